Source: an optimization exercise on an open RTL-to-GDS flow (aim: small area, a short achievable clock period and few clock cycles per item). Production flows keep margins and buffers that such runs may drop. Where RTL was checked, it was by simulation tests only, not by an equivalence proof against the original. Runs are listed by start time; runs that overlapped did not see each other's results, and the first one shown may already differ from the original design. Not every run is shown, and edits may drop behaviour that the tests do not exercise. For runs 2 to 5, 8 to 13, 16 to 26, 28, 30, 33 to 36, 38 to 40, 45, 50 to 52, 56 and 57, only the layout was checked, not whether the RTL still works. Power and IR drop assume default switching activity.

--- flow/design.v ---
module dct8_stream #(
    parameter int IN_W        = 8,
    parameter int OUT_W       = 14,
    parameter int LEVEL_SHIFT = 0
) (
    input  logic                    clk,
    input  logic                    rst,
    input  logic                    en,
    input  logic                    in_valid,
    output logic                    in_ready,
    input  logic [IN_W-1:0]         x0,
    input  logic [IN_W-1:0]         x1,
    input  logic [IN_W-1:0]         x2,
    input  logic [IN_W-1:0]         x3,
    input  logic [IN_W-1:0]         x4,
    input  logic [IN_W-1:0]         x5,
    input  logic [IN_W-1:0]         x6,
    input  logic [IN_W-1:0]         x7,
    output logic                    out_valid,
    input  logic                    out_ready,
    output logic signed [OUT_W-1:0] y0,
    output logic signed [OUT_W-1:0] y1,
    output logic signed [OUT_W-1:0] y2,
    output logic signed [OUT_W-1:0] y3,
    output logic signed [OUT_W-1:0] y4,
    output logic signed [OUT_W-1:0] y5,
    output logic signed [OUT_W-1:0] y6,
    output logic signed [OUT_W-1:0] y7
);
    localparam int ACC_W = IN_W + 17;
    localparam int PW    = IN_W + 14;
    localparam int RW    = ACC_W + 1 - 12;
    localparam int SW    = ((RW > OUT_W) ? RW : OUT_W) + 1;
    localparam logic signed [IN_W:0] OFFS = {2'b01, {(IN_W-1){1'b0}}};
    localparam logic signed [SW-1:0] MAXV = {{(SW-OUT_W+1){1'b0}}, {(OUT_W-1){1'b1}}};
    localparam logic signed [SW-1:0] MINV = {{(SW-OUT_W+1){1'b1}}, {(OUT_W-1){1'b0}}};
    typedef enum logic [1:0] {IDLE, CALC, OUT} state_t;
    state_t                  state;
    logic [2:0]              n;
    logic [IN_W-1:0]         xin      [8];
    logic [IN_W-1:0]         xs       [8];
    logic signed [ACC_W-1:0] acc      [8];
    logic signed [OUT_W-1:0] y        [8];
    logic signed [12:0]      c_k      [8];
    logic signed [PW-1:0]    prod     [8];
    logic signed [ACC_W-1:0] acc_next [8];
    logic signed [ACC_W:0]   rsum     [8];
    logic signed [SW-1:0]    r        [8];
    logic signed [OUT_W-1:0] y_next   [8];
    logic [IN_W-1:0]         x_cur;
    logic signed [IN_W:0]    s_cur;
    function automatic logic signed [12:0] coef(input int k, input int nn);
        int                 m;
        int                 idx;
        logic               neg;
        logic signed [12:0] mag;
        m = (k * (2 * nn + 1)) % 32;
        if (m <= 8) begin
            idx = m;      neg = 1'b0;
        end else if (m <= 16) begin
            idx = 16 - m; neg = 1'b1;
        end else if (m <= 24) begin
            idx = m - 16; neg = 1'b1;
        end else begin
            idx = 32 - m; neg = 1'b0;
        end
        case (idx)
            0:       mag = 13'sd1448;
            1:       mag = 13'sd2009;
            2:       mag = 13'sd1892;
            3:       mag = 13'sd1703;
            4:       mag = 13'sd1448;
            5:       mag = 13'sd1138;
            6:       mag = 13'sd784;
            7:       mag = 13'sd400;
            default: mag = 13'sd0;
        endcase
        coef = neg ? -mag : mag;
    endfunction
    assign xin[0] = x0;
    assign xin[1] = x1;
    assign xin[2] = x2;
    assign xin[3] = x3;
    assign xin[4] = x4;
    assign xin[5] = x5;
    assign xin[6] = x6;
    assign xin[7] = x7;
    assign x_cur = xs[n];
    assign s_cur = (LEVEL_SHIFT != 0) ? ($signed({1'b0, x_cur}) - OFFS)
                                      : $signed({1'b0, x_cur});
    always_comb begin
        for (int k = 0; k < 8; k++) begin
            c_k[k]      = coef(k, int'(n));
            prod[k]     = PW'(s_cur) * PW'(c_k[k]);
            acc_next[k] = acc[k] + ACC_W'(prod[k]);
            rsum[k]     = {acc_next[k][ACC_W-1], acc_next[k]} + (ACC_W+1)'(2048);
            r[k]        = SW'(rsum[k] >>> 12);
            if (r[k] > MAXV)
                y_next[k] = MAXV[OUT_W-1:0];
            else if (r[k] < MINV)
                y_next[k] = MINV[OUT_W-1:0];
            else
                y_next[k] = r[k][OUT_W-1:0];
        end
    end
    assign in_ready = (state == IDLE) || ((state == OUT) && out_ready);
    always_ff @(posedge clk) begin
        if (rst) begin
            state     <= IDLE;
            n         <= 3'd0;
            out_valid <= 1'b0;
            for (int i = 0; i < 8; i++) begin
                acc[i] <= '0;
                y[i]   <= '0;
                xs[i]  <= '0;
            end
        end else if (en) begin
            case (state)
                IDLE: begin
                    if (in_valid) begin
                        for (int i = 0; i < 8; i++) begin
                            xs[i]  <= xin[i];
                            acc[i] <= '0;
                        end
                        n     <= 3'd0;
                        state <= CALC;
                    end
                end
                CALC: begin
                    for (int i = 0; i < 8; i++) acc[i] <= acc_next[i];
                    n <= n + 3'd1;
                    if (n == 3'd7) begin
                        for (int i = 0; i < 8; i++) y[i] <= y_next[i];
                        out_valid <= 1'b1;
                        state     <= OUT;
                    end
                end
                OUT: begin
                    if (out_ready) begin
                        out_valid <= 1'b0;
                        if (in_valid) begin
                            for (int i = 0; i < 8; i++) begin
                                xs[i]  <= xin[i];
                                acc[i] <= '0;
                            end
                            n     <= 3'd0;
                            state <= CALC;
                        end else begin
                            state <= IDLE;
                        end
                    end
                end
                default: state <= IDLE;
            endcase
        end
    end
    assign y0 = y[0];
    assign y1 = y[1];
    assign y2 = y[2];
    assign y3 = y[3];
    assign y4 = y[4];
    assign y5 = y[5];
    assign y6 = y[6];
    assign y7 = y[7];
endmodule
--- flow/run.sh ---
#!/bin/bash
# synth_recipe.tcl (not shown) runs the flow's synth.tcl, then flattens the netlist and writes it again
# the make line also repeats each setting of config.mk as NAME=value (left out here)
make -C /OpenROAD-flow-scripts/flow DESIGN_CONFIG=/design/flow/config.mk WORK_HOME=/design/flow/orfs CLKGATE_MAP_FILE= SYNTH_SCRIPT=/design/flow/synth_recipe.tcl finish
--- flow/config.mk ---
export PLATFORM = sky130hd
export DESIGN_NAME = dct8_stream
export DESIGN_NICKNAME = dct8_stream
export VERILOG_FILES = /design/flow/design.v
export SDC_FILE = /design/flow/constraint.sdc
export NUM_CORES = 4
export LEC_CHECK = 0
export CAP_MARGIN = 20
export CORE_MARGIN = 2
export CORE_UTILIZATION = 40
export SLEW_MARGIN = 20
--- flow/constraint.sdc ---
create_clock -name core_clock -period 12.0 [get_ports {clk}]
set_input_delay 2.4000 -clock core_clock [delete_from_list [all_inputs] [get_ports {clk}]]
set_output_delay 2.4000 -clock core_clock [all_outputs]
set_load 0.01 [all_outputs]
==> metrics.md, run 1 <==
| Metric | Value |
|---|---|
| Post-synth EDFFs | 0 |
| CTS root buffer | clkbuf_16 |
| Cells on Worst Hold Path | 2 |
| Fin Setup TNS | 0 ns |
| N_diodes | 0 |
| Top cell type's share of synthesized area | 28.6% |
| Pleak | 26.0 nW |
| Mapped Cells | 5974 |
| Max Cap Viol | 0 |
| Skew-Pair Late Insertion Delay | 0.69 ns |
| FF+latch count, synth | 372 |
| Residual DRC count | 0 |
| FF-to-FF End | y[1][10] |
| Ratio of cells with drive above 1 in the final layout | 3.57% |
| Worst-margin pin slew | 1.08 ns |
| Origin of the critical flop-to-flop path | n[1] |
| Critical path class | reg -> reg |
| Synthesis Warnings | 11 |
| Die H | 356 um |
| WP data required | 12.55 ns |
| Minimum clock period | 10.49 ns |
| Port bufs | 182 |
| Most frequent cell after synthesis | inv_1 |
| Fillcell total | 12237 |
| Adder-cell share of the synthesized area | 39.7% |
| Avg WL per Cell | 18.2 um |
| Fin. max-slew vios | 0 |
| Drt total wl | 140000 um |
| Top FF cell, synth | dfxtp_1 |
| Clk sinks | 372 |
| Critical path startpoint category | flip-flop |
| Final Util | 44.3% |
| CP max FO | 47 |
| I/O pins | 183 |
| Post-synth ARST share | 0% |
| Seq/Total Area, Yosys | 15.0% |
| CP Buf/Inv Count | 4 |
| Drt first pass iters | 6 |
| Status | no timing/DRC/antenna violations |
| Top area cells in the synthesized netlist | fa_1 (29%), dfxtp_1 (15%), ha_1 (11%), inv_1 (7.9%), nor2_1 (4.8%) |
| Synth area leader | fa_1 |
| Iter 0 DRT Violations | 2502 |
| Global route overflow | 0 |
| Largest net degree at the start of global routing | 86 |
| Synth top cells by count | inv_1 (1043), fa_1 (708), nor2_1 (628), nand2_1 (615), ha_1 (442) |
| H-tree lvl count | 2 |
| Clock skew | 0.0313 ns |
| Hold path start | xs[2][2] |
| Crit path max-delay family | adder cells |
| Worst setup path start | n[1] |
| Largest family of logic cells by synthesized area | adder cells |
| Relative slew margins | 27.1% |
| GRT Resource Usage Total | 22.2% |
| Dpl hpwl | 107000 um |
| Placement Cell Area | 52900 um2 |
| CTS tree | built |
| Max stage delay on crit path | 0.74 ns |
| VDD IR-drop max | 0.128 mV |
| Worst r2r path cells | 26 |
| Routability cong. | 0.879 |
| Final setup fails | 0 |
| Worst hold endpoint | xs[2][2] |
| CP arrival | 11.04 ns |
| Area Overhead vs Synth | 10.2% |
| Die ar. | 127000 um2 |
| Hold/Removal Path Class | reg -> reg |
| Post-synthesis mux area share | 0.555% |
| TritonCTS buffer count | 51 |
| Max Root-Sink Buffers | 3 |
| Setup bufs post-CTS | 0 |
| R2r setup slk | 1.51 ns |
| Initial core utilization | 40.2% |
| Post-CTS Resized | 0 |
| Core region area | 123000 um2 |
| Vias in the first global route | 41553 |
| Xor/xnor cell area share of the yosys netlist | 3.73% |
| First-pass GRT wire length | 226000 um |
| Avg Inst Size Synth | 8.30 um2 |
| Clk slew on worst S/H paths | 0.06 ns |
| Top cell by count, worst path | fa_1 |
| Die Width | 356 um |
| Final Net Count | 7207 |
| RSZ-0062 raised after global routing | false |
| Finished Cell Area | 54600 um2 |
| Final Hold Viols | 0 |
| Unique masters post-synth | 97 |
| Final period util | 87.4% |
| CTS hold repair buffers | 0 |
| Pwr Density | 116 nW/um2 |
| Final antenna-violating net count | 0 |
| Vias per inst | 5.31 |
| Compound-Gate Fraction of Synth Area | 14.1% |
| Routed vias | 40682 |
| # rows | 129 |
| Initial antenna violation count | 2 |
| F_max | 0.0953 GHz |
| Setup crit end kind | flip-flop |
| Final hold slack | 0.450 ns |
| Simple-gate share of the synthesized area | 16.8% |
| Synthesized cell area | 49600 um2 |
| Slowest-stage cell, CP | a41oi_4 |
==> final cells by class <==
type                            instances  area (um2)  area share, %
Clock buffer                           65        1390           2.54
Inverter                             1048        3930           7.20
Timing Repair Buffer                  231        2190           4.02
Tap cell                             1637        2050           3.75
Multi-Input combinational cell       4284       37300           68.2
Clock inverter                         28         365          0.669
Sequential cell                       372        7450           13.6
==> how the worst max path moves through the flow <==
stage / endpoint / slack, ns / cells past startpoint
after CTS: y[1][10] / 1.61 / 26
after detailed placement: y[1][10] / 1.69 / 26
final: y[1][10] / 1.51 / 26
after global placement: y[1][10] / 1.91 / 26
after floorplan: y[3][13] / 2.91 / 32
after global routing: y[1][10] / 0.84 / 26
==> per-layer routing <==
| metal | vias up | track usage [%] | wire [um] |
|---|---|---|---|
| met2 | 851 | 38.7 | 69000 |
| met5 | - | 0 | 0 |
| met3 | 197 | 2.58 | 5820 |
| met1 | 20166 | 29.0 | 61000 |
| li1 | 19468 | - | - |
| met4 | 0 | 6.12 | 3920 |
==> flip-flops by register name, indices dropped and copies added (netlist names) <==
name,flops
acc,190
n,3
out_valid,1
state,2
xs,64
y,112
==> metrics by stage <==
stage	setup WS, ns	cells	power (mW)
floorplan	2.91	5974	3.85
global placement	1.91	7572	4.67
detailed placement	1.69	7572	4.70
CTS	1.61	7665	6.41
global route	0.838	7665	6.90
finish	1.51	7665	6.35
==> where the power goes <==
group	internal (mW)	total [mW]	switching, mW
Clock	0.957	1.65	0.694
Combinational	1.24	3.39	2.15
Sequential	1.27	1.30	0.0272
Total	3.47	6.35	2.87
==> cells in the final DEF (no fill, tap or decap), types with 14 or more instances in the layout <==
master	n
xnor2_1	134
a211o_1	14
nor2_1	626
inv_1	1042
mux2i_1	14
fa_1	708
a21oi_1	348
nand3_1	159
a21boi_0	16
nand4_1	47
and4_1	15
and2_1	35
or4_1	21
nor2b_1	26
clkbuf_16	52
a211oi_1	85
o31ai_1	18
a311oi_1	32
a21o_1	73
a31oi_1	47
nor4_1	22
dfxtp_1	371
ha_1	441
nand2_1	613
clkdlybuf4s50_1	181
o21ai_0	118
o211ai_1	30
buf_4	49
and3_1	39
xor2_1	77
nor3_1	81
nand2b_1	34
nand3b_1	19
o21a_1	44
o21bai_1	24
or3_1	36
a22oi_1	68
==> worst min-delay path, cell delays in order (launching register included) <==
cell     delay (ns)
dfxtp_1        0.30
nand2_1        0.05
a21oi_1        0.05
==> kinds of logic (layout without fill, tap and decap cells) <==
family	count (synthesis)	count (layout)
buf+inv	1318	1372
flops	372	372
compound gates	1055	1055
xor+xnor	211	211
mux	26	26
simple gates	1842	1842
fa+ha+maj	1150	1150
Testbench counts, summed over its fixed seeds: cycles 9,224, items 1,024.
--- run 2: outline of the changes from run 1 ---
flow/design.v: 165 -> 2989 lines; modules unchanged: 0
  dct8_stream: edited, 165 -> 2989 lines, shown in part
==> module dct8_stream, changes in run 2, first 21 of 3077 lines <==
@@ -29,52 +29,31 @@
 );
-    localparam int ACC_W = IN_W + 17;
-    localparam int PW    = IN_W + 14;
-    localparam int RW    = ACC_W + 1 - 12;
-    localparam int SW    = ((RW > OUT_W) ? RW : OUT_W) + 1;
-    localparam logic signed [IN_W:0] OFFS = {2'b01, {(IN_W-1){1'b0}}};
-    localparam logic signed [SW-1:0] MAXV = {{(SW-OUT_W+1){1'b0}}, {(OUT_W-1){1'b1}}};
-    localparam logic signed [SW-1:0] MINV = {{(SW-OUT_W+1){1'b1}}, {(OUT_W-1){1'b0}}};
-    typedef enum logic [1:0] {IDLE, CALC, OUT} state_t;
-    state_t                  state;
-    logic [2:0]              n;
-    logic [IN_W-1:0]         xin      [8];
-    logic [IN_W-1:0]         xs       [8];
-    logic signed [ACC_W-1:0] acc      [8];
-    logic signed [OUT_W-1:0] y        [8];
-    logic signed [12:0]      c_k      [8];
-    logic signed [PW-1:0]    prod     [8];
-    logic signed [ACC_W-1:0] acc_next [8];
-    logic signed [ACC_W:0]   rsum     [8];
-    logic signed [SW-1:0]    r        [8];
==> run 2 against run 1 <==
Flip-flop and latch count is 83 lower. Worst hold slack better by 0.020 ns. Critical path depth is 7 lower. First-iteration DRC count is 60% lower. Global-route usage is 3.2 points lower. Sequential share of layout area is 6.9 points higher. Cell count is 42% lower. Clock skew is 0.024 ns higher. Non-clock buffer count is 11 lower. Final area is 29% lower. Via count is 48% lower. Die area is 30% lower. Largest cell class unchanged.
==> metrics.md, run 2 <==
| Metric | Value |
|---|---|
| Status | no timing/DRC/antenna violations |
| Initial core utilization | 40.4% |
| Max FFs per register | 80 |
| FF+latch count, synth | 289 |
| CTS root buffer | clkbuf_16 |
| WP data required | 12.33 ns |
| Met3 WL | 5560 um |
| Final period util | 60.5% |
| Post-synth EDFFs | 221 |
| Vias in the first global route | 22831 |
| WL met2 | 37600 um |
| Worst-path cell chain | inv_1 -> fa_1 -> inv_1 -> fa_1 -> fa_1 -> fa_1 -> inv_1 -> fa_1 -> fa_1 -> fa_1 -> inv_1 -> ha_1 -> and3_1 -> a221oi_1 -> o21ai_0 -> o21ai_2 -> o21ai_0 -> o41ai_1 -> xor2_1 |
| Worst r2r path cells | 19 |
| Fillcell total | 8039 |
| Routed vias | 21297 |
| CP arrival | 7.58 ns |
| Commonest non-fill, non-tap cells in the layout | inv_1 (889), fa_1 (613), ha_1 (375) |
| Critical path startpoint category | flip-flop |
| Avg Inst Size Synth | 11.3 um2 |
| Final antenna-violating net count | 0 |
| Post-synth ARST share | 0% |
| Worst-margin pin slew | 1.02 ns |
| # rows | 107 |
| Core region area | 85100 um2 |
| Met2 Usage GRT | 30.5% |
| Setup crit end kind | flip-flop |
| Clock skew | 0.0556 ns |
| Met3 global-route usage | 4.34% |
| First-pass GRT wire length | 128000 um |
| Most common cell after layout, fill and taps aside | inv_1 |
| GRT Resource Usage Total | 19.0% |
| I/O pins | 183 |
| Drt first pass iters | 7 |
| Initial antenna violation count | 0 |
| Routability cong. | 0.916 |
| Global routing usage on met1 | 25.7% |
| RSZ-0062 raised after global routing | false |
| Die ar. | 88300 um2 |
| Ratio of cells with drive above 1 in the final layout | 5.96% |
| Mapped Cells | 3046 |
| Hold/Removal Path Class | reg -> reg |
| Fin Setup TNS | 0 ns |
| Most frequent cell after synthesis | inv_1 |
| Final Net Count | 4318 |
| Uppermost layer routed | met4 |
| CTS tree | built |
| Relative slew margins | 31.8% |
| Cells on Worst Hold Path | 1 |
| Iter 0 DRT Violations | 993 |
| N_diodes | 0 |
| TritonCTS buffer count | 38 |
| Top cell by count, worst path | fa_1 |
| Largest regs | yr x80, sk x64, xr x64 |
| Top area cells in the synthesized netlist | fa_1 (36%), edfxtp_1 (19%), ha_1 (14%), inv_1 (9.7%), dfxtp_1 (4.0%) |
| Max stage delay on crit path | 0.77 ns |
| Seq/Total Area, Yosys | 23.3% |
| Synth area leader | fa_1 |
| Reg with most FFs | yr |
| Max Root-Sink Buffers | 3 |
| Clk sinks | 289 |
| Die H | 297 um |
| Post-CTS Resized | 0 |
| CTS hold repair buffers | 0 |
| F_max | 0.138 GHz |
| Avg WL per Cell | 18.3 um |
| Port bufs | 178 |
| Slowest-stage cell, CP | edfxtp_1 |
| Top FF cell, synth | edfxtp_1 |
| Critical path class | reg -> reg |
| Metal-1 WL | 35600 um |
| Final Hold Viols | 0 |
| Area Overhead vs Synth | 13.3% |
| Largest net degree at the start of global routing | 71 |
| Top cell type's share of synthesized area | 35.7% |
| Synthesis Warnings | 9 |
| Global route overflow | 0 |
| Final setup fails | 0 |
| Drt total wl | 81200 um |
| Synth top cells by count | inv_1 (890), fa_1 (613), ha_1 (375), edfxtp_1 (221), a21oi_1 (140) |
| Setup bufs post-CTS | 0 |
| Clk slew on worst S/H paths | 0.06 ns |
| Fin. max-slew vios | 0 |
| Skew-Pair Late Insertion Delay | 0.61 ns |
| H-tree lvl count | 2 |
| Die Width | 297 um |
| Unique masters post-synth | 67 |
| Residual DRC count | 0 |
| CP max FO | 10 |
| Max Cap Viol | 0 |
| Busiest layer in global routing | met2 |
| Synthesized cell area | 34400 um2 |
| Dpl hpwl | 64800 um |
| Minimum clock period | 7.25 ns |
| Vias per inst | 4.80 |
==> run 2: cell types whose count changed in the layout (fill, tap and decap cells not counted), sizes merged, moves of 153 or more <==
| cell | previous run | this run |
|---|---|---|
| inv | 1052 | 899 |
| edfxtp | 0 | 221 |
| nand2 | 615 | 38 |
| dfxtp | 372 | 68 |
| a21oi | 351 | 142 |
| nor2 | 628 | 62 |
==> run 2: layout make-up <==
cell class / count / area, um2 / area share (%)
Sequential cell: 289 / 8000 / 20.5
Timing Repair Buffer: 220 / 2100 / 5.39
Clock buffer: 46 / 1080 / 2.76
Tap cell: 1144 / 1430 / 3.68
Inverter: 890 / 3340 / 8.58
Clock inverter: 24 / 224 / 0.575
Multi-Input combinational cell: 1822 / 22800 / 58.5
==> run 2: worst max-delay path: cells and delay by family (launching register included) <==
kind,cells,cell delay [ns]
simple gates,1,0.22
buf+inv,4,0.65
compound gates,5,1.22
fa+ha+maj,8,3.99
flops,1,0.77
xor+xnor,1,0.12
==> run 2: path summary, 6_finish.rpt <==
| check | endpoint | from | slack, ns |
|---|---|---|---|
| min reg2reg | sk[1][6] | sk[1][6] | 0.47 |
| max reg2reg | yr[7][9] | b_r[0][1] | 4.75 |
| min | sk[1][6] | sk[1][6] | 0.47 |
| max | yr[7][9] | b_r[0][1] | 4.75 |
==> run 2: logic make-up after synthesis <==
family,count (synthesis),share of synthesized area (%)
XOR/XNOR,162,4.13
AND/OR/NAND/NOR,209,3.09
flip-flops,289,23.3
multiplexers,65,2.13
buffers and inverters,938,10.6
AO/OA/AOI/OAI,394,7.42
other,1,0.0109
adder cells (fa/ha/maj),988,49.4
==> run 2: stage by stage <==
step	setup slack [ns]	hold slack, ns	utilization [%]	cell area [um2]	cells
2_1_floorplan	2.32	0.436	-	34400	3049
3_3_place_gp	4.76	0.454	44.2	37600	4365
3_5_place_dp	4.69	0.459	44.2	37600	4365
4_1_cts	4.66	0.472	45.7	38900	4435
5_1_grt	4.20	0.490	45.7	38900	4435
6_report	4.75	0.469	45.7	38900	4435
Power of run 2 is left out: the tool's default activity adds up to more than one toggle a clock period on the data nets, which glitch-free logic cannot reach.
## Run 3: large edit since run 2, in outline
flow/design.v: 2989 -> 2337 lines; modules unchanged: 0
  dct8_stream: edited, 2989 -> 2318 lines, shown in part
  dct_fa: new, 10 lines
  dct_ha: new, 9 lines
==> module dct8_stream, changes in run 3, first 13 of 2372 lines <==
@@ -30,4 +30,4 @@
     logic sv;             
-    logic v1, v2;         
-    logic r1, r2, r3;     
+    logic v2;             
+    logic r2, r3;         
     logic acc;
@@ -37,3 +37,2 @@
     assign r2 = ~v2 | r3;
-    assign r1 = ~v1 | r2;
     always_ff @(posedge clk) begin
@@ -41,3 +40,2 @@
             sv        <= 1'b0;
==> module dct_fa as of run 3 <==
module dct_fa (
    input  logic a,
    input  logic b,
    input  logic c,
    output logic s,
    output logic co
);
    assign s  = a ^ b ^ c;
    assign co = (a & b) | (a & c) | (b & c);
endmodule
==> module dct_ha as of run 3 <==
module dct_ha (
    input  logic a,
    input  logic b,
    output logic s,
    output logic co
);
    assign s  = a ^ b;
    assign co = a & b;
endmodule
--- a/flow/config.mk
+++ b/flow/config.mk
@@ -7,5 +7,8 @@
 export LEC_CHECK = 0
+export ABC_CLOCK_PERIOD_IN_PS = 5000
 export CAP_MARGIN = 20
 export CORE_MARGIN = 2
-export CORE_UTILIZATION = 40
+export CORE_UTILIZATION = 50
+export SETUP_SLACK_MARGIN = 5
 export SLEW_MARGIN = 20
+export SYNTH_HIERARCHICAL = 1
==> run 3 against run 2 <==
Die area decreased by 28%. Global-route usage is 6.1 points higher. Area after synthesis fell by 11%. Worst hold slack improved by 0.019 ns. Flip-flop and latch count decreased by 74. Synthesized cell count fell by 14%. Worst setup slack improved by 0.60 ns. Sequential share of layout area down 3.8 points. Critical path type unchanged.
==> metrics.md, run 3 <==
| Metric | Value |
|---|---|
| Status | no timing/DRC/antenna violations |
| Top cell by count, worst path | a21oi_1 |
| Drt first pass iters | 5 |
| Place WS | 4.70 ns |
| Top area cells in the synthesized netlist | fa_1 (40%), ha_1 (15%), edfxtp_1 (14%), inv_1 (6.7%), dfxtp_1 (4.4%) |
| Global routing usage on met1 | 34.7% |
| Final antenna-violating net count | 0 |
| Die ar. | 63400 um2 |
| Most common cell after layout, fill and taps aside | fa_1 |
| Top cell type's share of synthesized area | 40.1% |
| Area Overhead vs Synth | 12.7% |
| Worst-path cell chain | buf_6 -> ha_1 -> a21oi_1 -> o21a_1 -> o21bai_1 -> a21oi_1 -> o21bai_1 -> a21oi_1 -> o31ai_1 -> ha_1 -> inv_1 -> nor4_1 -> a2111o_1 -> or2_2 -> fa_1 -> fa_1 -> fa_1 -> ha_1 -> a21o_1 -> a21oi_1 -> a21oi_2 -> o31ai_1 -> nor2b_1 -> xnor2_1 |
| Busiest layer in global routing | met2 |
| Commonest non-fill, non-tap cells in the layout | fa_1 (614), inv_1 (549), ha_1 (367) |
| Crit path max-delay family | compound AO/OA/AOI/OAI gates |
| Met3 WL | 4960 um |
| Routed vias | 19222 |
| Vias per inst | 5.30 |
| RSZ-0062 raised after global routing | false |
| CP Buf/Inv Count | 2 |
| WL met2 | 35300 um |
| Ratio of cells with drive above 1 in the final layout | 5.84% |
| FF+latch count, synth | 215 |
| CTS hold repair buffers | 0 |
| Stages on worst setup path | 24 |
| N_diodes | 0 |
| First-pass GRT wire length | 121000 um |
| Initial core utilization | 50.7% |
| Setup crit end kind | flip-flop |
| Met2 Usage GRT | 41.1% |
| Clock skew | 0.0125 ns |
| Core region area | 60500 um2 |
| Clk slew on worst S/H paths | 0.06 ns |
| Avg Inst Size Synth | 11.8 um2 |
| Die H | 252 um |
| Max Cap Viol | 0 |
| Met3 global-route usage | 5.29% |
| Fin Setup TNS | 0 ns |
| CP arrival | 7.01 ns |
| Die Width | 252 um |
| Largest regs | yr x80, sk x64 |
| Avg WL per Cell | 20.8 um |
| Fin. max-slew vios | 0 |
| Clk sinks | 215 |
| Final period util | 55.5% |
| CTS tree | built |
| # rows | 90 |
| Post-synth ARST share | 0% |
| CTS root buffer | clkbuf_16 |
| Initial antenna violation count | 1 |
| Hold/Removal Path Class | reg -> reg |
| Max stage delay on crit path | 0.47 ns |
| CP max FO | 20 |
| H-tree lvl count | 1 |
| Max FFs per register | 80 |
| I/O pins | 183 |
| Worst-margin pin slew | 1.11 ns |
| Worst r2r path cells | 24 |
| Top FF cell, synth | edfxtp_1 |
| Final Net Count | 3871 |
| Synth top cells by count | fa_1 (614), inv_1 (551), ha_1 (368), edfxtp_1 (148), a21oi_1 (125) |
| Vias in the first global route | 21641 |
| Relative slew margins | 25.4% |
| F_max | 0.150 GHz |
| Residual DRC count | 0 |
| Synth area leader | fa_1 |
| Worst setup margin | 5.34 ns |
| Iter 0 DRT Violations | 1009 |
| Drt total wl | 75300 um |
| Post-synth EDFFs | 148 |
| Unique masters post-synth | 77 |
| Final Hold Viols | 0 |
| WP data required | 12.35 ns |
| Max Root-Sink Buffers | 3 |
| Placement Cell Area | 33500 um2 |
| Metal-1 WL | 33400 um |
| Synthesis Warnings | 14 |
| Seq/Total Area, Yosys | 18.9% |
| Skew-Pair Late Insertion Delay | 0.60 ns |
| Layout Cells excl Fill | 3625 |
| TritonCTS buffer count | 29 |
| Slowest-stage cell, CP | fa_1 |
| Cells on Worst Hold Path | 2 |
| Finished Cell Area | 34600 um2 |
| Dpl hpwl | 58800 um |
| Critical path startpoint category | flip-flop |
| Routability cong. | 0.853 |
| GRT Resource Usage Total | 25.1% |
| Cells after DPL | 3568 |
| Global route overflow | 0 |
| Most frequent cell after synthesis | fa_1 |
| Minimum clock period | 6.66 ns |
| Critical path class | reg -> reg |
| Final setup fails | 0 |
| Mapped Cells | 2607 |
| Port bufs | 178 |
| Reg with most FFs | yr |
| Uppermost layer routed | met4 |
| Synthesized cell area | 30700 um2 |
| Largest net degree at the start of global routing | 70 |
==> run 3: cell count changes after synthesis, moves of 5 or more <==
cell      change
a21o_1       -14
a21oi_1      -15
edfxtp_1     -73
ha_1          -7
inv_1       -339
mux2_2       -36
mux2i_1      +38
nand2b_1      +9
nor2_1       +24
o21ai_0      -20
o21ba_2       -5
o21bai_1      +9
or3_1        +11
xnor2_1      -10
==> run 3: metrics by stage <==
step	hold slack, ns	util, %
floorplan	0.439	-
global placement	0.468	55.4
detailed placement	0.476	55.4
CTS	0.493	57.0
global route	0.515	57.2
finish	0.489	57.2
==> run 3: final cells by class <==
| type | count | area (um2) |
|---|---|---|
| timing repair buffer | 227 | 2170 |
| clock inverter | 11 | 83.8 |
| fill | 5022 | 25900 |
| tap | 782 | 978 |
| multi-input combinational | 1795 | 22700 |
| sequential | 215 | 5790 |
| inverter | 552 | 2080 |
| clock buffer | 43 | 830 |
==> run 3: cell families (layout without fill, tap and decap cells) <==
group	after synthesis	count (layout)	synth area share, %
XOR/XNOR	152	152	4.36
other	1	4	0.0122
adder cells (fa/ha/maj)	982	982	55.1
multiplexers	67	67	2.30
AO/OA/AOI/OAI	349	349	7.80
flip-flops	215	215	18.9
buffers and inverters	600	833	7.74
AND/OR/NAND/NOR	241	241	3.86
==> run 3: modules after synthesis, one instance, submodules excluded <==
module / copies in the design / cells inside / area [um2] / flops+latches
dct8_stream: 1 / 1948 / 17900 / 215
dct_fa: 600 / 1 / 20.0 / 0
dct_ha: 59 / 1 / 12.5 / 0
==> run 3: worst min-delay path: stages (launching register included) <==
cell and delay [ns]:
dfxtp_1 0.30, mux2i_1 0.08, inv_1 0.07
==> run 3: path summary, 6_finish.rpt <==
path | from | end | slack [ns]
worst max register to register | a0_r[0] | yr[0][8] | 5.34
worst min register to register | sk[5][5] | sk[5][5] | 0.49
worst max-delay path | a0_r[0] | yr[0][8] | 5.34
worst min-delay path | sk[5][5] | sk[5][5] | 0.49
==> run 3: repair_timing <==
| item | 4_1_cts | 5_1_grt |
|---|---|---|
| pin swaps | 0 | 2 |
| setup buffers | 0 | 3 |
| gates resized for setup | 2 | 19 |
| endpoints found under the setup margin | 8 | 16 |
Power of run 3 is left out for the same reason.
==> run 4: changes to the inputs <==
--- a/flow/config.mk
+++ b/flow/config.mk
@@ -7,7 +7,5 @@
 export LEC_CHECK = 0
-export ABC_CLOCK_PERIOD_IN_PS = 5000
 export CAP_MARGIN = 20
 export CORE_MARGIN = 2
-export CORE_UTILIZATION = 50
-export SETUP_SLACK_MARGIN = 5
+export CORE_UTILIZATION = 40
 export SLEW_MARGIN = 20
==> run 4 against run 3 <==
Die area grew 25%. Utilization shrank 11 points. Worst setup slack lost 0.67 ns.
==> metrics.md, run 4 <==
| Metric | Value |
|---|---|
| Status | no timing/DRC/antenna violations |
| Critical path startpoint category | flip-flop |
| RSZ-0062 raised after global routing | false |
| Top cell type's share of synthesized area | 40.1% |
| Setup bufs post-CTS | 0 |
| Unique masters post-synth | 77 |
| Setup crit end kind | flip-flop |
| Minimum clock period | 7.33 ns |
| Global route overflow | 0 |
| Iter 0 DRT Violations | 1215 |
| Post-CTS Resized | 0 |
| Seq/Total Area, Yosys | 18.9% |
| Xor/xnor cell area share of the yosys netlist | 4.36% |
| Compound-Gate Fraction of Synth Area | 7.80% |
| Cells on Worst Hold Path | 2 |
| Final Net Count | 3870 |
| Fillcell total | 6838 |
| Residual DRC count | 0 |
| I/O pins | 183 |
| Max Cap Viol | 0 |
| Top area cells in the synthesized netlist | fa_1 (40%), ha_1 (15%), edfxtp_1 (14%), inv_1 (6.7%), dfxtp_1 (4.4%) |
| Multi-input combinational cell area | 22500 um2 |
| Max FFs per register | 80 |
| Largest family of logic cells by synthesized area | adder cells |
| Max stage delay on crit path | 0.66 ns |
| Routability cong. | 0.888 |
| CTS tree | built |
| Initial core utilization | 40.4% |
| Slowest-stage cell, CP | xnor2_1 |
| Die ar. | 78900 um2 |
| Core region area | 75900 um2 |
| Clk sinks | 215 |
| Vias per inst | 5.03 |
| Clock skew | 0.0181 ns |
| Post-synth ARST share | 0% |
| Worst setup margin | 4.67 ns |
| GRT Resource Usage Total | 20.5% |
| Synthesis Warnings | 14 |
| Adder-cell share of the synthesized area | 55.1% |
| Layout Cells excl Fill | 3873 |
| Worst-margin pin slew | 1.03 ns |
| Most common cell after layout, fill and taps aside | fa_1 |
| Skew-Pair Late Insertion Delay | 0.59 ns |
| Routed vias | 19476 |
| Relative slew margins | 31.1% |
| Simple-gate share of the synthesized area | 3.86% |
| Max Root-Sink Buffers | 3 |
| Commonest non-fill, non-tap cells in the layout | fa_1 (614), inv_1 (550), ha_1 (368) |
| FF+latch count, synth | 215 |
| Cells after DPL | 3819 |
| H-tree lvl count | 1 |
| First-pass GRT wire length | 124000 um |
| Post-synth EDFFs | 148 |
| WP data required | 12.32 ns |
| Final setup fails | 0 |
| Die Width | 281 um |
| Die H | 281 um |
| Clk slew on worst S/H paths | 0.06 ns |
| Fin Setup TNS | 0 ns |
| CP arrival | 7.66 ns |
| Hold/Removal Path Class | reg -> reg |
| Reg with most FFs | yr |
| Most frequent cell after synthesis | fa_1 |
| Worst r2r path cells | 30 |
| TritonCTS buffer count | 28 |
| Synthesized cell area | 30700 um2 |
| Final period util | 61.1% |
| Critical path class | reg -> reg |
| CP max FO | 18 |
| Place WS | 4.73 ns |
| F_max | 0.136 GHz |
| Avg Inst Size Synth | 11.8 um2 |
| Final antenna-violating net count | 0 |
| Ratio of cells with drive above 1 in the final layout | 5.63% |
| Dpl hpwl | 60800 um |
| Post-synthesis mux area share | 2.30% |
| CTS hold repair buffers | 0 |
| Avg WL per Cell | 20.1 um |
| Top FF cell, synth | edfxtp_1 |
| Port bufs | 178 |
| Drt total wl | 77800 um |
| Synth top cells by count | fa_1 (614), inv_1 (551), ha_1 (368), edfxtp_1 (148), a21oi_1 (125) |
| CTS root buffer | clkbuf_16 |
| Largest regs | yr x80, sk x64 |
| Initial antenna violation count | 2 |
| Drt first pass iters | 5 |
| Final hold slack | 0.494 ns |
| Largest net degree at the start of global routing | 68 |
| Mapped Cells | 2607 |
| Register Area | 5790 um2 |
| # rows | 101 |
| Vias in the first global route | 21950 |
| Synth area leader | fa_1 |
| Top cell by count, worst path | inv_1 |
| Area Overhead vs Synth | 13.6% |
| Fin. max-slew vios | 0 |
| Final Hold Viols | 0 |
-- run 4: cell counts after synthesis --
No cell type changed its count.
-- run 4: cell families after synthesis --
kind of cell             count (synthesis)
flip-flops                             215
other                                    1
adder cells (fa/ha/maj)                982
buffers and inverters                  600
AO/OA/AOI/OAI                          349
XOR/XNOR                               152
multiplexers                            67
AND/OR/NAND/NOR                        241
-- run 4: final timing paths --
kind / startpoint / slack (ns) / endpoint
max: a1_r[0] / 4.67 / yr[4][9]
min: sk[5][5] / 0.49 / sk[5][5]
min reg2reg: sk[5][5] / 0.49 / sk[5][5]
max reg2reg: a1_r[0] / 4.67 / yr[4][9]
-- run 4: Yosys stat by module, one instance, submodules excluded --
module       times used  cells inside  flops+latches
dct_fa              600             1              0
dct_ha               59             1              0
dct8_stream           1          1948            215
-- run 4: metrics by stage --
| stage | area (um2) | util, % |
|---|---|---|
| after floorplan | 30700 | - |
| after global placement | 33800 | 44.6 |
| after detailed placement | 33800 | 44.6 |
| after CTS | 34800 | 45.9 |
| after global routing | 34800 | 45.9 |
| final | 34800 | 45.9 |
-- run 4: metal layers --
layer  global-route usage [%]  wire (um)
met3                     3.32       5020
met1                     28.0      33900
met2                     34.2      36900
met4                     5.03       1960
met5                        0          0
-- run 4: critical path, delay by kind of cell, from the launching register on --
| family | cells | cell delay, ns |
|---|---|---|
| AO/OA/AOI/OAI | 11 | 1.93 |
| adder cells (fa/ha/maj) | 7 | 2.51 |
| AND/OR/NAND/NOR | 3 | 0.56 |
| flip-flops | 1 | 0.32 |
| XOR/XNOR | 3 | 0.94 |
| buffers and inverters | 6 | 0.78 |
-- run 4: cell type report --
class,count,share of cell area (%)
inverters,552,5.95
multi-input cells,1795,64.7
well taps,1030,3.70
clock inverters,16,0.535
repair buffers,227,6.17
diodes,2,0.0144
clock buffers,36,2.31
flip-flops and latches,215,16.6
Power of run 4 is left out for the same reason.
==> run 5: changes to the inputs <==
--- a/flow/design.v
+++ b/flow/design.v
@@ -71,7 +71,6 @@
     logic [8:0] b_n [4];
-    always_comb
-        for (int i = 0; i < 4; i++) begin
-            a_n[i] = {1'b0, xm[i]} + {1'b0, xm[7-i]};
-            b_n[i] = {1'b0, xm[i]} - {1'b0, xm[7-i]};
-        end
+    for (genvar i = 0; i < 4; i++) begin : g_bfly
+        dct_addsub #(.W(8), .SUB(0)) ua (.a(xm[i]), .b(xm[7-i]), .y(a_n[i]));
+        dct_addsub #(.W(8), .SUB(1)) ub (.a(xm[i]), .b(xm[7-i]), .y(b_n[i]));
+    end
     logic [8:0] a0_r, a1_r, a2_r, a3_r;
@@ -158,2 +157,3 @@
     logic [18:0] t0_a, t0_b, t0;
+    logic [18:9] t0_y;
     logic s65;
@@ -237,2 +237,3 @@
     logic [18:0] t4_a, t4_b, t4;
+    logic [18:9] t4_y;
     logic s143;
@@ -342,2 +343,3 @@
     logic [19:0] t2_a, t2_b, t2;
+    logic [19:10] t2_y;
     logic s247;
@@ -445,2 +447,3 @@
     logic [19:0] t6_a, t6_b, t6;
+    logic [19:10] t6_y;
     logic s349;
@@ -704,2 +707,3 @@
     logic [21:0] t1_a, t1_b, t1;
+    logic [21:12] t1_y;
     logic s607;
@@ -971,2 +975,3 @@
     logic [21:0] t3_a, t3_b, t3;
+    logic [21:12] t3_y;
     logic s873;
@@ -1246,2 +1251,3 @@
     logic [21:0] t5_a, t5_b, t5;
+    logic [21:12] t5_y;
     logic s1147;
@@ -1513,8 +1519,9 @@
     logic [21:0] t7_a, t7_b, t7;
-    assign p03 = {1'b0, a0_r} + {1'b0, a3_r};
-    assign p12 = {1'b0, a1_r} + {1'b0, a2_r};
-    assign d0  = {1'b0, a0_r} - {1'b0, a3_r};
-    assign d1  = {1'b0, a1_r} - {1'b0, a2_r};
-    assign s_e = {1'b0, p03} + {1'b0, p12};
-    assign e_e = {1'b0, p03} - {1'b0, p12};
+    logic [21:12] t7_y;
+    dct_addsub #(.W(9), .SUB(0)) up03 (.a(a0_r), .b(a3_r), .y(p03));
+    dct_addsub #(.W(9), .SUB(0)) up12 (.a(a1_r), .b(a2_r), .y(p12));
+    dct_addsub #(.W(9), .SUB(1)) ud0 (.a(a0_r), .b(a3_r), .y(d0));
+    dct_addsub #(.W(9), .SUB(1)) ud1 (.a(a1_r), .b(a2_r), .y(d1));
+    dct_addsub #(.W(10), .SUB(0)) us (.a(p03), .b(p12), .y(s_e));
+    dct_addsub #(.W(10), .SUB(1)) ue (.a(p03), .b(p12), .y(e_e));
     dct_ha us1 (.a(s_e[7]), .b(s_e[5]), .s(s1), .co(c2));
@@ -1558,3 +1565,3 @@
     assign t0_b = {c64, c62, c60, c58, ~c56, ~c54, c52, c50, c48, ~c46, ~c44, c42, c40, ~c38, s37, s_e[1], s_e[0], 1'b0, 1'b0};
-    assign t0 = t0_a + t0_b;
+    dct_cpa #(.W(19), .LO(9)) ut0 (.a(t0_a), .b(t0_b), .y(t0_y));
     dct_ha us65 (.a(e_e[7]), .b(e_e[5]), .s(s65), .co(c66));
@@ -1606,3 +1613,3 @@
     assign t4_b = {c140, c138, c136, c134, c132, ~c130, ~c128, c126, c124, ~c122, ~c120, c118, c116, ~c114, s113, e_e[1], e_e[0], 1'b0, 1'b0};
-    assign t4 = t4_a + t4_b;
+    dct_cpa #(.W(19), .LO(9)) ut4 (.a(t4_a), .b(t4_b), .y(t4_y));
     dct_ha us143 (.a(d0[0]), .b(d1[7]), .s(s143), .co(c144));
@@ -1667,3 +1674,3 @@
     assign t2_b = {c246, c244, c242, c240, c238, ~c236, ~c234, ~c232, ~c230, c228, ~c226, c224, ~c222, c220, c218, ~c216, s215, d1[0], 1'b0, 1'b0};
-    assign t2 = t2_a + t2_b;
+    dct_cpa #(.W(20), .LO(10)) ut2 (.a(t2_a), .b(t2_b), .y(t2_y));
     dct_ha us247 (.a(d0[1]), .b(d1[9]), .s(s247), .co(c248));
@@ -1727,3 +1734,3 @@
     assign t6_b = {c348, c346, c344, ~c342, ~c340, ~c338, ~c336, ~c334, ~c332, c330, c328, c326, c324, c322, c320, c318, s317, ~d1[2], ~d1[0], 1'b0};
-    assign t6 = t6_a + t6_b;
+    dct_cpa #(.W(20), .LO(10)) ut6 (.a(t6_a), .b(t6_b), .y(t6_y));
     dct_fa us349 (.a(b0_r[8]), .b(b0_r[0]), .c(b1_r[6]), .s(s349), .co(c350));
@@ -1862,3 +1869,3 @@
     assign t1_b = {1'b0, c606, c604, c602, c600, c598, c596, c594, c592, ~c590, ~c588, ~c586, ~c584, c582, ~c580, c578, ~c576, c574, c572, c570, ~s569, ~b0_r[0]};
-    assign t1 = t1_a + t1_b;
+    dct_cpa #(.W(22), .LO(12)) ut1 (.a(t1_a), .b(t1_b), .y(t1_y));
     dct_fa us607 (.a(b0_r[6]), .b(b0_r[4]), .c(b0_r[0]), .s(s607), .co(c608));
@@ -2005,3 +2012,3 @@
     assign t3_b = {c872, ~c870, ~c868, ~c866, ~c864, ~c862, c860, c858, c856, c854, c852, c850, ~c848, c846, ~c844, c842, c840, ~c838, ~c836, ~c834, s833, ~b2_r[0]};
-    assign t3 = t3_a + t3_b;
+    dct_cpa #(.W(22), .LO(12)) ut3 (.a(t3_a), .b(t3_b), .y(t3_y));
     dct_fa us873 (.a(b0_r[4]), .b(b0_r[1]), .c(b1_r[6]), .s(s873), .co(c874));
@@ -2153,3 +2160,3 @@
     assign t5_b = {c1146, c1144, c1142, c1140, c1138, c1136, c1134, c1132, c1130, c1128, c1126, ~c1124, c1122, c1120, c1118, c1116, ~c1114, c1112, ~c1110, ~c1108, s1107, ~b3_r[0]};
-    assign t5 = t5_a + t5_b;
+    dct_cpa #(.W(22), .LO(12)) ut5 (.a(t5_a), .b(t5_b), .y(t5_y));
     dct_ha us1147 (.a(b0_r[7]), .b(b0_r[2]), .s(s1147), .co(c1148));
@@ -2295,11 +2302,11 @@
     assign t7_b = {c1412, ~c1410, c1408, c1406, c1404, c1402, c1400, c1398, c1396, c1394, ~c1392, ~c1390, c1388, c1386, c1384, c1382, c1380, ~c1378, ~c1376, ~c1374, s1373, ~b3_r[0]};
-    assign t7 = t7_a + t7_b;
-    assign yn[0] = t0[18:9];
-    assign yn[1] = t1[21:12];
-    assign yn[2] = t2[19:10];
-    assign yn[3] = t3[21:12];
-    assign yn[4] = t4[18:9];
-    assign yn[5] = t5[21:12];
-    assign yn[6] = t6[19:10];
-    assign yn[7] = t7[21:12];
+    dct_cpa #(.W(22), .LO(12)) ut7 (.a(t7_a), .b(t7_b), .y(t7_y));
+    assign yn[0] = t0_y;
+    assign yn[1] = t1_y;
+    assign yn[2] = t2_y;
+    assign yn[3] = t3_y;
+    assign yn[4] = t4_y;
+    assign yn[5] = t5_y;
+    assign yn[6] = t6_y;
+    assign yn[7] = t7_y;
     logic [9:0] yr [8];
@@ -2337 +2344,27 @@
 endmodule
+module dct_cpa #(
+    parameter int W  = 22,
+    parameter int LO = 12
+) (
+    input  logic [W-1:0]  a,
+    input  logic [W-1:0]  b,
+    output logic [W-1:LO] y
+);
+    logic [W-1:0] t;
+    assign t = a + b;
+    assign y = t[W-1:LO];
+endmodule
+module dct_addsub #(
+    parameter int W   = 9,
+    parameter int SUB = 0
+) (
+    input  logic [W-1:0] a,
+    input  logic [W-1:0] b,
+    output logic [W:0]   y
+);
+    if (SUB != 0) begin : g_sub
+        assign y = {1'b0, a} - {1'b0, b};
+    end else begin : g_add
+        assign y = {1'b0, a} + {1'b0, b};
+    end
+endmodule
==> flow/flow/run.sh (new file) <==
#!/bin/bash
# Standard ORFS layout, with repair_timing aiming below the clock period.
set -euo pipefail
bash standard.sh SETUP_SLACK_MARGIN=${MARGIN:-7} finish > standard_flow.log 2>&1
==> flow/standard.sh (new file) <==
#!/bin/bash
# synth_recipe.tcl (not shown) runs the flow's synth.tcl, then flattens the netlist and writes it again
# the make line also repeats each setting of config.mk as NAME=value (left out here)
make -C /OpenROAD-flow-scripts/flow DESIGN_CONFIG=/design/flow/config.mk WORK_HOME=/design/flow/orfs CLKGATE_MAP_FILE= SYNTH_SCRIPT=/design/flow/synth_recipe.tcl "${@:-finish}"
--- a/flow/config.mk
+++ b/flow/config.mk
@@ -9,3 +9,3 @@
 export CORE_MARGIN = 2
-export CORE_UTILIZATION = 40
+export CORE_UTILIZATION = 50
 export SLEW_MARGIN = 20
removed: flow/run.sh
==> run 5 against run 4 <==
Still clean. Utilization grew 18 points. Worst setup slack gained 1.6 ns. Register-to-register slack gained 1.6 ns. Die area shrank 13%.
==> metrics.md, run 5 <==
| Metric | Value |
|---|---|
| Max Root-Sink Buffers | 3 |
| Drt first pass iters | 5 |
| CTS hold repair buffers | 0 |
| Iter 0 DRT Violations | 1615 |
| Minimum clock period | 5.74 ns |
| Clk sinks | 219 |
| Largest net degree at the start of global routing | 74 |
| Most common cell after layout, fill and taps aside | fa_1 |
| Commonest non-fill, non-tap cells in the layout | fa_1 (571), inv_1 (504), ha_1 (305) |
| WP data required | 12.35 ns |
| Worst-path cell chain | ha_2 -> inv_2 -> fa_2 -> nor2b_4 -> o2111ai_2 -> a31oi_2 -> xor2_1 -> buf_4 -> ha_1 -> a21oi_1 -> o21ai_1 -> a31oi_4 -> xnor2_4 -> fa_2 -> fa_2 -> fa_2 -> ha_4 -> and3_1 -> and2_2 -> and3_1 -> a21oi_4 -> xnor2_1 |
| GRT Resource Usage Total | 27.6% |
| Vias in the first global route | 25208 |
| Synth area leader | fa_1 |
| Largest regs | yr x80, sk x64 |
| Slowest-stage cell, CP | fa_2 |
| Relative slew margins | 29.1% |
| Top FF cell, synth | edfxtp_1 |
| Initial antenna violation count | 6 |
| RSZ-0062 raised after global routing | true |
| Synthesized cell area | 33300 um2 |
| Top area cells in the synthesized netlist | fa_1 (37%), ha_1 (14%), edfxtp_1 (14%), inv_1 (6.1%), dfxtp_1 (4.0%) |
| I/O pins | 183 |
| Max Cap Viol | 0 |
| Vias per inst | 5.55 |
| TritonCTS buffer count | 29 |
| CTS root buffer | clkbuf_16 |
| Post-CTS Resized | 278 |
| Unique masters post-synth | 80 |
| Top cell by count, worst path | fa_2 |
| Routability cong. | 0.876 |
| Routed vias | 23944 |
| CP max FO | 6 |
| Max FFs per register | 80 |
| Setup crit end kind | flip-flop |
| Dpl hpwl | 68700 um |
| Fin Setup TNS | 0 ns |
| Ratio of cells with drive above 1 in the final layout | 23.4% |
| Top cell type's share of synthesized area | 36.9% |
| Layout Cells excl Fill | 4312 |
| Critical path class | reg -> reg |
| Worst-margin pin slew | 1.06 ns |
| Avg Inst Size Synth | 11.2 um2 |
| Post-synth ARST share | 0% |
| Mapped Cells | 2964 |
| Port bufs | 178 |
| Initial core utilization | 50.5% |
| Final Net Count | 4482 |
| Die ar. | 68700 um2 |
| Residual DRC count | 0 |
| Die H | 262 um |
| First-pass GRT wire length | 144000 um |
| Fin. max-slew vios | 0 |
| Final hold slack | 0.503 ns |
| # rows | 94 |
| Synth top cells by count | fa_1 (614), inv_1 (538), ha_1 (375), a21oi_1 (170), edfxtp_1 (152) |
| Most frequent cell after synthesis | fa_1 |
| Seq/Total Area, Yosys | 17.7% |
| Fillcell total | 5175 |
| CTS tree | built |
| Area Overhead vs Synth | 26.3% |
| Clk slew on worst S/H paths | 0.06 ns |
| Die Width | 262 um |
| Drt total wl | 93600 um |
| Synthesis Warnings | 19 |
| Post-synth EDFFs | 152 |
| Global route overflow | 0 |
| Avg WL per Cell | 21.7 um |
| Skew-Pair Late Insertion Delay | 0.62 ns |
| FF+latch count, synth | 219 |
| CP arrival | 6.10 ns |
| H-tree lvl count | 1 |
| Cells after DPL | 4023 |
| Core region area | 65900 um2 |
| Clock skew | 0.0168 ns |
| Hold/Removal Path Class | reg -> reg |
| Final setup fails | 0 |
| Final Hold Viols | 0 |
| F_max | 0.174 GHz |
| Crit path max-delay family | adder cells |
| Status | no timing/DRC/antenna violations |
| Final Util | 63.8% |
| Max stage delay on crit path | 0.61 ns |
| Setup bufs post-CTS | 149 |
| Critical path startpoint category | flip-flop |
| Final period util | 47.9% |
| Final antenna-violating net count | 0 |
| CP Buf/Inv Count | 2 |
| Reg with most FFs | yr |
run 5: cell families (layout without fill, tap and decap cells):
family | Yosys count | count (layout) | synth area share, %
AOI/OAI and AO/OA | 527 | 527 | 11.4
xor gates and xnor gates | 152 | 152 | 4.00
buffers and inverters | 593 | 1056 | 7.22
muxes | 72 | 72 | 2.41
adders and majority gates | 989 | 989 | 51.0
other | 2 | 23 | 0.0226
and+or+nand+nor | 410 | 410 | 6.19
DFF | 219 | 219 | 17.7
run 5: final cells by class:
type,instances,area [um2],share of cell area [%]
multi-input cells,2172,27600,65.6
clock buffers,39,803,1.91
repair buffers,458,4470,10.6
inverters,544,2070,4.93
flip-flops and latches,219,5910,14.1
clock inverters,15,114,0.271
well taps,864,1080,2.57
diodes,1,2.50,0.00595
run 5: final timing paths:
kind	startpoint	to	slack [ns]	cells after the start
worst max-delay path	a2_r[0]	yr[0][9]	6.26	22
worst min-delay path	sk[6][3]	sk[6][3]	0.50	1
worst max register to register	a2_r[0]	yr[0][9]	6.26	22
worst min register to register	sk[6][3]	sk[6][3]	0.50	1
run 5: per-layer routing:
layer  global-route usage, %  part of all wire (%)  up-vias
met3                    5.06                   7.0      118
met5                       0                 0.014        -
met4                    5.84                   2.3        2
met1                    40.5                    46    12220
met2                    43.0                    45      755
li1                        -                     -    10849
run 5: modules after synthesis, one instance, submodules excluded, a selection:
module / cell area [um2] / cells
dct8_stream: 9120 / 794
dct_fa: 20.0 / 1
dct_ha: 12.5 / 1
run 5: per-stage QoR:
stage | area (um2) | setup WS [ns]
after global placement | 36700 | 5.93
after floorplan | 33900 | 6.31
after global routing | 42000 | 6.03
after detailed placement | 36700 | 5.81
final | 42000 | 6.26
after CTS | 40200 | 6.25
run 5: worst reg2reg max path: stages (launching register included):
cell and delay [ns]:
edfxtp_1 0.37, ha_2 0.20, inv_2 0.04, fa_2 0.38, nor2b_4 0.13, o2111ai_2 0.16, a31oi_2 0.21, xor2_1 0.17
buf_4 0.15, ha_1 0.30, a21oi_1 0.23, o21ai_1 0.16, a31oi_4 0.23, xnor2_4 0.13, fa_2 0.41, fa_2 0.47
fa_2 0.61, ha_4 0.23, and3_1 0.19, and2_2 0.25, and3_1 0.23, a21oi_4 0.16, xnor2_1 0.08
Power of run 5 is left out for the same reason.
--- run 6: outline of the changes from run 5 ---
flow/design.v: 2370 -> 2651 lines; modules unchanged: 4
  dct8_stream: edited, 2325 -> 2606 lines, shown in part
==> module dct8_stream, changes in run 6, first 25 of 1911 lines <==
@@ -91,3 +91,2 @@
     logic [9:0] p03, p12, d0, d1;
-    logic [10:0] s_e, e_e;
     logic s1;
@@ -156,4 +155,2 @@
     logic c64;
-    logic [18:0] t0_a, t0_b, t0;
-    logic [18:9] t0_y;
     logic s65;
@@ -236,4 +233,2 @@
     logic c142;
-    logic [18:0] t4_a, t4_b, t4;
-    logic [18:9] t4_y;
     logic s143;
@@ -252,2 +247,4 @@
     logic c156;
+    logic [18:0] t0_a, t0_b, t0;
+    logic [18:9] t0_y;
     logic s157;
@@ -342,4 +339,2 @@
     logic c246;
-    logic [19:0] t2_a, t2_b, t2;
-    logic [19:10] t2_y;
     logic s247;
@@ -430,2 +425,4 @@
removed: flow/flow/run.sh
removed: flow/standard.sh
==> flow/run.sh (new file) <==
#!/bin/bash
# synth_recipe.tcl (not shown) runs the flow's synth.tcl, then flattens the netlist and writes it again
# the make line also repeats each setting of config.mk as NAME=value (left out here)
make -C /OpenROAD-flow-scripts/flow DESIGN_CONFIG=/design/flow/config.mk WORK_HOME=/design/flow/orfs CLKGATE_MAP_FILE= SYNTH_SCRIPT=/design/flow/synth_recipe.tcl finish
--- a/flow/config.mk
+++ b/flow/config.mk
@@ -10,2 +10,3 @@
 export CORE_UTILIZATION = 50
+export SETUP_SLACK_MARGIN = 5
 export SLEW_MARGIN = 20
==> run 6 against run 5 <==
Area after synthesis grew 3.7%. Critical path depth shrank 4. Clock-buffer cell count grew 7. Final area shrank 8.0%. Highest routed layer unchanged. Clock skew grew 0.013 ns. Non-clock buffer count shrank 216. Still clean. Maximum frequency shrank 5.5%.
==> metrics.md, run 6 <==
| Metric | Value |
|---|---|
| Vias in the first global route | 25307 |
| Die H | 267 um |
| Routability cong. | 0.876 |
| Synthesized cell area | 34500 um2 |
| Origin of the critical flop-to-flop path | a0_r[1] |
| Dpl hpwl | 67100 um |
| Critical path class | reg -> reg |
| Vias per inst | 5.51 |
| Clk slew on worst S/H paths | 0.06 ns |
| Largest regs | yr x80, sk x64 |
| TritonCTS buffer count | 29 |
| Post-CTS Resized | 0 |
| RSZ-0062 raised after global routing | false |
| Commonest non-fill, non-tap cells in the layout | fa_1 (700), inv_1 (590), ha_1 (362) |
| Top FF cell, synth | edfxtp_1 |
| Setup crit end kind | flip-flop |
| H-tree lvl count | 1 |
| Layout Cells excl Fill | 4153 |
| Synthesis Warnings | 19 |
| Reg with most FFs | yr |
| Max Root-Sink Buffers | 3 |
| CTS hold repair buffers | 0 |
| Critical path startpoint category | flip-flop |
| Relative slew margins | 34.1% |
| Initial core utilization | 50.4% |
| Iter 0 DRT Violations | 1291 |
| CP arrival | 6.39 ns |
| Worst setup path start | a0_r[1] |
| Port bufs | 178 |
| FF+latch count, synth | 219 |
| Final hold slack | 0.493 ns |
| Final Net Count | 4380 |
| Largest net degree at the start of global routing | 74 |
| Area Overhead vs Synth | 11.9% |
| Status | no timing/DRC/antenna violations |
| Place WS | 5.89 ns |
| N_diodes | 0 |
| Worst-margin pin slew | 0.988 ns |
| CP max FO | 13 |
| Post-synth EDFFs | 152 |
| Ratio of cells with drive above 1 in the final layout | 8.01% |
| Skew-Pair Late Insertion Delay | 0.58 ns |
| First-pass GRT wire length | 137000 um |
| Max FFs per register | 80 |
| Final antenna-violating net count | 0 |
| Top area cells in the synthesized netlist | fa_1 (41%), edfxtp_1 (13%), ha_1 (13%), inv_1 (6.4%), dfxtp_1 (3.9%) |
| Seq/Total Area, Yosys | 17.1% |
| # rows | 96 |
| Synth top cells by count | fa_1 (700), inv_1 (590), ha_1 (362), edfxtp_1 (152), a21oi_1 (148) |
| Global route overflow | 0 |
| Most frequent cell after synthesis | fa_1 |
| Hold/Removal Path Class | reg -> reg |
| Avg WL per Cell | 20.5 um |
| Fin Setup TNS | 0 ns |
| Max Cap Viol | 0 |
| Fin. max-slew vios | 0 |
| F_max | 0.165 GHz |
| Worst setup margin | 5.92 ns |
| Core region area | 68500 um2 |
| Initial antenna violation count | 1 |
| Residual DRC count | 0 |
| Post-synth ARST share | 0% |
| Mapped Cells | 3012 |
| Most common cell after layout, fill and taps aside | fa_1 |
| GRT Resource Usage Total | 24.9% |
| Top cell type's share of synthesized area | 40.6% |
| Final period util | 50.7% |
| Die ar. | 71200 um2 |
| CTS root buffer | clkbuf_16 |
| Final setup fails | 0 |
| CTS tree | built |
| I/O pins | 183 |
| WP data required | 12.31 ns |
| Minimum clock period | 6.08 ns |
| Final Hold Viols | 0 |
| Unique masters post-synth | 80 |
| Fillcell total | 5776 |
| Drt first pass iters | 5 |
| Routed vias | 22887 |
| Setup bufs post-CTS | 0 |
| Clk sinks | 219 |
| Cells after DPL | 4100 |
| Hold path start | sk[7][3] |
| Drt total wl | 85100 um |
| Synth area leader | fa_1 |
| Avg Inst Size Synth | 11.5 um2 |
| Clock skew | 0.0297 ns |
| Die Width | 267 um |
-- run 6: worst max-delay path: stages (launching register included) --
cell	delay, ns
edfxtp_1	0.47
ha_1	0.32
a21o_1	0.12
a21oi_2	0.08
o31ai_2	0.35
a31o_1	0.74
fa_1	0.54
fa_1	0.40
fa_1	0.49
inv_1	0.05
fa_1	0.47
inv_1	0.05
fa_1	0.43
ha_1	0.39
a21oi_1	0.18
o21ai_1	0.13
a31o_1	0.27
a221oi_2	0.23
xnor2_1	0.09
-- run 6: per-module statistics from Yosys (local to each module, per instance), excerpt --
module       copies in the design  flops+latches  cells inside
dct8_stream                     1            219           859
dct_fa                        688              0             1
dct_ha                         67              0             1
-- run 6: through the flow --
step	utilization [%]	instance area (um2)
2_1_floorplan	-	34600
3_3_place_gp	55.0	37700
3_5_place_dp	55.0	37700
4_1_cts	56.5	38700
5_1_grt	56.5	38700
6_report	56.5	38700
-- run 6: layer usage --
layer / wire length (um) / up-vias / GRT usage, % / share of wire [%]
met1: 33700 / 11814 / 30.5 / 40
li1: - / 10387 / - / -
met3: 3730 / 139 / 3.14 / 4.4
met5: 11 / - / 0 / 0.013
met4: 2580 / 2 / 6.88 / 3.0
met2: 45000 / 545 / 45.9 / 53
-- run 6: area by class of cell --
cell class,instances,area (um2),share of cell area [%]
flip-flops and latches,219,5910,15.3
clock inverters,7,46.3,0.120
inverters,596,2240,5.79
multi-input cells,2161,26100,67.7
well taps,882,1100,2.86
repair buffers,242,2260,5.85
clock buffers,46,943,2.44
-- run 6: cell families after synthesis --
group           count (synthesis)  share of synthesized area (%)
simple gates                  396                           5.65
xor+xnor                      132                           3.35
buf+inv                       647                           7.52
compound gates                482                           10.4
mux                            72                           2.32
fa+ha+maj                    1062                           53.7
other cells                     2                         0.0217
flops                         219                           17.1
-- run 6: path summary, 6_finish.rpt --
check / endpoint / slack [ns] / cells after the start
max reg2reg: yr[0][7] / 5.92 / 18
max: yr[0][7] / 5.92 / 18
min reg2reg: sk[7][3] / 0.49 / 1
min: sk[7][3] / 0.49 / 1
Testbench counts for the RTL of run 6, summed over its fixed seeds: cycles 1,040, items 1,024.
Power of run 6 is left out for the same reason.
==> run 7: changes to the inputs <==
==> flow/flow/run.sh (new file) <==
#!/bin/bash
# Standard ORFS layout, with repair_timing aiming below the clock period.
set -euo pipefail
bash standard.sh SETUP_SLACK_MARGIN=${MARGIN:-6.5} finish > standard_flow.log 2>&1
==> flow/standard.sh (new file) <==
#!/bin/bash
# synth_recipe.tcl (not shown) runs the flow's synth.tcl, then flattens the netlist and writes it again
# the make line also repeats each setting of config.mk as NAME=value (left out here)
make -C /OpenROAD-flow-scripts/flow DESIGN_CONFIG=/design/flow/config.mk WORK_HOME=/design/flow/orfs CLKGATE_MAP_FILE= SYNTH_SCRIPT=/design/flow/synth_recipe.tcl "${@:-finish}"
--- a/flow/config.mk
+++ b/flow/config.mk
@@ -10,3 +10,2 @@
 export CORE_UTILIZATION = 50
-export SETUP_SLACK_MARGIN = 5
 export SLEW_MARGIN = 20
removed: flow/run.sh
==> run 7 against run 6 <==
Still clean. Die area is the same. Flip-flop and latch count did not move. Routed wire length up 3.5%. Critical path depth rose by 2. Synthesized cell count is the same. Utilization is 2.0 points higher. Cell count grew 1.5%. Worst hold slack worse by 0.0019 ns. Clock skew fell by 0.011 ns. Area after synthesis unchanged. First-iteration DRC count fell by 12%. Maximum frequency rose by 10%. Critical endpoint unchanged. Highest routed layer is now met4.
==> metrics.md, run 7 <==
| Metric | Value |
|---|---|
| Status | no timing/DRC/antenna violations |
| Die Width | 267 um |
| Largest net degree at the start of global routing | 74 |
| Uppermost layer routed | met4 |
| Initial core utilization | 50.4% |
| Minimum clock period | 5.51 ns |
| FF+latch count, synth | 219 |
| Mapped Cells | 3012 |
| Finished Cell Area | 40000 um2 |
| Top FF cell, synth | edfxtp_1 |
| Final setup fails | 0 |
| Most frequent cell after synthesis | fa_1 |
| Global route overflow | 0 |
| Dpl hpwl | 67400 um |
| Clk sinks | 219 |
| Final Hold Viols | 0 |
| Synth area leader | fa_1 |
| Drt first pass iters | 5 |
| Post-synth EDFFs | 152 |
| CTS tree | built |
| F_max | 0.181 GHz |
| Reg with most FFs | yr |
| TritonCTS buffer count | 27 |
| Top cell by count, worst path | fa_1 |
| Relative slew margins | 33.6% |
| Setup crit end kind | flip-flop |
| Slowest-stage cell, CP | fa_1 |
| Top area cells in the synthesized netlist | fa_1 (41%), edfxtp_1 (13%), ha_1 (13%), inv_1 (6.4%), dfxtp_1 (3.9%) |
| Port bufs | 178 |
| Cells after DPL | 4089 |
| Synthesis Warnings | 19 |
| Iter 0 DRT Violations | 1133 |
| Vias per inst | 5.51 |
| Fin Setup TNS | 0 ns |
| Top cell type's share of synthesized area | 40.6% |
| First-pass GRT wire length | 141000 um |
| Final antenna-violating net count | 0 |
| Clock skew | 0.0191 ns |
| Hold/Removal Path Class | reg -> reg |
| Critical path startpoint category | flip-flop |
| Avg Inst Size Synth | 11.5 um2 |
| Metal-1 WL | 34600 um |
| CP Buf/Inv Count | 3 |
| Routability cong. | 0.904 |
| Area Overhead vs Synth | 15.9% |
| Unique masters post-synth | 80 |
| Routed vias | 23229 |
| Most common cell after layout, fill and taps aside | fa_1 |
| Worst-margin pin slew | 0.996 ns |
| Final hold slack | 0.492 ns |
| RSZ-0062 raised after global routing | true |
| Drt total wl | 88100 um |
| Layout Cells excl Fill | 4214 |
| Vias in the first global route | 25929 |
| WL met2 | 46200 um |
| Largest regs | yr x80, sk x64 |
| I/O pins | 183 |
| Place WS | 5.89 ns |
| Met3 WL | 3800 um |
| Seq/Total Area, Yosys | 17.1% |
| Crit path max-delay family | adder cells |
| CTS hold repair buffers | 0 |
| Skew-Pair Late Insertion Delay | 0.57 ns |
| Core region area | 68500 um2 |
| CP arrival | 5.82 ns |
| Max Cap Viol | 0 |
| CTS root buffer | clkbuf_16 |
| CP max FO | 6 |
| Worst-path cell chain | ha_2 -> inv_2 -> fa_2 -> nor2b_4 -> o2111ai_4 -> a31oi_4 -> xor2_4 -> ha_4 -> fa_1 -> fa_1 -> inv_1 -> fa_1 -> inv_2 -> fa_1 -> ha_4 -> a21oi_2 -> o21ai_2 -> a31o_1 -> a221oi_2 -> xnor2_1 |
| GRT Resource Usage Total | 25.8% |
| Avg WL per Cell | 20.9 um |
| Final Util | 58.5% |
| Fin. max-slew vios | 0 |
| Max stage delay on crit path | 0.55 ns |
| Max FFs per register | 80 |
| Synthesized cell area | 34500 um2 |
| Post-synth ARST share | 0% |
| # rows | 96 |
| Placement Cell Area | 37700 um2 |
| Worst setup margin | 6.49 ns |
| Die H | 267 um |
| WP data required | 12.31 ns |
| Final Net Count | 4441 |
| Die ar. | 71200 um2 |
| Max Root-Sink Buffers | 3 |
| Ratio of cells with drive above 1 in the final layout | 12.9% |
| H-tree lvl count | 1 |
| Residual DRC count | 0 |
| Synth top cells by count | fa_1 (700), inv_1 (590), ha_1 (362), edfxtp_1 (152), a21oi_1 (148) |
| Initial antenna violation count | 1 |
| Commonest non-fill, non-tap cells in the layout | fa_1 (692), inv_1 (585), ha_1 (332) |
| Critical path class | reg -> reg |
| Final period util | 45.9% |
| Clk slew on worst S/H paths | 0.06 ns |
[run 7: cell counts after synthesis]
No cell type changed its count.
[run 7: logic make-up after synthesis]
kind of cell | after synthesis | synth area share [%]
fa+ha+maj | 1062 | 53.7
buf+inv | 647 | 7.52
compound gates | 482 | 10.4
simple gates | 396 | 5.65
flops | 219 | 17.1
xor+xnor | 132 | 3.35
mux | 72 | 2.32
other cells | 2 | 0.0217
[run 7: worst paths after layout]
path / start / to / slack [ns] / depth (start not counted)
setup / recovery: a0_r[0] / yr[0][7] / 6.49 / 20
hold / removal: sk[7][7] / sk[7][7] / 0.49 / 1
setup reg to reg: a0_r[0] / yr[0][7] / 6.49 / 20
hold reg to reg: sk[7][7] / sk[7][7] / 0.49 / 1
[run 7: modules after synthesis, one instance, submodules excluded, excerpt]
module	copies in the design	flip-flops and latches
dct_ha	67	0
dct_fa	688	0
dct8_stream	1	219
[run 7: final cells by class]
| cell class | count | area [um2] |
|---|---|---|
| fillers | 5652 | 28400 |
| clock inverters | 18 | 145 |
| flip-flops and latches | 219 | 5910 |
| inverters | 596 | 2240 |
| multi-input cells | 2164 | 27100 |
| well taps | 882 | 1100 |
| diodes | 1 | 2.50 |
| clock buffers | 32 | 748 |
| repair buffers | 302 | 2770 |
[run 7: worst register-to-register path, cell delays in order, from the launching register on]
cell and delay [ns]:
edfxtp_1 0.35, ha_2 0.19, inv_2 0.04, fa_2 0.36, nor2b_4 0.17, o2111ai_4 0.15
a31oi_4 0.26, xor2_4 0.30, ha_4 0.26, fa_1 0.46, fa_1 0.52, inv_1 0.06
fa_1 0.49, inv_2 0.04, fa_1 0.55, ha_4 0.24, a21oi_2 0.16, o21ai_2 0.09
a31o_1 0.22, a221oi_2 0.24, xnor2_1 0.10
[run 7: metal layers]
metal,global-route usage [%],up-vias
met1,31.5,12007
met4,8.97,0
met3,2.99,176
met2,47.0,536
li1,-,10510
met5,0,-
[run 7: timing repair]
item                                    in CTS  in global routing
setup buffers                               34                 37
cloned                                       1                  2
endpoints found under the setup margin      27                 34
gates resized for setup                     60                 82
pin swaps                                   21                 50
Power of run 7 is left out for the same reason.
==> run 8: changes to the inputs <==
--- a/flow/design.v
+++ b/flow/design.v
@@ -89,3 +89,3 @@
     end
-    logic [9:0] yn [8];
+    logic [9:0] yv [8];
     logic [9:0] p03, p12, d0, d1;
@@ -247,4 +247,6 @@
     logic c156;
-    logic [18:0] t0_a, t0_b, t0;
-    logic [18:9] t0_y;
+    logic t0_c;
+    logic [9:0] t0_an, t0_ar;
+    logic [9:0] t0_bn, t0_br;
+    logic t0_cr;
     logic s157;
@@ -425,4 +427,6 @@
     logic c332;
-    logic [18:0] t4_a, t4_b, t4;
-    logic [18:9] t4_y;
+    logic t4_c;
+    logic [9:0] t4_an, t4_ar;
+    logic [9:0] t4_bn, t4_br;
+    logic t4_cr;
     logic s333;
@@ -531,4 +535,6 @@
     logic c436;
-    logic [19:0] t2_a, t2_b, t2;
-    logic [19:10] t2_y;
+    logic t2_c;
+    logic [9:0] t2_an, t2_ar;
+    logic [9:0] t2_bn, t2_br;
+    logic t2_cr;
     logic s437;
@@ -635,4 +641,6 @@
     logic c538;
-    logic [19:0] t6_a, t6_b, t6;
-    logic [19:10] t6_y;
+    logic t6_c;
+    logic [9:0] t6_an, t6_ar;
+    logic [9:0] t6_bn, t6_br;
+    logic t6_cr;
     logic s539;
@@ -895,4 +903,6 @@
     logic c796;
-    logic [21:0] t1_a, t1_b, t1;
-    logic [21:12] t1_y;
+    logic t1_c;
+    logic [9:0] t1_an, t1_ar;
+    logic [8:0] t1_bn, t1_br;
+    logic t1_cr;
     logic s797;
@@ -1163,4 +1173,6 @@
     logic c1062;
-    logic [21:0] t3_a, t3_b, t3;
-    logic [21:12] t3_y;
+    logic t3_c;
+    logic [9:0] t3_an, t3_ar;
+    logic [9:0] t3_bn, t3_br;
+    logic t3_cr;
     logic s1063;
@@ -1439,4 +1451,6 @@
     logic c1336;
-    logic [21:0] t5_a, t5_b, t5;
-    logic [21:12] t5_y;
+    logic t5_c;
+    logic [9:0] t5_an, t5_ar;
+    logic [9:0] t5_bn, t5_br;
+    logic t5_cr;
     logic s1337;
@@ -1707,4 +1721,6 @@
     logic c1602;
-    logic [21:0] t7_a, t7_b, t7;
-    logic [21:12] t7_y;
+    logic t7_c;
+    logic [9:0] t7_an, t7_ar;
+    logic [9:0] t7_bn, t7_br;
+    logic t7_cr;
     dct_addsub #(.W(9), .SUB(0)) up03 (.a(a0_r), .b(a3_r), .y(p03));
@@ -1794,5 +1810,5 @@
     dct_ha us155 (.a(1'b1), .b(c122), .s(s155), .co(c156));
-    assign t0_a = {s155, s153, ~s151, ~s149, ~s147, ~s145, ~s143, ~s141, s139, s137, s135, ~s133, s131, s129, s127, s125, s91, p03[1], p03[0]};
-    assign t0_b = {c154, ~c152, ~c150, ~c148, ~c146, ~c144, ~c142, c140, c138, c136, ~c134, c132, c130, c128, c126, c124, s123, p12[1], p12[0]};
-    dct_cpa #(.W(19), .LO(9)) ut0 (.a(t0_a), .b(t0_b), .y(t0_y));
+    dct_carry #(.W(9)) ut0c (.a({s135, ~s133, s131, s129, s127, s125, s91, p03[1], p03[0]}), .b({~c134, c132, c130, c128, c126, c124, s123, p12[1], p12[0]}), .co(t0_c));
+    assign t0_an = {s155, s153, ~s151, ~s149, ~s147, ~s145, ~s143, ~s141, s139, s137};
+    assign t0_bn = {c154, ~c152, ~c150, ~c148, ~c146, ~c144, ~c142, c140, c138, c136};
     dct_ha us157 (.a(p03[8]), .b(p03[6]), .s(s157), .co(c158));
@@ -1892,5 +1908,5 @@
     assign c332 = p03[9] & ~c296;
-    assign t4_a = {~s331, s329, s327, s325, s323, s321, ~s319, ~s317, ~s315, s313, ~s311, ~s309, ~s307, s305, ~s303, ~s301, s299, ~p12[1], ~p12[0]};
-    assign t4_b = {c330, c328, c326, c324, c322, ~c320, ~c318, ~c316, c314, ~c312, ~c310, ~c308, c306, ~c304, ~c302, c300, c298, s297, ~p03[0]};
-    dct_cpa #(.W(19), .LO(9)) ut4 (.a(t4_a), .b(t4_b), .y(t4_y));
+    dct_carry #(.W(9)) ut4c (.a({~s311, ~s309, ~s307, s305, ~s303, ~s301, s299, ~p12[1], ~p12[0]}), .b({~c310, ~c308, c306, ~c304, ~c302, c300, c298, s297, ~p03[0]}), .co(t4_c));
+    assign t4_an = {~s331, s329, s327, s325, s323, s321, ~s319, ~s317, ~s315, s313};
+    assign t4_bn = {c330, c328, c326, c324, c322, ~c320, ~c318, ~c316, c314, ~c312};
     dct_ha us333 (.a(d0[0]), .b(d1[7]), .s(s333), .co(c334));
@@ -1953,5 +1969,5 @@
     assign c436 = ~d0[9] & c404;
-    assign t2_a = {1'b1, ~s435, s433, s431, s429, s427, ~s425, ~s423, ~s421, ~s419, s417, ~s415, s413, ~s411, s409, s407, d1[1], d0[2], d0[1], d0[0]};
-    assign t2_b = {c436, c434, c432, c430, c428, ~c426, ~c424, ~c422, ~c420, c418, ~c416, c414, ~c412, c410, c408, ~c406, s405, d1[0], 1'b0, 1'b0};
-    dct_cpa #(.W(20), .LO(10)) ut2 (.a(t2_a), .b(t2_b), .y(t2_y));
+    dct_carry #(.W(10)) ut2c (.a({s417, ~s415, s413, ~s411, s409, s407, d1[1], d0[2], d0[1], d0[0]}), .b({~c416, c414, ~c412, c410, c408, ~c406, s405, d1[0], 1'b0, 1'b0}), .co(t2_c));
+    assign t2_an = {1'b1, ~s435, s433, s431, s429, s427, ~s425, ~s423, ~s421, ~s419};
+    assign t2_bn = {c436, c434, c432, c430, c428, ~c426, ~c424, ~c422, ~c420, c418};
     dct_ha us437 (.a(d0[1]), .b(d1[9]), .s(s437), .co(c438));
@@ -2013,5 +2029,5 @@
     assign c538 = d1[9] & ~c506;
-    assign t6_a = {1'b1, ~s537, s535, s533, ~s531, ~s529, ~s527, ~s525, ~s523, ~s521, s519, s517, s515, s513, s511, s509, ~d1[3], d0[0], ~d1[1], d1[0]};
-    assign t6_b = {c538, c536, c534, ~c532, ~c530, ~c528, ~c526, ~c524, ~c522, c520, c518, c516, c514, c512, c510, c508, s507, ~d1[2], ~d1[0], 1'b0};
-    dct_cpa #(.W(20), .LO(10)) ut6 (.a(t6_a), .b(t6_b), .y(t6_y));
+    dct_carry #(.W(10)) ut6c (.a({s519, s517, s515, s513, s511, s509, ~d1[3], d0[0], ~d1[1], d1[0]}), .b({c518, c516, c514, c512, c510, c508, s507, ~d1[2], ~d1[0], 1'b0}), .co(t6_c));
+    assign t6_an = {1'b1, ~s537, s535, s533, ~s531, ~s529, ~s527, ~s525, ~s523, ~s521};
+    assign t6_bn = {c538, c536, c534, ~c532, ~c530, ~c528, ~c526, ~c524, ~c522, c520};
     dct_fa us539 (.a(b0_r[8]), .b(b0_r[0]), .c(b1_r[6]), .s(s539), .co(c540));
@@ -2148,5 +2164,5 @@
     dct_fa us795 (.a(c720), .b(~s757), .c(c756), .s(s795), .co(c796));
-    assign t1_a = {1'b1, ~c758, s795, s793, s791, s789, s787, s785, s783, s781, ~s779, ~s777, ~s775, ~s773, s771, ~s769, s767, ~s765, s763, s761, s721, ~b1_r[0]};
-    assign t1_b = {1'b0, c796, c794, c792, c790, c788, c786, c784, c782, ~c780, ~c778, ~c776, ~c774, c772, ~c770, c768, ~c766, c764, c762, c760, ~s759, ~b0_r[0]};
-    dct_cpa #(.W(22), .LO(12)) ut1 (.a(t1_a), .b(t1_b), .y(t1_y));
+    dct_carry #(.W(12)) ut1c (.a({~s779, ~s777, ~s775, ~s773, s771, ~s769, s767, ~s765, s763, s761, s721, ~b1_r[0]}), .b({~c778, ~c776, ~c774, c772, ~c770, c768, ~c766, c764, c762, c760, ~s759, ~b0_r[0]}), .co(t1_c));
+    assign t1_an = {1'b1, ~c758, s795, s793, s791, s789, s787, s785, s783, s781};
+    assign t1_bn = {c796, c794, c792, c790, c788, c786, c784, c782, ~c780};
     dct_fa us797 (.a(b0_r[6]), .b(b0_r[4]), .c(b0_r[0]), .s(s797), .co(c798));
@@ -2291,5 +2307,5 @@
     dct_ha us1061 (.a(c988), .b(c1022), .s(s1061), .co(c1062));
-    assign t3_a = {1'b1, s1061, ~s1059, ~s1057, ~s1055, ~s1053, ~s1051, s1049, s1047, s1045, s1043, s1041, s1039, ~s1037, s1035, ~s1033, s1031, s1029, ~s1027, ~s1025, ~b3_r[0], ~b0_r[0]};
-    assign t3_b = {c1062, ~c1060, ~c1058, ~c1056, ~c1054, ~c1052, c1050, c1048, c1046, c1044, c1042, c1040, ~c1038, c1036, ~c1034, c1032, c1030, ~c1028, ~c1026, ~c1024, s1023, ~b2_r[0]};
-    dct_cpa #(.W(22), .LO(12)) ut3 (.a(t3_a), .b(t3_b), .y(t3_y));
+    dct_carry #(.W(12)) ut3c (.a({s1043, s1041, s1039, ~s1037, s1035, ~s1033, s1031, s1029, ~s1027, ~s1025, ~b3_r[0], ~b0_r[0]}), .b({c1042, c1040, ~c1038, c1036, ~c1034, c1032, c1030, ~c1028, ~c1026, ~c1024, s1023, ~b2_r[0]}), .co(t3_c));
+    assign t3_an = {1'b1, s1061, ~s1059, ~s1057, ~s1055, ~s1053, ~s1051, s1049, s1047, s1045};
+    assign t3_bn = {c1062, ~c1060, ~c1058, ~c1056, ~c1054, ~c1052, c1050, c1048, c1046, c1044};
     dct_fa us1063 (.a(b0_r[4]), .b(b0_r[1]), .c(b1_r[6]), .s(s1063), .co(c1064));
@@ -2439,5 +2455,5 @@
     assign c1336 = ~c1260 & c1296;
-    assign t5_a = {1'b1, ~s1335, s1333, s1331, s1329, s1327, s1325, s1323, s1321, s1319, s1317, s1315, ~s1313, s1311, s1309, s1307, s1305, ~s1303, s1301, ~s1299, ~b0_r[0], ~b1_r[0]};
-    assign t5_b = {c1336, c1334, c1332, c1330, c1328, c1326, c1324, c1322, c1320, c1318, c1316, ~c1314, c1312, c1310, c1308, c1306, ~c1304, c1302, ~c1300, ~c1298, s1297, ~b3_r[0]};
-    dct_cpa #(.W(22), .LO(12)) ut5 (.a(t5_a), .b(t5_b), .y(t5_y));
+    dct_carry #(.W(12)) ut5c (.a({s1317, s1315, ~s1313, s1311, s1309, s1307, s1305, ~s1303, s1301, ~s1299, ~b0_r[0], ~b1_r[0]}), .b({c1316, ~c1314, c1312, c1310, c1308, c1306, ~c1304, c1302, ~c1300, ~c1298, s1297, ~b3_r[0]}), .co(t5_c));
+    assign t5_an = {1'b1, ~s1335, s1333, s1331, s1329, s1327, s1325, s1323, s1321, s1319};
+    assign t5_bn = {c1336, c1334, c1332, c1330, c1328, c1326, c1324, c1322, c1320, c1318};
     dct_ha us1337 (.a(b0_r[7]), .b(b0_r[2]), .s(s1337), .co(c1338));
@@ -2581,26 +2597,49 @@
     assign c1602 = c1528 & ~c1562;
-    assign t7_a = {1'b1, ~s1601, ~s1599, s1597, s1595, s1593, s1591, s1589, s1587, s1585, s1583, ~s1581, ~s1579, s1577, s1575, s1573, s1571, s1569, ~s1567, ~s1565, ~b3_r[1], ~b2_r[0]};
-    assign t7_b = {c1602, ~c1600, c1598, c1596, c1594, c1592, c1590, c1588, c1586, c1584, ~c1582, ~c1580, c1578, c1576, c1574, c1572, c1570, ~c1568, ~c1566, ~c1564, s1563, ~b3_r[0]};
-    dct_cpa #(.W(22), .LO(12)) ut7 (.a(t7_a), .b(t7_b), .y(t7_y));
-    assign yn[0] = t0_y;
-    assign yn[1] = t1_y;
-    assign yn[2] = t2_y;
-    assign yn[3] = t3_y;
-    assign yn[4] = t4_y;
-    assign yn[5] = t5_y;
-    assign yn[6] = t6_y;
-    assign yn[7] = t7_y;
-    logic [9:0] yr [8];
+    dct_carry #(.W(12)) ut7c (.a({s1583, ~s1581, ~s1579, s1577, s1575, s1573, s1571, s1569, ~s1567, ~s1565, ~b3_r[1], ~b2_r[0]}), .b({~c1582, ~c1580, c1578, c1576, c1574, c1572, c1570, ~c1568, ~c1566, ~c1564, s1563, ~b3_r[0]}), .co(t7_c));
+    assign t7_an = {1'b1, ~s1601, ~s1599, s1597, s1595, s1593, s1591, s1589, s1587, s1585};
+    assign t7_bn = {c1602, ~c1600, c1598, c1596, c1594, c1592, c1590, c1588, c1586, c1584};
     always_ff @(posedge clk) begin
-        if (en & r3)
-            for (int i = 0; i < 8; i++) yr[i] <= yn[i];
+        if (en & r3) begin
+            t0_ar <= t0_an;
+            t0_br <= t0_bn;
+            t0_cr <= t0_c;
+            t4_ar <= t4_an;
+            t4_br <= t4_bn;
+            t4_cr <= t4_c;
+            t2_ar <= t2_an;
+            t2_br <= t2_bn;
+            t2_cr <= t2_c;
+            t6_ar <= t6_an;
+            t6_br <= t6_bn;
+            t6_cr <= t6_c;
+            t1_ar <= t1_an;
+            t1_br <= t1_bn;
+            t1_cr <= t1_c;
+            t3_ar <= t3_an;
+            t3_br <= t3_bn;
+            t3_cr <= t3_c;
+            t5_ar <= t5_an;
+            t5_br <= t5_bn;
+            t5_cr <= t5_c;
+            t7_ar <= t7_an;
+            t7_br <= t7_bn;
+            t7_cr <= t7_c;
+        end
     end
-    assign y0 = {4'd0, yr[0]};
-    assign y1 = {{4{yr[1][9]}}, yr[1]};
-    assign y2 = {{4{yr[2][9]}}, yr[2]};
-    assign y3 = {{4{yr[3][9]}}, yr[3]};
-    assign y4 = {{4{yr[4][9]}}, yr[4]};
-    assign y5 = {{4{yr[5][9]}}, yr[5]};
-    assign y6 = {{4{yr[6][9]}}, yr[6]};
-    assign y7 = {{4{yr[7][9]}}, yr[7]};
+    dct_cpa_out #(.W(10), .NA(10), .NB(10)) ut0o (.a(t0_ar), .b(t0_br), .ci(t0_cr), .y(yv[0]));
+    dct_cpa_out #(.W(10), .NA(10), .NB(9)) ut1o (.a(t1_ar), .b(t1_br), .ci(t1_cr), .y(yv[1]));
+    dct_cpa_out #(.W(10), .NA(10), .NB(10)) ut2o (.a(t2_ar), .b(t2_br), .ci(t2_cr), .y(yv[2]));
+    dct_cpa_out #(.W(10), .NA(10), .NB(10)) ut3o (.a(t3_ar), .b(t3_br), .ci(t3_cr), .y(yv[3]));
+    dct_cpa_out #(.W(10), .NA(10), .NB(10)) ut4o (.a(t4_ar), .b(t4_br), .ci(t4_cr), .y(yv[4]));
+    dct_cpa_out #(.W(10), .NA(10), .NB(10)) ut5o (.a(t5_ar), .b(t5_br), .ci(t5_cr), .y(yv[5]));
+    dct_cpa_out #(.W(10), .NA(10), .NB(10)) ut6o (.a(t6_ar), .b(t6_br), .ci(t6_cr), .y(yv[6]));
+    dct_cpa_out #(.W(10), .NA(10), .NB(10)) ut7o (.a(t7_ar), .b(t7_br), .ci(t7_cr), .y(yv[7]));
+    assign y0 = {4'd0, yv[0]};
+    assign y1 = {{4{yv[1][9]}}, yv[1]};
+    assign y2 = {{4{yv[2][9]}}, yv[2]};
+    assign y3 = {{4{yv[3][9]}}, yv[3]};
+    assign y4 = {{4{yv[4][9]}}, yv[4]};
+    assign y5 = {{4{yv[5][9]}}, yv[5]};
+    assign y6 = {{4{yv[6][9]}}, yv[6]};
+    assign y7 = {{4{yv[7][9]}}, yv[7]};
 endmodule
@@ -2651 +2690,24 @@
 endmodule
+module dct_carry #(
+    parameter int W = 12
+) (
+    input  logic [W-1:0] a,
+    input  logic [W-1:0] b,
+    output logic         co
+);
+    logic [W:0] t;
+    assign t  = {1'b0, a} + {1'b0, b};
+    assign co = t[W];
+endmodule
+module dct_cpa_out #(
+    parameter int W  = 10,
+    parameter int NA = 10,
+    parameter int NB = 10
+) (
+    input  logic [NA-1:0] a,
+    input  logic [NB-1:0] b,
+    input  logic          ci,
+    output logic [W-1:0]  y
+);
+    assign y = W'(a) + W'(b) + W'(ci);
+endmodule
==> flow/flow/run.sh (replaced) <==
#!/bin/bash
# Standard ORFS layout, with repair_timing aiming below the clock period.
set -euo pipefail
bash standard.sh SETUP_SLACK_MARGIN=${MARGIN:-7.5} finish > standard_flow.log 2>&1
==> run 8 against run 7 <==
Still clean on timing, DRC and antenna. Synthesized cell count down 5.1%. Worst setup slack better by 0.53 ns. Clock-buffer cell count rose by 11. Cell count increased by 0.14%. Via count is 4.4% lower. First-iteration DRC count shrank 1.4%. Critical path type is now reg -> out.
==> metrics.md, run 8 <==
| Metric | Value |
|---|---|
| Status | no timing/DRC/antenna violations |
| Largest family of logic cells by synthesized area | adder cells |
| Die Width | 270 um |
| Routability cong. | 0.868 |
| Busiest layer in global routing | met2 |
| CTS tree | built |
| Die ar. | 72900 um2 |
| Dpl hpwl | 63600 um |
| Vias per inst | 5.26 |
| CTS hold repair buffers | 0 |
| Met3 global-route usage | 5.53% |
| Top area cells in the synthesized netlist | fa_1 (41%), edfxtp_1 (20%), ha_1 (13%), inv_1 (6.7%), dfxtp_1 (3.8%) |
| CP max FO | 2 |
| Final hold slack | 0.494 ns |
| Adder-cell share of the synthesized area | 53.0% |
| # rows | 97 |
| Layout Cells excl Fill | 4220 |
| Top cell type's share of synthesized area | 40.5% |
| Final Net Count | 4391 |
| CP arrival | 2.58 ns |
| Ratio of cells with drive above 1 in the final layout | 20.7% |
| Worst-path cell chain | inv_2 -> fa_2 -> fa_2 -> nand2b_4 -> a21oi_4 -> a21o_1 -> a21oi_2 -> xnor2_1 -> buf_2 |
| Most frequent cell after synthesis | fa_1 |
| Post-synthesis mux area share | 2.15% |
| Most common cell after layout, fill and taps aside | fa_1 |
| Core region area | 70000 um2 |
| Final setup fails | 0 |
| Max Cap Viol | 0 |
| Clk sinks | 300 |
| TritonCTS buffer count | 36 |
| Global routing usage on met1 | 35.0% |
| Commonest non-fill, non-tap cells in the layout | fa_1 (684), inv_1 (598), ha_1 (327) |
| Post-synth ARST share | 0% |
| H-tree lvl count | 2 |
| Critical path startpoint category | flip-flop |
| Critical path class | reg -> out |
| Top FF cell, synth | edfxtp_1 |
| Max stage delay on crit path | 0.42 ns |
| Reg with most FFs | sk |
| Relative slew margins | 31.7% |
| Setup crit end kind | output port |
| Drt total wl | 86100 um |
| Synth top cells by count | fa_1 (716), inv_1 (636), ha_1 (354), edfxtp_1 (233), xnor2_1 (94) |
| Simple-gate share of the synthesized area | 3.81% |
| Post-synth EDFFs | 233 |
| Synthesized cell area | 35400 um2 |
| Synthesis Warnings | 16 |
| Iter 0 DRT Violations | 1117 |
| Residual DRC count | 0 |
| RSZ-0062 raised after global routing | true |
| Clk slew on worst S/H paths | 0.06 ns |
| Drt first pass iters | 5 |
| Cells after DPL | 4004 |
| Fin. max-slew vios | 0 |
| Port bufs | 178 |
| Die H | 270 um |
| Area Overhead vs Synth | 20.1% |
| Clock skew | 0.0248 ns |
| Max FFs per register | 64 |
| Met2 Usage GRT | 38.3% |
| N_diodes | 0 |
| First-pass GRT wire length | 137000 um |
| Max Root-Sink Buffers | 3 |
| Compound-Gate Fraction of Synth Area | 6.53% |
| Unique masters post-synth | 60 |
| Global route overflow | 0 |
| Worst-margin pin slew | 1.02 ns |
| F_max | 0.201 GHz |
| Top cell by count, worst path | fa_2 |
| WP data required | 9.60 ns |
| I/O pins | 183 |
| Final antenna-violating net count | 0 |
| Final Hold Viols | 0 |
| Minimum clock period | 4.98 ns |
| Largest net degree at the start of global routing | 73 |
| Slowest-stage cell, CP | fa_2 |
| Mapped Cells | 2858 |
| FF+latch count, synth | 300 |
| Skew-Pair Late Insertion Delay | 0.58 ns |
| Fin Setup TNS | 0 ns |
| Routed vias | 22214 |
| Vias in the first global route | 24429 |
| Xor/xnor cell area share of the yosys netlist | 3.24% |
| Seq/Total Area, Yosys | 23.6% |
| Hold/Removal Path Class | reg -> reg |
| Avg Inst Size Synth | 12.4 um2 |
| Initial core utilization | 50.5% |
| Initial antenna violation count | 3 |
| CTS root buffer | clkbuf_16 |
| GRT Resource Usage Total | 24.4% |
| Avg WL per Cell | 20.4 um |
| Synth area leader | fa_1 |
| Final period util | 41.5% |
==> run 8: kinds of logic after synthesis <==
family,Yosys count
compound gates,328
xor+xnor,131
fa+ha+maj,1070
buf+inv,681
flops,300
mux,68
other cells,2
simple gates,278
==> run 8: area by class of cell <==
type | count | area, um2
Fill cell | 5532 | 27500
Timing Repair Buffer | 383 | 3360
Clock inverter | 23 | 277
Sequential cell | 300 | 8340
Multi-Input combinational cell | 1889 | 26000
Inverter | 642 | 2440
Tap cell | 940 | 1180
Clock buffer | 43 | 948
==> run 8: repair_timing <==
item,in CTS,in global routing
gates cloned,0,0
setup buffers,73,77
endpoints found under the setup margin,192,122
pin swaps,127,144
resized for setup,611,190
==> run 8: worst paths after layout <==
path / cells after the start / from / slack, ns / end
setup / recovery: 9 / t6_cr / 7.02 / y6[8]
hold / removal: 1 / sk[6][2] / 0.49 / sk[6][2]
setup reg to reg: 19 / a3_r[0] / 7.35 / t4_cr
hold reg to reg: 1 / sk[6][2] / 0.49 / sk[6][2]
==> run 8: routing by layer <==
metal  wire length (um)  up-vias  part of all wire, %
met1              39000    11502                   45
met2              39900      598                   46
met3               5680      101                  6.6
met5                 13        -                0.015
met4               1540        2                  1.8
li1                   -    10011                    -
==> run 8: critical path, delay by kind of cell (launching register included) <==
kind,cells,cell delay (ns)
AOI/OAI and AO/OA,3,0.33
DFF,1,0.34
buffers and inverters,2,0.20
and+or+nand+nor,1,0.17
xor gates and xnor gates,1,0.16
adders and majority gates,2,0.82
==> run 8: metrics by stage <==
stage | util [%] | setup WS (ns) | instance area (um2)
floorplan | - | 6.49 | 35700
global placement | 55.4 | 6.94 | 38800
detailed placement | 55.4 | 6.84 | 38800
CTS | 58.7 | 6.98 | 41100
global route | 60.7 | 6.88 | 42500
finish | 60.7 | 7.02 | 42500
==> run 8: modules after synthesis, one instance, submodules excluded, a selection <==
module / cells / flops+latches / cell area [um2] / times used
dct8_stream: 940 / 300 / 11800 / 1
dct_fa: 1 / 0 / 20.0 / 688
dct_ha: 1 / 0 / 12.5 / 67
Power of run 8 is left out for the same reason.
==> run 9: changes to the inputs <==
==> flow/run.sh (new file) <==
#!/bin/bash
# synth_recipe.tcl (not shown) runs the flow's synth.tcl, then flattens the netlist and writes it again
# the make line also repeats each setting of config.mk as NAME=value (left out here)
make -C /OpenROAD-flow-scripts/flow DESIGN_CONFIG=/design/flow/config.mk WORK_HOME=/design/flow/orfs CLKGATE_MAP_FILE= SYNTH_SCRIPT=/design/flow/synth_recipe.tcl finish
--- a/flow/config.mk
+++ b/flow/config.mk
@@ -10,2 +10,3 @@
 export CORE_UTILIZATION = 50
+export SETUP_SLACK_MARGIN = 5
 export SLEW_MARGIN = 20
removed: flow/flow/run.sh
removed: flow/standard.sh
==> run 9 against run 8 <==
Area after synthesis is the same. Final area decreased by 6.2%. Utilization shrank 3.7 points. Clock-buffer cell count increased by 7. Worst setup slack worse by 0.62 ns. Cell count shrank 3.2%. Non-clock buffer count shrank 139. Synthesized cell count unchanged. First-iteration DRC count shrank 11%. Die area stayed put. Maximum frequency is 11% lower. Largest cell class unchanged.
==> metrics.md, run 9 <==
| Metric | Value |
|---|---|
| Initial antenna violation count | 0 |
| Seq/Total Area, Yosys | 23.6% |
| Busiest layer in global routing | met2 |
| Max Root-Sink Buffers | 3 |
| Clk slew on worst S/H paths | 0.06 ns |
| Setup bufs post-CTS | 0 |
| Top cell by count, worst path | fa_1 |
| FF+latch count, synth | 300 |
| Ratio of cells with drive above 1 in the final layout | 6.84% |
| Global route overflow | 0 |
| Global routing usage on met1 | 29.2% |
| CTS root buffer | clkbuf_16 |
| Drt total wl | 82100 um |
| Port bufs | 178 |
| Vias in the first global route | 24896 |
| CTS tree | built |
| F_max | 0.179 GHz |
| Hold/Removal Path Class | reg -> reg |
| Met3 global-route usage | 3.38% |
| Met2 Usage GRT | 42.8% |
| Most frequent cell after synthesis | fa_1 |
| Die H | 270 um |
| Status | no timing/DRC/antenna violations |
| Synthesis Warnings | 16 |
| Most common cell after layout, fill and taps aside | fa_1 |
| Clk sinks | 300 |
| Final period util | 46.7% |
| Crit path max-delay family | adder cells |
| Final setup fails | 0 |
| Fin Setup TNS | 0 ns |
| Initial core utilization | 50.5% |
| Mapped Cells | 2858 |
| Synth top cells by count | fa_1 (716), inv_1 (636), ha_1 (354), edfxtp_1 (233), xnor2_1 (94) |
| Area Overhead vs Synth | 12.7% |
| Final antenna-violating net count | 0 |
| Core region area | 70000 um2 |
| Fin. max-slew vios | 0 |
| Critical path class | reg -> out |
| CP Buf/Inv Count | 2 |
| Max stage delay on crit path | 0.55 ns |
| I/O pins | 183 |
| Vias per inst | 5.26 |
| Worst-margin pin slew | 0.979 ns |
| Top FF cell, synth | edfxtp_1 |
| Critical path startpoint category | flip-flop |
| Largest net degree at the start of global routing | 74 |
| Setup crit end kind | output port |
| Minimum clock period | 5.60 ns |
| Die ar. | 72900 um2 |
| CTS hold repair buffers | 0 |
| First-pass GRT wire length | 134000 um |
| Max Cap Viol | 0 |
| Reg with most FFs | sk |
| H-tree lvl count | 2 |
| Final Net Count | 4254 |
| Routability cong. | 0.854 |
| Avg WL per Cell | 20.1 um |
| Die Width | 270 um |
| Relative slew margins | 34.7% |
| Synth area leader | fa_1 |
| CP arrival | 3.20 ns |
| Iter 0 DRT Violations | 989 |
| Worst-path cell chain | inv_1 -> fa_1 -> fa_1 -> nand2b_1 -> a21oi_1 -> a21o_1 -> a21oi_2 -> xnor2_1 -> clkdlybuf4s50_1 |
| Post-synth ARST share | 0% |
| WP data required | 9.60 ns |
| Skew-Pair Late Insertion Delay | 0.59 ns |
| Top cell type's share of synthesized area | 40.5% |
| Commonest non-fill, non-tap cells in the layout | fa_1 (716), inv_1 (636), ha_1 (354) |
| Post-synth EDFFs | 233 |
| RSZ-0062 raised after global routing | false |
| # rows | 97 |
| Post-CTS Resized | 0 |
| Final Hold Viols | 0 |
| Max FFs per register | 64 |
| Residual DRC count | 0 |
| Synthesized cell area | 35400 um2 |
| Unique masters post-synth | 60 |
| Top area cells in the synthesized netlist | fa_1 (41%), edfxtp_1 (20%), ha_1 (13%), inv_1 (6.7%), dfxtp_1 (3.8%) |
| CP max FO | 2 |
| Dpl hpwl | 63400 um |
| GRT Resource Usage Total | 23.9% |
| Clock skew | 0.0475 ns |
| Avg Inst Size Synth | 12.4 um2 |
| TritonCTS buffer count | 38 |
| Slowest-stage cell, CP | clkdlybuf4s50_1 |
| N_diodes | 0 |
| Drt first pass iters | 5 |
| Routed vias | 21474 |
[run 9: final cells by class]
cell class | instances | area, um2
Timing Repair Buffer | 244 | 2280
Tap cell | 940 | 1180
Inverter | 642 | 2410
Clock inverter | 20 | 171
Multi-Input combinational cell | 1889 | 24400
Clock buffer | 50 | 1090
Sequential cell | 300 | 8340
Fill cell | 5903 | 30100
[run 9: modules after synthesis, one instance, submodules excluded, a selection]
module / flops+latches / cells inside / cell area [um2] / copies in the design
dct8_stream: 300 / 940 / 11800 / 1
dct_fa: 0 / 1 / 20.0 / 688
dct_ha: 0 / 1 / 12.5 / 67
[run 9: logic make-up after synthesis]
kind of cell	synth area share [%]
simple gates	3.81
buf+inv	7.66
compound gates	6.53
other cells	0.0212
mux	2.15
flops	23.6
xor+xnor	3.24
fa+ha+maj	53.0
[run 9: worst paths after layout]
path	from	to	slack, ns	cells past startpoint
setup / recovery	t3_ar[0]	y3[8]	6.40	9
hold / removal	sk[6][7]	sk[6][7]	0.50	1
setup reg to reg	a0_r[1]	t0_cr	7.06	16
hold reg to reg	sk[6][7]	sk[6][7]	0.50	1
[run 9: routing by layer]
| layer | vias up | part of all wire [%] |
|---|---|---|
| met5 | - | 0 |
| met4 | 0 | 3.9 |
| met3 | 154 | 3.9 |
| met2 | 437 | 53 |
| met1 | 11139 | 40 |
| li1 | 9744 | - |
[run 9: metrics by stage]
step / hold slack, ns / setup WS [ns] / util (%) / cell area (um2) / cells
floorplan: 0.465 / 5.30 / - / 35400 / 2870
global placement: 0.482 / 6.94 / 55.2 / 38600 / 4015
detailed placement: 0.491 / 6.94 / 55.2 / 38600 / 4015
CTS: 0.504 / 6.31 / 57.0 / 39900 / 4085
global route: 0.525 / 6.25 / 57.0 / 39900 / 4085
finish: 0.498 / 6.40 / 57.0 / 39900 / 4085
Power of run 9 is left out for the same reason.
==> run 10: changes to the inputs <==
--- a/flow/design.v
+++ b/flow/design.v
@@ -247,6 +247,4 @@
     logic c156;
-    logic t0_c;
-    logic [9:0] t0_an, t0_ar;
-    logic [9:0] t0_bn, t0_br;
-    logic t0_cr;
+    logic t0_cn, t0_cr;
+    logic [9:0] t0_un, t0_ur;
     logic s157;
@@ -427,6 +425,4 @@
     logic c332;
-    logic t4_c;
-    logic [9:0] t4_an, t4_ar;
-    logic [9:0] t4_bn, t4_br;
-    logic t4_cr;
+    logic t4_cn, t4_cr;
+    logic [9:0] t4_un, t4_ur;
     logic s333;
@@ -535,6 +531,4 @@
     logic c436;
-    logic t2_c;
-    logic [9:0] t2_an, t2_ar;
-    logic [9:0] t2_bn, t2_br;
-    logic t2_cr;
+    logic t2_cn, t2_cr;
+    logic [9:0] t2_un, t2_ur;
     logic s437;
@@ -641,6 +635,4 @@
     logic c538;
-    logic t6_c;
-    logic [9:0] t6_an, t6_ar;
-    logic [9:0] t6_bn, t6_br;
-    logic t6_cr;
+    logic t6_cn, t6_cr;
+    logic [9:0] t6_un, t6_ur;
     logic s539;
@@ -903,6 +895,4 @@
     logic c796;
-    logic t1_c;
-    logic [9:0] t1_an, t1_ar;
-    logic [8:0] t1_bn, t1_br;
-    logic t1_cr;
+    logic t1_cn, t1_cr;
+    logic [9:0] t1_un, t1_ur;
     logic s797;
@@ -1173,6 +1163,4 @@
     logic c1062;
-    logic t3_c;
-    logic [9:0] t3_an, t3_ar;
-    logic [9:0] t3_bn, t3_br;
-    logic t3_cr;
+    logic t3_cn, t3_cr;
+    logic [9:0] t3_un, t3_ur;
     logic s1063;
@@ -1451,6 +1439,4 @@
     logic c1336;
-    logic t5_c;
-    logic [9:0] t5_an, t5_ar;
-    logic [9:0] t5_bn, t5_br;
-    logic t5_cr;
+    logic t5_cn, t5_cr;
+    logic [9:0] t5_un, t5_ur;
     logic s1337;
@@ -1721,6 +1707,4 @@
     logic c1602;
-    logic t7_c;
-    logic [9:0] t7_an, t7_ar;
-    logic [9:0] t7_bn, t7_br;
-    logic t7_cr;
+    logic t7_cn, t7_cr;
+    logic [9:0] t7_un, t7_ur;
     dct_addsub #(.W(9), .SUB(0)) up03 (.a(a0_r), .b(a3_r), .y(p03));
@@ -1810,5 +1794,4 @@
     dct_ha us155 (.a(1'b1), .b(c122), .s(s155), .co(c156));
-    dct_carry #(.W(9)) ut0c (.a({s135, ~s133, s131, s129, s127, s125, s91, p03[1], p03[0]}), .b({~c134, c132, c130, c128, c126, c124, s123, p12[1], p12[0]}), .co(t0_c));
-    assign t0_an = {s155, s153, ~s151, ~s149, ~s147, ~s145, ~s143, ~s141, s139, s137};
-    assign t0_bn = {c154, ~c152, ~c150, ~c148, ~c146, ~c144, ~c142, c140, c138, c136};
+    dct_carry #(.W(9)) ut0c (.a({s135, ~s133, s131, s129, s127, s125, s91, p03[1], p03[0]}), .b({~c134, c132, c130, c128, c126, c124, s123, p12[1], p12[0]}), .co(t0_cn));
+    dct_sum #(.W(10)) ut0u (.a({s155, s153, ~s151, ~s149, ~s147, ~s145, ~s143, ~s141, s139, s137}), .b({c154, ~c152, ~c150, ~c148, ~c146, ~c144, ~c142, c140, c138, c136}), .y(t0_un));
     dct_ha us157 (.a(p03[8]), .b(p03[6]), .s(s157), .co(c158));
@@ -1908,5 +1891,4 @@
     assign c332 = p03[9] & ~c296;
-    dct_carry #(.W(9)) ut4c (.a({~s311, ~s309, ~s307, s305, ~s303, ~s301, s299, ~p12[1], ~p12[0]}), .b({~c310, ~c308, c306, ~c304, ~c302, c300, c298, s297, ~p03[0]}), .co(t4_c));
-    assign t4_an = {~s331, s329, s327, s325, s323, s321, ~s319, ~s317, ~s315, s313};
-    assign t4_bn = {c330, c328, c326, c324, c322, ~c320, ~c318, ~c316, c314, ~c312};
+    dct_carry #(.W(9)) ut4c (.a({~s311, ~s309, ~s307, s305, ~s303, ~s301, s299, ~p12[1], ~p12[0]}), .b({~c310, ~c308, c306, ~c304, ~c302, c300, c298, s297, ~p03[0]}), .co(t4_cn));
+    dct_sum #(.W(10)) ut4u (.a({~s331, s329, s327, s325, s323, s321, ~s319, ~s317, ~s315, s313}), .b({c330, c328, c326, c324, c322, ~c320, ~c318, ~c316, c314, ~c312}), .y(t4_un));
     dct_ha us333 (.a(d0[0]), .b(d1[7]), .s(s333), .co(c334));
@@ -1969,5 +1951,4 @@
     assign c436 = ~d0[9] & c404;
-    dct_carry #(.W(10)) ut2c (.a({s417, ~s415, s413, ~s411, s409, s407, d1[1], d0[2], d0[1], d0[0]}), .b({~c416, c414, ~c412, c410, c408, ~c406, s405, d1[0], 1'b0, 1'b0}), .co(t2_c));
-    assign t2_an = {1'b1, ~s435, s433, s431, s429, s427, ~s425, ~s423, ~s421, ~s419};
-    assign t2_bn = {c436, c434, c432, c430, c428, ~c426, ~c424, ~c422, ~c420, c418};
+    dct_carry #(.W(10)) ut2c (.a({s417, ~s415, s413, ~s411, s409, s407, d1[1], d0[2], d0[1], d0[0]}), .b({~c416, c414, ~c412, c410, c408, ~c406, s405, d1[0], 1'b0, 1'b0}), .co(t2_cn));
+    dct_sum #(.W(10)) ut2u (.a({1'b1, ~s435, s433, s431, s429, s427, ~s425, ~s423, ~s421, ~s419}), .b({c436, c434, c432, c430, c428, ~c426, ~c424, ~c422, ~c420, c418}), .y(t2_un));
     dct_ha us437 (.a(d0[1]), .b(d1[9]), .s(s437), .co(c438));
@@ -2029,5 +2010,4 @@
     assign c538 = d1[9] & ~c506;
-    dct_carry #(.W(10)) ut6c (.a({s519, s517, s515, s513, s511, s509, ~d1[3], d0[0], ~d1[1], d1[0]}), .b({c518, c516, c514, c512, c510, c508, s507, ~d1[2], ~d1[0], 1'b0}), .co(t6_c));
-    assign t6_an = {1'b1, ~s537, s535, s533, ~s531, ~s529, ~s527, ~s525, ~s523, ~s521};
-    assign t6_bn = {c538, c536, c534, ~c532, ~c530, ~c528, ~c526, ~c524, ~c522, c520};
+    dct_carry #(.W(10)) ut6c (.a({s519, s517, s515, s513, s511, s509, ~d1[3], d0[0], ~d1[1], d1[0]}), .b({c518, c516, c514, c512, c510, c508, s507, ~d1[2], ~d1[0], 1'b0}), .co(t6_cn));
+    dct_sum #(.W(10)) ut6u (.a({1'b1, ~s537, s535, s533, ~s531, ~s529, ~s527, ~s525, ~s523, ~s521}), .b({c538, c536, c534, ~c532, ~c530, ~c528, ~c526, ~c524, ~c522, c520}), .y(t6_un));
     dct_fa us539 (.a(b0_r[8]), .b(b0_r[0]), .c(b1_r[6]), .s(s539), .co(c540));
@@ -2164,5 +2144,4 @@
     dct_fa us795 (.a(c720), .b(~s757), .c(c756), .s(s795), .co(c796));
-    dct_carry #(.W(12)) ut1c (.a({~s779, ~s777, ~s775, ~s773, s771, ~s769, s767, ~s765, s763, s761, s721, ~b1_r[0]}), .b({~c778, ~c776, ~c774, c772, ~c770, c768, ~c766, c764, c762, c760, ~s759, ~b0_r[0]}), .co(t1_c));
-    assign t1_an = {1'b1, ~c758, s795, s793, s791, s789, s787, s785, s783, s781};
-    assign t1_bn = {c796, c794, c792, c790, c788, c786, c784, c782, ~c780};
+    dct_carry #(.W(12)) ut1c (.a({~s779, ~s777, ~s775, ~s773, s771, ~s769, s767, ~s765, s763, s761, s721, ~b1_r[0]}), .b({~c778, ~c776, ~c774, c772, ~c770, c768, ~c766, c764, c762, c760, ~s759, ~b0_r[0]}), .co(t1_cn));
+    dct_sum #(.W(10)) ut1u (.a({1'b1, ~c758, s795, s793, s791, s789, s787, s785, s783, s781}), .b({1'b0, c796, c794, c792, c790, c788, c786, c784, c782, ~c780}), .y(t1_un));
     dct_fa us797 (.a(b0_r[6]), .b(b0_r[4]), .c(b0_r[0]), .s(s797), .co(c798));
@@ -2307,5 +2286,4 @@
     dct_ha us1061 (.a(c988), .b(c1022), .s(s1061), .co(c1062));
-    dct_carry #(.W(12)) ut3c (.a({s1043, s1041, s1039, ~s1037, s1035, ~s1033, s1031, s1029, ~s1027, ~s1025, ~b3_r[0], ~b0_r[0]}), .b({c1042, c1040, ~c1038, c1036, ~c1034, c1032, c1030, ~c1028, ~c1026, ~c1024, s1023, ~b2_r[0]}), .co(t3_c));
-    assign t3_an = {1'b1, s1061, ~s1059, ~s1057, ~s1055, ~s1053, ~s1051, s1049, s1047, s1045};
-    assign t3_bn = {c1062, ~c1060, ~c1058, ~c1056, ~c1054, ~c1052, c1050, c1048, c1046, c1044};
+    dct_carry #(.W(12)) ut3c (.a({s1043, s1041, s1039, ~s1037, s1035, ~s1033, s1031, s1029, ~s1027, ~s1025, ~b3_r[0], ~b0_r[0]}), .b({c1042, c1040, ~c1038, c1036, ~c1034, c1032, c1030, ~c1028, ~c1026, ~c1024, s1023, ~b2_r[0]}), .co(t3_cn));
+    dct_sum #(.W(10)) ut3u (.a({1'b1, s1061, ~s1059, ~s1057, ~s1055, ~s1053, ~s1051, s1049, s1047, s1045}), .b({c1062, ~c1060, ~c1058, ~c1056, ~c1054, ~c1052, c1050, c1048, c1046, c1044}), .y(t3_un));
     dct_fa us1063 (.a(b0_r[4]), .b(b0_r[1]), .c(b1_r[6]), .s(s1063), .co(c1064));
@@ -2455,5 +2433,4 @@
     assign c1336 = ~c1260 & c1296;
-    dct_carry #(.W(12)) ut5c (.a({s1317, s1315, ~s1313, s1311, s1309, s1307, s1305, ~s1303, s1301, ~s1299, ~b0_r[0], ~b1_r[0]}), .b({c1316, ~c1314, c1312, c1310, c1308, c1306, ~c1304, c1302, ~c1300, ~c1298, s1297, ~b3_r[0]}), .co(t5_c));
-    assign t5_an = {1'b1, ~s1335, s1333, s1331, s1329, s1327, s1325, s1323, s1321, s1319};
-    assign t5_bn = {c1336, c1334, c1332, c1330, c1328, c1326, c1324, c1322, c1320, c1318};
+    dct_carry #(.W(12)) ut5c (.a({s1317, s1315, ~s1313, s1311, s1309, s1307, s1305, ~s1303, s1301, ~s1299, ~b0_r[0], ~b1_r[0]}), .b({c1316, ~c1314, c1312, c1310, c1308, c1306, ~c1304, c1302, ~c1300, ~c1298, s1297, ~b3_r[0]}), .co(t5_cn));
+    dct_sum #(.W(10)) ut5u (.a({1'b1, ~s1335, s1333, s1331, s1329, s1327, s1325, s1323, s1321, s1319}), .b({c1336, c1334, c1332, c1330, c1328, c1326, c1324, c1322, c1320, c1318}), .y(t5_un));
     dct_ha us1337 (.a(b0_r[7]), .b(b0_r[2]), .s(s1337), .co(c1338));
@@ -2597,41 +2574,32 @@
     assign c1602 = c1528 & ~c1562;
-    dct_carry #(.W(12)) ut7c (.a({s1583, ~s1581, ~s1579, s1577, s1575, s1573, s1571, s1569, ~s1567, ~s1565, ~b3_r[1], ~b2_r[0]}), .b({~c1582, ~c1580, c1578, c1576, c1574, c1572, c1570, ~c1568, ~c1566, ~c1564, s1563, ~b3_r[0]}), .co(t7_c));
-    assign t7_an = {1'b1, ~s1601, ~s1599, s1597, s1595, s1593, s1591, s1589, s1587, s1585};
-    assign t7_bn = {c1602, ~c1600, c1598, c1596, c1594, c1592, c1590, c1588, c1586, c1584};
+    dct_carry #(.W(12)) ut7c (.a({s1583, ~s1581, ~s1579, s1577, s1575, s1573, s1571, s1569, ~s1567, ~s1565, ~b3_r[1], ~b2_r[0]}), .b({~c1582, ~c1580, c1578, c1576, c1574, c1572, c1570, ~c1568, ~c1566, ~c1564, s1563, ~b3_r[0]}), .co(t7_cn));
+    dct_sum #(.W(10)) ut7u (.a({1'b1, ~s1601, ~s1599, s1597, s1595, s1593, s1591, s1589, s1587, s1585}), .b({c1602, ~c1600, c1598, c1596, c1594, c1592, c1590, c1588, c1586, c1584}), .y(t7_un));
     always_ff @(posedge clk) begin
         if (en & r3) begin
-            t0_ar <= t0_an;
-            t0_br <= t0_bn;
-            t0_cr <= t0_c;
-            t4_ar <= t4_an;
-            t4_br <= t4_bn;
-            t4_cr <= t4_c;
-            t2_ar <= t2_an;
-            t2_br <= t2_bn;
-            t2_cr <= t2_c;
-            t6_ar <= t6_an;
-            t6_br <= t6_bn;
-            t6_cr <= t6_c;
-            t1_ar <= t1_an;
-            t1_br <= t1_bn;
-            t1_cr <= t1_c;
-            t3_ar <= t3_an;
-            t3_br <= t3_bn;
-            t3_cr <= t3_c;
-            t5_ar <= t5_an;
-            t5_br <= t5_bn;
-            t5_cr <= t5_c;
-            t7_ar <= t7_an;
-            t7_br <= t7_bn;
-            t7_cr <= t7_c;
+            t0_ur <= t0_un;
+            t0_cr <= t0_cn;
+            t4_ur <= t4_un;
+            t4_cr <= t4_cn;
+            t2_ur <= t2_un;
+            t2_cr <= t2_cn;
+            t6_ur <= t6_un;
+            t6_cr <= t6_cn;
+            t1_ur <= t1_un;
+            t1_cr <= t1_cn;
+            t3_ur <= t3_un;
+            t3_cr <= t3_cn;
+            t5_ur <= t5_un;
+            t5_cr <= t5_cn;
+            t7_ur <= t7_un;
+            t7_cr <= t7_cn;
         end
     end
-    dct_cpa_out #(.W(10), .NA(10), .NB(10)) ut0o (.a(t0_ar), .b(t0_br), .ci(t0_cr), .y(yv[0]));
-    dct_cpa_out #(.W(10), .NA(10), .NB(9)) ut1o (.a(t1_ar), .b(t1_br), .ci(t1_cr), .y(yv[1]));
-    dct_cpa_out #(.W(10), .NA(10), .NB(10)) ut2o (.a(t2_ar), .b(t2_br), .ci(t2_cr), .y(yv[2]));
-    dct_cpa_out #(.W(10), .NA(10), .NB(10)) ut3o (.a(t3_ar), .b(t3_br), .ci(t3_cr), .y(yv[3]));
-    dct_cpa_out #(.W(10), .NA(10), .NB(10)) ut4o (.a(t4_ar), .b(t4_br), .ci(t4_cr), .y(yv[4]));
-    dct_cpa_out #(.W(10), .NA(10), .NB(10)) ut5o (.a(t5_ar), .b(t5_br), .ci(t5_cr), .y(yv[5]));
-    dct_cpa_out #(.W(10), .NA(10), .NB(10)) ut6o (.a(t6_ar), .b(t6_br), .ci(t6_cr), .y(yv[6]));
-    dct_cpa_out #(.W(10), .NA(10), .NB(10)) ut7o (.a(t7_ar), .b(t7_br), .ci(t7_cr), .y(yv[7]));
+    dct_inc #(.W(10)) ut0o (.a(t0_ur), .ci(t0_cr), .y(yv[0]));
+    dct_inc #(.W(10)) ut1o (.a(t1_ur), .ci(t1_cr), .y(yv[1]));
+    dct_inc #(.W(10)) ut2o (.a(t2_ur), .ci(t2_cr), .y(yv[2]));
+    dct_inc #(.W(10)) ut3o (.a(t3_ur), .ci(t3_cr), .y(yv[3]));
+    dct_inc #(.W(10)) ut4o (.a(t4_ur), .ci(t4_cr), .y(yv[4]));
+    dct_inc #(.W(10)) ut5o (.a(t5_ur), .ci(t5_cr), .y(yv[5]));
+    dct_inc #(.W(10)) ut6o (.a(t6_ur), .ci(t6_cr), .y(yv[6]));
+    dct_inc #(.W(10)) ut7o (.a(t7_ur), .ci(t7_cr), .y(yv[7]));
     assign y0 = {4'd0, yv[0]};
@@ -2701,13 +2669,19 @@
 endmodule
-module dct_cpa_out #(
-    parameter int W  = 10,
-    parameter int NA = 10,
-    parameter int NB = 10
+module dct_sum #(
+    parameter int W = 10
 ) (
-    input  logic [NA-1:0] a,
-    input  logic [NB-1:0] b,
-    input  logic          ci,
-    output logic [W-1:0]  y
+    input  logic [W-1:0] a,
+    input  logic [W-1:0] b,
+    output logic [W-1:0] y
+);
+    assign y = a + b;
+endmodule
+module dct_inc #(
+    parameter int W = 10
+) (
+    input  logic [W-1:0] a,
+    input  logic         ci,
+    output logic [W-1:0] y
 );
-    assign y = W'(a) + W'(b) + W'(ci);
+    assign y = a + W'(ci);
 endmodule
==> flow/flow/run.sh (new file) <==
#!/bin/bash
# Standard ORFS layout, with repair_timing aiming below the clock period.
set -euo pipefail
bash standard.sh SETUP_SLACK_MARGIN=${MARGIN:-7} finish > standard_flow.log 2>&1
==> flow/standard.sh (new file) <==
#!/bin/bash
# synth_recipe.tcl (not shown) runs the flow's synth.tcl, then flattens the netlist and writes it again
# the make line also repeats each setting of config.mk as NAME=value (left out here)
make -C /OpenROAD-flow-scripts/flow DESIGN_CONFIG=/design/flow/config.mk WORK_HOME=/design/flow/orfs CLKGATE_MAP_FILE= SYNTH_SCRIPT=/design/flow/synth_recipe.tcl "${@:-finish}"
--- a/flow/config.mk
+++ b/flow/config.mk
@@ -10,3 +10,2 @@
 export CORE_UTILIZATION = 50
-export SETUP_SLACK_MARGIN = 5
 export SLEW_MARGIN = 20
removed: flow/run.sh
==> run 10 against run 9 <==
Still clean on timing, DRC and antenna. First-iteration DRC count grew 30%. Area after synthesis shrank 1.8%. Final area grew 3.6%. Flip-flop and latch count shrank 73. Largest cell class unchanged.
==> metrics.md, run 10 <==
| Metric | Value |
|---|---|
| Die H | 268 um |
| Post-synth EDFFs | 160 |
| Critical path startpoint category | flip-flop |
| Final hold slack | 0.502 ns |
| Mapped Cells | 2938 |
| Final Util | 60.2% |
| Final Net Count | 4457 |
| Die Width | 268 um |
| Post-synth ARST share | 0% |
| Dpl hpwl | 67300 um |
| Final Hold Viols | 0 |
| CTS tree | built |
| Global route overflow | 0 |
| Clk slew on worst S/H paths | 0.06 ns |
| Initial core utilization | 50.6% |
| Die ar. | 71600 um2 |
| Max Cap Viol | 0 |
| Core region area | 68700 um2 |
| RSZ-0062 raised after global routing | true |
| Reg with most FFs | sk |
| Port bufs | 178 |
| Unique masters post-synth | 65 |
| Max Root-Sink Buffers | 3 |
| Iter 0 DRT Violations | 1281 |
| Commonest non-fill, non-tap cells in the layout | fa_1 (681), inv_1 (566), ha_1 (342) |
| WP data required | 12.35 ns |
| Cells after DPL | 4073 |
| Most common cell after layout, fill and taps aside | fa_1 |
| Finished Cell Area | 41300 um2 |
| CP max FO | 4 |
| TritonCTS buffer count | 29 |
| Drt first pass iters | 5 |
| Synth area leader | fa_1 |
| Final setup fails | 0 |
| # rows | 96 |
| Minimum clock period | 5.55 ns |
| Final antenna-violating net count | 0 |
| Max FFs per register | 64 |
| Largest net degree at the start of global routing | 74 |
| Worst-margin pin slew | 1.03 ns |
| I/O pins | 183 |
| N_diodes | 0 |
| First-pass GRT wire length | 139000 um |
| GRT Resource Usage Total | 25.5% |
| Layout Cells excl Fill | 4256 |
| Skew-Pair Late Insertion Delay | 0.60 ns |
| CTS hold repair buffers | 0 |
| Fillcell total | 5647 |
| Synth top cells by count | fa_1 (708), inv_1 (588), ha_1 (378), edfxtp_1 (160), xnor2_1 (102) |
| H-tree lvl count | 1 |
| Synthesized cell area | 34700 um2 |
| Fin Setup TNS | 0 ns |
| Critical path class | reg -> reg |
| Residual DRC count | 0 |
| Status | no timing/DRC/antenna violations |
| Routed vias | 22695 |
| CP arrival | 5.89 ns |
| Placement Cell Area | 38200 um2 |
| CTS root buffer | clkbuf_16 |
| Ratio of cells with drive above 1 in the final layout | 15.5% |
| F_max | 0.180 GHz |
| FF+latch count, synth | 227 |
| Synthesis Warnings | 16 |
| Setup crit end kind | flip-flop |
| Avg WL per Cell | 20.4 um |
| Initial antenna violation count | 3 |
| Avg Inst Size Synth | 11.8 um2 |
| Worst setup margin | 6.45 ns |
| Top area cells in the synthesized netlist | fa_1 (41%), edfxtp_1 (14%), ha_1 (14%), inv_1 (6.4%), dfxtp_1 (3.9%) |
| Routability cong. | 0.846 |
| Drt total wl | 86900 um |
| Vias per inst | 5.33 |
| Hold/Removal Path Class | reg -> reg |
| Fin. max-slew vios | 0 |
| Relative slew margins | 31.2% |
| Vias in the first global route | 25224 |
| Final period util | 46.2% |
| Top FF cell, synth | edfxtp_1 |
| Place WS | 5.88 ns |
| Top cell type's share of synthesized area | 40.8% |
| Seq/Total Area, Yosys | 17.7% |
| Most frequent cell after synthesis | fa_1 |
| Clock skew | 0.0228 ns |
| Area Overhead vs Synth | 19.0% |
| Clk sinks | 227 |
[run 10: changes by cell type after synthesis, sizes merged, moves of 16 or more]
cell / delta
a2111oi: +16
a31oi: -16
and3: +40
edfxtp: -73
ha: +24
inv: -48
nand2: +16
nor3: +48
or3: +16
xor2: +49
[run 10: routing by layer]
metal	global-route usage, %	vias up	wire length (um)
met3	5.17	103	5520
met2	39.9	604	39800
met1	36.9	11659	39900
met4	5.62	2	1650
li1	-	10327	-
met5	0	-	13
[run 10: worst paths after layout]
path	from	slack [ns]	endpoint	cells after the start
min	sk[7][7]	0.50	sk[7][7]	1
min reg2reg	sk[7][7]	0.50	sk[7][7]	1
max	a3_r[0]	6.45	t0_ur[9]	20
max reg2reg	a3_r[0]	6.45	t0_ur[9]	20
[run 10: cell families (layout without fill, tap and decap cells)]
logic type	after synthesis	after routing	share of synthesized area (%)
fa+ha+maj	1086	1086	54.4
buf+inv	633	1007	7.28
simple gates	406	406	6.33
compound gates	328	328	7.35
flops	227	227	17.7
xor+xnor	188	188	4.74
mux	68	68	2.19
other cells	2	15	0.0216
[run 10: modules after synthesis, one instance, submodules excluded, excerpt]
module       cells inside  copies in the design  flip-flops and latches  area, um2
dct_fa                  1                   688                       0       20.0
dct8_stream           867                     1                     227       9590
dct_ha                  1                    67                       0       12.5
[run 10: area by class of cell]
type                       instances  area [um2]  area share, %
multi-input combinational       2091       27300           66.1
sequential                       227        6150           14.9
timing repair buffer             359        3470           8.40
inverter                         594        2250           5.45
tap                              931        1160           2.82
clock buffer                      33         803           1.94
clock inverter                    21         161          0.390
[run 10: critical path: stages (launching register included)]
cell,delay (ns)
edfxtp_1,0.36
ha_2,0.20
inv_2,0.04
fa_2,0.36
nor2b_4,0.15
o2111ai_4,0.14
nand3b_1,0.21
xor2_4,0.13
buf_6,0.15
fa_2,0.39
fa_2,0.37
fa_1,0.53
inv_2,0.04
fa_1,0.49
inv_2,0.04
fa_1,0.46
ha_1,0.30
a21o_1,0.24
a2111oi_4,0.39
o211a_1,0.24
nor3_2,0.05
[run 10: timing repair]
action,4_1_cts,5_1_grt
gates resized for setup,112,134
pin swaps,75,73
setup buffers,71,58
endpoints found under the hold margin,0,0
endpoints found under the setup margin,70,82
Power of run 10 is left out for the same reason.
==> run 11: changes to the inputs <==
==> flow/flow/run.sh (replaced) <==
#!/bin/bash
# Standard ORFS layout, with repair_timing aiming below the clock period.
set -euo pipefail
bash standard.sh SETUP_SLACK_MARGIN=${MARGIN:-8} finish > standard_flow.log 2>&1
==> run 11 against run 10 <==
Worst hold slack lost 0.015 ns. Die area unchanged. Critical path type unchanged. Worst setup slack better by 0.089 ns. Flip-flop and latch count is the same. Sequential share of layout area is 1.8 points lower. First-iteration DRC count is 6.5% higher. Still clean on timing, DRC and antenna. Clock skew fell by 0.0070 ns. Routed wire length is 10% higher. Area after synthesis did not move.
==> metrics.md, run 11 <==
| Metric | Value |
|---|---|
| Hold/Removal Path Class | reg -> reg |
| Max Cap Viol | 0 |
| Routed vias | 24533 |
| Metal-1 WL | 41100 um |
| Die ar. | 71600 um2 |
| Skew-Pair Late Insertion Delay | 0.62 ns |
| Max stage delay on crit path | 0.55 ns |
| Fin Setup TNS | 0 ns |
| Seq/Total Area, Yosys | 17.7% |
| TritonCTS buffer count | 30 |
| Final antenna-violating net count | 0 |
| Post-synth ARST share | 0% |
| Ratio of cells with drive above 1 in the final layout | 36.0% |
| Max Root-Sink Buffers | 3 |
| Top area cells in the synthesized netlist | fa_1 (41%), edfxtp_1 (14%), ha_1 (14%), inv_1 (6.4%), dfxtp_1 (3.9%) |
| Relative slew margins | 30.9% |
| Global route overflow | 0 |
| Critical path class | reg -> reg |
| Worst setup margin | 6.54 ns |
| Crit path max-delay family | adder cells |
| Routability cong. | 0.873 |
| Avg WL per Cell | 20.9 um |
| CTS root buffer | clkbuf_16 |
| Residual DRC count | 0 |
| WP data required | 12.36 ns |
| Dpl hpwl | 64900 um |
| Synthesized cell area | 34700 um2 |
| Drt first pass iters | 5 |
| Final period util | 45.5% |
| Max FFs per register | 64 |
| Met3 WL | 7770 um |
| Critical path startpoint category | flip-flop |
| Largest net degree at the start of global routing | 74 |
| Most frequent cell after synthesis | fa_1 |
| Area Overhead vs Synth | 35.2% |
| Worst-margin pin slew | 1.04 ns |
| CTS tree | built |
| Worst-path cell chain | ha_2 -> inv_2 -> fa_2 -> nor2b_4 -> o2111ai_4 -> a31oi_4 -> xor2_4 -> buf_12 -> fa_2 -> fa_2 -> fa_1 -> inv_1 -> fa_1 -> inv_1 -> fa_2 -> ha_1 -> a21o_1 -> buf_4 -> a2111oi_4 -> nor3_1 -> xnor2_1 |
| Most common cell after layout, fill and taps aside | fa_1 |
| Port bufs | 178 |
| Cells after DPL | 4069 |
| Uppermost layer routed | met5 |
| CP arrival | 5.82 ns |
| Clk sinks | 227 |
| I/O pins | 183 |
| Layout Cells excl Fill | 4584 |
| Unique masters post-synth | 65 |
| Avg Inst Size Synth | 11.8 um2 |
| Iter 0 DRT Violations | 1364 |
| F_max | 0.183 GHz |
| Top cell type's share of synthesized area | 40.8% |
| CP Buf/Inv Count | 5 |
| Post-synth EDFFs | 160 |
| Synth top cells by count | fa_1 (708), inv_1 (588), ha_1 (378), edfxtp_1 (160), xnor2_1 (102) |
| Core region area | 68700 um2 |
| Initial antenna violation count | 5 |
| RSZ-0062 raised after global routing | true |
| Finished Cell Area | 47000 um2 |
| Mapped Cells | 2938 |
| Final setup fails | 0 |
| Final Hold Viols | 0 |
| Vias per inst | 5.35 |
| Initial core utilization | 50.6% |
| Top cell by count, worst path | fa_2 |
| Minimum clock period | 5.46 ns |
| Commonest non-fill, non-tap cells in the layout | fa_1 (562), inv_1 (535), buf_4 (313) |
| Final Net Count | 4783 |
| GRT Resource Usage Total | 27.4% |
| # rows | 96 |
| Status | no timing/DRC/antenna violations |
| R2r setup slk | 6.54 ns |
| Synth area leader | fa_1 |
| H-tree lvl count | 1 |
| Place WS | 5.87 ns |
| CP max FO | 4 |
| Drt total wl | 95900 um |
| First-pass GRT wire length | 149000 um |
| Clk slew on worst S/H paths | 0.06 ns |
| WL met2 | 44000 um |
| Die Width | 268 um |
| Synthesis Warnings | 16 |
| Slowest-stage cell, CP | fa_2 |
| FF+latch count, synth | 227 |
| Setup crit end kind | flip-flop |
| Vias in the first global route | 26808 |
| Top FF cell, synth | edfxtp_1 |
| Placement Cell Area | 38800 um2 |
| Clock skew | 0.0158 ns |
| Die H | 268 um |
| Reg with most FFs | sk |
| Fin. max-slew vios | 0 |
[run 11: layout make-up]
cell class              count  area [um2]
repair buffers            684        6710
multi-input cells        2091       29700
clock inverters            19         184
flip-flops and latches    227        6150
fillers                  4945       21700
clock buffers              37         817
well taps                 931        1160
inverters                 594        2280
diodes                      1        2.50
[run 11: metal layers]
metal / up-vias / track usage, %
li1: 10988 / -
met1: 12586 / 38.1
met2: 775 / 42.8
met3: 180 / 6.78
met4: 4 / 7.73
met5: - / 0
[run 11: through the flow]
step,utilization [%],hold WS [ns]
floorplan,-,0.465
global placement,56.4,0.480
detailed placement,56.4,0.485
CTS,64.9,0.488
global route,68.4,0.503
finish,68.4,0.487
[run 11: cells by family (layout without fill, tap and decap cells)]
logic type      Yosys count  after routing  share of synthesized area (%)
flops                   227            227                           17.7
buf+inv                 633           1334                           7.28
simple gates            406            406                           6.33
fa+ha+maj              1086           1086                           54.4
other cells               2             16                         0.0216
xor+xnor                188            188                           4.74
compound gates          328            328                           7.35
mux                      68             68                           2.19
[run 11: path summary, 6_finish.rpt]
check             depth (start not counted)      from  endpoint
setup / recovery                         21   a1_r[0]  t0_ur[7]
hold reg to reg                           1  sk[3][0]  sk[3][0]
hold / removal                            1  sk[3][0]  sk[3][0]
setup reg to reg                         21   a1_r[0]  t0_ur[7]
[run 11: what timing repair did]
action | CTS | global route
pin swaps | 306 | 231
gates resized for setup | 981 | 256
hold buffers | 0 | 0
setup buffers | 304 | 146
cloned | 7 | 1
endpoints found under the setup margin | 250 | 239
[run 11: modules after synthesis (local to each module, per instance), excerpt]
module       flip-flops and latches  cells  cell area, um2
dct8_stream                     227    867            9590
dct_fa                            0      1            20.0
dct_ha                            0      1            12.5
Power of run 11 is left out for the same reason.
--- run 12: outline of the changes from run 11 ---
flow/design.v: 2687 -> 2406 lines; modules unchanged: 7
  dct8_stream: edited, 2613 -> 2332 lines, shown in part
==> module dct8_stream, changes in run 12, first 37 of 1904 lines <==
@@ -91,2 +91,3 @@
     logic [9:0] p03, p12, d0, d1;
+    logic [10:0] s_e, e_e;
     logic s1;
@@ -155,2 +156,4 @@
     logic c64;
+    logic t0_cn, t0_cr;
+    logic [9:0] t0_un, t0_ur;
     logic s65;
@@ -233,2 +236,4 @@
     logic c142;
+    logic t4_cn, t4_cr;
+    logic [9:0] t4_un, t4_ur;
     logic s143;
@@ -247,4 +252,2 @@
     logic c156;
-    logic t0_cn, t0_cr;
-    logic [9:0] t0_un, t0_ur;
     logic s157;
@@ -339,2 +342,4 @@
     logic c246;
+    logic t2_cn, t2_cr;
+    logic [9:0] t2_un, t2_ur;
     logic s247;
@@ -425,4 +430,2 @@
     logic c332;
-    logic t4_cn, t4_cr;
-    logic [9:0] t4_un, t4_ur;
     logic s333;
@@ -443,2 +446,4 @@
     logic c348;
+    logic t6_cn, t6_cr;
+    logic [9:0] t6_un, t6_ur;
     logic s349;
@@ -531,4 +536,2 @@
     logic c436;
-    logic t2_cn, t2_cr;
==> flow/flow/run.sh (replaced) <==
#!/bin/bash
# Standard ORFS layout, with repair_timing aiming below the clock period.
set -euo pipefail
bash standard.sh SETUP_SLACK_MARGIN=${MARGIN:-7} finish > standard_flow.log 2>&1
==> run 12 against run 11 <==
Highest routed layer is now met4. Largest cell class unchanged. Flip-flop and latch count is the same. Global-route usage shrank 2.8 points. Critical path depth grew 2. Non-clock buffer count shrank 361. Cell count shrank 10%. Utilization shrank 8.2 points. Critical path type unchanged. Clock skew grew 0.0058 ns.
==> metrics.md, run 12 <==
| Metric | Value |
|---|---|
| Status | no timing/DRC/antenna violations |
| Initial antenna violation count | 2 |
| Final period util | 47.2% |
| CP arrival | 5.97 ns |
| I/O pins | 183 |
| WP data required | 12.31 ns |
| F_max | 0.177 GHz |
| Max FFs per register | 64 |
| Port bufs | 178 |
| Compound-Gate Fraction of Synth Area | 8.42% |
| Iter 0 DRT Violations | 1041 |
| Unique masters post-synth | 72 |
| GRT Resource Usage Total | 24.6% |
| Residual DRC count | 0 |
| FF-to-FF End | t0_ur[8] |
| Hold path start | sk[6][7] |
| Cells on Worst Hold Path | 1 |
| Top area cells in the synthesized netlist | fa_1 (37%), ha_1 (15%), edfxtp_1 (14%), inv_1 (6.0%), dfxtp_1 (4.0%) |
| TritonCTS buffer count | 29 |
| Simple-gate share of the synthesized area | 6.96% |
| Clk sinks | 227 |
| Final setup fails | 0 |
| Seq/Total Area, Yosys | 18.3% |
| Die ar. | 69200 um2 |
| CTS tree | built |
| RSZ-0062 raised after global routing | true |
| Final Hold Viols | 0 |
| Synth top cells by count | fa_1 (622), inv_1 (537), ha_1 (391), edfxtp_1 (160), xnor2_1 (112) |
| Routed vias | 22236 |
| Vias in the first global route | 24680 |
| Adder-cell share of the synthesized area | 51.7% |
| Post-synth ARST share | 0% |
| Die H | 263 um |
| Mapped Cells | 2893 |
| Post-synth EDFFs | 160 |
| Synthesized cell area | 33500 um2 |
| Avg WL per Cell | 20.1 um |
| Drt first pass iters | 4 |
| Most common cell after layout, fill and taps aside | fa_1 |
| Worst hold endpoint | sk[6][7] |
| Setup crit end kind | flip-flop |
| Initial core utilization | 50.7% |
| Minimum clock period | 5.66 ns |
| Commonest non-fill, non-tap cells in the layout | fa_1 (599), inv_1 (515), ha_1 (352) |
| Final Util | 60.1% |
| FF+latch count, synth | 227 |
| Ratio of cells with drive above 1 in the final layout | 15.3% |
| Most frequent cell after synthesis | fa_1 |
| R2r setup slk | 6.34 ns |
| Origin of the critical flop-to-flop path | a1_r[1] |
| Core region area | 66100 um2 |
| Fin. max-slew vios | 0 |
| Critical path startpoint category | flip-flop |
| CTS root buffer | clkbuf_16 |
| First-pass GRT wire length | 133000 um |
| Avg Inst Size Synth | 11.6 um2 |
| Synthesis Warnings | 16 |
| Die Width | 263 um |
| Multi-input combinational cell area | 26400 um2 |
| Vias per inst | 5.41 |
| Xor/xnor cell area share of the yosys netlist | 5.33% |
| Final Net Count | 4306 |
| Clk slew on worst S/H paths | 0.06 ns |
| Final antenna-violating net count | 0 |
| Max Root-Sink Buffers | 3 |
| Largest net degree at the start of global routing | 74 |
| Reg with most FFs | sk |
| Max Cap Viol | 0 |
| Routability cong. | 0.889 |
| Fin Setup TNS | 0 ns |
| Post-synthesis mux area share | 2.27% |
| Worst r2r path cells | 23 |
| Final hold slack | 0.493 ns |
| Largest family of logic cells by synthesized area | adder cells |
| Relative slew margins | 31.9% |
| Synth area leader | fa_1 |
| H-tree lvl count | 1 |
| Register Area | 6150 um2 |
| Clock skew | 0.0216 ns |
| Dpl hpwl | 63800 um |
| Top FF cell, synth | edfxtp_1 |
| Global route overflow | 0 |
| Worst-margin pin slew | 1.02 ns |
| Skew-Pair Late Insertion Delay | 0.58 ns |
| CP max FO | 4 |
| Top cell type's share of synthesized area | 37.1% |
| Drt total wl | 82500 um |
| Hold/Removal Path Class | reg -> reg |
| # rows | 94 |
| Area Overhead vs Synth | 18.5% |
| Fillcell total | 5375 |
| Critical path class | reg -> reg |
-- run 12: per-module statistics from Yosys (local to each module, per instance), excerpt --
| module | cell area [um2] | flip-flops and latches | cells inside | copies in the design |
|---|---|---|---|---|
| dct_ha | 12.5 | 0 | 1 | 59 |
| dct8_stream | 9360 | 227 | 802 | 1 |
| dct_fa | 20.0 | 0 | 1 | 600 |
-- run 12: layout make-up --
class                           instances  area share (%)
Multi-Input combinational cell       2100            66.4
Inverter                              543            5.15
Clock buffer                           47            2.47
Clock inverter                          7           0.139
Tap cell                              864            2.72
Antenna cell                            1         0.00630
Sequential cell                       227            15.5
Timing Repair Buffer                  323            7.65
-- run 12: critical path, cell delays in order (launching register included) --
cell and delay (ns):
edfxtp_1 0.36, buf_4 0.14, inv_2 0.04, fa_2 0.41, nor2b_4 0.14, o21a_1 0.12, nor2_1 0.04, xnor2_1 0.24
ha_1 0.33, and2_4 0.16, o21a_1 0.17, a31o_4 0.23, o41ai_4 0.25, xnor2_2 0.23, fa_2 0.28, inv_2 0.05
fa_1 0.53, fa_2 0.47, ha_4 0.18, fa_2 0.35, a21oi_2 0.17, o211ai_1 0.14, o41ai_2 0.25, xnor2_1 0.11
-- run 12: worst max path at each step --
stage	endpoint	start	depth (start not counted)	slack (ns)
2_1_floorplan	t0_ur[8]	a1_r[0]	23	6.57
3_3_place_gp	t4_ur[9]	a1_r[1]	22	6.04
3_5_place_dp	t4_ur[9]	a1_r[1]	22	6.00
4_1_cts	t4_ur[9]	a1_r[0]	26	6.28
5_1_grt	t4_ur[9]	a2_r[0]	26	6.13
6_report	t0_ur[8]	a1_r[1]	23	6.34
-- run 12: metrics by stage --
step	setup slack, ns	instances	instance area (um2)
6_report	6.34	4112	39700
5_1_grt	6.13	4111	39700
4_1_cts	6.28	4068	38900
3_5_place_dp	6.00	3959	36900
3_3_place_gp	6.04	3958	36900
2_1_floorplan	6.57	2909	34000
-- run 12: what timing repair did --
action                     CTS  global route
setup endpoints to repair   59            75
hold buffers                 0             0
setup buffers               55            43
resized for setup           94           107
pin swaps                   79            88
-- run 12: per-layer routing --
layer  global-route usage (%)  share of wire [%]
met5                        0                  0
met4                     5.78                2.3
met3                     2.18                3.6
met2                     45.6                 53
met1                     31.0                 41
Power of run 12 is left out for the same reason.
--- run 13: outline of the changes from run 12 ---
flow/design.v: 2406 -> 2800 lines; modules unchanged: 7
  dct8_stream: edited, 2332 -> 2726 lines, shown in part
==> module dct8_stream, changes in run 13, first 46 of 2011 lines <==
@@ -90,4 +90,2 @@
     logic [9:0] yv [8];
-    logic [9:0] p03, p12, d0, d1;
-    logic [10:0] s_e, e_e;
     logic s1;
@@ -156,4 +154,2 @@
     logic c64;
-    logic t0_cn, t0_cr;
-    logic [9:0] t0_un, t0_ur;
     logic s65;
@@ -166,2 +162,3 @@
     logic c72;
+    logic [9:0] d0, d1;
     logic s73;
@@ -236,4 +233,2 @@
     logic c142;
-    logic t4_cn, t4_cr;
-    logic [9:0] t4_un, t4_ur;
     logic s143;
@@ -324,2 +319,4 @@
     logic c228;
+    logic t0_cn, t0_cr;
+    logic [9:0] t0_un, t0_ur;
     logic s229;
@@ -342,4 +339,2 @@
     logic c246;
-    logic t2_cn, t2_cr;
-    logic [9:0] t2_un, t2_ur;
     logic s247;
@@ -446,4 +441,2 @@
     logic c348;
-    logic t6_cn, t6_cr;
-    logic [9:0] t6_un, t6_ur;
     logic s349;
@@ -506,2 +499,4 @@
     logic c406;
+    logic t4_cn, t4_cr;
+    logic [9:0] t4_un, t4_ur;
     logic s407;
@@ -610,2 +605,4 @@
     logic c510;
+    logic t2_cn, t2_cr;
+    logic [9:0] t2_un, t2_ur;
     logic s511;
@@ -706,4 +703,2 @@
     logic c606;
==> run 13 against run 12 <==
Utilization fell by 0.78 points. First-iteration DRC count fell by 2.6%. Sequential share of layout area fell by 0.39 points. Worst hold slack improved by 0.0012 ns. Clock skew fell by 0.0031 ns. Critical path depth fell by 8. Largest cell class unchanged. Via count rose by 0.24%. Highest routed layer unchanged. Cell count rose by 2.1%. Non-clock buffer count rose by 21. Die area rose by 3.5%. Routed wire length rose by 4.2%.
==> metrics.md, run 13 <==
| Metric | Value |
|---|---|
| Status | no timing/DRC/antenna violations |
| Final period util | 43.5% |
| F_max | 0.191 GHz |
| Ratio of cells with drive above 1 in the final layout | 14.3% |
| Fin Setup TNS | 0 ns |
| Hold/Removal Path Class | reg -> reg |
| Clk slew on worst S/H paths | 0.06 ns |
| Synth top cells by count | fa_1 (737), inv_1 (580), ha_1 (366), edfxtp_1 (160), xnor2_1 (96) |
| Post-synth ARST share | 0% |
| Worst-margin pin slew | 1.05 ns |
| Max FFs per register | 64 |
| Initial core utilization | 50.6% |
| Avg Inst Size Synth | 12.0 um2 |
| CP arrival | 5.56 ns |
| # rows | 96 |
| Vias per inst | 5.31 |
| Area Overhead vs Synth | 17.4% |
| Core region area | 68700 um2 |
| Synth area leader | fa_1 |
| Port bufs | 178 |
| FF+latch count, synth | 227 |
| I/O pins | 183 |
| Mapped Cells | 2891 |
| Reg with most FFs | sk |
| Final antenna-violating net count | 0 |
| Fin. max-slew vios | 0 |
| Clock skew | 0.0186 ns |
| Minimum clock period | 5.22 ns |
| Most frequent cell after synthesis | fa_1 |
| WP data required | 12.34 ns |
| Max Cap Viol | 0 |
| Top area cells in the synthesized netlist | fa_1 (42%), edfxtp_1 (14%), ha_1 (13%), inv_1 (6.3%), dfxtp_1 (3.9%) |
| Routed vias | 22289 |
| Relative slew margins | 30.0% |
| H-tree lvl count | 1 |
| RSZ-0062 raised after global routing | true |
| Final hold slack | 0.495 ns |
| Drt total wl | 86000 um |
| Vias in the first global route | 25531 |
| Final Hold Viols | 0 |
| Critical path startpoint category | flip-flop |
| Largest net degree at the start of global routing | 74 |
| Final setup fails | 0 |
| Die Width | 268 um |
| Skew-Pair Late Insertion Delay | 0.61 ns |
| Global route overflow | 0 |
| Commonest non-fill, non-tap cells in the layout | fa_1 (701), inv_1 (561), ha_1 (340) |
| Iter 0 DRT Violations | 1014 |
| Layout Cells excl Fill | 4200 |
| Unique masters post-synth | 61 |
| Most common cell after layout, fill and taps aside | fa_1 |
| Synthesis Warnings | 16 |
| Critical path class | reg -> reg |
| Avg WL per Cell | 20.5 um |
| Final Util | 59.3% |
| Top cell type's share of synthesized area | 42.5% |
| Initial antenna violation count | 0 |
| Clk sinks | 227 |
| Drt first pass iters | 5 |
| Seq/Total Area, Yosys | 17.7% |
| Max Root-Sink Buffers | 3 |
| CP max FO | 3 |
| Cells after DPL | 4019 |
| Die ar. | 71600 um2 |
| Post-synth EDFFs | 160 |
| CTS root buffer | clkbuf_16 |
| TritonCTS buffer count | 31 |
| Synthesized cell area | 34700 um2 |
| First-pass GRT wire length | 139000 um |
| Routability cong. | 0.864 |
| Top FF cell, synth | edfxtp_1 |
| N_diodes | 0 |
| Final Net Count | 4416 |
| Dpl hpwl | 66800 um |
| Setup crit end kind | flip-flop |
| CTS tree | built |
| Residual DRC count | 0 |
| GRT Resource Usage Total | 25.3% |
| Die H | 268 um |
[run 13: critical path: stages, from the launching register on]
cell,delay (ns)
edfxtp_1,0.45
fa_1,0.53
fa_2,0.41
buf_4,0.17
buf_4,0.14
fa_1,0.46
fa_1,0.46
fa_1,0.50
inv_1,0.05
fa_1,0.43
ha_1,0.26
fa_2,0.39
a21oi_4,0.14
o211ai_1,0.13
o41ai_2,0.32
xnor2_1,0.11
[run 13: logic make-up after synthesis]
group	synth area share (%)
other	0.0216
multiplexers	2.19
flip-flops	17.7
buffers and inverters	7.20
XOR/XNOR	4.39
adder cells (fa/ha/maj)	55.7
AO/OA/AOI/OAI	6.80
AND/OR/NAND/NOR	6.05
[run 13: area by class of cell]
class                      instances  area, um2
clock buffer                      44        876
sequential                       227       6150
tap                              931       1160
inverter                         586       2220
multi-input combinational       2054      27000
fill                            5585      27900
timing repair buffer             344       3220
clock inverter                    14        149
[run 13: path summary, 6_finish.rpt]
path	to	cells after the start	slack, ns	from
setup / recovery	t4_ur[8]	15	6.78	a3_r[1]
hold / removal	sk[6][5]	1	0.49	sk[6][5]
setup reg to reg	t4_ur[8]	15	6.78	a3_r[1]
hold reg to reg	sk[6][5]	1	0.49	sk[6][5]
[run 13: metal layers]
metal  vias to the layer above  routed length, um  track usage (%)  share of wire, %
met5                         -                  0                0                 0
met3                       138               3720             3.11               4.3
li1                      10112                  -                -                 -
met2                       441              45400             46.0                53
met4                         0               2450             6.85               2.8
met1                     11598              34400             31.9                40
[run 13: timing repair]
| action | 4_1_cts | 5_1_grt |
|---|---|---|
| pin swaps | 105 | 49 |
| hold buffers | 0 | 0 |
| gates cloned | 0 | 0 |
| resized for setup | 104 | 78 |
| setup buffers | 83 | 40 |
| endpoints found under the setup margin | 45 | 81 |
[run 13: per-module statistics from Yosys (local to each module, per instance), excerpt]
module | flip-flops and latches | cell area (um2)
dct8_stream | 227 | 9640
dct_fa | 0 | 20.0
dct_ha | 0 | 12.5
[run 13: through the flow]
stage	instance area, um2	setup WS, ns
after floorplan	35000	6.82
after global placement	38000	6.44
after detailed placement	38000	6.31
after CTS	40100	6.77
after global routing	40800	6.59
final	40800	6.78
Power of run 13 is left out for the same reason.
==> run 14: too many edits to list; what changed since run 13 <==
flow/design.v: 2800 -> 2856 lines; modules unchanged: 4
  dct8_stream: edited, 2726 -> 2758 lines, not shown
  dct_carry: edited, 11 -> 11 lines
  dct_carry_ci: new, 12 lines, not shown
  dct_sum: edited, 9 -> 9 lines
  dct_sum_co: new, 10 lines, not shown
  dct_out: new, 11 lines, not shown
  removed: dct_inc
==> module dct_carry, changes in run 14 <==
@@ -1,3 +1,3 @@
 module dct_carry #(
-    parameter int W = 12
+    parameter int W = 8
 ) (
==> module dct_sum, changes in run 14 <==
@@ -1,3 +1,3 @@
 module dct_sum #(
-    parameter int W = 10
+    parameter int W = 5
 ) (
==> flow/flow/run.sh (replaced) <==
#!/bin/bash
# Standard ORFS layout, with repair_timing aiming below the clock period.
set -euo pipefail
bash standard.sh SETUP_SLACK_MARGIN=${MARGIN:-7.6} finish > standard_flow.log 2>&1
==> run 14 against run 13 <==
Largest cell class unchanged. Area after synthesis decreased by 2.1%. Maximum frequency increased by 6.7%. Routed wire length decreased by 2.4%. Critical endpoint is now y6[9]. Critical path depth decreased by 6. Worst setup slack improved by 0.33 ns. Critical path type is now reg -> out. Register-to-register slack improved by 0.41 ns. Highest routed layer is now met5. Flip-flop and latch count increased by 8.
==> metrics.md, run 14 <==
| Metric | Value |
|---|---|
| Status | no timing/DRC/antenna violations |
| Seq/Total Area, Yosys | 18.8% |
| Max Cap Viol | 0 |
| Skew-Pair Late Insertion Delay | 0.59 ns |
| Drt total wl | 83900 um |
| Die Width | 265 um |
| Fin. max-slew vios | 0 |
| Worst-margin pin slew | 0.980 ns |
| CTS hold repair buffers | 0 |
| Core region area | 67300 um2 |
| Routed vias | 21147 |
| Critical path class | reg -> out |
| Avg WL per Cell | 20.5 um |
| RSZ-0062 raised after global routing | true |
| Clock skew | 0.0148 ns |
| CTS tree | built |
| Top area cells in the synthesized netlist | fa_1 (44%), edfxtp_1 (15%), ha_1 (14%), inv_1 (6.9%), dfxtp_1 (3.9%) |
| TritonCTS buffer count | 30 |
| Clk slew on worst S/H paths | 0.06 ns |
| Iter 0 DRT Violations | 852 |
| Met3 global-route usage | 3.70% |
| Max Root-Sink Buffers | 3 |
| Top FF cell, synth | edfxtp_1 |
| Top cell type's share of synthesized area | 44.3% |
| CP max FO | 5 |
| Commonest non-fill, non-tap cells in the layout | fa_1 (652), inv_1 (566), ha_1 (316) |
| First-pass GRT wire length | 133000 um |
| CTS root buffer | clkbuf_16 |
| Max FFs per register | 64 |
| Most frequent cell after synthesis | fa_1 |
| Synth area leader | fa_1 |
| Post-synth ARST share | 0% |
| Die H | 265 um |
| Ratio of cells with drive above 1 in the final layout | 24.6% |
| Final antenna-violating net count | 0 |
| FF+latch count, synth | 235 |
| Initial antenna violation count | 4 |
| Residual DRC count | 0 |
| F_max | 0.204 GHz |
| Busiest layer in global routing | met2 |
| Fin Setup TNS | 0 ns |
| Unique masters post-synth | 54 |
| Mapped Cells | 2743 |
| Final Net Count | 4392 |
| Global routing usage on met1 | 31.5% |
| Vias per inst | 5.16 |
| Synthesized cell area | 34000 um2 |
| Drt first pass iters | 4 |
| WP data required | 9.60 ns |
| Met2 Usage GRT | 44.4% |
| Synth top cells by count | fa_1 (753), inv_1 (624), ha_1 (374), edfxtp_1 (168), xnor2_1 (104) |
| Port bufs | 178 |
| Area Overhead vs Synth | 22.6% |
| CP arrival | 2.49 ns |
| Die ar. | 70100 um2 |
| Global route overflow | 0 |
| Most common cell after layout, fill and taps aside | fa_1 |
| # rows | 95 |
| Reg with most FFs | sk |
| Clk sinks | 235 |
| Hold/Removal Path Class | reg -> reg |
| H-tree lvl count | 1 |
| Synthesis Warnings | 16 |
| Avg Inst Size Synth | 12.4 um2 |
| Vias in the first global route | 23933 |
| Initial core utilization | 50.5% |
| Setup crit end kind | output port |
| Routability cong. | 0.896 |
| I/O pins | 183 |
| Minimum clock period | 4.89 ns |
| Largest net degree at the start of global routing | 73 |
| Final setup fails | 0 |
| Fillcell total | 5313 |
| Relative slew margins | 34.7% |
| Dpl hpwl | 64200 um |
| Final Hold Viols | 0 |
| Final period util | 40.8% |
| Finished Cell Area | 41700 um2 |
| Critical path startpoint category | flip-flop |
| Placement Cell Area | 37400 um2 |
| GRT Resource Usage Total | 24.9% |
| Post-synth EDFFs | 168 |
[run 14: worst paths after layout]
path,from,to,slack [ns],cells past startpoint
max,t6_u0r[0],y6[9],7.11,9
max reg2reg,a1_r[1],t4_u0r[4],7.19,15
min reg2reg,sk[7][4],sk[7][4],0.49,1
min,sk[7][4],sk[7][4],0.49,1
[run 14: kinds of logic after synthesis]
kind of cell	count (synthesis)	share of synthesized area [%]
compound gates	280	5.77
xor+xnor	150	4.04
fa+ha+maj	1127	58.1
buf+inv	669	7.84
flops	235	18.8
mux	68	2.24
other cells	2	0.0221
simple gates	212	3.18
[run 14: worst max-delay path, cell delays in order, from the launching register on]
cell and delay, ns:
edfxtp_1 0.34, ha_2 0.20, and3_4 0.19, nand3_2 0.08
fa_2 0.38, inv_2 0.08, ha_4 0.15, nand3_4 0.10
xnor2_4 0.22, buf_2 0.17
[run 14: layout make-up]
type	count	area [um2]	area share (%)
repair buffers	444	4120	9.90
clock buffers	50	992	2.38
diodes	2	5.00	0.0120
well taps	873	1090	2.62
clock inverters	6	90.1	0.216
multi-input cells	1855	26600	63.8
inverters	630	2390	5.73
flip-flops and latches	235	6390	15.3
[run 14: per-stage QoR]
stage | cells | hold WS (ns) | utilization, % | worst slack [ns]
final | 4095 | 0.491 | 61.9 | 7.11
after global placement | 3811 | 0.479 | 55.6 | 6.77
after detailed placement | 3811 | 0.483 | 55.6 | 6.70
after floorplan | 2758 | 0.465 | - | 7.23
after global routing | 4095 | 0.513 | 61.9 | 6.97
after CTS | 3973 | 0.497 | 59.5 | 7.01
[run 14: per-module statistics from Yosys (local to each module, per instance), a selection]
module	cells	flops+latches	times used
dct8_stream	879	235	1
dct_fa	1	0	719
dct_ha	1	0	69
dct_out	19	0	8
[run 14: repair_timing]
item | in CTS | in global routing
setup endpoints to repair | 239 | 206
setup buffers | 106 | 119
gates cloned | 0 | 1
resized for setup | 548 | 200
pin swaps | 110 | 108
[run 14: routing by layer]
layer,vias to the layer above,wire [um]
li1,9593,-
met1,10967,33700
met2,447,43500
met3,138,3780
met4,2,2930
met5,-,20
Testbench counts for the RTL of run 14, summed over its fixed seeds: cycles 1,040, items 1,024.
Power of run 14 is left out for the same reason.
==> run 15: changes to the inputs <==
==> flow/flow/run.sh (replaced) <==
#!/bin/bash
# Standard ORFS layout, with repair_timing aiming below the clock period.
set -euo pipefail
bash standard.sh SETUP_SLACK_MARGIN=${MARGIN:-7} finish > standard_flow.log 2>&1
==> run 15 against run 14 <==
Synthesized cell count is the same. Critical path type unchanged. Register-to-register slack worse by 0.12 ns. Sequential share of layout area increased by 0.91 points. Highest routed layer is now met4. Worst hold slack improved by 0.0022 ns. Non-clock buffer count decreased by 135. Routed wire length is 4.7% lower. Worst setup slack got worse by 0.13 ns. Final area is 5.6% lower. Via count down 2.2%. Global-route usage shrank 0.94 points. Maximum frequency down 2.5%.
==> metrics.md, run 15 <==
| Metric | Value |
|---|---|
| Top FF cell, synth | edfxtp_1 |
| R2r setup slk | 7.07 ns |
| I/O pins | 183 |
| Cells on Worst Hold Path | 1 |
| GRT Resource Usage Total | 24.0% |
| Residual DRC count | 0 |
| Worst setup path start | t4_u0r[0] |
| Top cell type's share of synthesized area | 44.3% |
| Synthesis Warnings | 16 |
| Vias in the first global route | 23826 |
| Top area cells in the synthesized netlist | fa_1 (44%), edfxtp_1 (15%), ha_1 (14%), inv_1 (6.9%), dfxtp_1 (3.9%) |
| CTS hold repair buffers | 0 |
| Dpl hpwl | 63000 um |
| Relative slew margins | 29.7% |
| FF-to-FF End | t0_u0r[4] |
| Die Width | 265 um |
| Fin. max-slew vios | 0 |
| Minimum clock period | 5.02 ns |
| Ratio of cells with drive above 1 in the final layout | 14.2% |
| Critical path startpoint category | flip-flop |
| Synth top cells by count | fa_1 (753), inv_1 (624), ha_1 (374), edfxtp_1 (168), xnor2_1 (104) |
| TritonCTS buffer count | 31 |
| Synthesized cell area | 34000 um2 |
| Origin of the critical flop-to-flop path | a0_r[4] |
| Worst-path cell chain | ha_2 -> and3_4 -> nand3_4 -> fa_2 -> inv_2 -> ha_4 -> nand3_4 -> xnor2_4 -> buf_6 -> buf_6 -> buf_6 |
| First-pass GRT wire length | 129000 um |
| Crit path max-delay family | adder cells |
| Worst r2r path cells | 12 |
| CP Buf/Inv Count | 4 |
| Clock skew | 0.0298 ns |
| Unique masters post-synth | 54 |
| Max FFs per register | 64 |
| CTS tree | built |
| Clk slew on worst S/H paths | 0.07 ns |
| Worst-margin pin slew | 1.05 ns |
| Hold/Removal Path Class | reg -> reg |
| Vias per inst | 5.22 |
| Hold path start | sk[3][0] |
| Max Root-Sink Buffers | 3 |
| Final Net Count | 4257 |
| Commonest non-fill, non-tap cells in the layout | fa_1 (718), inv_1 (610), ha_1 (354) |
| Drt first pass iters | 7 |
| WP data required | 9.60 ns |
| Skew-Pair Late Insertion Delay | 0.63 ns |
| Top cell by count, worst path | buf_6 |
| Fillcell total | 5530 |
| Global route overflow | 0 |
| Mapped Cells | 2743 |
| Core region area | 67300 um2 |
| Critical path class | reg -> out |
| Post-synth ARST share | 0% |
| Iter 0 DRT Violations | 995 |
| N_diodes | 0 |
| Status | no timing/DRC/antenna violations |
| H-tree lvl count | 1 |
| Avg WL per Cell | 20.2 um |
| CP arrival | 2.62 ns |
| Max stage delay on crit path | 0.37 ns |
| Largest net degree at the start of global routing | 74 |
| Final period util | 41.8% |
| Initial antenna violation count | 0 |
| Initial core utilization | 50.5% |
| Avg Inst Size Synth | 12.4 um2 |
| Slowest-stage cell, CP | fa_2 |
| Final setup fails | 0 |
| CP max FO | 4 |
| Die H | 265 um |
| Port bufs | 178 |
| F_max | 0.199 GHz |
| Final antenna-violating net count | 0 |
| Routability cong. | 0.913 |
| FF+latch count, synth | 235 |
| Most frequent cell after synthesis | fa_1 |
| Area Overhead vs Synth | 15.8% |
| CTS root buffer | clkbuf_16 |
| # rows | 95 |
| Reg with most FFs | sk |
| Die ar. | 70100 um2 |
| Routed vias | 20672 |
| Fin Setup TNS | 0 ns |
| Clk sinks | 235 |
| Most common cell after layout, fill and taps aside | fa_1 |
| Seq/Total Area, Yosys | 18.8% |
| Worst hold endpoint | sk[3][0] |
| Drt total wl | 80000 um |
| Post-synth EDFFs | 168 |
| RSZ-0062 raised after global routing | true |
| Final Hold Viols | 0 |
| Setup crit end kind | output port |
| Max Cap Viol | 0 |
| Synth area leader | fa_1 |
[run 15: cell counts after synthesis]
Identical to the previous run, type by type.
[run 15: how the worst max path moves through the flow]
stage | endpoint | slack [ns] | cells past startpoint
detailed placement | t6_u0r[4] | 6.54 | 18
CTS | y4[13] | 6.81 | 10
global placement | t6_u0r[4] | 6.57 | 18
floorplan | t6_u0r[4] | 7.02 | 18
global route | y4[11] | 6.84 | 11
finish | y4[11] | 6.98 | 11
[run 15: per-layer routing]
| layer | wire, um | global-route usage (%) |
|---|---|---|
| met5 | 0 | 0 |
| met4 | 2750 | 7.10 |
| met3 | 3040 | 3.18 |
| met2 | 43100 | 44.1 |
| met1 | 31100 | 29.5 |
[run 15: metrics by stage]
stage                     worst slack (ns)  std cells  hold WS [ns]  instance area [um2]  utilization, %
after CTS                             6.81       3901         0.500                38600            57.3
after detailed placement              6.54       3816         0.484                37000            55.0
after floorplan                       7.02       2758         0.465                34100               -
final                                 6.98       3957         0.494                39400            58.5
after global routing                  6.84       3957         0.515                39400            58.5
after global placement                6.57       3816         0.477                37000            55.0
[run 15: worst reg2reg max path: cells and delay by family, from the launching register on]
kind | cells | cell delay [ns]
buffers and inverters | 1 | 0.05
flip-flops | 1 | 0.48
AO/OA/AOI/OAI | 2 | 0.37
adder cells (fa/ha/maj) | 8 | 3.70
XOR/XNOR | 1 | 0.08
[run 15: cell type report]
class / instances / area [um2] / area share [%]
Sequential cell: 235 / 6390 / 16.2
Inverter: 630 / 2370 / 6.03
Multi-Input combinational cell: 1854 / 25700 / 65.3
Clock buffer: 42 / 936 / 2.38
Tap cell: 873 / 1090 / 2.78
Timing Repair Buffer: 309 / 2720 / 6.91
Clock inverter: 14 / 131 / 0.334
[run 15: timing repair]
item,CTS,global route
cloned,0,0
resized for setup,249,87
pin swaps,27,43
endpoints found under the setup margin,76,71
setup buffers,29,56
[run 15: cell families (layout without fill, tap and decap cells)]
logic type / count (synthesis) / after routing / share of synthesized area, %
simple gates: 212 / 212 / 3.18
xor+xnor: 150 / 150 / 4.04
buf+inv: 669 / 995 / 7.84
other cells: 2 / 17 / 0.0221
mux: 68 / 68 / 2.24
fa+ha+maj: 1127 / 1127 / 58.1
flops: 235 / 235 / 18.8
compound gates: 280 / 280 / 5.77
Power of run 15 is left out for the same reason.
--- run 16: outline of the changes from run 15 ---
flow/design.v: 2856 -> 2819 lines; modules unchanged: 8
  dct8_stream: edited, 2758 -> 2719 lines, not shown
  dct_csel: new, 13 lines
  removed: dct_out
==> module dct_csel as of run 16 <==
module dct_csel #(
    parameter int W = 10
) (
    input  logic [W-1:0] a,
    input  logic [W-1:0] b,
    input  logic         ci,
    output logic [W-1:0] y
);
    logic [W-1:0] s0, s1;
    assign s0 = a + b;
    assign s1 = a + b + W'(1);
    assign y  = ci ? s1 : s0;
endmodule
==> run 16 against run 15 <==
Synthesized cell count increased by 1.5%. Register-to-register slack got worse by 0.75 ns. Flip-flop and latch count decreased by 16. Still clean on timing, DRC and antenna. Utilization increased by 6.2 points. Worst setup slack got worse by 0.66 ns. Via count increased by 8.9%. Cell count increased by 6.4%. Non-clock buffer count increased by 216. Area after synthesis decreased by 0.80%. Worst hold slack improved by 0.0050 ns. Highest routed layer unchanged. Clock-buffer cell count decreased by 5. Die area decreased by 0.78%.
==> metrics.md, run 16 <==
| Metric | Value |
|---|---|
| Commonest non-fill, non-tap cells in the layout | fa_1 (627), inv_1 (528), ha_1 (301) |
| N_diodes | 0 |
| Die ar. | 69500 um2 |
| Max Cap Viol | 0 |
| Residual DRC count | 0 |
| Post-synth EDFFs | 152 |
| Clk sinks | 219 |
| # rows | 95 |
| I/O pins | 183 |
| Final Net Count | 4479 |
| Synth top cells by count | fa_1 (737), inv_1 (568), ha_1 (358), edfxtp_1 (152), xnor2_1 (112) |
| Status | no timing/DRC/antenna violations |
| Skew-Pair Late Insertion Delay | 0.60 ns |
| Seq/Total Area, Yosys | 17.5% |
| Routed vias | 22503 |
| Avg WL per Cell | 21.7 um |
| Clock skew | 0.0410 ns |
| Initial antenna violation count | 0 |
| Max stage delay on crit path | 0.54 ns |
| Unique masters post-synth | 57 |
| Top FF cell, synth | edfxtp_1 |
| Most frequent cell after synthesis | fa_1 |
| CP max FO | 4 |
| CTS hold repair buffers | 0 |
| Drt first pass iters | 5 |
| Routability cong. | 0.862 |
| F_max | 0.176 GHz |
| GRT Resource Usage Total | 26.9% |
| Fin Setup TNS | 0 ns |
| Most common cell after layout, fill and taps aside | fa_1 |
| WP data required | 12.31 ns |
| Die H | 264 um |
| FF+latch count, synth | 219 |
| Initial core utilization | 50.4% |
| Drt total wl | 91400 um |
| CTS tree | built |
| Synth area leader | fa_1 |
| RSZ-0062 raised after global routing | true |
| Vias in the first global route | 25759 |
| Finished Cell Area | 43300 um2 |
| Critical path startpoint category | flip-flop |
| Final hold slack | 0.499 ns |
| CP arrival | 5.99 ns |
| Vias per inst | 5.35 |
| Port bufs | 178 |
| Synthesized cell area | 33700 um2 |
| TritonCTS buffer count | 29 |
| Post-synth ARST share | 0% |
| Final Hold Viols | 0 |
| Die Width | 264 um |
| Largest regs | yr x80, sk x64 |
| Worst-margin pin slew | 1.05 ns |
| First-pass GRT wire length | 143000 um |
| Setup crit end kind | flip-flop |
| Final antenna-violating net count | 0 |
| Ratio of cells with drive above 1 in the final layout | 26.4% |
| Fin. max-slew vios | 0 |
| Fillcell total | 5020 |
| Area Overhead vs Synth | 28.5% |
| Largest net degree at the start of global routing | 74 |
| Worst-path cell chain | buf_6 -> fa_1 -> fa_2 -> buf_6 -> fa_1 -> fa_1 -> fa_1 -> fa_1 -> inv_2 -> fa_2 -> a21o_4 -> a31oi_4 -> o21bai_1 -> xor2_1 -> and4_1 -> xor2_1 |
| Final period util | 47.3% |
| Iter 0 DRT Violations | 1204 |
| Top area cells in the synthesized netlist | fa_1 (44%), edfxtp_1 (14%), ha_1 (13%), inv_1 (6.3%), dfxtp_1 (4.0%) |
| Reg with most FFs | yr |
| Clk slew on worst S/H paths | 0.06 ns |
| Mapped Cells | 2783 |
| Core region area | 66900 um2 |
| Slowest-stage cell, CP | fa_1 |
| Minimum clock period | 5.68 ns |
| CTS root buffer | clkbuf_16 |
| Synthesis Warnings | 19 |
| Hold/Removal Path Class | reg -> reg |
| Global route overflow | 0 |
| H-tree lvl count | 1 |
| Critical path class | reg -> reg |
| Placement Cell Area | 37300 um2 |
| Max FFs per register | 80 |
| Max Root-Sink Buffers | 3 |
| Final setup fails | 0 |
| Top cell by count, worst path | fa_1 |
| Top cell type's share of synthesized area | 43.8% |
| Dpl hpwl | 66400 um |
| Relative slew margins | 30.3% |
| Avg Inst Size Synth | 12.1 um2 |
-- run 16: cell count changes after synthesis, sizes merged, moves of 16 or more --
cell | previous run | this run
inv | 630 | 574
nand2 | 37 | 69
xor2 | 46 | 78
and4 | 0 | 16
edfxtp | 168 | 152
fa | 753 | 737
ha | 374 | 358
nor3 | 15 | 31
o21ai | 33 | 49
-- run 16: critical path: cells and delay by family (launching register included) --
family | cells | cell delay [ns]
fa+ha+maj | 7 | 3.36
simple gates | 1 | 0.27
xor+xnor | 2 | 0.37
flops | 1 | 0.46
compound gates | 3 | 0.54
buf+inv | 3 | 0.38
-- run 16: logic make-up after synthesis --
kind of cell	share of synthesized area, %
DFF	17.5
other	0.0223
xor gates and xnor gates	4.93
and+or+nand+nor	3.95
muxes	2.52
buffers and inverters	7.28
AOI/OAI and AO/OA	6.74
adders and majority gates	57.0
-- run 16: worst paths after layout --
path / start / depth (start not counted) / slack [ns] / endpoint
max: a0_r[3] / 16 / 6.32 / yr[4][8]
min: sk[4][2] / 1 / 0.50 / sk[4][2]
max reg2reg: a0_r[3] / 16 / 6.32 / yr[4][8]
min reg2reg: sk[4][2] / 1 / 0.50 / sk[4][2]
-- run 16: metrics by stage --
stage	setup slack, ns	std cells	utilization [%]
2_1_floorplan	6.41	2798	-
3_3_place_gp	6.06	3852	55.7
3_5_place_dp	5.98	3853	55.8
4_1_cts	6.39	4125	62.0
5_1_grt	6.11	4210	64.7
6_report	6.32	4210	64.7
-- run 16: layout make-up --
class | instances | area, um2 | share of cell area [%]
multi-input cells | 1966 | 27900 | 64.5
flip-flops and latches | 219 | 5910 | 13.6
repair buffers | 525 | 5220 | 12.1
inverters | 574 | 2190 | 5.05
well taps | 873 | 1090 | 2.52
clock buffers | 37 | 800 | 1.85
clock inverters | 16 | 183 | 0.422
-- run 16: timing repair --
item,CTS,global route
setup endpoints to repair,72,59
setup buffers,215,84
cloned,4,1
pin swaps,203,197
gates resized for setup,268,237
-- run 16: routing by layer --
| layer | GRT usage, % | wire (um) |
|---|---|---|
| met3 | 3.60 | 4270 |
| met1 | 34.1 | 36600 |
| met2 | 48.0 | 47200 |
| met4 | 8.53 | 3290 |
| met5 | 0 | 0 |
Power of run 16 is left out for the same reason.
==> run 17: too many edits to list; what changed since run 16 <==
flow/design.v: 2819 -> 2895 lines; modules unchanged: 8
  dct8_stream: edited, 2719 -> 2789 lines, not shown
  dct_out: new, 19 lines
  removed: dct_csel
==> module dct_out as of run 17 <==
module dct_out (
    input  logic [4:0] u0,
    input  logic [4:0] u1,
    input  logic       c5,
    input  logic       cl,
    output logic [9:0] y
);
    logic       ch;
    logic [4:0] p0, p1;    
    assign p0[0] = 1'b1;
    assign p1[0] = 1'b1;
    for (genvar j = 1; j < 5; j++) begin : g_p
        assign p0[j] = &u0[j-1:0];
        assign p1[j] = &u1[j-1:0];
    end
    assign ch     = c5 | (cl & (&u0));
    assign y[4:0] = u0 ^ ({5{cl}} & p0);
    assign y[9:5] = u1 ^ ({5{ch}} & p1);
endmodule
==> run 17 against run 16 <==
Critical path depth is 3 lower. Maximum frequency is 16% higher. Worst setup slack better by 0.76 ns. Via count is 4.0% lower. Worst hold slack worse by 0.0036 ns. Utilization is 7.3 points lower. Still clean on timing, DRC and antenna. First-iteration DRC count is 2.6% lower. Final area is 9.5% lower. Clock skew is 0.015 ns lower. Clock-buffer cell count is 2 higher. Die area is 1.8% higher.
==> metrics.md, run 17 <==
| Metric | Value |
|---|---|
| Synthesis Warnings | 16 |
| Fin Setup TNS | 0 ns |
| FF+latch count, synth | 235 |
| Die H | 266 um |
| Max Root-Sink Buffers | 3 |
| Post-synth EDFFs | 168 |
| Largest net degree at the start of global routing | 68 |
| Clock buffers | 39 |
| # rows | 96 |
| Avg Inst Size Synth | 12.1 um2 |
| TritonCTS buffer count | 30 |
| Post-synth ARST share | 0% |
| Top cell type's share of synthesized area | 41.6% |
| Port bufs | 178 |
| Die Width | 266 um |
| Top cell by count, worst path | fa_1 |
| GRT Resource Usage Total | 24.5% |
| Data buffer area share | 6.55% |
| F_max | 0.203 GHz |
| Seq/Total Area, Yosys | 18.6% |
| First-pass GRT wire length | 132000 um |
| Sequential cell count | 235 |
| WP data required | 12.36 ns |
| Mapped Cells | 2850 |
| Drt total wl | 82600 um |
| Inverters | 575 |
| Minimum clock period | 4.91 ns |
| Worst-margin pin slew | 0.928 ns |
| Fillcell total | 5618 |
| Critical path startpoint category | flip-flop |
| Top area cells in the synthesized netlist | fa_1 (42%), edfxtp_1 (15%), ha_1 (13%), inv_1 (6.2%), dfxtp_1 (3.9%) |
| Skew-Pair Late Insertion Delay | 0.61 ns |
| Status | no timing/DRC/antenna violations |
| Most common cell after layout, fill and taps aside | fa_1 |
| Most frequent cell after synthesis | fa_1 |
| Max Cap Viol | 0 |
| Residual DRC count | 0 |
| Core region area | 68300 um2 |
| CP arrival | 5.27 ns |
| CTS tree | built |
| Vias in the first global route | 23830 |
| Max FFs per register | 64 |
| Reg with most FFs | sk |
| CP max FO | 6 |
| Fraction of area in multi-input gates | 66.3% |
| Layout Cells excl Fill | 4045 |
| Max stage delay on crit path | 0.55 ns |
| CP Buf/Inv Count | 2 |
| Clk slew on worst S/H paths | 0.06 ns |
| Dpl hpwl | 65100 um |
| Avg WL per Cell | 20.4 um |
| Multi-input comb cells | 2015 |
| Buffers excl. clock | 281 |
| Synth area leader | fa_1 |
| Register Area | 6390 um2 |
| Final setup fails | 0 |
| Synth top cells by count | fa_1 (713), inv_1 (569), ha_1 (364), edfxtp_1 (168), xnor2_1 (119) |
| CTS root buffer | clkbuf_16 |
| Routability cong. | 0.875 |
| Slowest-stage cell, CP | maj3_1 |
| Top FF cell, synth | edfxtp_1 |
| Final antenna-violating net count | 0 |
| Iter 0 DRT Violations | 1173 |
| Clk sinks | 235 |
| Hold/Removal Path Class | reg -> reg |
| Setup crit end kind | flip-flop |
| Worst-path cell chain | maj3_1 -> maj3_1 -> ha_1 -> fa_1 -> fa_1 -> inv_1 -> fa_1 -> fa_1 -> inv_1 -> fa_1 -> a21o_1 -> a21oi_2 -> xnor2_1 |
| Final period util | 41.0% |
| Crit path max-delay family | adder cells |
| Critical path class | reg -> reg |
| Commonest non-fill, non-tap cells in the layout | fa_1 (708), inv_1 (564), ha_1 (363) |
| Ratio of cells with drive above 1 in the final layout | 10.9% |
| Initial core utilization | 50.2% |
| Die ar. | 70800 um2 |
| Cells after DPL | 3936 |
| Final Hold Viols | 0 |
| N_diodes | 1 |
| Register share of the cell area | 16.3% |
| Relative slew margins | 38.1% |
| Vias per inst | 5.34 |
| Multi-input combinational cell area | 26000 um2 |
| Area Overhead vs Synth | 14.2% |
| RSZ-0062 raised after global routing | true |
| Routed vias | 21596 |
| Initial antenna violation count | 3 |
| Fin. max-slew vios | 0 |
| Final Net Count | 4284 |
| Drt first pass iters | 5 |
| Tap Count | 882 |
| H-tree lvl count | 1 |
| CTS hold repair buffers | 0 |
| Clock buf/inv share | 2.50% |
| I/O pins | 183 |
| Unique masters post-synth | 56 |
| Global route overflow | 0 |
| Synthesized cell area | 34300 um2 |
| Clock skew | 0.0259 ns |
| Top class by area | multi-input gates |
## run 17: changes by cell type after synthesis, sizes merged, moves of 15 or more
cell,change
and4,-16
edfxtp,+16
maj3,+20
nor2b,+16
fa,-24
o21ai,+28
nor3,-15
o211ai,+25
## run 17: path summary, 6_finish.rpt
kind / startpoint / to / slack, ns / cells past startpoint
setup / recovery: a3_r[5] / t4_u0r[4] / 7.09 / 13
hold / removal: sk[7][0] / sk[7][0] / 0.50 / 1
setup reg to reg: a3_r[5] / t4_u0r[4] / 7.09 / 13
hold reg to reg: sk[7][0] / sk[7][0] / 0.50 / 1
## run 17: per-stage QoR
step                instance area (um2)  util (%)  hold slack (ns)  worst slack, ns
detailed placement                37400      54.8            0.482             6.51
global route                      39200      57.4            0.512             6.89
CTS                               38600      56.4            0.497             6.87
finish                            39200      57.4            0.495             7.09
floorplan                         34400         -            0.453             7.04
global placement                  37400      54.8            0.480             6.58
## run 17: timing repair
item / 4_1_cts / 5_1_grt
setup buffers: 8 / 44
resized for setup: 14 / 50
setup endpoints to repair: 43 / 47
pin swaps: 9 / 32
cloned: 0 / 0
## run 17: worst register-to-register path: stages (launching register included)
cell      delay (ns)
edfxtp_1        0.51
maj3_1          0.46
maj3_1          0.55
ha_1            0.39
fa_1            0.46
fa_1            0.38
inv_1           0.08
fa_1            0.42
fa_1            0.49
inv_1           0.07
fa_1            0.45
a21o_1          0.21
a21oi_2         0.14
xnor2_1         0.07
## run 17: cells by family (layout without fill, tap and decap cells)
family | Yosys count | in the layout | synth area share, %
other | 2 | 18 | 0.0219
multiplexers | 68 | 68 | 2.22
adder cells (fa/ha/maj) | 1097 | 1097 | 55.4
flip-flops | 235 | 235 | 18.6
AND/OR/NAND/NOR | 253 | 253 | 3.89
buffers and inverters | 615 | 912 | 7.07
XOR/XNOR | 203 | 203 | 5.32
AO/OA/AOI/OAI | 377 | 377 | 7.48
## run 17: metal layers
metal	GRT usage, %	wire length (um)	vias to the layer above
li1	-	-	9763
met1	35.4	37000	11164
met2	38.9	38200	586
met3	5.06	6060	83
met4	4.54	1290	0
met5	0	0	-
Power of run 17 is left out for the same reason.
==> run 18: changes to the inputs <==
==> flow/flow/run.sh (replaced) <==
#!/bin/bash
# Standard ORFS layout, with repair_timing aiming below the clock period and
# plain buffers on the ports.
set -euo pipefail
bash standard.sh SETUP_SLACK_MARGIN=7 "BUFFER_PORTS_ARGS=-buffer_cell sky130_fd_sc_hd__buf_2" finish > standard_flow.log 2>&1
==> run 18 against run 17 <==
Critical endpoint is now t6_u0r[4]. Clock skew increased by 0.0010 ns. Non-clock buffer count decreased by 18. Flip-flop and latch count unchanged. Maximum frequency about the same. Largest cell class unchanged. Final area decreased by 2.3%. Worst setup slack improved by 0.0021 ns. Die area unchanged. Routed wire length decreased by 0.32%. Register-to-register slack about the same. Cell count decreased by 0.42%. First-iteration DRC count decreased by 4.0%. Worst hold slack improved by 0.00070 ns.
==> metrics.md, run 18 <==
| Metric | Value |
|---|---|
| WP data required | 12.34 ns |
| Critical path class | reg -> reg |
| Layout Cells excl Fill | 4028 |
| Final Hold Viols | 0 |
| Finished Cell Area | 38300 um2 |
| I/O pins | 183 |
| Synth top cells by count | fa_1 (713), inv_1 (569), ha_1 (364), edfxtp_1 (168), xnor2_1 (119) |
| Uppermost layer routed | met4 |
| Max Cap Viol | 0 |
| Clk sinks | 235 |
| Reg with most FFs | sk |
| Relative slew margins | 38.0% |
| Final antenna-violating net count | 0 |
| Final Net Count | 4267 |
| Cells after DPL | 3937 |
| # rows | 96 |
| Final period util | 40.9% |
| Initial core utilization | 50.2% |
| CTS root buffer | clkbuf_16 |
| Final Util | 56.1% |
| GRT Resource Usage Total | 24.4% |
| H-tree lvl count | 1 |
| Top FF cell, synth | edfxtp_1 |
| Max FFs per register | 64 |
| F_max | 0.204 GHz |
| Critical path startpoint category | flip-flop |
| Final setup fails | 0 |
| Residual DRC count | 0 |
| Fin. max-slew vios | 0 |
| Top cell type's share of synthesized area | 41.6% |
| Die ar. | 70800 um2 |
| N_diodes | 0 |
| Iter 0 DRT Violations | 1126 |
| Most frequent cell after synthesis | fa_1 |
| First-pass GRT wire length | 131000 um |
| Vias per inst | 5.34 |
| Area Overhead vs Synth | 11.6% |
| Post-synth EDFFs | 168 |
| Mapped Cells | 2850 |
| Most common cell after layout, fill and taps aside | fa_1 |
| Crit path max-delay family | adder cells |
| Top area cells in the synthesized netlist | fa_1 (42%), edfxtp_1 (15%), ha_1 (13%), inv_1 (6.2%), dfxtp_1 (3.9%) |
| CTS tree | built |
| CP max FO | 3 |
| Drt first pass iters | 7 |
| CP arrival | 5.26 ns |
| Ratio of cells with drive above 1 in the final layout | 16.3% |
| Routability cong. | 0.884 |
| Die Width | 266 um |
| Avg WL per Cell | 20.4 um |
| Placement Cell Area | 36500 um2 |
| Port bufs | 178 |
| Global routing usage on met1 | 35.4% |
| Clock skew | 0.0269 ns |
| Core region area | 68300 um2 |
| Commonest non-fill, non-tap cells in the layout | fa_1 (709), inv_1 (564), ha_1 (362) |
| Clk slew on worst S/H paths | 0.06 ns |
| Synth area leader | fa_1 |
| Synthesized cell area | 34300 um2 |
| Vias in the first global route | 23680 |
| Max stage delay on crit path | 0.51 ns |
| Met3 global-route usage | 4.73% |
| RSZ-0062 raised after global routing | true |
| Seq/Total Area, Yosys | 18.6% |
| Busiest layer in global routing | met2 |
| Hold/Removal Path Class | reg -> reg |
| Die H | 266 um |
| Avg Inst Size Synth | 12.1 um2 |
| FF+latch count, synth | 235 |
| Worst-path cell chain | inv_1 -> ha_2 -> inv_2 -> fa_2 -> a21oi_2 -> o22ai_2 -> o41ai_4 -> xnor2_4 -> fa_2 -> fa_1 -> inv_1 -> fa_1 -> fa_1 -> inv_2 -> fa_2 -> a21o_1 -> a21oi_2 -> xnor2_1 |
| Dpl hpwl | 64800 um |
| Initial antenna violation count | 2 |
| Met2 Usage GRT | 38.6% |
| Synthesis Warnings | 16 |
| Fin Setup TNS | 0 ns |
| WL met2 | 38100 um |
| Global route overflow | 0 |
| Worst-margin pin slew | 0.929 ns |
| Routed vias | 21503 |
| Skew-Pair Late Insertion Delay | 0.61 ns |
| Slowest-stage cell, CP | fa_1 |
| Status | no timing/DRC/antenna violations |
| Largest net degree at the start of global routing | 68 |
| Post-synth ARST share | 0% |
| Max Root-Sink Buffers | 3 |
| TritonCTS buffer count | 31 |
| Unique masters post-synth | 56 |
| Drt total wl | 82300 um |
| Metal-1 WL | 37600 um |
| Setup crit end kind | flip-flop |
| CP Buf/Inv Count | 4 |
| Minimum clock period | 4.91 ns |
| Met3 WL | 5070 um |
## run 18: cell types whose count changed in the layout (fill, tap and decap cells not counted), moves of 3 or more
cell	previous run	this run
buf_2	0	178
clkdlybuf4s50_1	178	0
buf_4	102	83
clkinv_2	8	3
clkbuf_16	31	35
xor2_1	70	66
xor2_2	9	13
clkbuf_1	4	7
maj3_1	15	12
maj3_2	5	8
## run 18: metrics by stage
stage	setup slack [ns]	hold slack, ns
finish	7.09	0.496
global route	6.93	0.514
CTS	6.99	0.498
detailed placement	6.53	0.483
global placement	6.60	0.482
floorplan	7.04	0.453
## run 18: cell type report
type	count	area, um2
well taps	882	1100
clock buffers	45	943
fillers	5762	30000
repair buffers	263	1540
clock inverters	13	128
flip-flops and latches	235	6390
multi-input cells	2015	26100
inverters	575	2170
## run 18: worst paths after layout
| check | end | slack (ns) | start | cells after the start |
|---|---|---|---|---|
| worst max-delay path | t6_u0r[4] | 7.09 | a0_r[0] | 18 |
| worst min-delay path | sk[5][0] | 0.50 | sk[5][0] | 1 |
| worst max register to register | t6_u0r[4] | 7.09 | a0_r[0] | 18 |
| worst min register to register | sk[5][0] | 0.50 | sk[5][0] | 1 |
## run 18: cells by family (layout without fill, tap and decap cells)
| family | Yosys count | count (layout) | synth area share (%) |
|---|---|---|---|
| adders and majority gates | 1097 | 1097 | 55.4 |
| muxes | 68 | 68 | 2.22 |
| other | 2 | 17 | 0.0219 |
| DFF | 235 | 235 | 18.6 |
| AOI/OAI and AO/OA | 377 | 377 | 7.48 |
| xor gates and xnor gates | 203 | 203 | 5.32 |
| and+or+nand+nor | 253 | 253 | 3.89 |
| buffers and inverters | 615 | 896 | 7.07 |
## run 18: worst register-to-register path: cells and delay by family (launching register included)
| family | cells | cell delay, ns |
|---|---|---|
| buffers and inverters | 4 | 0.26 |
| XOR/XNOR | 2 | 0.19 |
| AO/OA/AOI/OAI | 5 | 0.99 |
| flip-flops | 1 | 0.42 |
| adder cells (fa/ha/maj) | 7 | 2.79 |
## run 18: repair_timing
action	CTS	global route
gates resized for setup	25	50
endpoints found under the setup margin	18	19
pin swaps	7	22
hold buffers	0	0
setup buffers	4	29
Power of run 18 is left out for the same reason.
==> run 19: changes to the inputs <==
==> flow/flow/run.sh (replaced) <==
#!/bin/bash
# Standard ORFS layout, with repair_timing aiming below the clock period and
# plain buffers on the ports.
set -euo pipefail
bash standard.sh SETUP_SLACK_MARGIN=7.5 "BUFFER_PORTS_ARGS=-buffer_cell sky130_fd_sc_hd__buf_2" finish > standard_flow.log 2>&1
==> run 19 against run 18 <==
Global-route usage increased by 0.51 points. First-iteration DRC count increased by 17%. Die area unchanged. Final area increased by 5.2%. Cell count increased by 3.3%. Area after synthesis unchanged. Via count increased by 4.1%. Flip-flop and latch count unchanged. Register-to-register slack improved by 0.07 ns. Worst setup slack improved by 0.074 ns. Synthesized cell count unchanged. Maximum frequency increased by 1.5%.
==> metrics.md, run 19 <==
| Metric | Value |
|---|---|
| Initial antenna violation count | 3 |
| Critical path startpoint category | flip-flop |
| Final period util | 40.3% |
| TritonCTS buffer count | 28 |
| Most common cell after layout, fill and taps aside | fa_1 |
| Reg with most FFs | sk |
| Fillcell total | 5596 |
| Most frequent cell after synthesis | fa_1 |
| Final antenna-violating net count | 0 |
| RSZ-0062 raised after global routing | true |
| Crit path max-delay family | adder cells |
| Final Net Count | 4404 |
| Skew-Pair Late Insertion Delay | 0.59 ns |
| Final setup fails | 0 |
| Post-synth ARST share | 0% |
| Top FF cell, synth | edfxtp_1 |
| Die ar. | 70800 um2 |
| Core region area | 68300 um2 |
| Max FFs per register | 64 |
| Routability cong. | 0.883 |
| Mapped Cells | 2850 |
| Max stage delay on crit path | 0.50 ns |
| Post-synth EDFFs | 168 |
| FF+latch count, synth | 235 |
| GRT Resource Usage Total | 24.9% |
| Synthesized cell area | 34300 um2 |
| Ratio of cells with drive above 1 in the final layout | 24.8% |
| Die H | 266 um |
| Critical path class | reg -> reg |
| Worst-margin pin slew | 1.06 ns |
| Port bufs | 178 |
| Initial core utilization | 50.2% |
| First-pass GRT wire length | 135000 um |
| Synth area leader | fa_1 |
| Top cell by count, worst path | fa_1 |
| WP data required | 12.34 ns |
| Register Area | 6390 um2 |
| Fin. max-slew vios | 0 |
| Unique masters post-synth | 56 |
| I/O pins | 183 |
| Final Hold Viols | 0 |
| Avg Inst Size Synth | 12.1 um2 |
| Vias per inst | 5.38 |
| Top cell type's share of synthesized area | 41.6% |
| CTS root buffer | clkbuf_16 |
| CTS tree | built |
| Synthesis Warnings | 16 |
| Drt total wl | 84800 um |
| Die Width | 266 um |
| Drt first pass iters | 5 |
| Slowest-stage cell, CP | edfxtp_1 |
| Place WS | 6.84 ns |
| Minimum clock period | 4.84 ns |
| F_max | 0.207 GHz |
| Routed vias | 22384 |
| H-tree lvl count | 1 |
| Top area cells in the synthesized netlist | fa_1 (42%), edfxtp_1 (15%), ha_1 (13%), inv_1 (6.2%), dfxtp_1 (3.9%) |
| Max Root-Sink Buffers | 3 |
| Iter 0 DRT Violations | 1321 |
| Relative slew margins | 29.1% |
| Largest net degree at the start of global routing | 74 |
| CP max FO | 5 |
| Commonest non-fill, non-tap cells in the layout | fa_1 (660), inv_1 (528), ha_1 (328) |
| N_diodes | 0 |
| Clk sinks | 235 |
| Max Cap Viol | 0 |
| Seq/Total Area, Yosys | 18.6% |
| Global route overflow | 0 |
| Worst-path cell chain | ha_2 -> nand2_1 -> o21ai_0 -> a41o_4 -> xor2_4 -> ha_4 -> fa_1 -> inv_1 -> fa_1 -> fa_1 -> inv_1 -> ha_2 -> fa_2 -> a21o_1 -> a21oi_2 -> xnor2_1 |
| CP arrival | 5.18 ns |
| Worst setup margin | 7.16 ns |
| Clk slew on worst S/H paths | 0.07 ns |
| Dpl hpwl | 64300 um |
| Status | no timing/DRC/antenna violations |
| CP Buf/Inv Count | 2 |
| Clock skew | 0.0192 ns |
| Hold/Removal Path Class | reg -> reg |
| Fin Setup TNS | 0 ns |
| # rows | 96 |
| Residual DRC count | 0 |
| Avg WL per Cell | 20.4 um |
| Area Overhead vs Synth | 17.4% |
| Multi-input combinational cell area | 26900 um2 |
| Setup crit end kind | flip-flop |
| Synth top cells by count | fa_1 (713), inv_1 (569), ha_1 (364), edfxtp_1 (168), xnor2_1 (119) |
| Vias in the first global route | 24628 |
## run 19: changes by cell type in the layout (fill, tap and decap cells not counted), sizes merged
cell,previous run,this run
clkinv,6,12
clkinvlp,3,8
clkbuf,45,35
inv,578,572
bufinv,1,0
buf,263,403
## run 19: cell families after synthesis
logic type	synth area share, %
adder cells (fa/ha/maj)	55.4
buffers and inverters	7.07
AO/OA/AOI/OAI	7.48
AND/OR/NAND/NOR	3.89
flip-flops	18.6
XOR/XNOR	5.32
multiplexers	2.22
other	0.0219
## run 19: area by class of cell
cell class	instances	area share (%)
clock buffers	35	1.96
clock inverters	17	0.307
inverters	575	5.43
repair buffers	403	6.99
flip-flops and latches	235	15.8
well taps	882	2.74
multi-input cells	2015	66.7
## run 19: timing repair
item	CTS	global route
resized for setup	166	105
gates cloned	0	0
pin swaps	93	68
hold endpoints to repair	0	0
setup endpoints to repair	82	68
setup buffers	122	61
hold buffers	0	0
## run 19: metal layers
metal | wire (um) | global-route usage [%]
met5 | 0 | 0
met2 | 40300 | 40.6
met3 | 5550 | 4.06
met4 | 1460 | 4.34
met1 | 37500 | 35.7
## run 19: per-stage QoR
stage | std cells | cell area, um2 | utilization, % | hold WS (ns)
after detailed placement | 3927 | 36800 | 53.8 | 0.483
after floorplan | 2865 | 34700 | - | 0.465
final | 4162 | 40300 | 59.0 | 0.497
after CTS | 4101 | 39400 | 57.7 | 0.496
after global routing | 4162 | 40300 | 59.0 | 0.521
after global placement | 3927 | 36800 | 53.8 | 0.479
## run 19: Yosys stat by module, one instance, submodules excluded, excerpt
module,cells inside,flops+latches
dct8_stream,985,235
dct_out,29,0
dct_fa,1,0
dct_ha,1,0
## run 19: final timing paths
check	startpoint	endpoint	slack (ns)	depth (start not counted)
worst min-delay path	sk[7][5]	sk[7][5]	0.50	1
worst min register to register	sk[7][5]	sk[7][5]	0.50	1
worst max-delay path	a1_r[6]	t2_u0r[4]	7.16	16
worst max register to register	a1_r[6]	t2_u0r[4]	7.16	16
Power of run 19 is left out for the same reason.
==> run 20: too many edits to list; what changed since run 19 <==
flow/design.v: 2895 -> 2877 lines; modules unchanged: 4
  dct8_stream: edited, 2789 -> 2758 lines, not shown
  dct_carry: edited, 11 -> 31 lines, not shown
  dct_carry_ci: edited, 12 -> 13 lines, not shown
  dct_sum: edited, 9 -> 11 lines
  dct_sum_co: edited, 10 -> 12 lines, not shown
  removed: dct_cpa
==> module dct_sum as of run 20 <==
module dct_sum #(
    parameter int         W  = 5,
    parameter logic [W-1:0] IA = '0,
    parameter logic [W-1:0] IB = '0
) (
    input  logic [W-1:0] a,
    input  logic [W-1:0] b,
    output logic [W-1:0] y
);
    assign y = (a ^ IA) + (b ^ IB);
endmodule
==> flow/flow/run.sh (replaced) <==
#!/bin/bash
# Standard ORFS layout, with repair_timing aiming below the clock period and
# plain buffers on the ports.
set -euo pipefail
bash standard.sh SETUP_SLACK_MARGIN=7 "BUFFER_PORTS_ARGS=-buffer_cell sky130_fd_sc_hd__buf_2" finish > standard_flow.log 2>&1
==> run 20 against run 19 <==
Still clean. Utilization fell by 3.2 points. Register-to-register slack got worse by 0.06 ns. Maximum frequency fell by 1.2%. Global-route usage fell by 1.1 points. Largest cell class unchanged. Highest routed layer unchanged.
==> metrics.md, run 20 <==
| Metric | Value |
|---|---|
| Worst-margin pin slew | 1.01 ns |
| Critical path class | reg -> reg |
| Slowest-stage cell, CP | fa_1 |
| Crit path max-delay family | adder cells |
| Top cell by count, worst path | fa_1 |
| Top area cells in the synthesized netlist | fa_1 (43%), edfxtp_1 (15%), ha_1 (11%), inv_1 (6.7%), dfxtp_1 (3.9%) |
| Most common cell after layout, fill and taps aside | fa_1 |
| CTS root buffer | clkbuf_16 |
| Max Cap Viol | 0 |
| WP data required | 12.34 ns |
| Hold/Removal Path Class | reg -> reg |
| Drt first pass iters | 5 |
| Final Hold Viols | 0 |
| Initial antenna violation count | 1 |
| Clk sinks | 235 |
| Max FFs per register | 64 |
| Fin Setup TNS | 0 ns |
| Critical path startpoint category | flip-flop |
| Die Width | 266 um |
| CP max FO | 5 |
| Reg with most FFs | sk |
| Max stage delay on crit path | 0.58 ns |
| Synth top cells by count | fa_1 (745), inv_1 (613), ha_1 (288), edfxtp_1 (168), xnor2_1 (90) |
| Global route overflow | 0 |
| Final antenna-violating net count | 0 |
| CTS tree | built |
| WL met2 | 37900 um |
| Port bufs | 178 |
| Final Net Count | 4234 |
| Met2 Usage GRT | 38.2% |
| Uppermost layer routed | met4 |
| Dpl hpwl | 62900 um |
| Clk slew on worst S/H paths | 0.07 ns |
| Worst-path cell chain | fa_1 -> fa_2 -> ha_4 -> inv_1 -> fa_1 -> inv_1 -> fa_1 -> inv_2 -> fa_1 -> fa_1 -> inv_1 -> ha_1 -> a211o_1 -> o211ai_1 -> a21oi_1 |
| Area Overhead vs Synth | 10.9% |
| Setup crit end kind | flip-flop |
| Ratio of cells with drive above 1 in the final layout | 16.1% |
| Seq/Total Area, Yosys | 18.6% |
| First-pass GRT wire length | 130000 um |
| GRT Resource Usage Total | 23.8% |
| Iter 0 DRT Violations | 1260 |
| Post-synth EDFFs | 168 |
| Place WS | 6.40 ns |
| N_diodes | 0 |
| Global routing usage on met1 | 35.1% |
| Metal-1 WL | 36300 um |
| Skew-Pair Late Insertion Delay | 0.61 ns |
| Vias per inst | 5.39 |
| Final setup fails | 0 |
| Post-synth ARST share | 0% |
| Relative slew margins | 32.7% |
| Busiest layer in global routing | met2 |
| Synth area leader | fa_1 |
| Synthesis Warnings | 58 |
| Top cell type's share of synthesized area | 43.5% |
| H-tree lvl count | 1 |
| Routability cong. | 0.859 |
| F_max | 0.204 GHz |
| Minimum clock period | 4.90 ns |
| RSZ-0062 raised after global routing | true |
| Largest net degree at the start of global routing | 73 |
| Final period util | 40.8% |
| I/O pins | 183 |
| Commonest non-fill, non-tap cells in the layout | fa_1 (722), inv_1 (611), ha_1 (280) |
| Routed vias | 21746 |
| Top FF cell, synth | edfxtp_1 |
| Mapped Cells | 2845 |
| Core region area | 68200 um2 |
| Most frequent cell after synthesis | fa_1 |
| Synthesized cell area | 34300 um2 |
| Met3 WL | 4500 um |
| Clock skew | 0.0166 ns |
| Die H | 266 um |
| CP arrival | 5.24 ns |
| TritonCTS buffer count | 29 |
| Initial core utilization | 50.3% |
| Met3 global-route usage | 3.14% |
| Unique masters post-synth | 77 |
| Fin. max-slew vios | 0 |
| Die ar. | 70700 um2 |
| Status | no timing/DRC/antenna violations |
| Vias in the first global route | 23800 |
| # rows | 96 |
| Residual DRC count | 0 |
| Avg Inst Size Synth | 12.1 um2 |
| Max Root-Sink Buffers | 3 |
| Drt total wl | 80100 um |
| FF+latch count, synth | 235 |
| Worst setup margin | 7.10 ns |
| Fillcell total | 5801 |
| CP Buf/Inv Count | 4 |
| Avg WL per Cell | 19.8 um |
==> run 20: cell count changes in the layout (fill, tap and decap cells not counted), sizes merged, moves of 13 or more <==
cell / previous run / this run
a21o: 52 / 31
a22oi: 1 / 16
a31oi: 4 / 19
buf: 403 / 279
fa: 713 / 745
ha: 364 / 288
inv: 572 / 615
maj3: 20 / 6
nand2: 69 / 53
nand2b: 8 / 30
nor2: 68 / 89
o22ai: 6 / 19
xnor2: 122 / 90
xor2: 81 / 54
==> run 20: final cells by class <==
cell class,count,area (um2),area share (%)
clock buffer,34,807,2.12
clock inverter,20,220,0.579
inverter,614,2310,6.07
multi-input combinational,1973,25600,67.2
sequential,235,6390,16.8
tap,882,1100,2.90
timing repair buffer,279,1650,4.34
==> run 20: cells by family after synthesis <==
group / count (synthesis) / synth area share [%]
AO/OA/AOI/OAI: 386 / 8.32
XOR/XNOR: 144 / 3.68
adder cells (fa/ha/maj): 1039 / 54.2
buffers and inverters: 653 / 7.60
flip-flops: 235 / 18.6
multiplexers: 72 / 2.34
other: 2 / 0.0219
AND/OR/NAND/NOR: 314 / 5.23
==> run 20: worst paths after layout <==
kind            start  endpoint  slack [ns]  depth (start not counted)
max           a3_r[6]    t4_c5r        7.10                         15
max reg2reg   a3_r[6]    t4_c5r        7.10                         15
min          sk[6][6]  sk[6][6]        0.50                          1
min reg2reg  sk[6][6]  sk[6][6]        0.50                          1
==> run 20: per-module statistics from Yosys (local to each module, per instance), excerpt <==
module       copies in the design  flip-flops and latches
dct_out                         8                       0
dct_fa                        719                       0
dct_ha                         69                       0
dct8_stream                     1                     235
==> run 20: per-stage QoR <==
stage,instance area (um2),hold slack (ns),instances,utilization (%)
2_1_floorplan,34400,0.465,2861,-
3_3_place_gp,36500,0.481,3931,53.4
3_5_place_dp,36500,0.487,3931,53.4
4_1_cts,37600,0.502,3995,55.2
5_1_grt,38000,0.519,4037,55.8
6_report,38000,0.501,4037,55.8
==> run 20: timing repair <==
item / in CTS / in global routing
setup buffers: 10 / 42
endpoints found under the setup margin: 19 / 16
gates cloned: 0 / 0
pin swaps: 8 / 22
hold buffers: 0 / 0
gates resized for setup: 19 / 26
Power of run 20 is left out for the same reason.
==> run 21: changes to the inputs <==
--- a/flow/config.mk
+++ b/flow/config.mk
@@ -9,3 +9,3 @@
 export CORE_MARGIN = 2
-export CORE_UTILIZATION = 50
+export CORE_UTILIZATION = 65
 export SLEW_MARGIN = 20
==> run 21 against run 20 <==
Die area down 23%. Maximum frequency down 0.35%. Clock skew down 0.0015 ns. Largest cell class unchanged. Worst setup slack worse by 0.017 ns. Routed wire length up 0.36%. Via count up 1.3%. Synthesized cell count unchanged.
==> metrics.md, run 21 <==
| Metric | Value |
|---|---|
| Status | no timing/DRC/antenna violations |
| CTS hold repair buffers | 0 |
| Fin. max-slew vios | 0 |
| CP max FO | 3 |
| Worst-margin pin slew | 0.975 ns |
| Dpl hpwl | 62600 um |
| Initial core utilization | 65.5% |
| RSZ-0062 raised after global routing | true |
| Clk slew on worst S/H paths | 0.06 ns |
| CTS tree | built |
| Final Net Count | 4236 |
| Largest net degree at the start of global routing | 73 |
| Die H | 234 um |
| CP arrival | 5.29 ns |
| CTS root buffer | clkbuf_16 |
| Global route overflow | 0 |
| Iter 0 DRT Violations | 1466 |
| WP data required | 12.37 ns |
| Max Root-Sink Buffers | 3 |
| Top area cells in the synthesized netlist | fa_1 (43%), edfxtp_1 (15%), ha_1 (11%), inv_1 (6.7%), dfxtp_1 (3.9%) |
| Avg WL per Cell | 20.9 um |
| Most frequent cell after synthesis | fa_1 |
| Unique masters post-synth | 77 |
| Initial antenna violation count | 3 |
| R2r setup slk | 7.08 ns |
| Port bufs | 178 |
| F_max | 0.203 GHz |
| Skew-Pair Late Insertion Delay | 0.62 ns |
| Minimum clock period | 4.92 ns |
| Die Width | 234 um |
| Final setup fails | 0 |
| Final period util | 41.0% |
| Hold path start | sk[4][0] |
| Final antenna-violating net count | 0 |
| H-tree lvl count | 1 |
| FF+latch count, synth | 235 |
| Routability cong. | 0.927 |
| Routed vias | 22032 |
| Ratio of cells with drive above 1 in the final layout | 16.6% |
| Avg Inst Size Synth | 12.1 um2 |
| Clock skew | 0.0152 ns |
| Fin Setup TNS | 0 ns |
| Synth area leader | fa_1 |
| Top FF cell, synth | edfxtp_1 |
| Synthesis Warnings | 58 |
| Most common cell after layout, fill and taps aside | fa_1 |
| Vias per inst | 5.73 |
| Commonest non-fill, non-tap cells in the layout | fa_1 (718), inv_1 (611), ha_1 (276) |
| TritonCTS buffer count | 29 |
| GRT Resource Usage Total | 30.9% |
| # rows | 84 |
| Vias in the first global route | 23915 |
| Die ar. | 54600 um2 |
| Mapped Cells | 2845 |
| Worst setup path start | a2_r[0] |
| Drt first pass iters | 5 |
| Core region area | 52300 um2 |
| Clk sinks | 235 |
| Reg with most FFs | sk |
| Residual DRC count | 0 |
| Hold/Removal Path Class | reg -> reg |
| Seq/Total Area, Yosys | 18.6% |
| Post-synth ARST share | 0% |
| Top cell type's share of synthesized area | 43.5% |
| Drt total wl | 80300 um |
| Origin of the critical flop-to-flop path | a2_r[0] |
| Setup crit end kind | flip-flop |
| Max FFs per register | 64 |
| Critical path startpoint category | flip-flop |
| Max Cap Viol | 0 |
| Critical path class | reg -> reg |
| I/O pins | 183 |
| Synthesized cell area | 34300 um2 |
| Final Hold Viols | 0 |
| Post-synth EDFFs | 168 |
| Area Overhead vs Synth | 10.5% |
| Synth top cells by count | fa_1 (745), inv_1 (613), ha_1 (288), edfxtp_1 (168), xnor2_1 (90) |
| First-pass GRT wire length | 127000 um |
| Relative slew margins | 35.0% |
[run 21: cell counts after synthesis]
Identical to the previous run, type by type.
[run 21: metal layers]
layer | track usage, % | up-vias | share of wire (%)
li1 | - | 9730 | -
met1 | 44.0 | 11445 | 43
met2 | 48.6 | 716 | 47
met3 | 6.90 | 139 | 8.1
met4 | 7.91 | 2 | 2.5
met5 | 0 | - | 0.016
[run 21: what timing repair did]
action | 4_1_cts | 5_1_grt
setup buffers | 8 | 46
gates resized for setup | 15 | 48
pin swaps | 3 | 35
cloned | 0 | 0
setup endpoints to repair | 15 | 16
[run 21: kinds of logic after synthesis]
kind of cell    share of synthesized area [%]
fa+ha+maj                                54.2
buf+inv                                  7.60
compound gates                           8.32
simple gates                             5.23
flops                                    18.6
xor+xnor                                 3.68
mux                                      2.34
other cells                            0.0219
[run 21: modules after synthesis (local to each module, per instance), excerpt]
module | flops+latches | times used
dct8_stream | 235 | 1
dct_out | 0 | 8
dct_fa | 0 | 719
dct_ha | 0 | 69
[run 21: critical path, stage by stage, from the launching register on]
cell and delay (ns):
edfxtp_1 0.41, ha_2 0.22, fa_1 0.41, nor2b_1 0.16
o31a_1 0.15, o21ai_1 0.08, o211ai_1 0.30, xnor2_2 0.14
buf_4 0.17, buf_4 0.15, fa_1 0.41, fa_2 0.52
inv_1 0.05, fa_1 0.42, ha_1 0.25, fa_2 0.42
a21o_1 0.18, a21oi_2 0.16, xnor2_1 0.07
[run 21: path summary, 6_finish.rpt]
kind,end,depth (start not counted)
min reg2reg,sk[4][0],1
max,t6_u0r[4],18
min,sk[4][0],1
max reg2reg,t6_u0r[4],18
[run 21: cell type report]
type                    count  area [um2]
multi-input cells        1973       25600
fillers                  3770       14400
flip-flops and latches    235        6390
inverters                 614        2300
repair buffers            281        1680
well taps                 688         861
clock buffers              31         743
clock inverters            23         272
diodes                      1        2.50
[run 21: through the flow]
stage          cells  setup slack [ns]  hold WS, ns  util [%]  area [um2]
3_5_place_dp    3737              6.53        0.483      69.2       36200
6_report        3846              7.08        0.496      72.4       37900
2_1_floorplan   2861              7.06        0.465         -       34400
4_1_cts         3799              6.93        0.497      71.4       37400
5_1_grt         3845              6.93        0.515      72.4       37900
3_3_place_gp    3737              6.61        0.478      69.2       36200
Power of run 21 is left out for the same reason.
==> run 22: changes to the inputs <==
--- a/flow/config.mk
+++ b/flow/config.mk
@@ -9,3 +9,4 @@
 export CORE_MARGIN = 2
-export CORE_UTILIZATION = 65
+export CORE_UTILIZATION = 50
+export CTS_BUF_LIST = sky130_fd_sc_hd__clkbuf_8 sky130_fd_sc_hd__clkbuf_4
 export SLEW_MARGIN = 20
==> run 22 against run 21 <==
Largest cell class unchanged. Die area grew 29%. Worst setup slack got worse by 0.0058 ns. Maximum frequency is 0.12% lower. Utilization is 17 points lower. Critical endpoint unchanged. Flip-flop and latch count unchanged. Global-route usage down 6.8 points.
==> metrics.md, run 22 <==
| Metric | Value |
|---|---|
| Dpl hpwl | 62900 um |
| Hold/Removal Path Class | reg -> reg |
| H-tree lvl count | 2 |
| Most frequent cell after synthesis | fa_1 |
| Simple-gate share of the synthesized area | 5.23% |
| Final antenna-violating net count | 0 |
| CP max FO | 4 |
| Synth top cells by count | fa_1 (745), inv_1 (613), ha_1 (288), edfxtp_1 (168), xnor2_1 (90) |
| Vias per inst | 5.39 |
| CP arrival | 5.31 ns |
| Vias in the first global route | 24064 |
| Die Width | 266 um |
| CTS hold repair buffers | 0 |
| Clk sinks | 235 |
| Iter 0 DRT Violations | 1268 |
| Final setup fails | 0 |
| Max FFs per register | 64 |
| Initial antenna violation count | 2 |
| Worst-path cell chain | ha_2 -> fa_2 -> nor2b_2 -> o31a_1 -> o21ai_1 -> o211ai_1 -> xnor2_2 -> ha_1 -> fa_1 -> inv_1 -> fa_1 -> fa_1 -> inv_1 -> fa_2 -> a21o_1 -> a21oi_2 -> xnor2_1 |
| Critical path class | reg -> reg |
| CTS tree | built |
| Routed vias | 21940 |
| Final hold slack | 0.501 ns |
| Top cell by count, worst path | fa_1 |
| Final Util | 55.9% |
| Worst-margin pin slew | 1.01 ns |
| Global route overflow | 0 |
| Setup crit end kind | flip-flop |
| Avg WL per Cell | 19.8 um |
| Status | no timing/DRC/antenna violations |
| Mapped Cells | 2845 |
| Final period util | 41.0% |
| Residual DRC count | 0 |
| Most common cell after layout, fill and taps aside | fa_1 |
| Core region area | 68200 um2 |
| Post-synth ARST share | 0% |
| Max stage delay on crit path | 0.52 ns |
| Initial core utilization | 50.3% |
| Slowest-stage cell, CP | fa_1 |
| Reg with most FFs | sk |
| Max Root-Sink Buffers | 3 |
| Post-synth EDFFs | 168 |
| Ratio of cells with drive above 1 in the final layout | 17.1% |
| Max Cap Viol | 0 |
| Routability cong. | 0.859 |
| WP data required | 12.38 ns |
| F_max | 0.203 GHz |
| Commonest non-fill, non-tap cells in the layout | fa_1 (719), inv_1 (612), ha_1 (279) |
| Synth area leader | fa_1 |
| FF+latch count, synth | 235 |
| I/O pins | 183 |
| R2r setup slk | 7.08 ns |
| Synthesis Warnings | 58 |
| Top FF cell, synth | edfxtp_1 |
| Compound-Gate Fraction of Synth Area | 8.32% |
| Origin of the critical flop-to-flop path | a2_r[0] |
| Port bufs | 178 |
| Unique masters post-synth | 77 |
| Relative slew margins | 32.8% |
| GRT Resource Usage Total | 24.1% |
| Worst setup path start | a2_r[0] |
| CTS root buffer | clkbuf_8 |
| Top cell type's share of synthesized area | 43.5% |
| RSZ-0062 raised after global routing | true |
| Xor/xnor cell area share of the yosys netlist | 3.68% |
| Critical path startpoint category | flip-flop |
| # rows | 96 |
| Final Hold Viols | 0 |
| Worst r2r path cells | 17 |
| TritonCTS buffer count | 45 |
| Adder-cell share of the synthesized area | 54.2% |
| Die ar. | 70700 um2 |
| FF-to-FF End | t6_u0r[4] |
| Avg Inst Size Synth | 12.1 um2 |
| Drt total wl | 80500 um |
| Clock skew | 0.0399 ns |
| Largest family of logic cells by synthesized area | adder cells |
| Skew-Pair Late Insertion Delay | 0.66 ns |
| Die H | 266 um |
| Fin. max-slew vios | 0 |
| Seq/Total Area, Yosys | 18.6% |
| First-pass GRT wire length | 131000 um |
| Area Overhead vs Synth | 11.1% |
| Clk slew on worst S/H paths | 0.06 ns |
| Post-synthesis mux area share | 2.34% |
| Minimum clock period | 4.92 ns |
| Largest net degree at the start of global routing | 73 |
| Top area cells in the synthesized netlist | fa_1 (43%), edfxtp_1 (15%), ha_1 (11%), inv_1 (6.7%), dfxtp_1 (3.9%) |
| Final Net Count | 4252 |
| Fillcell total | 5805 |
| Fin Setup TNS | 0 ns |
| Drt first pass iters | 7 |
| Synthesized cell area | 34300 um2 |
| Worst Setup EP | t6_u0r[4] |
[run 22: per-module statistics from Yosys, one instance, submodules excluded, a selection]
module,cell area [um2],flip-flops and latches,cells
dct_ha,12.5,0,1
dct_out,208,0,29
dct_fa,20.0,0,1
dct8_stream,9570,235,795
[run 22: timing repair]
| action | CTS | global route |
|---|---|---|
| pin swaps | 7 | 22 |
| gates resized for setup | 19 | 31 |
| endpoints found under the setup margin | 19 | 17 |
| setup buffers | 11 | 43 |
[run 22: area by class of cell]
cell class	count	area, um2	area share (%)
Timing Repair Buffer	281	1660	4.37
Clock inverter	22	278	0.729
Antenna cell	2	5.00	0.0131
Sequential cell	235	6390	16.8
Clock buffer	61	771	2.02
Inverter	614	2300	6.05
Multi-Input combinational cell	1973	25600	67.2
Tap cell	882	1100	2.90
[run 22: how the worst min path moves through the flow]
stage                         from  endpoint  cells after the start
after floorplan           sk[0][0]  sk[0][0]                      1
after detailed placement  sk[7][7]  sk[7][7]                      1
after global routing      sk[7][5]  sk[7][5]                      1
after global placement    sk[7][5]  sk[7][5]                      1
final                     sk[6][6]  sk[6][6]                      1
after CTS                 sk[7][7]  sk[7][7]                      1
[run 22: logic make-up (layout without fill, tap and decap cells)]
family / after synthesis / after routing
XOR/XNOR: 144 / 144
multiplexers: 72 / 72
AO/OA/AOI/OAI: 386 / 386
AND/OR/NAND/NOR: 314 / 314
other: 2 / 20
buffers and inverters: 653 / 978
flip-flops: 235 / 235
adder cells (fa/ha/maj): 1039 / 1039
[run 22: worst max-delay path, delay by kind of cell, from the launching register on]
family	cells	cell delay, ns
buffers and inverters	2	0.13
and+or+nand+nor	1	0.14
DFF	1	0.47
adders and majority gates	7	2.81
AOI/OAI and AO/OA	5	0.82
xor gates and xnor gates	2	0.28
[run 22: per-stage QoR]
step / instances / worst slack (ns) / instance area, um2
after detailed placement: 3931 / 6.40 / 36500
after global routing: 4069 / 6.93 / 38100
after CTS: 4025 / 6.95 / 37700
after global placement: 3931 / 6.55 / 36500
after floorplan: 2861 / 7.06 / 34400
final: 4070 / 7.08 / 38100
[run 22: metal layers]
metal	wire (um)	GRT usage, %
met1	36500	35.2
met2	38000	38.4
met3	4400	3.69
met4	1510	5.04
met5	0	0
Power of run 22 is left out for the same reason.
## Run 23: large edit since run 22, in outline
flow/design.v: 2877 -> 2874 lines; modules unchanged: 8
  dct8_stream: edited, 2758 -> 2755 lines, not shown
--- a/flow/config.mk
+++ b/flow/config.mk
@@ -10,3 +10,2 @@
 export CORE_UTILIZATION = 50
-export CTS_BUF_LIST = sky130_fd_sc_hd__clkbuf_8 sky130_fd_sc_hd__clkbuf_4
 export SLEW_MARGIN = 20
==> run 23 against run 22 <==
Cell count decreased by 1.1%. Worst setup slack got worse by 0.0083 ns. Via count decreased by 1.5%. Area after synthesis decreased by 0.35%. Worst hold slack got worse by 0.0050 ns. Synthesized cell count decreased by 1.4%. Critical path depth decreased by 4. Maximum frequency decreased by 0.17%. Sequential share of layout area decreased by 0.14 points. Flip-flop and latch count unchanged. Register-to-register slack about the same. Still clean. Clock skew decreased by 0.026 ns.
==> metrics.md, run 23 <==
| Metric | Value |
|---|---|
| Synth top cells by count | fa_1 (745), inv_1 (570), ha_1 (288), edfxtp_1 (168), xnor2_1 (82) |
| CTS tree | built |
| I/O pins | 183 |
| Hold path start | sk[4][6] |
| Worst-margin pin slew | 0.922 ns |
| Routed vias | 21611 |
| Top FF cell, synth | edfxtp_1 |
| Final period util | 41.1% |
| Port bufs | 178 |
| Initial antenna violation count | 3 |
| Max FFs per register | 64 |
| Die Width | 265 um |
| Worst-path cell chain | buf_4 -> fa_1 -> fa_2 -> ha_4 -> fa_1 -> fa_1 -> fa_1 -> fa_1 -> inv_1 -> fa_2 -> nand2b_1 -> a21oi_2 -> xor2_1 |
| Residual DRC count | 0 |
| Fin. max-slew vios | 0 |
| CP max FO | 5 |
| Most common cell after layout, fill and taps aside | fa_1 |
| Vias in the first global route | 23829 |
| H-tree lvl count | 1 |
| Top area cells in the synthesized netlist | fa_1 (44%), edfxtp_1 (15%), ha_1 (11%), inv_1 (6.3%), dfxtp_1 (3.9%) |
| Drt first pass iters | 5 |
| Place WS | 6.57 ns |
| # rows | 95 |
| Largest net degree at the start of global routing | 67 |
| Synthesized cell area | 34200 um2 |
| Hold/Removal Path Class | reg -> reg |
| Ratio of cells with drive above 1 in the final layout | 17.9% |
| Max Root-Sink Buffers | 3 |
| FF+latch count, synth | 235 |
| Slowest-stage cell, CP | fa_1 |
| Vias per inst | 5.37 |
| Status | no timing/DRC/antenna violations |
| Largest family of logic cells by synthesized area | adder cells |
| Final Util | 57.0% |
| Origin of the critical flop-to-flop path | a0_r[1] |
| GRT Resource Usage Total | 23.8% |
| Clk sinks | 235 |
| Setup crit end kind | flip-flop |
| Critical path startpoint category | flip-flop |
| Top cell by count, worst path | fa_1 |
| F_max | 0.203 GHz |
| Synthesis Warnings | 61 |
| Commonest non-fill, non-tap cells in the layout | fa_1 (717), inv_1 (567), ha_1 (278) |
| Adder-cell share of the synthesized area | 54.4% |
| CTS root buffer | clkbuf_16 |
| Top cell type's share of synthesized area | 43.6% |
| Compound-Gate Fraction of Synth Area | 8.55% |
| Unique masters post-synth | 84 |
| Dpl hpwl | 63600 um |
| Reg with most FFs | sk |
| Worst setup margin | 7.07 ns |
| Clk slew on worst S/H paths | 0.06 ns |
| WP data required | 12.35 ns |
| Routability cong. | 0.888 |
| Most frequent cell after synthesis | fa_1 |
| Fin Setup TNS | 0 ns |
| CP arrival | 5.28 ns |
| RSZ-0062 raised after global routing | true |
| CP Buf/Inv Count | 2 |
| Critical path class | reg -> reg |
| Final Hold Viols | 0 |
| Final setup fails | 0 |
| Xor/xnor cell area share of the yosys netlist | 3.64% |
| Core region area | 67400 um2 |
| Initial core utilization | 50.7% |
| Die H | 265 um |
| First-pass GRT wire length | 129000 um |
| Drt total wl | 80200 um |
| Die ar. | 70500 um2 |
| Avg Inst Size Synth | 12.2 um2 |
| Crit path max-delay family | adder cells |
| CTS hold repair buffers | 0 |
| Global route overflow | 0 |
| Max Cap Viol | 0 |
| Relative slew margins | 38.5% |
| Max stage delay on crit path | 0.56 ns |
| Area Overhead vs Synth | 12.4% |
| Seq/Total Area, Yosys | 18.7% |
| Mapped Cells | 2804 |
| Simple-gate share of the synthesized area | 5.23% |
| Worst setup path start | a0_r[1] |
| Layout Cells excl Fill | 4027 |
| Final antenna-violating net count | 0 |
| Avg WL per Cell | 19.9 um |
| Post-synthesis mux area share | 2.34% |
| Post-synth ARST share | 0% |
| Synth area leader | fa_1 |
| Post-synth EDFFs | 168 |
| Clock skew | 0.0136 ns |
| Minimum clock period | 4.93 ns |
| Cells after DPL | 3881 |
| TritonCTS buffer count | 30 |
| Iter 0 DRT Violations | 1188 |
| Final Net Count | 4231 |
| Skew-Pair Late Insertion Delay | 0.61 ns |
-- run 23: stage by stage --
step	area [um2]	hold slack [ns]
2_1_floorplan	34300	0.465
3_3_place_gp	36300	0.480
3_5_place_dp	36300	0.482
4_1_cts	37700	0.497
5_1_grt	38400	0.518
6_report	38400	0.496
-- run 23: worst paths after layout --
| check | end | slack (ns) | cells past startpoint |
|---|---|---|---|
| max | t0_u0r[4] | 7.07 | 13 |
| min | sk[4][6] | 0.50 | 1 |
| max reg2reg | t0_u0r[4] | 7.07 | 13 |
| min reg2reg | sk[4][6] | 0.50 | 1 |
-- run 23: routing by layer --
layer / GRT usage [%] / share of wire (%) / vias up
met5: 0 / 0.016 / -
met1: 33.7 / 44 / 11160
met2: 38.2 / 47 / 591
li1: - / - / 9758
met3: 5.11 / 6.8 / 100
met4: 4.78 / 1.8 / 2
-- run 23: Yosys stat by module (local to each module, per instance), a selection --
module	flops+latches	area, um2	copies in the design
dct8_stream	235	9400	1
dct_fa	0	20.0	719
dct_ha	0	12.5	72
dct_out	0	208	8
-- run 23: area by class of cell --
cell class                 instances  area (um2)
inverter                         571        2150
multi-input combinational       1975       25800
clock buffer                      44         961
clock inverter                    12        93.8
tap                              873        1090
antenna                            1        2.50
fill                            5604       29000
sequential                       235        6390
timing repair buffer             316        1950
-- run 23: kinds of logic (layout without fill, tap and decap cells) --
family / Yosys count / count (layout)
fa+ha+maj: 1039 / 1039
buf+inv: 610 / 943
compound gates: 392 / 392
simple gates: 312 / 312
flops: 235 / 235
xor+xnor: 142 / 142
mux: 72 / 72
other cells: 2 / 19
-- run 23: worst reg2reg max path: stages (launching register included) --
cell and delay (ns):
edfxtp_1 0.42, buf_4 0.16, fa_1 0.50, fa_2 0.51
ha_4 0.31, fa_1 0.43, fa_1 0.56, fa_1 0.44
fa_1 0.52, inv_1 0.07, fa_2 0.39, nand2b_1 0.16
a21oi_2 0.14, xor2_1 0.07
-- run 23: repair_timing --
action / CTS / global route
setup endpoints to repair: 18 / 23
setup buffers: 21 / 68
gates resized for setup: 30 / 46
pin swaps: 11 / 30
Power of run 23 is left out for the same reason.
## Run 24: large edit since run 23, in outline
flow/design.v: 2874 -> 2826 lines; modules unchanged: 8
  dct8_stream: edited, 2755 -> 2707 lines, shown in part
==> module dct8_stream, changes in run 24, first 32 of 1957 lines <==
@@ -75,2 +75,8 @@
     end
+    logic [8:0] ss_n, sc_n, es_n, ec_n;
+    for (genvar j = 0; j < 9; j++) begin : g_l1
+        dct_fa us (.a(a_n[0][j]), .b(a_n[1][j]), .c(a_n[2][j]), .s(ss_n[j]), .co(sc_n[j]));
+        dct_fa ue (.a(a_n[1][j]), .b(a_n[2][j]), .c(~a_n[0][j]), .s(es_n[j]), .co(ec_n[j]));
+    end
+    logic [8:0] ss_r, sc_r, es_r, ec_r;
     logic [8:0] a0_r, a1_r, a2_r, a3_r;
@@ -79,2 +85,6 @@
         if (en & r2) begin
+            ss_r <= ss_n;
+            sc_r <= sc_n;
+            es_r <= es_n;
+            ec_r <= ec_n;
             a0_r <= a_n[0];
@@ -122,2 +132,3 @@
     logic c32;
+    logic [9:0] d0, d1;
     logic s33;
@@ -162,3 +173,2 @@
     logic c72;
-    logic [9:0] d0, d1;
     logic s73;
@@ -279,2 +289,4 @@
     logic c188;
+    logic t0_cm, t0_cln, t0_clr, t0_c5n, t0_c5r;
+    logic [4:0] t0_u0n, t0_u0r, t0_u1n, t0_u1r;
     logic s189;
@@ -319,4 +331,2 @@
     logic c228;
-    logic t0_cm, t0_cln, t0_clr, t0_c5n, t0_c5r;
==> run 24 against run 23 <==
Utilization decreased by 1.0 points. Non-clock buffer count decreased by 63. Worst hold slack improved by 0.0049 ns.
==> metrics.md, run 24 <==
| Metric | Value |
|---|---|
| Vias in the first global route | 24314 |
| CTS root buffer | clkbuf_16 |
| Residual DRC count | 0 |
| Finished Cell Area | 39100 um2 |
| Ratio of cells with drive above 1 in the final layout | 14.9% |
| Global routing usage on met1 | 33.3% |
| FF+latch count, synth | 271 |
| TritonCTS buffer count | 36 |
| CTS tree | built |
| Most common cell after layout, fill and taps aside | fa_1 |
| Avg WL per Cell | 20.5 um |
| Metal-1 WL | 36100 um |
| Worst-path cell chain | inv_1 -> ha_1 -> a21oi_1 -> nor2_1 -> or3_1 -> o22ai_1 -> buf_4 -> ha_1 -> fa_1 -> inv_1 -> fa_1 -> fa_1 -> inv_1 -> ha_1 -> fa_2 -> a21o_1 -> a21oi_2 -> xnor2_1 |
| Vias per inst | 5.34 |
| Fin Setup TNS | 0 ns |
| Global route overflow | 0 |
| Drt first pass iters | 6 |
| Top area cells in the synthesized netlist | fa_1 (42%), edfxtp_1 (17%), ha_1 (10%), inv_1 (6.3%), dfxtp_1 (3.8%) |
| Uppermost layer routed | met4 |
| Commonest non-fill, non-tap cells in the layout | fa_1 (742), inv_1 (587), ha_1 (283) |
| Fillcell total | 6018 |
| WL met2 | 40300 um |
| H-tree lvl count | 2 |
| Synth top cells by count | fa_1 (745), inv_1 (589), ha_1 (284), edfxtp_1 (204), xnor2_1 (84) |
| Final period util | 41.1% |
| Final antenna-violating net count | 0 |
| Unique masters post-synth | 83 |
| N_diodes | 0 |
| Top FF cell, synth | edfxtp_1 |
| Slowest-stage cell, CP | fa_1 |
| Reg with most FFs | sk |
| Area Overhead vs Synth | 10.9% |
| Post-synth EDFFs | 204 |
| Port bufs | 178 |
| Most frequent cell after synthesis | fa_1 |
| Clk sinks | 271 |
| Post-synth ARST share | 0% |
| Die Width | 270 um |
| Drt total wl | 83800 um |
| Largest net degree at the start of global routing | 60 |
| Synth area leader | fa_1 |
| Routability cong. | 0.890 |
| Clk slew on worst S/H paths | 0.06 ns |
| # rows | 97 |
| Final Net Count | 4222 |
| Routed vias | 21847 |
| Critical path startpoint category | flip-flop |
| Critical path class | reg -> reg |
| Max Root-Sink Buffers | 3 |
| F_max | 0.203 GHz |
| Final setup fails | 0 |
| CP arrival | 5.24 ns |
| Max stage delay on crit path | 0.49 ns |
| Initial core utilization | 50.5% |
| First-pass GRT wire length | 136000 um |
| Fin. max-slew vios | 0 |
| I/O pins | 183 |
| Placement Cell Area | 37600 um2 |
| Core region area | 69900 um2 |
| Iter 0 DRT Violations | 1412 |
| Dpl hpwl | 66400 um |
| CTS hold repair buffers | 0 |
| Initial antenna violation count | 1 |
| CP max FO | 7 |
| Clock skew | 0.0134 ns |
| Die H | 270 um |
| Relative slew margins | 43.8% |
| Die ar. | 72700 um2 |
| Multi-input combinational cell area | 25600 um2 |
| Max FFs per register | 64 |
| Worst-margin pin slew | 0.843 ns |
| Max Cap Viol | 0 |
| CP Buf/Inv Count | 4 |
| Met3 WL | 5230 um |
| WP data required | 12.31 ns |
| Avg Inst Size Synth | 12.4 um2 |
| Synthesized cell area | 35300 um2 |
| Seq/Total Area, Yosys | 21.2% |
| RSZ-0062 raised after global routing | true |
| Register Area | 7470 um2 |
| Top cell type's share of synthesized area | 42.3% |
| Mapped Cells | 2854 |
| Crit path max-delay family | adder cells |
| GRT Resource Usage Total | 24.3% |
| Minimum clock period | 4.93 ns |
| Met2 Usage GRT | 40.0% |
| Met3 global-route usage | 4.68% |
| Final Hold Viols | 0 |
| Skew-Pair Late Insertion Delay | 0.56 ns |
| Busiest layer in global routing | met2 |
| Status | no timing/DRC/antenna violations |
| Setup crit end kind | flip-flop |
| Synthesis Warnings | 61 |
| Hold/Removal Path Class | reg -> reg |
-- run 24: cell families (layout without fill, tap and decap cells) --
| kind of cell | after synthesis | count (layout) | synth area share (%) |
|---|---|---|---|
| compound gates | 393 | 393 | 8.31 |
| xor+xnor | 142 | 142 | 3.52 |
| fa+ha+maj | 1036 | 1036 | 52.6 |
| buf+inv | 629 | 909 | 7.13 |
| flops | 271 | 271 | 21.2 |
| mux | 72 | 72 | 2.27 |
| other cells | 2 | 20 | 0.0213 |
| simple gates | 309 | 309 | 5.02 |
-- run 24: per-module statistics from Yosys, one instance, submodules excluded, excerpt --
| module | flip-flops and latches | cells | area, um2 |
|---|---|---|---|
| dct8_stream | 271 | 806 | 10500 |
| dct_fa | 0 | 1 | 20.0 |
| dct_ha | 0 | 1 | 12.5 |
| dct_out | 0 | 29 | 208 |
-- run 24: cell type report --
cell class / count / share of cell area [%]
Clock inverter: 13 / 0.198
Tap cell: 940 / 3.01
Inverter: 590 / 5.68
Timing Repair Buffer: 253 / 3.83
Multi-Input combinational cell: 1972 / 65.4
Sequential cell: 271 / 19.1
Clock buffer: 53 / 2.84
-- run 24: path summary, 6_finish.rpt --
check	startpoint	to	slack [ns]	cells past startpoint
worst max-delay path	a2_r[6]	t6_u0r[4]	7.07	18
worst min-delay path	sk[4][6]	sk[4][6]	0.50	1
worst max register to register	a2_r[6]	t6_u0r[4]	7.07	18
worst min register to register	sk[4][6]	sk[4][6]	0.50	1
-- run 24: through the flow --
stage | setup slack [ns] | std cells | hold slack [ns] | utilization (%)
finish | 7.07 | 4092 | 0.501 | 56.0
global route | 6.93 | 4092 | 0.515 | 56.0
CTS | 7.01 | 4072 | 0.503 | 55.6
detailed placement | 6.51 | 3999 | 0.489 | 53.8
global placement | 6.55 | 3999 | 0.480 | 53.7
floorplan | 6.99 | 2872 | 0.465 | -
-- run 24: repair_timing --
action / in CTS / in global routing
gates cloned: 0 / 0
endpoints found under the setup margin: 16 / 13
setup buffers: 7 / 20
pin swaps: 2 / 5
gates resized for setup: 7 / 11
Power of run 24 is left out for the same reason.
==> run 25: changes to the inputs <==
==> flow/flow/run.sh (replaced) <==
#!/bin/bash
# Standard ORFS layout, with repair_timing aiming below the clock period and
# plain buffers on the ports.
set -euo pipefail
bash standard.sh SETUP_SLACK_MARGIN=7.4 "BUFFER_PORTS_ARGS=-buffer_cell sky130_fd_sc_hd__buf_2" finish > standard_flow.log 2>&1
==> run 25 against run 24 <==
Still clean on timing, DRC and antenna. Critical path depth is 2 lower. Final area is 2.6% higher. First-iteration DRC count is 21% lower. Worst hold slack worse by 0.00083 ns. Non-clock buffer count is 57 higher. Critical path type unchanged. Largest cell class unchanged. Highest routed layer is now met5.
==> metrics.md, run 25 <==
| Metric | Value |
|---|---|
| Status | no timing/DRC/antenna violations |
| Worst-path cell chain | inv_1 -> ha_2 -> inv_2 -> nor3_4 -> a311oi_4 -> xnor2_4 -> fa_2 -> fa_1 -> inv_2 -> fa_1 -> fa_1 -> inv_2 -> fa_2 -> a21o_1 -> a21oi_2 -> xnor2_1 |
| F_max | 0.218 GHz |
| Top cell type's share of synthesized area | 42.3% |
| Clk sinks | 271 |
| Max Root-Sink Buffers | 3 |
| Setup crit end kind | flip-flop |
| Synth top cells by count | fa_1 (745), inv_1 (589), ha_1 (284), edfxtp_1 (204), xnor2_1 (84) |
| Relative slew margins | 34.9% |
| Slowest-stage cell, CP | fa_1 |
| Seq/Total Area, Yosys | 21.2% |
| Final setup fails | 0 |
| Post-synth EDFFs | 204 |
| Most common cell after layout, fill and taps aside | fa_1 |
| Clk slew on worst S/H paths | 0.06 ns |
| Final Hold Viols | 0 |
| Worst-margin pin slew | 0.976 ns |
| GRT Resource Usage Total | 24.2% |
| Dpl hpwl | 65400 um |
| Die Width | 270 um |
| CP max FO | 5 |
| Fin Setup TNS | 0 ns |
| Global route overflow | 0 |
| H-tree lvl count | 2 |
| Minimum clock period | 4.58 ns |
| Avg Inst Size Synth | 12.4 um2 |
| Synthesized cell area | 35300 um2 |
| Register Area | 7470 um2 |
| I/O pins | 183 |
| Multi-input combinational cell area | 26100 um2 |
| FF+latch count, synth | 271 |
| # rows | 97 |
| Drt total wl | 84300 um |
| Mapped Cells | 2854 |
| Placement Cell Area | 37800 um2 |
| Die ar. | 72700 um2 |
| Area Overhead vs Synth | 13.8% |
| Vias in the first global route | 24767 |
| Metal-1 WL | 36600 um |
| WP data required | 12.31 ns |
| Residual DRC count | 0 |
| Initial antenna violation count | 4 |
| Iter 0 DRT Violations | 1115 |
| First-pass GRT wire length | 136000 um |
| CTS root buffer | clkbuf_16 |
| Core region area | 69900 um2 |
| Final Net Count | 4278 |
| Finished Cell Area | 40200 um2 |
| Port bufs | 178 |
| Fin. max-slew vios | 0 |
| Ratio of cells with drive above 1 in the final layout | 19.7% |
| TritonCTS buffer count | 35 |
| Final antenna-violating net count | 0 |
| Crit path max-delay family | adder cells |
| Routed vias | 22115 |
| Post-synth ARST share | 0% |
| Vias per inst | 5.34 |
| Critical path startpoint category | flip-flop |
| Unique masters post-synth | 83 |
| Largest net degree at the start of global routing | 67 |
| Max stage delay on crit path | 0.50 ns |
| Hold/Removal Path Class | reg -> reg |
| Top FF cell, synth | edfxtp_1 |
| RSZ-0062 raised after global routing | true |
| Skew-Pair Late Insertion Delay | 0.57 ns |
| Max FFs per register | 64 |
| CP arrival | 4.89 ns |
| N_diodes | 0 |
| Routability cong. | 0.872 |
| Max Cap Viol | 0 |
| Drt first pass iters | 5 |
| Fillcell total | 5847 |
| Critical path class | reg -> reg |
| Die H | 270 um |
| Top area cells in the synthesized netlist | fa_1 (42%), edfxtp_1 (17%), ha_1 (10%), inv_1 (6.3%), dfxtp_1 (3.8%) |
| CTS tree | built |
| Avg WL per Cell | 20.4 um |
| Uppermost layer routed | met5 |
| Clock skew | 0.0158 ns |
| Final period util | 38.2% |
| Most frequent cell after synthesis | fa_1 |
| Reg with most FFs | sk |
| Met3 WL | 5790 um |
| Initial core utilization | 50.5% |
| Commonest non-fill, non-tap cells in the layout | fa_1 (699), inv_1 (576), ha_1 (258) |
| Synthesis Warnings | 61 |
| WL met2 | 40100 um |
| Synth area leader | fa_1 |
| CP Buf/Inv Count | 4 |
| Final hold slack | 0.500 ns |
==> run 25: cell types whose count changed in the layout (fill, tap and decap cells not counted), moves of 14 or more <==
cell	change
fa_2	+43
ha_4	+14
buf_4	+29
buf_6	+24
fa_1	-43
ha_1	-25
==> run 25: worst paths after layout <==
check             startpoint   endpoint  slack, ns  depth (start not counted)
setup / recovery     a3_r[6]  t6_u0r[4]       7.42                         16
hold / removal      sk[7][5]   sk[7][5]       0.50                          1
setup reg to reg     a3_r[6]  t6_u0r[4]       7.42                         16
hold reg to reg     sk[7][5]   sk[7][5]       0.50                          1
==> run 25: cell families (layout without fill, tap and decap cells) <==
family,Yosys count,after routing,synth area share (%)
simple gates,309,309,5.02
flops,271,271,21.2
fa+ha+maj,1036,1036,52.6
xor+xnor,142,142,3.52
other cells,2,20,0.0213
mux,72,72,2.27
buf+inv,629,961,7.13
compound gates,393,393,8.31
==> run 25: Yosys stat by module, one instance, submodules excluded, a selection <==
module       flip-flops and latches  cell area [um2]  cells
dct8_stream                     271            10500    806
dct_out                           0              208     29
dct_fa                            0             20.0      1
dct_ha                            0             12.5      1
==> run 25: layout make-up <==
cell class                      count  share of cell area (%)
Inverter                          590                    5.54
Tap cell                          940                    2.93
Sequential cell                   271                    18.6
Clock buffer                       46                    2.50
Clock inverter                     15                   0.374
Timing Repair Buffer              310                    5.12
Multi-Input combinational cell   1972                    64.9
==> run 25: per-layer routing <==
metal | vias to the layer above | global-route usage [%]
met1 | 11478 | 33.0
met5 | - | 0
met2 | 580 | 39.4
met4 | 2 | 5.85
met3 | 124 | 5.88
li1 | 9931 | -
==> run 25: stage by stage <==
step | instances | util (%) | setup WS (ns)
after floorplan | 2872 | - | 7.09
after detailed placement | 3998 | 54.0 | 6.74
after global placement | 3998 | 54.0 | 6.84
after global routing | 4144 | 57.4 | 7.25
final | 4144 | 57.4 | 7.42
after CTS | 4081 | 56.2 | 7.36
==> run 25: what timing repair did <==
action / CTS / global route
setup buffers: 22 / 63
pin swaps: 16 / 33
endpoints found under the setup margin: 33 / 49
gates resized for setup: 36 / 89
hold buffers: 0 / 0
Power of run 25 is left out for the same reason.
==> run 26: too many edits to list; what changed since run 25 <==
flow/design.v: 2826 -> 3200 lines; modules unchanged: 8
  dct8_stream: edited, 2707 -> 3081 lines, not shown
==> run 26 against run 25 <==
Utilization up 0.092 points. Synthesized cell count up 2.5%. Area after synthesis grew 5.1%. Maximum frequency is 1.1% higher. Critical path depth fell by 4. Via count up 3.5%. Register-to-register slack better by 0.05 ns. Worst hold slack got worse by 0.0020 ns. Final area increased by 4.9%. First-iteration DRC count grew 25%. Critical path type unchanged.
==> metrics.md, run 26 <==
| Metric | Value |
|---|---|
| First-pass GRT wire length | 146000 um |
| Residual DRC count | 0 |
| Top FF cell, synth | edfxtp_1 |
| Critical path startpoint category | flip-flop |
| H-tree lvl count | 2 |
| Fin. max-slew vios | 0 |
| # rows | 99 |
| R2r setup slk | 7.47 ns |
| Synth top cells by count | fa_1 (860), inv_1 (625), ha_1 (274), edfxtp_1 (204), xnor2_1 (74) |
| Drt total wl | 89700 um |
| Initial antenna violation count | 1 |
| Routed vias | 22894 |
| Worst-margin pin slew | 1.01 ns |
| I/O pins | 183 |
| Final setup fails | 0 |
| Worst setup path start | a0_r[2] |
| Core region area | 73200 um2 |
| Clock skew | 0.0319 ns |
| Dpl hpwl | 68300 um |
| Origin of the critical flop-to-flop path | a0_r[2] |
| Max FFs per register | 64 |
| Initial core utilization | 50.6% |
| Top area cells in the synthesized netlist | fa_1 (46%), edfxtp_1 (17%), ha_1 (9.2%), inv_1 (6.3%), dfxtp_1 (3.6%) |
| FF+latch count, synth | 271 |
| Worst r2r path cells | 12 |
| GRT Resource Usage Total | 24.9% |
| Vias in the first global route | 25897 |
| Max Cap Viol | 0 |
| Avg Inst Size Synth | 12.7 um2 |
| CTS hold repair buffers | 0 |
| Unique masters post-synth | 73 |
| Relative slew margins | 33.0% |
| Post-CTS Resized | 16 |
| Ratio of cells with drive above 1 in the final layout | 18.6% |
| Die Width | 276 um |
| Post-synth EDFFs | 204 |
| Minimum clock period | 4.53 ns |
| CTS root buffer | clkbuf_16 |
| CP arrival | 4.85 ns |
| Clk sinks | 271 |
| Final Hold Viols | 0 |
| Final period util | 37.8% |
| Reg with most FFs | sk |
| FF-to-FF End | t2_c5r |
| Largest net degree at the start of global routing | 74 |
| Critical path class | reg -> reg |
| CP max FO | 3 |
| Worst Setup EP | t2_c5r |
| Clk slew on worst S/H paths | 0.06 ns |
| Global route overflow | 0 |
| Setup crit end kind | flip-flop |
| Top cell type's share of synthesized area | 46.4% |
| Port bufs | 178 |
| RSZ-0062 raised after global routing | true |
| Mapped Cells | 2925 |
| Area Overhead vs Synth | 13.6% |
| Synthesized cell area | 37100 um2 |
| Most common cell after layout, fill and taps aside | fa_1 |
| Max Root-Sink Buffers | 3 |
| Most frequent cell after synthesis | fa_1 |
| Avg WL per Cell | 20.9 um |
| Hold/Removal Path Class | reg -> reg |
| Vias per inst | 5.33 |
| Fin Setup TNS | 0 ns |
| Setup bufs post-CTS | 63 |
| Seq/Total Area, Yosys | 20.1% |
| Commonest non-fill, non-tap cells in the layout | fa_1 (827), inv_1 (616), ha_1 (263) |
| Routability cong. | 0.882 |
| Synth area leader | fa_1 |
| Status | no timing/DRC/antenna violations |
| TritonCTS buffer count | 36 |
| Synthesis Warnings | 61 |
| CTS tree | built |
| Iter 0 DRT Violations | 1389 |
| Drt first pass iters | 5 |
| Die H | 276 um |
| WP data required | 12.32 ns |
| Final Net Count | 4510 |
| Skew-Pair Late Insertion Delay | 0.59 ns |
| Die ar. | 76300 um2 |
| F_max | 0.221 GHz |
| Final antenna-violating net count | 0 |
| Post-synth ARST share | 0% |
| N_diodes | 0 |
run 26: worst max-delay path, stage by stage, from the launching register on:
cell and delay (ns):
edfxtp_1 0.52, buf_4 0.23, fa_1 0.56, fa_1 0.44, fa_1 0.50, fa_1 0.52
inv_1 0.06, fa_1 0.51, inv_1 0.09, ha_1 0.30, a211o_1 0.33, o211ai_1 0.10
a21oi_1 0.11
run 26: metal layers:
layer  global-route usage [%]  part of all wire, %  vias up
met5                        0                0.014        -
met4                     6.09                  2.6        2
met3                     4.02                  5.9      110
met2                     39.0                   46      603
met1                     36.5                   45    12036
li1                         -                    -    10143
run 26: Yosys stat by module, one instance, submodules excluded, excerpt:
module	cells inside	flops+latches	copies in the design
dct_ha	1	0	74
dct_fa	1	0	836
dct_out	29	0	8
dct8_stream	866	271	1
run 26: worst min path at each step:
stage | from | endpoint | cells past startpoint
floorplan | sk[0][0] | sk[0][0] | 1
global placement | sk[6][2] | sk[6][2] | 1
detailed placement | sk[6][7] | sk[6][7] | 1
CTS | sk[6][7] | sk[6][7] | 1
global route | sk[4][7] | sk[4][7] | 1
finish | sk[6][7] | sk[6][7] | 1
run 26: kinds of logic (layout without fill, tap and decap cells):
kind of cell               after synthesis  in the layout  synth area share [%]
adders and majority gates             1141           1141                  55.9
buffers and inverters                  667           1063                  7.17
DFF                                    271            271                  20.1
other                                    2             16                0.0203
AOI/OAI and AO/OA                      360            360                  7.15
and+or+nand+nor                        280            280                  4.35
xor gates and xnor gates               132            132                  3.12
muxes                                   72             72                  2.16
run 26: layout make-up:
cell class,instances,area [um2]
fillers,6015,31100
multi-input cells,2001,27300
inverters,628,2380
well taps,959,1200
clock buffers,44,973
repair buffers,369,2580
clock inverters,22,262
flip-flops and latches,271,7470
run 26: metrics by stage:
step                      cell area [um2]  std cells  utilization [%]  hold WS [ns]  setup slack (ns)
after detailed placement            39400       4082             53.8         0.481              6.91
after CTS                           41200       4211             56.3         0.496              7.34
after global placement              39400       4082             53.8         0.475              6.98
after global routing                42100       4294             57.5         0.506              7.32
after floorplan                     37300       2939                -         0.465              7.19
final                               42100       4294             57.5         0.498              7.47
Power of run 26 is left out for the same reason.
## Run 27: large edit since run 26, in outline
flow/design.v: 3200 -> 2826 lines; modules unchanged: 7
  dct8_stream: edited, 3081 -> 2707 lines, not shown
  dct_carry: edited, 31 -> 31 lines
==> module dct_carry, changes in run 27 <==
@@ -9,3 +9,3 @@
 );
-    localparam int L = $clog2(W);
+    localparam int L = (W <= 1) ? 0 : (W <= 2) ? 1 : (W <= 4) ? 2 : (W <= 8) ? 3 : (W <= 16) ? 4 : 5;
     logic [W-1:0] ae, be;
==> run 27 against run 26 <==
Clock-buffer cell count grew 2. Cell count shrank 3.5%. Area after synthesis shrank 4.8%. Register-to-register slack lost 0.05 ns. Non-clock buffer count shrank 59. First-iteration DRC count shrank 20%. Synthesized cell count shrank 2.4%. Via count shrank 3.4%.
==> metrics.md, run 27 <==
| Metric | Value |
|---|---|
| Status | no timing/DRC/antenna violations |
| Routability cong. | 0.872 |
| RSZ-0062 raised after global routing | true |
| FF+latch count, synth | 271 |
| Worst Setup EP | t6_u0r[4] |
| Relative slew margins | 34.9% |
| CTS root buffer | clkbuf_16 |
| Worst setup path start | a3_r[6] |
| Drt total wl | 84300 um |
| Avg Inst Size Synth | 12.4 um2 |
| Global route overflow | 0 |
| Avg WL per Cell | 20.4 um |
| Final setup fails | 0 |
| Synth area leader | fa_1 |
| Reg with most FFs | sk |
| Origin of the critical flop-to-flop path | a3_r[6] |
| Top FF cell, synth | edfxtp_1 |
| CP arrival | 4.89 ns |
| Hold/Removal Path Class | reg -> reg |
| Initial antenna violation count | 4 |
| Minimum clock period | 4.58 ns |
| Ratio of cells with drive above 1 in the final layout | 19.7% |
| Max Cap Viol | 0 |
| Vias per inst | 5.34 |
| CTS tree | built |
| Crit path max-delay family | adder cells |
| Top area cells in the synthesized netlist | fa_1 (42%), edfxtp_1 (17%), ha_1 (10%), inv_1 (6.3%), dfxtp_1 (3.8%) |
| Final antenna-violating net count | 0 |
| Synth top cells by count | fa_1 (745), inv_1 (589), ha_1 (284), edfxtp_1 (204), xnor2_1 (84) |
| Routed vias | 22115 |
| CP max FO | 5 |
| Hold path start | sk[7][5] |
| Dpl hpwl | 65400 um |
| Worst hold endpoint | sk[7][5] |
| FF-to-FF End | t6_u0r[4] |
| Setup crit end kind | flip-flop |
| Max stage delay on crit path | 0.50 ns |
| Residual DRC count | 0 |
| Synthesized cell area | 35300 um2 |
| Die ar. | 72700 um2 |
| Stages on worst setup path | 16 |
| Mapped Cells | 2854 |
| Iter 0 DRT Violations | 1115 |
| Cells on Worst Hold Path | 1 |
| Post-synth EDFFs | 204 |
| Die Width | 270 um |
| Clk slew on worst S/H paths | 0.06 ns |
| CP Buf/Inv Count | 4 |
| Area Overhead vs Synth | 13.8% |
| Clk sinks | 271 |
| Vias in the first global route | 24767 |
| Core region area | 69900 um2 |
| Final Net Count | 4278 |
| Critical path class | reg -> reg |
| Final period util | 38.2% |
| Worst-margin pin slew | 0.976 ns |
| Fin. max-slew vios | 0 |
| Max Root-Sink Buffers | 3 |
| Clock skew | 0.0158 ns |
| R2r setup slk | 7.42 ns |
| Critical path startpoint category | flip-flop |
| Fin Setup TNS | 0 ns |
| Worst-path cell chain | inv_1 -> ha_2 -> inv_2 -> nor3_4 -> a311oi_4 -> xnor2_4 -> fa_2 -> fa_1 -> inv_2 -> fa_1 -> fa_1 -> inv_2 -> fa_2 -> a21o_1 -> a21oi_2 -> xnor2_1 |
| WP data required | 12.31 ns |
| H-tree lvl count | 2 |
| Commonest non-fill, non-tap cells in the layout | fa_1 (699), inv_1 (576), ha_1 (258) |
| Worst r2r path cells | 16 |
| Die H | 270 um |
| Initial core utilization | 50.5% |
| Unique masters post-synth | 83 |
| Post-synth ARST share | 0% |
| Max FFs per register | 64 |
| N_diodes | 0 |
| Port bufs | 178 |
| Largest net degree at the start of global routing | 67 |
| Most frequent cell after synthesis | fa_1 |
| Most common cell after layout, fill and taps aside | fa_1 |
| # rows | 97 |
| F_max | 0.218 GHz |
| Skew-Pair Late Insertion Delay | 0.57 ns |
| Seq/Total Area, Yosys | 21.2% |
| Final Hold Viols | 0 |
| Synthesis Warnings | 61 |
| Drt first pass iters | 5 |
| TritonCTS buffer count | 35 |
| CTS hold repair buffers | 0 |
| I/O pins | 183 |
| Slowest-stage cell, CP | fa_1 |
| First-pass GRT wire length | 136000 um |
| GRT Resource Usage Total | 24.2% |
| Top cell type's share of synthesized area | 42.3% |
-- run 27: changes by cell type after synthesis, sizes merged, moves of 6 or more --
cell,change
nor2,+8
fa,-115
ha,+10
a21oi,+9
o22ai,+6
xnor2,+10
inv,-36
-- run 27: through the flow --
| stage | instance area (um2) | worst slack (ns) | cells | hold WS [ns] | utilization, % |
|---|---|---|---|---|---|
| global route | 40200 | 7.25 | 4144 | 0.523 | 57.4 |
| detailed placement | 37800 | 6.74 | 3998 | 0.484 | 54.0 |
| finish | 40200 | 7.42 | 4144 | 0.500 | 57.4 |
| floorplan | 35700 | 7.09 | 2872 | 0.465 | - |
| global placement | 37800 | 6.84 | 3998 | 0.480 | 54.0 |
| CTS | 39300 | 7.36 | 4081 | 0.499 | 56.2 |
-- run 27: logic make-up (layout without fill, tap and decap cells) --
| family | Yosys count | count (layout) | synth area share, % |
|---|---|---|---|
| DFF | 271 | 271 | 21.2 |
| AOI/OAI and AO/OA | 393 | 393 | 8.31 |
| buffers and inverters | 629 | 961 | 7.13 |
| xor gates and xnor gates | 142 | 142 | 3.52 |
| and+or+nand+nor | 309 | 309 | 5.02 |
| muxes | 72 | 72 | 2.27 |
| other | 2 | 20 | 0.0213 |
| adders and majority gates | 1036 | 1036 | 52.6 |
-- run 27: repair_timing --
item / in CTS / in global routing
gates resized for setup: 36 / 89
endpoints found under the hold margin: 0 / 0
pin swaps: 16 / 33
setup buffers: 22 / 63
gates cloned: 0 / 0
setup endpoints to repair: 33 / 49
-- run 27: cell type report --
type	instances	area, um2
Fill cell	5847	29700
Multi-Input combinational cell	1972	26100
Sequential cell	271	7470
Inverter	590	2230
Timing Repair Buffer	310	2060
Tap cell	940	1180
Clock buffer	46	1000
Clock inverter	15	150
-- run 27: layer usage --
layer  share of wire [%]  global-route usage [%]  up-vias
li1                    -                       -     9931
met1                  43                    33.0    11478
met2                  47                    39.4      580
met3                 6.9                    5.88      124
met4                 2.3                    5.85        2
met5               0.011                       0        -
-- run 27: per-module statistics from Yosys (local to each module, per instance), excerpt --
module	times used	cells inside	cell area (um2)
dct_out	8	29	208
dct8_stream	1	806	10500
dct_ha	68	1	12.5
dct_fa	719	1	20.0
Testbench counts for the RTL of run 27, summed over its fixed seeds: cycles 1,040, items 1,024.
Power of run 27 is left out for the same reason.
==> run 28: changes to the inputs <==
--- a/flow/design.v
+++ b/flow/design.v
@@ -2734,7 +2734,26 @@
 );
-    if (SUB != 0) begin : g_sub
-        assign y = {1'b0, a} - {1'b0, b};
-    end else begin : g_add
-        assign y = {1'b0, a} + {1'b0, b};
+    localparam int N = W + 1;    
+    localparam int L = (N <= 2) ? 1 : (N <= 4) ? 2 : (N <= 8) ? 3 : (N <= 16) ? 4 : 5;
+    logic [W-1:0] be;
+    logic [N-1:0] g [L+1];
+    logic [N-1:0] p [L+1];
+    logic [W-1:0] x;
+    assign be   = (SUB != 0) ? ~b : b;
+    assign x    = a ^ be;
+    assign g[0] = {a & be, (SUB != 0) ? 1'b1 : 1'b0};
+    assign p[0] = {x, 1'b0};
+    for (genvar l = 0; l < L; l++) begin : g_lvl
+        for (genvar i = 0; i < N; i++) begin : g_bit
+            if (((i >> l) & 1) == 1) begin : g_op
+                localparam int J = ((i >> l) << l) - 1;
+                assign g[l+1][i] = g[l][i] | (p[l][i] & g[l][J]);
+                assign p[l+1][i] = p[l][i] & p[l][J];
+            end else begin : g_pass
+                assign g[l+1][i] = g[l][i];
+                assign p[l+1][i] = p[l][i];
+            end
+        end
     end
+    assign y[W-1:0] = x ^ g[L][W-1:0];
+    assign y[W]     = (SUB != 0) ? ~g[L][W] : g[L][W];
 endmodule
==> run 28 against run 27 <==
Still clean. Worst setup slack got worse by 0.36 ns. Global-route usage increased by 0.60 points. Clock-buffer cell count decreased by 2. Maximum frequency decreased by 7.2%.
==> metrics.md, run 28 <==
| Metric | Value |
|---|---|
| Status | no timing/DRC/antenna violations |
| Die Width | 268 um |
| N_diodes | 0 |
| Final period util | 41.1% |
| Dpl hpwl | 65200 um |
| Post-synth EDFFs | 204 |
| Hold path start | sk[1][7] |
| Final Hold Viols | 0 |
| Ratio of cells with drive above 1 in the final layout | 20.2% |
| Synth area leader | fa_1 |
| Commonest non-fill, non-tap cells in the layout | fa_1 (715), inv_1 (587), ha_1 (245) |
| Met2 Usage GRT | 42.3% |
| Critical path startpoint category | flip-flop |
| Routed vias | 21407 |
| Iter 0 DRT Violations | 1286 |
| Place WS | 6.47 ns |
| Slowest-stage cell, CP | fa_2 |
| Post-synth ARST share | 0% |
| Core region area | 68800 um2 |
| Top cell by count, worst path | fa_1 |
| Fin. max-slew vios | 0 |
| Final hold slack | 0.498 ns |
| Clk slew on worst S/H paths | 0.06 ns |
| Layout Cells excl Fill | 4055 |
| Busiest layer in global routing | met2 |
| Clock skew | 0.0260 ns |
| Largest net degree at the start of global routing | 69 |
| Fillcell total | 5701 |
| Top cell type's share of synthesized area | 43.9% |
| Synth top cells by count | fa_1 (765), inv_1 (612), ha_1 (276), edfxtp_1 (204), xnor2_1 (78) |
| Reg with most FFs | sk |
| H-tree lvl count | 2 |
| Met3 global-route usage | 3.54% |
| Vias per inst | 5.28 |
| Area Overhead vs Synth | 14.4% |
| Cells after DPL | 3920 |
| CTS hold repair buffers | 0 |
| Mapped Cells | 2785 |
| Die ar. | 72000 um2 |
| Relative slew margins | 41.9% |
| Hold/Removal Path Class | reg -> reg |
| CP Buf/Inv Count | 5 |
| Worst-margin pin slew | 0.872 ns |
| Top FF cell, synth | edfxtp_1 |
| Synthesized cell area | 34900 um2 |
| Routability cong. | 0.887 |
| Skew-Pair Late Insertion Delay | 0.57 ns |
| Max FFs per register | 64 |
| Worst-path cell chain | buf_12 -> inv_6 -> ha_4 -> or2b_1 -> a21oi_2 -> or2_4 -> a31oi_4 -> fa_2 -> clkinvlp_4 -> buf_12 -> fa_1 -> fa_1 -> fa_1 -> inv_1 -> ha_2 -> fa_2 -> a21o_1 -> a21oi_2 -> xnor2_1 |
| I/O pins | 183 |
| Fin Setup TNS | 0 ns |
| Global routing usage on met1 | 33.8% |
| Max Root-Sink Buffers | 3 |
| Max stage delay on crit path | 0.58 ns |
| Synthesis Warnings | 70 |
| Clk sinks | 271 |
| Final Net Count | 4207 |
| FF+latch count, synth | 271 |
| CTS tree | built |
| Setup crit end kind | flip-flop |
| # rows | 96 |
| Residual DRC count | 0 |
| RSZ-0062 raised after global routing | true |
| Die H | 268 um |
| Drt total wl | 83800 um |
| Most common cell after layout, fill and taps aside | fa_1 |
| CP arrival | 5.24 ns |
| Max Cap Viol | 0 |
| Minimum clock period | 4.94 ns |
| Global route overflow | 0 |
| Critical path class | reg -> reg |
| CP max FO | 6 |
| Final Util | 58.0% |
| WP data required | 12.30 ns |
| Avg WL per Cell | 20.7 um |
| GRT Resource Usage Total | 24.8% |
| Vias in the first global route | 24010 |
| First-pass GRT wire length | 134000 um |
| Seq/Total Area, Yosys | 21.4% |
| Crit path max-delay family | adder cells |
| Drt first pass iters | 6 |
| Worst setup path start | a3_r[1] |
| Worst setup margin | 7.06 ns |
| Finished Cell Area | 39900 um2 |
| TritonCTS buffer count | 37 |
| Top area cells in the synthesized netlist | fa_1 (44%), edfxtp_1 (18%), ha_1 (9.9%), inv_1 (6.6%), dfxtp_1 (3.8%) |
| Final setup fails | 0 |
| Most frequent cell after synthesis | fa_1 |
| Initial antenna violation count | 1 |
| Unique masters post-synth | 76 |
| Origin of the critical flop-to-flop path | a3_r[1] |
| Final antenna-violating net count | 0 |
| F_max | 0.203 GHz |
| Port bufs | 178 |
| Initial core utilization | 50.7% |
| Placement Cell Area | 37500 um2 |
| CTS root buffer | clkbuf_16 |
| Avg Inst Size Synth | 12.5 um2 |
-- run 28: cell count changes after synthesis, sizes merged, moves of 9 or more --
cell | before | now
a21oi | 100 | 70
nand3 | 33 | 21
fa | 745 | 765
nand2b | 31 | 40
inv | 589 | 612
nor3 | 21 | 9
-- run 28: final cells by class --
cell class	count	area, um2	share of cell area [%]
Sequential cell	271	7470	18.7
Multi-Input combinational cell	1880	25700	64.3
Clock inverter	22	273	0.683
Timing Repair Buffer	294	2010	5.03
Clock buffer	44	992	2.49
Tap cell	931	1160	2.92
Inverter	613	2330	5.85
-- run 28: metal layers --
metal	up-vias	wire (um)	share of wire [%]
met5	-	0	0
met4	0	1850	2.2
met3	109	4250	5.1
met2	532	42300	50
met1	11236	35500	42
li1	9530	-	-
-- run 28: final timing paths --
check / endpoint / slack, ns / depth (start not counted)
worst min register to register: sk[1][7] / 0.50 / 1
worst max-delay path: t2_u0r[4] / 7.06 / 19
worst min-delay path: sk[1][7] / 0.50 / 1
worst max register to register: t2_u0r[4] / 7.06 / 19
-- run 28: worst reg2reg max path: stages (launching register included) --
cell and delay, ns:
edfxtp_1 0.37, buf_12 0.12, inv_6 0.04, ha_4 0.24, or2b_1 0.25, a21oi_2 0.18
or2_4 0.16, a31oi_4 0.09, fa_2 0.58, clkinvlp_4 0.10, buf_12 0.15, fa_1 0.50
fa_1 0.43, fa_1 0.49, inv_1 0.04, ha_2 0.20, fa_2 0.36, a21o_1 0.20
a21oi_2 0.13, xnor2_1 0.07
-- run 28: timing repair --
| item | CTS | global route |
|---|---|---|
| resized for setup | 57 | 72 |
| pin swaps | 45 | 29 |
| gates cloned | 0 | 0 |
| endpoints found under the setup margin | 54 | 63 |
| setup buffers | 39 | 30 |
-- run 28: kinds of logic (layout without fill, tap and decap cells) --
kind of cell,count (synthesis),count (layout),share of synthesized area [%]
xor gates and xnor gates,136,136,3.41
and+or+nand+nor,272,272,4.44
DFF,271,271,21.4
AOI/OAI and AO/OA,338,338,7.18
other,2,20,0.0215
buffers and inverters,652,973,7.45
adders and majority gates,1048,1048,54.0
muxes,66,66,2.12
Power of run 28 is left out for the same reason.
==> run 29: changes to the inputs <==
--- a/flow/design.v
+++ b/flow/design.v
@@ -2734,26 +2734,7 @@
 );
-    localparam int N = W + 1;    
-    localparam int L = (N <= 2) ? 1 : (N <= 4) ? 2 : (N <= 8) ? 3 : (N <= 16) ? 4 : 5;
-    logic [W-1:0] be;
-    logic [N-1:0] g [L+1];
-    logic [N-1:0] p [L+1];
-    logic [W-1:0] x;
-    assign be   = (SUB != 0) ? ~b : b;
-    assign x    = a ^ be;
-    assign g[0] = {a & be, (SUB != 0) ? 1'b1 : 1'b0};
-    assign p[0] = {x, 1'b0};
-    for (genvar l = 0; l < L; l++) begin : g_lvl
-        for (genvar i = 0; i < N; i++) begin : g_bit
-            if (((i >> l) & 1) == 1) begin : g_op
-                localparam int J = ((i >> l) << l) - 1;
-                assign g[l+1][i] = g[l][i] | (p[l][i] & g[l][J]);
-                assign p[l+1][i] = p[l][i] & p[l][J];
-            end else begin : g_pass
-                assign g[l+1][i] = g[l][i];
-                assign p[l+1][i] = p[l][i];
-            end
-        end
+    if (SUB != 0) begin : g_sub
+        assign y = {1'b0, a} - {1'b0, b};
+    end else begin : g_add
+        assign y = {1'b0, a} + {1'b0, b};
     end
-    assign y[W-1:0] = x ^ g[L][W-1:0];
-    assign y[W]     = (SUB != 0) ? ~g[L][W] : g[L][W];
 endmodule
==> flow/flow/run.sh (replaced) <==
#!/bin/bash
# Standard ORFS layout, with repair_timing aiming below the clock period and
# plain buffers on the ports.
set -euo pipefail
bash standard.sh SETUP_SLACK_MARGIN=7.7 "BUFFER_PORTS_ARGS=-buffer_cell sky130_fd_sc_hd__buf_2" finish > standard_flow.log 2>&1
==> run 29 against run 28 <==
Still clean. Clock-buffer cell count is 1 higher. Worst setup slack better by 0.26 ns. Sequential share of layout area is 1.6 points lower. Critical path type unchanged.
==> metrics.md, run 29 <==
| Metric | Value |
|---|---|
| Status | no timing/DRC/antenna violations |
| R2r setup slk | 7.33 ns |
| RSZ-0062 raised after global routing | true |
| F_max | 0.214 GHz |
| Global route overflow | 0 |
| Skew-Pair Late Insertion Delay | 0.58 ns |
| Reg with most FFs | sk |
| Synth area leader | fa_1 |
| Hold/Removal Path Class | reg -> reg |
| Top area cells in the synthesized netlist | fa_1 (42%), edfxtp_1 (17%), ha_1 (10%), inv_1 (6.3%), dfxtp_1 (3.8%) |
| Largest net degree at the start of global routing | 71 |
| Die Width | 270 um |
| Initial antenna violation count | 0 |
| Port bufs | 178 |
| Global routing usage on met1 | 30.9% |
| Hold path start | sk[6][6] |
| Worst-margin pin slew | 0.935 ns |
| Fin Setup TNS | 0 ns |
| Clk slew on worst S/H paths | 0.06 ns |
| Fin. max-slew vios | 0 |
| Simple-gate share of the synthesized area | 5.03% |
| Routed vias | 23138 |
| Dpl hpwl | 65900 um |
| Final Net Count | 4495 |
| Synthesized cell area | 35300 um2 |
| Origin of the critical flop-to-flop path | a3_r[0] |
| Xor/xnor cell area share of the yosys netlist | 3.52% |
| Worst setup path start | a3_r[0] |
| Synth top cells by count | fa_1 (745), inv_1 (589), ha_1 (284), edfxtp_1 (204), xnor2_1 (84) |
| Worst r2r path cells | 16 |
| I/O pins | 183 |
| Final Hold Viols | 0 |
| Metal-1 WL | 34300 um |
| CTS root buffer | clkbuf_16 |
| Clk sinks | 271 |
| Post-synth EDFFs | 204 |
| Most common cell after layout, fill and taps aside | fa_1 |
| Mapped Cells | 2854 |
| Avg Inst Size Synth | 12.4 um2 |
| Post-synth ARST share | 0% |
| Max Cap Viol | 0 |
| Relative slew margins | 37.7% |
| Die H | 270 um |
| Final setup fails | 0 |
| FF-to-FF End | t2_u0r[4] |
| CP arrival | 4.99 ns |
| Busiest layer in global routing | met2 |
| Vias per inst | 5.30 |
| Final hold slack | 0.498 ns |
| Setup crit end kind | flip-flop |
| Met3 WL | 4700 um |
| CP max FO | 6 |
| First-pass GRT wire length | 143000 um |
| Initial core utilization | 50.5% |
| Die ar. | 72700 um2 |
| Most frequent cell after synthesis | fa_1 |
| Adder-cell share of the synthesized area | 52.6% |
| Clock skew | 0.0301 ns |
| Final Util | 62.5% |
| Area Overhead vs Synth | 23.9% |
| Uppermost layer routed | met4 |
| Critical path startpoint category | flip-flop |
| FF+latch count, synth | 271 |
| H-tree lvl count | 2 |
| Critical path class | reg -> reg |
| Setup bufs post-CTS | 171 |
| Unique masters post-synth | 83 |
| Avg WL per Cell | 20.9 um |
| WP data required | 12.32 ns |
| TritonCTS buffer count | 35 |
| Fillcell total | 5559 |
| Minimum clock period | 4.67 ns |
| Worst hold endpoint | sk[6][6] |
| Seq/Total Area, Yosys | 21.2% |
| Drt first pass iters | 8 |
| Residual DRC count | 0 |
| Vias in the first global route | 25747 |
| Largest family of logic cells by synthesized area | adder cells |
| Commonest non-fill, non-tap cells in the layout | fa_1 (608), inv_1 (542), buf_4 (251) |
| Cells on Worst Hold Path | 1 |
| Met3 global-route usage | 4.28% |
| Core region area | 69900 um2 |
| Final period util | 38.9% |
| Synthesis Warnings | 61 |
| Iter 0 DRT Violations | 1323 |
| Compound-Gate Fraction of Synth Area | 8.31% |
| Drt total wl | 91100 um |
| Max FFs per register | 64 |
| CTS tree | built |
| Post-CTS Resized | 226 |
| Top FF cell, synth | edfxtp_1 |
| Final antenna-violating net count | 0 |
| Post-synthesis mux area share | 2.27% |
| CTS hold repair buffers | 0 |
| Ratio of cells with drive above 1 in the final layout | 31.3% |
| Routability cong. | 0.867 |
| WL met2 | 48300 um |
| GRT Resource Usage Total | 25.8% |
| Met2 Usage GRT | 46.8% |
| Top cell type's share of synthesized area | 42.3% |
| # rows | 97 |
| Max Root-Sink Buffers | 3 |
run 29: changes by cell type after synthesis, moves of 8 or more:
cell,delta
a21oi_2,+10
nand3_1,+8
a21oi_1,+20
nand2b_1,-9
fa_1,-20
o21bai_1,+8
nor2b_1,+8
inv_1,-23
ha_1,+8
o21ai_1,+12
nor3_1,+12
nand3b_1,+8
run 29: metrics by stage:
stage	std cells	area, um2	setup slack (ns)
floorplan	2872	36200	7.10
global placement	3998	38300	6.74
detailed placement	3998	38300	6.70
CTS	4238	42000	7.25
global route	4364	43700	7.17
finish	4365	43700	7.33
run 29: how the worst max path moves through the flow:
stage | depth (start not counted) | slack, ns | endpoint
final | 16 | 7.33 | t2_u0r[4]
after global placement | 16 | 6.74 | t6_u0r[4]
after global routing | 16 | 7.17 | t6_u0r[4]
after detailed placement | 16 | 6.70 | t6_u0r[4]
after CTS | 16 | 7.25 | t6_u0r[4]
after floorplan | 15 | 7.10 | t2_u0r[4]
run 29: worst max-delay path, stage by stage (launching register included):
cell and delay [ns]:
edfxtp_1 0.51, ha_4 0.22, fa_2 0.35, nor2b_2 0.13, buf_4 0.11, o211ai_1 0.10
a211o_2 0.38, o311ai_4 0.18, fa_1 0.53, fa_2 0.55, inv_2 0.04, fa_2 0.34
ha_4 0.18, fa_2 0.39, a21o_1 0.18, a21oi_2 0.14, xnor2_1 0.07
run 29: cells by family (layout without fill, tap and decap cells):
logic type,Yosys count,after routing
fa+ha+maj,1036,1036
buf+inv,629,1181
compound gates,393,393
simple gates,309,309
flops,271,271
xor+xnor,142,142
mux,72,72
other cells,2,21
run 29: layout make-up:
type | count | area (um2) | area share [%]
diodes | 1 | 2.50 | 0.00572
clock buffers | 45 | 955 | 2.18
clock inverters | 19 | 243 | 0.555
inverters | 590 | 2240 | 5.12
multi-input cells | 1972 | 27100 | 62.0
flip-flops and latches | 271 | 7470 | 17.1
well taps | 940 | 1180 | 2.69
repair buffers | 527 | 4510 | 10.3
run 29: Yosys stat by module, one instance, submodules excluded, a selection:
module,cell area (um2),flip-flops and latches
dct_fa,20.0,0
dct_out,208,0
dct_ha,12.5,0
dct8_stream,10500,271
Testbench counts for the RTL of run 29, summed over its fixed seeds: cycles 1,040, items 1,024.
Power of run 29 is left out for the same reason.
==> run 30: changes to the inputs <==
--- a/flow/design.v
+++ b/flow/design.v
@@ -2734,7 +2734,26 @@
 );
-    if (SUB != 0) begin : g_sub
-        assign y = {1'b0, a} - {1'b0, b};
-    end else begin : g_add
-        assign y = {1'b0, a} + {1'b0, b};
+    localparam int N = W + 1;    
+    localparam int L = (N <= 2) ? 1 : (N <= 4) ? 2 : (N <= 8) ? 3 : (N <= 16) ? 4 : 5;
+    logic [W-1:0] be;
+    logic [N-1:0] g [L+1];
+    logic [N-1:0] p [L+1];
+    logic [W-1:0] x;
+    assign be   = (SUB != 0) ? ~b : b;
+    assign x    = a ^ be;
+    assign g[0] = {a & be, (SUB != 0) ? 1'b1 : 1'b0};
+    assign p[0] = {x, 1'b0};
+    for (genvar l = 0; l < L; l++) begin : g_lvl
+        for (genvar i = 0; i < N; i++) begin : g_bit
+            if (((i >> l) & 1) == 1) begin : g_op
+                localparam int J = ((i >> l) << l) - 1;
+                assign g[l+1][i] = g[l][i] | (p[l][i] & g[l][J]);
+                assign p[l+1][i] = p[l][i] & p[l][J];
+            end else begin : g_pass
+                assign g[l+1][i] = g[l][i];
+                assign p[l+1][i] = p[l][i];
+            end
+        end
     end
+    assign y[W-1:0] = x ^ g[L][W-1:0];
+    assign y[W]     = (SUB != 0) ? ~g[L][W] : g[L][W];
 endmodule
==> run 30 against run 29 <==
Flip-flop and latch count unchanged. Final area decreased by 1.1%. Routed wire length decreased by 0.24%. Still clean on timing, DRC and antenna. Sequential share of layout area increased by 0.19 points. Non-clock buffer count decreased by 13. Maximum frequency decreased by 5.9%. Synthesized cell count decreased by 2.4%. Area after synthesis decreased by 1.0%.
==> metrics.md, run 30 <==
| Metric | Value |
|---|---|
| Routed vias | 22504 |
| Max Cap Viol | 0 |
| Largest net degree at the start of global routing | 68 |
| Final hold slack | 0.508 ns |
| Most frequent cell after synthesis | fa_1 |
| Synthesis Warnings | 70 |
| Fin. max-slew vios | 0 |
| Die ar. | 72000 um2 |
| Synthesized cell area | 34900 um2 |
| Clk slew on worst S/H paths | 0.06 ns |
| Port bufs | 178 |
| Dpl hpwl | 65000 um |
| Final setup fails | 0 |
| Max FFs per register | 64 |
| Unique masters post-synth | 76 |
| FF+latch count, synth | 271 |
| Final Net Count | 4424 |
| WP data required | 12.31 ns |
| Post-synth ARST share | 0% |
| Iter 0 DRT Violations | 1342 |
| F_max | 0.201 GHz |
| Most common cell after layout, fill and taps aside | fa_1 |
| Hold/Removal Path Class | reg -> reg |
| CTS hold repair buffers | 0 |
| Critical path class | reg -> reg |
| Synth area leader | fa_1 |
| Critical path startpoint category | flip-flop |
| Setup crit end kind | flip-flop |
| Area Overhead vs Synth | 23.9% |
| Core region area | 68800 um2 |
| Reg with most FFs | sk |
| Avg WL per Cell | 21.3 um |
| TritonCTS buffer count | 34 |
| Setup bufs post-CTS | 211 |
| Final period util | 41.4% |
| Worst-margin pin slew | 0.872 ns |
| Register Area | 7470 um2 |
| Worst setup margin | 7.04 ns |
| RSZ-0062 raised after global routing | true |
| Top FF cell, synth | edfxtp_1 |
| CTS tree | built |
| CP arrival | 5.27 ns |
| Routability cong. | 0.865 |
| Status | no timing/DRC/antenna violations |
| CTS root buffer | clkbuf_16 |
| Finished Cell Area | 43200 um2 |
| Post-CTS Resized | 272 |
| # rows | 96 |
| Minimum clock period | 4.96 ns |
| Final Hold Viols | 0 |
| Seq/Total Area, Yosys | 21.4% |
| Commonest non-fill, non-tap cells in the layout | fa_1 (637), inv_1 (565), buf_4 (238) |
| Ratio of cells with drive above 1 in the final layout | 30.5% |
| I/O pins | 183 |
| Mapped Cells | 2785 |
| Clk sinks | 271 |
| Initial antenna violation count | 2 |
| Die Width | 268 um |
| Place WS | 6.52 ns |
| Final Util | 62.8% |
| Placement Cell Area | 37900 um2 |
| Clock skew | 0.0217 ns |
| Top cell type's share of synthesized area | 43.9% |
| Cells after DPL | 3920 |
| CP max FO | 4 |
| Post-synth EDFFs | 204 |
| Synth top cells by count | fa_1 (765), inv_1 (612), ha_1 (276), edfxtp_1 (204), xnor2_1 (78) |
| Top area cells in the synthesized netlist | fa_1 (44%), edfxtp_1 (18%), ha_1 (9.9%), inv_1 (6.6%), dfxtp_1 (3.8%) |
| Drt total wl | 90900 um |
| Multi-input combinational cell area | 26600 um2 |
| Skew-Pair Late Insertion Delay | 0.57 ns |
| Fillcell total | 5351 |
| GRT Resource Usage Total | 26.4% |
| H-tree lvl count | 2 |
| Relative slew margins | 41.9% |
| Max Root-Sink Buffers | 3 |
| Residual DRC count | 0 |
| Drt first pass iters | 5 |
| Vias per inst | 5.27 |
| Vias in the first global route | 25068 |
| Die H | 268 um |
| Fin Setup TNS | 0 ns |
| First-pass GRT wire length | 142000 um |
| Layout Cells excl Fill | 4272 |
| Final antenna-violating net count | 0 |
| Avg Inst Size Synth | 12.5 um2 |
| Global route overflow | 0 |
| Initial core utilization | 50.7% |
run 30: changes by cell type in the layout (fill, tap and decap cells not counted), sizes merged, moves of 8 or more:
cell,change
a21oi,-30
buf,-12
fa,+20
ha,-8
inv,+22
nand2b,+9
nand3,-12
nand3b,-8
nor2b,-8
nor3,-12
o21ai,-8
o21bai,-8
run 30: cells by family (layout without fill, tap and decap cells):
logic type | count (synthesis) | in the layout | share of synthesized area, %
AO/OA/AOI/OAI | 338 | 338 | 7.18
XOR/XNOR | 136 | 136 | 3.41
adder cells (fa/ha/maj) | 1048 | 1048 | 54.0
buffers and inverters | 652 | 1189 | 7.45
flip-flops | 271 | 271 | 21.4
multiplexers | 66 | 66 | 2.12
other | 2 | 21 | 0.0215
AND/OR/NAND/NOR | 272 | 272 | 4.44
run 30: worst paths after layout:
kind / to / from / depth (start not counted) / slack, ns
hold reg to reg: sk[4][6] / sk[4][6] / 1 / 0.51
setup reg to reg: t2_u0r[4] / a3_r[1] / 20 / 7.04
setup / recovery: t2_u0r[4] / a3_r[1] / 20 / 7.04
hold / removal: sk[4][6] / sk[4][6] / 1 / 0.51
run 30: metal layers:
| layer | vias to the layer above | global-route usage (%) | part of all wire, % |
|---|---|---|---|
| li1 | 9965 | - | - |
| met1 | 11739 | 37.4 | 44 |
| met2 | 683 | 42.4 | 47 |
| met3 | 117 | 5.39 | 7.3 |
| met4 | 0 | 5.83 | 2.1 |
| met5 | - | 0 | 0 |
run 30: cell type report:
cell class / instances / area share, %
multi-input cells: 1880 / 61.6
flip-flops and latches: 271 / 17.3
repair buffers: 514 / 10.2
inverters: 613 / 5.45
well taps: 931 / 2.69
clock buffers: 41 / 2.10
clock inverters: 21 / 0.720
diodes: 1 / 0.00579
run 30: critical path, cell delays in order, from the launching register on:
cell and delay, ns:
edfxtp_1 0.37, buf_12 0.13, inv_8 0.03, ha_4 0.23
or2b_1 0.25, a21oi_2 0.18, or2_4 0.16, a31oi_4 0.08
fa_2 0.57, clkinvlp_4 0.13, buf_12 0.16, buf_4 0.13
buf_6 0.10, fa_2 0.52, fa_1 0.43, fa_1 0.53
inv_2 0.05, ha_4 0.25, a21o_1 0.19, a21oi_2 0.13
xnor2_1 0.09
Power of run 30 is left out for the same reason.
==> run 31: changes to the inputs <==
--- a/flow/design.v
+++ b/flow/design.v
@@ -2734,26 +2734,7 @@
 );
-    localparam int N = W + 1;    
-    localparam int L = (N <= 2) ? 1 : (N <= 4) ? 2 : (N <= 8) ? 3 : (N <= 16) ? 4 : 5;
-    logic [W-1:0] be;
-    logic [N-1:0] g [L+1];
-    logic [N-1:0] p [L+1];
-    logic [W-1:0] x;
-    assign be   = (SUB != 0) ? ~b : b;
-    assign x    = a ^ be;
-    assign g[0] = {a & be, (SUB != 0) ? 1'b1 : 1'b0};
-    assign p[0] = {x, 1'b0};
-    for (genvar l = 0; l < L; l++) begin : g_lvl
-        for (genvar i = 0; i < N; i++) begin : g_bit
-            if (((i >> l) & 1) == 1) begin : g_op
-                localparam int J = ((i >> l) << l) - 1;
-                assign g[l+1][i] = g[l][i] | (p[l][i] & g[l][J]);
-                assign p[l+1][i] = p[l][i] & p[l][J];
-            end else begin : g_pass
-                assign g[l+1][i] = g[l][i];
-                assign p[l+1][i] = p[l][i];
-            end
-        end
+    if (SUB != 0) begin : g_sub
+        assign y = {1'b0, a} - {1'b0, b};
+    end else begin : g_add
+        assign y = {1'b0, a} + {1'b0, b};
     end
-    assign y[W-1:0] = x ^ g[L][W-1:0];
-    assign y[W]     = (SUB != 0) ? ~g[L][W] : g[L][W];
 endmodule
==> flow/flow/run.sh (replaced) <==
#!/bin/bash
# Standard ORFS layout, with repair_timing aiming below the clock period and
# plain buffers on the ports.
set -euo pipefail
bash standard.sh SETUP_SLACK_MARGIN=7.4 "BUFFER_PORTS_ARGS=-buffer_cell sky130_fd_sc_hd__buf_2" finish > standard_flow.log 2>&1
--- a/flow/config.mk
+++ b/flow/config.mk
@@ -12 +12,2 @@
 export SYNTH_HIERARCHICAL = 1
+export TNS_END_PERCENT = 0
==> run 31 against run 30 <==
Sequential share of layout area increased by 1.7 points. Clock skew increased by 0.017 ns. Flip-flop and latch count unchanged. Final area decreased by 9.2%. Utilization decreased by 6.7 points. Maximum frequency increased by 5.3%. Register-to-register slack improved by 0.25 ns. Worst setup slack improved by 0.25 ns. Synthesized cell count increased by 2.5%. Area after synthesis increased by 1.1%. Cell count decreased by 4.1%. Still clean on timing, DRC and antenna. Largest cell class unchanged. Global-route usage decreased by 1.9 points.
==> metrics.md, run 31 <==
| Metric | Value |
|---|---|
| Routed vias | 21989 |
| CTS tree | built |
| Skew-Pair Late Insertion Delay | 0.58 ns |
| Max Cap Viol | 0 |
| GRT Resource Usage Total | 24.5% |
| Critical path class | reg -> reg |
| Synthesized cell area | 35300 um2 |
| Most frequent cell after synthesis | fa_1 |
| Mapped Cells | 2854 |
| Final setup fails | 0 |
| Avg WL per Cell | 20.7 um |
| Fillcell total | 5957 |
| Worst-margin pin slew | 0.937 ns |
| Hold/Removal Path Class | reg -> reg |
| Critical path startpoint category | flip-flop |
| Final hold slack | 0.497 ns |
| WP data required | 12.31 ns |
| Max Root-Sink Buffers | 3 |
| Placement Cell Area | 37600 um2 |
| Minimum clock period | 4.72 ns |
| Relative slew margins | 37.5% |
| Post-synth ARST share | 0% |
| Clk slew on worst S/H paths | 0.06 ns |
| Top area cells in the synthesized netlist | fa_1 (42%), edfxtp_1 (17%), ha_1 (10%), inv_1 (6.3%), dfxtp_1 (3.8%) |
| Residual DRC count | 0 |
| Drt total wl | 84700 um |
| Die ar. | 72700 um2 |
| N_diodes | 0 |
| Final period util | 39.3% |
| Avg Inst Size Synth | 12.4 um2 |
| Synth area leader | fa_1 |
| Top cell type's share of synthesized area | 42.3% |
| Clock skew | 0.0392 ns |
| Synthesis Warnings | 61 |
| Drt first pass iters | 5 |
| Unique masters post-synth | 83 |
| Final Net Count | 4226 |
| Vias in the first global route | 24667 |
| Final antenna-violating net count | 0 |
| Synth top cells by count | fa_1 (745), inv_1 (589), ha_1 (284), edfxtp_1 (204), xnor2_1 (84) |
| CP max FO | 13 |
| Top FF cell, synth | edfxtp_1 |
| Ratio of cells with drive above 1 in the final layout | 15.9% |
| Fin. max-slew vios | 0 |
| Core region area | 69900 um2 |
| Initial antenna violation count | 2 |
| Seq/Total Area, Yosys | 21.2% |
| Clk sinks | 271 |
| CTS root buffer | clkbuf_16 |
| Status | no timing/DRC/antenna violations |
| Global route overflow | 0 |
| # rows | 97 |
| TritonCTS buffer count | 35 |
| Largest net degree at the start of global routing | 70 |
| FF+latch count, synth | 271 |
| I/O pins | 183 |
| Port bufs | 178 |
| Most common cell after layout, fill and taps aside | fa_1 |
| Commonest non-fill, non-tap cells in the layout | fa_1 (729), inv_1 (584), ha_1 (276) |
| Dpl hpwl | 66300 um |
| Setup crit end kind | flip-flop |
| Max FFs per register | 64 |
| Fin Setup TNS | 0 ns |
| Finished Cell Area | 39300 um2 |
| Area Overhead vs Synth | 11.3% |
| Die Width | 270 um |
| Reg with most FFs | sk |
| Die H | 270 um |
| First-pass GRT wire length | 137000 um |
| RSZ-0062 raised after global routing | true |
| Initial core utilization | 50.5% |
| H-tree lvl count | 2 |
| F_max | 0.212 GHz |
| Post-synth EDFFs | 204 |
| Iter 0 DRT Violations | 1262 |
| Vias per inst | 5.37 |
| Routability cong. | 0.870 |
| CP arrival | 5.03 ns |
| Final Hold Viols | 0 |
## run 31: worst max-delay path, cell delays in order, from the launching register on
cell and delay, ns:
edfxtp_1 0.65, buf_6 0.32, fa_1 0.48, fa_1 0.52
fa_1 0.44, fa_1 0.54, fa_1 0.42, ha_1 0.25
fa_1 0.40, a21o_1 0.19, a21oi_1 0.17, xnor2_1 0.08
## run 31: layout make-up
type	instances	area, um2	area share (%)
Clock inverter	13	195	0.497
Clock buffer	51	1060	2.70
Tap cell	940	1180	2.99
Sequential cell	271	7470	19.0
Inverter	590	2220	5.66
Timing Repair Buffer	258	1520	3.86
Multi-Input combinational cell	1972	25600	65.3
## run 31: metrics by stage
stage | instances | worst slack, ns | util [%]
after floorplan | 2872 | 6.55 | -
after global placement | 4006 | 6.77 | 53.7
after detailed placement | 4006 | 6.68 | 53.7
after CTS | 4095 | 7.30 | 56.1
after global routing | 4095 | 7.12 | 56.2
final | 4095 | 7.28 | 56.2
## run 31: modules after synthesis (local to each module, per instance), a selection
module       cells  area (um2)
dct_fa           1        20.0
dct_ha           1        12.5
dct8_stream    806       10500
dct_out         29         208
## run 31: final timing paths
kind | slack, ns | start | to | cells after the start
setup / recovery | 7.28 | b2_r[7] | t7_u0r[4] | 11
hold / removal | 0.50 | sk[6][5] | sk[6][5] | 1
setup reg to reg | 7.28 | b2_r[7] | t7_u0r[4] | 11
hold reg to reg | 0.50 | sk[6][5] | sk[6][5] | 1
## run 31: routing by layer
metal	track usage, %	share of wire, %
met1	33.7	43
met2	40.5	48
met3	4.65	6.3
met4	5.85	2.3
met5	0	0
## run 31: what timing repair did
action	in CTS	in global routing
setup endpoints to repair	42	59
pin swaps	20	3
endpoints found under the hold margin	0	0
hold buffers	0	0
setup buffers	25	0
resized for setup	49	11
## run 31: cell families after synthesis
logic type,share of synthesized area [%]
AO/OA/AOI/OAI,8.31
adder cells (fa/ha/maj),52.6
XOR/XNOR,3.52
AND/OR/NAND/NOR,5.02
other,0.0213
multiplexers,2.27
flip-flops,21.2
buffers and inverters,7.13
Testbench counts for the RTL of run 31, summed over its fixed seeds: cycles 1,040, items 1,024.
Power of run 31 is left out for the same reason.
==> run 32: changes to the inputs <==
==> flow/flow/run.sh (replaced) <==
#!/bin/bash
# Standard ORFS layout, with repair_timing aiming below the clock period and
# plain buffers on the ports.
set -euo pipefail
bash standard.sh SETUP_SLACK_MARGIN=7.0 "BUFFER_PORTS_ARGS=-buffer_cell sky130_fd_sc_hd__buf_2" finish > standard_flow.log 2>&1
==> run 32 against run 31 <==
Non-clock buffer count is 4 lower. Still clean. Clock-buffer cell count is 6 lower. Critical path type unchanged. Synthesized cell count stayed put.
==> metrics.md, run 32 <==
| Metric | Value |
|---|---|
| Worst r2r path cells | 17 |
| FF+latch count, synth | 271 |
| Fin Setup TNS | 0 ns |
| Final antenna-violating net count | 0 |
| Busiest layer in global routing | met2 |
| F_max | 0.203 GHz |
| Max Cap Viol | 0 |
| Synthesis Warnings | 61 |
| First-pass GRT wire length | 137000 um |
| Drt total wl | 84600 um |
| Die Width | 270 um |
| Port bufs | 178 |
| Reg with most FFs | sk |
| Drt first pass iters | 5 |
| CP arrival | 5.24 ns |
| Fillcell total | 5939 |
| N_diodes | 0 |
| TritonCTS buffer count | 36 |
| Residual DRC count | 0 |
| CTS tree | built |
| Die H | 270 um |
| Synthesized cell area | 35300 um2 |
| Setup crit end kind | flip-flop |
| CTS root buffer | clkbuf_16 |
| Seq/Total Area, Yosys | 21.2% |
| Met2 Usage GRT | 40.2% |
| Met3 global-route usage | 4.16% |
| Hold/Removal Path Class | reg -> reg |
| Post-synth ARST share | 0% |
| Dpl hpwl | 66900 um |
| CP max FO | 7 |
| WP data required | 12.31 ns |
| Largest net degree at the start of global routing | 67 |
| Routed vias | 22028 |
| Worst-margin pin slew | 0.912 ns |
| Vias per inst | 5.38 |
| Mapped Cells | 2854 |
| Most frequent cell after synthesis | fa_1 |
| Core region area | 69900 um2 |
| Synth area leader | fa_1 |
| Die ar. | 72700 um2 |
| Routability cong. | 0.885 |
| Relative slew margins | 39.2% |
| Fin. max-slew vios | 0 |
| Clk slew on worst S/H paths | 0.06 ns |
| Avg WL per Cell | 20.7 um |
| Worst setup margin | 7.07 ns |
| # rows | 97 |
| Synth top cells by count | fa_1 (745), inv_1 (589), ha_1 (284), edfxtp_1 (204), xnor2_1 (84) |
| GRT Resource Usage Total | 24.4% |
| Max Root-Sink Buffers | 3 |
| Skew-Pair Late Insertion Delay | 0.57 ns |
| Max FFs per register | 64 |
| Top cell type's share of synthesized area | 42.3% |
| Critical path startpoint category | flip-flop |
| Iter 0 DRT Violations | 1486 |
| Unique masters post-synth | 83 |
| Area Overhead vs Synth | 10.6% |
| Final Net Count | 4223 |
| Initial antenna violation count | 1 |
| Top FF cell, synth | edfxtp_1 |
| Status | no timing/DRC/antenna violations |
| Global routing usage on met1 | 33.2% |
| H-tree lvl count | 2 |
| Avg Inst Size Synth | 12.4 um2 |
| Minimum clock period | 4.93 ns |
| Global route overflow | 0 |
| Most common cell after layout, fill and taps aside | fa_1 |
| Vias in the first global route | 24758 |
| Post-synth EDFFs | 204 |
| Cells on Worst Hold Path | 1 |
| Clock skew | 0.0298 ns |
| Clk sinks | 271 |
| Top area cells in the synthesized netlist | fa_1 (42%), edfxtp_1 (17%), ha_1 (10%), inv_1 (6.3%), dfxtp_1 (3.8%) |
| Ratio of cells with drive above 1 in the final layout | 14.7% |
| I/O pins | 183 |
| Final period util | 41.1% |
| Final hold slack | 0.500 ns |
| Commonest non-fill, non-tap cells in the layout | fa_1 (743), inv_1 (588), ha_1 (283) |
| Final Hold Viols | 0 |
| Place WS | 6.62 ns |
| Initial core utilization | 50.5% |
| Final setup fails | 0 |
| Critical path class | reg -> reg |
| RSZ-0062 raised after global routing | true |
[run 32: worst paths after layout]
check	start	end	slack, ns
min	sk[6][5]	sk[6][5]	0.50
max reg2reg	a3_r[0]	t6_c5r	7.07
max	a3_r[0]	t6_c5r	7.07
min reg2reg	sk[6][5]	sk[6][5]	0.50
[run 32: through the flow]
stage | utilization, % | std cells | cell area (um2)
CTS | 55.5 | 4071 | 38800
floorplan | - | 2872 | 35400
global placement | 53.7 | 4006 | 37600
detailed placement | 53.7 | 4006 | 37600
global route | 55.8 | 4091 | 39000
finish | 55.8 | 4091 | 39000
[run 32: kinds of logic after synthesis]
logic type                 count (synthesis)  synth area share [%]
and+or+nand+nor                          309                  5.02
buffers and inverters                    629                  7.13
other                                      2                0.0213
AOI/OAI and AO/OA                        393                  8.31
muxes                                     72                  2.27
adders and majority gates               1036                  52.6
DFF                                      271                  21.2
xor gates and xnor gates                 142                  3.52
[run 32: layout make-up]
type | count | area (um2) | share of cell area, %
sequential | 271 | 7470 | 19.2
clock inverter | 19 | 180 | 0.462
clock buffer | 45 | 987 | 2.53
tap | 940 | 1180 | 3.02
timing repair buffer | 254 | 1490 | 3.83
inverter | 590 | 2220 | 5.69
multi-input combinational | 1972 | 25500 | 65.3
[run 32: metal layers]
metal  wire [um]  part of all wire (%)  vias to the layer above
li1            -                     -                     9810
met1       36100                    43                    11467
met2       40900                    48                      611
met3        4930                   5.8                      138
met4        2690                   3.2                        2
met5          13                 0.015                        -
[run 32: repair_timing]
action                     in CTS  in global routing
pin swaps                       0                  4
gates resized for setup         3                 19
setup endpoints to repair       9                 12
hold buffers                    0                  0
setup buffers                   1                 20
[run 32: critical path: stages (launching register included)]
cell and delay (ns):
edfxtp_1 0.49, ha_4 0.22, fa_2 0.36, nor2b_2 0.15, o22a_1 0.19, a311oi_2 0.11, xnor2_1 0.16, buf_6 0.15
fa_1 0.44, fa_1 0.51, inv_1 0.06, fa_1 0.45, fa_1 0.50, inv_1 0.08, ha_1 0.30, a211o_1 0.33
o211ai_1 0.09, a21oi_1 0.09
Power of run 32 is left out for the same reason.
==> run 33: changes to the inputs <==
--- a/flow/design.v
+++ b/flow/design.v
@@ -70,6 +70,7 @@
     logic [8:0] a_n [4];
+    logic [8:0] an_n [4];    
     logic [8:0] b_n [4];
     for (genvar i = 0; i < 4; i++) begin : g_bfly
-        dct_addsub #(.W(8), .SUB(0)) ua (.a(xm[i]), .b(xm[7-i]), .y(a_n[i]));
-        dct_addsub #(.W(8), .SUB(1)) ub (.a(xm[i]), .b(xm[7-i]), .y(b_n[i]));
+        dct_addsub #(.W(8), .SUB(0)) ua (.a(xm[i]), .b(xm[7-i]), .y(a_n[i]), .yn(an_n[i]));
+        dct_addsub #(.W(8), .SUB(1)) ub (.a(xm[i]), .b(xm[7-i]), .y(b_n[i]), .yn());
     end
@@ -78,3 +79,3 @@
         dct_fa us (.a(a_n[0][j]), .b(a_n[1][j]), .c(a_n[2][j]), .s(ss_n[j]), .co(sc_n[j]));
-        dct_fa ue (.a(a_n[1][j]), .b(a_n[2][j]), .c(~a_n[0][j]), .s(es_n[j]), .co(ec_n[j]));
+        dct_fa ue (.a(a_n[1][j]), .b(a_n[2][j]), .c(an_n[0][j]), .s(es_n[j]), .co(ec_n[j]));
     end
@@ -1770,4 +1771,4 @@
     dct_fa us31 (.a(es_r[8]), .b(ec_r[7]), .c(~a3_r[8]), .s(s31), .co(c32));
-    dct_addsub #(.W(9), .SUB(1)) ud0 (.a(a0_r), .b(a3_r), .y(d0));
-    dct_addsub #(.W(9), .SUB(1)) ud1 (.a(a1_r), .b(a2_r), .y(d1));
+    dct_addsub #(.W(9), .SUB(1)) ud0 (.a(a0_r), .b(a3_r), .y(d0), .yn());
+    dct_addsub #(.W(9), .SUB(1)) ud1 (.a(a1_r), .b(a2_r), .y(d1), .yn());
     dct_fa us33 (.a(~a3_r[0]), .b(a3_r[1]), .c(ss_r[0]), .s(s33), .co(c34));
@@ -2732,3 +2733,4 @@
     input  logic [W-1:0] b,
-    output logic [W:0]   y
+    output logic [W:0]   y,
+    output logic [W:0]   yn
 );
@@ -2739,2 +2741,3 @@
     end
+    assign yn = ~y;
 endmodule
==> flow/flow/run.sh (replaced) <==
#!/bin/bash
# Standard ORFS layout, with repair_timing aiming below the clock period and
# plain buffers on the ports.
set -euo pipefail
bash standard.sh SETUP_SLACK_MARGIN=7.4 "BUFFER_PORTS_ARGS=-buffer_cell sky130_fd_sc_hd__buf_2" finish > standard_flow.log 2>&1
--- a/flow/config.mk
+++ b/flow/config.mk
@@ -12,2 +12 @@
 export SYNTH_HIERARCHICAL = 1
-export TNS_END_PERCENT = 0
==> run 33 against run 32 <==
Still clean. Maximum frequency rose by 6.9%. Area after synthesis rose by 0.48%. Critical path depth increased by 3. Critical endpoint is now t2_u1r[4]. Highest routed layer is now met4.
==> metrics.md, run 33 <==
| Metric | Value |
|---|---|
| Layout Cells excl Fill | 4154 |
| Largest net degree at the start of global routing | 86 |
| Cells on Worst Hold Path | 1 |
| Routed vias | 22075 |
| Reg with most FFs | sk |
| Hold/Removal Path Class | reg -> reg |
| Drt first pass iters | 5 |
| Clock skew | 0.0211 ns |
| Final Net Count | 4290 |
| Die ar. | 73000 um2 |
| Final Hold Viols | 0 |
| Clk slew on worst S/H paths | 0.05 ns |
| F_max | 0.217 GHz |
| Fin. max-slew vios | 0 |
| Port bufs | 178 |
| Max Root-Sink Buffers | 3 |
| Most common cell after layout, fill and taps aside | fa_1 |
| WP data required | 12.30 ns |
| Final hold slack | 0.503 ns |
| Critical path startpoint category | flip-flop |
| CP max FO | 6 |
| Die H | 270 um |
| Final period util | 38.4% |
| Synthesized cell area | 35500 um2 |
| Global route overflow | 0 |
| Die Width | 270 um |
| Status | no timing/DRC/antenna violations |
| Max FFs per register | 64 |
| Iter 0 DRT Violations | 1397 |
| Ratio of cells with drive above 1 in the final layout | 20.6% |
| Worst r2r path cells | 20 |
| Avg WL per Cell | 20.7 um |
| Origin of the critical flop-to-flop path | a3_r[0] |
| Worst-margin pin slew | 1.10 ns |
| Routability cong. | 0.885 |
| Skew-Pair Late Insertion Delay | 0.57 ns |
| Mapped Cells | 2865 |
| Hold path start | sk[1][0] |
| TritonCTS buffer count | 36 |
| Commonest non-fill, non-tap cells in the layout | fa_1 (699), inv_1 (562), ha_1 (252) |
| H-tree lvl count | 2 |
| Worst-path cell chain | ha_2 -> inv_2 -> fa_2 -> a21oi_2 -> nor2_2 -> nor3_2 -> o21ba_4 -> xnor2_4 -> buf_6 -> buf_6 -> buf_6 -> fa_1 -> fa_1 -> fa_1 -> ha_2 -> inv_1 -> fa_2 -> nand2b_1 -> a21oi_2 -> xnor2_1 |
| Slowest-stage cell, CP | fa_1 |
| Worst setup path start | a3_r[0] |
| Final Util | 57.6% |
| Residual DRC count | 0 |
| CTS root buffer | clkbuf_16 |
| Initial antenna violation count | 1 |
| N_diodes | 0 |
| CTS tree | built |
| GRT Resource Usage Total | 24.5% |
| Critical path class | reg -> reg |
| Initial core utilization | 50.5% |
| Final setup fails | 0 |
| Vias in the first global route | 24370 |
| Minimum clock period | 4.61 ns |
| Core region area | 70100 um2 |
| Vias per inst | 5.31 |
| Synthesis Warnings | 62 |
| Setup crit end kind | flip-flop |
| Max Cap Viol | 0 |
| Avg Inst Size Synth | 12.4 um2 |
| CP arrival | 4.91 ns |
| First-pass GRT wire length | 137000 um |
| Worst hold endpoint | sk[1][0] |
| Area Overhead vs Synth | 14.0% |
| Dpl hpwl | 66500 um |
| Clk sinks | 271 |
| Cells after DPL | 4005 |
| Drt total wl | 85900 um |
| # rows | 97 |
| RSZ-0062 raised after global routing | true |
| Relative slew margins | 26.4% |
| Fin Setup TNS | 0 ns |
| R2r setup slk | 7.39 ns |
| Final antenna-violating net count | 0 |
| I/O pins | 183 |
| Max stage delay on crit path | 0.50 ns |
| FF-to-FF End | t2_u1r[4] |
run 33: cell type report:
class / instances / area [um2]
fillers: 5883 / 29700
multi-input cells: 1990 / 26300
flip-flops and latches: 271 / 7470
inverters: 581 / 2190
repair buffers: 308 / 2060
well taps: 940 / 1180
clock buffers: 45 / 968
clock inverters: 19 / 210
run 33: worst max path at each step:
| stage | cells after the start | slack (ns) | end |
|---|---|---|---|
| 6_report | 20 | 7.39 | t2_u1r[4] |
| 5_1_grt | 17 | 7.14 | t6_u0r[4] |
| 4_1_cts | 19 | 7.35 | t6_u0r[4] |
| 3_5_place_dp | 18 | 6.82 | t6_c5r |
| 3_3_place_gp | 18 | 6.91 | t6_c5r |
| 2_1_floorplan | 2 | 7.19 | a0_r[0] |
run 33: metal layers:
metal,wire length (um),global-route usage [%]
met4,2220,6.44
met5,0,0
met1,38600,34.9
met3,6220,6.10
met2,38900,37.7
run 33: per-stage QoR:
step           worst slack (ns)  instance area (um2)
2_1_floorplan              7.19                35900
4_1_cts                    7.35                39700
3_3_place_gp               6.91                38000
3_5_place_dp               6.82                38000
5_1_grt                    7.14                40400
6_report                   7.39                40400
run 33: critical path, delay by kind of cell, from the launching register on:
family | cells | cell delay, ns
fa+ha+maj | 7 | 2.45
compound gates | 3 | 0.51
xor+xnor | 2 | 0.17
simple gates | 3 | 0.37
flops | 1 | 0.41
buf+inv | 5 | 0.46
run 33: timing repair:
| action | in CTS | in global routing |
|---|---|---|
| pin swaps | 16 | 44 |
| hold buffers | 0 | 0 |
| gates cloned | 0 | 0 |
| setup buffers | 30 | 55 |
| endpoints found under the setup margin | 34 | 53 |
| gates resized for setup | 47 | 86 |
Power of run 33 is left out for the same reason.
## Run 34: large edit since run 33, in outline
flow/design.v: 2829 -> 2736 lines; modules unchanged: 7
  dct8_stream: edited, 2708 -> 2617 lines, shown in part
  dct_add: new, 14 lines
  removed: dct_addsub
==> module dct8_stream, changes in run 34, first 10 of 1888 lines <==
@@ -69,8 +69,9 @@
         for (int i = 0; i < 8; i++) xm[i] = sv ? sk[i] : xin[i];
-    logic [8:0] a_n [4];
+    logic [8:0] a_n  [4];    
     logic [8:0] an_n [4];    
-    logic [8:0] b_n [4];
+    logic [8:0] bp_n [4];    
+    logic [8:0] bn_n [4];    
     for (genvar i = 0; i < 4; i++) begin : g_bfly
-        dct_addsub #(.W(8), .SUB(0)) ua (.a(xm[i]), .b(xm[7-i]), .y(a_n[i]), .yn(an_n[i]));
==> module dct_add as of run 34 <==
module dct_add #(
    parameter int W  = 8,
    parameter int IB = 0
) (
    input  logic [W-1:0] a,
    input  logic [W-1:0] b,
    output logic [W:0]   y,
    output logic [W:0]   yn
);
    logic [W-1:0] be;
    assign be = (IB != 0) ? ~b : b;
    assign y  = {1'b0, a} + {1'b0, be};
    assign yn = ~y;
endmodule
==> flow/flow/run.sh (replaced) <==
#!/bin/bash
# Standard ORFS layout, with repair_timing aiming below the clock period and
# plain buffers on the ports.
set -euo pipefail
bash standard.sh SETUP_SLACK_MARGIN=7.2 "BUFFER_PORTS_ARGS=-buffer_cell sky130_fd_sc_hd__buf_2" finish > standard_flow.log 2>&1
==> run 34 against run 33 <==
Worst setup slack got worse by 0.20 ns. Register-to-register slack worse by 0.20 ns. Area after synthesis is 2.0% lower. Final area is 1.6% lower. Maximum frequency shrank 4.2%. Cell count fell by 8.3%. Highest routed layer unchanged. Sequential share of layout area rose by 3.0 points. Non-clock buffer count is 8 higher.
==> metrics.md, run 34 <==
| Metric | Value |
|---|---|
| Clk sinks | 307 |
| # rows | 96 |
| WP data required | 12.34 ns |
| F_max | 0.208 GHz |
| Cells after DPL | 3637 |
| First-pass GRT wire length | 137000 um |
| Skew-Pair Late Insertion Delay | 0.58 ns |
| CP max FO | 4 |
| Setup crit end kind | flip-flop |
| Reg with most FFs | sk |
| CP Buf/Inv Count | 2 |
| Final antenna-violating net count | 0 |
| Worst-path cell chain | inv_1 -> ha_2 -> fa_2 -> a21oi_4 -> o22ai_4 -> o41ai_4 -> buf_6 -> xnor2_4 -> ha_4 -> fa_1 -> fa_1 -> fa_1 -> ha_2 -> fa_2 -> a21o_1 -> a21oi_2 -> xnor2_1 |
| Fillcell total | 5663 |
| I/O pins | 183 |
| Ratio of cells with drive above 1 in the final layout | 20.5% |
| Top cell by count, worst path | fa_1 |
| Clock skew | 0.0342 ns |
| Layout Cells excl Fill | 3811 |
| Initial core utilization | 50.6% |
| Cells on Worst Hold Path | 1 |
| Minimum clock period | 4.81 ns |
| Commonest non-fill, non-tap cells in the layout | fa_1 (743), ha_1 (245), edfxtp_1 (240) |
| Die H | 268 um |
| Worst setup path start | a3_r[0] |
| Fin Setup TNS | 0 ns |
| Stages on worst setup path | 17 |
| Area Overhead vs Synth | 14.5% |
| Mapped Cells | 2447 |
| Avg WL per Cell | 23.6 um |
| Relative slew margins | 34.0% |
| Hold/Removal Path Class | reg -> reg |
| Final period util | 40.1% |
| Status | no timing/DRC/antenna violations |
| Hold path start | sk[4][2] |
| Clk slew on worst S/H paths | 0.06 ns |
| Final Net Count | 3934 |
| Worst r2r path cells | 17 |
| Initial antenna violation count | 0 |
| Vias per inst | 5.50 |
| Origin of the critical flop-to-flop path | a3_r[0] |
| Dpl hpwl | 70600 um |
| Drt total wl | 89900 um |
| Core region area | 68700 um2 |
| H-tree lvl count | 2 |
| CP arrival | 5.15 ns |
| TritonCTS buffer count | 37 |
| Routability cong. | 0.946 |
| Final hold slack | 0.498 ns |
| Avg Inst Size Synth | 14.2 um2 |
| Max Cap Viol | 0 |
| CTS tree | built |
| CTS hold repair buffers | 0 |
| Iter 0 DRT Violations | 1371 |
| Max FFs per register | 64 |
| Drt first pass iters | 5 |
| Synthesis Warnings | 27 |
| Die ar. | 71600 um2 |
| Vias in the first global route | 22806 |
| Largest net degree at the start of global routing | 75 |
| GRT Resource Usage Total | 26.4% |
| Global route overflow | 0 |
| Critical path startpoint category | flip-flop |
| Most common cell after layout, fill and taps aside | fa_1 |
| Critical path class | reg -> reg |
| Max stage delay on crit path | 0.52 ns |
| Max Root-Sink Buffers | 3 |
| Final setup fails | 0 |
| Die Width | 268 um |
| Routed vias | 20965 |
| Residual DRC count | 0 |
| Placement Cell Area | 37200 um2 |
| Slowest-stage cell, CP | fa_1 |
| Synthesized cell area | 34700 um2 |
| Crit path max-delay family | adder cells |
| Worst-margin pin slew | 0.990 ns |
| Final Hold Viols | 0 |
| Finished Cell Area | 39800 um2 |
| Fin. max-slew vios | 0 |
| CTS root buffer | clkbuf_16 |
| Port bufs | 178 |
| RSZ-0062 raised after global routing | true |
-- run 34: path summary, 6_finish.rpt --
kind,end,slack [ns]
worst min-delay path,sk[4][2],0.50
worst max-delay path,t6_u0r[4],7.19
worst min register to register,sk[4][2],0.50
worst max register to register,t6_u0r[4],7.19
-- run 34: final cells by class --
cell class	instances	area (um2)	share of cell area [%]
multi-input cells	2020	26000	65.4
flip-flops and latches	307	8550	21.5
repair buffers	316	2210	5.56
well taps	931	1160	2.93
clock buffers	44	952	2.39
inverters	167	627	1.58
clock inverters	24	236	0.595
diodes	2	5.00	0.0126
-- run 34: metrics by stage --
step                setup WS, ns  utilization [%]
floorplan                   6.54                -
global placement            6.74             54.1
detailed placement          6.66             54.1
CTS                         7.18             56.6
global route                7.09             57.9
finish                      7.19             57.9
-- run 34: per-layer routing --
layer	GRT usage (%)	part of all wire [%]	up-vias
li1	-	-	9166
met1	37.0	43	10945
met2	40.0	46	736
met3	8.19	8.3	118
met4	6.93	2.5	0
met5	0	0	-
-- run 34: timing repair --
item | 4_1_cts | 5_1_grt
cloned | 0 | 0
setup buffers | 31 | 73
resized for setup | 30 | 30
setup endpoints to repair | 16 | 17
pin swaps | 13 | 11
Power of run 34 is left out for the same reason.
==> run 35: changes to the inputs <==
==> flow/flow/run.sh (replaced) <==
#!/bin/bash
# Standard ORFS layout, with repair_timing aiming below the clock period and
# plain buffers on the ports.
set -euo pipefail
bash standard.sh SETUP_SLACK_MARGIN=7.4 "BUFFER_PORTS_ARGS=-buffer_cell sky130_fd_sc_hd__buf_2" finish > standard_flow.log 2>&1
==> run 35 against run 34 <==
Still clean on timing, DRC and antenna. First-iteration DRC count increased by 2.3%. Clock skew decreased by 0.011 ns. Synthesized cell count unchanged. Global-route usage increased by 0.28 points. Area after synthesis unchanged. Final area increased by 2.9%. Die area unchanged. Via count increased by 2.7%. Sequential share of layout area decreased by 0.60 points. Non-clock buffer count increased by 75. Critical endpoint is now t2_u0r[4]. Highest routed layer is now met5.
==> metrics.md, run 35 <==
| Metric | Value |
|---|---|
| Critical path class | reg -> reg |
| Port bufs | 178 |
| Final antenna-violating net count | 0 |
| Worst r2r path cells | 14 |
| Iter 0 DRT Violations | 1402 |
| Final period util | 40.2% |
| Die ar. | 71600 um2 |
| Clock skew | 0.0236 ns |
| Skew-Pair Late Insertion Delay | 0.59 ns |
| Max Root-Sink Buffers | 3 |
| TritonCTS buffer count | 39 |
| Reg with most FFs | sk |
| Fin Setup TNS | 0 ns |
| Minimum clock period | 4.82 ns |
| Fillcell total | 5502 |
| Vias in the first global route | 23745 |
| Initial antenna violation count | 2 |
| Setup crit end kind | flip-flop |
| Routability cong. | 0.899 |
| WP data required | 12.32 ns |
| Area Overhead vs Synth | 17.9% |
| RSZ-0062 raised after global routing | true |
| Status | no timing/DRC/antenna violations |
| Vias per inst | 5.54 |
| Final Net Count | 4011 |
| Final Hold Viols | 0 |
| Clk slew on worst S/H paths | 0.06 ns |
| GRT Resource Usage Total | 26.6% |
| Critical path startpoint category | flip-flop |
| Commonest non-fill, non-tap cells in the layout | fa_1 (718), edfxtp_1 (240), ha_1 (226) |
| Dpl hpwl | 71400 um |
| Fin. max-slew vios | 0 |
| Initial core utilization | 50.6% |
| # rows | 96 |
| Clk sinks | 307 |
| Synthesized cell area | 34700 um2 |
| Final setup fails | 0 |
| Avg WL per Cell | 23.5 um |
| CP max FO | 3 |
| Die Width | 268 um |
| H-tree lvl count | 2 |
| I/O pins | 183 |
| Max FFs per register | 64 |
| Ratio of cells with drive above 1 in the final layout | 24.8% |
| Drt first pass iters | 5 |
| Residual DRC count | 0 |
| First-pass GRT wire length | 140000 um |
| Core region area | 68700 um2 |
| Cells on Worst Hold Path | 1 |
| Global route overflow | 0 |
| Largest net degree at the start of global routing | 75 |
| CP arrival | 5.14 ns |
| Die H | 268 um |
| Hold/Removal Path Class | reg -> reg |
| CTS root buffer | clkbuf_16 |
| Avg Inst Size Synth | 14.2 um2 |
| F_max | 0.207 GHz |
| N_diodes | 0 |
| Multi-input combinational cell area | 26400 um2 |
| Drt total wl | 91400 um |
| Relative slew margins | 31.1% |
| Routed vias | 21522 |
| Most common cell after layout, fill and taps aside | fa_1 |
| CTS tree | built |
| Max Cap Viol | 0 |
| Worst-margin pin slew | 1.03 ns |
| Register Area | 8550 um2 |
| Synthesis Warnings | 27 |
| Mapped Cells | 2447 |
[run 35: repair_timing]
item | 4_1_cts | 5_1_grt
hold buffers | 0 | 0
gates resized for setup | 64 | 41
setup buffers | 125 | 55
pin swaps | 34 | 34
endpoints found under the setup margin | 44 | 44
[run 35: final timing paths]
check                              start         to  slack, ns
worst max-delay path             a1_r[0]  t2_u0r[4]       7.18
worst min-delay path            sk[1][0]   sk[1][0]       0.49
worst max register to register   a1_r[0]  t2_u0r[4]       7.18
worst min register to register  sk[1][0]   sk[1][0]       0.49
[run 35: layout make-up]
cell class | count | area share (%)
inverters | 167 | 1.54
clock inverters | 27 | 0.822
clock buffers | 45 | 2.46
well taps | 931 | 2.85
repair buffers | 391 | 7.06
multi-input cells | 2020 | 64.4
flip-flops and latches | 307 | 20.9
[run 35: per-layer routing]
| metal | global-route usage [%] | vias up | part of all wire [%] |
|---|---|---|---|
| li1 | - | 9325 | - |
| met1 | 35.5 | 11255 | 40 |
| met2 | 44.2 | 769 | 49 |
| met3 | 5.49 | 171 | 7.4 |
| met4 | 7.87 | 2 | 3.2 |
| met5 | 0 | - | 0.014 |
[run 35: worst max-delay path, cell delays in order (launching register included)]
cell and delay, ns:
edfxtp_1 0.40, ha_2 0.23, fa_2 0.41, a21oi_4 0.20, nor2b_1 0.06, nor2_1 0.20, xor2_1 0.60, fa_1 0.56
fa_1 0.54, fa_1 0.42, ha_2 0.20, fa_2 0.34, a21o_1 0.20, a21oi_2 0.14, xnor2_1 0.07
[run 35: through the flow]
step	hold slack (ns)	utilization, %	instances	cell area [um2]	setup slack, ns
floorplan	0.460	-	2537	35400	6.54
global placement	0.476	54.4	3636	37400	6.60
detailed placement	0.479	54.4	3636	37400	6.53
CTS	0.491	58.6	3833	40300	7.17
global route	0.512	59.6	3888	40900	7.04
finish	0.489	59.6	3888	40900	7.18
Power of run 35 is left out for the same reason.
==> run 36: changes to the inputs <==
==> flow/flow/run.sh (replaced) <==
#!/bin/bash
# Standard ORFS layout, with repair_timing aiming below the clock period and
# plain buffers on the ports.
set -euo pipefail
bash standard.sh SETUP_SLACK_MARGIN=7.3 "BUFFER_PORTS_ARGS=-buffer_cell sky130_fd_sc_hd__buf_2" finish > standard_flow.log 2>&1
--- a/flow/config.mk
+++ b/flow/config.mk
@@ -12 +12,2 @@
 export SYNTH_HIERARCHICAL = 1
+export TNS_END_PERCENT = 0
==> run 36 against run 35 <==
Still clean. Synthesized cell count did not move. Die area did not move. Clock-buffer cell count fell by 2. Routed wire length fell by 2.0%.
==> metrics.md, run 36 <==
| Metric | Value |
|---|---|
| Worst hold endpoint | sk[4][2] |
| Routed vias | 20999 |
| CP max FO | 5 |
| Die H | 268 um |
| Cells on Worst Hold Path | 1 |
| Minimum clock period | 4.76 ns |
| Met3 WL | 7270 um |
| Clk sinks | 307 |
| Final Net Count | 3908 |
| Critical path class | reg -> reg |
| Crit path max-delay family | adder cells |
| Dpl hpwl | 70200 um |
| Residual DRC count | 0 |
| Register Area | 8550 um2 |
| I/O pins | 183 |
| H-tree lvl count | 2 |
| WP data required | 12.32 ns |
| Setup crit end kind | flip-flop |
| Die ar. | 71600 um2 |
| Synthesis Warnings | 27 |
| Clock skew | 0.0246 ns |
| Fin. max-slew vios | 0 |
| WL met2 | 40500 um |
| Slowest-stage cell, CP | fa_1 |
| Worst-margin pin slew | 1.01 ns |
| Hold path start | sk[4][2] |
| Worst-path cell chain | buf_4 -> fa_1 -> ha_1 -> fa_1 -> fa_1 -> fa_1 -> fa_1 -> fa_1 -> a21o_1 -> a21oi_1 -> xnor2_1 |
| Max stage delay on crit path | 0.58 ns |
| Largest net degree at the start of global routing | 78 |
| Routability cong. | 0.935 |
| TritonCTS buffer count | 37 |
| Final period util | 39.7% |
| CTS tree | built |
| Drt total wl | 89600 um |
| Area Overhead vs Synth | 13.4% |
| Metal-1 WL | 39100 um |
| R2r setup slk | 7.24 ns |
| Avg Inst Size Synth | 14.2 um2 |
| Final antenna-violating net count | 0 |
| FF-to-FF End | t0_u0r[4] |
| RSZ-0062 raised after global routing | true |
| Multi-input combinational cell area | 25900 um2 |
| Relative slew margins | 32.4% |
| Ratio of cells with drive above 1 in the final layout | 19.4% |
| Iter 0 DRT Violations | 1533 |
| Initial antenna violation count | 1 |
| Status | no timing/DRC/antenna violations |
| # rows | 96 |
| Uppermost layer routed | met4 |
| Fin Setup TNS | 0 ns |
| Vias per inst | 5.55 |
| CTS root buffer | clkbuf_16 |
| Port bufs | 178 |
| Avg WL per Cell | 23.7 um |
| Die Width | 268 um |
| Critical path startpoint category | flip-flop |
| Origin of the critical flop-to-flop path | a3_r[6] |
| Drt first pass iters | 5 |
| Max FFs per register | 64 |
| First-pass GRT wire length | 137000 um |
| CP arrival | 5.09 ns |
| Core region area | 68700 um2 |
| CP Buf/Inv Count | 1 |
| Final Hold Viols | 0 |
| Max Root-Sink Buffers | 3 |
| Reg with most FFs | sk |
| Commonest non-fill, non-tap cells in the layout | fa_1 (746), ha_1 (248), edfxtp_1 (240) |
| Skew-Pair Late Insertion Delay | 0.57 ns |
| Clk slew on worst S/H paths | 0.06 ns |
| F_max | 0.210 GHz |
| Initial core utilization | 50.6% |
| Worst r2r path cells | 11 |
| Hold/Removal Path Class | reg -> reg |
| Synthesized cell area | 34700 um2 |
| Final setup fails | 0 |
| N_diodes | 0 |
| Most common cell after layout, fill and taps aside | fa_1 |
| CTS hold repair buffers | 0 |
| Fillcell total | 5693 |
| Mapped Cells | 2447 |
| Global route overflow | 0 |
| Top cell by count, worst path | fa_1 |
| GRT Resource Usage Total | 26.2% |
| Max Cap Viol | 0 |
| Vias in the first global route | 22875 |
==> run 36: timing repair <==
action	in CTS	in global routing
setup endpoints to repair	36	30
setup buffers	49	32
pin swaps	12	15
resized for setup	33	23
==> run 36: how the worst max path moves through the flow <==
| stage | depth (start not counted) | slack (ns) | end | startpoint |
|---|---|---|---|---|
| 2_1_floorplan | 2 | 6.54 | a0_r[0] | out_ready |
| 3_3_place_gp | 15 | 6.31 | t6_u0r[4] | a3_r[1] |
| 3_5_place_dp | 15 | 6.32 | t6_u0r[4] | a3_r[1] |
| 4_1_cts | 17 | 7.19 | t6_u0r[4] | a3_r[0] |
| 5_1_grt | 17 | 7.10 | t6_u0r[4] | a3_r[0] |
| 6_report | 11 | 7.24 | t0_u0r[4] | a3_r[6] |
==> run 36: cell type report <==
cell class              count  area share (%)
flip-flops and latches    307            21.7
clock inverters            25           0.635
clock buffers              43            2.51
multi-input cells        2020            65.7
repair buffers            290            4.87
well taps                 931            2.96
inverters                 167            1.59
==> run 36: per-stage QoR <==
step                cell area, um2  setup slack (ns)  instances  hold slack (ns)  util, %
floorplan                    35100              6.54       2537            0.463        -
global placement             37100              6.31       3633            0.488     53.9
detailed placement           37100              6.32       3634            0.487     53.9
CTS                          39000              7.19       3751            0.501     56.7
global route                 39400              7.10       3783            0.518     57.3
finish                       39400              7.24       3783            0.501     57.3
==> run 36: metal layers <==
metal	up-vias	global-route usage, %
met4	0	7.61
met5	-	0
met2	750	39.9
met1	10977	37.3
met3	147	6.93
li1	9125	-
Power of run 36 is left out for the same reason.
==> run 37: changes to the inputs <==
==> flow/design.v: back to that of run 27 <==
==> flow/flow/run.sh (replaced) <==
#!/bin/bash
# Standard ORFS layout, with repair_timing aiming below the clock period and
# plain buffers on the ports.
set -euo pipefail
bash standard.sh SETUP_SLACK_MARGIN=7.4 "BUFFER_PORTS_ARGS=-buffer_cell sky130_fd_sc_hd__buf_2" finish > standard_flow.log 2>&1
--- a/flow/config.mk
+++ b/flow/config.mk
@@ -9,5 +9,4 @@
 export CORE_MARGIN = 2
-export CORE_UTILIZATION = 50
+export CORE_UTILIZATION = 45
 export SLEW_MARGIN = 20
 export SYNTH_HIERARCHICAL = 1
-export TNS_END_PERCENT = 0
==> run 37 against run 36 <==
Still clean on timing, DRC and antenna. Die area is 13% higher. Critical path depth is 2 higher. Worst hold slack better by 0.0031 ns. Final area is 2.4% higher. Flip-flop and latch count is 36 lower. Worst setup slack better by 0.15 ns. Register-to-register slack better by 0.15 ns. Critical path type unchanged. Highest routed layer unchanged.
==> metrics.md, run 37 <==
| Metric | Value |
|---|---|
| Status | no timing/DRC/antenna violations |
| Final setup fails | 0 |
| Max Cap Viol | 0 |
| Data buffer area share | 5.08% |
| Top FF cell, synth | edfxtp_1 |
| Post-synthesis mux area share | 2.27% |
| Register Area | 7470 um2 |
| Sequential cell count | 271 |
| Initial antenna violation count | 2 |
| Clock buf/inv share | 2.94% |
| Worst-margin pin slew | 0.937 ns |
| Final period util | 38.4% |
| Die H | 284 um |
| Reg with most FFs | sk |
| Origin of the critical flop-to-flop path | a3_r[5] |
| Synth area leader | fa_1 |
| Iter 0 DRT Violations | 1275 |
| Post-synth EDFFs | 204 |
| Drt first pass iters | 6 |
| Final Hold Viols | 0 |
| Core region area | 77600 um2 |
| Fin. max-slew vios | 0 |
| Layout Cells excl Fill | 4248 |
| Mapped Cells | 2854 |
| Commonest non-fill, non-tap cells in the layout | fa_1 (699), inv_1 (576), ha_1 (257) |
| Residual DRC count | 0 |
| RSZ-0062 raised after global routing | true |
| Final antenna-violating net count | 0 |
| H-tree lvl count | 2 |
| Drt total wl | 84200 um |
| Uppermost layer routed | met4 |
| Avg Inst Size Synth | 12.4 um2 |
| # rows | 102 |
| Finished Cell Area | 40300 um2 |
| Most common cell after layout, fill and taps aside | fa_1 |
| Largest net degree at the start of global routing | 68 |
| Area Overhead vs Synth | 14.4% |
| Top cell type's share of synthesized area | 42.3% |
| Hold/Removal Path Class | reg -> reg |
| Largest family of logic cells by synthesized area | adder cells |
| First-pass GRT wire length | 136000 um |
| Buffers excl. clock | 310 |
| CP Buf/Inv Count | 3 |
| Compound-Gate Fraction of Synth Area | 8.31% |
| Fillcell total | 6791 |
| I/O pins | 183 |
| CP arrival | 5.01 ns |
| Max stage delay on crit path | 0.64 ns |
| Worst setup path start | a3_r[5] |
| WL met2 | 39500 um |
| Minimum clock period | 4.61 ns |
| CTS hold repair buffers | 0 |
| Met3 WL | 4940 um |
| Metal-1 WL | 38100 um |
| Tap Count | 1040 |
| Crit path max-delay family | adder cells |
| Vias in the first global route | 24574 |
| Unique masters post-synth | 83 |
| Most frequent cell after synthesis | fa_1 |
| Synthesized cell area | 35300 um2 |
| Register share of the cell area | 18.5% |
| Die ar. | 80700 um2 |
| Cells after DPL | 4096 |
| Placement Cell Area | 37900 um2 |
| Simple-gate share of the synthesized area | 5.03% |
| Worst r2r path cells | 13 |
| Synth top cells by count | fa_1 (745), inv_1 (589), ha_1 (284), edfxtp_1 (204), xnor2_1 (84) |
| Clk slew on worst S/H paths | 0.06 ns |
| Worst Setup EP | t0_u0r[4] |
| F_max | 0.217 GHz |
| Slowest-stage cell, CP | fa_2 |
| Synthesis Warnings | 61 |
| Top area cells in the synthesized netlist | fa_1 (42%), edfxtp_1 (17%), ha_1 (10%), inv_1 (6.3%), dfxtp_1 (3.8%) |
| CTS root buffer | clkbuf_16 |
| Routed vias | 22240 |
| Stages on worst setup path | 13 |
| R2r setup slk | 7.39 ns |
| Relative slew margins | 37.5% |
| Avg WL per Cell | 19.8 um |
| FF+latch count, synth | 271 |
| Inverters | 590 |
| FF-to-FF End | t0_u0r[4] |
| Routability cong. | 0.886 |
| Max FFs per register | 64 |
| Setup crit end kind | flip-flop |
| Clk sinks | 271 |
| Top class by area | multi-input gates |
| TritonCTS buffer count | 35 |
| Multi-input combinational cell area | 26100 um2 |
| Adder-cell share of the synthesized area | 52.6% |
| CP max FO | 5 |
| Critical path startpoint category | flip-flop |
| Final Net Count | 4278 |
| Multi-input comb cells | 1972 |
| N_diodes | 1 |
| Die Width | 284 um |
| Max Root-Sink Buffers | 3 |
| Worst-path cell chain | buf_6 -> fa_2 -> fa_1 -> fa_1 -> fa_1 -> inv_1 -> fa_1 -> ha_2 -> inv_1 -> fa_2 -> nand2b_4 -> a21oi_2 -> xor2_1 |
| Ratio of cells with drive above 1 in the final layout | 20.0% |
| Vias per inst | 5.24 |
| GRT Resource Usage Total | 21.7% |
| Clock buffers | 44 |
-- run 37: metal layers --
layer  vias up  GRT usage [%]
met1     11610           31.1
li1       9939              -
met3       103           3.80
met2       588           34.8
met4         0           4.30
met5         -              0
-- run 37: worst min-delay path by stage --
stage | from | to | slack [ns] | cells after the start
2_1_floorplan | sk[0][0] | sk[0][0] | 0.46 | 1
3_3_place_gp | sk[6][5] | sk[6][5] | 0.48 | 1
3_5_place_dp | sk[7][5] | sk[7][5] | 0.49 | 1
4_1_cts | sk[7][5] | sk[7][5] | 0.50 | 1
5_1_grt | sk[5][0] | sk[5][0] | 0.52 | 1
6_report | sk[7][5] | sk[7][5] | 0.50 | 1
-- run 37: worst register-to-register path: stages (launching register included) --
cell and delay, ns:
edfxtp_1 0.52, buf_6 0.18, fa_2 0.64, fa_1 0.47, fa_1 0.47, fa_1 0.52, inv_1 0.05, fa_1 0.52
ha_2 0.19, inv_1 0.05, fa_2 0.34, nand2b_4 0.16, a21oi_2 0.14, xor2_1 0.19
-- run 37: stage by stage --
stage / hold slack, ns / setup slack, ns / util [%]
global placement: 0.481 / 6.52 / 48.8
floorplan: 0.465 / 7.09 / -
finish: 0.504 / 7.39 / 52.0
CTS: 0.505 / 7.38 / 51.0
global route: 0.518 / 7.19 / 52.0
detailed placement: 0.491 / 6.44 / 48.8
-- run 37: kinds of logic after synthesis --
group / count (synthesis)
compound gates: 393
flops: 271
fa+ha+maj: 1036
other cells: 2
mux: 72
simple gates: 309
xor+xnor: 142
buf+inv: 629
-- run 37: Yosys stat by module (local to each module, per instance), a selection --
module       cell area, um2  copies in the design  flip-flops and latches
dct8_stream           10500                     1                     271
dct_out                 208                     8                       0
dct_fa                 20.0                   719                       0
dct_ha                 12.5                    68                       0
-- run 37: timing repair --
item / CTS / global route
pin swaps: 16 / 50
setup buffers: 31 / 56
cloned: 0 / 0
setup endpoints to repair: 47 / 62
gates resized for setup: 40 / 85
Testbench counts for the RTL of run 37, summed over its fixed seeds: cycles 1,040, items 1,024.
Power of run 37 is left out for the same reason.
==> run 38: changes to the inputs <==
--- a/flow/design.v
+++ b/flow/design.v
@@ -1770,4 +1770,4 @@
     dct_fa us31 (.a(es_r[8]), .b(ec_r[7]), .c(~a3_r[8]), .s(s31), .co(c32));
-    dct_addsub #(.W(9), .SUB(1)) ud0 (.a(a0_r), .b(a3_r), .y(d0));
-    dct_addsub #(.W(9), .SUB(1)) ud1 (.a(a1_r), .b(a2_r), .y(d1));
+    dct_sub_cs ud0 (.a(a0_r), .b(a3_r), .y(d0));
+    dct_sub_cs ud1 (.a(a1_r), .b(a2_r), .y(d1));
     dct_fa us33 (.a(~a3_r[0]), .b(a3_r[1]), .c(ss_r[0]), .s(s33), .co(c34));
@@ -2826 +2826,32 @@
 endmodule
+module dct_sub_cs (
+    input  logic [8:0] a,
+    input  logic [8:0] b,
+    output logic [9:0] y
+);
+    logic [4:0] lo, h0, h1;
+    logic       c5;
+    dct_subl u_lo (.a(a[4:0]), .b(b[4:0]), .y(lo), .co(c5));
+    dct_subh #(.CI(0)) u_h0 (.a(a[8:5]), .b(b[8:5]), .y(h0));
+    dct_subh #(.CI(1)) u_h1 (.a(a[8:5]), .b(b[8:5]), .y(h1));
+    assign y = {c5 ? h1 : h0, lo};
+endmodule
+module dct_subl (
+    input  logic [4:0] a,
+    input  logic [4:0] b,
+    output logic [4:0] y,
+    output logic       co
+);
+    assign {co, y} = {1'b0, a} + {1'b0, ~b} + 6'd1;
+endmodule
+module dct_subh #(
+    parameter int CI = 0
+) (
+    input  logic [3:0] a,
+    input  logic [3:0] b,
+    output logic [4:0] y
+);
+    logic [4:0] t;
+    assign t = {1'b0, a} + {1'b0, ~b} + 5'(CI);
+    assign y = {~t[4], t[3:0]};
+endmodule
--- a/flow/config.mk
+++ b/flow/config.mk
@@ -9,3 +9,3 @@
 export CORE_MARGIN = 2
-export CORE_UTILIZATION = 45
+export CORE_UTILIZATION = 50
 export SLEW_MARGIN = 20
==> run 38 against run 37 <==
Non-clock buffer count up 4. Largest cell class unchanged. Clock skew about the same. Utilization up 5.5 points. Via count down 0.59%. Synthesized cell count up 0.70%. Still clean on timing, DRC and antenna.
==> metrics.md, run 38 <==
| Metric | Value |
|---|---|
| Core region area | 70100 um2 |
| Seq/Total Area, Yosys | 21.0% |
| Max Root-Sink Buffers | 3 |
| Fin Setup TNS | 0 ns |
| TritonCTS buffer count | 36 |
| Hold/Removal Path Class | reg -> reg |
| Avg Inst Size Synth | 12.3 um2 |
| Post-synthesis mux area share | 2.57% |
| I/O pins | 183 |
| Critical path startpoint category | flip-flop |
| Crit path max-delay family | adder cells |
| N_diodes | 0 |
| Commonest non-fill, non-tap cells in the layout | fa_1 (701), inv_1 (586), ha_1 (265) |
| Clk sinks | 271 |
| Metal-1 WL | 32600 um |
| Initial core utilization | 50.6% |
| Area Overhead vs Synth | 13.7% |
| CP max FO | 2 |
| Layout Cells excl Fill | 4173 |
| GRT Resource Usage Total | 23.7% |
| Final setup fails | 0 |
| Reg with most FFs | sk |
| Die Width | 270 um |
| Minimum clock period | 4.67 ns |
| Final Hold Viols | 0 |
| R2r setup slk | 7.33 ns |
| Iter 0 DRT Violations | 1076 |
| Die ar. | 73100 um2 |
| Setup crit end kind | flip-flop |
| Worst-margin pin slew | 1.00 ns |
| Routed vias | 22109 |
| F_max | 0.214 GHz |
| CTS tree | built |
| Avg WL per Cell | 19.8 um |
| CP arrival | 4.98 ns |
| Worst hold endpoint | sk[6][5] |
| Synthesis Warnings | 61 |
| Most frequent cell after synthesis | fa_1 |
| Busiest layer in global routing | met2 |
| Drt total wl | 82600 um |
| Largest net degree at the start of global routing | 76 |
| CTS hold repair buffers | 0 |
| Met3 WL | 3830 um |
| Compound-Gate Fraction of Synth Area | 7.98% |
| Mapped Cells | 2874 |
| Final Net Count | 4315 |
| # rows | 97 |
| Met2 Usage GRT | 42.6% |
| Simple-gate share of the synthesized area | 4.78% |
| Max Cap Viol | 0 |
| CP Buf/Inv Count | 5 |
| First-pass GRT wire length | 134000 um |
| H-tree lvl count | 2 |
| Xor/xnor cell area share of the yosys netlist | 3.60% |
| Slowest-stage cell, CP | fa_1 |
| Max FFs per register | 64 |
| Max stage delay on crit path | 0.50 ns |
| Cells on Worst Hold Path | 1 |
| Met3 global-route usage | 4.27% |
| Status | no timing/DRC/antenna violations |
| Top cell by count, worst path | inv_1 |
| Top area cells in the synthesized netlist | fa_1 (42%), edfxtp_1 (17%), ha_1 (10%), inv_1 (6.4%), dfxtp_1 (3.8%) |
| Clock skew | 0.0330 ns |
| Routability cong. | 0.872 |
| Worst-path cell chain | inv_1 -> ha_1 -> inv_1 -> fa_1 -> inv_1 -> a21o_1 -> a21oi_1 -> mux2_4 -> ha_1 -> fa_1 -> inv_1 -> fa_1 -> fa_1 -> inv_1 -> ha_1 -> fa_2 -> a21o_1 -> a21oi_2 -> xnor2_1 |
| Port bufs | 178 |
| Synth top cells by count | fa_1 (749), inv_1 (603), ha_1 (292), edfxtp_1 (204), xnor2_1 (86) |
| Cells after DPL | 4018 |
| Drt first pass iters | 7 |
| Skew-Pair Late Insertion Delay | 0.57 ns |
| Relative slew margins | 33.3% |
| Origin of the critical flop-to-flop path | a2_r[5] |
| CTS root buffer | clkbuf_16 |
| Vias in the first global route | 24740 |
| RSZ-0062 raised after global routing | true |
| Post-synth ARST share | 0% |
| Most common cell after layout, fill and taps aside | fa_1 |
| FF-to-FF End | t6_u0r[4] |
| Worst r2r path cells | 19 |
| Largest family of logic cells by synthesized area | adder cells |
| Global routing usage on met1 | 29.2% |
| Uppermost layer routed | met5 |
| Adder-cell share of the synthesized area | 52.8% |
| Post-synth EDFFs | 204 |
| WP data required | 12.31 ns |
| Final Util | 57.5% |
| WL met2 | 43400 um |
| Vias per inst | 5.30 |
| Top cell type's share of synthesized area | 42.3% |
| FF+latch count, synth | 271 |
| Fin. max-slew vios | 0 |
| Hold path start | sk[6][5] |
| Critical path class | reg -> reg |
| Ratio of cells with drive above 1 in the final layout | 19.8% |
| Final period util | 38.9% |
| Die H | 270 um |
| Top FF cell, synth | edfxtp_1 |
| Final antenna-violating net count | 0 |
| Initial antenna violation count | 1 |
| Residual DRC count | 0 |
| Global route overflow | 0 |
| Unique masters post-synth | 76 |
| Dpl hpwl | 64100 um |
| Clk slew on worst S/H paths | 0.06 ns |
| Synthesized cell area | 35500 um2 |
| Synth area leader | fa_1 |
run 38: changes by cell type in the layout (fill, tap and decap cells not counted), sizes merged, moves of 4 or more:
cell,delta
nor3,-4
buf,+4
nand2,-4
inv,+10
fa,+4
a21o,+8
mux2,+10
ha,+8
run 38: modules after synthesis, one instance, submodules excluded, excerpt:
| module | flip-flops and latches | cells inside | times used | cell area, um2 |
|---|---|---|---|---|
| dct8_stream | 271 | 806 | 1 | 10500 |
| dct_fa | 0 | 1 | 719 | 20.0 |
| dct_ha | 0 | 1 | 68 | 12.5 |
| dct_out | 0 | 29 | 8 | 208 |
| dct_sub_cs | 0 | 5 | 2 | 56.3 |
| dct_subl | 0 | 29 | 2 | 205 |
run 38: cells by family (layout without fill, tap and decap cells):
group / count (synthesis) / after routing
adder cells (fa/ha/maj): 1048 / 1048
buffers and inverters: 643 / 984
AO/OA/AOI/OAI: 385 / 385
AND/OR/NAND/NOR: 297 / 297
flip-flops: 271 / 271
XOR/XNOR: 146 / 146
multiplexers: 82 / 82
other: 2 / 20
run 38: cell type report:
cell class / count / area (um2)
repair buffers: 314 / 2040
clock buffers: 44 / 1040
clock inverters: 22 / 278
flip-flops and latches: 271 / 7470
well taps: 940 / 1180
multi-input cells: 1978 / 26100
inverters: 604 / 2290
fillers: 5862 / 29800
run 38: timing repair:
action	CTS	global route
gates cloned	0	0
endpoints found under the setup margin	27	42
pin swaps	6	58
resized for setup	36	90
setup buffers	26	63
run 38: worst max-delay path by stage:
stage / end / startpoint / cells past startpoint / slack [ns]
CTS: t6_u0r[4] / a1_r[1] / 16 / 7.34
global route: t6_u0r[4] / a2_r[5] / 19 / 7.20
floorplan: t2_u0r[4] / a3_r[1] / 15 / 7.10
global placement: t6_u0r[4] / a3_r[0] / 15 / 6.70
detailed placement: t6_u0r[4] / a3_r[0] / 15 / 6.67
finish: t6_u0r[4] / a2_r[5] / 19 / 7.33
run 38: metrics by stage:
step / hold WS (ns) / setup WS [ns] / area [um2]
2_1_floorplan: 0.465 / 7.10 / 35700
3_3_place_gp: 0.477 / 6.70 / 37800
5_1_grt: 0.514 / 7.20 / 40300
3_5_place_dp: 0.482 / 6.67 / 37800
4_1_cts: 0.496 / 7.34 / 39500
6_report: 0.492 / 7.33 / 40300
Power of run 38 is left out for the same reason.
==> run 39: changes to the inputs <==
--- a/flow/design.v
+++ b/flow/design.v
@@ -72,4 +72,4 @@
     for (genvar i = 0; i < 4; i++) begin : g_bfly
-        dct_addsub #(.W(8), .SUB(0)) ua (.a(xm[i]), .b(xm[7-i]), .y(a_n[i]));
-        dct_addsub #(.W(8), .SUB(1)) ub (.a(xm[i]), .b(xm[7-i]), .y(b_n[i]));
+        dct_bf_cs #(.SUB(0)) ua (.a(xm[i]), .b(xm[7-i]), .y(a_n[i]));
+        dct_bf_cs #(.SUB(1)) ub (.a(xm[i]), .b(xm[7-i]), .y(b_n[i]));
     end
@@ -2857 +2857,47 @@
 endmodule
+module dct_bf_cs #(
+    parameter int SUB = 0
+) (
+    input  logic [7:0] a,
+    input  logic [7:0] b,
+    output logic [8:0] y
+);
+    logic [3:0] lo;
+    logic [4:0] h0, h1;
+    logic       c4;
+    dct_bfl #(.SUB(SUB)) u_lo (.a(a[3:0]), .b(b[3:0]), .y(lo), .co(c4));
+    dct_bfh #(.SUB(SUB), .CI(0)) u_h0 (.a(a[7:4]), .b(b[7:4]), .y(h0));
+    dct_bfh #(.SUB(SUB), .CI(1)) u_h1 (.a(a[7:4]), .b(b[7:4]), .y(h1));
+    assign y = {c4 ? h1 : h0, lo};
+endmodule
+module dct_bfl #(
+    parameter int SUB = 0
+) (
+    input  logic [3:0] a,
+    input  logic [3:0] b,
+    output logic [3:0] y,
+    output logic       co
+);
+    if (SUB != 0) begin : g_s
+        assign {co, y} = {1'b0, a} + {1'b0, ~b} + 5'd1;
+    end else begin : g_a
+        assign {co, y} = {1'b0, a} + {1'b0, b};
+    end
+endmodule
+module dct_bfh #(
+    parameter int SUB = 0,
+    parameter int CI  = 0
+) (
+    input  logic [3:0] a,
+    input  logic [3:0] b,
+    output logic [4:0] y
+);
+    logic [4:0] t;
+    if (SUB != 0) begin : g_s
+        assign t = {1'b0, a} + {1'b0, ~b} + 5'(CI);
+        assign y = {~t[4], t[3:0]};
+    end else begin : g_a
+        assign t = {1'b0, a} + {1'b0, b} + 5'(CI);
+        assign y = t;
+    end
+endmodule
==> run 39 against run 38 <==
Cell count is 1.8% higher. Area after synthesis grew 2.4%. Routed wire length up 4.5%. First-iteration DRC count rose by 14%. Clock skew down 0.0080 ns. Register-to-register slack is essentially flat.
==> metrics.md, run 39 <==
| Metric | Value |
|---|---|
| Final setup fails | 0 |
| Vias per inst | 5.31 |
| Avg WL per Cell | 20.3 um |
| Fin. max-slew vios | 0 |
| Critical path startpoint category | flip-flop |
| Setup crit end kind | flip-flop |
| Final antenna-violating net count | 0 |
| Clk sinks | 271 |
| R2r setup slk | 7.32 ns |
| Drt total wl | 86300 um |
| Layout Cells excl Fill | 4248 |
| Fin Setup TNS | 0 ns |
| CP arrival | 4.99 ns |
| Most common cell after layout, fill and taps aside | fa_1 |
| Register Area | 7470 um2 |
| Initial antenna violation count | 3 |
| Max FFs per register | 64 |
| GRT Resource Usage Total | 24.3% |
| Max Cap Viol | 0 |
| Initial core utilization | 50.7% |
| Synthesis Warnings | 61 |
| Unique masters post-synth | 67 |
| CP max FO | 5 |
| F_max | 0.213 GHz |
| Drt first pass iters | 5 |
| FF+latch count, synth | 271 |
| Mapped Cells | 2942 |
| RSZ-0062 raised after global routing | true |
| Final Net Count | 4428 |
| WP data required | 12.31 ns |
| Multi-input combinational cell area | 26700 um2 |
| Post-CTS Resized | 45 |
| Die H | 274 um |
| First-pass GRT wire length | 139000 um |
| CTS root buffer | clkbuf_16 |
| Top area cells in the synthesized netlist | fa_1 (42%), edfxtp_1 (17%), ha_1 (11%), inv_1 (6.7%), dfxtp_1 (3.7%) |
| Fillcell total | 6003 |
| Setup bufs post-CTS | 24 |
| Vias in the first global route | 25286 |
| Status | no timing/DRC/antenna violations |
| Core region area | 71700 um2 |
| Die ar. | 74800 um2 |
| Seq/Total Area, Yosys | 20.6% |
| Critical path class | reg -> reg |
| Routability cong. | 0.872 |
| Clk slew on worst S/H paths | 0.06 ns |
| Top cell by count, worst path | fa_1 |
| Post-synth ARST share | 0% |
| Final period util | 39.0% |
| Dpl hpwl | 66300 um |
| TritonCTS buffer count | 36 |
| # rows | 98 |
| CTS tree | built |
| CTS hold repair buffers | 0 |
| Reg with most FFs | sk |
| Most frequent cell after synthesis | fa_1 |
| Routed vias | 22540 |
| I/O pins | 183 |
| Worst-margin pin slew | 1.07 ns |
| Cells after DPL | 4096 |
| Minimum clock period | 4.68 ns |
| Max stage delay on crit path | 0.51 ns |
| Top cell type's share of synthesized area | 42.1% |
| Max Root-Sink Buffers | 3 |
| Largest net degree at the start of global routing | 82 |
| Commonest non-fill, non-tap cells in the layout | fa_1 (716), inv_1 (638), ha_1 (301) |
| Ratio of cells with drive above 1 in the final layout | 19.7% |
| Avg Inst Size Synth | 12.4 um2 |
| Synthesized cell area | 36300 um2 |
| Die Width | 274 um |
| Synth area leader | fa_1 |
| Post-synth EDFFs | 204 |
| Clock skew | 0.0250 ns |
| Top FF cell, synth | edfxtp_1 |
| Relative slew margins | 28.1% |
| Port bufs | 178 |
| Worst-path cell chain | ha_4 -> or2_4 -> o211ai_1 -> a21oi_4 -> buf_12 -> mux2_4 -> fa_2 -> fa_1 -> inv_1 -> fa_1 -> fa_1 -> inv_2 -> fa_2 -> a21o_1 -> a21oi_2 -> xnor2_1 |
| Global route overflow | 0 |
| Final Hold Viols | 0 |
| Residual DRC count | 0 |
| Synth top cells by count | fa_1 (765), inv_1 (653), ha_1 (324), edfxtp_1 (204), xnor2_1 (100) |
| Iter 0 DRT Violations | 1226 |
| Skew-Pair Late Insertion Delay | 0.57 ns |
| Slowest-stage cell, CP | fa_1 |
| H-tree lvl count | 2 |
| Area Overhead vs Synth | 13.1% |
| Hold/Removal Path Class | reg -> reg |
run 39: cell count changes in the layout (fill, tap and decap cells not counted), sizes merged, moves of 12 or more:
cell,delta
nor2,-14
xnor2,+14
a21o,+17
ha,+32
nand3,-12
fa,+16
a21oi,-16
nor3,-12
mux2,+40
inv,+53
run 39: layout make-up:
cell class	count	area share, %
Multi-Input combinational cell	1996	64.9
Clock inverter	19	0.591
Tap cell	950	2.89
Antenna cell	2	0.0122
Clock buffer	45	2.43
Timing Repair Buffer	311	4.98
Sequential cell	271	18.2
Inverter	654	6.01
run 39: cells by family (layout without fill, tap and decap cells):
| family | after synthesis | count (layout) | synth area share [%] |
|---|---|---|---|
| flip-flops | 271 | 271 | 20.6 |
| buffers and inverters | 693 | 1029 | 7.58 |
| AND/OR/NAND/NOR | 250 | 250 | 3.90 |
| AO/OA/AOI/OAI | 350 | 350 | 6.90 |
| XOR/XNOR | 166 | 166 | 4.00 |
| multiplexers | 114 | 114 | 3.53 |
| other | 2 | 22 | 0.0207 |
| adder cells (fa/ha/maj) | 1096 | 1096 | 53.5 |
run 39: path summary, 6_finish.rpt:
check,start,endpoint,cells after the start
hold reg to reg,sk[0][0],sk[0][0],1
setup reg to reg,a1_r[2],t6_u0r[4],16
setup / recovery,a1_r[2],t6_u0r[4],16
hold / removal,sk[0][0],sk[0][0],1
run 39: through the flow:
stage          setup WS, ns  hold slack, ns  instance area [um2]  utilization [%]
4_1_cts                7.32           0.497                40300             56.2
3_5_place_dp           6.65           0.485                38700             53.9
2_1_floorplan          7.10           0.465                36600                -
5_1_grt                7.16           0.512                41100             57.3
6_report               7.32           0.494                41100             57.3
3_3_place_gp           6.69           0.479                38700             53.9
run 39: layer usage:
layer / GRT usage (%) / wire, um / part of all wire (%)
met1: 30.6 / 34200 / 40
met2: 43.5 / 45100 / 52
met5: 0 / 0 / 0
met3: 3.80 / 4560 / 5.3
met4: 6.50 / 2480 / 2.9
run 39: worst max-delay path, delay by kind of cell, from the launching register on:
family / cells / cell delay [ns]
compound gates: 4 / 0.71
xor+xnor: 1 / 0.09
fa+ha+maj: 6 / 2.37
buf+inv: 3 / 0.26
flops: 1 / 0.42
mux: 1 / 0.34
simple gates: 1 / 0.25
Power of run 39 is left out for the same reason.
## Run 40: large edit since run 39, in outline
flow/design.v: 2903 -> 2767 lines; modules unchanged: 7
  dct8_stream: edited, 2707 -> 2617 lines, shown in part
  dct_add: new, 14 lines, not shown
  dct_add_cs: new, 14 lines, not shown
  dct_csl: new, 8 lines
  dct_csh: new, 9 lines
  removed: dct_addsub, dct_sub_cs, dct_subl, dct_subh, dct_bf_cs, dct_bfl, dct_bfh
==> module dct8_stream, changes in run 40, first 11 of 1888 lines <==
@@ -69,7 +69,9 @@
         for (int i = 0; i < 8; i++) xm[i] = sv ? sk[i] : xin[i];
-    logic [8:0] a_n [4];
-    logic [8:0] b_n [4];
+    logic [8:0] a_n  [4];    
+    logic [8:0] an_n [4];    
+    logic [8:0] bp_n [4];    
+    logic [8:0] bn_n [4];    
     for (genvar i = 0; i < 4; i++) begin : g_bfly
-        dct_bf_cs #(.SUB(0)) ua (.a(xm[i]), .b(xm[7-i]), .y(a_n[i]));
-        dct_bf_cs #(.SUB(1)) ub (.a(xm[i]), .b(xm[7-i]), .y(b_n[i]));
==> module dct_csl as of run 40 <==
module dct_csl (
    input  logic [4:0] a,
    input  logic [4:0] b,
    output logic [4:0] y,
    output logic       co
);
    assign {co, y} = {1'b0, a} + {1'b0, ~b};
endmodule
==> module dct_csh as of run 40 <==
module dct_csh #(
    parameter int CI = 0
) (
    input  logic [3:0] a,
    input  logic [3:0] b,
    output logic [4:0] y
);
    assign y = {1'b0, a} + {1'b0, ~b} + 5'(CI);
endmodule
==> run 40 against run 39 <==
Still clean on timing, DRC and antenna. Via count shrank 3.1%. Flip-flop and latch count up 36. Cell count fell by 7.0%. Utilization grew 1.9 points. Maximum frequency is 1.8% lower. Synthesized cell count shrank 16%. Register-to-register slack worse by 0.09 ns. Routed wire length grew 6.6%. Worst hold slack improved by 0.0089 ns. Final area up 0.50%. Area after synthesis decreased by 3.4%. First-iteration DRC count is 2.6% higher. Critical path type unchanged.
==> metrics.md, run 40 <==
| Metric | Value |
|---|---|
| Setup crit end kind | flip-flop |
| Global routing usage on met1 | 32.9% |
| Final setup fails | 0 |
| Ratio of cells with drive above 1 in the final layout | 24.7% |
| Synthesized cell area | 35100 um2 |
| Clk sinks | 307 |
| GRT Resource Usage Total | 26.5% |
| Worst r2r path cells | 16 |
| TritonCTS buffer count | 38 |
| Fin Setup TNS | 0 ns |
| # rows | 97 |
| Final Util | 59.2% |
| Finished Cell Area | 41300 um2 |
| Relative slew margins | 32.1% |
| CP max FO | 6 |
| Die H | 269 um |
| Clock skew | 0.0485 ns |
| Initial antenna violation count | 0 |
| Avg WL per Cell | 23.3 um |
| Cells after DPL | 3668 |
| Origin of the critical flop-to-flop path | a0_r[1] |
| Met2 Usage GRT | 46.0% |
| Routability cong. | 0.917 |
| Residual DRC count | 0 |
| Drt total wl | 92000 um |
| Worst-path cell chain | ha_1 -> a211o_1 -> o211ai_1 -> a21oi_4 -> buf_12 -> buf_6 -> mux2_4 -> fa_2 -> fa_2 -> fa_2 -> fa_1 -> ha_2 -> fa_2 -> a21o_1 -> a21oi_2 -> xnor2_1 |
| Core region area | 69800 um2 |
| Reg with most FFs | sk |
| Slowest-stage cell, CP | fa_2 |
| CTS root buffer | clkbuf_16 |
| Minimum clock period | 4.77 ns |
| Worst hold endpoint | sk[4][7] |
| First-pass GRT wire length | 140000 um |
| F_max | 0.210 GHz |
| Clk slew on worst S/H paths | 0.06 ns |
| Routed vias | 21838 |
| Die Width | 269 um |
| Synthesis Warnings | 27 |
| N_diodes | 0 |
| Dpl hpwl | 71300 um |
| Iter 0 DRT Violations | 1258 |
| Most common cell after layout, fill and taps aside | fa_1 |
| CTS tree | built |
| Placement Cell Area | 37600 um2 |
| Critical path class | reg -> reg |
| Final Hold Viols | 0 |
| Cells on Worst Hold Path | 1 |
| Max Root-Sink Buffers | 3 |
| Initial core utilization | 50.3% |
| Top cell by count, worst path | fa_2 |
| Port bufs | 178 |
| RSZ-0062 raised after global routing | true |
| Met3 global-route usage | 4.46% |
| Vias in the first global route | 24070 |
| Max FFs per register | 64 |
| Final period util | 39.7% |
| Area Overhead vs Synth | 17.6% |
| Final Net Count | 4076 |
| Drt first pass iters | 5 |
| Mapped Cells | 2483 |
| Hold path start | sk[4][7] |
| Avg Inst Size Synth | 14.1 um2 |
| Die ar. | 72400 um2 |
| Max stage delay on crit path | 0.54 ns |
| Layout Cells excl Fill | 3949 |
| R2r setup slk | 7.23 ns |
| H-tree lvl count | 2 |
| Hold/Removal Path Class | reg -> reg |
| Fin. max-slew vios | 0 |
| Final antenna-violating net count | 0 |
| Global route overflow | 0 |
| Status | no timing/DRC/antenna violations |
| Skew-Pair Late Insertion Delay | 0.58 ns |
| I/O pins | 183 |
| Busiest layer in global routing | met2 |
| FF-to-FF End | t2_u0r[4] |
| CP arrival | 5.08 ns |
| Largest net degree at the start of global routing | 75 |
| WP data required | 12.31 ns |
| Worst-margin pin slew | 1.02 ns |
| Max Cap Viol | 0 |
| Commonest non-fill, non-tap cells in the layout | fa_1 (731), edfxtp_1 (240), ha_1 (239) |
| Vias per inst | 5.53 |
| Critical path startpoint category | flip-flop |
==> run 40: worst max path at each step <==
stage | from | slack [ns] | endpoint | cells after the start
final | a0_r[1] | 7.23 | t2_u0r[4] | 16
after global routing | a0_r[1] | 7.08 | t2_u0r[4] | 16
after CTS | a0_r[1] | 7.21 | t2_u0r[4] | 16
after detailed placement | a3_r[0] | 6.42 | t6_u0r[4] | 15
after global placement | a3_r[0] | 6.49 | t6_u0r[4] | 15
after floorplan | out_ready | 6.54 | a0_r[0] | 2
==> run 40: cell type report <==
class	count	area, um2
fillers	5543	28500
multi-input cells	2040	26400
flip-flops and latches	307	8550
repair buffers	411	3110
clock buffers	54	1200
well taps	940	1180
inverters	181	679
clock inverters	16	146
==> run 40: timing repair <==
item / in CTS / in global routing
resized for setup: 45 / 23
endpoints found under the setup margin: 46 / 103
setup buffers: 141 / 70
pin swaps: 32 / 34
gates cloned: 0 / 0
hold buffers: 0 / 0
==> run 40: worst max-delay path, delay by kind of cell (launching register included) <==
family | cells | cell delay [ns]
AO/OA/AOI/OAI | 5 | 0.86
XOR/XNOR | 1 | 0.07
adder cells (fa/ha/maj) | 7 | 2.59
buffers and inverters | 2 | 0.27
flip-flops | 1 | 0.40
multiplexers | 1 | 0.31
==> run 40: metrics by stage <==
| stage | hold WS, ns | setup WS [ns] |
|---|---|---|
| global placement | 0.492 | 6.49 |
| global route | 0.531 | 7.08 |
| floorplan | 0.460 | 6.54 |
| CTS | 0.510 | 7.21 |
| finish | 0.503 | 7.23 |
| detailed placement | 0.497 | 6.42 |
==> run 40: per-layer routing <==
layer | up-vias | wire (um) | part of all wire [%]
li1 | 9471 | - | -
met2 | 693 | 47300 | 51
met3 | 217 | 5270 | 5.7
met4 | 0 | 4240 | 4.6
met5 | - | 0 | 0
met1 | 11457 | 35200 | 38
Power of run 40 is left out for the same reason.
==> run 41: changes to the inputs <==
==> flow/design.v: back to that of run 27 <==
==> flow/flow/run.sh (replaced) <==
#!/bin/bash
# Standard ORFS layout, with repair_timing aiming below the clock period and
# plain buffers on the ports.
set -euo pipefail
bash standard.sh SETUP_SLACK_MARGIN=7.5 "BUFFER_PORTS_ARGS=-buffer_cell sky130_fd_sc_hd__buf_2" finish > standard_flow.log 2>&1
==> run 41 against run 40 <==
Critical path type unchanged. Maximum frequency increased by 2.4%. Worst setup slack better by 0.11 ns. Global-route usage shrank 2.2 points. Flip-flop and latch count shrank 36. Cell count up 7.4%. Sequential share of layout area fell by 2.6 points.
==> metrics.md, run 41 <==
| Metric | Value |
|---|---|
| Port bufs | 178 |
| Status | no timing/DRC/antenna violations |
| Die ar. | 72700 um2 |
| Skew-Pair Late Insertion Delay | 0.59 ns |
| Post-synth ARST share | 0% |
| Worst setup path start | a2_r[0] |
| Critical path startpoint category | flip-flop |
| Dpl hpwl | 64900 um |
| Routability cong. | 0.901 |
| Reg with most FFs | sk |
| Routed vias | 22499 |
| Initial core utilization | 50.5% |
| Seq/Total Area, Yosys | 21.2% |
| First-pass GRT wire length | 137000 um |
| Die H | 270 um |
| Final setup fails | 0 |
| TritonCTS buffer count | 38 |
| Hold/Removal Path Class | reg -> reg |
| R2r setup slk | 7.34 ns |
| Avg WL per Cell | 20.1 um |
| WP data required | 12.33 ns |
| Max Cap Viol | 0 |
| F_max | 0.215 GHz |
| Met3 global-route usage | 3.10% |
| Minimum clock period | 4.66 ns |
| Most frequent cell after synthesis | fa_1 |
| Iter 0 DRT Violations | 1112 |
| CTS root buffer | clkbuf_16 |
| Global routing usage on met1 | 30.4% |
| Global route overflow | 0 |
| Core region area | 69900 um2 |
| Initial antenna violation count | 0 |
| FF+latch count, synth | 271 |
| Drt total wl | 85400 um |
| Synthesized cell area | 35300 um2 |
| Fin. max-slew vios | 0 |
| Metal-1 WL | 33700 um |
| Synth top cells by count | fa_1 (745), inv_1 (589), ha_1 (284), edfxtp_1 (204), xnor2_1 (84) |
| Met2 Usage GRT | 43.6% |
| Setup crit end kind | flip-flop |
| Final antenna-violating net count | 0 |
| Worst-margin pin slew | 1.05 ns |
| Fillcell total | 5748 |
| Unique masters post-synth | 83 |
| Met3 WL | 3880 um |
| Commonest non-fill, non-tap cells in the layout | fa_1 (684), inv_1 (573), ha_1 (248) |
| Drt first pass iters | 5 |
| Vias in the first global route | 24987 |
| Busiest layer in global routing | met2 |
| Area Overhead vs Synth | 17.2% |
| Critical path class | reg -> reg |
| Final Net Count | 4371 |
| Avg Inst Size Synth | 12.4 um2 |
| WL met2 | 44900 um |
| Final Hold Viols | 0 |
| Relative slew margins | 30.0% |
| Most common cell after layout, fill and taps aside | fa_1 |
| Largest net degree at the start of global routing | 68 |
| N_diodes | 0 |
| Die Width | 270 um |
| FF-to-FF End | t6_c5r |
| Vias per inst | 5.30 |
| RSZ-0062 raised after global routing | true |
| Worst r2r path cells | 16 |
| Max Root-Sink Buffers | 3 |
| Residual DRC count | 0 |
| Synthesis Warnings | 61 |
| Max FFs per register | 64 |
| Clk sinks | 271 |
| # rows | 97 |
| Ratio of cells with drive above 1 in the final layout | 22.9% |
| H-tree lvl count | 2 |
| Mapped Cells | 2854 |
| CTS tree | built |
| I/O pins | 183 |
| CP max FO | 3 |
| Uppermost layer routed | met4 |
| Fin Setup TNS | 0 ns |
| Clk slew on worst S/H paths | 0.05 ns |
| CP arrival | 4.98 ns |
| Post-synth EDFFs | 204 |
| Final period util | 38.8% |
| Origin of the critical flop-to-flop path | a2_r[0] |
| GRT Resource Usage Total | 24.3% |
| Worst Setup EP | t6_c5r |
| Top area cells in the synthesized netlist | fa_1 (42%), edfxtp_1 (17%), ha_1 (10%), inv_1 (6.3%), dfxtp_1 (3.8%) |
| Top cell type's share of synthesized area | 42.3% |
| Clock skew | 0.0418 ns |
| Synth area leader | fa_1 |
| Top FF cell, synth | edfxtp_1 |
[run 41: through the flow]
stage                     setup WS [ns]  hold slack, ns  utilization, %  std cells  cell area, um2
after floorplan                    7.09           0.465               -       2872           35800
after global placement             6.72           0.481            54.2       3995           37900
after detailed placement           6.68           0.492            54.2       3995           37900
after CTS                          7.30           0.506            57.0       4110           39800
after global routing               7.18           0.514            59.1       4242           41300
final                              7.34           0.499            59.1       4242           41300
[run 41: cells by family after synthesis]
| family | Yosys count | synth area share (%) |
|---|---|---|
| fa+ha+maj | 1036 | 52.6 |
| buf+inv | 629 | 7.13 |
| compound gates | 393 | 8.31 |
| simple gates | 309 | 5.02 |
| flops | 271 | 21.2 |
| xor+xnor | 142 | 3.52 |
| mux | 72 | 2.27 |
| other cells | 2 | 0.0213 |
[run 41: worst min-delay path by stage]
stage	slack (ns)	cells past startpoint	startpoint	endpoint
floorplan	0.46	1	sk[2][0]	sk[2][0]
global placement	0.48	1	sk[2][0]	sk[2][0]
detailed placement	0.49	1	sk[4][3]	sk[4][3]
CTS	0.51	1	sk[6][3]	sk[6][3]
global route	0.51	1	sk[6][3]	sk[6][3]
finish	0.50	1	sk[6][3]	sk[6][3]
[run 41: Yosys stat by module (local to each module, per instance), a selection]
module,times used,area [um2],cells
dct8_stream,1,10500,806
dct_fa,719,20.0,1
dct_ha,68,12.5,1
dct_out,8,208,29
[run 41: cell type report]
type	count	area (um2)	share of cell area, %
multi-input cells	1972	26300	63.6
inverters	590	2230	5.40
repair buffers	400	2960	7.16
clock inverters	15	149	0.360
clock buffers	54	1060	2.57
well taps	940	1180	2.85
flip-flops and latches	271	7470	18.1
[run 41: critical path, cell delays in order, from the launching register on]
cell and delay [ns]:
edfxtp_1 0.42, ha_4 0.20, fa_2 0.36, nor2b_2 0.15
o22a_1 0.19, a311oi_2 0.13, xnor2_2 0.28, ha_1 0.31
fa_1 0.51, inv_1 0.05, fa_1 0.45, fa_1 0.51
inv_2 0.05, ha_1 0.28, a211o_1 0.32, o211ai_1 0.10
a21oi_1 0.09
[run 41: what timing repair did]
item | in CTS | in global routing
setup buffers | 46 | 132
gates resized for setup | 83 | 121
hold buffers | 0 | 0
setup endpoints to repair | 73 | 72
pin swaps | 28 | 69
Testbench counts for the RTL of run 41, summed over its fixed seeds: cycles 1,040, items 1,024.
Power of run 41 is left out for the same reason.
==> run 42: changes to the inputs <==
==> flow/flow/run.sh (replaced) <==
#!/bin/bash
# Standard ORFS layout, with repair_timing aiming below the clock period and
# plain buffers on the ports.
set -euo pipefail
bash standard.sh SETUP_SLACK_MARGIN=7.3 "BUFFER_PORTS_ARGS=-buffer_cell sky130_fd_sc_hd__buf_2" finish > standard_flow.log 2>&1
==> run 42 against run 41 <==
Via count down 1.5%. Area after synthesis unchanged. Register-to-register slack worse by 0.02 ns. Clock skew down 0.012 ns. Non-clock buffer count down 105. Worst hold slack better by 0.0033 ns. Routed wire length up 0.17%. Final area down 3.7%. Highest routed layer is now met5. Die area unchanged. Critical endpoint unchanged.
==> metrics.md, run 42 <==
| Metric | Value |
|---|---|
| Final hold slack | 0.502 ns |
| Hold path start | sk[4][4] |
| Area Overhead vs Synth | 12.8% |
| CP arrival | 5.00 ns |
| Die H | 270 um |
| Final antenna-violating net count | 0 |
| Final Hold Viols | 0 |
| Initial core utilization | 50.5% |
| Relative slew margins | 31.3% |
| Worst-path cell chain | ha_4 -> fa_2 -> nor2b_2 -> o22a_2 -> a311oi_4 -> xnor2_4 -> fa_2 -> fa_1 -> inv_2 -> fa_1 -> fa_1 -> inv_2 -> ha_1 -> a211o_1 -> o211ai_1 -> a21oi_1 |
| Cells on Worst Hold Path | 1 |
| WP data required | 12.32 ns |
| Top area cells in the synthesized netlist | fa_1 (42%), edfxtp_1 (17%), ha_1 (10%), inv_1 (6.3%), dfxtp_1 (3.8%) |
| Routed vias | 22168 |
| Core region area | 69900 um2 |
| # rows | 97 |
| Top cell by count, worst path | fa_1 |
| Worst setup path start | a3_r[0] |
| Final setup fails | 0 |
| Post-synth ARST share | 0% |
| Most common cell after layout, fill and taps aside | fa_1 |
| Reg with most FFs | sk |
| Top FF cell, synth | edfxtp_1 |
| Max FFs per register | 64 |
| CTS root buffer | clkbuf_16 |
| Worst r2r path cells | 16 |
| FF+latch count, synth | 271 |
| Mapped Cells | 2854 |
| Hold/Removal Path Class | reg -> reg |
| Drt total wl | 85600 um |
| Vias per inst | 5.36 |
| Synthesis Warnings | 61 |
| Synth top cells by count | fa_1 (745), inv_1 (589), ha_1 (284), edfxtp_1 (204), xnor2_1 (84) |
| Worst setup margin | 7.32 ns |
| Most frequent cell after synthesis | fa_1 |
| Max Root-Sink Buffers | 3 |
| CTS hold repair buffers | 0 |
| First-pass GRT wire length | 139000 um |
| Ratio of cells with drive above 1 in the final layout | 18.0% |
| Iter 0 DRT Violations | 1373 |
| I/O pins | 183 |
| Commonest non-fill, non-tap cells in the layout | fa_1 (713), inv_1 (578), ha_1 (272) |
| Port bufs | 178 |
| Fin. max-slew vios | 0 |
| TritonCTS buffer count | 36 |
| RSZ-0062 raised after global routing | true |
| Setup crit end kind | flip-flop |
| Top cell type's share of synthesized area | 42.3% |
| Synth area leader | fa_1 |
| Final Net Count | 4264 |
| Avg WL per Cell | 20.7 um |
| H-tree lvl count | 2 |
| Post-synth EDFFs | 204 |
| Largest net degree at the start of global routing | 68 |
| CTS tree | built |
| Die ar. | 72700 um2 |
| Unique masters post-synth | 83 |
| Final period util | 39.0% |
| Status | no timing/DRC/antenna violations |
| Initial antenna violation count | 2 |
| Die Width | 270 um |
| GRT Resource Usage Total | 24.8% |
| F_max | 0.214 GHz |
| Dpl hpwl | 66900 um |
| Final Util | 56.9% |
| Residual DRC count | 0 |
| Fin Setup TNS | 0 ns |
| Max stage delay on crit path | 0.51 ns |
| Clk sinks | 271 |
| Critical path class | reg -> reg |
| Clock skew | 0.0293 ns |
| Global route overflow | 0 |
| Skew-Pair Late Insertion Delay | 0.58 ns |
| Worst-margin pin slew | 1.03 ns |
| Place WS | 6.72 ns |
| Routability cong. | 0.875 |
| Minimum clock period | 4.68 ns |
| Origin of the critical flop-to-flop path | a3_r[0] |
| Critical path startpoint category | flip-flop |
| Clk slew on worst S/H paths | 0.05 ns |
| Slowest-stage cell, CP | fa_1 |
| CP max FO | 3 |
| Avg Inst Size Synth | 12.4 um2 |
| Vias in the first global route | 24989 |
| Drt first pass iters | 5 |
| Synthesized cell area | 35300 um2 |
| Seq/Total Area, Yosys | 21.2% |
| Max Cap Viol | 0 |
==> run 42: cell counts after synthesis <==
No cell type changed its count.
==> run 42: repair_timing <==
item	in CTS	in global routing
pin swaps	7	26
setup buffers	23	44
resized for setup	18	65
endpoints found under the setup margin	29	33
==> run 42: cell families after synthesis <==
| kind of cell | Yosys count | synth area share, % |
|---|---|---|
| AO/OA/AOI/OAI | 393 | 8.31 |
| XOR/XNOR | 142 | 3.52 |
| adder cells (fa/ha/maj) | 1036 | 52.6 |
| buffers and inverters | 629 | 7.13 |
| flip-flops | 271 | 21.2 |
| multiplexers | 72 | 2.27 |
| other | 2 | 0.0213 |
| AND/OR/NAND/NOR | 309 | 5.02 |
==> run 42: path summary, 6_finish.rpt <==
path | to | slack [ns]
max | t6_c5r | 7.32
min | sk[4][4] | 0.50
max reg2reg | t6_c5r | 7.32
min reg2reg | sk[4][4] | 0.50
==> run 42: per-layer routing <==
metal  global-route usage (%)  vias up  wire [um]
li1                         -     9908          -
met1                     33.8    11544      36600
met2                     40.9      590      41500
met3                     4.66      124       5150
met4                     6.90        2       2290
met5                        0        -         13
==> run 42: layout make-up <==
type,instances,area (um2)
fill,5799,30100
multi-input combinational,1972,25800
timing repair buffer,295,1870
clock inverter,15,188
clock buffer,51,1060
inverter,590,2230
antenna,1,2.50
tap,940,1180
sequential,271,7470
==> run 42: modules after synthesis, one instance, submodules excluded, a selection <==
| module | flip-flops and latches | cell area [um2] |
|---|---|---|
| dct_out | 0 | 208 |
| dct8_stream | 271 | 10500 |
| dct_ha | 0 | 12.5 |
| dct_fa | 0 | 20.0 |
==> run 42: through the flow <==
stage / instances / cell area, um2
after CTS: 4090 / 39200
final: 4135 / 39800
after global placement: 4001 / 37700
after global routing: 4134 / 39800
after floorplan: 2872 / 35500
after detailed placement: 4001 / 37700
==> run 42: critical path, delay by kind of cell (launching register included) <==
family,cells,cell delay [ns]
AO/OA/AOI/OAI,5,0.84
AND/OR/NAND/NOR,1,0.14
flip-flops,1,0.47
XOR/XNOR,1,0.20
adder cells (fa/ha/maj),7,2.69
buffers and inverters,2,0.09
Power of run 42 is left out for the same reason.
==> run 43: changes to the inputs <==
==> flow/flow/run.sh (replaced) <==
#!/bin/bash
# Standard ORFS layout, with repair_timing aiming below the clock period and
# plain buffers on the ports.
set -euo pipefail
bash standard.sh SETUP_SLACK_MARGIN=7.4 "BUFFER_PORTS_ARGS=-buffer_cell sky130_fd_sc_hd__buf_2" finish > standard_flow.log 2>&1
--- a/flow/config.mk
+++ b/flow/config.mk
@@ -7,2 +7,3 @@
 export LEC_CHECK = 0
+export ABC_AREA = 1
 export CAP_MARGIN = 20
==> run 43 against run 42 <==
Die area rose by 3.2%. Synthesized cell count rose by 30%. Flip-flop and latch count did not move. Clock skew is 0.0058 ns higher. Sequential share of layout area decreased by 0.28 points. Critical path depth rose by 3. Non-clock buffer count fell by 40. Cell count grew 20%. Utilization fell by 0.72 points. Via count increased by 9.3%.
==> metrics.md, run 43 <==
| Metric | Value |
|---|---|
| Status | no timing/DRC/antenna violations |
| RSZ-0062 raised after global routing | true |
| Simple-gate share of the synthesized area | 16.0% |
| # rows | 98 |
| F_max | 0.225 GHz |
| Minimum clock period | 4.45 ns |
| CTS tree | built |
| Unique masters post-synth | 34 |
| FF+latch count, synth | 271 |
| CP arrival | 4.78 ns |
| Avg WL per Cell | 16.9 um |
| Slowest-stage cell, CP | edfxtp_1 |
| Setup crit end kind | flip-flop |
| Final Net Count | 5093 |
| Post-synthesis mux area share | 0% |
| Seq/Total Area, Yosys | 20.5% |
| Routed vias | 24237 |
| Synthesis Warnings | 61 |
| Final period util | 37.1% |
| Most frequent cell after synthesis | nand2_1 |
| CTS root buffer | clkbuf_16 |
| Final Hold Viols | 0 |
| Adder-cell share of the synthesized area | 50.7% |
| Final setup fails | 0 |
| Synth top cells by count | nand2_1 (909), inv_1 (837), fa_1 (745), ha_1 (284), edfxtp_1 (204) |
| Hold/Removal Path Class | reg -> reg |
| Vias per inst | 4.87 |
| Residual DRC count | 0 |
| Reg with most FFs | sk |
| Post-synth ARST share | 0% |
| Top area cells in the synthesized netlist | fa_1 (41%), edfxtp_1 (17%), ha_1 (9.8%), nand2_1 (9.4%), inv_1 (8.6%) |
| Max Root-Sink Buffers | 3 |
| Max stage delay on crit path | 0.51 ns |
| Synth area leader | fa_1 |
| TritonCTS buffer count | 36 |
| Top cell type's share of synthesized area | 41.0% |
| Drt first pass iters | 5 |
| Synthesized cell area | 36400 um2 |
| CP Buf/Inv Count | 3 |
| Post-synth EDFFs | 204 |
| Die ar. | 75000 um2 |
| Largest net degree at the start of global routing | 73 |
| WP data required | 12.33 ns |
| Fin. max-slew vios | 0 |
| Dpl hpwl | 65700 um |
| N_diodes | 0 |
| CTS hold repair buffers | 0 |
| Skew-Pair Late Insertion Delay | 0.58 ns |
| Core region area | 71900 um2 |
| Top FF cell, synth | edfxtp_1 |
| Fin Setup TNS | 0 ns |
| Drt total wl | 84300 um |
| First-pass GRT wire length | 136000 um |
| Die Width | 274 um |
| Clk sinks | 271 |
| Xor/xnor cell area share of the yosys netlist | 1.88% |
| Most common cell after layout, fill and taps aside | nand2_1 |
| Initial core utilization | 50.7% |
| Max Cap Viol | 0 |
| Port bufs | 178 |
| Final antenna-violating net count | 0 |
| Worst-path cell chain | ha_4 -> fa_2 -> inv_1 -> nand2_1 -> nand2_2 -> nand3_1 -> nand3_2 -> nand2_4 -> fa_1 -> fa_1 -> inv_1 -> fa_1 -> fa_1 -> inv_1 -> fa_2 -> nand2_1 -> nand2_1 -> nand3_1 -> nand2_1 |
| Commonest non-fill, non-tap cells in the layout | nand2_1 (900), inv_1 (833), fa_1 (724) |
| I/O pins | 183 |
| Die H | 274 um |
| Clock skew | 0.0351 ns |
| Critical path class | reg -> reg |
| Max FFs per register | 64 |
| GRT Resource Usage Total | 23.9% |
| Mapped Cells | 3723 |
| Routability cong. | 0.860 |
| Area Overhead vs Synth | 10.9% |
| Worst-margin pin slew | 0.961 ns |
| Clk slew on worst S/H paths | 0.06 ns |
| Ratio of cells with drive above 1 in the final layout | 10.7% |
| Vias in the first global route | 25496 |
| Avg Inst Size Synth | 9.78 um2 |
| Initial antenna violation count | 0 |
| H-tree lvl count | 2 |
| Critical path startpoint category | flip-flop |
| Largest family of logic cells by synthesized area | adder cells |
| Iter 0 DRT Violations | 1252 |
| Compound-Gate Fraction of Synth Area | 1.22% |
| Global route overflow | 0 |
| Crit path max-delay family | adder cells |
| CP max FO | 4 |
| Relative slew margins | 35.9% |
run 43: cell count changes after synthesis, sizes merged, moves of 30 or more:
cell / change
mux2: -64
inv: +252
xnor2: -56
nand2b: -31
nor2b: -35
nor2: +118
o21ai: -54
a21oi: -30
a21o: -34
nand3: +118
nand2: +881
o211ai: -37
run 43: layer usage:
layer  vias to the layer above  routed length (um)  GRT usage [%]
li1                      11676                   -              -
met1                     11949               34500           30.5
met2                       477               42800           41.6
met3                       135                4160           3.77
met4                         0                2810           7.89
met5                         -                   0              0
run 43: repair_timing:
action / 4_1_cts / 5_1_grt
resized for setup: 14 / 46
setup buffers: 3 / 27
gates cloned: 0 / 0
endpoints found under the setup margin: 13 / 28
pin swaps: 1 / 7
run 43: per-stage QoR:
stage,instances,utilization (%),cell area (um2),setup slack (ns),hold WS [ns]
6_report,4973,56.2,40400,7.55,0.478
3_3_place_gp,4877,53.8,38600,7.11,0.461
5_1_grt,4973,56.2,40400,7.33,0.502
4_1_cts,4946,55.7,40000,7.34,0.481
3_5_place_dp,4877,53.8,38600,7.08,0.464
2_1_floorplan,3748,-,36500,7.41,0.445
run 43: modules after synthesis, one instance, submodules excluded, a selection:
module,flops+latches,copies in the design
dct8_stream,271,1
dct_fa,0,719
dct_ha,0,68
dct_out,0,8
run 43: logic make-up (layout without fill, tap and decap cells):
group,after synthesis,count (layout)
simple gates,1368,1368
fa+ha+maj,1029,1029
buf+inv,889,1164
flops,271,271
compound gates,86,86
xor+xnor,78,78
other cells,2,27
run 43: path summary, 6_finish.rpt:
check	depth (start not counted)	start	slack, ns	end
worst max-delay path	19	a3_r[0]	7.55	t6_u0r[4]
worst min-delay path	2	sk[6][4]	0.48	sk[6][4]
worst max register to register	19	a3_r[0]	7.55	t6_u0r[4]
worst min register to register	2	sk[6][4]	0.48	sk[6][4]
run 43: final cells by class:
class	instances	area, um2
Clock buffer	46	1010
Clock inverter	20	289
Fill cell	6501	31500
Multi-Input combinational cell	2588	25800
Inverter	843	3180
Timing Repair Buffer	255	1510
Tap cell	950	1190
Sequential cell	271	7470
Power of run 43 is left out for the same reason.
==> run 44: changes to the inputs <==
--- a/flow/config.mk
+++ b/flow/config.mk
@@ -7,3 +7,2 @@
 export LEC_CHECK = 0
-export ABC_AREA = 1
 export CAP_MARGIN = 20
@@ -13 +12,2 @@
 export SYNTH_HIERARCHICAL = 1
+export TNS_END_PERCENT = 30
==> run 44 against run 43 <==
Global-route usage is 0.75 points higher. Synthesized cell count is 23% lower. Critical path depth is 2 lower. Critical path type unchanged. Highest routed layer is now met5.
==> metrics.md, run 44 <==
| Metric | Value |
|---|---|
| Status | no timing/DRC/antenna violations |
| Skew-Pair Late Insertion Delay | 0.57 ns |
| Largest net degree at the start of global routing | 69 |
| First-pass GRT wire length | 138000 um |
| Final Net Count | 4325 |
| Top FF cell, synth | edfxtp_1 |
| Setup bufs post-CTS | 24 |
| Clk sinks | 271 |
| Register share of the cell area | 18.3% |
| Max FFs per register | 64 |
| Drt total wl | 86300 um |
| Setup crit end kind | flip-flop |
| Synth area leader | fa_1 |
| CTS hold repair buffers | 0 |
| N_diodes | 2 |
| Buffers excl. clock | 355 |
| CP arrival | 5.14 ns |
| Final period util | 40.3% |
| Dpl hpwl | 66400 um |
| Global route overflow | 0 |
| Residual DRC count | 0 |
| Fin Setup TNS | 0 ns |
| Register Area | 7470 um2 |
| Unique masters post-synth | 83 |
| Synthesized cell area | 35300 um2 |
| Mapped Cells | 2854 |
| Sequential cell count | 271 |
| Clk slew on worst S/H paths | 0.06 ns |
| Initial antenna violation count | 2 |
| Worst-margin pin slew | 1.04 ns |
| Avg WL per Cell | 20.5 um |
| Place WS | 6.61 ns |
| Critical path class | reg -> reg |
| Inverters | 590 |
| H-tree lvl count | 2 |
| CTS root buffer | clkbuf_16 |
| Clock buffers | 48 |
| Tap Count | 940 |
| Die Width | 270 um |
| Reg with most FFs | sk |
| Vias in the first global route | 24918 |
| Hold path start | sk[6][4] |
| WP data required | 12.31 ns |
| Top class by area | multi-input gates |
| CP max FO | 2 |
| Avg Inst Size Synth | 12.4 um2 |
| Hold/Removal Path Class | reg -> reg |
| Post-synth ARST share | 0% |
| Minimum clock period | 4.83 ns |
| Multi-input comb cells | 1972 |
| Critical path startpoint category | flip-flop |
| Top area cells in the synthesized netlist | fa_1 (42%), edfxtp_1 (17%), ha_1 (10%), inv_1 (6.3%), dfxtp_1 (3.8%) |
| Ratio of cells with drive above 1 in the final layout | 20.0% |
| Final Hold Viols | 0 |
| # rows | 97 |
| Data buffer area share | 6.72% |
| CTS tree | built |
| Fillcell total | 5763 |
| Synth top cells by count | fa_1 (745), inv_1 (589), ha_1 (284), edfxtp_1 (204), xnor2_1 (84) |
| F_max | 0.207 GHz |
| Die ar. | 72700 um2 |
| Post-CTS Resized | 43 |
| Initial core utilization | 50.5% |
| Max Cap Viol | 0 |
| Final antenna-violating net count | 0 |
| Origin of the critical flop-to-flop path | a3_r[0] |
| Drt first pass iters | 5 |
| Routability cong. | 0.897 |
| RSZ-0062 raised after global routing | true |
| Commonest non-fill, non-tap cells in the layout | fa_1 (711), inv_1 (571), ha_1 (267) |
| Worst setup margin | 7.17 ns |
| Area Overhead vs Synth | 15.5% |
| Clock buf/inv share | 3.21% |
| Final setup fails | 0 |
| Synthesis Warnings | 61 |
| Post-synth EDFFs | 204 |
| FF+latch count, synth | 271 |
| I/O pins | 183 |
| Fraction of area in multi-input gates | 63.3% |
| TritonCTS buffer count | 37 |
| Most common cell after layout, fill and taps aside | fa_1 |
| Worst setup path start | a3_r[0] |
| Final hold slack | 0.493 ns |
| Most frequent cell after synthesis | fa_1 |
| Max Root-Sink Buffers | 3 |
| Routed vias | 22417 |
| Multi-input combinational cell area | 25800 um2 |
| Clock skew | 0.0192 ns |
| Top cell type's share of synthesized area | 42.3% |
| Core region area | 69900 um2 |
| Vias per inst | 5.34 |
| Iter 0 DRT Violations | 1210 |
| Relative slew margins | 30.8% |
| Fin. max-slew vios | 0 |
| Die H | 270 um |
| Seq/Total Area, Yosys | 21.2% |
| GRT Resource Usage Total | 24.7% |
| Port bufs | 178 |
-- run 44: cell count changes after synthesis, sizes merged, moves of 35 or more --
cell and delta:
o21ai +54, xnor2 +56, nand2 -881, mux2 +64
o211ai +37, nor2b +35, nor2 -118, inv -252
nand3 -118
-- run 44: routing by layer --
| metal | vias up | wire [um] | GRT usage (%) | part of all wire (%) |
|---|---|---|---|---|
| met3 | 124 | 5580 | 5.46 | 6.5 |
| met1 | 11663 | 36600 | 33.1 | 42 |
| met5 | - | 8 | 0 | 0.0093 |
| met4 | 2 | 2350 | 7.25 | 2.7 |
| met2 | 601 | 41700 | 40.3 | 48 |
| li1 | 10027 | - | - | - |
-- run 44: path summary, 6_finish.rpt --
kind	endpoint	slack [ns]	cells past startpoint
worst max-delay path	t6_u0r[4]	7.17	17
worst min-delay path	sk[6][4]	0.49	1
worst max register to register	t6_u0r[4]	7.17	17
worst min register to register	sk[6][4]	0.49	1
-- run 44: worst max-delay path: stages (launching register included) --
cell	delay [ns]
edfxtp_1	0.45
ha_2	0.24
fa_2	0.40
nor2b_2	0.15
o22a_1	0.19
a311oi_2	0.11
xnor2_1	0.17
buf_6	0.14
fa_2	0.38
fa_1	0.52
inv_1	0.05
fa_1	0.45
fa_1	0.51
inv_2	0.06
fa_2	0.34
a21o_1	0.18
a21oi_2	0.14
xnor2_1	0.08
-- run 44: stage by stage --
step	std cells	area [um2]	util, %
6_report	4198	40700	58.3
5_1_grt	4197	40700	58.3
4_1_cts	4097	39300	56.2
3_5_place_dp	4005	37600	53.7
3_3_place_gp	4005	37600	53.7
2_1_floorplan	2872	35400	-
-- run 44: kinds of logic (layout without fill, tap and decap cells) --
| family | after synthesis | in the layout | synth area share (%) |
|---|---|---|---|
| AO/OA/AOI/OAI | 393 | 393 | 8.31 |
| XOR/XNOR | 142 | 142 | 3.52 |
| adder cells (fa/ha/maj) | 1036 | 1036 | 52.6 |
| buffers and inverters | 629 | 1013 | 7.13 |
| flip-flops | 271 | 271 | 21.2 |
| multiplexers | 72 | 72 | 2.27 |
| other | 2 | 22 | 0.0213 |
| AND/OR/NAND/NOR | 309 | 309 | 5.02 |
Power of run 44 is left out for the same reason.
==> run 45: changes to the inputs <==
==> flow/design.v: back to that of run 34 <==
==> flow/flow/run.sh (replaced) <==
#!/bin/bash
# Standard ORFS layout, with repair_timing aiming below the clock period and
# plain buffers on the ports.
set -euo pipefail
bash standard.sh SETUP_SLACK_MARGIN=7.5 "BUFFER_PORTS_ARGS=-buffer_cell sky130_fd_sc_hd__buf_2" finish > standard_flow.log 2>&1
--- a/flow/config.mk
+++ b/flow/config.mk
@@ -7,2 +7,3 @@
 export LEC_CHECK = 0
+export ABC_AREA = 1
 export CAP_MARGIN = 20
@@ -12,2 +13 @@
 export SYNTH_HIERARCHICAL = 1
-export TNS_END_PERCENT = 30
==> run 45 against run 44 <==
Clock skew is 0.011 ns higher. Still clean on timing, DRC and antenna. Cell count grew 16%. Non-clock buffer count increased by 4. Worst setup slack improved by 0.37 ns. Global-route usage up 0.90 points. Worst hold slack worse by 0.0038 ns.
==> metrics.md, run 45 <==
| Metric | Value |
|---|---|
| Status | no timing/DRC/antenna violations |
| Critical path class | reg -> reg |
| WL met2 | 45700 um |
| Max stage delay on crit path | 0.52 ns |
| WP data required | 12.35 ns |
| Clock skew | 0.0299 ns |
| RSZ-0062 raised after global routing | true |
| Die ar. | 75500 um2 |
| Avg Inst Size Synth | 10.7 um2 |
| Drt total wl | 91100 um |
| Max FFs per register | 64 |
| Dpl hpwl | 72300 um |
| Largest net degree at the start of global routing | 91 |
| Fin Setup TNS | 0 ns |
| CTS root buffer | clkbuf_16 |
| Minimum clock period | 4.46 ns |
| Synthesis Warnings | 27 |
| Final period util | 37.2% |
| Fin. max-slew vios | 0 |
| Final Hold Viols | 0 |
| Mapped Cells | 3433 |
| Commonest non-fill, non-tap cells in the layout | nand2_1 (928), fa_1 (740), inv_1 (377) |
| Routability cong. | 0.906 |
| Uppermost layer routed | met4 |
| N_diodes | 0 |
| Die Width | 275 um |
| Drt first pass iters | 5 |
| Initial core utilization | 50.4% |
| Max Cap Viol | 0 |
| Residual DRC count | 0 |
| Iter 0 DRT Violations | 1445 |
| CTS tree | built |
| CTS hold repair buffers | 0 |
| Metal-1 WL | 37300 um |
| Synthesized cell area | 36700 um2 |
| R2r setup slk | 7.54 ns |
| Initial antenna violation count | 1 |
| CP arrival | 4.81 ns |
| Clk sinks | 307 |
| Area Overhead vs Synth | 15.1% |
| TritonCTS buffer count | 40 |
| Worst-margin pin slew | 0.984 ns |
| Avg WL per Cell | 18.7 um |
| CP max FO | 6 |
| Final setup fails | 0 |
| Hold/Removal Path Class | reg -> reg |
| Vias per inst | 5.02 |
| Met3 WL | 4790 um |
| # rows | 99 |
| Worst-path cell chain | inv_2 -> ha_2 -> nand2_2 -> inv_1 -> a21oi_2 -> nand2_1 -> nand2_2 -> nand2_4 -> fa_1 -> fa_1 -> fa_1 -> fa_1 -> ha_2 -> fa_2 -> nand2_1 -> nand2_1 -> nand3_1 -> nand2_1 |
| Skew-Pair Late Insertion Delay | 0.60 ns |
| Die H | 275 um |
| Clk slew on worst S/H paths | 0.06 ns |
| Final Net Count | 4976 |
| Global route overflow | 0 |
| Ratio of cells with drive above 1 in the final layout | 16.1% |
| Port bufs | 178 |
| Reg with most FFs | sk |
| Vias in the first global route | 25714 |
| Routed vias | 24521 |
| Relative slew margins | 34.4% |
| Max Root-Sink Buffers | 3 |
| Core region area | 72700 um2 |
| H-tree lvl count | 2 |
| Setup crit end kind | flip-flop |
| Critical path startpoint category | flip-flop |
| Final antenna-violating net count | 0 |
| I/O pins | 183 |
| Slowest-stage cell, CP | fa_1 |
| GRT Resource Usage Total | 25.6% |
| Most common cell after layout, fill and taps aside | nand2_1 |
| F_max | 0.224 GHz |
| First-pass GRT wire length | 144000 um |
## run 45: worst paths after layout
path         startpoint   endpoint  cells after the start
max reg2reg     a3_r[5]  t6_u0r[4]                     18
min reg2reg    sk[4][3]   sk[4][3]                      2
max             a3_r[5]  t6_u0r[4]                     18
min            sk[4][3]   sk[4][3]                      2
## run 45: routing by layer
layer | global-route usage (%) | vias to the layer above
li1 | - | 11575
met1 | 33.1 | 12103
met2 | 44.4 | 679
met3 | 3.59 | 164
met4 | 8.50 | 0
met5 | 0 | -
## run 45: cell type report
cell class	count	area, um2
Timing Repair Buffer	359	2590
Multi-Input combinational cell	2788	27000
Tap cell	959	1200
Sequential cell	307	8550
Clock inverter	25	288
Inverter	395	1490
Fill cell	6247	30500
Clock buffer	48	1080
## run 45: worst max-delay path: cells and delay by family (launching register included)
kind	cells	cell delay, ns
adders and majority gates	7	2.77
and+or+nand+nor	8	0.62
DFF	1	0.49
buffers and inverters	2	0.17
AOI/OAI and AO/OA	1	0.16
## run 45: repair_timing
action                                  CTS  global route
gates resized for setup                  27            53
endpoints found under the setup margin   34            25
pin swaps                                 4            13
setup buffers                            59            96
## run 45: stage by stage
step	cell area [um2]	hold WS (ns)	setup slack [ns]	utilization (%)	std cells
floorplan	37100	0.445	7.50	-	3536
global placement	39000	0.481	7.05	53.6	4652
detailed placement	39000	0.480	7.02	53.6	4652
CTS	41100	0.496	7.46	56.5	4784
global route	42200	0.511	7.34	58.0	4881
finish	42200	0.489	7.54	58.0	4881
Power of run 45 is left out for the same reason.
==> run 46: changes to the inputs <==
==> flow/design.v: back to that of run 27 <==
==> flow/flow/run.sh (replaced) <==
#!/bin/bash
# Standard ORFS layout, with repair_timing aiming below the clock period and
# plain buffers on the ports.
set -euo pipefail
bash standard.sh SETUP_SLACK_MARGIN=7.6 "BUFFER_PORTS_ARGS=-buffer_cell sky130_fd_sc_hd__buf_2" finish > standard_flow.log 2>&1
==> run 46 against run 45 <==
Area after synthesis fell by 0.66%. Clock skew grew 0.012 ns. Synthesized cell count increased by 8.4%. Register-to-register slack hardly changed. Non-clock buffer count shrank 32. Largest cell class unchanged.
==> metrics.md, run 46 <==
| Metric | Value |
|---|---|
| Max Cap Viol | 0 |
| Final hold slack | 0.488 ns |
| Slowest-stage cell, CP | fa_1 |
| Routed vias | 24435 |
| Most common cell after layout, fill and taps aside | nand2_1 |
| Worst-margin pin slew | 0.853 ns |
| Synth top cells by count | nand2_1 (909), inv_1 (837), fa_1 (745), ha_1 (284), edfxtp_1 (204) |
| TritonCTS buffer count | 37 |
| Critical path class | reg -> reg |
| Synthesized cell area | 36400 um2 |
| CP Buf/Inv Count | 4 |
| Top FF cell, synth | edfxtp_1 |
| Max stage delay on crit path | 0.59 ns |
| Final antenna-violating net count | 0 |
| Fillcell total | 6385 |
| F_max | 0.224 GHz |
| Vias per inst | 4.84 |
| Setup crit end kind | flip-flop |
| WP data required | 12.34 ns |
| Commonest non-fill, non-tap cells in the layout | nand2_1 (887), inv_1 (812), fa_1 (689) |
| Port bufs | 178 |
| Fin. max-slew vios | 0 |
| Top cell by count, worst path | fa_1 |
| Top cell type's share of synthesized area | 41.0% |
| Register Area | 7470 um2 |
| Post-synth EDFFs | 204 |
| Drt first pass iters | 6 |
| # rows | 98 |
| Initial antenna violation count | 0 |
| RSZ-0062 raised after global routing | true |
| Critical path startpoint category | flip-flop |
| CTS tree | built |
| Crit path max-delay family | adder cells |
| I/O pins | 183 |
| Global route overflow | 0 |
| Die Width | 274 um |
| Die ar. | 75000 um2 |
| Synthesis Warnings | 61 |
| Most frequent cell after synthesis | nand2_1 |
| Top area cells in the synthesized netlist | fa_1 (41%), edfxtp_1 (17%), ha_1 (9.8%), nand2_1 (9.4%), inv_1 (8.6%) |
| Final setup fails | 0 |
| Max FFs per register | 64 |
| Drt total wl | 84200 um |
| Hold/Removal Path Class | reg -> reg |
| Vias in the first global route | 25866 |
| Iter 0 DRT Violations | 1256 |
| Mapped Cells | 3723 |
| Largest net degree at the start of global routing | 66 |
| First-pass GRT wire length | 137000 um |
| CTS root buffer | clkbuf_16 |
| Post-synth ARST share | 0% |
| Clk sinks | 271 |
| Status | no timing/DRC/antenna violations |
| H-tree lvl count | 2 |
| N_diodes | 0 |
| Multi-input combinational cell area | 26300 um2 |
| Ratio of cells with drive above 1 in the final layout | 15.3% |
| CP max FO | 3 |
| Clk slew on worst S/H paths | 0.06 ns |
| GRT Resource Usage Total | 23.8% |
| FF+latch count, synth | 271 |
| Avg Inst Size Synth | 9.78 um2 |
| Minimum clock period | 4.47 ns |
| Final period util | 37.2% |
| Max Root-Sink Buffers | 3 |
| Reg with most FFs | sk |
| Unique masters post-synth | 34 |
| Routability cong. | 0.873 |
| CP arrival | 4.80 ns |
| Avg WL per Cell | 16.7 um |
| CTS hold repair buffers | 0 |
| Fin Setup TNS | 0 ns |
| Synth area leader | fa_1 |
| Relative slew margins | 43.2% |
| Area Overhead vs Synth | 14.2% |
| Worst-path cell chain | ha_4 -> fa_2 -> inv_1 -> nand2_1 -> nand2_2 -> nand3_2 -> nand3_4 -> nand2_8 -> fa_2 -> fa_1 -> inv_2 -> fa_1 -> fa_1 -> inv_2 -> buf_4 -> ha_4 -> nand3_1 -> nand3_1 -> nand2_1 |
| Dpl hpwl | 65400 um |
| Die H | 274 um |
| Seq/Total Area, Yosys | 20.5% |
| Final Net Count | 5166 |
| Initial core utilization | 50.7% |
| Residual DRC count | 0 |
| Core region area | 71900 um2 |
| Final Hold Viols | 0 |
| Clock skew | 0.0415 ns |
| Skew-Pair Late Insertion Delay | 0.59 ns |
[run 46: cell count changes in the layout (fill, tap and decap cells not counted), moves of 17 or more]
| cell | before | now |
|---|---|---|
| buf_4 | 152 | 109 |
| fa_1 | 740 | 689 |
| buf_12 | 26 | 5 |
| inv_1 | 377 | 812 |
| nand2_1 | 928 | 887 |
| fa_2 | 19 | 56 |
| nor2_1 | 184 | 167 |
| nand3_1 | 177 | 125 |
| buf_6 | 3 | 33 |
| conb_1 | 105 | 27 |
| edfxtp_1 | 240 | 204 |
[run 46: kinds of logic (layout without fill, tap and decap cells)]
family                     count (synthesis)  after routing  synth area share, %
adders and majority gates               1029           1029                 50.7
xor gates and xnor gates                  78             78                 1.88
buffers and inverters                    889           1238                 9.66
DFF                                      271            271                 20.5
AOI/OAI and AO/OA                         86             86                 1.22
other                                      2             27               0.0206
and+or+nand+nor                         1368           1368                 16.0
[run 46: layer usage]
metal	GRT usage [%]	wire [um]
met2	42.2	43000
met5	0	0
met3	2.78	3590
met1	31.0	35400
met4	6.09	2180
[run 46: repair_timing]
item | in CTS | in global routing
setup buffers | 33 | 72
endpoints found under the setup margin | 54 | 47
pin swaps | 13 | 80
resized for setup | 42 | 144
[run 46: area by class of cell]
cell class	instances	area share, %
multi-input cells	2588	63.2
flip-flops and latches	271	18.0
inverters	843	7.66
repair buffers	327	5.32
well taps	950	2.86
clock buffers	45	2.50
clock inverters	23	0.520
[run 46: stage by stage]
| step | instance area [um2] | cells | worst slack, ns | utilization (%) |
|---|---|---|---|---|
| after floorplan | 36700 | 3748 | 7.52 | - |
| after global placement | 38800 | 4873 | 7.10 | 54.0 |
| after detailed placement | 38800 | 4873 | 7.04 | 54.0 |
| after CTS | 40500 | 4974 | 7.49 | 56.3 |
| after global routing | 41600 | 5047 | 7.38 | 57.9 |
| final | 41600 | 5047 | 7.53 | 57.9 |
[run 46: worst paths after layout]
| kind | startpoint | to | slack [ns] | depth (start not counted) |
|---|---|---|---|---|
| setup / recovery | a3_r[0] | t6_u0r[3] | 7.53 | 19 |
| hold / removal | sk[6][6] | sk[6][6] | 0.49 | 2 |
| setup reg to reg | a3_r[0] | t6_u0r[3] | 7.53 | 19 |
| hold reg to reg | sk[6][6] | sk[6][6] | 0.49 | 2 |
Testbench counts for the RTL of run 46, summed over its fixed seeds: cycles 1,040, items 1,024.
Power of run 46 is left out for the same reason.
==> run 47: changes to the inputs <==
--- a/flow/design.v
+++ b/flow/design.v
@@ -80,4 +80,11 @@
     end
+    logic [4:0] dl0_n, dl1_n;
+    logic       dc0_n, dc1_n;
+    dct_subl ul0 (.a(a_n[0][4:0]), .b(a_n[3][4:0]), .y(dl0_n), .co(dc0_n));
+    dct_subl ul1 (.a(a_n[1][4:0]), .b(a_n[2][4:0]), .y(dl1_n), .co(dc1_n));
     logic [8:0] ss_r, sc_r, es_r, ec_r;
-    logic [8:0] a0_r, a1_r, a2_r, a3_r;
+    logic [8:0] a3_r;
+    logic [3:0] a0h_r, a1h_r, a2h_r;
+    logic [4:0] dl0_r, dl1_r;
+    logic       dc0_r, dc1_r;
     logic [8:0] b0_r, b1_r, b2_r, b3_r;
@@ -89,6 +96,10 @@
             ec_r <= ec_n;
-            a0_r <= a_n[0];
-            a1_r <= a_n[1];
-            a2_r <= a_n[2];
-            a3_r <= a_n[3];
+            a0h_r <= a_n[0][8:5];
+            a1h_r <= a_n[1][8:5];
+            a2h_r <= a_n[2][8:5];
+            a3_r  <= a_n[3];
+            dl0_r <= dl0_n;
+            dl1_r <= dl1_n;
+            dc0_r <= dc0_n;
+            dc1_r <= dc1_n;
             b0_r <= b_n[0];
@@ -1770,4 +1781,6 @@
     dct_fa us31 (.a(es_r[8]), .b(ec_r[7]), .c(~a3_r[8]), .s(s31), .co(c32));
-    dct_addsub #(.W(9), .SUB(1)) ud0 (.a(a0_r), .b(a3_r), .y(d0));
-    dct_addsub #(.W(9), .SUB(1)) ud1 (.a(a1_r), .b(a2_r), .y(d1));
+    dct_subh ud0 (.a(a0h_r), .b(a3_r[8:5]), .ci(dc0_r), .y(d0[9:5]));
+    dct_subh ud1 (.a(a1h_r), .b(a2h_r), .ci(dc1_r), .y(d1[9:5]));
+    assign d0[4:0] = dl0_r;
+    assign d1[4:0] = dl1_r;
     dct_fa us33 (.a(~a3_r[0]), .b(a3_r[1]), .c(ss_r[0]), .s(s33), .co(c34));
@@ -2826 +2839,19 @@
 endmodule
+module dct_subl (
+    input  logic [4:0] a,
+    input  logic [4:0] b,
+    output logic [4:0] y,
+    output logic       co
+);
+    assign {co, y} = {1'b0, a} + {1'b0, ~b} + 6'd1;
+endmodule
+module dct_subh (
+    input  logic [3:0] a,
+    input  logic [3:0] b,
+    input  logic       ci,
+    output logic [4:0] y
+);
+    logic [4:0] t;
+    assign t = {1'b0, a} + {1'b0, ~b} + {4'd0, ci};
+    assign y = {~t[4], t[3:0]};
+endmodule
==> flow/flow/run.sh (replaced) <==
#!/bin/bash
# Standard ORFS layout, with repair_timing aiming below the clock period and
# plain buffers on the ports.
set -euo pipefail
bash standard.sh SETUP_SLACK_MARGIN=7.4 "BUFFER_PORTS_ARGS=-buffer_cell sky130_fd_sc_hd__buf_2" finish > standard_flow.log 2>&1
==> run 47 against run 46 <==
Die area down 0.99%. Flip-flop and latch count down 3. Routed wire length down 2.7%. Clock-buffer cell count unchanged. Via count down 3.2%. Non-clock buffer count down 82. Cell count down 3.3%. Global-route usage down 0.22 points. Register-to-register slack about the same. Utilization down 2.5 points. Critical path depth down 5. Critical path type unchanged. Critical endpoint is now t4_u0r[4]. Highest routed layer is now met5.
==> metrics.md, run 47 <==
| Metric | Value |
|---|---|
| Synthesis Warnings | 61 |
| GRT Resource Usage Total | 23.6% |
| First-pass GRT wire length | 134000 um |
| Initial antenna violation count | 1 |
| Die ar. | 74300 um2 |
| Origin of the critical flop-to-flop path | a3_r[6] |
| Avg WL per Cell | 16.8 um |
| Largest net degree at the start of global routing | 70 |
| Die H | 273 um |
| Post-synth ARST share | 0% |
| CP arrival | 4.77 ns |
| Max stage delay on crit path | 0.59 ns |
| Final setup fails | 0 |
| Worst r2r path cells | 14 |
| Busiest layer in global routing | met2 |
| Critical path class | reg -> reg |
| Hold path start | sk[5][7] |
| Met2 Usage GRT | 41.2% |
| Final Net Count | 5005 |
| Vias per inst | 4.85 |
| Minimum clock period | 4.47 ns |
| Final period util | 37.2% |
| Fin. max-slew vios | 0 |
| H-tree lvl count | 2 |
| Max Cap Viol | 0 |
| Area Overhead vs Synth | 9.92% |
| N_diodes | 0 |
| Final Hold Viols | 0 |
| Synthesized cell area | 36000 um2 |
| Routed vias | 23647 |
| Iter 0 DRT Violations | 1069 |
| Met3 global-route usage | 3.29% |
| CP Buf/Inv Count | 4 |
| Reg with most FFs | sk |
| WP data required | 12.30 ns |
| Final hold slack | 0.482 ns |
| RSZ-0062 raised after global routing | true |
| Skew-Pair Late Insertion Delay | 0.55 ns |
| Synth area leader | fa_1 |
| Cells on Worst Hold Path | 2 |
| Fillcell total | 6384 |
| Top area cells in the synthesized netlist | fa_1 (42%), edfxtp_1 (17%), ha_1 (9.8%), nand2_1 (9.0%), inv_1 (8.6%) |
| Seq/Total Area, Yosys | 20.5% |
| Most common cell after layout, fill and taps aside | nand2_1 |
| FF+latch count, synth | 268 |
| Die Width | 273 um |
| TritonCTS buffer count | 35 |
| Relative slew margins | 37.2% |
| Worst-margin pin slew | 0.942 ns |
| Worst hold endpoint | sk[5][7] |
| Drt first pass iters | 5 |
| Mapped Cells | 3644 |
| Post-synth EDFFs | 201 |
| Top cell by count, worst path | fa_1 |
| Final antenna-violating net count | 0 |
| Clk sinks | 268 |
| R2r setup slk | 7.53 ns |
| Status | no timing/DRC/antenna violations |
| # rows | 98 |
| Initial core utilization | 50.4% |
| Slowest-stage cell, CP | fa_1 |
| CP max FO | 5 |
| Vias in the first global route | 25028 |
| Critical path startpoint category | flip-flop |
| Top cell type's share of synthesized area | 41.6% |
| F_max | 0.224 GHz |
| Unique masters post-synth | 32 |
| Routability cong. | 0.854 |
| Fin Setup TNS | 0 ns |
| Max Root-Sink Buffers | 3 |
| I/O pins | 183 |
| Ratio of cells with drive above 1 in the final layout | 9.72% |
| Crit path max-delay family | adder cells |
| Most frequent cell after synthesis | nand2_1 |
| Setup crit end kind | flip-flop |
| Clock skew | 0.0246 ns |
| Drt total wl | 81900 um |
| CTS root buffer | clkbuf_16 |
| Top FF cell, synth | edfxtp_1 |
| CTS tree | built |
| Dpl hpwl | 64000 um |
| Port bufs | 178 |
| Max FFs per register | 64 |
| Hold/Removal Path Class | reg -> reg |
| FF-to-FF End | t4_u0r[4] |
| Commonest non-fill, non-tap cells in the layout | nand2_1 (861), inv_1 (820), fa_1 (739) |
| Clk slew on worst S/H paths | 0.07 ns |
| Core region area | 71500 um2 |
| Worst-path cell chain | inv_1 -> fa_2 -> fa_1 -> fa_1 -> fa_1 -> fa_1 -> inv_1 -> fa_1 -> inv_1 -> ha_1 -> inv_1 -> nand2_1 -> nand3_1 -> nand2_1 |
| Avg Inst Size Synth | 9.89 um2 |
| Global routing usage on met1 | 30.4% |
| Synth top cells by count | nand2_1 (863), inv_1 (825), fa_1 (749), ha_1 (282), edfxtp_1 (201) |
| Global route overflow | 0 |
| CTS hold repair buffers | 0 |
| Residual DRC count | 0 |
## run 47: cell types whose count changed after synthesis, sizes merged, moves of 6 or more
cell	before	now
nand2	937	887
nor2	192	178
inv	841	829
nand3	151	157
## run 47: cell type report
cell class	count	area [um2]	area share (%)
Multi-Input combinational cell	2524	25400	64.0
Sequential cell	268	7380	18.6
Inverter	831	3140	7.92
Timing Repair Buffer	245	1430	3.60
Tap cell	950	1190	3.00
Clock buffer	45	943	2.38
Clock inverter	17	178	0.448
## run 47: repair_timing
item | CTS | global route
cloned | 0 | 0
endpoints found under the setup margin | 22 | 22
setup buffers | 4 | 21
pin swaps | 1 | 5
resized for setup | 8 | 15
## run 47: tightest hold or removal path: cells and delay by family, from the launching register on
family,cells,cell delay (ns)
flops,1,0.31
simple gates,2,0.13
## run 47: per-stage QoR
step                area (um2)  setup slack (ns)  cells  utilization, %
floorplan                36200              7.40   3669               -
global placement         38200              7.10   4793            53.4
detailed placement       38200              7.06   4793            53.4
CTS                      39400              7.41   4859            55.1
global route             39600              7.32   4880            55.4
finish                   39600              7.53   4880            55.4
## run 47: worst max path at each step
stage | slack (ns) | from | cells after the start | endpoint
after detailed placement | 7.06 | a3_r[5] | 17 | t6_c5r
final | 7.53 | a3_r[6] | 14 | t4_u0r[4]
after global routing | 7.32 | a3_r[7] | 14 | t0_u0r[4]
after floorplan | 7.40 | a3_r[5] | 14 | t6_u0r[4]
after CTS | 7.41 | a3_r[7] | 14 | t4_u0r[4]
after global placement | 7.10 | a3_r[5] | 17 | t6_u0r[3]
## run 47: logic make-up after synthesis
logic type,after synthesis,synth area share (%)
other,2,0.0208
AOI/OAI and AO/OA,84,1.19
buffers and inverters,877,9.63
xor gates and xnor gates,76,1.85
adders and majority gates,1031,51.4
DFF,268,20.5
and+or+nand+nor,1306,15.5
## run 47: modules after synthesis (local to each module, per instance), excerpt
module	cells	area, um2
dct_subl	45	246
dct_out	37	209
dct_subh	21	149
dct_fa	1	20.0
dct_ha	1	12.5
dct8_stream	947	10500
## run 47: layer usage
layer	wire [um]	share of wire, %
met5	11	0.013
met4	2660	3.3
met3	3870	4.7
met2	41600	51
met1	33800	41
Testbench counts for the RTL of run 47, summed over its fixed seeds: cycles 1,040, items 1,024.
Power of run 47 is left out for the same reason.
==> run 48: changes to the inputs <==
==> flow/flow/run.sh (replaced) <==
#!/bin/bash
# Standard ORFS layout, with repair_timing aiming below the clock period and
# plain buffers on the ports.
set -euo pipefail
bash standard.sh SETUP_SLACK_MARGIN=7.6 "BUFFER_PORTS_ARGS=-buffer_cell sky130_fd_sc_hd__buf_2" finish > standard_flow.log 2>&1
==> run 48 against run 47 <==
Register-to-register slack gained 0.18 ns. Routed wire length grew 3.0%. Non-clock buffer count up 27. Via count is 1.6% higher. Worst setup slack better by 0.15 ns. Die area unchanged. First-iteration DRC count rose by 32%. Highest routed layer is now met4.
==> metrics.md, run 48 <==
| Metric | Value |
|---|---|
| Die ar. | 74300 um2 |
| Placement Cell Area | 38300 um2 |
| I/O pins | 183 |
| Final period util | 36.0% |
| Post-synth EDFFs | 201 |
| CP arrival | 1.92 ns |
| Avg Inst Size Synth | 9.89 um2 |
| Final setup fails | 0 |
| Synthesis Warnings | 61 |
| Die H | 273 um |
| Final hold slack | 0.481 ns |
| Worst-path cell chain | nand2_2 -> nor2_4 -> nand3_2 -> nand2_4 -> buf_4 -> buf_4 -> nand2_1 -> nand2_1 -> nand2_1 -> buf_2 |
| Iter 0 DRT Violations | 1413 |
| Reg with most FFs | sk |
| Synthesized cell area | 36000 um2 |
| Residual DRC count | 0 |
| Synth top cells by count | nand2_1 (863), inv_1 (825), fa_1 (749), ha_1 (282), edfxtp_1 (201) |
| Final Net Count | 5034 |
| CTS root buffer | clkbuf_16 |
| CP Buf/Inv Count | 3 |
| Clock skew | 0.0401 ns |
| Crit path max-delay family | simple AND/OR/NAND/NOR gates |
| # rows | 98 |
| Final antenna-violating net count | 0 |
| Top FF cell, synth | edfxtp_1 |
| Critical path startpoint category | flip-flop |
| Top cell type's share of synthesized area | 41.6% |
| Seq/Total Area, Yosys | 20.5% |
| WP data required | 9.60 ns |
| Setup crit end kind | output port |
| Core region area | 71500 um2 |
| Clk slew on worst S/H paths | 0.06 ns |
| Slowest-stage cell, CP | edfxtp_1 |
| Top cell by count, worst path | nand2_1 |
| Drt total wl | 84300 um |
| Global route overflow | 0 |
| Initial core utilization | 50.4% |
| Vias in the first global route | 25656 |
| Commonest non-fill, non-tap cells in the layout | nand2_1 (856), inv_1 (812), fa_1 (696) |
| Dpl hpwl | 65700 um |
| Worst setup margin | 7.68 ns |
| Ratio of cells with drive above 1 in the final layout | 12.5% |
| Port bufs | 178 |
| Max FFs per register | 64 |
| GRT Resource Usage Total | 24.2% |
| First-pass GRT wire length | 138000 um |
| Max Cap Viol | 0 |
| Max Root-Sink Buffers | 3 |
| Routability cong. | 0.882 |
| Fin Setup TNS | 0 ns |
| Drt first pass iters | 7 |
| FF+latch count, synth | 268 |
| Fin. max-slew vios | 0 |
| Unique masters post-synth | 32 |
| Synth area leader | fa_1 |
| Top area cells in the synthesized netlist | fa_1 (42%), edfxtp_1 (17%), ha_1 (9.8%), nand2_1 (9.0%), inv_1 (8.6%) |
| Final Hold Viols | 0 |
| Area Overhead vs Synth | 12.2% |
| Max stage delay on crit path | 0.41 ns |
| Vias per inst | 4.89 |
| Finished Cell Area | 40400 um2 |
| CP max FO | 5 |
| Minimum clock period | 4.32 ns |
| Largest net degree at the start of global routing | 67 |
| Routed vias | 24024 |
| Avg WL per Cell | 17.2 um |
| Status | no timing/DRC/antenna violations |
| CTS tree | built |
| Critical path class | reg -> out |
| H-tree lvl count | 2 |
| Mapped Cells | 3644 |
| RSZ-0062 raised after global routing | true |
| Most common cell after layout, fill and taps aside | nand2_1 |
| Place WS | 7.12 ns |
| Clk sinks | 268 |
| Most frequent cell after synthesis | nand2_1 |
| Post-synth ARST share | 0% |
| Hold/Removal Path Class | reg -> reg |
| F_max | 0.232 GHz |
| Initial antenna violation count | 0 |
| Skew-Pair Late Insertion Delay | 0.58 ns |
| Die Width | 273 um |
| CTS hold repair buffers | 0 |
| Relative slew margins | 42.3% |
| TritonCTS buffer count | 37 |
| Worst-margin pin slew | 0.866 ns |
run 48: metrics by stage:
step | cells | utilization [%]
3_5_place_dp | 4791 | 53.6
6_report | 4914 | 56.6
4_1_cts | 4885 | 55.8
5_1_grt | 4913 | 56.6
2_1_floorplan | 3669 | -
3_3_place_gp | 4791 | 53.6
run 48: tightest hold or removal path, cell delays in order, from the launching register on:
cell	delay (ns)
dfxtp_1	0.30
nand2_1	0.04
nand2_1	0.09
run 48: per-module statistics from Yosys (local to each module, per instance), a selection:
module,cells inside,copies in the design
dct8_stream,947,1
dct_subl,45,2
dct_out,37,8
dct_subh,21,2
dct_fa,1,719
dct_ha,1,68
run 48: per-layer routing:
metal | part of all wire (%) | global-route usage, % | vias to the layer above
li1 | - | - | 11479
met1 | 40 | 31.2 | 11934
met2 | 52 | 43.1 | 490
met3 | 5.1 | 3.44 | 121
met4 | 2.6 | 5.80 | 0
met5 | 0 | 0 | -
run 48: area by class of cell:
cell class,count,area [um2]
Fill cell,6347,31000
Sequential cell,268,7380
Clock buffer,52,1110
Multi-Input combinational cell,2524,25700
Clock inverter,16,156
Timing Repair Buffer,272,1770
Antenna cell,1,2.50
Tap cell,950,1190
Inverter,831,3130
run 48: final timing paths:
kind / start / to / slack (ns) / cells past startpoint
hold / removal: sk[2][5] / sk[2][5] / 0.48 / 2
hold reg to reg: sk[2][5] / sk[2][5] / 0.48 / 2
setup reg to reg: a3_r[5] / t2_u0r[4] / 7.71 / 16
setup / recovery: t7_u0r[1] / y7[7] / 7.68 / 10
run 48: what timing repair did:
| item | 4_1_cts | 5_1_grt |
|---|---|---|
| hold endpoints to repair | 0 | 0 |
| endpoints found under the setup margin | 52 | 40 |
| pin swaps | 10 | 31 |
| gates resized for setup | 27 | 92 |
| setup buffers | 26 | 28 |
| gates cloned | 0 | 0 |
run 48: logic make-up after synthesis:
family	share of synthesized area [%]
AOI/OAI and AO/OA	1.19
xor gates and xnor gates	1.85
adders and majority gates	51.4
buffers and inverters	9.63
DFF	20.5
other	0.0208
and+or+nand+nor	15.5
Power of run 48 is left out for the same reason.
==> run 49: changes to the inputs <==
==> flow/flow/run.sh (replaced) <==
#!/bin/bash
# Standard ORFS layout, with repair_timing aiming below the clock period and
# plain buffers on the ports.
set -euo pipefail
bash standard.sh SETUP_SLACK_MARGIN=7.8 "BUFFER_PORTS_ARGS=-buffer_cell sky130_fd_sc_hd__buf_2" finish > standard_flow.log 2>&1
==> run 49 against run 48 <==
Critical path type is now reg -> reg. Utilization grew 4.3 points. Final area grew 7.6%. Flip-flop and latch count stayed put. Critical path depth rose by 4. Highest routed layer unchanged. Sequential share of layout area shrank 1.3 points. First-iteration DRC count is 2.9% higher. Area after synthesis unchanged. Global-route usage is 0.25 points higher. Largest cell class unchanged. Via count up 3.5%.
==> metrics.md, run 49 <==
| Metric | Value |
|---|---|
| Status | no timing/DRC/antenna violations |
| Fillcell total | 6056 |
| Synthesized cell area | 36000 um2 |
| Minimum clock period | 4.30 ns |
| F_max | 0.233 GHz |
| Final Util | 60.8% |
| Most common cell after layout, fill and taps aside | nand2_1 |
| Mapped Cells | 3644 |
| CP max FO | 5 |
| I/O pins | 183 |
| Origin of the critical flop-to-flop path | a3_r[7] |
| Initial core utilization | 50.4% |
| Drt total wl | 88900 um |
| Setup crit end kind | flip-flop |
| Synthesis Warnings | 61 |
| Final Hold Viols | 0 |
| N_diodes | 0 |
| Clk sinks | 268 |
| Hold/Removal Path Class | reg -> reg |
| FF-to-FF End | t4_u0r[4] |
| CTS hold repair buffers | 0 |
| Relative slew margins | 43.8% |
| Top cell type's share of synthesized area | 41.6% |
| Vias in the first global route | 25424 |
| RSZ-0062 raised after global routing | true |
| Ratio of cells with drive above 1 in the final layout | 21.9% |
| Critical path class | reg -> reg |
| CP arrival | 4.62 ns |
| Die Width | 273 um |
| Worst hold endpoint | sk[7][2] |
| Vias per inst | 4.84 |
| Fin. max-slew vios | 0 |
| Top FF cell, synth | edfxtp_1 |
| Top area cells in the synthesized netlist | fa_1 (42%), edfxtp_1 (17%), ha_1 (9.8%), nand2_1 (9.0%), inv_1 (8.6%) |
| Clock skew | 0.0263 ns |
| Worst-margin pin slew | 0.844 ns |
| Port bufs | 178 |
| Unique masters post-synth | 32 |
| Final hold slack | 0.488 ns |
| Die H | 273 um |
| Final Net Count | 5259 |
| Die ar. | 74300 um2 |
| Finished Cell Area | 43500 um2 |
| First-pass GRT wire length | 138000 um |
| Drt first pass iters | 7 |
| Global route overflow | 0 |
| Seq/Total Area, Yosys | 20.5% |
| CTS tree | built |
| Area Overhead vs Synth | 20.7% |
| Worst r2r path cells | 14 |
| Avg WL per Cell | 17.3 um |
| WP data required | 12.32 ns |
| Cells on Worst Hold Path | 2 |
| Post-synth EDFFs | 201 |
| Post-synth ARST share | 0% |
| Avg Inst Size Synth | 9.89 um2 |
| Placement Cell Area | 38700 um2 |
| Largest net degree at the start of global routing | 70 |
| TritonCTS buffer count | 34 |
| Commonest non-fill, non-tap cells in the layout | nand2_1 (804), inv_1 (773), fa_1 (643) |
| Critical path startpoint category | flip-flop |
| Synth area leader | fa_1 |
| Reg with most FFs | sk |
| Worst Setup EP | t4_u0r[4] |
| Final setup fails | 0 |
| # rows | 98 |
| Max Root-Sink Buffers | 3 |
| Worst setup path start | a3_r[7] |
| Most frequent cell after synthesis | nand2_1 |
| H-tree lvl count | 2 |
| Final period util | 35.8% |
| Final antenna-violating net count | 0 |
| Routed vias | 24861 |
| GRT Resource Usage Total | 24.4% |
| Routability cong. | 0.875 |
| Dpl hpwl | 65200 um |
| Initial antenna violation count | 0 |
| Max FFs per register | 64 |
| Skew-Pair Late Insertion Delay | 0.57 ns |
| Iter 0 DRT Violations | 1454 |
| Max Cap Viol | 0 |
| Fin Setup TNS | 0 ns |
| FF+latch count, synth | 268 |
| Synth top cells by count | nand2_1 (863), inv_1 (825), fa_1 (749), ha_1 (282), edfxtp_1 (201) |
| R2r setup slk | 7.70 ns |
| Core region area | 71500 um2 |
| CTS root buffer | clkbuf_16 |
| Hold path start | sk[7][2] |
| Clk slew on worst S/H paths | 0.06 ns |
| Residual DRC count | 0 |
==> run 49: cell counts after synthesis <==
No cell type changed its count.
==> run 49: final cells by class <==
| type | count | area (um2) | share of cell area, % |
|---|---|---|---|
| clock buffer | 48 | 941 | 2.16 |
| clock inverter | 14 | 150 | 0.345 |
| inverter | 831 | 3160 | 7.27 |
| multi-input combinational | 2524 | 26500 | 61.0 |
| sequential | 268 | 7380 | 17.0 |
| tap | 950 | 1190 | 2.73 |
| timing repair buffer | 500 | 4150 | 9.55 |
==> run 49: metal layers <==
layer  vias to the layer above  GRT usage [%]  routed length, um  share of wire, %
met4                         0           5.32               1870               2.1
met5                         -              0                  0                 0
li1                      11922              -                  -                 -
met1                     12188           35.9              40800                46
met2                       658           37.6              40200                45
met3                        93           5.17               6060               6.8
==> run 49: Yosys stat by module, one instance, submodules excluded, excerpt <==
module	area [um2]	cells	flip-flops and latches	copies in the design
dct_ha	12.5	1	0	68
dct_subh	149	21	0	2
dct_fa	20.0	1	0	719
dct_out	209	37	0	8
dct8_stream	10500	947	268	1
dct_subl	246	45	0	2
==> run 49: kinds of logic (layout without fill, tap and decap cells) <==
logic type | Yosys count | count (layout) | share of synthesized area (%)
DFF | 268 | 268 | 20.5
and+or+nand+nor | 1306 | 1306 | 15.5
buffers and inverters | 877 | 1393 | 9.63
adders and majority gates | 1031 | 1031 | 51.4
other | 2 | 27 | 0.0208
xor gates and xnor gates | 76 | 76 | 1.85
AOI/OAI and AO/OA | 84 | 84 | 1.19
==> run 49: worst max-delay path, stage by stage, from the launching register on <==
cell      delay [ns]
edfxtp_1        0.34
buf_6           0.14
inv_4           0.04
fa_2            0.58
fa_1            0.45
fa_1            0.50
fa_2            0.37
fa_2            0.54
inv_2           0.04
fa_1            0.48
inv_2           0.04
ha_4            0.29
nand3_1         0.08
nand3_1         0.08
nand2_1         0.06
==> run 49: metrics by stage <==
stage	setup WS, ns	std cells
3_5_place_dp	7.28	4793
3_3_place_gp	7.31	4793
6_report	7.70	5135
2_1_floorplan	7.53	3669
4_1_cts	7.66	4977
5_1_grt	7.52	5135
==> run 49: timing repair <==
item	CTS	global route
pin swaps	52	149
endpoints found under the setup margin	91	124
cloned	1	3
resized for setup	162	231
hold endpoints to repair	0	0
setup buffers	121	155
Power of run 49 is left out for the same reason.
==> run 50: too many edits to list; what changed since run 49 <==
flow/design.v: 2857 -> 2771 lines; modules unchanged: 7
  dct8_stream: edited, 2720 -> 2634 lines, shown in part
  dct_add: new, 14 lines, not shown
  dct_addl: new, 8 lines
  dct_addh: new, 10 lines, not shown
  removed: dct_addsub, dct_subl, dct_subh
==> module dct8_stream, changes in run 50, first 11 of 1904 lines <==
@@ -69,7 +69,9 @@
         for (int i = 0; i < 8; i++) xm[i] = sv ? sk[i] : xin[i];
-    logic [8:0] a_n [4];
-    logic [8:0] b_n [4];
+    logic [8:0] a_n  [4];    
+    logic [8:0] an_n [4];    
+    logic [8:0] bp_n [4];    
+    logic [8:0] bn_n [4];    
     for (genvar i = 0; i < 4; i++) begin : g_bfly
-        dct_addsub #(.W(8), .SUB(0)) ua (.a(xm[i]), .b(xm[7-i]), .y(a_n[i]));
-        dct_addsub #(.W(8), .SUB(1)) ub (.a(xm[i]), .b(xm[7-i]), .y(b_n[i]));
==> module dct_addl as of run 50 <==
module dct_addl (
    input  logic [4:0] a,
    input  logic [4:0] b,
    output logic [4:0] y,
    output logic       co
);
    assign {co, y} = {1'b0, a} + {1'b0, ~b};
endmodule
==> flow/flow/run.sh (replaced) <==
#!/bin/bash
# Standard ORFS layout, with repair_timing aiming below the clock period and
# plain buffers on the ports.
set -euo pipefail
bash standard.sh SETUP_SLACK_MARGIN=7.6 "BUFFER_PORTS_ARGS=-buffer_cell sky130_fd_sc_hd__buf_2" finish > standard_flow.log 2>&1
==> run 50 against run 49 <==
Die area up 1.0%. Clock skew up 0.0055 ns. Area after synthesis up 1.1%. Routed wire length up 2.9%. Final area down 3.2%. Maximum frequency down 2.6%. Register-to-register slack worse by 0.12 ns. Clock-buffer cell count unchanged.
==> metrics.md, run 50 <==
| Metric | Value |
|---|---|
| Iter 0 DRT Violations | 1537 |
| Critical path class | reg -> reg |
| Global routing usage on met1 | 34.5% |
| Worst-margin pin slew | 0.912 ns |
| Final antenna-violating net count | 0 |
| Drt first pass iters | 5 |
| F_max | 0.226 GHz |
| Die Width | 274 um |
| H-tree lvl count | 2 |
| CP max FO | 6 |
| Max Cap Viol | 0 |
| Synthesized cell area | 36400 um2 |
| Clk slew on worst S/H paths | 0.06 ns |
| TritonCTS buffer count | 39 |
| RSZ-0062 raised after global routing | true |
| Port bufs | 178 |
| Origin of the critical flop-to-flop path | a3_r[7] |
| Critical path startpoint category | flip-flop |
| Cells after DPL | 4569 |
| Drt total wl | 91400 um |
| Routed vias | 24496 |
| Met3 global-route usage | 3.21% |
| Commonest non-fill, non-tap cells in the layout | nand2_1 (882), fa_1 (736), inv_1 (405) |
| Largest net degree at the start of global routing | 85 |
| Global route overflow | 0 |
| Reg with most FFs | sk |
| Initial core utilization | 50.7% |
| Finished Cell Area | 42100 um2 |
| Initial antenna violation count | 1 |
| CTS hold repair buffers | 0 |
| Layout Cells excl Fill | 4831 |
| Vias per inst | 5.07 |
| Die H | 274 um |
| Relative slew margins | 39.2% |
| Hold/Removal Path Class | reg -> reg |
| N_diodes | 0 |
| Placement Cell Area | 38800 um2 |
| Worst setup path start | a3_r[7] |
| R2r setup slk | 7.58 ns |
| Skew-Pair Late Insertion Delay | 0.58 ns |
| Final Net Count | 4937 |
| Final period util | 36.8% |
| Clock skew | 0.0317 ns |
| Residual DRC count | 0 |
| Multi-input combinational cell area | 26400 um2 |
| Fin Setup TNS | 0 ns |
| FF-to-FF End | t4_u0r[3] |
| Minimum clock period | 4.42 ns |
| First-pass GRT wire length | 144000 um |
| Avg Inst Size Synth | 10.8 um2 |
| Clk sinks | 314 |
| Worst r2r path cells | 12 |
| Final setup fails | 0 |
| Most common cell after layout, fill and taps aside | nand2_1 |
| I/O pins | 183 |
| Die ar. | 75000 um2 |
| # rows | 98 |
| Routability cong. | 0.904 |
| Worst Setup EP | t4_u0r[3] |
| Dpl hpwl | 72700 um |
| Avg WL per Cell | 18.9 um |
| Core region area | 71900 um2 |
| CTS tree | built |
| CTS root buffer | clkbuf_16 |
| Setup crit end kind | flip-flop |
| Area Overhead vs Synth | 15.5% |
| Final Hold Viols | 0 |
| CP arrival | 4.73 ns |
| Register Area | 8760 um2 |
| Vias in the first global route | 25488 |
| Ratio of cells with drive above 1 in the final layout | 15.8% |
| WP data required | 12.31 ns |
| Mapped Cells | 3358 |
| Busiest layer in global routing | met2 |
| Status | no timing/DRC/antenna violations |
| Synthesis Warnings | 27 |
| Met2 Usage GRT | 43.6% |
| GRT Resource Usage Total | 25.7% |
| Max Root-Sink Buffers | 3 |
| Fin. max-slew vios | 0 |
| Max FFs per register | 64 |
| Fillcell total | 6078 |
-- run 50: worst min path at each step --
stage | start | to | slack [ns] | depth (start not counted)
floorplan | sk[4][0] | sk[4][0] | 0.45 | 2
global placement | sk[6][3] | sk[6][3] | 0.47 | 2
detailed placement | sk[7][2] | sk[7][2] | 0.48 | 2
CTS | sk[7][2] | sk[7][2] | 0.48 | 2
global route | sk[0][3] | sk[0][3] | 0.53 | 2
finish | sk[4][2] | sk[4][2] | 0.48 | 2
-- run 50: through the flow --
| stage | setup WS (ns) | utilization, % | hold WS (ns) |
|---|---|---|---|
| after floorplan | 7.60 | - | 0.445 |
| after global placement | 7.20 | 54.0 | 0.469 |
| after detailed placement | 7.17 | 54.0 | 0.476 |
| after CTS | 7.51 | 57.6 | 0.484 |
| after global routing | 7.44 | 58.6 | 0.525 |
| final | 7.58 | 58.6 | 0.482 |
-- run 50: layer usage --
layer	vias to the layer above	routed length, um
met5	-	11
met4	2	3230
met3	160	4830
met2	668	45600
met1	12246	37800
li1	11420	-
-- run 50: what timing repair did --
item                                   in CTS  in global routing
pin swaps                                  17                 27
endpoints found under the hold margin       0                  0
setup buffers                             126                 63
setup endpoints to repair                  38                 33
resized for setup                          26                 32
-- run 50: cell type report --
type | instances | area share, %
clock buffer | 48 | 2.52
clock inverter | 24 | 0.511
inverter | 413 | 3.69
multi-input combinational | 2688 | 62.7
sequential | 314 | 20.8
tap | 950 | 2.82
timing repair buffer | 394 | 6.95
-- run 50: worst max-delay path: stages (launching register included) --
cell and delay (ns):
edfxtp_1 0.52, buf_6 0.18, fa_2 0.37, buf_4 0.18, fa_2 0.39, fa_1 0.56
fa_1 0.43, fa_1 0.47, fa_1 0.52, ha_4 0.32, nand3_1 0.08, nand3_1 0.09
nand2_1 0.06
Power of run 50 is left out for the same reason.
==> run 51: changes to the inputs <==
==> flow/flow/run.sh (replaced) <==
#!/bin/bash
# Standard ORFS layout, with repair_timing aiming below the clock period and
# plain buffers on the ports.
set -euo pipefail
bash standard.sh SETUP_SLACK_MARGIN=7.4 "BUFFER_PORTS_ARGS=-buffer_cell sky130_fd_sc_hd__buf_2" finish > standard_flow.log 2>&1
==> run 51 against run 50 <==
Still clean. Sequential share of layout area grew 0.48 points. Worst setup slack got worse by 0.087 ns. Cell count decreased by 2.0%. Clock-buffer cell count grew 5. Utilization shrank 1.3 points. Clock skew fell by 0.0058 ns. Non-clock buffer count fell by 95. Critical path depth shrank 1. Critical endpoint is now t1_u0r[4]. Largest cell class unchanged.
==> metrics.md, run 51 <==
| Metric | Value |
|---|---|
| Status | no timing/DRC/antenna violations |
| CTS root buffer | clkbuf_16 |
| First-pass GRT wire length | 142000 um |
| Global route overflow | 0 |
| Largest net degree at the start of global routing | 78 |
| Commonest non-fill, non-tap cells in the layout | nand2_1 (889), fa_1 (749), inv_1 (410) |
| Uppermost layer routed | met4 |
| Final Net Count | 4843 |
| Max stage delay on crit path | 0.88 ns |
| Die Width | 274 um |
| Setup crit end kind | flip-flop |
| Avg WL per Cell | 18.9 um |
| Final Hold Viols | 0 |
| Relative slew margins | 36.2% |
| Fin. max-slew vios | 0 |
| Synthesized cell area | 36400 um2 |
| WP data required | 12.32 ns |
| Vias per inst | 5.05 |
| I/O pins | 183 |
| Core region area | 71900 um2 |
| Top cell by count, worst path | fa_1 |
| Final period util | 37.5% |
| Hold/Removal Path Class | reg -> reg |
| Critical path startpoint category | flip-flop |
| Max FFs per register | 64 |
| Routed vias | 23913 |
| Iter 0 DRT Violations | 1478 |
| GRT Resource Usage Total | 25.3% |
| H-tree lvl count | 2 |
| Dpl hpwl | 72100 um |
| TritonCTS buffer count | 40 |
| CTS tree | built |
| # rows | 98 |
| Drt total wl | 89500 um |
| Max Cap Viol | 0 |
| Reg with most FFs | sk |
| Met3 WL | 5150 um |
| Final hold slack | 0.491 ns |
| Avg Inst Size Synth | 10.8 um2 |
| Routability cong. | 0.906 |
| Mapped Cells | 3358 |
| Worst-path cell chain | fa_1 -> fa_1 -> fa_1 -> fa_1 -> fa_1 -> ha_1 -> fa_1 -> nand2_1 -> nand2_1 -> nand3_1 -> nand2_1 |
| RSZ-0062 raised after global routing | false |
| Clk sinks | 314 |
| Minimum clock period | 4.50 ns |
| CP arrival | 4.82 ns |
| Vias in the first global route | 25184 |
| Max Root-Sink Buffers | 3 |
| Initial core utilization | 50.7% |
| Ratio of cells with drive above 1 in the final layout | 13.0% |
| WL met2 | 44200 um |
| Port bufs | 178 |
| Slowest-stage cell, CP | edfxtp_1 |
| CP max FO | 6 |
| Clk slew on worst S/H paths | 0.06 ns |
| Synthesis Warnings | 27 |
| Final setup fails | 0 |
| F_max | 0.222 GHz |
| Critical path class | reg -> reg |
| Initial antenna violation count | 1 |
| Final antenna-violating net count | 0 |
| Residual DRC count | 0 |
| Skew-Pair Late Insertion Delay | 0.58 ns |
| Clock skew | 0.0259 ns |
| Fin Setup TNS | 0 ns |
| Die H | 274 um |
| Drt first pass iters | 5 |
| CTS hold repair buffers | 0 |
| Die ar. | 75000 um2 |
| Metal-1 WL | 37100 um |
| Worst-margin pin slew | 0.958 ns |
| Area Overhead vs Synth | 12.9% |
| Most common cell after layout, fill and taps aside | nand2_1 |
## run 51: worst paths after layout
check,startpoint,endpoint,slack (ns),cells past startpoint
worst min-delay path,sk[4][4],sk[4][4],0.49,2
worst min register to register,sk[4][4],sk[4][4],0.49,2
worst max register to register,bn2_r[6],t1_u0r[4],7.50,11
worst max-delay path,bn2_r[6],t1_u0r[4],7.50,11
## run 51: critical path: cells and delay by family (launching register included)
kind                       cells  cell delay [ns]
and+or+nand+nor                4             0.28
DFF                            1             0.88
adders and majority gates      7             3.11
## run 51: cell type report
class,instances,area (um2)
timing repair buffer,299,1990
clock buffer,53,1230
clock inverter,18,145
multi-input combinational,2688,26300
fill,6272,30700
sequential,314,8760
tap,950,1190
inverter,413,1560
antenna,1,2.50
## run 51: repair_timing
action / CTS / global route
pin swaps: 1 / 5
setup buffers: 28 / 61
resized for setup: 10 / 21
setup endpoints to repair: 18 / 21
## run 51: metrics by stage
stage | utilization, % | instances | cell area (um2) | setup WS [ns]
2_1_floorplan | - | 3461 | 36800 | 7.42
3_3_place_gp | 54.0 | 4574 | 38800 | 7.10
3_5_place_dp | 54.0 | 4574 | 38800 | 6.97
4_1_cts | 56.3 | 4673 | 40500 | 7.36
5_1_grt | 57.2 | 4735 | 41100 | 7.40
6_report | 57.3 | 4736 | 41100 | 7.50
## run 51: per-layer routing
layer | vias to the layer above | global-route usage [%]
li1 | 11219 | -
met1 | 11911 | 33.7
met2 | 628 | 43.2
met3 | 155 | 4.01
met4 | 0 | 7.01
met5 | - | 0
Power of run 51 is left out for the same reason.
## Run 52: large edit since run 51, in outline
flow/design.v: 2771 -> 2840 lines; modules unchanged: 7
  dct8_stream: edited, 2634 -> 2701 lines, not shown
  dct_addsub: new, 16 lines, not shown
  dct_subl: new, 8 lines
  dct_subh: new, 10 lines, not shown
  removed: dct_add, dct_addl, dct_addh
==> module dct_subl as of run 52 <==
module dct_subl (
    input  logic [4:0] a,
    input  logic [4:0] b,
    output logic [4:0] y,
    output logic       co
);
    assign {co, y} = {1'b0, a} + {1'b0, ~b} + 6'd1;
endmodule
==> flow/flow/run.sh (replaced) <==
#!/bin/bash
# Standard ORFS layout, with repair_timing aiming below the clock period and
# plain buffers on the ports.
set -euo pipefail
bash standard.sh SETUP_SLACK_MARGIN=7.6 "BUFFER_PORTS_ARGS=-buffer_cell sky130_fd_sc_hd__buf_2" finish > standard_flow.log 2>&1
==> run 52 against run 51 <==
Synthesized cell count is 5.7% higher. Non-clock buffer count is 5 lower. Via count is 0.92% lower. Cell count is 2.1% higher. Critical path type unchanged. Maximum frequency is 1.2% lower. Routed wire length is 7.3% lower. Still clean on timing, DRC and antenna. Clock skew is 0.00051 ns lower. Global-route usage is 1.6 points lower. Highest routed layer unchanged. Die area is 1.8% lower. Flip-flop and latch count is 46 lower.
==> metrics.md, run 52 <==
| Metric | Value |
|---|---|
| Global route overflow | 0 |
| Critical path startpoint category | flip-flop |
| Crit path max-delay family | adder cells |
| Clk sinks | 268 |
| Clk slew on worst S/H paths | 0.06 ns |
| Worst-margin pin slew | 0.934 ns |
| Fin. max-slew vios | 0 |
| Dpl hpwl | 64700 um |
| Max stage delay on crit path | 0.65 ns |
| Final setup fails | 0 |
| Initial core utilization | 50.3% |
| Vias per inst | 4.90 |
| Routability cong. | 0.890 |
| Final Hold Viols | 0 |
| RSZ-0062 raised after global routing | true |
| TritonCTS buffer count | 34 |
| Final period util | 38.0% |
| Critical path class | reg -> reg |
| Avg WL per Cell | 17.2 um |
| Synthesized cell area | 35800 um2 |
| Skew-Pair Late Insertion Delay | 0.55 ns |
| Avg Inst Size Synth | 10.1 um2 |
| Setup crit end kind | flip-flop |
| Die ar. | 73700 um2 |
| Ratio of cells with drive above 1 in the final layout | 12.9% |
| Core region area | 71100 um2 |
| Die H | 271 um |
| CP max FO | 3 |
| Clock skew | 0.0254 ns |
| Drt total wl | 83000 um |
| GRT Resource Usage Total | 23.7% |
| Relative slew margins | 37.7% |
| CTS hold repair buffers | 0 |
| Worst-path cell chain | fa_2 -> fa_1 -> fa_1 -> fa_1 -> fa_1 -> fa_1 -> ha_2 -> fa_2 -> nand2_1 -> nand3_1 -> nand3_1 -> nand2_1 |
| I/O pins | 183 |
| N_diodes | 0 |
| Fin Setup TNS | 0 ns |
| Minimum clock period | 4.56 ns |
| Commonest non-fill, non-tap cells in the layout | nand2_1 (867), inv_1 (715), fa_1 (701) |
| Residual DRC count | 0 |
| Mapped Cells | 3549 |
| Slowest-stage cell, CP | fa_2 |
| F_max | 0.219 GHz |
| Area Overhead vs Synth | 12.3% |
| Max FFs per register | 64 |
| Vias in the first global route | 25050 |
| CP Buf/Inv Count | 0 |
| Port bufs | 178 |
| Routed vias | 23692 |
| Initial antenna violation count | 1 |
| Synthesis Warnings | 53 |
| CTS root buffer | clkbuf_16 |
| Max Cap Viol | 0 |
| Most common cell after layout, fill and taps aside | nand2_1 |
| Final antenna-violating net count | 0 |
| Largest net degree at the start of global routing | 68 |
| First-pass GRT wire length | 134000 um |
| # rows | 98 |
| Final Net Count | 4965 |
| Die Width | 271 um |
| CTS tree | built |
| Status | no timing/DRC/antenna violations |
| H-tree lvl count | 2 |
| Max Root-Sink Buffers | 3 |
| CP arrival | 4.86 ns |
| WP data required | 12.30 ns |
| Hold/Removal Path Class | reg -> reg |
| Iter 0 DRT Violations | 1097 |
| Drt first pass iters | 5 |
| Reg with most FFs | sk |
| Top cell by count, worst path | fa_1 |
run 52: through the flow:
stage               hold slack, ns  utilization (%)  area (um2)  cells  setup slack (ns)
floorplan                    0.445                -       36000   3578              7.52
global placement             0.466             53.5       38000   4701              7.21
detailed placement           0.475             53.5       38000   4701              7.15
CTS                          0.491             55.5       39500   4791              7.47
global route                 0.529             56.5       40200   4834              7.32
finish                       0.487             56.5       40200   4834              7.44
run 52: layout make-up:
type	instances	area, um2
Sequential cell	268	7380
Clock inverter	13	105
Timing Repair Buffer	294	2030
Multi-Input combinational cell	2535	25800
Fill cell	6323	30900
Inverter	729	2760
Clock buffer	45	968
Tap cell	950	1190
run 52: routing by layer:
layer	wire, um	up-vias	GRT usage [%]
met5	0	-	0
met4	2450	0	6.95
met3	3990	118	3.71
met2	42000	489	41.2
met1	34500	11746	30.6
li1	-	11339	-
run 52: tightest hold or removal path, stage by stage (launching register included):
cell and delay [ns]:
dfxtp_1 0.30, nand2_1 0.05, nand2_1 0.10
run 52: final timing paths:
check	cells after the start	startpoint	end	slack, ns
max reg2reg	12	a3_r[4]	t4_u0r[4]	7.44
min	2	sk[6][7]	sk[6][7]	0.49
max	12	a3_r[4]	t4_u0r[4]	7.44
min reg2reg	2	sk[6][7]	sk[6][7]	0.49
run 52: what timing repair did:
action,in CTS,in global routing
setup endpoints to repair,39,41
gates cloned,0,2
pin swaps,15,27
resized for setup,28,94
setup buffers,32,41
Power of run 52 is left out for the same reason.
==> run 53: changes to the inputs <==
==> flow/design.v: back to that of run 47 <==
--- a/flow/config.mk
+++ b/flow/config.mk
@@ -10,3 +10,3 @@
 export CORE_MARGIN = 2
-export CORE_UTILIZATION = 50
+export CORE_UTILIZATION = 55
 export SLEW_MARGIN = 20
==> run 53 against run 52 <==
Routed wire length is 4.7% higher. Non-clock buffer count shrank 6. Critical path depth is 8 lower. Largest cell class unchanged. Critical endpoint is now in_ready. Area after synthesis rose by 0.79%. Final area up 0.69%.
==> metrics.md, run 53 <==
| Metric | Value |
|---|---|
| Most common cell after layout, fill and taps aside | nand2_1 |
| Top area cells in the synthesized netlist | fa_1 (42%), edfxtp_1 (17%), ha_1 (9.8%), nand2_1 (9.0%), inv_1 (8.6%) |
| Routed vias | 24563 |
| Uppermost layer routed | met4 |
| Clk sinks | 268 |
| Dpl hpwl | 67800 um |
| Setup crit end kind | output port |
| Post-synth EDFFs | 201 |
| Final Hold Viols | 0 |
| Routability cong. | 0.890 |
| Minimum clock period | 4.40 ns |
| Busiest layer in global routing | met2 |
| Worst setup margin | 7.60 ns |
| Register Area | 7380 um2 |
| Max FFs per register | 64 |
| FF+latch count, synth | 268 |
| Multi-input combinational cell area | 25700 um2 |
| Reg with most FFs | sk |
| Met2 Usage GRT | 48.4% |
| RSZ-0062 raised after global routing | true |
| Placement Cell Area | 38200 um2 |
| Core region area | 64600 um2 |
| Synth area leader | fa_1 |
| FF-to-FF End | t0_u0r[4] |
| Final setup fails | 0 |
| First-pass GRT wire length | 142000 um |
| Die H | 260 um |
| Fin Setup TNS | 0 ns |
| Synthesized cell area | 36000 um2 |
| Ratio of cells with drive above 1 in the final layout | 12.8% |
| Critical path startpoint category | flip-flop |
| Clock skew | 0.0284 ns |
| Largest net degree at the start of global routing | 66 |
| Synthesis Warnings | 61 |
| Top cell type's share of synthesized area | 41.6% |
| Cells after DPL | 4697 |
| Met3 global-route usage | 2.87% |
| Place WS | 7.12 ns |
| Post-synth ARST share | 0% |
| Skew-Pair Late Insertion Delay | 0.57 ns |
| Drt first pass iters | 5 |
| GRT Resource Usage Total | 27.4% |
| Clk slew on worst S/H paths | 0.06 ns |
| Max Cap Viol | 0 |
| N_diodes | 0 |
| Fin. max-slew vios | 0 |
| WL met2 | 44500 um |
| Layout Cells excl Fill | 4831 |
| F_max | 0.227 GHz |
| Final Util | 62.6% |
| Max stage delay on crit path | 0.31 ns |
| Global route overflow | 0 |
| Synth top cells by count | nand2_1 (863), inv_1 (825), fa_1 (749), ha_1 (282), edfxtp_1 (201) |
| Final hold slack | 0.485 ns |
| I/O pins | 183 |
| Met3 WL | 3880 um |
| Worst Setup EP | in_ready |
| Fillcell total | 5358 |
| Metal-1 WL | 34800 um |
| Critical path class | reg -> out |
| Die ar. | 67600 um2 |
| Top FF cell, synth | edfxtp_1 |
| Unique masters post-synth | 32 |
| Finished Cell Area | 40500 um2 |
| Initial antenna violation count | 0 |
| Worst-path cell chain | clkbuf_8 -> inv_6 -> buf_8 -> buf_2 |
| Residual DRC count | 0 |
| Status | no timing/DRC/antenna violations |
| Worst setup path start | sv |
| CP Buf/Inv Count | 4 |
| Avg Inst Size Synth | 9.89 um2 |
| Origin of the critical flop-to-flop path | a3_r[8] |
| Commonest non-fill, non-tap cells in the layout | nand2_1 (855), inv_1 (808), fa_1 (698) |
| Seq/Total Area, Yosys | 20.5% |
| Vias in the first global route | 26898 |
| Final Net Count | 5049 |
| CTS tree | built |
| Most frequent cell after synthesis | nand2_1 |
| # rows | 93 |
| Crit path max-delay family | buffers and inverters |
| Area Overhead vs Synth | 12.2% |
| Slowest-stage cell, CP | dfxtp_2 |
| Port bufs | 178 |
| Avg WL per Cell | 18.0 um |
| Final antenna-violating net count | 0 |
| Stages on worst setup path | 4 |
| Relative slew margins | 36.5% |
| Vias per inst | 5.08 |
| Hold/Removal Path Class | reg -> reg |
| H-tree lvl count | 2 |
| CTS root buffer | clkbuf_16 |
| Drt total wl | 86900 um |
| Initial core utilization | 55.8% |
| Final period util | 36.7% |
| Worst r2r path cells | 15 |
| CP arrival | 2.00 ns |
| WP data required | 9.60 ns |
| Iter 0 DRT Violations | 1141 |
| CP max FO | 65 |
| Mapped Cells | 3644 |
| Max Root-Sink Buffers | 3 |
| Die Width | 260 um |
| R2r setup slk | 7.64 ns |
| Worst-margin pin slew | 0.952 ns |
| TritonCTS buffer count | 35 |
| Global routing usage on met1 | 34.9% |
## run 53: cell count changes in the layout (fill, tap and decap cells not counted), moves of 10 or more
| cell | before | now |
|---|---|---|
| xor2_1 | 61 | 50 |
| nand2_1 | 867 | 855 |
| inv_1 | 715 | 808 |
| nand3_1 | 153 | 141 |
| or2_1 | 19 | 32 |
| xnor2_1 | 13 | 23 |
## run 53: how the worst min path moves through the flow
| stage | from | endpoint | slack (ns) | cells past startpoint |
|---|---|---|---|---|
| floorplan | sk[4][2] | sk[4][2] | 0.45 | 2 |
| global placement | sk[1][0] | sk[1][0] | 0.47 | 2 |
| detailed placement | sk[5][6] | sk[5][6] | 0.48 | 2 |
| CTS | sk[7][0] | sk[7][0] | 0.49 | 2 |
| global route | sk[2][0] | sk[2][0] | 0.52 | 2 |
| finish | sk[7][0] | sk[7][0] | 0.48 | 2 |
## run 53: final cells by class
cell class                      count  area share (%)
Tap cell                          855            2.64
Inverter                          831            7.78
Multi-Input combinational cell   2525            63.6
Clock inverter                     10           0.247
Sequential cell                   268            18.2
Clock buffer                       54            2.66
Timing Repair Buffer              288            4.81
## run 53: modules after synthesis (local to each module, per instance), excerpt
module       cells inside  area, um2  flops+latches  times used
dct8_stream           947      10500            268           1
dct_subl               45        246              0           2
dct_out                37        209              0           8
dct_subh               21        149              0           2
dct_fa                  1       20.0              0         719
dct_ha                  1       12.5              0          68
## run 53: logic make-up (layout without fill, tap and decap cells)
logic type	Yosys count	in the layout	synth area share (%)
adder cells (fa/ha/maj)	1031	1031	51.4
flip-flops	268	268	20.5
AO/OA/AOI/OAI	84	84	1.19
AND/OR/NAND/NOR	1306	1306	15.5
XOR/XNOR	76	77	1.85
other	2	27	0.0208
buffers and inverters	877	1183	9.63
## run 53: tightest hold or removal path, delay by kind of cell, from the launching register on
kind	cells	cell delay, ns
DFF	1	0.30
and+or+nand+nor	2	0.14
## run 53: timing repair
action                                  CTS  global route
gates resized for setup                  31           108
pin swaps                                 9            34
gates cloned                              1             0
setup buffers                            26            43
endpoints found under the setup margin   45            42
hold buffers                              0             0
Testbench counts for the RTL of run 53, summed over its fixed seeds: cycles 1,040, items 1,024.
Power of run 53 is left out for the same reason.
==> run 54: changes to the inputs <==
==> flow/flow/run.sh (replaced) <==
#!/bin/bash
# Standard ORFS layout, with repair_timing aiming below the clock period and
# plain buffers on the ports.
set -euo pipefail
bash standard.sh SETUP_SLACK_MARGIN=7.7 "BUFFER_PORTS_ARGS=-buffer_cell sky130_fd_sc_hd__buf_2" finish > standard_flow.log 2>&1
--- a/flow/config.mk
+++ b/flow/config.mk
@@ -10,3 +10,3 @@
 export CORE_MARGIN = 2
-export CORE_UTILIZATION = 55
+export CORE_UTILIZATION = 50
 export SLEW_MARGIN = 20
==> run 54 against run 53 <==
Routed wire length shrank 0.27%. Utilization decreased by 3.4 points. Global-route usage fell by 3.6 points. Flip-flop and latch count unchanged. Clock skew rose by 0.0043 ns. Worst hold slack got worse by 0.0021 ns. Worst setup slack better by 0.044 ns. Maximum frequency is 1.0% higher. Largest cell class unchanged. Highest routed layer unchanged.
==> metrics.md, run 54 <==
| Metric | Value |
|---|---|
| Xor/xnor cell area share of the yosys netlist | 1.85% |
| Clock skew | 0.0326 ns |
| Max FFs per register | 64 |
| Avg Inst Size Synth | 9.89 um2 |
| Final Util | 59.2% |
| CP max FO | 7 |
| Initial core utilization | 50.4% |
| Final setup fails | 0 |
| Routability cong. | 0.868 |
| Vias in the first global route | 25390 |
| Synth top cells by count | nand2_1 (863), inv_1 (825), fa_1 (749), ha_1 (282), edfxtp_1 (201) |
| Setup crit end kind | flip-flop |
| CP Buf/Inv Count | 1 |
| Register Area | 7380 um2 |
| Most frequent cell after synthesis | nand2_1 |
| Worst-path cell chain | buf_12 -> fa_1 -> fa_1 -> fa_1 -> fa_1 -> fa_1 -> ha_4 -> fa_2 -> nand2_1 -> nand3_1 -> nand3_1 -> nand2_1 |
| Worst hold endpoint | sk[0][0] |
| Fin Setup TNS | 0 ns |
| N_diodes | 0 |
| Status | no timing/DRC/antenna violations |
| Seq/Total Area, Yosys | 20.5% |
| Drt first pass iters | 7 |
| Post-synth EDFFs | 201 |
| Max Cap Viol | 0 |
| Ratio of cells with drive above 1 in the final layout | 17.1% |
| Met3 global-route usage | 3.59% |
| FF+latch count, synth | 268 |
| RSZ-0062 raised after global routing | true |
| Clk slew on worst S/H paths | 0.06 ns |
| Global routing usage on met1 | 30.2% |
| Simple-gate share of the synthesized area | 15.5% |
| Multi-input combinational cell area | 26000 um2 |
| CTS tree | built |
| Core region area | 71500 um2 |
| Minimum clock period | 4.36 ns |
| Final period util | 36.3% |
| Relative slew margins | 50.3% |
| Post-synthesis mux area share | 0% |
| Largest family of logic cells by synthesized area | adder cells |
| Synth area leader | fa_1 |
| WP data required | 12.32 ns |
| Fillcell total | 6175 |
| Max stage delay on crit path | 0.58 ns |
| Origin of the critical flop-to-flop path | b0_r[4] |
| I/O pins | 183 |
| Die H | 273 um |
| Busiest layer in global routing | met2 |
| Vias per inst | 4.90 |
| Largest net degree at the start of global routing | 66 |
| Placement Cell Area | 38500 um2 |
| Area Overhead vs Synth | 17.5% |
| Iter 0 DRT Violations | 1308 |
| Top cell by count, worst path | fa_1 |
| Global route overflow | 0 |
| Finished Cell Area | 42300 um2 |
| Most common cell after layout, fill and taps aside | nand2_1 |
| Avg WL per Cell | 17.1 um |
| Slowest-stage cell, CP | fa_1 |
| Worst r2r path cells | 12 |
| # rows | 98 |
| Crit path max-delay family | adder cells |
| Critical path class | reg -> reg |
| Dpl hpwl | 64900 um |
| Synthesis Warnings | 61 |
| Initial antenna violation count | 0 |
| Hold path start | sk[0][0] |
| Compound-Gate Fraction of Synth Area | 1.19% |
| Worst-margin pin slew | 0.746 ns |
| Routed vias | 24779 |
| Clk sinks | 268 |
| CTS root buffer | clkbuf_16 |
| Adder-cell share of the synthesized area | 51.4% |
| R2r setup slk | 7.64 ns |
| Commonest non-fill, non-tap cells in the layout | nand2_1 (851), inv_1 (805), fa_1 (676) |
| FF-to-FF End | t3_u0r[4] |
| Top area cells in the synthesized netlist | fa_1 (42%), edfxtp_1 (17%), ha_1 (9.8%), nand2_1 (9.0%), inv_1 (8.6%) |
| Mapped Cells | 3644 |
| Reg with most FFs | sk |
| Hold/Removal Path Class | reg -> reg |
| GRT Resource Usage Total | 23.8% |
| Top FF cell, synth | edfxtp_1 |
| Skew-Pair Late Insertion Delay | 0.59 ns |
| Met2 Usage GRT | 42.3% |
| Unique masters post-synth | 32 |
| First-pass GRT wire length | 135000 um |
| Fin. max-slew vios | 0 |
| Cells on Worst Hold Path | 2 |
| H-tree lvl count | 2 |
| TritonCTS buffer count | 37 |
| Die Width | 273 um |
| Max Root-Sink Buffers | 3 |
| Final Net Count | 5183 |
| Residual DRC count | 0 |
| Final Hold Viols | 0 |
| Synthesized cell area | 36000 um2 |
| Post-synth ARST share | 0% |
| Die ar. | 74300 um2 |
| Final hold slack | 0.482 ns |
| Drt total wl | 86600 um |
| F_max | 0.230 GHz |
| CP arrival | 4.67 ns |
| Final antenna-violating net count | 0 |
| CTS hold repair buffers | 0 |
| Critical path startpoint category | flip-flop |
| Port bufs | 178 |
| Stages on worst setup path | 12 |
| Top cell type's share of synthesized area | 41.6% |
==> run 54: how the worst max path moves through the flow <==
stage | from | to | slack (ns)
3_3_place_gp | x1[1] | dl1_r[4] | 7.28
3_5_place_dp | x2[1] | dl1_r[4] | 7.25
6_report | b0_r[4] | t3_u0r[4] | 7.64
5_1_grt | a1h_r[0] | t6_u0r[4] | 7.51
2_1_floorplan | b0_r[8] | t1_u0r[4] | 7.53
4_1_cts | a1h_r[0] | t2_u0r[4] | 7.66
==> run 54: layout make-up <==
| type | count | area share, % |
|---|---|---|
| inverters | 831 | 7.45 |
| clock inverters | 21 | 0.650 |
| clock buffers | 46 | 2.47 |
| multi-input cells | 2524 | 61.3 |
| flip-flops and latches | 268 | 17.4 |
| well taps | 950 | 2.81 |
| repair buffers | 421 | 7.87 |
==> run 54: layer usage <==
| layer | share of wire [%] | up-vias |
|---|---|---|
| li1 | - | 11785 |
| met1 | 41 | 12273 |
| met2 | 50 | 579 |
| met3 | 5.2 | 142 |
| met4 | 3.6 | 0 |
| met5 | 0 | - |
==> run 54: timing repair <==
item	CTS	global route
gates resized for setup	68	162
pin swaps	19	88
setup endpoints to repair	55	51
gates cloned	0	6
setup buffers	41	154
==> run 54: cells by family (layout without fill, tap and decap cells) <==
family	Yosys count	count (layout)
compound gates	84	84
xor+xnor	76	76
fa+ha+maj	1031	1031
buf+inv	877	1319
flops	268	268
other cells	2	27
simple gates	1306	1306
==> run 54: through the flow <==
stage	setup slack [ns]	std cells
after CTS	7.66	4901
final	7.64	5061
after global placement	7.28	4793
after global routing	7.51	5061
after detailed placement	7.25	4793
after floorplan	7.53	3669
==> run 54: modules after synthesis, one instance, submodules excluded, excerpt <==
| module | flip-flops and latches | times used | cells | cell area [um2] |
|---|---|---|---|---|
| dct_fa | 0 | 719 | 1 | 20.0 |
| dct_subh | 0 | 2 | 21 | 149 |
| dct_subl | 0 | 2 | 45 | 246 |
| dct_ha | 0 | 68 | 1 | 12.5 |
| dct8_stream | 268 | 1 | 947 | 10500 |
| dct_out | 0 | 8 | 37 | 209 |
Power of run 54 is left out for the same reason.
==> run 55: changes to the inputs <==
==> flow/flow/run.sh (replaced) <==
#!/bin/bash
# Standard ORFS layout, with repair_timing aiming below the clock period and
# plain buffers on the ports.
set -euo pipefail
bash standard.sh SETUP_SLACK_MARGIN=7.6 "BUFFER_PORTS_ARGS=-buffer_cell sky130_fd_sc_hd__buf_2" finish > standard_flow.log 2>&1
--- a/flow/config.mk
+++ b/flow/config.mk
@@ -11,2 +11,3 @@
 export CORE_UTILIZATION = 50
+export GPL_ROUTABILITY_DRIVEN = 0
 export SLEW_MARGIN = 20
==> run 55 against run 54 <==
Utilization fell by 2.7 points. First-iteration DRC count grew 8.0%. Synthesized cell count stayed put. Critical path depth shrank 2. Routed wire length down 2.7%. Via count is 3.0% lower. Highest routed layer unchanged. Global-route usage rose by 0.37 points. Non-clock buffer count is 149 lower. Register-to-register slack improved by 0.07 ns. Sequential share of layout area increased by 0.82 points.
==> metrics.md, run 55 <==
| Metric | Value |
|---|---|
| Status | no timing/DRC/antenna violations |
| Residual DRC count | 0 |
| H-tree lvl count | 2 |
| Seq/Total Area, Yosys | 20.5% |
| Final period util | 36.0% |
| Hold/Removal Path Class | reg -> reg |
| FF-to-FF End | t2_u0r[4] |
| Global route overflow | 0 |
| Cells after DPL | 4791 |
| Synthesis Warnings | 61 |
| Origin of the critical flop-to-flop path | a3_r[5] |
| GRT Resource Usage Total | 24.2% |
| Most frequent cell after synthesis | nand2_1 |
| Synth area leader | fa_1 |
| Worst r2r path cells | 16 |
| Commonest non-fill, non-tap cells in the layout | nand2_1 (856), inv_1 (812), fa_1 (696) |
| Post-synth ARST share | 0% |
| CP arrival | 1.92 ns |
| Layout Cells excl Fill | 4914 |
| Top area cells in the synthesized netlist | fa_1 (42%), edfxtp_1 (17%), ha_1 (9.8%), nand2_1 (9.0%), inv_1 (8.6%) |
| Dpl hpwl | 65700 um |
| Largest net degree at the start of global routing | 67 |
| Minimum clock period | 4.32 ns |
| Setup crit end kind | output port |
| First-pass GRT wire length | 138000 um |
| Initial antenna violation count | 0 |
| Die H | 273 um |
| Cells on Worst Hold Path | 2 |
| Area Overhead vs Synth | 12.2% |
| Synth top cells by count | nand2_1 (863), inv_1 (825), fa_1 (749), ha_1 (282), edfxtp_1 (201) |
| R2r setup slk | 7.71 ns |
| CTS hold repair buffers | 0 |
| Fin. max-slew vios | 0 |
| Avg WL per Cell | 17.2 um |
| Final Net Count | 5034 |
| Final setup fails | 0 |
| I/O pins | 183 |
| Fin Setup TNS | 0 ns |
| Max FFs per register | 64 |
| Max Root-Sink Buffers | 3 |
| FF+latch count, synth | 268 |
| Finished Cell Area | 40400 um2 |
| CP max FO | 5 |
| Final antenna-violating net count | 0 |
| Drt total wl | 84300 um |
| Skew-Pair Late Insertion Delay | 0.58 ns |
| Max stage delay on crit path | 0.41 ns |
| Worst setup path start | t7_u0r[1] |
| F_max | 0.232 GHz |
| Critical path class | reg -> out |
| Clk sinks | 268 |
| Core region area | 71500 um2 |
| Die ar. | 74300 um2 |
| Post-synth EDFFs | 201 |
| Critical path startpoint category | flip-flop |
| Slowest-stage cell, CP | edfxtp_1 |
| Placement Cell Area | 38300 um2 |
| Worst hold endpoint | sk[2][5] |
| Hold path start | sk[2][5] |
| Iter 0 DRT Violations | 1413 |
| Most common cell after layout, fill and taps aside | nand2_1 |
| Mapped Cells | 3644 |
| Synthesized cell area | 36000 um2 |
| Initial core utilization | 50.4% |
| Worst-margin pin slew | 0.866 ns |
| Clock skew | 0.0401 ns |
| Drt first pass iters | 7 |
| Reg with most FFs | sk |
| Ratio of cells with drive above 1 in the final layout | 12.5% |
| Clk slew on worst S/H paths | 0.06 ns |
| Top FF cell, synth | edfxtp_1 |
| RSZ-0062 raised after global routing | true |
| Fillcell total | 6347 |
| Final Hold Viols | 0 |
| Relative slew margins | 42.3% |
| Die Width | 273 um |
| # rows | 98 |
| Max Cap Viol | 0 |
| Port bufs | 178 |
| Crit path max-delay family | simple AND/OR/NAND/NOR gates |
| CP Buf/Inv Count | 3 |
| Vias per inst | 4.89 |
| Vias in the first global route | 25656 |
| WP data required | 9.60 ns |
| Unique masters post-synth | 32 |
| Top cell type's share of synthesized area | 41.6% |
| CTS tree | built |
| Top cell by count, worst path | nand2_1 |
| Worst-path cell chain | nand2_2 -> nor2_4 -> nand3_2 -> nand2_4 -> buf_4 -> buf_4 -> nand2_1 -> nand2_1 -> nand2_1 -> buf_2 |
| Avg Inst Size Synth | 9.89 um2 |
| TritonCTS buffer count | 37 |
| CTS root buffer | clkbuf_16 |
| Routed vias | 24024 |
==> run 55: layout make-up <==
type | instances | area [um2] | area share [%]
Clock inverter | 16 | 156 | 0.387
Inverter | 831 | 3130 | 7.75
Sequential cell | 268 | 7380 | 18.2
Antenna cell | 1 | 2.50 | 0.00619
Clock buffer | 52 | 1110 | 2.75
Timing Repair Buffer | 272 | 1770 | 4.38
Tap cell | 950 | 1190 | 2.94
Multi-Input combinational cell | 2524 | 25700 | 63.5
==> run 55: metal layers <==
metal / up-vias / track usage (%) / part of all wire (%)
met2: 490 / 43.1 / 52
met4: 0 / 5.80 / 2.6
met5: - / 0 / 0
met1: 11934 / 31.2 / 40
li1: 11479 / - / -
met3: 121 / 3.44 / 5.1
==> run 55: worst max-delay path by stage <==
stage                     end  cells past startpoint
finish                  y7[7]                     10
detailed placement  t7_u0r[4]                     14
floorplan           t1_u0r[4]                     13
global placement    t7_u0r[4]                     14
global route        t2_u0r[4]                     16
CTS                 t7_u0r[4]                     12
==> run 55: kinds of logic (layout without fill, tap and decap cells) <==
logic type	count (synthesis)	after routing	synth area share (%)
DFF	268	268	20.5
xor gates and xnor gates	76	76	1.85
buffers and inverters	877	1171	9.63
AOI/OAI and AO/OA	84	84	1.19
other	2	28	0.0208
and+or+nand+nor	1306	1306	15.5
adders and majority gates	1031	1031	51.4
==> run 55: timing repair <==
action | 4_1_cts | 5_1_grt
setup endpoints to repair | 52 | 40
endpoints found under the hold margin | 0 | 0
setup buffers | 26 | 28
resized for setup | 27 | 92
pin swaps | 10 | 31
==> run 55: through the flow <==
stage	util, %	hold WS (ns)	setup slack (ns)
3_5_place_dp	53.6	0.471	7.12
4_1_cts	55.8	0.485	7.59
6_report	56.6	0.481	7.68
2_1_floorplan	-	0.445	7.52
5_1_grt	56.6	0.508	7.54
3_3_place_gp	53.6	0.470	7.16
==> run 55: tightest hold or removal path, stage by stage (launching register included) <==
cell,delay [ns]
dfxtp_1,0.30
nand2_1,0.04
nand2_1,0.09
==> run 55: modules after synthesis, one instance, submodules excluded, excerpt <==
module	times used	cell area, um2	flip-flops and latches
dct8_stream	1	10500	268
dct_subl	2	246	0
dct_out	8	209	0
dct_subh	2	149	0
dct_fa	719	20.0	0
dct_ha	68	12.5	0
Power of run 55 is left out for the same reason.
--- run 56: outline of the changes from run 55 ---
flow/design.v: 2857 -> 2858 lines; modules unchanged: 7
  dct8_stream: edited, 2720 -> 2721 lines, shown in part
  dct_add: new, 14 lines, not shown
  dct_addl: new, 8 lines
  dct_addh: new, 10 lines
  removed: dct_addsub, dct_subl, dct_subh
==> module dct8_stream, changes in run 56, first 9 of 1927 lines <==
@@ -69,7 +69,9 @@
         for (int i = 0; i < 8; i++) xm[i] = sv ? sk[i] : xin[i];
-    logic [8:0] a_n [4];
-    logic [8:0] b_n [4];
+    logic [8:0] a_n  [4];    
+    logic [8:0] an_n [4];    
+    logic [8:0] bp_n [4];    
+    logic [8:0] bn_n [4];    
     for (genvar i = 0; i < 4; i++) begin : g_bfly
==> module dct_addl as of run 56 <==
module dct_addl (
    input  logic [4:0] a,
    input  logic [4:0] b,
    output logic [4:0] y,
    output logic       co
);
    assign {co, y} = {1'b0, a} + {1'b0, ~b};
endmodule
==> module dct_addh as of run 56 <==
module dct_addh (
    input  logic [3:0] a,
    input  logic [3:0] b,
    input  logic       ci,
    output logic [4:0] y,
    output logic [4:0] yn
);
    assign y  = {1'b0, a} + {1'b0, ~b} + {4'd0, ci};
    assign yn = ~y;
endmodule
--- a/flow/config.mk
+++ b/flow/config.mk
@@ -11,3 +11,2 @@
 export CORE_UTILIZATION = 50
-export GPL_ROUTABILITY_DRIVEN = 0
 export SLEW_MARGIN = 20
==> run 56 against run 55 <==
Clock-buffer cell count shrank 5. Still clean. Cell count shrank 1.8%. Utilization grew 1.9 points. Maximum frequency shrank 1.1%. Final area grew 5.3%. Clock skew shrank 0.012 ns. Sequential share of layout area grew 2.3 points. Non-clock buffer count grew 150.
==> metrics.md, run 56 <==
| Metric | Value |
|---|---|
| Routed vias | 24693 |
| Residual DRC count | 0 |
| Final Util | 58.5% |
| Dpl hpwl | 71900 um |
| Port bufs | 178 |
| Synthesis Warnings | 27 |
| Final period util | 36.4% |
| Max Root-Sink Buffers | 3 |
| Fin. max-slew vios | 0 |
| Die Width | 275 um |
| Setup crit end kind | flip-flop |
| CTS root buffer | clkbuf_16 |
| CTS tree | built |
| WP data required | 12.32 ns |
| N_diodes | 0 |
| Drt total wl | 92900 um |
| Clk slew on worst S/H paths | 0.06 ns |
| F_max | 0.229 GHz |
| Fillcell total | 6140 |
| Core region area | 72800 um2 |
| Worst-path cell chain | fa_2 -> fa_1 -> fa_1 -> fa_1 -> fa_1 -> fa_1 -> ha_2 -> fa_2 -> nand2_1 -> nand2_1 -> nand3_1 -> nand2_1 |
| Synthesized cell area | 36800 um2 |
| Clk sinks | 314 |
| GRT Resource Usage Total | 25.8% |
| Ratio of cells with drive above 1 in the final layout | 17.1% |
| RSZ-0062 raised after global routing | true |
| Final antenna-violating net count | 0 |
| Hold/Removal Path Class | reg -> reg |
| Worst-margin pin slew | 1.00 ns |
| Iter 0 DRT Violations | 1571 |
| Top cell by count, worst path | fa_1 |
| Routability cong. | 0.898 |
| Status | no timing/DRC/antenna violations |
| Mapped Cells | 3387 |
| Reg with most FFs | sk |
| Initial core utilization | 50.5% |
| Commonest non-fill, non-tap cells in the layout | nand2_1 (884), fa_1 (729), inv_1 (402) |
| Final Net Count | 4956 |
| # rows | 99 |
| Final Hold Viols | 0 |
| Global route overflow | 0 |
| Die ar. | 75700 um2 |
| Worst r2r path cells | 12 |
| Vias per inst | 5.12 |
| Critical path class | reg -> reg |
| CP max FO | 3 |
| Die H | 275 um |
| CP arrival | 4.68 ns |
| Drt first pass iters | 7 |
| Fin Setup TNS | 0 ns |
| Skew-Pair Late Insertion Delay | 0.57 ns |
| Vias in the first global route | 25645 |
| Max stage delay on crit path | 0.57 ns |
| First-pass GRT wire length | 146000 um |
| Area Overhead vs Synth | 15.9% |
| Max Cap Viol | 0 |
| Cells on Worst Hold Path | 2 |
| Avg WL per Cell | 19.2 um |
| Most common cell after layout, fill and taps aside | nand2_1 |
| Slowest-stage cell, CP | fa_1 |
| Avg Inst Size Synth | 10.9 um2 |
| Final setup fails | 0 |
| Critical path startpoint category | flip-flop |
| Largest net degree at the start of global routing | 79 |
| Minimum clock period | 4.36 ns |
| H-tree lvl count | 2 |
| Max FFs per register | 64 |
| I/O pins | 183 |
| Initial antenna violation count | 0 |
| Clock skew | 0.0285 ns |
| Relative slew margins | 33.0% |
| TritonCTS buffer count | 38 |
-- run 56: changes by cell type in the layout (fill, tap and decap cells not counted), moves of 28 or more --
cell	previous run	this run
inv_1	812	402
buf_4	60	201
edfxtp_1	201	247
nand3_1	143	184
buf_12	3	36
fa_1	696	729
nand2_1	856	884
-- run 56: path summary, 6_finish.rpt --
| kind | startpoint | endpoint | slack [ns] |
|---|---|---|---|
| setup / recovery | a3_r[7] | t4_u0r[4] | 7.64 |
| hold / removal | sk[4][2] | sk[4][2] | 0.49 |
| setup reg to reg | a3_r[7] | t4_u0r[4] | 7.64 |
| hold reg to reg | sk[4][2] | sk[4][2] | 0.49 |
-- run 56: per-layer routing --
layer / global-route usage (%) / up-vias / share of wire, %
met5: 0 / - / 0
met4: 8.48 / 0 / 3.8
met3: 3.82 / 181 / 6.1
met2: 43.8 / 720 / 49
met1: 34.1 / 12282 / 41
li1: - / 11510 / -
-- run 56: metrics by stage --
| step | cells | worst slack [ns] | hold slack, ns | instance area, um2 |
|---|---|---|---|---|
| finish | 4827 | 7.64 | 0.488 | 42600 |
| CTS | 4751 | 7.50 | 0.490 | 41700 |
| global placement | 4537 | 7.13 | 0.468 | 38800 |
| detailed placement | 4537 | 7.10 | 0.476 | 38800 |
| floorplan | 3424 | 7.60 | 0.445 | 36900 |
| global route | 4827 | 7.50 | 0.512 | 42600 |
-- run 56: layout make-up --
class	instances	area [um2]	share of cell area [%]
inverter	413	1560	3.66
tap	959	1200	2.82
sequential	314	8760	20.6
timing repair buffer	422	3210	7.53
multi-input combinational	2651	26600	62.5
clock inverter	21	225	0.529
clock buffer	47	1040	2.43
-- run 56: worst max-delay path: cells and delay by family, from the launching register on --
family / cells / cell delay [ns]
fa+ha+maj: 8 / 3.34
flops: 1 / 0.54
simple gates: 4 / 0.24
-- run 56: repair_timing --
action / CTS / global route
endpoints found under the setup margin: 45 / 36
gates resized for setup: 32 / 50
pin swaps: 12 / 27
hold buffers: 0 / 0
setup buffers: 146 / 75
Power of run 56 is left out for the same reason.
## Run 57: large edit since run 56, in outline
flow/design.v: 2858 -> 2857 lines; modules unchanged: 7
  dct8_stream: edited, 2721 -> 2720 lines, not shown
  dct_addsub: new, 14 lines, not shown
  dct_subl: new, 8 lines
  dct_subh: new, 10 lines
  removed: dct_add, dct_addl, dct_addh
==> module dct_subl as of run 57 <==
module dct_subl (
    input  logic [3:0] a,
    input  logic [3:0] b,
    output logic [3:0] y,
    output logic       co
);
    assign {co, y} = {1'b0, a} + {1'b0, ~b} + 5'd1;
endmodule
==> module dct_subh as of run 57 <==
module dct_subh (
    input  logic [4:0] a,
    input  logic [4:0] b,
    input  logic       ci,
    output logic [5:0] y
);
    logic [5:0] t;
    assign t = {1'b0, a} + {1'b0, ~b} + {5'd0, ci};
    assign y = {~t[5], t[4:0]};
endmodule
==> run 57 against run 56 <==
Still clean on timing, DRC and antenna. Area after synthesis down 1.9%. Clock-buffer cell count fell by 6. Flip-flop and latch count fell by 45. Largest cell class unchanged.
==> metrics.md, run 57 <==
| Metric | Value |
|---|---|
| Global route overflow | 0 |
| CTS root buffer | clkbuf_16 |
| Setup crit end kind | flip-flop |
| Most frequent cell after synthesis | nand2_1 |
| Origin of the critical flop-to-flop path | b2_r[5] |
| Post-synthesis mux area share | 0% |
| F_max | 0.232 GHz |
| Largest net degree at the start of global routing | 67 |
| Initial core utilization | 50.4% |
| Worst Setup EP | t7_u0r[4] |
| Final period util | 35.9% |
| Port bufs | 178 |
| Final setup fails | 0 |
| Vias per inst | 4.85 |
| Post-synth EDFFs | 202 |
| Worst r2r path cells | 12 |
| Top cell type's share of synthesized area | 41.6% |
| Worst hold endpoint | sk[5][3] |
| Largest family of logic cells by synthesized area | adder cells |
| Synthesis Warnings | 61 |
| CP max FO | 17 |
| Max Cap Viol | 0 |
| First-pass GRT wire length | 135000 um |
| Fillcell total | 6325 |
| Core region area | 71500 um2 |
| Ratio of cells with drive above 1 in the final layout | 12.9% |
| WP data required | 12.30 ns |
| Status | no timing/DRC/antenna violations |
| I/O pins | 183 |
| N_diodes | 0 |
| Iter 0 DRT Violations | 1263 |
| Mapped Cells | 3635 |
| Final antenna-violating net count | 0 |
| Final Net Count | 5038 |
| Die ar. | 74300 um2 |
| Relative slew margins | 39.5% |
| R2r setup slk | 7.69 ns |
| Post-synth ARST share | 0% |
| # rows | 98 |
| CP arrival | 4.62 ns |
| Synth top cells by count | nand2_1 (863), inv_1 (819), fa_1 (749), ha_1 (282), edfxtp_1 (202) |
| Hold/Removal Path Class | reg -> reg |
| Die H | 273 um |
| Simple-gate share of the synthesized area | 15.4% |
| Vias in the first global route | 25081 |
| Routed vias | 23855 |
| Most common cell after layout, fill and taps aside | nand2_1 |
| Avg WL per Cell | 16.9 um |
| Clock skew | 0.0409 ns |
| Residual DRC count | 0 |
| Worst setup path start | b2_r[5] |
| FF-to-FF End | t7_u0r[4] |
| H-tree lvl count | 2 |
| Compound-Gate Fraction of Synth Area | 1.26% |
| Routability cong. | 0.891 |
| Dpl hpwl | 64500 um |
| Worst-margin pin slew | 0.907 ns |
| FF+latch count, synth | 269 |
| Clk slew on worst S/H paths | 0.07 ns |
| Hold path start | sk[5][3] |
| TritonCTS buffer count | 36 |
| Die Width | 273 um |
| Area Overhead vs Synth | 12.8% |
| Cells on Worst Hold Path | 2 |
| Final Hold Viols | 0 |
| Critical path class | reg -> reg |
| Drt total wl | 83300 um |
| Initial antenna violation count | 0 |
| Top FF cell, synth | edfxtp_1 |
| Fin Setup TNS | 0 ns |
| Fin. max-slew vios | 0 |
| Clk sinks | 269 |
| Xor/xnor cell area share of the yosys netlist | 1.85% |
| Drt first pass iters | 5 |
| Top area cells in the synthesized netlist | fa_1 (42%), edfxtp_1 (17%), ha_1 (9.8%), nand2_1 (9.0%), inv_1 (8.5%) |
| Unique masters post-synth | 34 |
| Max Root-Sink Buffers | 3 |
| Critical path startpoint category | flip-flop |
| Adder-cell share of the synthesized area | 51.4% |
| Cells after DPL | 4784 |
| GRT Resource Usage Total | 23.7% |
| Avg Inst Size Synth | 9.92 um2 |
| Seq/Total Area, Yosys | 20.5% |
| CTS tree | built |
| Synth area leader | fa_1 |
| Minimum clock period | 4.31 ns |
| CTS hold repair buffers | 0 |
| Commonest non-fill, non-tap cells in the layout | nand2_1 (855), inv_1 (807), fa_1 (697) |
| Synthesized cell area | 36100 um2 |
| RSZ-0062 raised after global routing | true |
| Reg with most FFs | sk |
| Layout Cells excl Fill | 4915 |
| Max FFs per register | 64 |
| Skew-Pair Late Insertion Delay | 0.57 ns |
==> run 57: kinds of logic (layout without fill, tap and decap cells) <==
family / Yosys count / after routing
xor gates and xnor gates: 76 / 76
and+or+nand+nor: 1298 / 1298
other: 2 / 27
adders and majority gates: 1031 / 1031
buffers and inverters: 871 / 1176
AOI/OAI and AO/OA: 88 / 88
DFF: 269 / 269
==> run 57: critical path: stages (launching register included) <==
cell,delay [ns]
edfxtp_1,0.32
buf_4,0.40
fa_1,0.49
fa_1,0.47
fa_1,0.54
fa_1,0.46
fa_1,0.53
ha_4,0.20
fa_2,0.38
nand2_1,0.08
nand3_1,0.06
nand3_1,0.06
nand2_1,0.05
==> run 57: layer usage <==
| layer | track usage, % | up-vias | wire length [um] |
|---|---|---|---|
| met5 | 0 | - | 0 |
| met2 | 42.3 | 429 | 42700 |
| met4 | 4.96 | 0 | 1810 |
| met1 | 30.9 | 11845 | 34900 |
| li1 | - | 11472 | - |
| met3 | 3.29 | 109 | 3810 |
==> run 57: metrics by stage <==
step	utilization (%)	area, um2	hold slack (ns)	setup slack (ns)
finish	56.9	40700	0.479	7.69
global route	56.9	40700	0.506	7.52
floorplan	-	36300	0.445	7.52
detailed placement	53.6	38300	0.466	7.20
global placement	53.6	38300	0.465	7.26
CTS	55.9	40000	0.481	7.58
==> run 57: layout make-up <==
cell class / instances / area (um2) / area share [%]
clock inverter: 24 / 419 / 1.03
timing repair buffer: 286 / 1910 / 4.69
tap: 950 / 1190 / 2.92
inverter: 825 / 3120 / 7.66
clock buffer: 41 / 950 / 2.34
multi-input combinational: 2520 / 25700 / 63.1
sequential: 269 / 7410 / 18.2
==> run 57: per-module statistics from Yosys (local to each module, per instance), excerpt <==
module / times used / flops+latches / area, um2 / cells
dct_out: 8 / 0 / 209 / 37
dct_fa: 719 / 0 / 20.0 / 1
dct_ha: 68 / 0 / 12.5 / 1
dct8_stream: 1 / 269 / 10500 / 948
dct_subh: 2 / 0 / 238 / 40
dct_subl: 2 / 0 / 144 / 21
==> run 57: repair_timing <==
item / in CTS / in global routing
pin swaps: 11 / 25
setup buffers: 24 / 42
setup endpoints to repair: 33 / 43
gates resized for setup: 29 / 96
hold endpoints to repair: 0 / 0
Power of run 57 is left out for the same reason.

what the ideal ports hide:
The flow's constraints put no driver on any port. The routed layouts listed below were extracted and timed again, unchanged, in two steps. Step 1, drivers: a clkbuf_16 drives clk and a buf_2 each remaining input, both assumed. Step 2 moves the port delays by t, midway between the first and last clock arrival at a register: inputs arrive t later, outputs are due t later. That takes back most of the time a late clock gives input paths. a / b / c = ideal / step 1 / step 2; a / b = the first two.
| run | t (ns) | setup slack, ns | latest minus earliest clock arrival (ns) | pins driven straight from the clock port |
|---|---|---|---|---|
| run 1 | 0.743 | 1.512 / 1.512 / 1.512 | 0.036 / 0.036 | 1 |
| run 2 | 0.642 | 4.746 / 4.746 / 4.746 | 0.062 / 0.062 | 1 |
| run 3 | 0.653 | 5.342 / 5.342 / 5.342 | 0.013 / 0.013 | 1 |
| run 4 | 0.644 | 4.668 / 4.668 / 4.668 | 0.021 / 0.020 | 1 |
| run 5 | 0.675 | 6.255 / 6.255 / 6.255 | 0.017 / 0.018 | 1 |
| run 6 | 0.630 | 5.921 / 5.921 / 5.921 | 0.031 / 0.032 | 1 |
| run 7 | 0.628 | 6.488 / 6.488 / 6.488 | 0.020 / 0.020 | 1 |
| run 8 | 0.639 | 7.016 / 6.947 / 7.081 | 0.028 / 0.028 | 1 |
| run 9 | 0.633 | 6.398 / 6.336 / 6.961 | 0.048 / 0.048 | 1 |
| run 10 | 0.655 | 6.452 / 6.452 / 6.452 | 0.026 / 0.026 | 1 |
| run 11 | 0.679 | 6.541 / 6.541 / 6.541 | 0.017 / 0.016 | 1 |
| run 12 | 0.635 | 6.340 / 6.340 / 6.340 | 0.027 / 0.026 | 1 |
| run 13 | 0.659 | 6.777 / 6.777 / 6.777 | 0.019 / 0.019 | 1 |
| run 14 | 0.639 | 7.106 / 7.047 / 7.095 | 0.015 / 0.015 | 1 |
| run 15 | 0.673 | 6.981 / 6.922 / 7.031 | 0.030 / 0.030 | 1 |
| run 16 | 0.636 | 6.322 / 6.322 / 6.322 | 0.044 / 0.044 | 1 |
| run 17 | 0.663 | 7.085 / 7.042 / 6.992 | 0.027 / 0.027 | 1 |
| run 18 | 0.657 | 7.088 / 7.088 / 7.088 | 0.029 / 0.030 | 1 |
| run 19 | 0.652 | 7.161 / 7.161 / 7.161 | 0.020 / 0.020 | 1 |
| run 20 | 0.665 | 7.100 / 7.100 / 7.100 | 0.017 / 0.017 | 1 |
| run 21 | 0.679 | 7.083 / 7.083 / 7.083 | 0.016 / 0.015 | 1 |
| run 22 | 0.699 | 7.078 / 7.078 / 7.078 | 0.047 / 0.047 | 1 |
| run 23 | 0.664 | 7.069 / 7.069 / 7.069 | 0.014 / 0.014 | 1 |
| run 24 | 0.621 | 7.071 / 7.071 / 6.869 | 0.013 / 0.014 | 1 |
| run 25 | 0.623 | 7.418 / 7.418 / 6.877 | 0.017 / 0.017 | 1 |
| run 26 | 0.635 | 7.468 / 7.468 / 6.984 | 0.037 / 0.037 | 1 |
| run 27 | 0.623 | 7.418 / 7.418 / 6.877 | 0.017 / 0.017 | 1 |
| run 28 | 0.618 | 7.062 / 7.062 / 6.915 | 0.036 / 0.036 | 1 |
| run 29 | 0.627 | 7.327 / 7.327 / 7.115 | 0.030 / 0.031 | 1 |
| run 30 | 0.629 | 7.035 / 7.035 / 7.030 | 0.023 / 0.023 | 1 |
| run 31 | 0.620 | 7.283 / 7.283 / 6.810 | 0.042 / 0.042 | 1 |
| run 32 | 0.619 | 7.070 / 7.070 / 6.863 | 0.032 / 0.031 | 1 |
| run 33 | 0.625 | 7.390 / 7.390 / 6.942 | 0.022 / 0.022 | 1 |
| run 34 | 0.631 | 7.190 / 7.190 / 6.901 | 0.035 / 0.035 | 1 |
| run 35 | 0.635 | 7.177 / 7.177 / 6.995 | 0.025 / 0.025 | 1 |
| run 36 | 0.622 | 7.238 / 7.238 / 6.767 | 0.028 / 0.028 | 1 |
| run 37 | 0.627 | 7.391 / 7.391 / 6.970 | 0.033 / 0.034 | 1 |
| run 38 | 0.621 | 7.330 / 7.330 / 6.901 | 0.033 / 0.033 | 1 |
| run 39 | 0.627 | 7.316 / 7.316 / 6.878 | 0.027 / 0.027 | 1 |
| run 40 | 0.619 | 7.230 / 7.230 / 6.943 | 0.049 / 0.048 | 1 |
| run 41 | 0.629 | 7.342 / 7.342 / 6.989 | 0.042 / 0.042 | 1 |
| run 42 | 0.628 | 7.320 / 7.320 / 6.817 | 0.030 / 0.030 | 1 |
| run 43 | 0.626 | 7.552 / 7.547 / 7.253 | 0.036 / 0.036 | 1 |
| run 44 | 0.627 | 7.169 / 7.169 / 6.905 | 0.020 / 0.020 | 1 |
| run 45 | 0.644 | 7.537 / 7.537 / 7.297 | 0.034 / 0.034 | 1 |
| run 46 | 0.635 | 7.531 / 7.531 / 7.262 | 0.051 / 0.051 | 1 |
| run 47 | 0.600 | 7.532 / 7.532 / 7.208 | 0.026 / 0.026 | 1 |
| run 48 | 0.622 | 7.683 / 7.623 / 7.167 | 0.040 / 0.040 | 1 |
| run 49 | 0.627 | 7.700 / 7.687 / 7.333 | 0.027 / 0.027 | 1 |
| run 50 | 0.629 | 7.584 / 7.584 / 7.151 | 0.032 / 0.031 | 1 |
| run 51 | 0.636 | 7.496 / 7.496 / 6.961 | 0.026 / 0.026 | 1 |
| run 52 | 0.607 | 7.440 / 7.440 / 7.186 | 0.026 / 0.025 | 1 |
| run 53 | 0.619 | 7.601 / 7.538 / 7.192 | 0.030 / 0.029 | 1 |
| run 54 | 0.639 | 7.645 / 7.645 / 7.273 | 0.039 / 0.039 | 1 |
| run 55 | 0.622 | 7.683 / 7.623 / 7.167 | 0.040 / 0.040 | 1 |
| run 56 | 0.629 | 7.637 / 7.637 / 7.150 | 0.028 / 0.029 | 1 |
| run 57 | 0.617 | 7.688 / 7.663 / 7.246 | 0.041 / 0.041 | 1 |
After both steps every run listed still meets setup and hold.
